What follows belongs to an exercise in optimizing a design on an open flow for small area, a short achievable clock period and few clock cycles per item; a production flow would make more cautious choices. RTL that was checked went through simulation tests only; none was proved equivalent to the original. Order is by start time. A run may have started before the one above it ended, and the first run may already hold edits. Some runs may be left out. An edit can pass the tests and still lose a function that they never use. For runs 2 to 6, 9 to 16, 28 to 30, 35 and 36, only the layout was checked, not whether the RTL still works. Power figures rest on the tool's default switching activity, not on a simulated workload.

<file path="design/flow/design.v">
`timescale 1ns / 1ps
`default_nettype none
module rhs_div_stage #(
    parameter int unsigned BIT = 0
) (
    input  logic        i_clk,
    input  logic        i_rst_n,
    input  logic        i_en,
    input  logic        i_valid,
    input  logic [18:0] i_hue_rem,
    input  logic [10:0] i_hue_dvs,
    input  logic [7:0]  i_hue_q,
    input  logic [15:0] i_sat_rem,
    input  logic [7:0]  i_sat_dvs,
    input  logic [7:0]  i_sat_q,
    output logic        o_valid,
    output logic [18:0] o_hue_rem,
    output logic [10:0] o_hue_dvs,
    output logic [7:0]  o_hue_q,
    output logic [15:0] o_sat_rem,
    output logic [7:0]  o_sat_dvs,
    output logic [7:0]  o_sat_q
);
    logic [18:0] w_hue_sh;
    logic [15:0] w_sat_sh;
    logic [18:0] n_hue_rem;
    logic [7:0]  n_hue_q;
    logic [15:0] n_sat_rem;
    logic [7:0]  n_sat_q;
    logic        r_valid;
    always_comb begin
        w_hue_sh  = 19'(i_hue_dvs) << BIT;
        w_sat_sh  = 16'(i_sat_dvs) << BIT;
        n_hue_rem = i_hue_rem;
        n_hue_q   = i_hue_q;
        n_sat_rem = i_sat_rem;
        n_sat_q   = i_sat_q;
        if (i_hue_rem >= w_hue_sh) begin
            n_hue_rem    = i_hue_rem - w_hue_sh;
            n_hue_q[BIT] = 1'b1;
        end
        if (i_sat_rem >= w_sat_sh) begin
            n_sat_rem    = i_sat_rem - w_sat_sh;
            n_sat_q[BIT] = 1'b1;
        end
    end
    always_ff @(posedge i_clk) begin
        if (!i_rst_n) begin
            r_valid <= 1'b0;
        end else if (i_en) begin
            r_valid <= i_valid;
        end
    end
    always_ff @(posedge i_clk) begin
        if (i_en) begin
            o_hue_rem <= n_hue_rem;
            o_hue_dvs <= i_hue_dvs;
            o_hue_q   <= n_hue_q;
            o_sat_rem <= n_sat_rem;
            o_sat_dvs <= i_sat_dvs;
            o_sat_q   <= n_sat_q;
        end
    end
    assign o_valid = r_valid;
endmodule
`default_nettype wire
`timescale 1ns / 1ps
`default_nettype none
module rhs_front (
    input  logic        i_clk,
    input  logic        i_rst_n,
    input  logic        i_en,
    input  logic        i_valid,
    input  logic [7:0]  i_red,
    input  logic [7:0]  i_green,
    input  logic [7:0]  i_blue,
    output logic        o_valid,
    output logic [18:0] o_hue_rem,
    output logic [10:0] o_hue_dvs,
    output logic [7:0]  o_hue_q,
    output logic [15:0] o_sat_rem,
    output logic [7:0]  o_sat_dvs,
    output logic [7:0]  o_sat_q
);
    localparam logic [1:0] SEC_RED   = 2'd0;
    localparam logic [1:0] SEC_GREEN = 2'd1;
    localparam logic [1:0] SEC_BLUE  = 2'd2;
    logic [7:0] w_mx;
    logic [7:0] w_mn;
    logic [1:0] w_sec;
    logic       r_s1_valid;
    logic [7:0] r_s1_red;
    logic [7:0] r_s1_green;
    logic [7:0] r_s1_blue;
    logic [7:0] r_s1_mx;
    logic [7:0] r_s1_mn;
    logic [1:0] r_s1_sec;
    always_comb begin
        w_mx = i_red;
        w_mn = i_red;
        if (i_green > w_mx) w_mx = i_green;
        if (i_blue > w_mx)  w_mx = i_blue;
        if (i_green < w_mn) w_mn = i_green;
        if (i_blue < w_mn)  w_mn = i_blue;
        if (i_red >= i_green && i_red >= i_blue) begin
            w_sec = SEC_RED;
        end else if (i_green >= i_blue) begin
            w_sec = SEC_GREEN;
        end else begin
            w_sec = SEC_BLUE;
        end
    end
    always_ff @(posedge i_clk) begin
        if (!i_rst_n) begin
            r_s1_valid <= 1'b0;
        end else if (i_en) begin
            r_s1_valid <= i_valid;
        end
    end
    always_ff @(posedge i_clk) begin
        if (i_en) begin
            r_s1_red   <= i_red;
            r_s1_green <= i_green;
            r_s1_blue  <= i_blue;
            r_s1_mx    <= w_mx;
            r_s1_mn    <= w_mn;
            r_s1_sec   <= w_sec;
        end
    end
    logic [7:0]  w_d;
    logic [10:0] w_d11;
    logic [10:0] w_n;
    logic        r_s2_valid;
    logic [7:0]  r_s2_d;
    logic [10:0] r_s2_n;
    logic [7:0]  r_s2_mx;
    always_comb begin
        w_d   = r_s1_mx - r_s1_mn;
        w_d11 = 11'(w_d);
        case (r_s1_sec)
            SEC_RED: begin
                if (r_s1_green >= r_s1_blue) begin
                    w_n = 11'(r_s1_green) - 11'(r_s1_blue);
                end else begin
                    w_n = w_d11 * 11'd6 - (11'(r_s1_blue) - 11'(r_s1_green));
                end
            end
            SEC_GREEN: w_n = (w_d11 << 1) + 11'(r_s1_blue) - 11'(r_s1_red);
            SEC_BLUE:  w_n = (w_d11 << 2) + 11'(r_s1_red) - 11'(r_s1_green);
            default:   w_n = '0;
        endcase
    end
    always_ff @(posedge i_clk) begin
        if (!i_rst_n) begin
            r_s2_valid <= 1'b0;
        end else if (i_en) begin
            r_s2_valid <= r_s1_valid;
        end
    end
    always_ff @(posedge i_clk) begin
        if (i_en) begin
            r_s2_d  <= w_d;
            r_s2_n  <= w_n;
            r_s2_mx <= r_s1_mx;
        end
    end
    logic        r_s3_valid;
    logic [18:0] n_hue_rem;
    logic [10:0] n_hue_dvs;
    logic [15:0] n_sat_rem;
    logic [7:0]  n_sat_dvs;
    always_comb begin
        if (r_s2_d == '0) begin
            n_hue_rem = '0;
            n_hue_dvs = 11'd1;
        end else begin
            n_hue_rem = 19'(r_s2_n) * 19'd254 + 19'(r_s2_d) * 19'd3;
            n_hue_dvs = 11'(r_s2_d) * 11'd6;
        end
        n_sat_rem = 16'(r_s2_d) * 16'd254;
        n_sat_dvs = (r_s2_mx == '0) ? 8'd1 : r_s2_mx;
    end
    always_ff @(posedge i_clk) begin
        if (!i_rst_n) begin
            r_s3_valid <= 1'b0;
        end else if (i_en) begin
            r_s3_valid <= r_s2_valid;
        end
    end
    always_ff @(posedge i_clk) begin
        if (i_en) begin
            o_hue_rem <= n_hue_rem;
            o_hue_dvs <= n_hue_dvs;
            o_hue_q   <= '0;
            o_sat_rem <= n_sat_rem;
            o_sat_dvs <= n_sat_dvs;
            o_sat_q   <= '0;
        end
    end
    assign o_valid = r_s3_valid;
endmodule
`default_nettype wire
`timescale 1ns / 1ps
`default_nettype none
module rgb_to_hue_saturation_top (
    input  logic       i_clk,
    input  logic       i_rst_n,
    input  logic       i_valid,
    output logic       o_ready,
    input  logic [7:0] i_red,
    input  logic [7:0] i_green,
    input  logic [7:0] i_blue,
    output logic       o_valid,
    input  logic       i_ready,
    output logic [7:0] o_hue,
    output logic [7:0] o_saturation
);
    logic        w_en;
    logic [8:0]  w_vld;
    logic [18:0] w_hue_rem [9];
    logic [10:0] w_hue_dvs [9];
    logic [7:0]  w_hue_q   [9];
    logic [15:0] w_sat_rem [9];
    logic [7:0]  w_sat_dvs [9];
    logic [7:0]  w_sat_q   [9];
    assign w_en    = !w_vld[8] || i_ready;
    assign o_ready = w_en;
    rhs_front u_front (
        .i_clk     (i_clk),
        .i_rst_n   (i_rst_n),
        .i_en      (w_en),
        .i_valid   (i_valid),
        .i_red     (i_red),
        .i_green   (i_green),
        .i_blue    (i_blue),
        .o_valid   (w_vld[0]),
        .o_hue_rem (w_hue_rem[0]),
        .o_hue_dvs (w_hue_dvs[0]),
        .o_hue_q   (w_hue_q[0]),
        .o_sat_rem (w_sat_rem[0]),
        .o_sat_dvs (w_sat_dvs[0]),
        .o_sat_q   (w_sat_q[0])
    );
    for (genvar gi = 0; gi < 8; gi++) begin : g_div
        rhs_div_stage #(
            .BIT (7 - gi)
        ) u_stage (
            .i_clk     (i_clk),
            .i_rst_n   (i_rst_n),
            .i_en      (w_en),
            .i_valid   (w_vld[gi]),
            .i_hue_rem (w_hue_rem[gi]),
            .i_hue_dvs (w_hue_dvs[gi]),
            .i_hue_q   (w_hue_q[gi]),
            .i_sat_rem (w_sat_rem[gi]),
            .i_sat_dvs (w_sat_dvs[gi]),
            .i_sat_q   (w_sat_q[gi]),
            .o_valid   (w_vld[gi+1]),
            .o_hue_rem (w_hue_rem[gi+1]),
            .o_hue_dvs (w_hue_dvs[gi+1]),
            .o_hue_q   (w_hue_q[gi+1]),
            .o_sat_rem (w_sat_rem[gi+1]),
            .o_sat_dvs (w_sat_dvs[gi+1]),
            .o_sat_q   (w_sat_q[gi+1])
        );
    end
    assign o_valid      = w_vld[8];
    assign o_hue        = w_hue_q[8];
    assign o_saturation = w_sat_q[8];
endmodule
`default_nettype wire
</file>
<file path="design/flow/run.sh">
#!/bin/bash
# synth_recipe.tcl (not shown) runs the flow's synth.tcl, then flattens the netlist and writes it again
# the make line also repeats each setting of config.mk as NAME=value (left out here)
make -C /OpenROAD-flow-scripts/flow DESIGN_CONFIG=/design/flow/config.mk WORK_HOME=/design/flow/orfs CLKGATE_MAP_FILE= SYNTH_SCRIPT=/design/flow/synth_recipe.tcl finish
</file>
<file path="design/flow/config.mk">
export PLATFORM = sky130hd
export DESIGN_NAME = rgb_to_hue_saturation_top
export DESIGN_NICKNAME = rgb_to_hue_saturation_top
export VERILOG_FILES = /design/flow/design.v
export SDC_FILE = /design/flow/constraint.sdc
export NUM_CORES = 4
export LEC_CHECK = 0
export CAP_MARGIN = 20
export CORE_MARGIN = 2
export CORE_UTILIZATION = 40
export SLEW_MARGIN = 20
</file>
<file path="design/flow/constraint.sdc">
create_clock -name core_clock -period 5.5 [get_ports {i_clk}]
set_input_delay 1.1000 -clock core_clock [delete_from_list [all_inputs] [get_ports {i_clk}]]
set_output_delay 1.1000 -clock core_clock [all_outputs]
set_load 0.01 [all_outputs]
</file>
==> qor.txt, run 1 <==
Initial antenna violation count: 0
Die H: 300 microns
Top Ports: 46
Final wirelength: 64.1 mm
Slew margin rel.: 32.6%
Clock Latency Late Sink: 0.60 ns
Vias in the first global route: 22595
Root Driver: clkbuf_16
Routed WL per cell: 14.5 microns
Crit path required time: 5.84 ns
Avg Cell Area, Syn: 11.2 sq um
#FFs+latches synth: 568
RR Endpoint: u_front.o_hue_rem[11]
# port buffers: 45
Storage cell area: 16900 sq um
WHS: 0.400 ns
Max Freq: 0.192 GHz
Reg2reg setup slack: 0.29 ns
DRC: 0
Syn Inst Count: 3122
Core area: 86800 sq um
Final min period: 5.21 ns
CTS tree: built
Register area share after synthesis: 48.4%
WP data arrival: 5.55 ns
Syn Nets: 3578
Crit path launch type: flop
Main flop type after synthesis: edfxtp_1
Post-synth ARST share: 0%
Max clock buf depth: 3
Routed Antenna Nets: 0
Die X: 300 microns
Clock edge transition at the registers on the reported setup and hold paths: 0.06 ns
Clock Skew: 0.0205 ns
Final setup fails: 0
Number of synthesized flops with an enable pin: 557
Synth unique cells: 83
Synth warn: 16
Cell area after layout: 39000 sq um
Placed Area: 36900 sq um
Die area: 89800 sq um
Setup CP Type: flop to flop
Fin nets: 3671
Cell Area, Synth: 35000 sq um
Area Growth Syn to Fin: 11.6%
Via Count: 22079
DRT Pass-1 Iters: 5
CTS Sinks: 568
Outcome: no timing/DRC/antenna violations
R2R Path Start: u_front.r_s2_n[3]
Setup slack after layout: 0.292 ns
Overflow after GRT: 0
Layout cell share with drive strength beyond 1: 5.45%
N_diodes: 0
Maxcap violations: 0
GPL Wtd Cong: 0.837
Multi-input gate area: 16400 sq um
Hold_sp: g_div[5].u_stage.o_hue_q[5]
DP Worst Slack: 0.0509 ns
Total global-route track usage: 14.7%
Detailed Route Iter0 Violations: 977
Setup_tns: 0 ns
Final period util: 94.7%
Fin. Hold Viols: 0
Htree depth: 3
WHS Path Cells: 0
CTS buffer count: 68
DP Wirelength: 48.9 mm
Std-Cell Rows: 108
Worst min-delay path class: flop to flop
Hold EP: g_div[6].u_stage.o_hue_q[5]
Initial Util: 40.3%
Filler cells: 8110
Max Slew Vio Count: 0
Critical Path Fanout Max: 5
First-pass GRT wire length: 109 mm
Vias per inst: 5.00
Pin count of the biggest net entering global routing: 149
Worst reg2reg path depth: 19
Critical Path End Type: flop
Slew @ Worst Pin: 1.00 ns
[area by class of cell]
cell class                      count  share of cell area, %
Tap cell                         1155                   3.70
Sequential cell                   568                   43.4
Clock buffer                       89                   4.62
Inverter                          394                   3.81
Clock inverter                     30                  0.718
Timing Repair Buffer               69                   1.68
Multi-Input combinational cell   2114                   42.1
[metrics by stage]
stage / instances / utilization (%)
6_report: 4419 / 45.0
2_1_floorplan: 3122 / -
4_1_cts: 4417 / 44.9
3_5_place_dp: 4298 / 42.5
5_1_grt: 4419 / 45.0
3_3_place_gp: 4298 / 42.5
[Yosys cell counts (32+ instances only)]
master | n | share of area (%)
clkbuf_1 | 41 | 0.44
xnor2_1 | 123 | 3.1
nor2b_1 | 57 | 1.0
nor3_1 | 79 | 1.1
nand3_1 | 39 | 0.56
mux2i_1 | 43 | 1.2
edfxtp_1 | 557 | 48
nor2_1 | 206 | 2.2
a21o_1 | 62 | 1.3
a21boi_0 | 35 | 0.75
o21a_1 | 40 | 0.86
ha_1 | 340 | 12
a21oi_1 | 188 | 2.7
xor2_1 | 69 | 1.7
nand2_1 | 182 | 2.0
fa_1 | 88 | 5.0
inv_1 | 392 | 4.2
nand4_1 | 32 | 0.57
o21ai_0 | 148 | 2.1
o31ai_1 | 32 | 0.69
nand2b_1 | 42 | 0.75
[flip-flops by register name, indices dropped and copies added (netlist names), 11 cells and up]
register	count
g_div.u_stage.o_sat_rem	105
g_div.u_stage.o_hue_rem	126
u_front.o_sat_rem	15
g_div.u_stage.o_hue_dvs	77
g_div.u_stage.o_hue_q	36
g_div.u_stage.o_sat_q	36
u_front.o_hue_rem	18
u_front.r_s2_n	11
u_front.o_hue_dvs	11
g_div.u_stage.o_sat_dvs	56
[worst max path at each step]
| stage | start | to | slack (ns) | cells after the start |
|---|---|---|---|---|
| detailed placement | u_front.r_s2_n[3] | u_front.o_hue_rem[18] | 0.05 | 16 |
| global placement | u_front.r_s2_n[3] | u_front.o_hue_rem[11] | 0.20 | 19 |
| global route | u_front.r_s2_n[3] | u_front.o_hue_rem[11] | -0.03 | 19 |
| floorplan | u_front.r_s2_n[4] | u_front.o_hue_rem[11] | 0.33 | 19 |
| CTS | u_front.r_s2_n[3] | u_front.o_hue_rem[18] | 0.01 | 16 |
| finish | u_front.r_s2_n[3] | u_front.o_hue_rem[11] | 0.29 | 19 |
[placed cells by master, fill, tap and decap left out, types with 14 or more instances in the layout]
cell type,Yosys,routed
mux2i_1,43,43
clkinv_1,2,16
a21oi_1,188,185
a21o_1,62,62
xor2_1,69,69
mux2_2,21,21
buf_4,0,22
nor2b_1,57,57
fa_1,88,87
inv_1,392,389
nand2_1,182,182
nand3_1,39,39
o21ai_0,148,147
and2_1,18,18
o21bai_1,15,15
a21boi_0,35,35
edfxtp_1,557,557
xnor2_1,123,123
clkdlybuf4s50_1,0,45
o21a_1,40,40
o31ai_1,32,32
a211oi_1,22,21
a31oi_1,14,14
nand4_1,32,32
nor2_1,206,206
clkbuf_16,0,69
or2_2,15,15
nor3_1,79,79
nor4_1,23,23
or3_1,21,21
clkbuf_1,41,20
nand2b_1,42,42
and3_1,15,15
ha_1,340,339
o211ai_1,16,16
[critical path: stages (launching register included)]
cell and delay [ns]:
edfxtp_1 0.45, inv_2 0.12, fa_2 0.46, fa_1 0.58, fa_1 0.45, fa_1 0.51
inv_1 0.04, ha_1 0.36, a21oi_2 0.16, buf_4 0.12, o21ai_0 0.09, xor2_1 0.17
ha_1 0.34, or3_1 0.36, o21ai_0 0.10, a21oi_2 0.10, a21boi_0 0.17, a211oi_2 0.18
xnor2_1 0.14, nor2_1 0.05
[cells by family after synthesis]
group           share of synthesized area [%]
mux                                      1.91
flops                                    48.4
buf+inv                                  4.73
fa+ha+maj                                17.2
xor+xnor                                 4.85
simple gates                             11.0
compound gates                           11.9
[routing by layer]
metal	wire (microns)	share of wire, %	vias up	GRT usage (%)
li1	-	-	11405	-
met1	27900	44	10285	17.2
met5	0	0	-	0
met2	32300	50	263	26.9
met3	1690	2.6	126	2.12
met4	2190	3.4	0	5.58
[timing repair]
action                     4_1_cts  5_1_grt
setup endpoints to repair        0        9
setup buffers                    0        2
resized for setup                0        9
hold buffers                     0        0
Testbench counts, summed over its fixed seeds: cycles 16,088, items 16,000.
Power of run 1 is not shown: default switching activity piles up to over one toggle a cycle in this logic, so the estimate is an artifact.
==> run 2: changes to the inputs <==
==> design/flow/design.v (replaced) <==
`timescale 1ns / 1ps
`default_nettype none
module rgb_to_hue_saturation_top (
    input  logic       i_clk,
    input  logic       i_rst_n,
    input  logic       i_valid,
    output logic       o_ready,
    input  logic [7:0] i_red,
    input  logic [7:0] i_green,
    input  logic [7:0] i_blue,
    output logic       o_valid,
    input  logic       i_ready,
    output logic [7:0] o_hue,
    output logic [7:0] o_saturation
);
    logic w_en;
    logic [10:0] r_vld;
    logic [0:0] w_c_rg_0;
    logic [0:0] w_c_rb_0;
    logic [0:0] w_c_gb_0;
    logic [7:0] w_mx_0;
    logic [7:0] w_mn_0;
    logic [7:0] w_md_0;
    logic [2:0] w_j_0;
    logic [7:0] w_d_0;
    logic [7:0] w_rp_0;
    logic [7:0] r1_d;
    logic [2:0] r1_j;
    logic [7:0] r1_mx;
    logic [7:0] r1_rp;
    logic [8:0] w_hh9_0;
    logic [8:0] w_sh9_0;
    logic [6:0] w_hlo_0;
    logic [0:0] w_hl1_0;
    logic [0:0] w_hl2_0;
    logic [0:0] w_hl3_0;
    logic [0:0] w_hl4_0;
    logic [0:0] w_hl5_0;
    logic [0:0] w_hl6_0;
    logic [7:0] r2_d;
    logic [8:0] r2_hh9;
    logic [0:0] r2_hl1;
    logic [0:0] r2_hl2;
    logic [0:0] r2_hl3;
    logic [0:0] r2_hl4;
    logic [0:0] r2_hl5;
    logic [0:0] r2_hl6;
    logic [2:0] r2_j;
    logic [7:0] r2_mx;
    logic [8:0] r2_sh9;
    logic [0:0] w_hq7_0;
    logic [0:0] w_sq7_0;
    logic [7:0] w_hr7_0;
    logic [7:0] w_sr7_0;
    logic [8:0] w_hh9_1;
    logic [8:0] w_sh9_1;
    logic [7:0] r3_d;
    logic [8:0] r3_hh9;
    logic [0:0] r3_hl1;
    logic [0:0] r3_hl2;
    logic [0:0] r3_hl3;
    logic [0:0] r3_hl4;
    logic [0:0] r3_hl5;
    logic [0:0] r3_hq7;
    logic [2:0] r3_j;
    logic [7:0] r3_mx;
    logic [8:0] r3_sh9;
    logic [0:0] r3_sq7;
    logic [0:0] w_hq6_0;
    logic [0:0] w_sq6_0;
    logic [7:0] w_hr6_0;
    logic [7:0] w_sr6_0;
    logic [8:0] w_hh9_2;
    logic [8:0] w_sh9_2;
    logic [7:0] r4_d;
    logic [8:0] r4_hh9;
    logic [0:0] r4_hl1;
    logic [0:0] r4_hl2;
    logic [0:0] r4_hl3;
    logic [0:0] r4_hl4;
    logic [0:0] r4_hq6;
    logic [0:0] r4_hq7;
    logic [2:0] r4_j;
    logic [7:0] r4_mx;
    logic [8:0] r4_sh9;
    logic [0:0] r4_sq6;
    logic [0:0] r4_sq7;
    logic [0:0] w_hq5_0;
    logic [0:0] w_sq5_0;
    logic [7:0] w_hr5_0;
    logic [7:0] w_sr5_0;
    logic [8:0] w_hh9_3;
    logic [8:0] w_sh9_3;
    logic [7:0] r5_d;
    logic [8:0] r5_hh9;
    logic [0:0] r5_hl1;
    logic [0:0] r5_hl2;
    logic [0:0] r5_hl3;
    logic [0:0] r5_hq5;
    logic [0:0] r5_hq6;
    logic [0:0] r5_hq7;
    logic [2:0] r5_j;
    logic [7:0] r5_mx;
    logic [8:0] r5_sh9;
    logic [0:0] r5_sq5;
    logic [0:0] r5_sq6;
    logic [0:0] r5_sq7;
    logic [0:0] w_hq4_0;
    logic [0:0] w_sq4_0;
    logic [7:0] w_hr4_0;
    logic [7:0] w_sr4_0;
    logic [8:0] w_hh9_4;
    logic [8:0] w_sh9_4;
    logic [7:0] r6_d;
    logic [8:0] r6_hh9;
    logic [0:0] r6_hl1;
    logic [0:0] r6_hl2;
    logic [0:0] r6_hq4;
    logic [0:0] r6_hq5;
    logic [0:0] r6_hq6;
    logic [0:0] r6_hq7;
    logic [2:0] r6_j;
    logic [7:0] r6_mx;
    logic [8:0] r6_sh9;
    logic [0:0] r6_sq4;
    logic [0:0] r6_sq5;
    logic [0:0] r6_sq6;
    logic [0:0] r6_sq7;
    logic [0:0] w_hq3_0;
    logic [0:0] w_sq3_0;
    logic [7:0] w_hr3_0;
    logic [7:0] w_sr3_0;
    logic [8:0] w_hh9_5;
    logic [8:0] w_sh9_5;
    logic [7:0] r7_d;
    logic [8:0] r7_hh9;
    logic [0:0] r7_hl1;
    logic [0:0] r7_hq3;
    logic [0:0] r7_hq4;
    logic [0:0] r7_hq5;
    logic [0:0] r7_hq6;
    logic [0:0] r7_hq7;
    logic [2:0] r7_j;
    logic [7:0] r7_mx;
    logic [8:0] r7_sh9;
    logic [0:0] r7_sq3;
    logic [0:0] r7_sq4;
    logic [0:0] r7_sq5;
    logic [0:0] r7_sq6;
    logic [0:0] r7_sq7;
    logic [0:0] w_hq2_0;
    logic [0:0] w_sq2_0;
    logic [7:0] w_hr2_0;
    logic [7:0] w_sr2_0;
    logic [8:0] w_hh9_6;
    logic [8:0] w_sh9_6;
    logic [7:0] r8_d;
    logic [8:0] r8_hh9;
    logic [0:0] r8_hq2;
    logic [0:0] r8_hq3;
    logic [0:0] r8_hq4;
    logic [0:0] r8_hq5;
    logic [0:0] r8_hq6;
    logic [0:0] r8_hq7;
    logic [2:0] r8_j;
    logic [7:0] r8_mx;
    logic [8:0] r8_sh9;
    logic [0:0] r8_sq2;
    logic [0:0] r8_sq3;
    logic [0:0] r8_sq4;
    logic [0:0] r8_sq5;
    logic [0:0] r8_sq6;
    logic [0:0] r8_sq7;
    logic [0:0] w_hq1_0;
    logic [0:0] w_sq1_0;
    logic [7:0] w_hr1_0;
    logic [7:0] w_sr1_0;
    logic [8:0] w_hh9_7;
    logic [8:0] w_sh9_7;
    logic [7:0] r9_d;
    logic [8:0] r9_hh9;
    logic [0:0] r9_hq1;
    logic [0:0] r9_hq2;
    logic [0:0] r9_hq3;
    logic [0:0] r9_hq4;
    logic [0:0] r9_hq5;
    logic [0:0] r9_hq6;
    logic [0:0] r9_hq7;
    logic [2:0] r9_j;
    logic [7:0] r9_mx;
    logic [8:0] r9_sh9;
    logic [0:0] r9_sq1;
    logic [0:0] r9_sq2;
    logic [0:0] r9_sq3;
    logic [0:0] r9_sq4;
    logic [0:0] r9_sq5;
    logic [0:0] r9_sq6;
    logic [0:0] r9_sq7;
    logic [0:0] w_hq0_0;
    logic [0:0] w_sq0_0;
    logic [7:0] r10_d;
    logic [0:0] r10_hq0;
    logic [0:0] r10_hq1;
    logic [0:0] r10_hq2;
    logic [0:0] r10_hq3;
    logic [0:0] r10_hq4;
    logic [0:0] r10_hq5;
    logic [0:0] r10_hq6;
    logic [0:0] r10_hq7;
    logic [2:0] r10_j;
    logic [0:0] r10_sq0;
    logic [0:0] r10_sq1;
    logic [0:0] r10_sq2;
    logic [0:0] r10_sq3;
    logic [0:0] r10_sq4;
    logic [0:0] r10_sq5;
    logic [0:0] r10_sq6;
    logic [0:0] r10_sq7;
    logic [7:0] w_Q_0;
    logic [7:0] w_SQ_0;
    logic [0:0] w_z_0;
    logic [8:0] w_x_0;
    logic [7:0] w_hue_0;
    logic [7:0] w_sat_0;
    logic [7:0] r11_hue;
    logic [7:0] r11_sat;
    assign w_en    = !r_vld[10] || i_ready;
    assign o_ready = w_en;
    assign w_c_rg_0 = i_red >= i_green;
    assign w_c_rb_0 = i_red >= i_blue;
    assign w_c_gb_0 = i_green >= i_blue;
    assign w_mx_0 = (w_c_rg_0 & w_c_rb_0) ? i_red : ((!w_c_rg_0 & w_c_gb_0) ? i_green : i_blue);
    assign w_mn_0 = (!w_c_rg_0 & !w_c_rb_0) ? i_red : ((w_c_rg_0 & !w_c_gb_0) ? i_green : i_blue);
    assign w_md_0 = ((w_c_rg_0 ^ w_c_rb_0) ? i_red : ((w_c_rg_0 ^ !w_c_gb_0) ? i_green : i_blue));
    assign w_j_0 = (w_c_rg_0 & w_c_rb_0) ? (w_c_gb_0 ? 3'd0 : 3'd5) : ((!w_c_rg_0 & w_c_gb_0) ? (w_c_rb_0 ? 3'd1 : 3'd2) : (w_c_rg_0 ? 3'd4 : 3'd3));
    assign w_d_0 = w_mx_0 - w_mn_0;
    assign w_rp_0 = w_j_0[0] ? (w_mx_0 - w_md_0) : (w_md_0 - w_mn_0);
    assign w_hh9_0 = 9'((16'(r1_rp) * 16'd254) >> 7);
    assign w_sh9_0 = 9'((16'(r1_d) * 16'd254) >> 7);
    assign w_hlo_0 = 7'(16'(r1_rp) * 16'd254);
    assign w_hl1_0 = w_hlo_0[1];
    assign w_hl2_0 = w_hlo_0[2];
    assign w_hl3_0 = w_hlo_0[3];
    assign w_hl4_0 = w_hlo_0[4];
    assign w_hl5_0 = w_hlo_0[5];
    assign w_hl6_0 = w_hlo_0[6];
    assign w_hq7_0 = r2_hh9 >= {1'b0, r2_d};
    assign w_sq7_0 = r2_sh9 >= {1'b0, r2_mx};
    assign w_hr7_0 = 8'(w_hq7_0 ? (r2_hh9 - {1'b0, r2_d}) : r2_hh9);
    assign w_sr7_0 = 8'(w_sq7_0 ? (r2_sh9 - {1'b0, r2_mx}) : r2_sh9);
    assign w_hh9_1 = {w_hr7_0, r2_hl6};
    assign w_sh9_1 = {w_sr7_0, (r2_d[5] ^ (|r2_d[4:0]))};
    assign w_hq6_0 = r3_hh9 >= {1'b0, r3_d};
    assign w_sq6_0 = r3_sh9 >= {1'b0, r3_mx};
    assign w_hr6_0 = 8'(w_hq6_0 ? (r3_hh9 - {1'b0, r3_d}) : r3_hh9);
    assign w_sr6_0 = 8'(w_sq6_0 ? (r3_sh9 - {1'b0, r3_mx}) : r3_sh9);
    assign w_hh9_2 = {w_hr6_0, r3_hl5};
    assign w_sh9_2 = {w_sr6_0, (r3_d[4] ^ (|r3_d[3:0]))};
    assign w_hq5_0 = r4_hh9 >= {1'b0, r4_d};
    assign w_sq5_0 = r4_sh9 >= {1'b0, r4_mx};
    assign w_hr5_0 = 8'(w_hq5_0 ? (r4_hh9 - {1'b0, r4_d}) : r4_hh9);
    assign w_sr5_0 = 8'(w_sq5_0 ? (r4_sh9 - {1'b0, r4_mx}) : r4_sh9);
    assign w_hh9_3 = {w_hr5_0, r4_hl4};
    assign w_sh9_3 = {w_sr5_0, (r4_d[3] ^ (|r4_d[2:0]))};
    assign w_hq4_0 = r5_hh9 >= {1'b0, r5_d};
    assign w_sq4_0 = r5_sh9 >= {1'b0, r5_mx};
    assign w_hr4_0 = 8'(w_hq4_0 ? (r5_hh9 - {1'b0, r5_d}) : r5_hh9);
    assign w_sr4_0 = 8'(w_sq4_0 ? (r5_sh9 - {1'b0, r5_mx}) : r5_sh9);
    assign w_hh9_4 = {w_hr4_0, r5_hl3};
    assign w_sh9_4 = {w_sr4_0, (r5_d[2] ^ (|r5_d[1:0]))};
    assign w_hq3_0 = r6_hh9 >= {1'b0, r6_d};
    assign w_sq3_0 = r6_sh9 >= {1'b0, r6_mx};
    assign w_hr3_0 = 8'(w_hq3_0 ? (r6_hh9 - {1'b0, r6_d}) : r6_hh9);
    assign w_sr3_0 = 8'(w_sq3_0 ? (r6_sh9 - {1'b0, r6_mx}) : r6_sh9);
    assign w_hh9_5 = {w_hr3_0, r6_hl2};
    assign w_sh9_5 = {w_sr3_0, (r6_d[1] ^ (|r6_d[0:0]))};
    assign w_hq2_0 = r7_hh9 >= {1'b0, r7_d};
    assign w_sq2_0 = r7_sh9 >= {1'b0, r7_mx};
    assign w_hr2_0 = 8'(w_hq2_0 ? (r7_hh9 - {1'b0, r7_d}) : r7_hh9);
    assign w_sr2_0 = 8'(w_sq2_0 ? (r7_sh9 - {1'b0, r7_mx}) : r7_sh9);
    assign w_hh9_6 = {w_hr2_0, r7_hl1};
    assign w_sh9_6 = {w_sr2_0, r7_d[0]};
    assign w_hq1_0 = r8_hh9 >= {1'b0, r8_d};
    assign w_sq1_0 = r8_sh9 >= {1'b0, r8_mx};
    assign w_hr1_0 = 8'(w_hq1_0 ? (r8_hh9 - {1'b0, r8_d}) : r8_hh9);
    assign w_sr1_0 = 8'(w_sq1_0 ? (r8_sh9 - {1'b0, r8_mx}) : r8_sh9);
    assign w_hh9_7 = {w_hr1_0, 1'b0};
    assign w_sh9_7 = {w_sr1_0, 1'b0};
    assign w_hq0_0 = r9_hh9 >= {1'b0, r9_d};
    assign w_sq0_0 = r9_sh9 >= {1'b0, r9_mx};
    assign w_Q_0 = {r10_hq7, r10_hq6, r10_hq5, r10_hq4, r10_hq3, r10_hq2, r10_hq1, r10_hq0};
    assign w_SQ_0 = {r10_sq7, r10_sq6, r10_sq5, r10_sq4, r10_sq3, r10_sq2, r10_sq1, r10_sq0};
    assign w_z_0 = r10_d == 8'd0;
    assign w_x_0 = 9'(w_Q_0) + ((r10_j == 3'd1 || r10_j == 3'd4) ? 9'd5 : (r10_j == 3'd2 || r10_j == 3'd5) ? 9'd1 : 9'd3);
    assign w_hue_0 = w_z_0 ? 8'd0 : (8'((w_x_0 >> 1) / 9'd3) + (r10_j == 3'd0 ? 8'd0 : r10_j == 3'd1 ? 8'd42 : r10_j == 3'd2 ? 8'd85 : r10_j == 3'd3 ? 8'd127 : r10_j == 3'd4 ? 8'd169 : 8'd212));
    assign w_sat_0 = w_z_0 ? 8'd0 : w_SQ_0;
    always_ff @(posedge i_clk) begin
        if (!i_rst_n) begin
            r_vld <= '0;
        end else if (w_en) begin
            r_vld <= {r_vld[9:0], i_valid};
        end
    end
    always_ff @(posedge i_clk) begin
        if (w_en) begin
            r1_d <= w_d_0;
            r1_j <= w_j_0;
            r1_mx <= w_mx_0;
            r1_rp <= w_rp_0;
            r2_d <= r1_d;
            r2_hh9 <= w_hh9_0;
            r2_hl1 <= w_hl1_0;
            r2_hl2 <= w_hl2_0;
            r2_hl3 <= w_hl3_0;
            r2_hl4 <= w_hl4_0;
            r2_hl5 <= w_hl5_0;
            r2_hl6 <= w_hl6_0;
            r2_j <= r1_j;
            r2_mx <= r1_mx;
            r2_sh9 <= w_sh9_0;
            r3_d <= r2_d;
            r3_hh9 <= w_hh9_1;
            r3_hl1 <= r2_hl1;
            r3_hl2 <= r2_hl2;
            r3_hl3 <= r2_hl3;
            r3_hl4 <= r2_hl4;
            r3_hl5 <= r2_hl5;
            r3_hq7 <= w_hq7_0;
            r3_j <= r2_j;
            r3_mx <= r2_mx;
            r3_sh9 <= w_sh9_1;
            r3_sq7 <= w_sq7_0;
            r4_d <= r3_d;
            r4_hh9 <= w_hh9_2;
            r4_hl1 <= r3_hl1;
            r4_hl2 <= r3_hl2;
            r4_hl3 <= r3_hl3;
            r4_hl4 <= r3_hl4;
            r4_hq6 <= w_hq6_0;
            r4_hq7 <= r3_hq7;
            r4_j <= r3_j;
            r4_mx <= r3_mx;
            r4_sh9 <= w_sh9_2;
            r4_sq6 <= w_sq6_0;
            r4_sq7 <= r3_sq7;
            r5_d <= r4_d;
            r5_hh9 <= w_hh9_3;
            r5_hl1 <= r4_hl1;
            r5_hl2 <= r4_hl2;
            r5_hl3 <= r4_hl3;
            r5_hq5 <= w_hq5_0;
            r5_hq6 <= r4_hq6;
            r5_hq7 <= r4_hq7;
            r5_j <= r4_j;
            r5_mx <= r4_mx;
            r5_sh9 <= w_sh9_3;
            r5_sq5 <= w_sq5_0;
            r5_sq6 <= r4_sq6;
            r5_sq7 <= r4_sq7;
            r6_d <= r5_d;
            r6_hh9 <= w_hh9_4;
            r6_hl1 <= r5_hl1;
            r6_hl2 <= r5_hl2;
            r6_hq4 <= w_hq4_0;
            r6_hq5 <= r5_hq5;
            r6_hq6 <= r5_hq6;
            r6_hq7 <= r5_hq7;
            r6_j <= r5_j;
            r6_mx <= r5_mx;
            r6_sh9 <= w_sh9_4;
            r6_sq4 <= w_sq4_0;
            r6_sq5 <= r5_sq5;
            r6_sq6 <= r5_sq6;
            r6_sq7 <= r5_sq7;
            r7_d <= r6_d;
            r7_hh9 <= w_hh9_5;
            r7_hl1 <= r6_hl1;
            r7_hq3 <= w_hq3_0;
            r7_hq4 <= r6_hq4;
            r7_hq5 <= r6_hq5;
            r7_hq6 <= r6_hq6;
            r7_hq7 <= r6_hq7;
            r7_j <= r6_j;
            r7_mx <= r6_mx;
            r7_sh9 <= w_sh9_5;
            r7_sq3 <= w_sq3_0;
            r7_sq4 <= r6_sq4;
            r7_sq5 <= r6_sq5;
            r7_sq6 <= r6_sq6;
            r7_sq7 <= r6_sq7;
            r8_d <= r7_d;
            r8_hh9 <= w_hh9_6;
            r8_hq2 <= w_hq2_0;
            r8_hq3 <= r7_hq3;
            r8_hq4 <= r7_hq4;
            r8_hq5 <= r7_hq5;
            r8_hq6 <= r7_hq6;
            r8_hq7 <= r7_hq7;
            r8_j <= r7_j;
            r8_mx <= r7_mx;
            r8_sh9 <= w_sh9_6;
            r8_sq2 <= w_sq2_0;
            r8_sq3 <= r7_sq3;
            r8_sq4 <= r7_sq4;
            r8_sq5 <= r7_sq5;
            r8_sq6 <= r7_sq6;
            r8_sq7 <= r7_sq7;
            r9_d <= r8_d;
            r9_hh9 <= w_hh9_7;
            r9_hq1 <= w_hq1_0;
            r9_hq2 <= r8_hq2;
            r9_hq3 <= r8_hq3;
            r9_hq4 <= r8_hq4;
            r9_hq5 <= r8_hq5;
            r9_hq6 <= r8_hq6;
            r9_hq7 <= r8_hq7;
            r9_j <= r8_j;
            r9_mx <= r8_mx;
            r9_sh9 <= w_sh9_7;
            r9_sq1 <= w_sq1_0;
            r9_sq2 <= r8_sq2;
            r9_sq3 <= r8_sq3;
            r9_sq4 <= r8_sq4;
            r9_sq5 <= r8_sq5;
            r9_sq6 <= r8_sq6;
            r9_sq7 <= r8_sq7;
            r10_d <= r9_d;
            r10_hq0 <= w_hq0_0;
            r10_hq1 <= r9_hq1;
            r10_hq2 <= r9_hq2;
            r10_hq3 <= r9_hq3;
            r10_hq4 <= r9_hq4;
            r10_hq5 <= r9_hq5;
            r10_hq6 <= r9_hq6;
            r10_hq7 <= r9_hq7;
            r10_j <= r9_j;
            r10_sq0 <= w_sq0_0;
            r10_sq1 <= r9_sq1;
            r10_sq2 <= r9_sq2;
            r10_sq3 <= r9_sq3;
            r10_sq4 <= r9_sq4;
            r10_sq5 <= r9_sq5;
            r10_sq6 <= r9_sq6;
            r10_sq7 <= r9_sq7;
            r11_hue <= w_hue_0;
            r11_sat <= w_sat_0;
        end
    end
    assign o_valid      = r_vld[10];
    assign o_hue        = r11_hue;
    assign o_saturation = r11_sat;
endmodule
`default_nettype wire
==> qor.txt, run 2 <==
Outcome: finished with violations (was no timing/DRC/antenna violations)
Layout Check Failures: setup timing
Overflow after GRT: 0 (unchanged)
Synth unique cells: 73 (was 83)
Synth warn: 1 (was 16)
Slew @ Worst Pin: 1.11 ns (was 1.00 ns)
Core area: 63200 sq um (was 86800 sq um)
Final setup fails: 6 (was 0)
Routed Antenna Nets: 0 (unchanged)
Vias in the first global route: 16948 (was 22595)
Fin nets: 2752 (was 3671)
Std-Cell Rows: 92 (was 108)
Top post-synthesis cells by count: edfxtp_1 (440), inv_1 (346), ha_1 (250), o21ai_0 (166), nand2_1 (154) (was edfxtp_1 (557), inv_1 (392), ha_1 (340), nor2_1 (206), a21oi_1 (188))
CP max stage delay: 0.49 ns (was 0.58 ns)
Via Count: 16000 (was 22079)
Cell taking the most area after synthesis: edfxtp_1 (unchanged)
DRC: 0 (unchanged)
First-pass GRT wire length: 78.6 mm (was 109 mm)
N_diodes: 0 (unchanged)
Yosys top cell area share: 51.5% (was 47.8%)
Worst min-delay path class: flop to flop (unchanged)
Cell Area, Synth: 25600 sq um (was 35000 sq um)
Slew margin rel.: 25.9% (was 32.6%)
Largest register FFs: 11 (was 126)
WP data arrival: 6.40 ns (was 5.55 ns)
CTS Sinks: 451 (was 568)
# port buffers: 45 (unchanged)
Register area share after synthesis: 52.4% (was 48.4%)
Final min period: 6.09 ns (was 5.21 ns)
Pin count of the biggest net entering global routing: 196 (was 149)
Post-synth ARST share: 0% (unchanged)
Die X: 257 microns (was 300 microns)
CTS buffer count: 49 (was 68)
Slowest stage cell, crit path: or4_4 (was fa_1)
Final period util: 111% (was 94.7%)
Initial Util: 40.6% (was 40.3%)
Avg Cell Area, Syn: 11.9 sq um (was 11.2 sq um)
CTS tree: built (unchanged)
Total global-route track usage: 14.2% (was 14.7%)
Crit path required time: 5.80 ns (was 5.84 ns)
Number of synthesized flops with an enable pin: 440 (was 557)
RSZ-0062 raised after global routing: yes
DP Wirelength: 34.8 mm (was 48.9 mm)
Largest delay contributor family on the critical path: compound AO/OA/AOI/OAI gates (was adder cells)
Die area: 66100 sq um (was 89800 sq um)
Max Freq: 0.164 GHz (was 0.192 GHz)
Htree depth: 2 (was 3)
DRT Pass-1 Iters: 4 (was 5)
Final Util: 47.9% (was 45.0%)
CP Buf/Inv Count: 1 (was 3)
Detailed Route Iter0 Violations: 656 (was 977)
Main flop type after synthesis: edfxtp_1 (unchanged)
Setup CP Type: flop to flop (unchanged)
Final wirelength: 46.0 mm (was 64.1 mm)
Area Growth Syn to Fin: 18.1% (was 11.6%)
Critical Path Fanout Max: 6 (was 5)
Top post-synthesis cells by area: edfxtp_1 (52%), ha_1 (12%), inv_1 (5.1%) (was edfxtp_1 (48%), ha_1 (12%), fa_1 (5.0%))
Top Ports: 46 (unchanged)
Commonest non-fill, non-tap cell in the layout: edfxtp_1 (unchanged)
Syn Nets: 2503 (was 3578)
Commonest non-fill, non-tap cells in the layout: edfxtp_1 (440), inv_1 (343), ha_1 (242) (was edfxtp_1 (557), inv_1 (389), ha_1 (339))
#FFs+latches synth: 451 (was 568)
Root Driver: clkbuf_16 (unchanged)
Critical Path End Type: flop (unchanged)
Layout cell share with drive strength beyond 1: 13.5% (was 5.45%)
Clock edge transition at the registers on the reported setup and hold paths: 0.06 ns (about the same)
Max Slew Vio Count: 0 (unchanged)
Vias per inst: 4.86 (was 5.00)
Maxcap violations: 0 (unchanged)
Biggest register: r_vld (was g_div.u_stage.o_hue_rem)
GPL Wtd Cong: 0.867 (was 0.837)
Clock Skew: 0.0151 ns (was 0.0205 ns)
Syn Inst Count: 2161 (was 3122)
Routed WL per cell: 14.0 microns (was 14.5 microns)
Top-count cell post-synth: edfxtp_1 (unchanged)
Crit path launch type: flop (unchanged)
Clock Latency Late Sink: 0.56 ns (was 0.60 ns)
Setup slack after layout: -0.595 ns (was 0.292 ns)
Max clock buf depth: 3 (unchanged)
Fin. Hold Viols: 0 (unchanged)
Die H: 257 microns (was 300 microns)
Initial antenna violation count: 1 (was 0)
## run 2: cell types whose count changed in the layout (fill, tap and decap cells not counted), moves of 30 or more
cell | before | now
buf_4 | 22 | 182
ha_1 | 339 | 242
nor3_1 | 79 | 14
nand2_1 | 182 | 152
xnor2_1 | 123 | 54
a21oi_1 | 185 | 74
inv_1 | 389 | 343
nor2_1 | 206 | 77
edfxtp_1 | 557 | 440
## run 2: path summary, 6_finish.rpt
path | start | endpoint | slack, ns | depth (start not counted)
min | r5_hl2 | r6_hl2 | 0.41 | 0
min reg2reg | r5_hl2 | r6_hl2 | 0.41 | 0
max | r10_j[0] | r11_hue[6] | -0.59 | 27
max reg2reg | r10_j[0] | r11_hue[6] | -0.59 | 27
## run 2: logic make-up after synthesis
kind of cell               count (synthesis)  synth area share [%]
buffers and inverters                    381                  5.67
muxes                                     50                  1.98
AOI/OAI and AO/OA                        437                  10.8
DFF                                      451                  52.4
and+or+nand+nor                          421                  8.16
xor gates and xnor gates                 107                  3.79
adders and majority gates                314                  17.2
## run 2: layer usage
layer	vias up	GRT usage, %	part of all wire [%]
met3	83	2.28	3.1
met5	-	0	0.028
met4	2	4.04	2.2
li1	8129	-	-
met1	7610	16.8	43
met2	176	26.5	51
## run 2: stage by stage
stage / TNS, ns / worst slack, ns / cells / hold WS (ns) / cell area, sq um
final: -2.41 / -0.595 / 3292 / 0.407 / 30300
after global routing: -4.20 / -0.882 / 3292 / 0.410 / 30300
after CTS: -2.11 / -0.557 / 3283 / 0.406 / 30100
after detailed placement: -7.34 / -0.841 / 3177 / 0.405 / 28300
after global placement: -5.19 / -0.720 / 3177 / 0.400 / 28300
after floorplan: -1.83 / -0.630 / 2161 / 0.400 / 25700
## run 2: cell type report
| cell class | instances | area (sq um) |
|---|---|---|
| Sequential cell | 451 | 13400 |
| Multi-Input combinational cell | 1329 | 11100 |
| Clock inverter | 21 | 196 |
| Tap cell | 846 | 1060 |
| Inverter | 346 | 1310 |
| Fill cell | 5564 | 32900 |
| Clock buffer | 66 | 1320 |
| Timing Repair Buffer | 233 | 1890 |
## run 2: what timing repair did
action                     4_1_cts  5_1_grt
pin swaps                       26       30
hold buffers                     0        0
setup buffers                   19       12
gates resized for setup         17       43
setup endpoints to repair        8       12
cloned                           0        0
Power of run 2 is left out for the same reason.
==> run 3: changes to the inputs <==
--- a/design/flow/design.v
+++ b/design/flow/design.v
@@ -50,2 +50,4 @@
     logic [8:0] r2_sh9;
+    logic [9:0] w_hdf_0;
+    logic [9:0] w_sdf_0;
     logic [0:0] w_hq7_0;
@@ -56,2 +58,3 @@
     logic [8:0] w_sh9_1;
+    logic [2:0] w_hm_0;
     logic [7:0] r3_d;
@@ -63,3 +66,3 @@
     logic [0:0] r3_hl5;
-    logic [0:0] r3_hq7;
+    logic [2:0] r3_hm;
     logic [2:0] r3_j;
@@ -68,2 +71,4 @@
     logic [0:0] r3_sq7;
+    logic [9:0] w_hdf_1;
+    logic [9:0] w_sdf_1;
     logic [0:0] w_hq6_0;
@@ -74,2 +79,5 @@
     logic [8:0] w_sh9_2;
+    logic [3:0] w_hv6_0;
+    logic [0:0] w_hb6_0;
+    logic [2:0] w_hm_1;
     logic [7:0] r4_d;
@@ -80,4 +88,3 @@
     logic [0:0] r4_hl4;
-    logic [0:0] r4_hq6;
-    logic [0:0] r4_hq7;
+    logic [2:0] r4_hm;
     logic [2:0] r4_j;
@@ -87,2 +94,4 @@
     logic [0:0] r4_sq7;
+    logic [9:0] w_hdf_2;
+    logic [9:0] w_sdf_2;
     logic [0:0] w_hq5_0;
@@ -93,3 +102,7 @@
     logic [8:0] w_sh9_3;
+    logic [3:0] w_hv5_0;
+    logic [0:0] w_hb5_0;
+    logic [2:0] w_hm_2;
     logic [7:0] r5_d;
+    logic [0:0] r5_hb5;
     logic [8:0] r5_hh9;
@@ -98,5 +111,3 @@
     logic [0:0] r5_hl3;
-    logic [0:0] r5_hq5;
-    logic [0:0] r5_hq6;
-    logic [0:0] r5_hq7;
+    logic [2:0] r5_hm;
     logic [2:0] r5_j;
@@ -107,2 +118,4 @@
     logic [0:0] r5_sq7;
+    logic [9:0] w_hdf_3;
+    logic [9:0] w_sdf_3;
     logic [0:0] w_hq4_0;
@@ -113,3 +126,8 @@
     logic [8:0] w_sh9_4;
+    logic [3:0] w_hv4_0;
+    logic [0:0] w_hb4_0;
+    logic [2:0] w_hm_3;
     logic [7:0] r6_d;
+    logic [0:0] r6_hb4;
+    logic [0:0] r6_hb5;
     logic [8:0] r6_hh9;
@@ -117,6 +135,3 @@
     logic [0:0] r6_hl2;
-    logic [0:0] r6_hq4;
-    logic [0:0] r6_hq5;
-    logic [0:0] r6_hq6;
-    logic [0:0] r6_hq7;
+    logic [2:0] r6_hm;
     logic [2:0] r6_j;
@@ -128,2 +143,4 @@
     logic [0:0] r6_sq7;
+    logic [9:0] w_hdf_4;
+    logic [9:0] w_sdf_4;
     logic [0:0] w_hq3_0;
@@ -134,10 +151,12 @@
     logic [8:0] w_sh9_5;
+    logic [3:0] w_hv3_0;
+    logic [0:0] w_hb3_0;
+    logic [2:0] w_hm_4;
     logic [7:0] r7_d;
+    logic [0:0] r7_hb3;
+    logic [0:0] r7_hb4;
+    logic [0:0] r7_hb5;
     logic [8:0] r7_hh9;
     logic [0:0] r7_hl1;
-    logic [0:0] r7_hq3;
-    logic [0:0] r7_hq4;
-    logic [0:0] r7_hq5;
-    logic [0:0] r7_hq6;
-    logic [0:0] r7_hq7;
+    logic [2:0] r7_hm;
     logic [2:0] r7_j;
@@ -150,2 +169,4 @@
     logic [0:0] r7_sq7;
+    logic [9:0] w_hdf_5;
+    logic [9:0] w_sdf_5;
     logic [0:0] w_hq2_0;
@@ -156,10 +177,12 @@
     logic [8:0] w_sh9_6;
+    logic [3:0] w_hv2_0;
+    logic [0:0] w_hb2_0;
+    logic [2:0] w_hm_5;
     logic [7:0] r8_d;
+    logic [0:0] r8_hb2;
+    logic [0:0] r8_hb3;
+    logic [0:0] r8_hb4;
+    logic [0:0] r8_hb5;
     logic [8:0] r8_hh9;
-    logic [0:0] r8_hq2;
-    logic [0:0] r8_hq3;
-    logic [0:0] r8_hq4;
-    logic [0:0] r8_hq5;
-    logic [0:0] r8_hq6;
-    logic [0:0] r8_hq7;
+    logic [2:0] r8_hm;
     logic [2:0] r8_j;
@@ -173,2 +196,4 @@
     logic [0:0] r8_sq7;
+    logic [9:0] w_hdf_6;
+    logic [9:0] w_sdf_6;
     logic [0:0] w_hq1_0;
@@ -179,11 +204,13 @@
     logic [8:0] w_sh9_7;
+    logic [3:0] w_hv1_0;
+    logic [0:0] w_hb1_0;
+    logic [2:0] w_hm_6;
     logic [7:0] r9_d;
+    logic [0:0] r9_hb1;
+    logic [0:0] r9_hb2;
+    logic [0:0] r9_hb3;
+    logic [0:0] r9_hb4;
+    logic [0:0] r9_hb5;
     logic [8:0] r9_hh9;
-    logic [0:0] r9_hq1;
-    logic [0:0] r9_hq2;
-    logic [0:0] r9_hq3;
-    logic [0:0] r9_hq4;
-    logic [0:0] r9_hq5;
-    logic [0:0] r9_hq6;
-    logic [0:0] r9_hq7;
+    logic [2:0] r9_hm;
     logic [2:0] r9_j;
@@ -198,13 +225,17 @@
     logic [0:0] r9_sq7;
+    logic [9:0] w_hdf_7;
+    logic [9:0] w_sdf_7;
     logic [0:0] w_hq0_0;
     logic [0:0] w_sq0_0;
+    logic [3:0] w_hv0_0;
+    logic [0:0] w_hb0_0;
+    logic [2:0] w_hm_7;
     logic [7:0] r10_d;
-    logic [0:0] r10_hq0;
-    logic [0:0] r10_hq1;
-    logic [0:0] r10_hq2;
-    logic [0:0] r10_hq3;
-    logic [0:0] r10_hq4;
-    logic [0:0] r10_hq5;
-    logic [0:0] r10_hq6;
-    logic [0:0] r10_hq7;
+    logic [0:0] r10_hb0;
+    logic [0:0] r10_hb1;
+    logic [0:0] r10_hb2;
+    logic [0:0] r10_hb3;
+    logic [0:0] r10_hb4;
+    logic [0:0] r10_hb5;
+    logic [2:0] r10_hm;
     logic [2:0] r10_j;
@@ -218,6 +249,7 @@
     logic [0:0] r10_sq7;
-    logic [7:0] w_Q_0;
-    logic [7:0] w_SQ_0;
     logic [0:0] w_z_0;
-    logic [8:0] w_x_0;
+    logic [7:0] w_SQ_0;
+    logic [5:0] w_U_0;
+    logic [0:0] w_hc_0;
+    logic [7:0] w_hbase_0;
     logic [7:0] w_hue_0;
@@ -246,51 +278,90 @@
     assign w_hl6_0 = w_hlo_0[6];
-    assign w_hq7_0 = r2_hh9 >= {1'b0, r2_d};
-    assign w_sq7_0 = r2_sh9 >= {1'b0, r2_mx};
-    assign w_hr7_0 = 8'(w_hq7_0 ? (r2_hh9 - {1'b0, r2_d}) : r2_hh9);
-    assign w_sr7_0 = 8'(w_sq7_0 ? (r2_sh9 - {1'b0, r2_mx}) : r2_sh9);
+    assign w_hdf_0 = {1'b0, r2_hh9} - {2'b0, r2_d};
+    assign w_sdf_0 = {1'b0, r2_sh9} - {2'b0, r2_mx};
+    assign w_hq7_0 = !w_hdf_0[9];
+    assign w_sq7_0 = !w_sdf_0[9];
+    assign w_hr7_0 = w_hdf_0[9] ? r2_hh9[7:0] : w_hdf_0[7:0];
+    assign w_sr7_0 = w_sdf_0[9] ? r2_sh9[7:0] : w_sdf_0[7:0];
     assign w_hh9_1 = {w_hr7_0, r2_hl6};
     assign w_sh9_1 = {w_sr7_0, (r2_d[5] ^ (|r2_d[4:0]))};
-    assign w_hq6_0 = r3_hh9 >= {1'b0, r3_d};
-    assign w_sq6_0 = r3_sh9 >= {1'b0, r3_mx};
-    assign w_hr6_0 = 8'(w_hq6_0 ? (r3_hh9 - {1'b0, r3_d}) : r3_hh9);
-    assign w_sr6_0 = 8'(w_sq6_0 ? (r3_sh9 - {1'b0, r3_mx}) : r3_sh9);
+    assign w_hm_0 = {2'b0, w_hq7_0};
+    assign w_hdf_1 = {1'b0, r3_hh9} - {2'b0, r3_d};
+    assign w_sdf_1 = {1'b0, r3_sh9} - {2'b0, r3_mx};
+    assign w_hq6_0 = !w_hdf_1[9];
+    assign w_sq6_0 = !w_sdf_1[9];
+    assign w_hr6_0 = w_hdf_1[9] ? r3_hh9[7:0] : w_hdf_1[7:0];
+    assign w_sr6_0 = w_sdf_1[9] ? r3_sh9[7:0] : w_sdf_1[7:0];
     assign w_hh9_2 = {w_hr6_0, r3_hl5};
     assign w_sh9_2 = {w_sr6_0, (r3_d[4] ^ (|r3_d[3:0]))};
-    assign w_hq5_0 = r4_hh9 >= {1'b0, r4_d};
-    assign w_sq5_0 = r4_sh9 >= {1'b0, r4_mx};
-    assign w_hr5_0 = 8'(w_hq5_0 ? (r4_hh9 - {1'b0, r4_d}) : r4_hh9);
-    assign w_sr5_0 = 8'(w_sq5_0 ? (r4_sh9 - {1'b0, r4_mx}) : r4_sh9);
+    assign w_hv6_0 = {r3_hm, w_hq6_0};
+    assign w_hb6_0 = w_hv6_0 >= 4'd6;
+    assign w_hm_1 = 3'(w_hb6_0 ? w_hv6_0 - 4'd6 : w_hv6_0);
+    assign w_hdf_2 = {1'b0, r4_hh9} - {2'b0, r4_d};
+    assign w_sdf_2 = {1'b0, r4_sh9} - {2'b0, r4_mx};
+    assign w_hq5_0 = !w_hdf_2[9];
+    assign w_sq5_0 = !w_sdf_2[9];
+    assign w_hr5_0 = w_hdf_2[9] ? r4_hh9[7:0] : w_hdf_2[7:0];
+    assign w_sr5_0 = w_sdf_2[9] ? r4_sh9[7:0] : w_sdf_2[7:0];
     assign w_hh9_3 = {w_hr5_0, r4_hl4};
     assign w_sh9_3 = {w_sr5_0, (r4_d[3] ^ (|r4_d[2:0]))};
-    assign w_hq4_0 = r5_hh9 >= {1'b0, r5_d};
-    assign w_sq4_0 = r5_sh9 >= {1'b0, r5_mx};
-    assign w_hr4_0 = 8'(w_hq4_0 ? (r5_hh9 - {1'b0, r5_d}) : r5_hh9);
-    assign w_sr4_0 = 8'(w_sq4_0 ? (r5_sh9 - {1'b0, r5_mx}) : r5_sh9);
+    assign w_hv5_0 = {r4_hm, w_hq5_0};
+    assign w_hb5_0 = w_hv5_0 >= 4'd6;
+    assign w_hm_2 = 3'(w_hb5_0 ? w_hv5_0 - 4'd6 : w_hv5_0);
+    assign w_hdf_3 = {1'b0, r5_hh9} - {2'b0, r5_d};
+    assign w_sdf_3 = {1'b0, r5_sh9} - {2'b0, r5_mx};
+    assign w_hq4_0 = !w_hdf_3[9];
+    assign w_sq4_0 = !w_sdf_3[9];
+    assign w_hr4_0 = w_hdf_3[9] ? r5_hh9[7:0] : w_hdf_3[7:0];
+    assign w_sr4_0 = w_sdf_3[9] ? r5_sh9[7:0] : w_sdf_3[7:0];
     assign w_hh9_4 = {w_hr4_0, r5_hl3};
     assign w_sh9_4 = {w_sr4_0, (r5_d[2] ^ (|r5_d[1:0]))};
-    assign w_hq3_0 = r6_hh9 >= {1'b0, r6_d};
-    assign w_sq3_0 = r6_sh9 >= {1'b0, r6_mx};
-    assign w_hr3_0 = 8'(w_hq3_0 ? (r6_hh9 - {1'b0, r6_d}) : r6_hh9);
-    assign w_sr3_0 = 8'(w_sq3_0 ? (r6_sh9 - {1'b0, r6_mx}) : r6_sh9);
+    assign w_hv4_0 = {r5_hm, w_hq4_0};
+    assign w_hb4_0 = w_hv4_0 >= 4'd6;
+    assign w_hm_3 = 3'(w_hb4_0 ? w_hv4_0 - 4'd6 : w_hv4_0);
+    assign w_hdf_4 = {1'b0, r6_hh9} - {2'b0, r6_d};
+    assign w_sdf_4 = {1'b0, r6_sh9} - {2'b0, r6_mx};
+    assign w_hq3_0 = !w_hdf_4[9];
+    assign w_sq3_0 = !w_sdf_4[9];
+    assign w_hr3_0 = w_hdf_4[9] ? r6_hh9[7:0] : w_hdf_4[7:0];
+    assign w_sr3_0 = w_sdf_4[9] ? r6_sh9[7:0] : w_sdf_4[7:0];
     assign w_hh9_5 = {w_hr3_0, r6_hl2};
     assign w_sh9_5 = {w_sr3_0, (r6_d[1] ^ (|r6_d[0:0]))};
-    assign w_hq2_0 = r7_hh9 >= {1'b0, r7_d};
-    assign w_sq2_0 = r7_sh9 >= {1'b0, r7_mx};
-    assign w_hr2_0 = 8'(w_hq2_0 ? (r7_hh9 - {1'b0, r7_d}) : r7_hh9);
-    assign w_sr2_0 = 8'(w_sq2_0 ? (r7_sh9 - {1'b0, r7_mx}) : r7_sh9);
+    assign w_hv3_0 = {r6_hm, w_hq3_0};
+    assign w_hb3_0 = w_hv3_0 >= 4'd6;
+    assign w_hm_4 = 3'(w_hb3_0 ? w_hv3_0 - 4'd6 : w_hv3_0);
+    assign w_hdf_5 = {1'b0, r7_hh9} - {2'b0, r7_d};
+    assign w_sdf_5 = {1'b0, r7_sh9} - {2'b0, r7_mx};
+    assign w_hq2_0 = !w_hdf_5[9];
+    assign w_sq2_0 = !w_sdf_5[9];
+    assign w_hr2_0 = w_hdf_5[9] ? r7_hh9[7:0] : w_hdf_5[7:0];
+    assign w_sr2_0 = w_sdf_5[9] ? r7_sh9[7:0] : w_sdf_5[7:0];
     assign w_hh9_6 = {w_hr2_0, r7_hl1};
     assign w_sh9_6 = {w_sr2_0, r7_d[0]};
-    assign w_hq1_0 = r8_hh9 >= {1'b0, r8_d};
-    assign w_sq1_0 = r8_sh9 >= {1'b0, r8_mx};
-    assign w_hr1_0 = 8'(w_hq1_0 ? (r8_hh9 - {1'b0, r8_d}) : r8_hh9);
-    assign w_sr1_0 = 8'(w_sq1_0 ? (r8_sh9 - {1'b0, r8_mx}) : r8_sh9);
+    assign w_hv2_0 = {r7_hm, w_hq2_0};
+    assign w_hb2_0 = w_hv2_0 >= 4'd6;
+    assign w_hm_5 = 3'(w_hb2_0 ? w_hv2_0 - 4'd6 : w_hv2_0);
+    assign w_hdf_6 = {1'b0, r8_hh9} - {2'b0, r8_d};
+    assign w_sdf_6 = {1'b0, r8_sh9} - {2'b0, r8_mx};
+    assign w_hq1_0 = !w_hdf_6[9];
+    assign w_sq1_0 = !w_sdf_6[9];
+    assign w_hr1_0 = w_hdf_6[9] ? r8_hh9[7:0] : w_hdf_6[7:0];
+    assign w_sr1_0 = w_sdf_6[9] ? r8_sh9[7:0] : w_sdf_6[7:0];
     assign w_hh9_7 = {w_hr1_0, 1'b0};
     assign w_sh9_7 = {w_sr1_0, 1'b0};
-    assign w_hq0_0 = r9_hh9 >= {1'b0, r9_d};
-    assign w_sq0_0 = r9_sh9 >= {1'b0, r9_mx};
-    assign w_Q_0 = {r10_hq7, r10_hq6, r10_hq5, r10_hq4, r10_hq3, r10_hq2, r10_hq1, r10_hq0};
-    assign w_SQ_0 = {r10_sq7, r10_sq6, r10_sq5, r10_sq4, r10_sq3, r10_sq2, r10_sq1, r10_sq0};
+    assign w_hv1_0 = {r8_hm, w_hq1_0};
+    assign w_hb1_0 = w_hv1_0 >= 4'd6;
+    assign w_hm_6 = 3'(w_hb1_0 ? w_hv1_0 - 4'd6 : w_hv1_0);
+    assign w_hdf_7 = {1'b0, r9_hh9} - {2'b0, r9_d};
+    assign w_sdf_7 = {1'b0, r9_sh9} - {2'b0, r9_mx};
+    assign w_hq0_0 = !w_hdf_7[9];
+    assign w_sq0_0 = !w_sdf_7[9];
+    assign w_hv0_0 = {r9_hm, w_hq0_0};
+    assign w_hb0_0 = w_hv0_0 >= 4'd6;
+    assign w_hm_7 = 3'(w_hb0_0 ? w_hv0_0 - 4'd6 : w_hv0_0);
     assign w_z_0 = r10_d == 8'd0;
-    assign w_x_0 = 9'(w_Q_0) + ((r10_j == 3'd1 || r10_j == 3'd4) ? 9'd5 : (r10_j == 3'd2 || r10_j == 3'd5) ? 9'd1 : 9'd3);
-    assign w_hue_0 = w_z_0 ? 8'd0 : (8'((w_x_0 >> 1) / 9'd3) + (r10_j == 3'd0 ? 8'd0 : r10_j == 3'd1 ? 8'd42 : r10_j == 3'd2 ? 8'd85 : r10_j == 3'd3 ? 8'd127 : r10_j == 3'd4 ? 8'd169 : 8'd212));
+    assign w_SQ_0 = {r10_sq7, r10_sq6, r10_sq5, r10_sq4, r10_sq3, r10_sq2, r10_sq1, r10_sq0};
+    assign w_U_0 = {r10_hb5, r10_hb4, r10_hb3, r10_hb2, r10_hb1, r10_hb0};
+    assign w_hc_0 = (r10_j == 3'd1 || r10_j == 3'd4) ? (r10_hm >= 3'd1) : (r10_j == 3'd2 || r10_j == 3'd5) ? (r10_hm >= 3'd5) : (r10_hm >= 3'd3);
+    assign w_hbase_0 = r10_j == 3'd0 ? 8'd0 : r10_j == 3'd1 ? 8'd42 : r10_j == 3'd2 ? 8'd85 : r10_j == 3'd3 ? 8'd127 : r10_j == 3'd4 ? 8'd169 : 8'd212;
+    assign w_hue_0 = w_z_0 ? 8'd0 : (w_hbase_0 + 8'(w_U_0) + 8'(w_hc_0));
     assign w_sat_0 = w_z_0 ? 8'd0 : w_SQ_0;
@@ -327,3 +398,3 @@
             r3_hl5 <= r2_hl5;
-            r3_hq7 <= w_hq7_0;
+            r3_hm <= w_hm_0;
             r3_j <= r2_j;
@@ -338,4 +409,3 @@
             r4_hl4 <= r3_hl4;
-            r4_hq6 <= w_hq6_0;
-            r4_hq7 <= r3_hq7;
+            r4_hm <= w_hm_1;
             r4_j <= r3_j;
@@ -346,2 +416,3 @@
             r5_d <= r4_d;
+            r5_hb5 <= w_hb5_0;
             r5_hh9 <= w_hh9_3;
@@ -350,5 +421,3 @@
             r5_hl3 <= r4_hl3;
-            r5_hq5 <= w_hq5_0;
-            r5_hq6 <= r4_hq6;
-            r5_hq7 <= r4_hq7;
+            r5_hm <= w_hm_2;
             r5_j <= r4_j;
@@ -360,2 +429,4 @@
             r6_d <= r5_d;
+            r6_hb4 <= w_hb4_0;
+            r6_hb5 <= r5_hb5;
             r6_hh9 <= w_hh9_4;
@@ -363,6 +434,3 @@
             r6_hl2 <= r5_hl2;
-            r6_hq4 <= w_hq4_0;
-            r6_hq5 <= r5_hq5;
-            r6_hq6 <= r5_hq6;
-            r6_hq7 <= r5_hq7;
+            r6_hm <= w_hm_3;
             r6_j <= r5_j;
@@ -375,9 +443,8 @@
             r7_d <= r6_d;
+            r7_hb3 <= w_hb3_0;
+            r7_hb4 <= r6_hb4;
+            r7_hb5 <= r6_hb5;
             r7_hh9 <= w_hh9_5;
             r7_hl1 <= r6_hl1;
-            r7_hq3 <= w_hq3_0;
-            r7_hq4 <= r6_hq4;
-            r7_hq5 <= r6_hq5;
-            r7_hq6 <= r6_hq6;
-            r7_hq7 <= r6_hq7;
+            r7_hm <= w_hm_4;
             r7_j <= r6_j;
@@ -391,9 +458,8 @@
             r8_d <= r7_d;
+            r8_hb2 <= w_hb2_0;
+            r8_hb3 <= r7_hb3;
+            r8_hb4 <= r7_hb4;
+            r8_hb5 <= r7_hb5;
             r8_hh9 <= w_hh9_6;
-            r8_hq2 <= w_hq2_0;
-            r8_hq3 <= r7_hq3;
-            r8_hq4 <= r7_hq4;
-            r8_hq5 <= r7_hq5;
-            r8_hq6 <= r7_hq6;
-            r8_hq7 <= r7_hq7;
+            r8_hm <= w_hm_5;
             r8_j <= r7_j;
@@ -408,10 +474,9 @@
             r9_d <= r8_d;
+            r9_hb1 <= w_hb1_0;
+            r9_hb2 <= r8_hb2;
+            r9_hb3 <= r8_hb3;
+            r9_hb4 <= r8_hb4;
+            r9_hb5 <= r8_hb5;
             r9_hh9 <= w_hh9_7;
-            r9_hq1 <= w_hq1_0;
-            r9_hq2 <= r8_hq2;
-            r9_hq3 <= r8_hq3;
-            r9_hq4 <= r8_hq4;
-            r9_hq5 <= r8_hq5;
-            r9_hq6 <= r8_hq6;
-            r9_hq7 <= r8_hq7;
+            r9_hm <= w_hm_6;
             r9_j <= r8_j;
@@ -427,10 +492,9 @@
             r10_d <= r9_d;
-            r10_hq0 <= w_hq0_0;
-            r10_hq1 <= r9_hq1;
-            r10_hq2 <= r9_hq2;
-            r10_hq3 <= r9_hq3;
-            r10_hq4 <= r9_hq4;
-            r10_hq5 <= r9_hq5;
-            r10_hq6 <= r9_hq6;
-            r10_hq7 <= r9_hq7;
+            r10_hb0 <= w_hb0_0;
+            r10_hb1 <= r9_hb1;
+            r10_hb2 <= r9_hb2;
+            r10_hb3 <= r9_hb3;
+            r10_hb4 <= r9_hb4;
+            r10_hb5 <= r9_hb5;
+            r10_hm <= w_hm_7;
             r10_j <= r9_j;
==> qor.txt, run 3 <==
WL met2: 21.6 mm (was 23.5 mm)
Setup_tns: 0 ns (was -2.41 ns)
Storage cell area: 13600 sq um (was 13400 sq um)
Core area: 62700 sq um (was 63200 sq um)
Crit path required time: 5.82 ns (was 5.80 ns)
WP data arrival: 5.13 ns (was 6.40 ns)
CP max stage delay: 0.48 ns (was 0.49 ns)
Detailed Route Iter0 Violations: 545 (was 656)
CTS tree: built (unchanged)
DRC: 0 (unchanged)
Top post-synthesis cells by count: edfxtp_1 (446), inv_1 (316), ha_1 (245), nand2_1 (119), nor2_1 (108) (was edfxtp_1 (440), inv_1 (346), ha_1 (250), o21ai_0 (166), nand2_1 (154))
Initial antenna violation count: 0 (was 1)
Biggest register: r_vld (unchanged)
CP Buf/Inv Count: 5 (was 1)
Top Ports: 46 (unchanged)
Max Freq: 0.208 GHz (was 0.164 GHz)
Outcome: no timing/DRC/antenna violations (was finished with violations)
Number of synthesized flops with an enable pin: 446 (was 440)
DP Wirelength: 29.9 mm (was 34.8 mm)
Cell area after layout: 28500 sq um (was 30300 sq um)
RSZ-0062 raised after global routing: no (was yes)
GPL Wtd Cong: 0.791 (was 0.867)
Avg Cell Area, Syn: 12.5 sq um (was 11.9 sq um)
Maxcap violations: 0 (unchanged)
Final wirelength: 40.3 mm (was 46.0 mm)
Cell Area, Synth: 25300 sq um (was 25600 sq um)
Std-Cell Rows: 92 (unchanged)
Routed wl met3: 1.17 mm (was 1.44 mm)
Post-synth ARST share: 0% (unchanged)
Critical Path End Type: flop (unchanged)
Final min period: 4.81 ns (was 6.09 ns)
Commonest non-fill, non-tap cell in the layout: edfxtp_1 (unchanged)
Placed Area: 27000 sq um (was 28300 sq um)
Slew margin rel.: 29.2% (was 25.9%)
Top-count cell post-synth: edfxtp_1 (unchanged)
Clock edge transition at the registers on the reported setup and hold paths: 0.06 ns (about the same)
Reg2reg setup slack: 0.99 ns (was -0.59 ns)
Initial Util: 40.3% (was 40.6%)
Worst-path cell chain: clkdlybuf4s50_1 -> inv_1 -> ha_1 -> a21o_1 -> a31oi_1 -> o21ai_0 -> a211oi_1 -> o21bai_1 -> inv_1 -> ha_1 -> buf_12 -> mux2i_1 -> o21ai_0 -> inv_1 -> ha_1 -> a21oi_1 -> nor3b_2 -> o31ai_4 -> xnor2_1 -> mux2i_1 -> xnor2_1
#FFs+latches synth: 457 (was 451)
Routed WL per cell: 13.4 microns (was 14.0 microns)
Htree depth: 2 (unchanged)
Die H: 255 microns (was 257 microns)
Fin nets: 2459 (was 2752)
Register area share after synthesis: 53.8% (was 52.4%)
Vias in the first global route: 15219 (was 16948)
Pin count of the biggest net entering global routing: 193 (was 196)
Multi-input gate area: 10400 sq um (was 11100 sq um)
Met1 wire length: 16.3 mm (was 20.0 mm)
Clock Skew: 0.0300 ns (was 0.0151 ns)
Hold buffers post-CTS: 0 (unchanged)
Yosys top cell area share: 53.0% (was 51.5%)
Commonest non-fill, non-tap cells in the layout: edfxtp_1 (446), inv_1 (315), ha_1 (245) (was edfxtp_1 (440), inv_1 (343), ha_1 (242))
Max clock buf depth: 3 (unchanged)
Main flop type after synthesis: edfxtp_1 (unchanged)
Setup CP Type: input port to flop (was flop to flop)
Largest register FFs: 11 (unchanged)
Top post-synthesis cells by area: edfxtp_1 (53%), ha_1 (12%), fa_1 (4.8%) (was edfxtp_1 (52%), ha_1 (12%), inv_1 (5.1%))
First-pass GRT wire length: 69.2 mm (was 78.6 mm)
Crit path launch type: input port (was flop)
Cell taking the most area after synthesis: edfxtp_1 (unchanged)
Syn Nets: 2349 (was 2503)
Slowest stage cell, crit path: clkdlybuf4s50_1 (was or4_4)
Overflow after GRT: 0 (unchanged)
CTS Sinks: 457 (was 451)
Slew @ Worst Pin: 1.06 ns (was 1.11 ns)
Vias per inst: 4.79 (was 4.86)
Critical Path Fanout Max: 8 (was 6)
Filler cells: 5524 (was 5564)
CTS buffer count: 51 (was 49)
Via Count: 14413 (was 16000)
Synth warn: 1 (unchanged)
Final period util: 87.5% (was 111%)
Die area: 65200 sq um (was 66100 sq um)
DRT Pass-1 Iters: 4 (unchanged)
Final setup fails: 0 (was 6)
Largest delay contributor family on the critical path: compound AO/OA/AOI/OAI gates (unchanged)
Max Slew Vio Count: 0 (unchanged)
Layout cell share with drive strength beyond 1: 8.69% (was 13.5%)
Syn Inst Count: 2015 (was 2161)
Top layer in use: met4 (was met5)
Worst min-delay path class: flop to flop (unchanged)
Area Growth Syn to Fin: 12.7% (was 18.1%)
Routed Antenna Nets: 0 (unchanged)
Total global-route track usage: 12.6% (was 14.2%)
PostCTS Resize Cnt: 0 (was 17)
Root Driver: clkbuf_16 (unchanged)
Post-CTS Repair Setup Buffers: 0 (was 19)
Die X: 255 microns (was 257 microns)
N_diodes: 0 (unchanged)
Clock Latency Late Sink: 0.59 ns (was 0.56 ns)
# port buffers: 45 (unchanged)
Fin. Hold Viols: 0 (unchanged)
Synth unique cells: 58 (was 73)
[run 3: kinds of logic after synthesis]
family | synth area share [%]
AOI/OAI and AO/OA | 8.31
xor gates and xnor gates | 3.64
adders and majority gates | 17.2
buffers and inverters | 5.10
DFF | 53.8
muxes | 5.18
and+or+nand+nor | 6.79
[run 3: area by class of cell]
cell class | instances | share of cell area (%)
timing repair buffer | 75 | 2.50
inverter | 316 | 4.19
clock inverter | 35 | 0.759
multi-input combinational | 1224 | 36.4
clock buffer | 57 | 4.63
sequential | 457 | 47.8
tap | 846 | 3.71
[run 3: routing by layer]
layer  up-vias  global-route usage [%]
met3        80                    2.03
met4         0                    4.84
met1      6854                    13.9
li1       7319                       -
met2       160                    24.2
met5         -                       0
[run 3: worst paths after layout]
| check | startpoint | to | cells after the start |
|---|---|---|---|
| worst max-delay path | i_blue[2] | r1_rp[7] | 21 |
| worst min-delay path | r5_hl3 | r6_hh9[0] | 0 |
| worst max register to register | r1_d[6] | r2_sh9[8] | 14 |
| worst min register to register | r5_hl3 | r6_hh9[0] | 0 |
[run 3: per-stage QoR]
stage | utilization [%] | cells | hold WS, ns | setup slack [ns]
2_1_floorplan | - | 2015 | 0.400 | 0.986
3_3_place_gp | 43.0 | 2918 | 0.402 | 0.0960
3_5_place_dp | 43.0 | 2918 | 0.405 | 0.0671
4_1_cts | 45.4 | 3010 | 0.406 | 0.679
5_1_grt | 45.4 | 3010 | 0.418 | 0.283
6_report | 45.4 | 3010 | 0.408 | 0.689
[run 3: worst reg2reg max path, stage by stage (launching register included)]
cell and delay, ns:
edfxtp_1 0.55, fa_1 0.54, inv_1 0.08, fa_1 0.57
fa_1 0.45, fa_1 0.51, inv_1 0.04, ha_1 0.32
o21ai_0 0.11, a21oi_1 0.28, nand4_1 0.17, a21boi_0 0.29
o21a_1 0.18, nor2_1 0.05, xnor2_1 0.12
Power of run 3 is left out for the same reason.
==> run 4: changes to the inputs <==
--- a/design/flow/config.mk
+++ b/design/flow/config.mk
@@ -7,2 +7,3 @@
 export LEC_CHECK = 0
+export ABC_CLOCK_PERIOD_IN_PS = 3000
 export CAP_MARGIN = 20
@@ -10,2 +11,3 @@
 export CORE_UTILIZATION = 40
+export SETUP_SLACK_MARGIN = 2.5
 export SLEW_MARGIN = 20
==> qor.txt, run 4 <==
Number of synthesized flops with an enable pin: 446 (unchanged)
Top Ports: 46 (unchanged)
Synth warn: 1 (unchanged)
Biggest register: r_vld (unchanged)
Outcome: no timing/DRC/antenna violations (unchanged)
Hold buffers post-CTS: 0 (unchanged)
GPL Wtd Cong: 0.818 (was 0.791)
Fin nets: 2567 (was 2459)
Worst reg2reg path depth: 16 (was 14)
Syn Inst Count: 2015 (unchanged)
Routed WL per cell: 14.1 microns (was 13.4 microns)
Setup CP Type: flop to flop (was input port to flop)
Maxcap violations: 0 (unchanged)
Root Driver: clkbuf_16 (unchanged)
Slowest stage cell, crit path: fa_1 (was clkdlybuf4s50_1)
Slew margin rel.: 32.6% (was 29.2%)
Detailed Route Iter0 Violations: 572 (was 545)
Via Count: 15003 (was 14413)
DRT Pass-1 Iters: 4 (unchanged)
# port buffers: 45 (unchanged)
First-pass GRT wire length: 73.8 mm (was 69.2 mm)
Max Freq: 0.244 GHz (was 0.208 GHz)
DP Wirelength: 30.6 mm (was 29.9 mm)
Crit path launch type: flop (was input port)
Clock Skew: 0.0141 ns (was 0.0300 ns)
Post-synth ARST share: 0% (unchanged)
Total global-route track usage: 13.5% (was 12.6%)
Final setup fails: 0 (unchanged)
Crit path required time: 5.83 ns (was 5.82 ns)
RSZ-0062 raised after global routing: yes (was no)
N_diodes: 0 (unchanged)
Syn Nets: 2349 (unchanged)
CTS tree: built (unchanged)
Initial antenna violation count: 0 (unchanged)
R2R Path Start: r1_d[5] (was r1_d[6])
Area Growth Syn to Fin: 21.6% (was 12.7%)
Avg Cell Area, Syn: 12.5 sq um (unchanged)
Yosys top cell area share: 53.0% (unchanged)
Core area: 62700 sq um (unchanged)
Slew @ Worst Pin: 1.01 ns (was 1.06 ns)
Register area share after synthesis: 53.8% (unchanged)
Pin count of the biggest net entering global routing: 178 (was 193)
Clock edge transition at the registers on the reported setup and hold paths: 0.06 ns (about the same)
CTS buffer count: 51 (unchanged)
Largest register FFs: 11 (unchanged)
Main flop type after synthesis: edfxtp_1 (unchanged)
Overflow after GRT: 0 (unchanged)
Cell Area, Synth: 25300 sq um (unchanged)
WP data arrival: 4.43 ns (was 5.13 ns)
Die X: 255 microns (unchanged)
Reg2reg setup slack: 1.40 ns (was 0.99 ns)
Layout cell share with drive strength beyond 1: 22.0% (was 8.69%)
CP max stage delay: 0.60 ns (was 0.48 ns)
Vias per inst: 4.81 (was 4.79)
Top post-synthesis cells by area: edfxtp_1 (53%), ha_1 (12%), fa_1 (4.8%) (unchanged)
Commonest non-fill, non-tap cell in the layout: edfxtp_1 (unchanged)
Hold EP: r9_hb2 (was r6_hh9[0])
Critical Path Fanout Max: 5 (was 8)
Clock Latency Late Sink: 0.58 ns (was 0.59 ns)
#FFs+latches synth: 457 (unchanged)
Max clock buf depth: 3 (unchanged)
Synth unique cells: 58 (unchanged)
Commonest non-fill, non-tap cells in the layout: edfxtp_1 (446), inv_1 (279), ha_1 (206) (was edfxtp_1 (446), inv_1 (315), ha_1 (245))
Filler cells: 5397 (was 5524)
Cell taking the most area after synthesis: edfxtp_1 (unchanged)
Htree depth: 2 (unchanged)
Final period util: 74.6% (was 87.5%)
Setup_tns: 0 ns (unchanged)
Top-count cell post-synth: edfxtp_1 (unchanged)
Worst-path cell chain: fa_1 -> inv_2 -> fa_1 -> fa_1 -> fa_1 -> inv_2 -> ha_4 -> buf_6 -> o21ai_4 -> a21oi_4 -> nand4_1 -> a21boi_2 -> buf_4 -> buf_6 -> nor3_2 -> nor2_1 (was clkdlybuf4s50_1 -> inv_1 -> ha_1 -> a21o_1 -> a31oi_1 -> o21ai_0 -> a211oi_1 -> o21bai_1 -> inv_1 -> ha_1 -> buf_12 -> mux2i_1 -> o21ai_0 -> inv_1 -> ha_1 -> a21oi_1 -> nor3b_2 -> o31ai_4 -> xnor2_1 -> mux2i_1 -> xnor2_1)
RR Endpoint: r2_sh9[7] (was r2_sh9[8])
Std-Cell Rows: 92 (unchanged)
Final min period: 4.10 ns (was 4.81 ns)
Critical Path End Type: flop (unchanged)
Worst min-delay path class: flop to flop (unchanged)
Initial Util: 40.3% (unchanged)
DRC: 0 (unchanged)
Routed Antenna Nets: 0 (unchanged)
CTS Sinks: 457 (unchanged)
WHS Path Cells: 0 (unchanged)
Crit-path most repeated cell: fa_1
Vias in the first global route: 15531 (was 15219)
Final wirelength: 44.1 mm (was 40.3 mm)
Fin. Hold Viols: 0 (unchanged)
Die H: 255 microns (unchanged)
Top post-synthesis cells by count: edfxtp_1 (446), inv_1 (316), ha_1 (245), nand2_1 (119), nor2_1 (108) (unchanged)
Die area: 65200 sq um (unchanged)
Hold_sp: r8_hb2 (was r5_hl3)
Max Slew Vio Count: 0 (unchanged)
[run 4: changes by cell type in the layout (fill, tap and decap cells not counted), sizes merged]
cell | before | now
clkinv | 27 | 20
clkinvlp | 4 | 8
clkdlybuf4s50 | 45 | 19
bufinv | 1 | 3
inv | 319 | 322
dlygate4sd2 | 0 | 1
clkdlybuf4s15 | 0 | 3
buf | 30 | 153
clkbuf | 57 | 66
[run 4: critical path, delay by kind of cell, from the launching register on]
family / cells / cell delay [ns]
fa+ha+maj: 5 / 2.25
compound gates: 3 / 0.32
simple gates: 3 / 0.32
buf+inv: 5 / 0.46
flops: 1 / 0.51
[run 4: layout make-up]
type / count / area (sq um) / area share [%]
Sequential cell: 457 / 13600 / 44.3
Multi-Input combinational cell: 1224 / 11600 / 37.8
Timing Repair Buffer: 181 / 1630 / 5.29
Clock buffer: 61 / 1310 / 4.27
Inverter: 316 / 1230 / 3.99
Tap cell: 846 / 1060 / 3.44
Clock inverter: 35 / 275 / 0.895
Timing Repair inverter: 2 / 17.5 / 0.0570
[run 4: cells by family after synthesis]
| family | share of synthesized area [%] |
|---|---|
| DFF | 53.8 |
| and+or+nand+nor | 6.79 |
| buffers and inverters | 5.10 |
| AOI/OAI and AO/OA | 8.31 |
| adders and majority gates | 17.2 |
| muxes | 5.18 |
| xor gates and xnor gates | 3.64 |
[run 4: repair_timing]
action                     CTS  global route
hold endpoints to repair     0             0
pin swaps                   81            85
setup endpoints to repair  159           175
gates resized for setup    238           127
setup buffers               68            41
gates cloned                 2             0
[run 4: worst max-delay path by stage]
| stage | slack (ns) | cells after the start | end | start |
|---|---|---|---|---|
| global placement | 0.24 | 21 | r1_rp[7] | i_blue[2] |
| detailed placement | 0.15 | 18 | r1_rp[6] | i_green[6] |
| CTS | 1.41 | 14 | r2_sh9[8] | r1_d[5] |
| finish | 1.40 | 16 | r2_sh9[7] | r1_d[5] |
| global route | 1.27 | 15 | r2_sh9[8] | r1_d[5] |
| floorplan | 1.27 | 20 | r1_rp[7] | i_blue[2] |
[run 4: layer usage]
metal | vias up | track usage [%] | routed length [microns]
li1 | 7541 | - | -
met1 | 7194 | 15.2 | 17800
met2 | 193 | 26.0 | 23900
met3 | 75 | 2.38 | 1400
met4 | 0 | 3.59 | 946
met5 | - | 0 | 0
[run 4: per-stage QoR]
step / area, sq um / hold slack, ns / worst slack (ns) / util, % / cells
5_1_grt: 30700 / 0.415 / 1.27 / 49.0 / 3122
4_1_cts: 30000 / 0.410 / 1.41 / 47.8 / 3081
6_report: 30700 / 0.411 / 1.40 / 49.0 / 3122
3_5_place_dp: 27200 / 0.405 / 0.145 / 43.3 / 2915
3_3_place_gp: 27200 / 0.401 / 0.240 / 43.3 / 2915
2_1_floorplan: 25600 / 0.400 / 1.27 / - / 2015
Power of run 4 is left out for the same reason.
==> run 5: changes to the inputs <==
--- a/design/flow/design.v
+++ b/design/flow/design.v
@@ -17,2 +17,20 @@
     logic [10:0] r_vld;
+    logic [7:0] w_R_0;
+    logic [7:0] w_G_0;
+    logic [7:0] w_B_0;
+    logic [7:0] r1_B;
+    logic [7:0] r1_G;
+    logic [7:0] r1_R;
+    logic [8:0] w_xRG_0;
+    logic [8:0] w_xGR_0;
+    logic [8:0] w_xGB_0;
+    logic [8:0] w_xBG_0;
+    logic [8:0] w_xBR_0;
+    logic [8:0] w_xRB_0;
+    logic [2:0] w_cRG_0;
+    logic [2:0] w_cGR_0;
+    logic [2:0] w_cGB_0;
+    logic [2:0] w_cBG_0;
+    logic [2:0] w_cBR_0;
+    logic [2:0] w_cRB_0;
     logic [0:0] w_c_rg_0;
@@ -20,15 +38,14 @@
     logic [0:0] w_c_gb_0;
-    logic [7:0] w_mx_0;
-    logic [7:0] w_mn_0;
-    logic [7:0] w_md_0;
     logic [2:0] w_j_0;
+    logic [7:0] w_mx_0;
     logic [7:0] w_d_0;
     logic [7:0] w_rp_0;
-    logic [7:0] r1_d;
-    logic [2:0] r1_j;
-    logic [7:0] r1_mx;
-    logic [7:0] r1_rp;
-    logic [8:0] w_hh9_0;
-    logic [8:0] w_sh9_0;
-    logic [6:0] w_hlo_0;
+    logic [2:0] w_cs_0;
+    logic [2:0] w_ch_0;
+    logic [2:0] r2_ch;
+    logic [2:0] r2_cs;
+    logic [7:0] r2_d;
+    logic [2:0] r2_j;
+    logic [7:0] r2_mx;
+    logic [7:0] r2_rp;
     logic [0:0] w_hl1_0;
@@ -39,13 +56,4 @@
     logic [0:0] w_hl6_0;
-    logic [7:0] r2_d;
-    logic [8:0] r2_hh9;
-    logic [0:0] r2_hl1;
-    logic [0:0] r2_hl2;
-    logic [0:0] r2_hl3;
-    logic [0:0] r2_hl4;
-    logic [0:0] r2_hl5;
-    logic [0:0] r2_hl6;
-    logic [2:0] r2_j;
-    logic [7:0] r2_mx;
-    logic [8:0] r2_sh9;
+    logic [8:0] w_hh9_0;
+    logic [8:0] w_sh9_0;
     logic [9:0] w_hdf_0;
@@ -229,2 +237,3 @@
     logic [0:0] w_sq0_0;
+    logic [0:0] w_z_0;
     logic [3:0] w_hv0_0;
@@ -232,3 +241,2 @@
     logic [2:0] w_hm_7;
-    logic [7:0] r10_d;
     logic [0:0] r10_hb0;
@@ -249,3 +257,3 @@
     logic [0:0] r10_sq7;
-    logic [0:0] w_z_0;
+    logic [0:0] r10_z;
     logic [7:0] w_SQ_0;
@@ -258,29 +266,47 @@
     logic [7:0] r11_sat;
-    assign w_en    = !r_vld[10] || i_ready;
-    assign o_ready = w_en;
-    assign w_c_rg_0 = i_red >= i_green;
-    assign w_c_rb_0 = i_red >= i_blue;
-    assign w_c_gb_0 = i_green >= i_blue;
-    assign w_mx_0 = (w_c_rg_0 & w_c_rb_0) ? i_red : ((!w_c_rg_0 & w_c_gb_0) ? i_green : i_blue);
-    assign w_mn_0 = (!w_c_rg_0 & !w_c_rb_0) ? i_red : ((w_c_rg_0 & !w_c_gb_0) ? i_green : i_blue);
-    assign w_md_0 = ((w_c_rg_0 ^ w_c_rb_0) ? i_red : ((w_c_rg_0 ^ !w_c_gb_0) ? i_green : i_blue));
+    logic       r_sv;
+    logic       r_ordy;
+    logic [7:0] r_skid_hue;
+    logic [7:0] r_skid_sat;
+    logic       w_ofree;
+    logic       w_vin;
+    assign w_R_0 = i_red;
+    assign w_G_0 = i_green;
+    assign w_B_0 = i_blue;
+    assign w_xRG_0 = {1'b0, r1_R} - {1'b0, r1_G};
+    assign w_xGR_0 = {1'b0, r1_G} - {1'b0, r1_R};
+    assign w_xGB_0 = {1'b0, r1_G} - {1'b0, r1_B};
+    assign w_xBG_0 = {1'b0, r1_B} - {1'b0, r1_G};
+    assign w_xBR_0 = {1'b0, r1_B} - {1'b0, r1_R};
+    assign w_xRB_0 = {1'b0, r1_R} - {1'b0, r1_B};
+    assign w_cRG_0 = 3'(w_xRG_0[7:6]) + 3'(|w_xRG_0[5:0]);
+    assign w_cGR_0 = 3'(w_xGR_0[7:6]) + 3'(|w_xGR_0[5:0]);
+    assign w_cGB_0 = 3'(w_xGB_0[7:6]) + 3'(|w_xGB_0[5:0]);
+    assign w_cBG_0 = 3'(w_xBG_0[7:6]) + 3'(|w_xBG_0[5:0]);
+    assign w_cBR_0 = 3'(w_xBR_0[7:6]) + 3'(|w_xBR_0[5:0]);
+    assign w_cRB_0 = 3'(w_xRB_0[7:6]) + 3'(|w_xRB_0[5:0]);
+    assign w_c_rg_0 = !w_xRG_0[8];
+    assign w_c_rb_0 = !w_xRB_0[8];
+    assign w_c_gb_0 = !w_xGB_0[8];
     assign w_j_0 = (w_c_rg_0 & w_c_rb_0) ? (w_c_gb_0 ? 3'd0 : 3'd5) : ((!w_c_rg_0 & w_c_gb_0) ? (w_c_rb_0 ? 3'd1 : 3'd2) : (w_c_rg_0 ? 3'd4 : 3'd3));
-    assign w_d_0 = w_mx_0 - w_mn_0;
-    assign w_rp_0 = w_j_0[0] ? (w_mx_0 - w_md_0) : (w_md_0 - w_mn_0);
-    assign w_hh9_0 = 9'((16'(r1_rp) * 16'd254) >> 7);
-    assign w_sh9_0 = 9'((16'(r1_d) * 16'd254) >> 7);
-    assign w_hlo_0 = 7'(16'(r1_rp) * 16'd254);
-    assign w_hl1_0 = w_hlo_0[1];
-    assign w_hl2_0 = w_hlo_0[2];
-    assign w_hl3_0 = w_hlo_0[3];
-    assign w_hl4_0 = w_hlo_0[4];
-    assign w_hl5_0 = w_hlo_0[5];
-    assign w_hl6_0 = w_hlo_0[6];
-    assign w_hdf_0 = {1'b0, r2_hh9} - {2'b0, r2_d};
-    assign w_sdf_0 = {1'b0, r2_sh9} - {2'b0, r2_mx};
+    assign w_mx_0 = ((w_c_rg_0 & w_c_rb_0) ? r1_R : ((!w_c_rg_0 & w_c_gb_0) ? r1_G : r1_B)) | {7'b0, (r1_R == 8'd0 && r1_G == 8'd0 && r1_B == 8'd0)};
+    assign w_d_0 = 8'((w_c_rg_0 & w_c_rb_0) ? (w_c_gb_0 ? w_xRB_0 : w_xRG_0) : ((!w_c_rg_0 & w_c_gb_0) ? (w_c_rb_0 ? w_xGB_0 : w_xGR_0) : (w_c_rg_0 ? w_xBG_0 : w_xBR_0)));
+    assign w_rp_0 = 8'((w_c_rg_0 & w_c_rb_0) ? (w_c_gb_0 ? w_xGB_0 : w_xRB_0) : ((!w_c_rg_0 & w_c_gb_0) ? (w_c_rb_0 ? w_xGR_0 : w_xBR_0) : (w_c_rg_0 ? w_xRG_0 : w_xBG_0)));
+    assign w_cs_0 = (w_c_rg_0 & w_c_rb_0) ? (w_c_gb_0 ? w_cRB_0 : w_cRG_0) : ((!w_c_rg_0 & w_c_gb_0) ? (w_c_rb_0 ? w_cGB_0 : w_cGR_0) : (w_c_rg_0 ? w_cBG_0 : w_cBR_0));
+    assign w_ch_0 = (w_c_rg_0 & w_c_rb_0) ? (w_c_gb_0 ? w_cGB_0 : w_cRB_0) : ((!w_c_rg_0 & w_c_gb_0) ? (w_c_rb_0 ? w_cGR_0 : w_cBR_0) : (w_c_rg_0 ? w_cRG_0 : w_cBG_0));
+    assign w_hl1_0 = r2_rp[0];
+    assign w_hl2_0 = r2_rp[1] ^ (|r2_rp[0:0]);
+    assign w_hl3_0 = r2_rp[2] ^ (|r2_rp[1:0]);
+    assign w_hl4_0 = r2_rp[3] ^ (|r2_rp[2:0]);
+    assign w_hl5_0 = r2_rp[4] ^ (|r2_rp[3:0]);
+    assign w_hl6_0 = r2_rp[5] ^ (|r2_rp[4:0]);
+    assign w_hh9_0 = {r2_rp, 1'b0} - 9'(r2_ch);
+    assign w_sh9_0 = {r2_d, 1'b0} - 9'(r2_cs);
+    assign w_hdf_0 = {1'b0, r2_rp, 1'b0} - {2'b0, r2_d} - 10'(r2_ch);
+    assign w_sdf_0 = {1'b0, r2_d, 1'b0} - {2'b0, r2_mx} - 10'(r2_cs);
     assign w_hq7_0 = !w_hdf_0[9];
     assign w_sq7_0 = !w_sdf_0[9];
-    assign w_hr7_0 = w_hdf_0[9] ? r2_hh9[7:0] : w_hdf_0[7:0];
-    assign w_sr7_0 = w_sdf_0[9] ? r2_sh9[7:0] : w_sdf_0[7:0];
-    assign w_hh9_1 = {w_hr7_0, r2_hl6};
+    assign w_hr7_0 = w_hdf_0[9] ? w_hh9_0[7:0] : w_hdf_0[7:0];
+    assign w_sr7_0 = w_sdf_0[9] ? w_sh9_0[7:0] : w_sdf_0[7:0];
+    assign w_hh9_1 = {w_hr7_0, w_hl6_0};
     assign w_sh9_1 = {w_sr7_0, (r2_d[5] ^ (|r2_d[4:0]))};
@@ -357,2 +383,3 @@
     assign w_sq0_0 = !w_sdf_7[9];
+    assign w_z_0 = r9_d == 8'd0;
     assign w_hv0_0 = {r9_hm, w_hq0_0};
@@ -360,3 +387,2 @@
     assign w_hm_7 = 3'(w_hb0_0 ? w_hv0_0 - 4'd6 : w_hv0_0);
-    assign w_z_0 = r10_d == 8'd0;
     assign w_SQ_0 = {r10_sq7, r10_sq6, r10_sq5, r10_sq4, r10_sq3, r10_sq2, r10_sq1, r10_sq0};
@@ -365,4 +391,8 @@
     assign w_hbase_0 = r10_j == 3'd0 ? 8'd0 : r10_j == 3'd1 ? 8'd42 : r10_j == 3'd2 ? 8'd85 : r10_j == 3'd3 ? 8'd127 : r10_j == 3'd4 ? 8'd169 : 8'd212;
-    assign w_hue_0 = w_z_0 ? 8'd0 : (w_hbase_0 + 8'(w_U_0) + 8'(w_hc_0));
-    assign w_sat_0 = w_z_0 ? 8'd0 : w_SQ_0;
+    assign w_hue_0 = r10_z ? 8'd0 : (w_hbase_0 + 8'(w_U_0) + 8'(w_hc_0));
+    assign w_sat_0 = w_SQ_0;
+    assign w_en    = !r_sv;
+    assign o_ready = r_ordy;
+    assign w_ofree = !r_vld[10] || i_ready;
+    assign w_vin   = r_vld[9] && w_en;
     always_ff @(posedge i_clk) begin
@@ -370,4 +400,16 @@
             r_vld <= '0;
-        end else if (w_en) begin
-            r_vld <= {r_vld[9:0], i_valid};
+            r_sv  <= 1'b0;
+            r_ordy <= 1'b1;
+        end else begin
+            if (w_en) r_vld[9:0] <= {r_vld[8:0], i_valid};
+            if (w_ofree) r_vld[10] <= r_sv || w_vin;
+            if (r_sv) begin
+                if (w_ofree) begin
+                    r_sv   <= 1'b0;
+                    r_ordy <= 1'b1;
+                end
+            end else if (w_vin && !w_ofree) begin
+                r_sv   <= 1'b1;
+                r_ordy <= 1'b0;
+            end
         end
@@ -376,24 +418,18 @@
         if (w_en) begin
-            r1_d <= w_d_0;
-            r1_j <= w_j_0;
-            r1_mx <= w_mx_0;
-            r1_rp <= w_rp_0;
-            r2_d <= r1_d;
-            r2_hh9 <= w_hh9_0;
-            r2_hl1 <= w_hl1_0;
-            r2_hl2 <= w_hl2_0;
-            r2_hl3 <= w_hl3_0;
-            r2_hl4 <= w_hl4_0;
-            r2_hl5 <= w_hl5_0;
-            r2_hl6 <= w_hl6_0;
-            r2_j <= r1_j;
-            r2_mx <= r1_mx;
-            r2_sh9 <= w_sh9_0;
+            r1_B <= w_B_0;
+            r1_G <= w_G_0;
+            r1_R <= w_R_0;
+            r2_ch <= w_ch_0;
+            r2_cs <= w_cs_0;
+            r2_d <= w_d_0;
+            r2_j <= w_j_0;
+            r2_mx <= w_mx_0;
+            r2_rp <= w_rp_0;
             r3_d <= r2_d;
             r3_hh9 <= w_hh9_1;
-            r3_hl1 <= r2_hl1;
-            r3_hl2 <= r2_hl2;
-            r3_hl3 <= r2_hl3;
-            r3_hl4 <= r2_hl4;
-            r3_hl5 <= r2_hl5;
+            r3_hl1 <= w_hl1_0;
+            r3_hl2 <= w_hl2_0;
+            r3_hl3 <= w_hl3_0;
+            r3_hl4 <= w_hl4_0;
+            r3_hl5 <= w_hl5_0;
             r3_hm <= w_hm_0;
@@ -491,3 +527,2 @@
             r9_sq7 <= r8_sq7;
-            r10_d <= r9_d;
             r10_hb0 <= w_hb0_0;
@@ -508,4 +543,15 @@
             r10_sq7 <= r9_sq7;
-            r11_hue <= w_hue_0;
-            r11_sat <= w_sat_0;
+            r10_z <= w_z_0;
+        end
+    end
+    always_ff @(posedge i_clk) begin
+        if (!r_sv && w_vin && !w_ofree) begin
+            r_skid_hue <= w_hue_0;
+            r_skid_sat <= w_sat_0;
+        end
+    end
+    always_ff @(posedge i_clk) begin
+        if (w_ofree) begin
+            r11_hue <= r_sv ? r_skid_hue : w_hue_0;
+            r11_sat <= r_sv ? r_skid_sat : w_sat_0;
         end
==> qor.txt, run 5 <==
CP max stage delay: 0.57 ns (was 0.60 ns)
Total Power: 16600 uW
Fin. Hold Viols: 0 (unchanged)
Worst-path cell chain: inv_2 -> ha_4 -> inv_1 -> a311oi_1 -> o211ai_1 -> or4_1 -> ha_2 -> ha_1 -> nand2_1 -> a31oi_1 -> a21o_1 (was fa_1 -> inv_2 -> fa_1 -> fa_1 -> fa_1 -> inv_2 -> ha_4 -> buf_6 -> o21ai_4 -> a21oi_4 -> nand4_1 -> a21boi_2 -> buf_4 -> buf_6 -> nor3_2 -> nor2_1)
Detailed Route Iter0 Violations: 832 (was 572)
Max Freq: 0.312 GHz (was 0.244 GHz)
DP Wirelength: 37.3 mm (was 30.6 mm)
DRT Pass-1 Iters: 5 (was 4)
Clock Skew: 0.0439 ns (was 0.0141 ns)
Slowest stage cell, crit path: or4_1 (was fa_1)
Number of synthesized flops with an enable pin: 442 (was 446)
Top-count cell post-synth: edfxtp_1 (unchanged)
Commonest non-fill, non-tap cells in the layout: edfxtp_1 (442), inv_1 (224), ha_1 (184) (was edfxtp_1 (446), inv_1 (279), ha_1 (206))
CTS tree: built (unchanged)
Syn Nets: 2406 (was 2349)
#FFs+latches synth: 455 (was 457)
Layout Cells excl Fill: 3143 (was 3122)
Crit path required time: 5.86 ns (was 5.83 ns)
# port buffers: 45 (unchanged)
Core area: 61700 sq um (was 62700 sq um)
WP data arrival: 3.56 ns (was 4.43 ns)
N_diodes: 0 (unchanged)
Overflow after GRT: 0 (unchanged)
CP Buf/Inv Count: 2 (was 5)
Adder-Cell Fraction of Synth Area: 12.8% (was 17.2%)
Root Driver: clkbuf_16 (unchanged)
WHS: 0.402 ns (was 0.411 ns)
Final wirelength: 52.1 mm (was 44.1 mm)
Die H: 254 microns (was 255 microns)
Largest delay contributor family on the critical path: compound AO/OA/AOI/OAI gates (was adder cells)
Initial Util: 40.4% (was 40.3%)
Commonest non-fill, non-tap cell in the layout: edfxtp_1 (unchanged)
Maxcap violations: 0 (unchanged)
Die area: 64400 sq um (was 65200 sq um)
Fin nets: 2534 (was 2567)
Placed Area: 26400 sq um (was 27200 sq um)
Clock Latency Late Sink: 0.61 ns (was 0.58 ns)
Cell Area, Synth: 25000 sq um (was 25300 sq um)
Total global-route track usage: 16.0% (was 13.5%)
Vias per inst: 5.15 (was 4.81)
Setup_tns: 0 ns (unchanged)
CTS buffer count: 50 (was 51)
Clock edge transition at the registers on the reported setup and hold paths: 0.06 ns (about the same)
Std-Cell Rows: 91 (was 92)
Final min period: 3.20 ns (was 4.10 ns)
Max clock buf depth: 3 (unchanged)
CTS Sinks: 455 (was 457)
Cell area after layout: 29300 sq um (was 30700 sq um)
Post-synthesis compound-gate area fraction: 11.3% (was 8.31%)
Post-synth ARST share: 0% (unchanged)
Largest family of logic cells by synthesized area: adder cells (unchanged)
Slew margin rel.: 33.0% (was 32.6%)
Synth unique cells: 68 (was 58)
GPL Wtd Cong: 0.915 (was 0.818)
Post-synthesis simple-gate area fraction: 9.84% (was 6.79%)
Placed cells: 2983 (was 2915)
Critical Path End Type: flop (unchanged)
Worst min-delay path class: flop to flop (unchanged)
Layout cell share with drive strength beyond 1: 14.7% (was 22.0%)
Crit path launch type: flop (unchanged)
Top post-synthesis cells by count: edfxtp_1 (442), inv_1 (241), ha_1 (212), nor2_1 (151), nand2_1 (143) (was edfxtp_1 (446), inv_1 (316), ha_1 (245), nand2_1 (119), nor2_1 (108))
Htree depth: 2 (unchanged)
Vias in the first global route: 16000 (was 15531)
Pin count of the biggest net entering global routing: 153 (was 178)
Yosys top cell area share: 53.2% (was 53.0%)
Avg Cell Area, Syn: 11.7 sq um (was 12.5 sq um)
Final setup fails: 0 (unchanged)
PD cells: 566 nW/um^2
Via Count: 16193 (was 15003)
Initial antenna violation count: 0 (unchanged)
Synth warn: 1 (unchanged)
Syn Inst Count: 2140 (was 2015)
Main flop type after synthesis: edfxtp_1 (unchanged)
Register area share after synthesis: 54.2% (was 53.8%)
Die X: 254 microns (was 255 microns)
RSZ-0062 raised after global routing: yes (unchanged)
First-pass GRT wire length: 81.8 mm (was 73.8 mm)
Post-synthesis mux area share: 3.23% (was 5.18%)
Top Ports: 46 (unchanged)
Area Growth Syn to Fin: 17.4% (was 21.6%)
Cell taking the most area after synthesis: edfxtp_1 (unchanged)
Final period util: 58.2% (was 74.6%)
Setup CP Type: flop to flop (unchanged)
Max Slew Vio Count: 0 (unchanged)
Largest register FFs: 11 (unchanged)
DRC: 0 (unchanged)
Routed WL per cell: 16.6 microns (was 14.1 microns)
Top post-synthesis cells by area: edfxtp_1 (53%), ha_1 (11%), inv_1 (3.6%) (was edfxtp_1 (53%), ha_1 (12%), fa_1 (4.8%))
Leakage Power: 0.0119 uW
Outcome: no timing/DRC/antenna violations (unchanged)
Routed Antenna Nets: 0 (unchanged)
Biggest register: r_vld (unchanged)
Slew @ Worst Pin: 1.00 ns (was 1.01 ns)
XOR/XNOR share of the synthesized area: 3.93% (was 3.64%)
Maximum vdd drop: 0.000283 V
Critical Path Fanout Max: 7 (was 5)
==> run 5: cell types whose count changed after synthesis, moves of 30 or more <==
cell,before,now
fa_1,61,26
mux2i_1,61,31
inv_1,316,241
nand3_1,2,32
clkbuf_1,6,36
ha_1,245,212
nor2_1,108,151
a21oi_1,69,136
==> run 5: cell type report <==
class / count / area [sq um]
sequential: 455 / 13500
inverter: 242 / 913
tap: 837 / 1050
fill: 5590 / 32400
clock inverter: 31 / 295
multi-input combinational: 1391 / 11000
timing repair buffer: 128 / 1180
clock buffer: 59 / 1280
==> run 5: path summary, 6_finish.rpt <==
path / slack [ns] / startpoint / cells after the start / end
worst max register to register: 2.30 / r1_G[5] / 11 / r2_ch[1]
worst min register to register: 0.40 / r7_hl1 / 0 / r8_hh9[0]
worst min-delay path: 0.40 / r7_hl1 / 0 / r8_hh9[0]
worst max-delay path: 2.30 / r1_G[5] / 11 / r2_ch[1]
==> run 5: routing by layer <==
| metal | share of wire (%) | global-route usage [%] | vias up |
|---|---|---|---|
| met5 | 0 | 0 | - |
| met1 | 41 | 18.2 | 7802 |
| met3 | 3.6 | 2.27 | 97 |
| met2 | 52 | 30.0 | 280 |
| li1 | - | - | 8014 |
| met4 | 3.8 | 6.52 | 0 |
==> run 5: logic make-up after synthesis <==
logic type / after synthesis
simple gates: 517
fa+ha+maj: 241
xor+xnor: 112
flops: 455
buf+inv: 295
mux: 75
compound gates: 445
==> run 5: stage by stage <==
stage	utilization, %	setup slack [ns]
6_report	47.5	2.30
5_1_grt	47.5	2.21
4_1_cts	46.6	2.37
3_5_place_dp	42.8	1.87
3_3_place_gp	42.8	1.88
2_1_floorplan	-	-1.66
==> run 5: repair_timing <==
action,in CTS,in global routing
pin swaps,29,36
hold buffers,0,0
gates cloned,0,3
gates resized for setup,111,75
endpoints found under the setup margin,45,55
setup buffers,42,25
endpoints found under the hold margin,0,0
==> run 5: report_power, final <==
group          switching (uW)  internal, uW  total (uW)
logic                    3690          3360        7050
clock network            1360          1820        3180
registers                 666          5670        6330
==> run 6: changes to the inputs <==
--- a/design/flow/config.mk
+++ b/design/flow/config.mk
@@ -7,3 +7,3 @@
 export LEC_CHECK = 0
-export ABC_CLOCK_PERIOD_IN_PS = 3000
+export ABC_CLOCK_PERIOD_IN_PS = 2500
 export CAP_MARGIN = 20
@@ -11,3 +11,3 @@
 export CORE_UTILIZATION = 40
-export SETUP_SLACK_MARGIN = 2.5
+export SETUP_SLACK_MARGIN = 3.0
 export SLEW_MARGIN = 20
==> qor.txt, run 6 <==
Outcome: no timing/DRC/antenna violations (unchanged)
Placed Area: 26500 sq um (was 26400 sq um)
CP Buf/Inv Count: 2 (unchanged)
WP data arrival: 3.58 ns (was 3.56 ns)
Area Growth Syn to Fin: 26.1% (was 17.4%)
CTS buffer count: 50 (unchanged)
Reg2reg setup slack: 2.27 ns (was 2.30 ns)
Commonest non-fill, non-tap cell in the layout: edfxtp_1 (unchanged)
Cell Area, Synth: 25000 sq um (unchanged)
Worst min-delay path class: flop to flop (unchanged)
Final setup fails: 0 (unchanged)
Die area: 64400 sq um (unchanged)
RSZ-0062 raised after global routing: yes (unchanged)
Vias per inst: 5.24 (was 5.15)
Largest delay contributor family on the critical path: adder cells (was compound AO/OA/AOI/OAI gates)
N_diodes: 0 (unchanged)
CTS Sinks: 455 (unchanged)
CP max stage delay: 0.53 ns (was 0.57 ns)
Avg Cell Area, Syn: 11.7 sq um (unchanged)
Top post-synthesis cells by count: edfxtp_1 (442), inv_1 (241), ha_1 (212), nor2_1 (151), nand2_1 (143) (unchanged)
CTS tree: built (unchanged)
Main flop type after synthesis: edfxtp_1 (unchanged)
Via Count: 17013 (was 16193)
Filler cells: 5308 (was 5590)
Final wirelength: 56.9 mm (was 52.1 mm)
Core area: 61700 sq um (unchanged)
Root Driver: clkbuf_16 (unchanged)
Maxcap violations: 0 (unchanged)
Layout cell share with drive strength beyond 1: 23.5% (was 14.7%)
Number of synthesized flops with an enable pin: 442 (unchanged)
GPL Wtd Cong: 0.921 (was 0.915)
Routed wl met3: 2.45 mm (was 1.89 mm)
Hold buffers post-CTS: 0 (unchanged)
Die X: 254 microns (unchanged)
Worst-path cell chain: buf_6 -> ha_4 -> inv_2 -> fa_2 -> a21o_1 -> a21oi_2 -> xnor2_2 -> or4_4 -> ha_4 -> ha_4 -> nor2_1 -> a31oi_1 -> a21o_1 (was inv_2 -> ha_4 -> inv_1 -> a311oi_1 -> o211ai_1 -> or4_1 -> ha_2 -> ha_1 -> nand2_1 -> a31oi_1 -> a21o_1)
Stages on the worst setup path: 13 (was 11)
Crit path required time: 5.85 ns (was 5.86 ns)
Htree depth: 2 (unchanged)
Slew @ Worst Pin: 0.934 ns (was 1.00 ns)
Top layer in use: met4 (unchanged)
Slowest stage cell, crit path: or4_4 (was or4_1)
Detailed Route Iter0 Violations: 947 (was 832)
Commonest non-fill, non-tap cells in the layout: edfxtp_1 (442), inv_1 (218), ha_1 (167) (was edfxtp_1 (442), inv_1 (224), ha_1 (184))
Fin nets: 2636 (was 2534)
WHS: 0.406 ns (was 0.402 ns)
Crit path launch type: flop (unchanged)
Slew margin rel.: 37.7% (was 33.0%)
Clock Skew: 0.0248 ns (was 0.0439 ns)
Cell taking the most area after synthesis: edfxtp_1 (unchanged)
Yosys top cell area share: 53.2% (unchanged)
DRT Pass-1 Iters: 5 (unchanged)
CP Launch Point: r1_G[0] (was r1_G[5])
#FFs+latches synth: 455 (unchanged)
Crit-path most repeated cell: ha_4
Initial antenna violation count: 0 (unchanged)
Syn Nets: 2406 (unchanged)
Top-count cell post-synth: edfxtp_1 (unchanged)
Worst setup endpoint: r2_ch[2] (was r2_ch[1])
WL met2: 29.1 mm (was 27.1 mm)
R2R Path Start: r1_G[0] (was r1_G[5])
Synth unique cells: 68 (unchanged)
Worst reg2reg path depth: 13 (was 11)
Met1 wire length: 23.1 mm (was 21.1 mm)
Max Slew Vio Count: 0 (unchanged)
Max clock buf depth: 3 (unchanged)
DRC: 0 (unchanged)
Leakage Power: 0.0127 uW (was 0.0119 uW)
Syn Inst Count: 2140 (unchanged)
Vias in the first global route: 17104 (was 16000)
Clock edge transition at the registers on the reported setup and hold paths: 0.07 ns (was 0.06 ns)
Routed WL per cell: 17.5 microns (was 16.6 microns)
Post-synth ARST share: 0% (unchanged)
Total global-route track usage: 17.2% (was 16.0%)
# port buffers: 45 (unchanged)
Register area share after synthesis: 54.2% (unchanged)
Largest register FFs: 11 (unchanged)
Die H: 254 microns (unchanged)
Final period util: 58.7% (was 58.2%)
Layout Cells excl Fill: 3249 (was 3143)
DP Wirelength: 37.6 mm (was 37.3 mm)
Synth warn: 1 (unchanged)
Std-Cell Rows: 91 (unchanged)
PD cells: 590 nW/um^2 (was 566 nW/um^2)
Placed cells: 2982 (was 2983)
First-pass GRT wire length: 88.1 mm (was 81.8 mm)
Critical Path End Type: flop (unchanged)
Cell area after layout: 31500 sq um (was 29300 sq um)
Top post-synthesis cells by area: edfxtp_1 (53%), ha_1 (11%), inv_1 (3.6%) (unchanged)
Max Freq: 0.310 GHz (was 0.312 GHz)
RR Endpoint: r2_ch[2] (was r2_ch[1])
Critical Path Fanout Max: 4 (was 7)
Overflow after GRT: 0 (unchanged)
Maximum vdd drop: 0.000281 V (was 0.000283 V)
Setup CP Type: flop to flop (unchanged)
Clock Latency Late Sink: 0.60 ns (was 0.61 ns)
Biggest register: r_vld (unchanged)
Pin count of the biggest net entering global routing: 170 (was 153)
Initial Util: 40.4% (unchanged)
Top Ports: 46 (unchanged)
Fin. Hold Viols: 0 (unchanged)
Routed Antenna Nets: 0 (unchanged)
Final min period: 3.23 ns (was 3.20 ns)
[run 6: cell counts after synthesis]
Identical to the previous run, type by type.
[run 6: metal layers]
layer	vias to the layer above	global-route usage [%]
li1	8244	-
met1	8254	20.3
met3	133	2.51
met5	-	0
met2	382	31.1
met4	0	7.28
[run 6: final cells by class]
type,count,area (sq um),share of cell area (%)
clock buffers,58,1300,4.14
clock inverters,36,493,1.57
inverters,242,918,2.92
multi-input cells,1393,11900,37.7
flip-flops and latches,455,13500,43.0
well taps,837,1050,3.33
repair buffers,227,2290,7.27
repair inverters,1,7.51,0.0239
[run 6: how the worst min path moves through the flow]
stage,to,start,cells past startpoint
6_report,r6_j[0],r5_j[0],0
5_1_grt,r5_hl1,r4_hl1,0
4_1_cts,r4_j[2],r3_j[2],0
3_5_place_dp,r10_hb3,r9_hb3,0
3_3_place_gp,r7_sq5,r6_sq5,0
2_1_floorplan,r10_hb1,r9_hb1,0
[run 6: metrics by stage]
step / setup WS (ns) / util, % / total power, uW / TNS [ns]
finish: 2.27 / 51.0 / 18600 / 0
global placement: 1.95 / 42.9 / 12900 / 0
floorplan: -1.66 / - / 11500 / -629.79
global route: 2.25 / 51.0 / 19900 / 0
detailed placement: 1.91 / 42.9 / 13200 / 0
CTS: 2.32 / 48.8 / 17700 / 0
[run 6: cells by family (layout without fill, tap and decap cells)]
logic type	count (synthesis)	in the layout	share of synthesized area, %
simple gates	517	517	9.84
compound gates	445	448	11.3
mux	75	75	3.23
buf+inv	295	564	4.57
xor+xnor	112	112	3.93
fa+ha+maj	241	241	12.8
flops	455	455	54.2
[run 6: worst register-to-register path, stage by stage, from the launching register on]
cell and delay, ns:
edfxtp_1 0.47, buf_6 0.14, ha_4 0.13, inv_2 0.04, fa_2 0.41, a21o_1 0.19, a21oi_2 0.22, xnor2_2 0.11
or4_4 0.53, ha_4 0.19, ha_4 0.16, nor2_1 0.14, a31oi_1 0.08, a21o_1 0.20
[run 6: report_power, final]
part | leakage (uW) | internal (uW) | switching, uW | total (uW)
combinational | 0.00716 | 4280 | 4380 | 8660
clock | 0.000856 | 2190 | 1420 | 3600
sequential | 0.00473 | 5670 | 640 | 6310
total | 0.0127 | 12100 | 6440 | 18600
[run 6: timing repair]
| item | in CTS | in global routing |
|---|---|---|
| pin swaps | 62 | 93 |
| setup buffers | 95 | 63 |
| setup endpoints to repair | 163 | 141 |
| gates cloned | 8 | 7 |
| resized for setup | 250 | 149 |
==> run 7: changes to the inputs <==
--- a/design/flow/design.v
+++ b/design/flow/design.v
@@ -17,20 +17,2 @@
     logic [10:0] r_vld;
-    logic [7:0] w_R_0;
-    logic [7:0] w_G_0;
-    logic [7:0] w_B_0;
-    logic [7:0] r1_B;
-    logic [7:0] r1_G;
-    logic [7:0] r1_R;
-    logic [8:0] w_xRG_0;
-    logic [8:0] w_xGR_0;
-    logic [8:0] w_xGB_0;
-    logic [8:0] w_xBG_0;
-    logic [8:0] w_xBR_0;
-    logic [8:0] w_xRB_0;
-    logic [2:0] w_cRG_0;
-    logic [2:0] w_cGR_0;
-    logic [2:0] w_cGB_0;
-    logic [2:0] w_cBG_0;
-    logic [2:0] w_cBR_0;
-    logic [2:0] w_cRB_0;
     logic [0:0] w_c_rg_0;
@@ -38,10 +20,22 @@
     logic [0:0] w_c_gb_0;
+    logic [7:0] r1_B;
+    logic [7:0] r1_G;
+    logic [7:0] r1_R;
+    logic [0:0] r1_c_gb;
+    logic [0:0] r1_c_rb;
+    logic [0:0] r1_c_rg;
+    logic [0:0] w_rmx_0;
+    logic [0:0] w_gmx_0;
     logic [2:0] w_j_0;
-    logic [7:0] w_mx_0;
+    logic [7:0] w_vmx_0;
+    logic [7:0] w_vmn_0;
+    logic [7:0] w_vmd_0;
+    logic [0:0] w_odd_0;
+    logic [7:0] w_ra_0;
+    logic [7:0] w_rb_0;
     logic [7:0] w_d_0;
     logic [7:0] w_rp_0;
-    logic [2:0] w_cs_0;
-    logic [2:0] w_ch_0;
-    logic [2:0] r2_ch;
-    logic [2:0] r2_cs;
+    logic [0:0] w_nzd_0;
+    logic [0:0] w_nzr_0;
+    logic [7:0] w_mx_0;
     logic [7:0] r2_d;
@@ -49,3 +43,7 @@
     logic [7:0] r2_mx;
+    logic [0:0] r2_nzd;
+    logic [0:0] r2_nzr;
     logic [7:0] r2_rp;
+    logic [2:0] w_cs_0;
+    logic [2:0] w_ch_0;
     logic [0:0] w_hl1_0;
@@ -237,3 +235,2 @@
     logic [0:0] w_sq0_0;
-    logic [0:0] w_z_0;
     logic [3:0] w_hv0_0;
@@ -241,10 +238,8 @@
     logic [2:0] w_hm_7;
+    logic [0:0] w_z_0;
+    logic [0:0] w_hc_0;
+    logic [7:0] w_hA_0;
+    logic [7:0] r10_hA;
     logic [0:0] r10_hb0;
-    logic [0:0] r10_hb1;
-    logic [0:0] r10_hb2;
-    logic [0:0] r10_hb3;
-    logic [0:0] r10_hb4;
-    logic [0:0] r10_hb5;
-    logic [2:0] r10_hm;
-    logic [2:0] r10_j;
+    logic [0:0] r10_hc;
     logic [0:0] r10_sq0;
@@ -259,5 +254,2 @@
     logic [7:0] w_SQ_0;
-    logic [5:0] w_U_0;
-    logic [0:0] w_hc_0;
-    logic [7:0] w_hbase_0;
     logic [7:0] w_hue_0;
@@ -272,26 +264,21 @@
     logic       w_vin;
-    assign w_R_0 = i_red;
-    assign w_G_0 = i_green;
-    assign w_B_0 = i_blue;
-    assign w_xRG_0 = {1'b0, r1_R} - {1'b0, r1_G};
-    assign w_xGR_0 = {1'b0, r1_G} - {1'b0, r1_R};
-    assign w_xGB_0 = {1'b0, r1_G} - {1'b0, r1_B};
-    assign w_xBG_0 = {1'b0, r1_B} - {1'b0, r1_G};
-    assign w_xBR_0 = {1'b0, r1_B} - {1'b0, r1_R};
-    assign w_xRB_0 = {1'b0, r1_R} - {1'b0, r1_B};
-    assign w_cRG_0 = 3'(w_xRG_0[7:6]) + 3'(|w_xRG_0[5:0]);
-    assign w_cGR_0 = 3'(w_xGR_0[7:6]) + 3'(|w_xGR_0[5:0]);
-    assign w_cGB_0 = 3'(w_xGB_0[7:6]) + 3'(|w_xGB_0[5:0]);
-    assign w_cBG_0 = 3'(w_xBG_0[7:6]) + 3'(|w_xBG_0[5:0]);
-    assign w_cBR_0 = 3'(w_xBR_0[7:6]) + 3'(|w_xBR_0[5:0]);
-    assign w_cRB_0 = 3'(w_xRB_0[7:6]) + 3'(|w_xRB_0[5:0]);
-    assign w_c_rg_0 = !w_xRG_0[8];
-    assign w_c_rb_0 = !w_xRB_0[8];
-    assign w_c_gb_0 = !w_xGB_0[8];
-    assign w_j_0 = (w_c_rg_0 & w_c_rb_0) ? (w_c_gb_0 ? 3'd0 : 3'd5) : ((!w_c_rg_0 & w_c_gb_0) ? (w_c_rb_0 ? 3'd1 : 3'd2) : (w_c_rg_0 ? 3'd4 : 3'd3));
-    assign w_mx_0 = ((w_c_rg_0 & w_c_rb_0) ? r1_R : ((!w_c_rg_0 & w_c_gb_0) ? r1_G : r1_B)) | {7'b0, (r1_R == 8'd0 && r1_G == 8'd0 && r1_B == 8'd0)};
-    assign w_d_0 = 8'((w_c_rg_0 & w_c_rb_0) ? (w_c_gb_0 ? w_xRB_0 : w_xRG_0) : ((!w_c_rg_0 & w_c_gb_0) ? (w_c_rb_0 ? w_xGB_0 : w_xGR_0) : (w_c_rg_0 ? w_xBG_0 : w_xBR_0)));
-    assign w_rp_0 = 8'((w_c_rg_0 & w_c_rb_0) ? (w_c_gb_0 ? w_xGB_0 : w_xRB_0) : ((!w_c_rg_0 & w_c_gb_0) ? (w_c_rb_0 ? w_xGR_0 : w_xBR_0) : (w_c_rg_0 ? w_xRG_0 : w_xBG_0)));
-    assign w_cs_0 = (w_c_rg_0 & w_c_rb_0) ? (w_c_gb_0 ? w_cRB_0 : w_cRG_0) : ((!w_c_rg_0 & w_c_gb_0) ? (w_c_rb_0 ? w_cGB_0 : w_cGR_0) : (w_c_rg_0 ? w_cBG_0 : w_cBR_0));
-    assign w_ch_0 = (w_c_rg_0 & w_c_rb_0) ? (w_c_gb_0 ? w_cGB_0 : w_cRB_0) : ((!w_c_rg_0 & w_c_gb_0) ? (w_c_rb_0 ? w_cGR_0 : w_cBR_0) : (w_c_rg_0 ? w_cRG_0 : w_cBG_0));
+    assign w_c_rg_0 = i_red >= i_green;
+    assign w_c_rb_0 = i_red >= i_blue;
+    assign w_c_gb_0 = i_green >= i_blue;
+    assign w_rmx_0 = r1_c_rg & r1_c_rb;
+    assign w_gmx_0 = !r1_c_rg & r1_c_gb;
+    assign w_j_0 = w_rmx_0 ? (r1_c_gb ? 3'd0 : 3'd5) : (w_gmx_0 ? (r1_c_rb ? 3'd1 : 3'd2) : (r1_c_rg ? 3'd4 : 3'd3));
+    assign w_vmx_0 = w_rmx_0 ? r1_R : (w_gmx_0 ? r1_G : r1_B);
+    assign w_vmn_0 = (!r1_c_rg & !r1_c_rb) ? r1_R : ((r1_c_rg & !r1_c_gb) ? r1_G : r1_B);
+    assign w_vmd_0 = (r1_c_rg ^ r1_c_rb) ? r1_R : ((r1_c_rg ^ !r1_c_gb) ? r1_G : r1_B);
+    assign w_odd_0 = w_rmx_0 ? !r1_c_gb : (w_gmx_0 ? r1_c_rb : !r1_c_rg);
+    assign w_ra_0 = w_odd_0 ? w_vmx_0 : w_vmd_0;
+    assign w_rb_0 = w_odd_0 ? w_vmd_0 : w_vmn_0;
+    assign w_d_0 = w_vmx_0 - w_vmn_0;
+    assign w_rp_0 = w_ra_0 - w_rb_0;
+    assign w_nzd_0 = w_vmx_0[5:0] != w_vmn_0[5:0];
+    assign w_nzr_0 = w_ra_0[5:0] != w_rb_0[5:0];
+    assign w_mx_0 = w_vmx_0 | {7'b0, (w_vmx_0 == 8'd0)};
+    assign w_cs_0 = 3'(r2_d[7:6]) + 3'(r2_nzd);
+    assign w_ch_0 = 3'(r2_rp[7:6]) + 3'(r2_nzr);
     assign w_hl1_0 = r2_rp[0];
@@ -302,6 +289,6 @@
     assign w_hl6_0 = r2_rp[5] ^ (|r2_rp[4:0]);
-    assign w_hh9_0 = {r2_rp, 1'b0} - 9'(r2_ch);
-    assign w_sh9_0 = {r2_d, 1'b0} - 9'(r2_cs);
-    assign w_hdf_0 = {1'b0, r2_rp, 1'b0} - {2'b0, r2_d} - 10'(r2_ch);
-    assign w_sdf_0 = {1'b0, r2_d, 1'b0} - {2'b0, r2_mx} - 10'(r2_cs);
+    assign w_hh9_0 = {r2_rp, 1'b0} - 9'(w_ch_0);
+    assign w_sh9_0 = {r2_d, 1'b0} - 9'(w_cs_0);
+    assign w_hdf_0 = {1'b0, r2_rp, 1'b0} - {2'b0, r2_d} - 10'(w_ch_0);
+    assign w_sdf_0 = {1'b0, r2_d, 1'b0} - {2'b0, r2_mx} - 10'(w_cs_0);
     assign w_hq7_0 = !w_hdf_0[9];
@@ -383,3 +370,2 @@
     assign w_sq0_0 = !w_sdf_7[9];
-    assign w_z_0 = r9_d == 8'd0;
     assign w_hv0_0 = {r9_hm, w_hq0_0};
@@ -387,7 +373,7 @@
     assign w_hm_7 = 3'(w_hb0_0 ? w_hv0_0 - 4'd6 : w_hv0_0);
+    assign w_z_0 = r9_d == 8'd0;
+    assign w_hc_0 = (r9_j == 3'd1 || r9_j == 3'd4) ? (w_hm_7 >= 3'd1) : (r9_j == 3'd2 || r9_j == 3'd5) ? (w_hm_7 >= 3'd5) : (w_hm_7 >= 3'd3);
+    assign w_hA_0 = (r9_j == 3'd0 ? 8'd0 : r9_j == 3'd1 ? 8'd42 : r9_j == 3'd2 ? 8'd85 : r9_j == 3'd3 ? 8'd127 : r9_j == 3'd4 ? 8'd169 : 8'd212) + {2'b0, r9_hb5, r9_hb4, r9_hb3, r9_hb2, r9_hb1, 1'b0};
     assign w_SQ_0 = {r10_sq7, r10_sq6, r10_sq5, r10_sq4, r10_sq3, r10_sq2, r10_sq1, r10_sq0};
-    assign w_U_0 = {r10_hb5, r10_hb4, r10_hb3, r10_hb2, r10_hb1, r10_hb0};
-    assign w_hc_0 = (r10_j == 3'd1 || r10_j == 3'd4) ? (r10_hm >= 3'd1) : (r10_j == 3'd2 || r10_j == 3'd5) ? (r10_hm >= 3'd5) : (r10_hm >= 3'd3);
-    assign w_hbase_0 = r10_j == 3'd0 ? 8'd0 : r10_j == 3'd1 ? 8'd42 : r10_j == 3'd2 ? 8'd85 : r10_j == 3'd3 ? 8'd127 : r10_j == 3'd4 ? 8'd169 : 8'd212;
-    assign w_hue_0 = r10_z ? 8'd0 : (w_hbase_0 + 8'(w_U_0) + 8'(w_hc_0));
+    assign w_hue_0 = r10_z ? 8'd0 : (r10_hA + 8'(r10_hb0) + 8'(r10_hc));
     assign w_sat_0 = w_SQ_0;
@@ -418,7 +404,8 @@
         if (w_en) begin
-            r1_B <= w_B_0;
-            r1_G <= w_G_0;
-            r1_R <= w_R_0;
-            r2_ch <= w_ch_0;
-            r2_cs <= w_cs_0;
+            r1_B <= i_blue;
+            r1_G <= i_green;
+            r1_R <= i_red;
+            r1_c_gb <= w_c_gb_0;
+            r1_c_rb <= w_c_rb_0;
+            r1_c_rg <= w_c_rg_0;
             r2_d <= w_d_0;
@@ -426,2 +413,4 @@
             r2_mx <= w_mx_0;
+            r2_nzd <= w_nzd_0;
+            r2_nzr <= w_nzr_0;
             r2_rp <= w_rp_0;
@@ -527,10 +516,5 @@
             r9_sq7 <= r8_sq7;
+            r10_hA <= w_hA_0;
             r10_hb0 <= w_hb0_0;
-            r10_hb1 <= r9_hb1;
-            r10_hb2 <= r9_hb2;
-            r10_hb3 <= r9_hb3;
-            r10_hb4 <= r9_hb4;
-            r10_hb5 <= r9_hb5;
-            r10_hm <= w_hm_7;
-            r10_j <= r9_j;
+            r10_hc <= w_hc_0;
             r10_sq0 <= w_sq0_0;
==> qor.txt, run 7 <==
Final wirelength: 40.0 mm (was 56.9 mm)
Die X: 247 microns (was 254 microns)
Core area: 57900 sq um (was 61700 sq um)
Hold buffers post-CTS: 0 (unchanged)
Top post-synthesis cells by area: edfxtp_1 (56%), ha_1 (11%), inv_1 (4.1%) (was edfxtp_1 (53%), ha_1 (11%), inv_1 (3.6%))
GPL Wtd Cong: 0.843 (was 0.921)
Global routing usage on met3: 2.69% (was 2.51%)
Fin. Hold Viols: 0 (unchanged)
XOR/XNOR share of the synthesized area: 3.68% (was 3.93%)
Layout Cells excl Fill: 2846 (was 3249)
Crit path launch type: flop (unchanged)
Detailed Route Iter0 Violations: 405 (was 947)
Final min period: 3.07 ns (was 3.23 ns)
Reg2reg setup slack: 2.43 ns (was 2.27 ns)
Top post-synthesis cells by count: edfxtp_1 (439), inv_1 (258), ha_1 (204), nor2_1 (143), a21oi_1 (96) (was edfxtp_1 (442), inv_1 (241), ha_1 (212), nor2_1 (151), nand2_1 (143))
Routed Antenna Nets: 0 (unchanged)
Fin nets: 2294 (was 2636)
Post-synth ARST share: 0% (unchanged)
Commonest non-fill, non-tap cells in the layout: edfxtp_1 (439), inv_1 (239), ha_1 (177) (was edfxtp_1 (442), inv_1 (218), ha_1 (167))
Synth warn: 1 (unchanged)
Max Slew Vio Count: 0 (unchanged)
Overflow after GRT: 0 (unchanged)
Largest family of logic cells by synthesized area: adder cells (unchanged)
Maxcap violations: 0 (unchanged)
Adder-Cell Fraction of Synth Area: 12.7% (was 12.8%)
Critical Path End Type: flop (unchanged)
Top Ports: 46 (unchanged)
Crit-path most repeated cell: ha_4 (unchanged)
Final setup fails: 0 (unchanged)
Clock Skew: 0.0132 ns (was 0.0248 ns)
Max Freq: 0.325 GHz (was 0.310 GHz)
Met2 usage: 25.6% (was 31.1%)
Yosys top cell area share: 56.0% (was 53.2%)
Std-Cell Rows: 88 (was 91)
Area Growth Syn to Fin: 19.8% (was 26.1%)
WP data arrival: 3.41 ns (was 3.58 ns)
Slew @ Worst Pin: 0.949 ns (was 0.934 ns)
Initial Util: 40.7% (was 40.4%)
Number of synthesized flops with an enable pin: 439 (was 442)
Crit path required time: 5.84 ns (was 5.85 ns)
Via Count: 13944 (was 17013)
Top-count cell post-synth: edfxtp_1 (unchanged)
Clock edge transition at the registers on the reported setup and hold paths: 0.06 ns (was 0.07 ns)
Synth unique cells: 63 (was 68)
Commonest non-fill, non-tap cell in the layout: edfxtp_1 (unchanged)
DRT Pass-1 Iters: 7 (was 5)
DRC: 0 (unchanged)
Grt peak-use layer: met2 (unchanged)
Biggest register: r_vld (unchanged)
Worst reg2reg path depth: 12 (was 13)
WHS: 0.404 ns (was 0.406 ns)
Total global-route track usage: 13.2% (was 17.2%)
WHS Path Cells: 0 (unchanged)
Slew margin rel.: 36.8% (was 37.7%)
Root Driver: clkbuf_16 (unchanged)
First-pass GRT wire length: 66.1 mm (was 88.1 mm)
Post-synthesis simple-gate area fraction: 6.67% (was 9.84%)
Routed WL per cell: 14.0 microns (was 17.5 microns)
#FFs+latches synth: 452 (was 455)
Pin count of the biggest net entering global routing: 180 (was 170)
Layout cell share with drive strength beyond 1: 18.1% (was 23.5%)
Vias in the first global route: 14439 (was 17104)
Main flop type after synthesis: edfxtp_1 (unchanged)
Cell Area, Synth: 23600 sq um (was 25000 sq um)
N_diodes: 0 (unchanged)
Max clock buf depth: 3 (unchanged)
Syn Inst Count: 1862 (was 2140)
Post-synthesis mux area share: 5.91% (was 3.23%)
Register area share after synthesis: 57.1% (was 54.2%)
CTS buffer count: 50 (unchanged)
Cell area after layout: 28200 sq um (was 31500 sq um)
Outcome: no timing/DRC/antenna violations (unchanged)
Syn Nets: 2116 (was 2406)
Post-synthesis compound-gate area fraction: 9.42% (was 11.3%)
# port buffers: 45 (unchanged)
Vias per inst: 4.90 (was 5.24)
Avg Cell Area, Syn: 12.7 sq um (was 11.7 sq um)
Placed cells: 2657 (was 2982)
Clock Latency Late Sink: 0.60 ns (about the same)
RSZ-0062 raised after global routing: yes (unchanged)
CTS tree: built (unchanged)
Setup CP Type: flop to flop (unchanged)
Worst min-delay path class: flop to flop (unchanged)
CP max stage delay: 0.44 ns (was 0.53 ns)
Cell taking the most area after synthesis: edfxtp_1 (unchanged)
Met1 global-route usage: 13.8% (was 20.3%)
DP Wirelength: 27.6 mm (was 37.6 mm)
Worst-path cell chain: ha_2 -> ha_4 -> inv_4 -> fa_1 -> ha_4 -> a21oi_4 -> nor2_1 -> o21a_1 -> o41a_1 -> a31oi_1 -> buf_4 -> mux2_4 (was buf_6 -> ha_4 -> inv_2 -> fa_2 -> a21o_1 -> a21oi_2 -> xnor2_2 -> or4_4 -> ha_4 -> ha_4 -> nor2_1 -> a31oi_1 -> a21o_1)
Die H: 247 microns (was 254 microns)
Initial antenna violation count: 0 (unchanged)
Slowest stage cell, crit path: fa_1 (was or4_4)
Placed Area: 25200 sq um (was 26500 sq um)
Largest register FFs: 11 (unchanged)
Critical Path Fanout Max: 3 (was 4)
Final period util: 55.9% (was 58.7%)
Die area: 60800 sq um (was 64400 sq um)
CTS Sinks: 452 (was 455)
Htree depth: 2 (unchanged)
==> run 7: final timing paths <==
kind                            startpoint   endpoint
worst min-delay path                r5_hl2     r6_hl2
worst max register to register     r2_d[6]  r3_sh9[1]
worst max-delay path               r2_d[6]  r3_sh9[1]
worst min register to register      r5_hl2     r6_hl2
==> run 7: per-stage QoR <==
| stage | TNS (ns) | util, % | worst slack, ns |
|---|---|---|---|
| floorplan | -606.63 | - | -1.62 |
| global route | 0 | 48.7 | 2.29 |
| detailed placement | 0 | 43.4 | 1.93 |
| CTS | 0 | 47.9 | 2.40 |
| finish | 0 | 48.7 | 2.43 |
| global placement | 0 | 43.4 | 2.02 |
==> run 7: final cells by class <==
cell class | count | area (sq um)
inverter | 258 | 995
clock inverter | 34 | 313
clock buffer | 59 | 1310
fill | 5090 | 29700
multi-input combinational | 1130 | 9820
tap | 765 | 957
sequential | 452 | 13400
timing repair inverter | 1 | 5.00
timing repair buffer | 147 | 1380
==> run 7: worst max-delay path: cells and delay by family (launching register included) <==
kind	cells	cell delay [ns]
muxes	1	0.29
buffers and inverters	2	0.22
DFF	1	0.40
AOI/OAI and AO/OA	4	0.81
and+or+nand+nor	1	0.05
adders and majority gates	4	1.05
==> run 7: timing repair <==
action | in CTS | in global routing
pin swaps | 46 | 38
setup buffers | 62 | 32
gates cloned | 1 | 1
endpoints found under the setup margin | 128 | 404
gates resized for setup | 108 | 73
==> run 7: logic make-up after synthesis <==
logic type	Yosys count
multiplexers	131
adder cells (fa/ha/maj)	226
AND/OR/NAND/NOR	338
buffers and inverters	280
XOR/XNOR	99
flip-flops	452
AO/OA/AOI/OAI	336
==> run 7: layer usage <==
layer | vias to the layer above | routed length, microns
met5 | - | 0
met4 | 0 | 1490
met3 | 97 | 1430
met2 | 191 | 21300
met1 | 6644 | 15700
li1 | 7012 | -
Testbench counts for the RTL of run 7, summed over its fixed seeds: cycles 16,088, items 16,000.
Power of run 7 is not shown: the default activity estimate is doubtful for this run.
==> run 8: changes to the inputs <==
--- a/design/flow/config.mk
+++ b/design/flow/config.mk
@@ -7,3 +7,3 @@
 export LEC_CHECK = 0
-export ABC_CLOCK_PERIOD_IN_PS = 2500
+export ABC_CLOCK_PERIOD_IN_PS = 3000
 export CAP_MARGIN = 20
@@ -11,3 +11,3 @@
 export CORE_UTILIZATION = 40
-export SETUP_SLACK_MARGIN = 3.0
+export SETUP_SLACK_MARGIN = 2.5
 export SLEW_MARGIN = 20
==> qor.txt, run 8 <==
DRT Pass-1 Iters: 5 (was 7)
Crit path required time: 5.84 ns (about the same)
Max Slew Vio Count: 0 (unchanged)
Initial antenna violation count: 0 (unchanged)
Commonest non-fill, non-tap cells in the layout: edfxtp_1 (439), inv_1 (249), ha_1 (185) (was edfxtp_1 (439), inv_1 (239), ha_1 (177))
Via Count: 13666 (was 13944)
Yosys top cell area share: 56.0% (unchanged)
Die area: 60800 sq um (unchanged)
Die X: 247 microns (unchanged)
Cell Area, Synth: 23600 sq um (unchanged)
Syn Nets: 2116 (unchanged)
Total global-route track usage: 13.0% (was 13.2%)
GPL Wtd Cong: 0.830 (was 0.843)
Worst min-delay path class: flop to flop (unchanged)
Std-Cell Rows: 88 (unchanged)
Worst-path cell chain: ha_2 -> a21o_1 -> o21ai_4 -> buf_6 -> mux2_4 -> ha_2 -> fa_2 -> nor2b_1 -> o21ai_0 -> nand2b_1 -> a21o_1 -> a21oi_2 -> xnor2_1 (was ha_2 -> ha_4 -> inv_4 -> fa_1 -> ha_4 -> a21oi_4 -> nor2_1 -> o21a_1 -> o41a_1 -> a31oi_1 -> buf_4 -> mux2_4)
Final period util: 57.2% (was 55.9%)
Maxcap violations: 0 (unchanged)
Core area: 57900 sq um (unchanged)
Post-synth ARST share: 0% (unchanged)
Fin. Hold Viols: 0 (unchanged)
Pin count of the biggest net entering global routing: 181 (was 180)
Root Driver: clkbuf_16 (unchanged)
RSZ-0062 raised after global routing: yes (unchanged)
Initial Util: 40.7% (unchanged)
Outcome: no timing/DRC/antenna violations (unchanged)
Clock Latency Late Sink: 0.61 ns (was 0.60 ns)
DRC: 0 (unchanged)
CTS Sinks: 452 (unchanged)
CP max stage delay: 0.44 ns (about the same)
Final wirelength: 38.5 mm (was 40.0 mm)
Fin nets: 2243 (was 2294)
Detailed Route Iter0 Violations: 486 (was 405)
Main flop type after synthesis: edfxtp_1 (unchanged)
First-pass GRT wire length: 65.2 mm (was 66.1 mm)
Max clock buf depth: 3 (unchanged)
Slew margin rel.: 31.5% (was 36.8%)
Htree depth: 2 (unchanged)
Critical Path Fanout Max: 19 (was 3)
Top Ports: 46 (unchanged)
Setup CP Type: flop to flop (unchanged)
Vias in the first global route: 14270 (was 14439)
Placed Area: 25000 sq um (was 25200 sq um)
Vias per inst: 4.89 (was 4.90)
Syn Inst Count: 1862 (unchanged)
Clock Skew: 0.0286 ns (was 0.0132 ns)
CTS buffer count: 50 (unchanged)
# port buffers: 45 (unchanged)
Synth warn: 1 (unchanged)
Storage cell area: 13400 sq um (unchanged)
#FFs+latches synth: 452 (unchanged)
CTS tree: built (unchanged)
Cell taking the most area after synthesis: edfxtp_1 (unchanged)
Top post-synthesis cells by area: edfxtp_1 (56%), ha_1 (11%), inv_1 (4.1%) (unchanged)
Die H: 247 microns (unchanged)
Largest register FFs: 11 (unchanged)
Filler cells: 5132 (was 5090)
Multi-input gate area: 9350 sq um (was 9820 sq um)
Number of synthesized flops with an enable pin: 439 (unchanged)
Final min period: 3.14 ns (was 3.07 ns)
N_diodes: 0 (unchanged)
Top-count cell post-synth: edfxtp_1 (unchanged)
Critical Path End Type: flop (unchanged)
Slew @ Worst Pin: 1.03 ns (was 0.949 ns)
Top post-synthesis cells by count: edfxtp_1 (439), inv_1 (258), ha_1 (204), nor2_1 (143), a21oi_1 (96) (unchanged)
Slowest stage cell, crit path: edfxtp_1 (was fa_1)
Max Freq: 0.318 GHz (was 0.325 GHz)
DP Wirelength: 26.9 mm (was 27.6 mm)
Routed Antenna Nets: 0 (unchanged)
Overflow after GRT: 0 (unchanged)
Register area share after synthesis: 57.1% (unchanged)
Cell area after layout: 27300 sq um (was 28200 sq um)
Avg Cell Area, Syn: 12.7 sq um (unchanged)
Routed WL per cell: 13.8 microns (was 14.0 microns)
Commonest non-fill, non-tap cell in the layout: edfxtp_1 (unchanged)
WP data arrival: 3.48 ns (was 3.41 ns)
Final setup fails: 0 (unchanged)
Layout cell share with drive strength beyond 1: 12.9% (was 18.1%)
Crit path launch type: flop (unchanged)
Synth unique cells: 63 (unchanged)
Area Growth Syn to Fin: 16.1% (was 19.8%)
Clock edge transition at the registers on the reported setup and hold paths: 0.06 ns (about the same)
Biggest register: r_vld (unchanged)
-- run 8: worst paths after layout --
| kind | startpoint | end | slack [ns] | cells after the start |
|---|---|---|---|---|
| max reg2reg | r1_c_rg | r2_rp[6] | 2.36 | 13 |
| max | r1_c_rg | r2_rp[6] | 2.36 | 13 |
| min reg2reg | r4_sq6 | r5_sq6 | 0.40 | 0 |
| min | r4_sq6 | r5_sq6 | 0.40 | 0 |
-- run 8: repair_timing --
action / in CTS / in global routing
pin swaps: 18 / 27
setup buffers: 28 / 18
hold buffers: 0 / 0
gates resized for setup: 28 / 37
setup endpoints to repair: 28 / 24
-- run 8: cell type report --
type	instances	share of cell area, %
Sequential cell	452	49.2
Multi-Input combinational cell	1130	34.2
Clock buffer	69	5.06
Inverter	258	3.57
Tap cell	765	3.50
Timing Repair Buffer	97	3.30
Clock inverter	23	1.24
-- run 8: cell families (layout without fill, tap and decap cells) --
| logic type | Yosys count | after routing | share of synthesized area (%) |
|---|---|---|---|
| xor+xnor | 99 | 99 | 3.68 |
| simple gates | 338 | 338 | 6.67 |
| fa+ha+maj | 226 | 226 | 12.7 |
| flops | 452 | 452 | 57.1 |
| mux | 131 | 131 | 5.91 |
| buf+inv | 280 | 447 | 4.55 |
| compound gates | 336 | 336 | 9.42 |
-- run 8: stage by stage --
step	setup slack [ns]	hold WS, ns	setup TNS (ns)	cells	util [%]
6_report	2.36	0.401	0	2794	47.2
5_1_grt	2.20	0.404	0	2794	47.2
4_1_cts	2.37	0.396	0	2776	46.8
3_5_place_dp	1.91	0.405	0	2656	43.2
3_3_place_gp	2.07	0.401	0	2656	43.2
2_1_floorplan	-1.62	0.400	-606.63	1862	-
-- run 8: critical path, delay by kind of cell, from the launching register on --
kind | cells | cell delay, ns
multiplexers | 1 | 0.29
flip-flops | 1 | 0.44
XOR/XNOR | 1 | 0.12
AND/OR/NAND/NOR | 2 | 0.22
adder cells (fa/ha/maj) | 3 | 0.89
AO/OA/AOI/OAI | 5 | 0.78
buffers and inverters | 1 | 0.15
-- run 8: routing by layer --
layer	vias up	wire [microns]	global-route usage [%]	part of all wire [%]
met2	176	20200	24.7	52
li1	6932	-	-	-
met1	6471	15500	13.8	40
met5	-	0	0	0
met3	87	1340	2.77	3.5
met4	0	1440	5.58	3.7
Power of run 8 is not shown: the default activity estimate is doubtful for this run.
==> run 9: changes to the inputs <==
--- a/design/flow/design.v
+++ b/design/flow/design.v
@@ -20,15 +20,36 @@
     logic [0:0] w_c_gb_0;
-    logic [7:0] r1_B;
-    logic [7:0] r1_G;
-    logic [7:0] r1_R;
-    logic [0:0] r1_c_gb;
-    logic [0:0] r1_c_rb;
-    logic [0:0] r1_c_rg;
     logic [0:0] w_rmx_0;
     logic [0:0] w_gmx_0;
+    logic [0:0] w_bmx_0;
+    logic [0:0] w_rmn_0;
+    logic [0:0] w_gmn_0;
+    logic [0:0] w_bmn_0;
+    logic [0:0] w_odd_0;
     logic [2:0] w_j_0;
+    logic [0:0] w_sar_0;
+    logic [0:0] w_sag_0;
+    logic [0:0] w_sab_0;
+    logic [0:0] w_sbr_0;
+    logic [0:0] w_sbg_0;
+    logic [0:0] w_sbb_0;
+    logic [0:0] w_blk_0;
+    logic [7:0] r1_B;
+    logic [7:0] r1_G;
+    logic [7:0] r1_R;
+    logic [0:0] r1_blk;
+    logic [0:0] r1_bmn;
+    logic [0:0] r1_bmx;
+    logic [0:0] r1_gmn;
+    logic [0:0] r1_gmx;
+    logic [2:0] r1_j;
+    logic [0:0] r1_rmn;
+    logic [0:0] r1_rmx;
+    logic [0:0] r1_sab;
+    logic [0:0] r1_sag;
+    logic [0:0] r1_sar;
+    logic [0:0] r1_sbb;
+    logic [0:0] r1_sbg;
+    logic [0:0] r1_sbr;
     logic [7:0] w_vmx_0;
     logic [7:0] w_vmn_0;
-    logic [7:0] w_vmd_0;
-    logic [0:0] w_odd_0;
     logic [7:0] w_ra_0;
@@ -37,5 +58,7 @@
     logic [7:0] w_rp_0;
-    logic [0:0] w_nzd_0;
-    logic [0:0] w_nzr_0;
     logic [7:0] w_mx_0;
+    logic [2:0] w_cs_0;
+    logic [2:0] w_ch_0;
+    logic [2:0] r2_ch;
+    logic [2:0] r2_cs;
     logic [7:0] r2_d;
@@ -43,7 +66,3 @@
     logic [7:0] r2_mx;
-    logic [0:0] r2_nzd;
-    logic [0:0] r2_nzr;
     logic [7:0] r2_rp;
-    logic [2:0] w_cs_0;
-    logic [2:0] w_ch_0;
     logic [0:0] w_hl1_0;
@@ -56,3 +75,13 @@
     logic [8:0] w_sh9_0;
+    logic [9:0] w_hX_0;
+    logic [9:0] w_hY_0;
+    logic [9:0] w_hZ_0;
+    logic [9:0] w_hS_0;
+    logic [9:0] w_hC_0;
     logic [9:0] w_hdf_0;
+    logic [9:0] w_sX_0;
+    logic [9:0] w_sY_0;
+    logic [9:0] w_sZ_0;
+    logic [9:0] w_sS_0;
+    logic [9:0] w_sC_0;
     logic [9:0] w_sdf_0;
@@ -63,3 +92,3 @@
     logic [8:0] w_hh9_1;
-    logic [8:0] w_sh9_1;
+    logic [7:0] w_sr_0;
     logic [2:0] w_hm_0;
@@ -75,4 +104,5 @@
     logic [7:0] r3_mx;
-    logic [8:0] r3_sh9;
     logic [0:0] r3_sq7;
+    logic [7:0] r3_sr;
+    logic [8:0] w_sh9_1;
     logic [9:0] w_hdf_1;
@@ -84,3 +114,3 @@
     logic [8:0] w_hh9_2;
-    logic [8:0] w_sh9_2;
+    logic [7:0] w_sr_1;
     logic [3:0] w_hv6_0;
@@ -97,5 +127,6 @@
     logic [7:0] r4_mx;
-    logic [8:0] r4_sh9;
     logic [0:0] r4_sq6;
     logic [0:0] r4_sq7;
+    logic [7:0] r4_sr;
+    logic [8:0] w_sh9_2;
     logic [9:0] w_hdf_2;
@@ -107,3 +138,3 @@
     logic [8:0] w_hh9_3;
-    logic [8:0] w_sh9_3;
+    logic [7:0] w_sr_2;
     logic [3:0] w_hv5_0;
@@ -120,3 +151,2 @@
     logic [7:0] r5_mx;
-    logic [8:0] r5_sh9;
     logic [0:0] r5_sq5;
@@ -124,2 +154,4 @@
     logic [0:0] r5_sq7;
+    logic [7:0] r5_sr;
+    logic [8:0] w_sh9_3;
     logic [9:0] w_hdf_3;
@@ -131,3 +163,3 @@
     logic [8:0] w_hh9_4;
-    logic [8:0] w_sh9_4;
+    logic [7:0] w_sr_3;
     logic [3:0] w_hv4_0;
@@ -144,3 +176,2 @@
     logic [7:0] r6_mx;
-    logic [8:0] r6_sh9;
     logic [0:0] r6_sq4;
@@ -149,2 +180,4 @@
     logic [0:0] r6_sq7;
+    logic [7:0] r6_sr;
+    logic [8:0] w_sh9_4;
     logic [9:0] w_hdf_4;
@@ -156,3 +189,3 @@
     logic [8:0] w_hh9_5;
-    logic [8:0] w_sh9_5;
+    logic [7:0] w_sr_4;
     logic [3:0] w_hv3_0;
@@ -169,3 +202,2 @@
     logic [7:0] r7_mx;
-    logic [8:0] r7_sh9;
     logic [0:0] r7_sq3;
@@ -175,2 +207,4 @@
     logic [0:0] r7_sq7;
+    logic [7:0] r7_sr;
+    logic [8:0] w_sh9_5;
     logic [9:0] w_hdf_5;
@@ -182,3 +216,3 @@
     logic [8:0] w_hh9_6;
-    logic [8:0] w_sh9_6;
+    logic [7:0] w_sr_5;
     logic [3:0] w_hv2_0;
@@ -195,3 +229,2 @@
     logic [7:0] r8_mx;
-    logic [8:0] r8_sh9;
     logic [0:0] r8_sq2;
@@ -202,2 +235,4 @@
     logic [0:0] r8_sq7;
+    logic [7:0] r8_sr;
+    logic [8:0] w_sh9_6;
     logic [9:0] w_hdf_6;
@@ -209,3 +244,3 @@
     logic [8:0] w_hh9_7;
-    logic [8:0] w_sh9_7;
+    logic [7:0] w_sr_6;
     logic [3:0] w_hv1_0;
@@ -223,3 +258,2 @@
     logic [7:0] r9_mx;
-    logic [8:0] r9_sh9;
     logic [0:0] r9_sq1;
@@ -231,2 +265,4 @@
     logic [0:0] r9_sq7;
+    logic [7:0] r9_sr;
+    logic [8:0] w_sh9_7;
     logic [9:0] w_hdf_7;
@@ -267,18 +303,26 @@
     assign w_c_gb_0 = i_green >= i_blue;
-    assign w_rmx_0 = r1_c_rg & r1_c_rb;
-    assign w_gmx_0 = !r1_c_rg & r1_c_gb;
-    assign w_j_0 = w_rmx_0 ? (r1_c_gb ? 3'd0 : 3'd5) : (w_gmx_0 ? (r1_c_rb ? 3'd1 : 3'd2) : (r1_c_rg ? 3'd4 : 3'd3));
-    assign w_vmx_0 = w_rmx_0 ? r1_R : (w_gmx_0 ? r1_G : r1_B);
-    assign w_vmn_0 = (!r1_c_rg & !r1_c_rb) ? r1_R : ((r1_c_rg & !r1_c_gb) ? r1_G : r1_B);
-    assign w_vmd_0 = (r1_c_rg ^ r1_c_rb) ? r1_R : ((r1_c_rg ^ !r1_c_gb) ? r1_G : r1_B);
-    assign w_odd_0 = w_rmx_0 ? !r1_c_gb : (w_gmx_0 ? r1_c_rb : !r1_c_rg);
-    assign w_ra_0 = w_odd_0 ? w_vmx_0 : w_vmd_0;
-    assign w_rb_0 = w_odd_0 ? w_vmd_0 : w_vmn_0;
+    assign w_rmx_0 = w_c_rg_0 & w_c_rb_0;
+    assign w_gmx_0 = !w_c_rg_0 & w_c_gb_0;
+    assign w_bmx_0 = !w_c_rb_0 & !w_c_gb_0;
+    assign w_rmn_0 = !w_c_rg_0 & !w_c_rb_0;
+    assign w_gmn_0 = w_c_rg_0 & !w_c_gb_0;
+    assign w_bmn_0 = w_c_rb_0 & w_c_gb_0;
+    assign w_odd_0 = w_rmx_0 ? !w_c_gb_0 : (w_gmx_0 ? w_c_rb_0 : !w_c_rg_0);
+    assign w_j_0 = w_rmx_0 ? (w_c_gb_0 ? 3'd0 : 3'd5) : (w_gmx_0 ? (w_c_rb_0 ? 3'd1 : 3'd2) : (w_c_rg_0 ? 3'd4 : 3'd3));
+    assign w_sar_0 = w_odd_0 ? w_rmx_0 : (!w_rmx_0 & !w_rmn_0);
+    assign w_sag_0 = w_odd_0 ? w_gmx_0 : (!w_gmx_0 & !w_gmn_0);
+    assign w_sab_0 = w_odd_0 ? w_bmx_0 : (!w_bmx_0 & !w_bmn_0);
+    assign w_sbr_0 = w_odd_0 ? (!w_rmx_0 & !w_rmn_0) : w_rmn_0;
+    assign w_sbg_0 = w_odd_0 ? (!w_gmx_0 & !w_gmn_0) : w_gmn_0;
+    assign w_sbb_0 = w_odd_0 ? (!w_bmx_0 & !w_bmn_0) : w_bmn_0;
+    assign w_blk_0 = (i_red | i_green | i_blue) == 8'd0;
+    assign w_vmx_0 = (r1_rmx ? r1_R : 8'd0) | (r1_gmx ? r1_G : 8'd0) | (r1_bmx ? r1_B : 8'd0);
+    assign w_vmn_0 = (r1_rmn ? r1_R : 8'd0) | (r1_gmn ? r1_G : 8'd0) | (r1_bmn ? r1_B : 8'd0);
+    assign w_ra_0 = (r1_sar ? r1_R : 8'd0) | (r1_sag ? r1_G : 8'd0) | (r1_sab ? r1_B : 8'd0);
+    assign w_rb_0 = (r1_sbr ? r1_R : 8'd0) | (r1_sbg ? r1_G : 8'd0) | (r1_sbb ? r1_B : 8'd0);
     assign w_d_0 = w_vmx_0 - w_vmn_0;
     assign w_rp_0 = w_ra_0 - w_rb_0;
-    assign w_nzd_0 = w_vmx_0[5:0] != w_vmn_0[5:0];
-    assign w_nzr_0 = w_ra_0[5:0] != w_rb_0[5:0];
-    assign w_mx_0 = w_vmx_0 | {7'b0, (w_vmx_0 == 8'd0)};
-    assign w_cs_0 = 3'(r2_d[7:6]) + 3'(r2_nzd);
-    assign w_ch_0 = 3'(r2_rp[7:6]) + 3'(r2_nzr);
+    assign w_mx_0 = w_vmx_0 | {7'b0, r1_blk};
+    assign w_cs_0 = 3'(w_d_0[7:6]) + 3'(w_vmx_0[5:0] != w_vmn_0[5:0]);
+    assign w_ch_0 = 3'(w_rp_0[7:6]) + 3'(w_ra_0[5:0] != w_rb_0[5:0]);
     assign w_hl1_0 = r2_rp[0];
@@ -289,6 +333,16 @@
     assign w_hl6_0 = r2_rp[5] ^ (|r2_rp[4:0]);
-    assign w_hh9_0 = {r2_rp, 1'b0} - 9'(w_ch_0);
-    assign w_sh9_0 = {r2_d, 1'b0} - 9'(w_cs_0);
-    assign w_hdf_0 = {1'b0, r2_rp, 1'b0} - {2'b0, r2_d} - 10'(w_ch_0);
-    assign w_sdf_0 = {1'b0, r2_d, 1'b0} - {2'b0, r2_mx} - 10'(w_cs_0);
+    assign w_hh9_0 = {r2_rp, 1'b0} - 9'(r2_ch);
+    assign w_sh9_0 = {r2_d, 1'b0} - 9'(r2_cs);
+    assign w_hX_0 = {1'b0, r2_rp, 1'b0};
+    assign w_hY_0 = ~{2'b0, r2_d};
+    assign w_hZ_0 = ~{7'b0, r2_ch};
+    assign w_hS_0 = w_hX_0 ^ w_hY_0 ^ w_hZ_0;
+    assign w_hC_0 = {(w_hX_0[8:0] & w_hY_0[8:0]) | (w_hX_0[8:0] & w_hZ_0[8:0]) | (w_hY_0[8:0] & w_hZ_0[8:0]), 1'b1};
+    assign w_hdf_0 = w_hS_0 + w_hC_0 + 10'd1;
+    assign w_sX_0 = {1'b0, r2_d, 1'b0};
+    assign w_sY_0 = ~{2'b0, r2_mx};
+    assign w_sZ_0 = ~{7'b0, r2_cs};
+    assign w_sS_0 = w_sX_0 ^ w_sY_0 ^ w_sZ_0;
+    assign w_sC_0 = {(w_sX_0[8:0] & w_sY_0[8:0]) | (w_sX_0[8:0] & w_sZ_0[8:0]) | (w_sY_0[8:0] & w_sZ_0[8:0]), 1'b1};
+    assign w_sdf_0 = w_sS_0 + w_sC_0 + 10'd1;
     assign w_hq7_0 = !w_hdf_0[9];
@@ -298,6 +352,7 @@
     assign w_hh9_1 = {w_hr7_0, w_hl6_0};
-    assign w_sh9_1 = {w_sr7_0, (r2_d[5] ^ (|r2_d[4:0]))};
+    assign w_sr_0 = w_sr7_0;
     assign w_hm_0 = {2'b0, w_hq7_0};
+    assign w_sh9_1 = {r3_sr, (r3_d[5] ^ (|r3_d[4:0]))};
     assign w_hdf_1 = {1'b0, r3_hh9} - {2'b0, r3_d};
-    assign w_sdf_1 = {1'b0, r3_sh9} - {2'b0, r3_mx};
+    assign w_sdf_1 = {1'b0, w_sh9_1} - {2'b0, r3_mx};
     assign w_hq6_0 = !w_hdf_1[9];
@@ -305,5 +360,5 @@
     assign w_hr6_0 = w_hdf_1[9] ? r3_hh9[7:0] : w_hdf_1[7:0];
-    assign w_sr6_0 = w_sdf_1[9] ? r3_sh9[7:0] : w_sdf_1[7:0];
+    assign w_sr6_0 = w_sdf_1[9] ? w_sh9_1[7:0] : w_sdf_1[7:0];
     assign w_hh9_2 = {w_hr6_0, r3_hl5};
-    assign w_sh9_2 = {w_sr6_0, (r3_d[4] ^ (|r3_d[3:0]))};
+    assign w_sr_1 = w_sr6_0;
     assign w_hv6_0 = {r3_hm, w_hq6_0};
@@ -311,4 +366,5 @@
     assign w_hm_1 = 3'(w_hb6_0 ? w_hv6_0 - 4'd6 : w_hv6_0);
+    assign w_sh9_2 = {r4_sr, (r4_d[4] ^ (|r4_d[3:0]))};
     assign w_hdf_2 = {1'b0, r4_hh9} - {2'b0, r4_d};
-    assign w_sdf_2 = {1'b0, r4_sh9} - {2'b0, r4_mx};
+    assign w_sdf_2 = {1'b0, w_sh9_2} - {2'b0, r4_mx};
     assign w_hq5_0 = !w_hdf_2[9];
@@ -316,5 +372,5 @@
     assign w_hr5_0 = w_hdf_2[9] ? r4_hh9[7:0] : w_hdf_2[7:0];
-    assign w_sr5_0 = w_sdf_2[9] ? r4_sh9[7:0] : w_sdf_2[7:0];
+    assign w_sr5_0 = w_sdf_2[9] ? w_sh9_2[7:0] : w_sdf_2[7:0];
     assign w_hh9_3 = {w_hr5_0, r4_hl4};
-    assign w_sh9_3 = {w_sr5_0, (r4_d[3] ^ (|r4_d[2:0]))};
+    assign w_sr_2 = w_sr5_0;
     assign w_hv5_0 = {r4_hm, w_hq5_0};
@@ -322,4 +378,5 @@
     assign w_hm_2 = 3'(w_hb5_0 ? w_hv5_0 - 4'd6 : w_hv5_0);
+    assign w_sh9_3 = {r5_sr, (r5_d[3] ^ (|r5_d[2:0]))};
     assign w_hdf_3 = {1'b0, r5_hh9} - {2'b0, r5_d};
-    assign w_sdf_3 = {1'b0, r5_sh9} - {2'b0, r5_mx};
+    assign w_sdf_3 = {1'b0, w_sh9_3} - {2'b0, r5_mx};
     assign w_hq4_0 = !w_hdf_3[9];
@@ -327,5 +384,5 @@
     assign w_hr4_0 = w_hdf_3[9] ? r5_hh9[7:0] : w_hdf_3[7:0];
-    assign w_sr4_0 = w_sdf_3[9] ? r5_sh9[7:0] : w_sdf_3[7:0];
+    assign w_sr4_0 = w_sdf_3[9] ? w_sh9_3[7:0] : w_sdf_3[7:0];
     assign w_hh9_4 = {w_hr4_0, r5_hl3};
-    assign w_sh9_4 = {w_sr4_0, (r5_d[2] ^ (|r5_d[1:0]))};
+    assign w_sr_3 = w_sr4_0;
     assign w_hv4_0 = {r5_hm, w_hq4_0};
@@ -333,4 +390,5 @@
     assign w_hm_3 = 3'(w_hb4_0 ? w_hv4_0 - 4'd6 : w_hv4_0);
+    assign w_sh9_4 = {r6_sr, (r6_d[2] ^ (|r6_d[1:0]))};
     assign w_hdf_4 = {1'b0, r6_hh9} - {2'b0, r6_d};
-    assign w_sdf_4 = {1'b0, r6_sh9} - {2'b0, r6_mx};
+    assign w_sdf_4 = {1'b0, w_sh9_4} - {2'b0, r6_mx};
     assign w_hq3_0 = !w_hdf_4[9];
@@ -338,5 +396,5 @@
     assign w_hr3_0 = w_hdf_4[9] ? r6_hh9[7:0] : w_hdf_4[7:0];
-    assign w_sr3_0 = w_sdf_4[9] ? r6_sh9[7:0] : w_sdf_4[7:0];
+    assign w_sr3_0 = w_sdf_4[9] ? w_sh9_4[7:0] : w_sdf_4[7:0];
     assign w_hh9_5 = {w_hr3_0, r6_hl2};
-    assign w_sh9_5 = {w_sr3_0, (r6_d[1] ^ (|r6_d[0:0]))};
+    assign w_sr_4 = w_sr3_0;
     assign w_hv3_0 = {r6_hm, w_hq3_0};
@@ -344,4 +402,5 @@
     assign w_hm_4 = 3'(w_hb3_0 ? w_hv3_0 - 4'd6 : w_hv3_0);
+    assign w_sh9_5 = {r7_sr, (r7_d[1] ^ (|r7_d[0:0]))};
     assign w_hdf_5 = {1'b0, r7_hh9} - {2'b0, r7_d};
-    assign w_sdf_5 = {1'b0, r7_sh9} - {2'b0, r7_mx};
+    assign w_sdf_5 = {1'b0, w_sh9_5} - {2'b0, r7_mx};
     assign w_hq2_0 = !w_hdf_5[9];
@@ -349,5 +408,5 @@
     assign w_hr2_0 = w_hdf_5[9] ? r7_hh9[7:0] : w_hdf_5[7:0];
-    assign w_sr2_0 = w_sdf_5[9] ? r7_sh9[7:0] : w_sdf_5[7:0];
+    assign w_sr2_0 = w_sdf_5[9] ? w_sh9_5[7:0] : w_sdf_5[7:0];
     assign w_hh9_6 = {w_hr2_0, r7_hl1};
-    assign w_sh9_6 = {w_sr2_0, r7_d[0]};
+    assign w_sr_5 = w_sr2_0;
     assign w_hv2_0 = {r7_hm, w_hq2_0};
@@ -355,4 +414,5 @@
     assign w_hm_5 = 3'(w_hb2_0 ? w_hv2_0 - 4'd6 : w_hv2_0);
+    assign w_sh9_6 = {r8_sr, r8_d[0]};
     assign w_hdf_6 = {1'b0, r8_hh9} - {2'b0, r8_d};
-    assign w_sdf_6 = {1'b0, r8_sh9} - {2'b0, r8_mx};
+    assign w_sdf_6 = {1'b0, w_sh9_6} - {2'b0, r8_mx};
     assign w_hq1_0 = !w_hdf_6[9];
@@ -360,5 +420,5 @@
     assign w_hr1_0 = w_hdf_6[9] ? r8_hh9[7:0] : w_hdf_6[7:0];
-    assign w_sr1_0 = w_sdf_6[9] ? r8_sh9[7:0] : w_sdf_6[7:0];
+    assign w_sr1_0 = w_sdf_6[9] ? w_sh9_6[7:0] : w_sdf_6[7:0];
     assign w_hh9_7 = {w_hr1_0, 1'b0};
-    assign w_sh9_7 = {w_sr1_0, 1'b0};
+    assign w_sr_6 = w_sr1_0;
     assign w_hv1_0 = {r8_hm, w_hq1_0};
@@ -366,4 +426,5 @@
     assign w_hm_6 = 3'(w_hb1_0 ? w_hv1_0 - 4'd6 : w_hv1_0);
+    assign w_sh9_7 = {r9_sr, 1'b0};
     assign w_hdf_7 = {1'b0, r9_hh9} - {2'b0, r9_d};
-    assign w_sdf_7 = {1'b0, r9_sh9} - {2'b0, r9_mx};
+    assign w_sdf_7 = {1'b0, w_sh9_7} - {2'b0, r9_mx};
     assign w_hq0_0 = !w_hdf_7[9];
@@ -407,10 +468,21 @@
             r1_R <= i_red;
-            r1_c_gb <= w_c_gb_0;
-            r1_c_rb <= w_c_rb_0;
-            r1_c_rg <= w_c_rg_0;
+            r1_blk <= w_blk_0;
+            r1_bmn <= w_bmn_0;
+            r1_bmx <= w_bmx_0;
+            r1_gmn <= w_gmn_0;
+            r1_gmx <= w_gmx_0;
+            r1_j <= w_j_0;
+            r1_rmn <= w_rmn_0;
+            r1_rmx <= w_rmx_0;
+            r1_sab <= w_sab_0;
+            r1_sag <= w_sag_0;
+            r1_sar <= w_sar_0;
+            r1_sbb <= w_sbb_0;
+            r1_sbg <= w_sbg_0;
+            r1_sbr <= w_sbr_0;
+            r2_ch <= w_ch_0;
+            r2_cs <= w_cs_0;
             r2_d <= w_d_0;
-            r2_j <= w_j_0;
+            r2_j <= r1_j;
             r2_mx <= w_mx_0;
-            r2_nzd <= w_nzd_0;
-            r2_nzr <= w_nzr_0;
             r2_rp <= w_rp_0;
@@ -426,4 +498,4 @@
             r3_mx <= r2_mx;
-            r3_sh9 <= w_sh9_1;
             r3_sq7 <= w_sq7_0;
+            r3_sr <= w_sr_0;
             r4_d <= r3_d;
@@ -437,5 +509,5 @@
             r4_mx <= r3_mx;
-            r4_sh9 <= w_sh9_2;
             r4_sq6 <= w_sq6_0;
             r4_sq7 <= r3_sq7;
+            r4_sr <= w_sr_1;
             r5_d <= r4_d;
@@ -449,3 +521,2 @@
             r5_mx <= r4_mx;
-            r5_sh9 <= w_sh9_3;
             r5_sq5 <= w_sq5_0;
@@ -453,2 +524,3 @@
             r5_sq7 <= r4_sq7;
+            r5_sr <= w_sr_2;
             r6_d <= r5_d;
@@ -462,3 +534,2 @@
             r6_mx <= r5_mx;
-            r6_sh9 <= w_sh9_4;
             r6_sq4 <= w_sq4_0;
@@ -467,2 +538,3 @@
             r6_sq7 <= r5_sq7;
+            r6_sr <= w_sr_3;
             r7_d <= r6_d;
@@ -476,3 +548,2 @@
             r7_mx <= r6_mx;
-            r7_sh9 <= w_sh9_5;
             r7_sq3 <= w_sq3_0;
@@ -482,2 +553,3 @@
             r7_sq7 <= r6_sq7;
+            r7_sr <= w_sr_4;
             r8_d <= r7_d;
@@ -491,3 +563,2 @@
             r8_mx <= r7_mx;
-            r8_sh9 <= w_sh9_6;
             r8_sq2 <= w_sq2_0;
@@ -498,2 +569,3 @@
             r8_sq7 <= r7_sq7;
+            r8_sr <= w_sr_5;
             r9_d <= r8_d;
@@ -508,3 +580,2 @@
             r9_mx <= r8_mx;
-            r9_sh9 <= w_sh9_7;
             r9_sq1 <= w_sq1_0;
@@ -516,2 +587,3 @@
             r9_sq7 <= r8_sq7;
+            r9_sr <= w_sr_6;
             r10_hA <= w_hA_0;
--- a/design/flow/config.mk
+++ b/design/flow/config.mk
@@ -7,3 +7,3 @@
 export LEC_CHECK = 0
-export ABC_CLOCK_PERIOD_IN_PS = 3000
+export ABC_CLOCK_PERIOD_IN_PS = 2500
 export CAP_MARGIN = 20
@@ -11,3 +11,4 @@
 export CORE_UTILIZATION = 40
-export SETUP_SLACK_MARGIN = 2.5
+export CTS_BUF_LIST = sky130_fd_sc_hd__clkbuf_4 sky130_fd_sc_hd__clkbuf_8
+export SETUP_SLACK_MARGIN = 3.0
 export SLEW_MARGIN = 20
==> qor.txt, run 9 <==
Crit path launch type: flop (unchanged)
Vias per inst: 4.95 (was 4.89)
Total global-route track usage: 13.8% (was 13.0%)
Fin. Hold Viols: 0 (unchanged)
Max Freq: 0.318 GHz (about the same)
Main flop type after synthesis: edfxtp_1 (unchanged)
Std-Cell Rows: 89 (was 88)
GPL Wtd Cong: 0.853 (was 0.830)
Initial antenna violation count: 1 (was 0)
Biggest register: r_vld (unchanged)
Die area: 61400 sq um (was 60800 sq um)
Number of synthesized flops with an enable pin: 451 (was 439)
DP Worst Slack: 1.15 ns (was 1.91 ns)
Setup slack after layout: 2.35 ns (was 2.36 ns)
Core area: 58900 sq um (was 57900 sq um)
DRC: 0 (unchanged)
Critical Path End Type: flop (unchanged)
Routed WL per cell: 14.5 microns (was 13.8 microns)
Final setup fails: 0 (unchanged)
Clock edge transition at the registers on the reported setup and hold paths: 0.06 ns (about the same)
Root Driver: clkbuf_8 (was clkbuf_16)
Top post-synthesis cells by area: edfxtp_1 (57%), ha_1 (11%), inv_1 (3.9%) (was edfxtp_1 (56%), ha_1 (11%), inv_1 (4.1%))
Die H: 248 microns (was 247 microns)
Overflow after GRT: 0 (unchanged)
Final period util: 57.2% (about the same)
WP data arrival: 3.52 ns (was 3.48 ns)
Clock Skew: 0.0286 ns (about the same)
Worst reg2reg path depth: 13 (unchanged)
Worst min-delay path class: flop to flop (unchanged)
Commonest non-fill, non-tap cell in the layout: edfxtp_1 (unchanged)
Critical Path Fanout Max: 8 (was 19)
Final min period: 3.15 ns (was 3.14 ns)
#FFs+latches synth: 464 (was 452)
Area Growth Syn to Fin: 20.2% (was 16.1%)
CTS buffer count: 81 (was 50)
Synth warn: 1 (unchanged)
DP Wirelength: 28.4 mm (was 26.9 mm)
Top post-synthesis cells by count: edfxtp_1 (451), inv_1 (246), ha_1 (212), a21oi_1 (104), nor2_1 (88) (was edfxtp_1 (439), inv_1 (258), ha_1 (204), nor2_1 (143), a21oi_1 (96))
Die X: 248 microns (was 247 microns)
Commonest non-fill, non-tap cells in the layout: edfxtp_1 (451), inv_1 (214), ha_1 (176) (was edfxtp_1 (439), inv_1 (249), ha_1 (185))
Largest register FFs: 11 (unchanged)
CTS tree: built (unchanged)
Layout cell share with drive strength beyond 1: 23.3% (was 12.9%)
Crit path required time: 5.87 ns (was 5.84 ns)
Syn Inst Count: 1831 (was 1862)
Outcome: no timing/DRC/antenna violations (unchanged)
Clock Latency Late Sink: 0.65 ns (was 0.61 ns)
Top-count cell post-synth: edfxtp_1 (unchanged)
Synth unique cells: 64 (was 63)
Routed Antenna Nets: 0 (unchanged)
Max clock buf depth: 3 (unchanged)
Cell Area, Synth: 23800 sq um (was 23600 sq um)
Post-synth ARST share: 0% (unchanged)
WHS Path Cells: 0 (unchanged)
Maxcap violations: 0 (unchanged)
First-pass GRT wire length: 68.6 mm (was 65.2 mm)
CTS Sinks: 464 (was 452)
Initial Util: 40.4% (was 40.7%)
Via Count: 14275 (was 13666)
Vias in the first global route: 14849 (was 14270)
Pin count of the biggest net entering global routing: 199 (was 181)
# port buffers: 45 (unchanged)
Max Slew Vio Count: 0 (unchanged)
Slew @ Worst Pin: 1.08 ns (was 1.03 ns)
Detailed Route Iter0 Violations: 738 (was 486)
Htree depth: 3 (was 2)
Yosys top cell area share: 56.9% (was 56.0%)
Final wirelength: 41.8 mm (was 38.5 mm)
Top Ports: 46 (unchanged)
Fin nets: 2320 (was 2243)
Avg Cell Area, Syn: 13.0 sq um (was 12.7 sq um)
DRT Pass-1 Iters: 10 (was 5)
Slew margin rel.: 27.8% (was 31.5%)
Syn Nets: 2095 (was 2116)
Cell taking the most area after synthesis: edfxtp_1 (unchanged)
Setup CP Type: flop to flop (unchanged)
RSZ-0062 raised after global routing: yes (unchanged)
Register area share after synthesis: 58.0% (was 57.1%)
==> run 9: cell count changes after synthesis, sizes merged, moves of 14 or more <==
cell	delta
nand2b	+23
mux2i	-32
a222oi	+29
nor2	-54
a21o	-26
or3	+14
==> run 9: stage by stage <==
step / utilization, % / std cells / TNS (ns) / hold slack, ns / instance area [sq um]
after floorplan: - / 1831 / -700.75 / 0.400 / 24000
after global placement: 43.1 / 2628 / 0 / 0.402 / 25400
after CTS: 47.6 / 2853 / 0 / 0.373 / 28100
after detailed placement: 43.1 / 2628 / 0 / 0.405 / 25400
final: 48.6 / 2886 / 0 / 0.392 / 28600
after global routing: 48.6 / 2886 / 0 / 0.407 / 28600
==> run 9: final cells by class <==
| type | instances | area (sq um) |
|---|---|---|
| clock buffer | 110 | 1360 |
| antenna | 1 | 2.50 |
| fill | 5125 | 30300 |
| multi-input combinational | 1093 | 9830 |
| clock inverter | 29 | 190 |
| timing repair buffer | 169 | 1480 |
| sequential | 464 | 13800 |
| tap | 773 | 967 |
| inverter | 247 | 968 |
==> run 9: worst max-delay path, stage by stage, from the launching register on <==
cell       delay [ns]
edfxtp_1         0.42
inv_2            0.09
fa_1             0.41
inv_1            0.08
ha_2             0.19
inv_2            0.04
fa_2             0.34
a21o_1           0.17
a21oi_2          0.19
nor2b_1          0.07
o21a_1           0.19
o21ai_2          0.18
o2bb2ai_4        0.21
mux2_4           0.33
==> run 9: final timing paths <==
| kind | startpoint | to | slack, ns |
|---|---|---|---|
| min reg2reg | r8_j[0] | r9_j[0] | 0.39 |
| min | r8_j[0] | r9_j[0] | 0.39 |
| max reg2reg | r2_d[1] | r3_hh9[5] | 2.35 |
| max | r2_d[1] | r3_hh9[5] | 2.35 |
==> run 9: kinds of logic after synthesis <==
group	synth area share (%)
fa+ha+maj	13.2
xor+xnor	3.57
compound gates	9.59
mux	4.08
buf+inv	4.40
simple gates	7.17
flops	58.0
==> run 9: routing by layer <==
metal	share of wire, %	track usage, %	up-vias	routed length, microns
li1	-	-	7112	-
met1	38	14.0	6809	16100
met2	55	26.7	257	22900
met3	3.8	2.77	97	1600
met4	3.1	6.62	0	1290
met5	0	0	-	0
==> run 9: repair_timing <==
| action | CTS | global route |
|---|---|---|
| pin swaps | 55 | 43 |
| setup buffers | 85 | 31 |
| endpoints found under the setup margin | 147 | 110 |
| gates resized for setup | 201 | 84 |
| cloned | 1 | 1 |
| hold endpoints to repair | 0 | 0 |
| hold buffers | 0 | 0 |
Power of run 9 is not shown: the default activity estimate is doubtful for this run.
==> run 10: changes to the inputs <==
--- a/design/flow/config.mk
+++ b/design/flow/config.mk
@@ -7,3 +7,3 @@
 export LEC_CHECK = 0
-export ABC_CLOCK_PERIOD_IN_PS = 2500
+export ABC_CLOCK_PERIOD_IN_PS = 2750
 export CAP_MARGIN = 20
@@ -12,3 +12,3 @@
 export CTS_BUF_LIST = sky130_fd_sc_hd__clkbuf_4 sky130_fd_sc_hd__clkbuf_8
-export SETUP_SLACK_MARGIN = 3.0
+export SETUP_SLACK_MARGIN = 2.75
 export SLEW_MARGIN = 20
==> qor.txt, run 10 <==
Outcome: no timing/DRC/antenna violations (unchanged)
Largest register FFs: 11 (unchanged)
Cell taking the most area after synthesis: edfxtp_1 (unchanged)
Fin nets: 2289 (was 2320)
Crit path launch type: flop (unchanged)
Die area: 61400 sq um (unchanged)
Commonest non-fill, non-tap cell in the layout: edfxtp_1 (unchanged)
Vias per inst: 4.94 (was 4.95)
Top Ports: 46 (unchanged)
Synth unique cells: 64 (unchanged)
Cell Area, Synth: 23800 sq um (unchanged)
Routed Antenna Nets: 0 (unchanged)
Avg Cell Area, Syn: 13.0 sq um (unchanged)
Max Slew Vio Count: 0 (unchanged)
Final period util: 56.2% (was 57.2%)
Area Growth Syn to Fin: 17.8% (was 20.2%)
Crit-path most repeated cell: inv_2 (unchanged)
Largest delay contributor family on the critical path: adder cells (unchanged)
Clock Skew: 0.0342 ns (was 0.0286 ns)
Initial Util: 40.4% (unchanged)
DRT Pass-1 Iters: 9 (was 10)
CTS buffer count: 82 (was 81)
DP Wirelength: 28.3 mm (was 28.4 mm)
DRC: 0 (unchanged)
Max clock buf depth: 3 (unchanged)
Cell area after layout: 28000 sq um (was 28600 sq um)
Top post-synthesis cells by count: edfxtp_1 (451), inv_1 (246), ha_1 (212), a21oi_1 (104), nor2_1 (88) (unchanged)
Std-Cell Rows: 89 (unchanged)
RSZ-0062 raised after global routing: yes (unchanged)
Main flop type after synthesis: edfxtp_1 (unchanged)
WP data arrival: 3.46 ns (was 3.52 ns)
Total global-route track usage: 13.7% (was 13.8%)
Setup_tns: 0 ns (unchanged)
Die H: 248 microns (unchanged)
Clock Latency Late Sink: 0.65 ns (about the same)
Critical Path Fanout Max: 7 (was 8)
Pin count of the biggest net entering global routing: 200 (was 199)
Detailed Route Iter0 Violations: 826 (was 738)
WHS: 0.399 ns (was 0.392 ns)
Register area share after synthesis: 58.0% (unchanged)
Final setup fails: 0 (unchanged)
CP Buf/Inv Count: 3 (unchanged)
Clock edge transition at the registers on the reported setup and hold paths: 0.05 ns (was 0.06 ns)
First-pass GRT wire length: 68.5 mm (was 68.6 mm)
Initial antenna violation count: 1 (unchanged)
Overflow after GRT: 0 (unchanged)
Placed Area: 25300 sq um (was 25400 sq um)
Post-synth ARST share: 0% (unchanged)
Crit path required time: 5.87 ns (about the same)
Root Driver: clkbuf_8 (unchanged)
Maxcap violations: 0 (unchanged)
Top-count cell post-synth: edfxtp_1 (unchanged)
Layout cell share with drive strength beyond 1: 19.8% (was 23.3%)
CTS tree: built (unchanged)
Htree depth: 3 (unchanged)
Worst min-delay path class: flop to flop (unchanged)
Synth warn: 1 (unchanged)
Number of synthesized flops with an enable pin: 451 (unchanged)
Syn Nets: 2095 (unchanged)
Max Freq: 0.323 GHz (was 0.318 GHz)
Setup CP Type: flop to flop (unchanged)
Core area: 58900 sq um (unchanged)
GPL Wtd Cong: 0.868 (was 0.853)
Final wirelength: 41.5 mm (was 41.8 mm)
CTS Sinks: 464 (unchanged)
Biggest register: r_vld (unchanged)
Slew @ Worst Pin: 1.09 ns (was 1.08 ns)
Slowest stage cell, crit path: fa_1 (was edfxtp_1)
Critical Path End Type: flop (unchanged)
Top post-synthesis cells by area: edfxtp_1 (57%), ha_1 (11%), inv_1 (3.9%) (unchanged)
Routed WL per cell: 14.5 microns (about the same)
Commonest non-fill, non-tap cells in the layout: edfxtp_1 (451), inv_1 (216), ha_1 (183) (was edfxtp_1 (451), inv_1 (214), ha_1 (176))
Worst-path cell chain: inv_2 -> fa_1 -> inv_2 -> ha_4 -> inv_2 -> fa_2 -> a21o_1 -> a21oi_2 -> nor2b_1 -> o21a_1 -> o21ai_2 -> o2bb2ai_4 -> mux2_4 (was inv_2 -> fa_1 -> inv_1 -> ha_2 -> inv_2 -> fa_2 -> a21o_1 -> a21oi_2 -> nor2b_1 -> o21a_1 -> o21ai_2 -> o2bb2ai_4 -> mux2_4)
Slew margin rel.: 27.1% (was 27.8%)
#FFs+latches synth: 464 (unchanged)
# port buffers: 45 (unchanged)
Fin. Hold Viols: 0 (unchanged)
Final min period: 3.09 ns (was 3.15 ns)
Die X: 248 microns (unchanged)
Vias in the first global route: 14841 (was 14849)
Filler cells: 5129 (was 5125)
Yosys top cell area share: 56.9% (unchanged)
Syn Inst Count: 1831 (unchanged)
CP max stage delay: 0.48 ns (was 0.42 ns)
Via Count: 14154 (was 14275)
==> run 10: cell counts after synthesis <==
No cell type changed its count.
==> run 10: what timing repair did <==
item	in CTS	in global routing
pin swaps	41	54
hold buffers	0	0
gates resized for setup	125	94
setup buffers	54	32
endpoints found under the setup margin	65	84
==> run 10: area by class of cell <==
type | instances | area [sq um] | area share (%)
clock inverters | 41 | 267 | 0.951
inverters | 247 | 970 | 3.46
flip-flops and latches | 464 | 13800 | 49.3
repair buffers | 138 | 1130 | 4.05
diodes | 1 | 2.50 | 0.00893
clock buffers | 107 | 1350 | 4.81
well taps | 773 | 967 | 3.45
multi-input cells | 1092 | 9530 | 34.0
==> run 10: cell families (layout without fill, tap and decap cells) <==
family | count (synthesis) | count (layout) | share of synthesized area (%)
flops | 464 | 464 | 58.0
simple gates | 337 | 337 | 7.17
compound gates | 335 | 335 | 9.59
buf+inv | 275 | 533 | 4.40
fa+ha+maj | 236 | 236 | 13.2
xor+xnor | 97 | 97 | 3.57
mux | 87 | 87 | 4.08
other cells | 0 | 1 | 0
==> run 10: final timing paths <==
path,start,endpoint,slack [ns],cells past startpoint
hold / removal,r6_hb5,r7_hb5,0.40,0
setup / recovery,r2_cs[1],r3_sr[0],2.41,13
setup reg to reg,r2_cs[1],r3_sr[0],2.41,13
hold reg to reg,r6_hb5,r7_hb5,0.40,0
==> run 10: stage by stage <==
| step | cells | setup WS [ns] | utilization, % |
|---|---|---|---|
| finish | 2863 | 2.41 | 47.6 |
| global route | 2863 | 2.29 | 47.6 |
| CTS | 2830 | 2.36 | 46.7 |
| detailed placement | 2628 | 1.12 | 42.9 |
| global placement | 2628 | 1.22 | 42.9 |
| floorplan | 1831 | -1.79 | - |
==> run 10: per-layer routing <==
metal | up-vias | share of wire [%] | track usage (%)
met5 | - | 0 | 0
met4 | 0 | 2.4 | 5.83
met3 | 82 | 3.9 | 2.90
met2 | 252 | 55 | 26.6
met1 | 6772 | 39 | 14.0
li1 | 7048 | - | -
Power of run 10 is not shown: the default activity estimate is doubtful for this run.
==> run 11: changes to the inputs <==
--- a/design/flow/design.v
+++ b/design/flow/design.v
@@ -20,17 +20,2 @@
     logic [0:0] w_c_gb_0;
-    logic [0:0] w_rmx_0;
-    logic [0:0] w_gmx_0;
-    logic [0:0] w_bmx_0;
-    logic [0:0] w_rmn_0;
-    logic [0:0] w_gmn_0;
-    logic [0:0] w_bmn_0;
-    logic [0:0] w_odd_0;
-    logic [2:0] w_j_0;
-    logic [0:0] w_sar_0;
-    logic [0:0] w_sag_0;
-    logic [0:0] w_sab_0;
-    logic [0:0] w_sbr_0;
-    logic [0:0] w_sbg_0;
-    logic [0:0] w_sbb_0;
-    logic [0:0] w_blk_0;
     logic [7:0] r1_B;
@@ -38,18 +23,12 @@
     logic [7:0] r1_R;
-    logic [0:0] r1_blk;
-    logic [0:0] r1_bmn;
-    logic [0:0] r1_bmx;
-    logic [0:0] r1_gmn;
-    logic [0:0] r1_gmx;
-    logic [2:0] r1_j;
-    logic [0:0] r1_rmn;
-    logic [0:0] r1_rmx;
-    logic [0:0] r1_sab;
-    logic [0:0] r1_sag;
-    logic [0:0] r1_sar;
-    logic [0:0] r1_sbb;
-    logic [0:0] r1_sbg;
-    logic [0:0] r1_sbr;
+    logic [0:0] r1_c_gb;
+    logic [0:0] r1_c_rb;
+    logic [0:0] r1_c_rg;
+    logic [0:0] w_rmx_0;
+    logic [0:0] w_gmx_0;
+    logic [2:0] w_j_0;
     logic [7:0] w_vmx_0;
     logic [7:0] w_vmn_0;
+    logic [7:0] w_vmd_0;
+    logic [0:0] w_odd_0;
     logic [7:0] w_ra_0;
@@ -58,7 +37,5 @@
     logic [7:0] w_rp_0;
+    logic [0:0] w_nzd_0;
+    logic [0:0] w_nzr_0;
     logic [7:0] w_mx_0;
-    logic [2:0] w_cs_0;
-    logic [2:0] w_ch_0;
-    logic [2:0] r2_ch;
-    logic [2:0] r2_cs;
     logic [7:0] r2_d;
@@ -66,3 +43,7 @@
     logic [7:0] r2_mx;
+    logic [0:0] r2_nzd;
+    logic [0:0] r2_nzr;
     logic [7:0] r2_rp;
+    logic [2:0] w_cs_0;
+    logic [2:0] w_ch_0;
     logic [0:0] w_hl1_0;
@@ -75,13 +56,3 @@
     logic [8:0] w_sh9_0;
-    logic [9:0] w_hX_0;
-    logic [9:0] w_hY_0;
-    logic [9:0] w_hZ_0;
-    logic [9:0] w_hS_0;
-    logic [9:0] w_hC_0;
     logic [9:0] w_hdf_0;
-    logic [9:0] w_sX_0;
-    logic [9:0] w_sY_0;
-    logic [9:0] w_sZ_0;
-    logic [9:0] w_sS_0;
-    logic [9:0] w_sC_0;
     logic [9:0] w_sdf_0;
@@ -294,8 +265,4 @@
     logic [7:0] r11_sat;
-    logic       r_sv;
-    logic       r_ordy;
-    logic [7:0] r_skid_hue;
-    logic [7:0] r_skid_sat;
-    logic       w_ofree;
-    logic       w_vin;
+    assign w_en    = !r_vld[10] || i_ready;
+    assign o_ready = w_en;
     assign w_c_rg_0 = i_red >= i_green;
@@ -303,26 +270,18 @@
     assign w_c_gb_0 = i_green >= i_blue;
-    assign w_rmx_0 = w_c_rg_0 & w_c_rb_0;
-    assign w_gmx_0 = !w_c_rg_0 & w_c_gb_0;
-    assign w_bmx_0 = !w_c_rb_0 & !w_c_gb_0;
-    assign w_rmn_0 = !w_c_rg_0 & !w_c_rb_0;
-    assign w_gmn_0 = w_c_rg_0 & !w_c_gb_0;
-    assign w_bmn_0 = w_c_rb_0 & w_c_gb_0;
-    assign w_odd_0 = w_rmx_0 ? !w_c_gb_0 : (w_gmx_0 ? w_c_rb_0 : !w_c_rg_0);
-    assign w_j_0 = w_rmx_0 ? (w_c_gb_0 ? 3'd0 : 3'd5) : (w_gmx_0 ? (w_c_rb_0 ? 3'd1 : 3'd2) : (w_c_rg_0 ? 3'd4 : 3'd3));
-    assign w_sar_0 = w_odd_0 ? w_rmx_0 : (!w_rmx_0 & !w_rmn_0);
-    assign w_sag_0 = w_odd_0 ? w_gmx_0 : (!w_gmx_0 & !w_gmn_0);
-    assign w_sab_0 = w_odd_0 ? w_bmx_0 : (!w_bmx_0 & !w_bmn_0);
-    assign w_sbr_0 = w_odd_0 ? (!w_rmx_0 & !w_rmn_0) : w_rmn_0;
-    assign w_sbg_0 = w_odd_0 ? (!w_gmx_0 & !w_gmn_0) : w_gmn_0;
-    assign w_sbb_0 = w_odd_0 ? (!w_bmx_0 & !w_bmn_0) : w_bmn_0;
-    assign w_blk_0 = (i_red | i_green | i_blue) == 8'd0;
-    assign w_vmx_0 = (r1_rmx ? r1_R : 8'd0) | (r1_gmx ? r1_G : 8'd0) | (r1_bmx ? r1_B : 8'd0);
-    assign w_vmn_0 = (r1_rmn ? r1_R : 8'd0) | (r1_gmn ? r1_G : 8'd0) | (r1_bmn ? r1_B : 8'd0);
-    assign w_ra_0 = (r1_sar ? r1_R : 8'd0) | (r1_sag ? r1_G : 8'd0) | (r1_sab ? r1_B : 8'd0);
-    assign w_rb_0 = (r1_sbr ? r1_R : 8'd0) | (r1_sbg ? r1_G : 8'd0) | (r1_sbb ? r1_B : 8'd0);
+    assign w_rmx_0 = r1_c_rg & r1_c_rb;
+    assign w_gmx_0 = !r1_c_rg & r1_c_gb;
+    assign w_j_0 = w_rmx_0 ? (r1_c_gb ? 3'd0 : 3'd5) : (w_gmx_0 ? (r1_c_rb ? 3'd1 : 3'd2) : (r1_c_rg ? 3'd4 : 3'd3));
+    assign w_vmx_0 = w_rmx_0 ? r1_R : (w_gmx_0 ? r1_G : r1_B);
+    assign w_vmn_0 = (!r1_c_rg & !r1_c_rb) ? r1_R : ((r1_c_rg & !r1_c_gb) ? r1_G : r1_B);
+    assign w_vmd_0 = (r1_c_rg ^ r1_c_rb) ? r1_R : ((r1_c_rg ^ !r1_c_gb) ? r1_G : r1_B);
+    assign w_odd_0 = w_rmx_0 ? !r1_c_gb : (w_gmx_0 ? r1_c_rb : !r1_c_rg);
+    assign w_ra_0 = w_odd_0 ? w_vmx_0 : w_vmd_0;
+    assign w_rb_0 = w_odd_0 ? w_vmd_0 : w_vmn_0;
     assign w_d_0 = w_vmx_0 - w_vmn_0;
     assign w_rp_0 = w_ra_0 - w_rb_0;
-    assign w_mx_0 = w_vmx_0 | {7'b0, r1_blk};
-    assign w_cs_0 = 3'(w_d_0[7:6]) + 3'(w_vmx_0[5:0] != w_vmn_0[5:0]);
-    assign w_ch_0 = 3'(w_rp_0[7:6]) + 3'(w_ra_0[5:0] != w_rb_0[5:0]);
+    assign w_nzd_0 = w_vmx_0[5:0] != w_vmn_0[5:0];
+    assign w_nzr_0 = w_ra_0[5:0] != w_rb_0[5:0];
+    assign w_mx_0 = w_vmx_0 | {7'b0, (w_vmx_0 == 8'd0)};
+    assign w_cs_0 = 3'(r2_d[7:6]) + 3'(r2_nzd);
+    assign w_ch_0 = 3'(r2_rp[7:6]) + 3'(r2_nzr);
     assign w_hl1_0 = r2_rp[0];
@@ -333,16 +292,6 @@
     assign w_hl6_0 = r2_rp[5] ^ (|r2_rp[4:0]);
-    assign w_hh9_0 = {r2_rp, 1'b0} - 9'(r2_ch);
-    assign w_sh9_0 = {r2_d, 1'b0} - 9'(r2_cs);
-    assign w_hX_0 = {1'b0, r2_rp, 1'b0};
-    assign w_hY_0 = ~{2'b0, r2_d};
-    assign w_hZ_0 = ~{7'b0, r2_ch};
-    assign w_hS_0 = w_hX_0 ^ w_hY_0 ^ w_hZ_0;
-    assign w_hC_0 = {(w_hX_0[8:0] & w_hY_0[8:0]) | (w_hX_0[8:0] & w_hZ_0[8:0]) | (w_hY_0[8:0] & w_hZ_0[8:0]), 1'b1};
-    assign w_hdf_0 = w_hS_0 + w_hC_0 + 10'd1;
-    assign w_sX_0 = {1'b0, r2_d, 1'b0};
-    assign w_sY_0 = ~{2'b0, r2_mx};
-    assign w_sZ_0 = ~{7'b0, r2_cs};
-    assign w_sS_0 = w_sX_0 ^ w_sY_0 ^ w_sZ_0;
-    assign w_sC_0 = {(w_sX_0[8:0] & w_sY_0[8:0]) | (w_sX_0[8:0] & w_sZ_0[8:0]) | (w_sY_0[8:0] & w_sZ_0[8:0]), 1'b1};
-    assign w_sdf_0 = w_sS_0 + w_sC_0 + 10'd1;
+    assign w_hh9_0 = {r2_rp, 1'b0} - 9'(w_ch_0);
+    assign w_sh9_0 = {r2_d, 1'b0} - 9'(w_cs_0);
+    assign w_hdf_0 = {1'b0, r2_rp, 1'b0} - {2'b0, r2_d} - 10'(w_ch_0);
+    assign w_sdf_0 = {1'b0, r2_d, 1'b0} - {2'b0, r2_mx} - 10'(w_cs_0);
     assign w_hq7_0 = !w_hdf_0[9];
@@ -440,6 +389,2 @@
     assign w_sat_0 = w_SQ_0;
-    assign w_en    = !r_sv;
-    assign o_ready = r_ordy;
-    assign w_ofree = !r_vld[10] || i_ready;
-    assign w_vin   = r_vld[9] && w_en;
     always_ff @(posedge i_clk) begin
@@ -447,16 +392,4 @@
             r_vld <= '0;
-            r_sv  <= 1'b0;
-            r_ordy <= 1'b1;
-        end else begin
-            if (w_en) r_vld[9:0] <= {r_vld[8:0], i_valid};
-            if (w_ofree) r_vld[10] <= r_sv || w_vin;
-            if (r_sv) begin
-                if (w_ofree) begin
-                    r_sv   <= 1'b0;
-                    r_ordy <= 1'b1;
-                end
-            end else if (w_vin && !w_ofree) begin
-                r_sv   <= 1'b1;
-                r_ordy <= 1'b0;
-            end
+        end else if (w_en) begin
+            r_vld <= {r_vld[9:0], i_valid};
         end
@@ -468,21 +401,10 @@
             r1_R <= i_red;
-            r1_blk <= w_blk_0;
-            r1_bmn <= w_bmn_0;
-            r1_bmx <= w_bmx_0;
-            r1_gmn <= w_gmn_0;
-            r1_gmx <= w_gmx_0;
-            r1_j <= w_j_0;
-            r1_rmn <= w_rmn_0;
-            r1_rmx <= w_rmx_0;
-            r1_sab <= w_sab_0;
-            r1_sag <= w_sag_0;
-            r1_sar <= w_sar_0;
-            r1_sbb <= w_sbb_0;
-            r1_sbg <= w_sbg_0;
-            r1_sbr <= w_sbr_0;
-            r2_ch <= w_ch_0;
-            r2_cs <= w_cs_0;
+            r1_c_gb <= w_c_gb_0;
+            r1_c_rb <= w_c_rb_0;
+            r1_c_rg <= w_c_rg_0;
             r2_d <= w_d_0;
-            r2_j <= r1_j;
+            r2_j <= w_j_0;
             r2_mx <= w_mx_0;
+            r2_nzd <= w_nzd_0;
+            r2_nzr <= w_nzr_0;
             r2_rp <= w_rp_0;
@@ -600,14 +522,4 @@
             r10_z <= w_z_0;
-        end
-    end
-    always_ff @(posedge i_clk) begin
-        if (!r_sv && w_vin && !w_ofree) begin
-            r_skid_hue <= w_hue_0;
-            r_skid_sat <= w_sat_0;
-        end
-    end
-    always_ff @(posedge i_clk) begin
-        if (w_ofree) begin
-            r11_hue <= r_sv ? r_skid_hue : w_hue_0;
-            r11_sat <= r_sv ? r_skid_sat : w_sat_0;
+            r11_hue <= w_hue_0;
+            r11_sat <= w_sat_0;
         end
--- a/design/flow/config.mk
+++ b/design/flow/config.mk
@@ -7,3 +7,3 @@
 export LEC_CHECK = 0
-export ABC_CLOCK_PERIOD_IN_PS = 2750
+export ABC_CLOCK_PERIOD_IN_PS = 3000
 export CAP_MARGIN = 20
@@ -12,3 +12,3 @@
 export CTS_BUF_LIST = sky130_fd_sc_hd__clkbuf_4 sky130_fd_sc_hd__clkbuf_8
-export SETUP_SLACK_MARGIN = 2.75
+export SETUP_SLACK_MARGIN = 2.5
 export SLEW_MARGIN = 20
==> qor.txt, run 11 <==
CP Buf/Inv Count: 3 (unchanged)
Die H: 242 microns (was 248 microns)
Final period util: 54.3% (was 56.2%)
Met1 global-route usage: 13.8% (was 14.0%)
CTS tree: built (unchanged)
CP max stage delay: 0.44 ns (was 0.48 ns)
# port buffers: 45 (unchanged)
DP Wirelength: 28.1 mm (was 28.3 mm)
Largest register FFs: 11 (unchanged)
Fin nets: 2303 (was 2289)
Detailed Route Iter0 Violations: 647 (was 826)
Htree depth: 3 (unchanged)
Hold_sp: r4_hl4 (was r6_hb5)
WHS: 0.391 ns (was 0.399 ns)
DRC: 0 (unchanged)
Synth warn: 1 (unchanged)
Core area: 56300 sq um (was 58900 sq um)
CP Launch Point: r1_c_rg (was r2_cs[1])
Max clock buf depth: 3 (unchanged)
Overflow after GRT: 0 (unchanged)
Std-Cell Rows: 87 (was 89)
Final Util: 46.7% (was 47.6%)
Commonest non-fill, non-tap cell in the layout: edfxtp_1 (unchanged)
Routed Antenna Nets: 0 (unchanged)
Main flop type after synthesis: edfxtp_1 (unchanged)
First-pass GRT wire length: 66.7 mm (was 68.5 mm)
Top-count cell post-synth: edfxtp_1 (unchanged)
Critical Path End Type: flop (unchanged)
Largest delay contributor family on the critical path: adder cells (unchanged)
Total global-route track usage: 13.7% (about the same)
Global routing usage on met3: 2.97% (was 2.90%)
Crit path launch type: flop (unchanged)
Worst min-delay path class: flop to flop (unchanged)
Outcome: no timing/DRC/antenna violations (unchanged)
CTS buffer count: 76 (was 82)
Synth unique cells: 58 (was 64)
Pin count of the biggest net entering global routing: 200 (unchanged)
Top post-synthesis cells by count: edfxtp_1 (418), inv_1 (255), ha_1 (204), nor2_1 (134), a21oi_1 (110) (was edfxtp_1 (451), inv_1 (246), ha_1 (212), a21oi_1 (104), nor2_1 (88))
CTS Sinks: 429 (was 464)
Biggest register: r_vld (unchanged)
Final wirelength: 39.7 mm (was 41.5 mm)
Layout cell share with drive strength beyond 1: 12.6% (was 19.8%)
Filler cells: 5062 (was 5129)
Setup_tns: 0 ns (unchanged)
Number of synthesized flops with an enable pin: 418 (was 451)
Hold buffers post-CTS: 0 (unchanged)
Avg Cell Area, Syn: 12.0 sq um (was 13.0 sq um)
Storage cell area: 12800 sq um (was 13800 sq um)
Initial antenna violation count: 1 (unchanged)
Cell Area, Synth: 22700 sq um (was 23800 sq um)
Post-synth ARST share: 0% (unchanged)
Die X: 242 microns (was 248 microns)
Top Ports: 46 (unchanged)
Grt peak-use layer: met2 (unchanged)
Syn Nets: 2151 (was 2095)
RSZ-0062 raised after global routing: yes (unchanged)
#FFs+latches synth: 429 (was 464)
Clock edge transition at the registers on the reported setup and hold paths: 0.06 ns (was 0.05 ns)
Clock Skew: 0.0339 ns (was 0.0342 ns)
Final min period: 2.99 ns (was 3.09 ns)
Yosys top cell area share: 55.3% (was 56.9%)
Routed WL per cell: 13.9 microns (was 14.5 microns)
Max Slew Vio Count: 0 (unchanged)
Setup CP Type: flop to flop (unchanged)
Slew @ Worst Pin: 1.08 ns (was 1.09 ns)
Top post-synthesis cells by area: edfxtp_1 (55%), ha_1 (11%), inv_1 (4.2%) (was edfxtp_1 (57%), ha_1 (11%), inv_1 (3.9%))
DRT Pass-1 Iters: 5 (was 9)
Register area share after synthesis: 56.2% (was 58.0%)
Multi-input gate area: 9220 sq um (was 9530 sq um)
Fin. Hold Viols: 0 (unchanged)
Worst-path cell chain: inv_2 -> ha_4 -> inv_2 -> a21o_1 -> o21ai_4 -> buf_12 -> mux2_4 -> ha_4 -> fa_2 -> nor2b_1 -> o21ai_1 -> nand2b_1 -> a21o_1 -> a21oi_2 -> xnor2_1 (was inv_2 -> fa_1 -> inv_2 -> ha_4 -> inv_2 -> fa_2 -> a21o_1 -> a21oi_2 -> nor2b_1 -> o21a_1 -> o21ai_2 -> o2bb2ai_4 -> mux2_4)
Syn Inst Count: 1897 (was 1831)
Initial Util: 40.4% (about the same)
Maxcap violations: 0 (unchanged)
Vias in the first global route: 14749 (was 14841)
Area Growth Syn to Fin: 15.6% (was 17.8%)
GPL Wtd Cong: 0.848 (was 0.868)
R2R Path Start: r1_c_rg (was r2_cs[1])
WP data arrival: 3.36 ns (was 3.46 ns)
Cell taking the most area after synthesis: edfxtp_1 (unchanged)
Slew margin rel.: 28.3% (was 27.1%)
Critical Path Fanout Max: 6 (was 7)
Die area: 58700 sq um (was 61400 sq um)
Clock Latency Late Sink: 0.64 ns (was 0.65 ns)
Vias per inst: 4.92 (was 4.94)
Slowest stage cell, crit path: edfxtp_1 (was fa_1)
Met2 usage: 26.4% (was 26.6%)
Crit path required time: 5.87 ns (about the same)
Root Driver: clkbuf_8 (unchanged)
Max Freq: 0.335 GHz (was 0.323 GHz)
Via Count: 14072 (was 14154)
Commonest non-fill, non-tap cells in the layout: edfxtp_1 (418), inv_1 (247), ha_1 (187) (was edfxtp_1 (451), inv_1 (216), ha_1 (183))
Final setup fails: 0 (unchanged)
==> run 11: changes by cell type in the layout (fill, tap and decap cells not counted), moves of 33 or more <==
cell      previous run  this run
buf_4               86        43
edfxtp_1           451       418
nand3_1              9        56
nor2_1              87       133
o21ai_0             48       103
o31ai_1             10        46
==> run 11: kinds of logic after synthesis <==
group / count (synthesis) / synth area share, %
flip-flops: 429 / 56.2
AO/OA/AOI/OAI: 403 / 11.3
multiplexers: 65 / 2.92
buffers and inverters: 282 / 4.79
adder cells (fa/ha/maj): 226 / 13.2
AND/OR/NAND/NOR: 416 / 8.65
XOR/XNOR: 76 / 2.93
==> run 11: per-layer routing <==
layer	routed length, microns	part of all wire [%]
met1	15500	39
met5	0	0
met2	21500	54
met3	1570	4.0
met4	1180	3.0
==> run 11: layout make-up <==
cell class,count,share of cell area (%)
Timing Repair inverter,2,0.0667
Sequential cell,429,48.6
Tap cell,756,3.60
Multi-Input combinational cell,1186,35.1
Timing Repair Buffer,96,3.40
Inverter,258,3.77
Clock inverter,30,0.615
Antenna cell,2,0.0191
Clock buffer,102,4.77
==> run 11: through the flow <==
stage          setup WS [ns]  area [sq um]  cells
6_report                2.51         26300   2861
5_1_grt                 2.38         26300   2861
4_1_cts                 2.44         26000   2846
3_5_place_dp            1.65         24100   2678
3_3_place_gp            1.66         24100   2678
2_1_floorplan           2.11         22800   1897
==> run 11: timing repair <==
| action | in CTS | in global routing |
|---|---|---|
| pin swaps | 20 | 29 |
| setup buffers | 34 | 13 |
| gates cloned | 2 | 0 |
| resized for setup | 34 | 45 |
| endpoints found under the setup margin | 27 | 39 |
==> run 11: final timing paths <==
check | to | slack [ns] | cells past startpoint
setup / recovery | r2_rp[6] | 2.51 | 15
hold / removal | r5_hh9[0] | 0.39 | 0
setup reg to reg | r2_rp[6] | 2.51 | 15
hold reg to reg | r5_hh9[0] | 0.39 | 0
Power of run 11 is not shown: the default activity estimate is doubtful for this run.
==> run 12: changes to the inputs <==
--- a/design/flow/config.mk
+++ b/design/flow/config.mk
@@ -10,3 +10,3 @@
 export CORE_MARGIN = 2
-export CORE_UTILIZATION = 40
+export CORE_UTILIZATION = 60
 export CTS_BUF_LIST = sky130_fd_sc_hd__clkbuf_4 sky130_fd_sc_hd__clkbuf_8
==> qor.txt, run 12 <==
Outcome: no timing/DRC/antenna violations (unchanged)
Post-synth ARST share: 0% (unchanged)
Main flop type after synthesis: edfxtp_1 (unchanged)
CTS tree: built (unchanged)
Filler cells: 2773 (was 5062)
Vias in the first global route: 14187 (was 14749)
RSZ-0062 raised after global routing: yes (unchanged)
Routed Antenna Nets: 0 (unchanged)
XOR/XNOR share of the synthesized area: 2.93% (unchanged)
Final Util: 69.3% (was 46.7%)
Largest register FFs: 11 (unchanged)
Avg Cell Area, Syn: 12.0 sq um (unchanged)
WHS: 0.399 ns (was 0.391 ns)
Top post-synthesis cells by area: edfxtp_1 (55%), ha_1 (11%), inv_1 (4.2%) (unchanged)
Via Count: 14199 (was 14072)
Syn Inst Count: 1897 (unchanged)
DP Wirelength: 27.8 mm (was 28.1 mm)
Adder-Cell Fraction of Synth Area: 13.2% (unchanged)
Detailed Route Iter0 Violations: 755 (was 647)
Area Growth Syn to Fin: 14.3% (was 15.6%)
Die X: 199 microns (was 242 microns)
Routed wl met3: 1.54 mm (was 1.57 mm)
Top-count cell post-synth: edfxtp_1 (unchanged)
Top post-synthesis cells by count: edfxtp_1 (418), inv_1 (255), ha_1 (204), nor2_1 (134), a21oi_1 (110) (unchanged)
Layout Cells excl Fill: 2614 (was 2861)
Top layer in use: met4 (unchanged)
CTS Sinks: 429 (unchanged)
Layout cell share with drive strength beyond 1: 12.5% (was 12.6%)
Slew @ Worst Pin: 0.713 ns (was 1.08 ns)
WL met2: 21.0 mm (was 21.5 mm)
Cell Area, Synth: 22700 sq um (unchanged)
Maxcap violations: 0 (unchanged)
Max clock buf depth: 3 (unchanged)
Initial Util: 60.6% (was 40.4%)
Setup_tns: 0 ns (unchanged)
Commonest non-fill, non-tap cells in the layout: edfxtp_1 (418), inv_1 (247), ha_1 (188) (was edfxtp_1 (418), inv_1 (247), ha_1 (187))
GPL Wtd Cong: 0.832 (was 0.848)
DRC: 0 (unchanged)
Fin nets: 2302 (was 2303)
Final min period: 3.00 ns (was 2.99 ns)
Die area: 39400 sq um (was 58700 sq um)
Crit path required time: 5.85 ns (was 5.87 ns)
Number of synthesized flops with an enable pin: 418 (unchanged)
Overflow after GRT: 0 (unchanged)
Cell taking the most area after synthesis: edfxtp_1 (unchanged)
Routed WL per cell: 15.4 microns (was 13.9 microns)
Clock Latency Late Sink: 0.62 ns (was 0.64 ns)
First-pass GRT wire length: 65.5 mm (was 66.7 mm)
Fin. Hold Viols: 0 (unchanged)
CTS buffer count: 72 (was 76)
Syn Nets: 2151 (unchanged)
# port buffers: 45 (unchanged)
Max Freq: 0.334 GHz (was 0.335 GHz)
Top Ports: 46 (unchanged)
Largest family of logic cells by synthesized area: adder cells (unchanged)
Pin count of the biggest net entering global routing: 211 (was 200)
Synth warn: 1 (unchanged)
Slew margin rel.: 52.5% (was 28.3%)
Vias per inst: 5.43 (was 4.92)
Clock Skew: 0.0277 ns (was 0.0339 ns)
Final setup fails: 0 (unchanged)
WP data arrival: 3.35 ns (was 3.36 ns)
Htree depth: 3 (unchanged)
Post-synthesis compound-gate area fraction: 11.3% (unchanged)
Clock edge transition at the registers on the reported setup and hold paths: 0.06 ns (about the same)
#FFs+latches synth: 429 (unchanged)
Register area share after synthesis: 56.2% (unchanged)
Root Driver: clkbuf_8 (unchanged)
Setup CP Type: flop to flop (unchanged)
Initial antenna violation count: 0 (was 1)
Max Slew Vio Count: 0 (unchanged)
Post-synthesis mux area share: 2.92% (unchanged)
Crit path launch type: flop (unchanged)
Biggest register: r_vld (unchanged)
DRT Pass-1 Iters: 5 (unchanged)
Hold buffers post-CTS: 0 (unchanged)
Placed cells: 2434 (was 2678)
Post-synthesis simple-gate area fraction: 8.65% (unchanged)
Worst min-delay path class: flop to flop (unchanged)
Std-Cell Rows: 71 (was 87)
Final period util: 54.5% (was 54.3%)
Final wirelength: 40.2 mm (was 39.7 mm)
Critical Path End Type: flop (unchanged)
Die H: 199 microns (was 242 microns)
Commonest non-fill, non-tap cell in the layout: edfxtp_1 (unchanged)
Total global-route track usage: 20.8% (was 13.7%)
Critical Path Fanout Max: 4 (was 6)
Core area: 37500 sq um (was 56300 sq um)
Synth unique cells: 58 (unchanged)
Yosys top cell area share: 55.3% (unchanged)
Met1 wire length: 16.6 mm (was 15.5 mm)
-- run 12: what timing repair did --
action	CTS	global route
pin swaps	19	18
setup buffers	34	12
cloned	4	0
resized for setup	36	38
setup endpoints to repair	27	34
-- run 12: stage by stage --
stage               instance area, sq um  setup WS [ns]
floorplan                          22800           2.11
global placement                   23800           1.59
detailed placement                 23800           1.59
CTS                                25700           2.39
global route                       26000           2.39
finish                             26000           2.50
-- run 12: final cells by class --
cell class | instances | area [sq um] | area share (%)
diodes | 1 | 2.50 | 0.00964
clock buffers | 103 | 1250 | 4.81
clock inverters | 25 | 143 | 0.549
inverters | 258 | 985 | 3.79
multi-input cells | 1186 | 9190 | 35.4
flip-flops and latches | 429 | 12800 | 49.2
well taps | 511 | 639 | 2.46
repair buffers | 98 | 960 | 3.70
repair inverters | 3 | 26.3 | 0.101
-- run 12: final timing paths --
path	startpoint	slack (ns)	end	cells after the start
hold reg to reg	r5_hl2	0.40	r6_hl2	0
setup reg to reg	r1_c_rg	2.50	r2_rp[5]	15
setup / recovery	r1_c_rg	2.50	r2_rp[5]	15
hold / removal	r5_hl2	0.40	r6_hl2	0
-- run 12: logic make-up (layout without fill, tap and decap cells) --
family | Yosys count | in the layout
flops | 429 | 429
simple gates | 416 | 416
compound gates | 403 | 403
buf+inv | 282 | 487
fa+ha+maj | 226 | 226
xor+xnor | 76 | 76
mux | 65 | 65
other cells | 0 | 1
-- run 12: layer usage --
| layer | global-route usage [%] | vias up |
|---|---|---|
| met4 | 8.79 | 0 |
| met1 | 23.7 | 6746 |
| met5 | 0 | - |
| met2 | 38.2 | 232 |
| li1 | - | 7136 |
| met3 | 4.00 | 85 |
-- run 12: worst max-delay path, stage by stage, from the launching register on --
cell,delay (ns)
edfxtp_1,0.39
buf_4,0.17
buf_4,0.14
ha_4,0.31
mux2i_1,0.20
nor2_1,0.07
a21oi_2,0.14
nor2_1,0.06
a21o_1,0.16
ha_1,0.29
nor2b_1,0.19
o21ai_2,0.09
a21boi_2,0.18
o21ai_2,0.08
nor2b_2,0.16
xnor2_1,0.13
Power of run 12 is not shown: the default activity estimate is doubtful for this run.
==> run 13: changes to the inputs <==
--- a/design/flow/design.v
+++ b/design/flow/design.v
@@ -16,3 +16,3 @@
     logic w_en;
-    logic [10:0] r_vld;
+    logic [9:0] r_vld;
     logic [0:0] w_c_rg_0;
@@ -242,26 +242,16 @@
     logic [0:0] w_sq0_0;
-    logic [3:0] w_hv0_0;
-    logic [0:0] w_hb0_0;
-    logic [2:0] w_hm_7;
     logic [0:0] w_z_0;
-    logic [0:0] w_hc_0;
+    logic [0:0] w_hb0_0;
+    logic [2:0] w_hm0_0;
+    logic [2:0] w_hm1_0;
+    logic [0:0] w_hc0_0;
+    logic [0:0] w_hc1_0;
     logic [7:0] w_hA_0;
-    logic [7:0] r10_hA;
-    logic [0:0] r10_hb0;
-    logic [0:0] r10_hc;
-    logic [0:0] r10_sq0;
-    logic [0:0] r10_sq1;
-    logic [0:0] r10_sq2;
-    logic [0:0] r10_sq3;
-    logic [0:0] r10_sq4;
-    logic [0:0] r10_sq5;
-    logic [0:0] r10_sq6;
-    logic [0:0] r10_sq7;
-    logic [0:0] r10_z;
-    logic [7:0] w_SQ_0;
+    logic [7:0] w_hu0_0;
+    logic [7:0] w_hu1_0;
     logic [7:0] w_hue_0;
     logic [7:0] w_sat_0;
-    logic [7:0] r11_hue;
-    logic [7:0] r11_sat;
-    assign w_en    = !r_vld[10] || i_ready;
+    logic [7:0] r10_hue;
+    logic [7:0] r10_sat;
+    assign w_en    = !r_vld[9] || i_ready;
     assign o_ready = w_en;
@@ -380,11 +370,13 @@
     assign w_sq0_0 = !w_sdf_7[9];
-    assign w_hv0_0 = {r9_hm, w_hq0_0};
-    assign w_hb0_0 = w_hv0_0 >= 4'd6;
-    assign w_hm_7 = 3'(w_hb0_0 ? w_hv0_0 - 4'd6 : w_hv0_0);
     assign w_z_0 = r9_d == 8'd0;
-    assign w_hc_0 = (r9_j == 3'd1 || r9_j == 3'd4) ? (w_hm_7 >= 3'd1) : (r9_j == 3'd2 || r9_j == 3'd5) ? (w_hm_7 >= 3'd5) : (w_hm_7 >= 3'd3);
-    assign w_hA_0 = (r9_j == 3'd0 ? 8'd0 : r9_j == 3'd1 ? 8'd42 : r9_j == 3'd2 ? 8'd85 : r9_j == 3'd3 ? 8'd127 : r9_j == 3'd4 ? 8'd169 : 8'd212) + {2'b0, r9_hb5, r9_hb4, r9_hb3, r9_hb2, r9_hb1, 1'b0};
-    assign w_SQ_0 = {r10_sq7, r10_sq6, r10_sq5, r10_sq4, r10_sq3, r10_sq2, r10_sq1, r10_sq0};
-    assign w_hue_0 = r10_z ? 8'd0 : (r10_hA + 8'(r10_hb0) + 8'(r10_hc));
-    assign w_sat_0 = w_SQ_0;
+    assign w_hb0_0 = r9_hm >= 3'd3;
+    assign w_hm0_0 = 3'(w_hb0_0 ? {r9_hm, 1'b0} - 4'd6 : {r9_hm, 1'b0});
+    assign w_hm1_0 = w_hm0_0 + 3'd1;
+    assign w_hc0_0 = (r9_j == 3'd1 || r9_j == 3'd4) ? (w_hm0_0 >= 3'd1) : (r9_j == 3'd2 || r9_j == 3'd5) ? (w_hm0_0 >= 3'd5) : (w_hm0_0 >= 3'd3);
+    assign w_hc1_0 = (r9_j == 3'd1 || r9_j == 3'd4) ? (w_hm1_0 >= 3'd1) : (r9_j == 3'd2 || r9_j == 3'd5) ? (w_hm1_0 >= 3'd5) : (w_hm1_0 >= 3'd3);
+    assign w_hA_0 = (r9_j == 3'd0 ? 8'd0 : r9_j == 3'd1 ? 8'd42 : r9_j == 3'd2 ? 8'd85 : r9_j == 3'd3 ? 8'd127 : r9_j == 3'd4 ? 8'd169 : 8'd212) + {2'b0, r9_hb5, r9_hb4, r9_hb3, r9_hb2, r9_hb1, w_hb0_0};
+    assign w_hu0_0 = w_hA_0 + 8'(w_hc0_0);
+    assign w_hu1_0 = w_hA_0 + 8'(w_hc1_0);
+    assign w_hue_0 = w_z_0 ? 8'd0 : (w_hq0_0 ? w_hu1_0 : w_hu0_0);
+    assign w_sat_0 = {r9_sq7, r9_sq6, r9_sq5, r9_sq4, r9_sq3, r9_sq2, r9_sq1, w_sq0_0};
     always_ff @(posedge i_clk) begin
@@ -393,3 +385,3 @@
         end else if (w_en) begin
-            r_vld <= {r_vld[9:0], i_valid};
+            r_vld <= {r_vld[8:0], i_valid};
         end
@@ -510,21 +502,9 @@
             r9_sr <= w_sr_6;
-            r10_hA <= w_hA_0;
-            r10_hb0 <= w_hb0_0;
-            r10_hc <= w_hc_0;
-            r10_sq0 <= w_sq0_0;
-            r10_sq1 <= r9_sq1;
-            r10_sq2 <= r9_sq2;
-            r10_sq3 <= r9_sq3;
-            r10_sq4 <= r9_sq4;
-            r10_sq5 <= r9_sq5;
-            r10_sq6 <= r9_sq6;
-            r10_sq7 <= r9_sq7;
-            r10_z <= w_z_0;
-            r11_hue <= w_hue_0;
-            r11_sat <= w_sat_0;
+            r10_hue <= w_hue_0;
+            r10_sat <= w_sat_0;
         end
     end
-    assign o_valid      = r_vld[10];
-    assign o_hue        = r11_hue;
-    assign o_saturation = r11_sat;
+    assign o_valid      = r_vld[9];
+    assign o_hue        = r10_hue;
+    assign o_saturation = r10_sat;
 endmodule
--- a/design/flow/config.mk
+++ b/design/flow/config.mk
@@ -10,3 +10,3 @@
 export CORE_MARGIN = 2
-export CORE_UTILIZATION = 60
+export CORE_UTILIZATION = 40
 export CTS_BUF_LIST = sky130_fd_sc_hd__clkbuf_4 sky130_fd_sc_hd__clkbuf_8
==> qor.txt, run 13 <==
Crit path required time: 5.87 ns (was 5.85 ns)
Cell Area, Synth: 22300 sq um (was 22700 sq um)
Syn Inst Count: 1855 (was 1897)
Setup CP Type: flop to flop (unchanged)
Avg Cell Area, Syn: 12.0 sq um (about the same)
Initial antenna violation count: 1 (was 0)
Yosys top cell area share: 53.6% (was 55.3%)
CP max stage delay: 0.44 ns (was 0.39 ns)
Post-synth ARST share: 0% (unchanged)
Max Slew Vio Count: 0 (unchanged)
Detailed Route Iter0 Violations: 490 (was 755)
Clock Latency Late Sink: 0.63 ns (was 0.62 ns)
DP Wirelength: 27.4 mm (was 27.8 mm)
Htree depth: 3 (unchanged)
CTS buffer count: 73 (was 72)
Total global-route track usage: 14.0% (was 20.8%)
Die X: 240 microns (was 199 microns)
Cell taking the most area after synthesis: edfxtp_1 (unchanged)
GPL Wtd Cong: 0.859 (was 0.832)
DRT Pass-1 Iters: 7 (was 5)
Storage cell area: 12200 sq um (was 12800 sq um)
Main flop type after synthesis: edfxtp_1 (unchanged)
Crit path launch type: flop (unchanged)
Worst-path cell chain: ha_4 -> ha_4 -> ha_4 -> inv_4 -> ha_4 -> a21o_1 -> a21o_1 -> a21o_1 -> o311a_4 -> o41ai_4 -> buf_4 -> mux2_4 (was buf_4 -> buf_4 -> ha_4 -> mux2i_1 -> nor2_1 -> a21oi_2 -> nor2_1 -> a21o_1 -> ha_1 -> nor2b_1 -> o21ai_2 -> a21boi_2 -> o21ai_2 -> nor2b_2 -> xnor2_1)
Clock Skew: 0.0318 ns (was 0.0277 ns)
Root Driver: clkbuf_8 (unchanged)
Final period util: 57.8% (was 54.5%)
Layout cell share with drive strength beyond 1: 15.7% (was 12.5%)
Synth unique cells: 61 (was 58)
Area Growth Syn to Fin: 16.5% (was 14.3%)
Vias in the first global route: 14468 (was 14187)
DRC: 0 (unchanged)
Synth warn: 1 (unchanged)
Worst min-delay path class: flop to flop (unchanged)
# port buffers: 45 (unchanged)
WHS Path Cells: 0 (unchanged)
Final wirelength: 39.6 mm (was 40.2 mm)
Crit-path most repeated cell: ha_4
Worst reg2reg path depth: 12 (was 15)
Critical Path Fanout Max: 5 (was 4)
Critical Path End Type: flop (unchanged)
Std-Cell Rows: 86 (was 71)
Slew margin rel.: 26.2% (was 52.5%)
Top-count cell post-synth: edfxtp_1 (unchanged)
Via Count: 13936 (was 14199)
CTS tree: built (unchanged)
Die H: 240 microns (was 199 microns)
Biggest register: r_vld (unchanged)
Outcome: no timing/DRC/antenna violations (unchanged)
Final min period: 3.18 ns (was 3.00 ns)
Routed WL per cell: 14.1 microns (was 15.4 microns)
Vias per inst: 4.95 (was 5.43)
Number of synthesized flops with an enable pin: 399 (was 418)
Commonest non-fill, non-tap cells in the layout: edfxtp_1 (399), inv_1 (244), ha_1 (182) (was edfxtp_1 (418), inv_1 (247), ha_1 (188))
Maxcap violations: 0 (unchanged)
First-pass GRT wire length: 65.8 mm (was 65.5 mm)
Clock edge transition at the registers on the reported setup and hold paths: 0.06 ns (about the same)
Final Util: 47.2% (was 69.3%)
Setup_tns: 0 ns (unchanged)
Syn Nets: 2108 (was 2151)
Slowest stage cell, crit path: edfxtp_1 (unchanged)
Top Ports: 46 (unchanged)
Multi-input gate area: 9520 sq um (was 9190 sq um)
Filler cells: 4909 (was 2773)
Fin. Hold Viols: 0 (unchanged)
Core area: 55200 sq um (was 37500 sq um)
Top post-synthesis cells by count: edfxtp_1 (399), inv_1 (252), ha_1 (204), nor2_1 (135), nand2_1 (94) (was edfxtp_1 (418), inv_1 (255), ha_1 (204), nor2_1 (134), a21oi_1 (110))
Die area: 57800 sq um (was 39400 sq um)
Overflow after GRT: 0 (unchanged)
Register area share after synthesis: 54.5% (was 56.2%)
Max clock buf depth: 3 (unchanged)
Slew @ Worst Pin: 1.11 ns (was 0.713 ns)
CTS Sinks: 409 (was 429)
Commonest non-fill, non-tap cell in the layout: edfxtp_1 (unchanged)
Largest register FFs: 10 (was 11)
Routed Antenna Nets: 0 (unchanged)
Top post-synthesis cells by area: edfxtp_1 (54%), ha_1 (11%), inv_1 (4.2%) (was edfxtp_1 (55%), ha_1 (11%), inv_1 (4.2%))
Final setup fails: 0 (unchanged)
Max Freq: 0.315 GHz (was 0.334 GHz)
WP data arrival: 3.55 ns (was 3.35 ns)
#FFs+latches synth: 409 (was 429)
Initial Util: 40.5% (was 60.6%)
RSZ-0062 raised after global routing: yes (unchanged)
Pin count of the biggest net entering global routing: 182 (was 211)
Fin nets: 2263 (was 2302)
[run 13: cell count changes after synthesis, moves of 19 or more]
cell,change
nand3_1,-43
a21oi_1,-27
mux2_2,+49
edfxtp_1,-19
xor2_1,-19
o31ai_1,-29
[run 13: routing by layer]
metal	up-vias	GRT usage [%]	share of wire (%)
li1	7029	-	-
met1	6579	14.7	40
met2	223	25.8	52
met3	105	2.74	3.6
met4	0	8.19	4.4
met5	-	0	0
[run 13: stage by stage]
step | hold slack (ns) | area [sq um] | worst slack, ns | std cells
2_1_floorplan | 0.400 | 22500 | 2.03 | 1855
3_3_place_gp | 0.402 | 23900 | 1.53 | 2629
3_5_place_dp | 0.405 | 23900 | 1.51 | 2629
4_1_cts | 0.404 | 25700 | 2.30 | 2790
5_1_grt | 0.409 | 26000 | 2.24 | 2815
6_report | 0.399 | 26000 | 2.32 | 2815
[run 13: worst paths after layout]
| check | from | end | slack [ns] |
|---|---|---|---|
| setup / recovery | r2_d[6] | r3_sr[0] | 2.32 |
| hold / removal | r5_sq6 | r6_sq6 | 0.40 |
| setup reg to reg | r2_d[6] | r3_sr[0] | 2.32 |
| hold reg to reg | r5_sq6 | r6_sq6 | 0.40 |
[run 13: cell type report]
class | instances | area share [%]
well taps | 748 | 3.59
diodes | 1 | 0.00961
inverters | 254 | 3.77
repair inverters | 2 | 0.125
clock buffers | 97 | 4.62
multi-input cells | 1166 | 36.5
repair buffers | 104 | 3.60
clock inverters | 34 | 0.956
flip-flops and latches | 409 | 46.8
[run 13: cell families (layout without fill, tap and decap cells)]
family                   Yosys count  count (layout)  synth area share [%]
adder cells (fa/ha/maj)          226             226                  13.3
flip-flops                       409             409                  54.5
buffers and inverters            280             491                  4.73
other                              0               1                     0
AND/OR/NAND/NOR                  391             391                  8.34
AO/OA/AOI/OAI                    366             366                  10.9
multiplexers                     125             125                  5.94
XOR/XNOR                          58              58                  2.27
[run 13: worst max-delay path, delay by kind of cell, from the launching register on]
family / cells / cell delay, ns
fa+ha+maj: 4 / 0.89
flops: 1 / 0.44
buf+inv: 2 / 0.24
mux: 1 / 0.29
compound gates: 5 / 1.07
[run 13: repair_timing]
| action | in CTS | in global routing |
|---|---|---|
| setup endpoints to repair | 38 | 39 |
| cloned | 2 | 0 |
| hold buffers | 0 | 0 |
| resized for setup | 30 | 56 |
| setup buffers | 28 | 24 |
| pin swaps | 15 | 23 |
Power of run 13 is not shown: the default activity estimate is doubtful for this run.
==> run 14: changes to the inputs <==
--- a/design/flow/config.mk
+++ b/design/flow/config.mk
@@ -7,3 +7,3 @@
 export LEC_CHECK = 0
-export ABC_CLOCK_PERIOD_IN_PS = 3000
+export ABC_CLOCK_PERIOD_IN_PS = 2750
 export CAP_MARGIN = 20
@@ -12,3 +12,3 @@
 export CTS_BUF_LIST = sky130_fd_sc_hd__clkbuf_4 sky130_fd_sc_hd__clkbuf_8
-export SETUP_SLACK_MARGIN = 2.5
+export SETUP_SLACK_MARGIN = 2.75
 export SLEW_MARGIN = 20
==> qor.txt, run 14 <==
Htree depth: 3 (unchanged)
Final min period: 3.15 ns (was 3.18 ns)
Cell taking the most area after synthesis: edfxtp_1 (unchanged)
Worst min-delay path class: flop to flop (unchanged)
Syn Nets: 2108 (unchanged)
Commonest non-fill, non-tap cell in the layout: edfxtp_1 (unchanged)
Multi-input gate area: 9860 sq um (was 9520 sq um)
Max Freq: 0.317 GHz (was 0.315 GHz)
Setup_tns: 0 ns (unchanged)
Clock edge transition at the registers on the reported setup and hold paths: 0.06 ns (about the same)
Avg Cell Area, Syn: 12.0 sq um (unchanged)
Die area: 57800 sq um (unchanged)
First-pass GRT wire length: 66.6 mm (was 65.8 mm)
Layout cell share with drive strength beyond 1: 20.4% (was 15.7%)
Core area: 55200 sq um (unchanged)
Final wirelength: 40.6 mm (was 39.6 mm)
#FFs+latches synth: 409 (unchanged)
Root Driver: clkbuf_8 (unchanged)
Routed Antenna Nets: 0 (unchanged)
Fin. Hold Viols: 0 (unchanged)
Worst-path cell chain: ha_2 -> ha_4 -> ha_4 -> inv_4 -> ha_4 -> a21o_1 -> a21o_1 -> a21o_1 -> o311a_4 -> o41ai_4 -> buf_4 -> mux2_4 (was ha_4 -> ha_4 -> ha_4 -> inv_4 -> ha_4 -> a21o_1 -> a21o_1 -> a21o_1 -> o311a_4 -> o41ai_4 -> buf_4 -> mux2_4)
Final period util: 57.4% (was 57.8%)
DP Wirelength: 26.9 mm (was 27.4 mm)
Routed WL per cell: 14.2 microns (was 14.1 microns)
Vias in the first global route: 14546 (was 14468)
CTS Sinks: 409 (unchanged)
N_diodes: 0 (was 1)
Crit path launch type: flop (unchanged)
Final setup fails: 0 (unchanged)
RSZ-0062 raised after global routing: yes (unchanged)
# port buffers: 45 (unchanged)
Maxcap violations: 0 (unchanged)
Outcome: no timing/DRC/antenna violations (unchanged)
Die H: 240 microns (unchanged)
Detailed Route Iter0 Violations: 657 (was 490)
Initial antenna violation count: 0 (was 1)
Vias per inst: 4.97 (was 4.95)
Die X: 240 microns (unchanged)
Via Count: 14232 (was 13936)
Storage cell area: 12200 sq um (unchanged)
Max clock buf depth: 3 (unchanged)
Critical Path End Type: flop (unchanged)
Top post-synthesis cells by count: edfxtp_1 (399), inv_1 (252), ha_1 (204), nor2_1 (135), nand2_1 (94) (unchanged)
GPL Wtd Cong: 0.851 (was 0.859)
Slowest stage cell, crit path: edfxtp_1 (unchanged)
Synth unique cells: 61 (unchanged)
Std-Cell Rows: 86 (unchanged)
Post-synth ARST share: 0% (unchanged)
CTS tree: built (unchanged)
Clock Skew: 0.0282 ns (was 0.0318 ns)
Overflow after GRT: 0 (unchanged)
Register area share after synthesis: 54.5% (unchanged)
DRC: 0 (unchanged)
Largest register FFs: 10 (unchanged)
Slew margin rel.: 44.5% (was 26.2%)
Crit path required time: 5.88 ns (was 5.87 ns)
WP data arrival: 3.53 ns (was 3.55 ns)
Syn Inst Count: 1855 (unchanged)
Cell Area, Synth: 22300 sq um (unchanged)
Top Ports: 46 (unchanged)
Top-count cell post-synth: edfxtp_1 (unchanged)
DRT Pass-1 Iters: 7 (unchanged)
Commonest non-fill, non-tap cells in the layout: edfxtp_1 (399), inv_1 (242), ha_1 (176) (was edfxtp_1 (399), inv_1 (244), ha_1 (182))
Pin count of the biggest net entering global routing: 155 (was 182)
Area Growth Syn to Fin: 20.0% (was 16.5%)
Setup CP Type: flop to flop (unchanged)
Top post-synthesis cells by area: edfxtp_1 (54%), ha_1 (11%), inv_1 (4.2%) (unchanged)
Total global-route track usage: 14.3% (was 14.0%)
Synth warn: 1 (unchanged)
Fin nets: 2318 (was 2263)
Clock Latency Late Sink: 0.63 ns (about the same)
Initial Util: 40.5% (unchanged)
Number of synthesized flops with an enable pin: 399 (unchanged)
Yosys top cell area share: 53.6% (unchanged)
Max Slew Vio Count: 0 (unchanged)
CP max stage delay: 0.41 ns (was 0.44 ns)
CTS buffer count: 71 (was 73)
Filler cells: 4877 (was 4909)
Biggest register: r_vld (unchanged)
Slew @ Worst Pin: 0.832 ns (was 1.11 ns)
Main flop type after synthesis: edfxtp_1 (unchanged)
Critical Path Fanout Max: 4 (was 5)
Hold buffers post-CTS: 0 (unchanged)
## run 14: worst paths after layout
| path | from | cells after the start | slack, ns | to |
|---|---|---|---|---|
| worst max-delay path | r2_d[6] | 12 | 2.35 | r3_sr[0] |
| worst min-delay path | r4_hl3 | 0 | 0.41 | r5_hl3 |
| worst max register to register | r2_d[6] | 12 | 2.35 | r3_sr[0] |
| worst min register to register | r4_hl3 | 0 | 0.41 | r5_hl3 |
## run 14: area by class of cell
cell class / count / area share, %
clock inverters: 34 / 0.826
flip-flops and latches: 409 / 45.4
inverters: 254 / 3.68
well taps: 748 / 3.49
clock buffers: 92 / 4.25
repair buffers: 159 / 5.37
repair inverters: 3 / 0.182
multi-input cells: 1167 / 36.8
## run 14: worst max-delay path, delay by kind of cell (launching register included)
family	cells	cell delay (ns)
AO/OA/AOI/OAI	5	1.04
adder cells (fa/ha/maj)	4	0.93
buffers and inverters	2	0.24
flip-flops	1	0.41
multiplexers	1	0.30
## run 14: kinds of logic (layout without fill, tap and decap cells)
| kind of cell | count (synthesis) | in the layout | share of synthesized area, % |
|---|---|---|---|
| buf+inv | 280 | 542 | 4.73 |
| flops | 409 | 409 | 54.5 |
| simple gates | 391 | 392 | 8.34 |
| xor+xnor | 58 | 58 | 2.27 |
| fa+ha+maj | 226 | 226 | 13.3 |
| compound gates | 366 | 366 | 10.9 |
| mux | 125 | 125 | 5.94 |
## run 14: what timing repair did
item / CTS / global route
pin swaps: 53 / 58
cloned: 4 / 0
gates resized for setup: 87 / 90
endpoints found under the setup margin: 65 / 77
setup buffers: 64 / 43
## run 14: metal layers
layer  global-route usage, %  up-vias  share of wire [%]
li1                        -     7129                  -
met1                    14.7     6778                 39
met2                    26.9      222                 53
met3                    2.87      103                3.5
met4                    7.87        0                4.3
met5                       0        -                  0
## run 14: per-stage QoR
stage	hold slack [ns]	util [%]	setup slack [ns]	cell area [sq um]	std cells
finish	0.408	48.6	2.35	26800	2866
global route	0.415	48.6	2.26	26800	2866
CTS	0.400	47.4	2.32	26200	2823
detailed placement	0.405	43.3	1.48	23900	2629
global placement	0.403	43.3	1.50	23900	2629
floorplan	0.400	-	2.03	22600	1855
Power of run 14 is not shown: the default activity estimate is doubtful for this run.
==> run 15: changes to the inputs <==
--- a/design/flow/design.v
+++ b/design/flow/design.v
@@ -219,11 +219,9 @@
     logic [2:0] w_hm_6;
+    logic [7:0] w_hB_0;
+    logic [1:0] w_hmc_0;
     logic [7:0] r9_d;
-    logic [0:0] r9_hb1;
-    logic [0:0] r9_hb2;
-    logic [0:0] r9_hb3;
-    logic [0:0] r9_hb4;
-    logic [0:0] r9_hb5;
+    logic [7:0] r9_hB;
     logic [8:0] r9_hh9;
     logic [2:0] r9_hm;
-    logic [2:0] r9_j;
+    logic [1:0] r9_hmc;
     logic [7:0] r9_mx;
@@ -247,5 +245,4 @@
     logic [0:0] w_hc0_0;
-    logic [0:0] w_hc1_0;
-    logic [7:0] w_hA_0;
     logic [7:0] w_hu0_0;
+    logic [0:0] w_hc1_0;
     logic [7:0] w_hu1_0;
@@ -365,2 +362,4 @@
     assign w_hm_6 = 3'(w_hb1_0 ? w_hv1_0 - 4'd6 : w_hv1_0);
+    assign w_hB_0 = (r8_j == 3'd0 ? 8'd0 : r8_j == 3'd1 ? 8'd42 : r8_j == 3'd2 ? 8'd85 : r8_j == 3'd3 ? 8'd127 : r8_j == 3'd4 ? 8'd169 : 8'd212) + {2'b0, r8_hb5, r8_hb4, r8_hb3, r8_hb2, w_hb1_0, 1'b0};
+    assign w_hmc_0 = (r8_j == 3'd1 || r8_j == 3'd4) ? 2'd2 : (r8_j == 3'd2 || r8_j == 3'd5) ? 2'd1 : 2'd0;
     assign w_sh9_7 = {r9_sr, 1'b0};
@@ -374,7 +373,6 @@
     assign w_hm1_0 = w_hm0_0 + 3'd1;
-    assign w_hc0_0 = (r9_j == 3'd1 || r9_j == 3'd4) ? (w_hm0_0 >= 3'd1) : (r9_j == 3'd2 || r9_j == 3'd5) ? (w_hm0_0 >= 3'd5) : (w_hm0_0 >= 3'd3);
-    assign w_hc1_0 = (r9_j == 3'd1 || r9_j == 3'd4) ? (w_hm1_0 >= 3'd1) : (r9_j == 3'd2 || r9_j == 3'd5) ? (w_hm1_0 >= 3'd5) : (w_hm1_0 >= 3'd3);
-    assign w_hA_0 = (r9_j == 3'd0 ? 8'd0 : r9_j == 3'd1 ? 8'd42 : r9_j == 3'd2 ? 8'd85 : r9_j == 3'd3 ? 8'd127 : r9_j == 3'd4 ? 8'd169 : 8'd212) + {2'b0, r9_hb5, r9_hb4, r9_hb3, r9_hb2, r9_hb1, w_hb0_0};
-    assign w_hu0_0 = w_hA_0 + 8'(w_hc0_0);
-    assign w_hu1_0 = w_hA_0 + 8'(w_hc1_0);
+    assign w_hc0_0 = r9_hmc == 2'd2 ? (w_hm0_0 >= 3'd1) : r9_hmc == 2'd1 ? (w_hm0_0 >= 3'd5) : (w_hm0_0 >= 3'd3);
+    assign w_hu0_0 = r9_hB + 8'(w_hb0_0) + 8'(w_hc0_0);
+    assign w_hc1_0 = r9_hmc == 2'd2 ? (w_hm1_0 >= 3'd1) : r9_hmc == 2'd1 ? (w_hm1_0 >= 3'd5) : (w_hm1_0 >= 3'd3);
+    assign w_hu1_0 = r9_hB + 8'(w_hb0_0) + 8'(w_hc1_0);
     assign w_hue_0 = w_z_0 ? 8'd0 : (w_hq0_0 ? w_hu1_0 : w_hu0_0);
@@ -485,10 +483,6 @@
             r9_d <= r8_d;
-            r9_hb1 <= w_hb1_0;
-            r9_hb2 <= r8_hb2;
-            r9_hb3 <= r8_hb3;
-            r9_hb4 <= r8_hb4;
-            r9_hb5 <= r8_hb5;
+            r9_hB <= w_hB_0;
             r9_hh9 <= w_hh9_7;
             r9_hm <= w_hm_6;
-            r9_j <= r8_j;
+            r9_hmc <= w_hmc_0;
             r9_mx <= r8_mx;
--- a/design/flow/config.mk
+++ b/design/flow/config.mk
@@ -7,3 +7,3 @@
 export LEC_CHECK = 0
-export ABC_CLOCK_PERIOD_IN_PS = 2750
+export ABC_CLOCK_PERIOD_IN_PS = 3000
 export CAP_MARGIN = 20
@@ -12,3 +12,3 @@
 export CTS_BUF_LIST = sky130_fd_sc_hd__clkbuf_4 sky130_fd_sc_hd__clkbuf_8
-export SETUP_SLACK_MARGIN = 2.75
+export SETUP_SLACK_MARGIN = 2.5
 export SLEW_MARGIN = 20
==> qor.txt, run 15 <==
Initial antenna violation count: 0 (unchanged)
Initial Util: 40.5% (about the same)
Slew @ Worst Pin: 0.939 ns (was 0.832 ns)
Max Slew Vio Count: 0 (unchanged)
Setup_tns: 0 ns (unchanged)
Max Freq: 0.327 GHz (was 0.317 GHz)
RSZ-0062 raised after global routing: yes (unchanged)
Hold buffers post-CTS: 0 (unchanged)
Die H: 240 microns (about the same)
DRC: 0 (unchanged)
DP Wirelength: 26.2 mm (was 26.9 mm)
Final setup fails: 0 (unchanged)
Final wirelength: 38.5 mm (was 40.6 mm)
Top post-synthesis cells by area: edfxtp_1 (54%), ha_1 (12%), inv_1 (3.8%) (was edfxtp_1 (54%), ha_1 (11%), inv_1 (4.2%))
CTS Sinks: 411 (was 409)
DRT Pass-1 Iters: 4 (was 7)
Die X: 240 microns (about the same)
Cell taking the most area after synthesis: edfxtp_1 (unchanged)
Biggest register: r_vld (unchanged)
Routed WL per cell: 14.0 microns (was 14.2 microns)
# port buffers: 45 (unchanged)
Synth unique cells: 66 (was 61)
GPL Wtd Cong: 0.817 (was 0.851)
Fin. Hold Viols: 0 (unchanged)
Worst-path cell chain: ha_4 -> o21a_1 -> o31ai_4 -> a31oi_4 -> nor2_2 -> a311o_1 -> a21o_1 -> ha_2 -> inv_2 -> fa_2 -> inv_2 -> a21oi_2 -> o21bai_2 -> buf_4 -> buf_6 -> xor2_2 (was ha_2 -> ha_4 -> ha_4 -> inv_4 -> ha_4 -> a21o_1 -> a21o_1 -> a21o_1 -> o311a_4 -> o41ai_4 -> buf_4 -> mux2_4)
Max clock buf depth: 3 (unchanged)
Yosys top cell area share: 53.8% (was 53.6%)
Top-count cell post-synth: edfxtp_1 (unchanged)
Syn Inst Count: 1812 (was 1855)
Commonest non-fill, non-tap cell in the layout: edfxtp_1 (unchanged)
Final min period: 3.06 ns (was 3.15 ns)
#FFs+latches synth: 411 (was 409)
Setup CP Type: flop to flop (unchanged)
Routed Antenna Nets: 0 (unchanged)
Synth warn: 1 (unchanged)
Std-Cell Rows: 86 (unchanged)
Cell Area, Synth: 22400 sq um (was 22300 sq um)
Syn Nets: 2068 (was 2108)
Critical Path End Type: flop (unchanged)
Post-synth ARST share: 0% (unchanged)
Register area share after synthesis: 54.7% (was 54.5%)
Root Driver: clkbuf_8 (unchanged)
Fin nets: 2227 (was 2318)
Number of synthesized flops with an enable pin: 401 (was 399)
Outcome: no timing/DRC/antenna violations (unchanged)
Layout cell share with drive strength beyond 1: 16.2% (was 20.4%)
Vias per inst: 4.90 (was 4.97)
CTS tree: built (unchanged)
Maxcap violations: 0 (unchanged)
Overflow after GRT: 0 (unchanged)
Top post-synthesis cells by count: edfxtp_1 (401), inv_1 (229), ha_1 (207), nor2_1 (139), a21oi_1 (112) (was edfxtp_1 (399), inv_1 (252), ha_1 (204), nor2_1 (135), nand2_1 (94))
Crit path launch type: flop (unchanged)
Avg Cell Area, Syn: 12.3 sq um (was 12.0 sq um)
Largest register FFs: 10 (unchanged)
Die area: 57800 sq um (about the same)
Area Growth Syn to Fin: 16.1% (was 20.0%)
Critical Path Fanout Max: 4 (unchanged)
Pin count of the biggest net entering global routing: 132 (was 155)
Worst min-delay path class: flop to flop (unchanged)
Main flop type after synthesis: edfxtp_1 (unchanged)
N_diodes: 0 (unchanged)
CTS buffer count: 73 (was 71)
Slew margin rel.: 37.1% (was 44.5%)
Htree depth: 3 (unchanged)
Clock Skew: 0.0362 ns (was 0.0282 ns)
Core area: 55200 sq um (unchanged)
Top Ports: 46 (unchanged)
First-pass GRT wire length: 63.2 mm (was 66.6 mm)
Crit path required time: 5.88 ns (about the same)
Total global-route track usage: 13.5% (was 14.3%)
Clock Latency Late Sink: 0.64 ns (was 0.63 ns)
Detailed Route Iter0 Violations: 426 (was 657)
CP max stage delay: 0.44 ns (was 0.41 ns)
Clock edge transition at the registers on the reported setup and hold paths: 0.06 ns (about the same)
Final period util: 55.7% (was 57.4%)
Crit-path most repeated cell: inv_2
WP data arrival: 3.44 ns (was 3.53 ns)
Vias in the first global route: 13901 (was 14546)
Commonest non-fill, non-tap cells in the layout: edfxtp_1 (401), inv_1 (223), ha_1 (186) (was edfxtp_1 (399), inv_1 (242), ha_1 (176))
Via Count: 13535 (was 14232)
Slowest stage cell, crit path: edfxtp_1 (unchanged)
run 15: cell families (layout without fill, tap and decap cells):
family	after synthesis	after routing	share of synthesized area, %
DFF	411	411	54.7
AOI/OAI and AO/OA	357	358	10.3
muxes	117	117	5.80
adders and majority gates	229	229	13.5
and+or+nand+nor	358	358	7.73
buffers and inverters	248	450	4.32
xor gates and xnor gates	92	92	3.60
run 15: worst paths after layout:
path                            endpoint  slack, ns  cells past startpoint  startpoint
worst max register to register  r9_hB[5]       2.44                     16   r8_hh9[3]
worst max-delay path            r9_hB[5]       2.44                     16   r8_hh9[3]
worst min register to register   r7_j[1]       0.39                      0     r6_j[1]
worst min-delay path             r7_j[1]       0.39                      0     r6_j[1]
run 15: timing repair:
action | in CTS | in global routing
pin swaps | 16 | 32
setup buffers | 24 | 24
endpoints found under the hold margin | 0 | 0
resized for setup | 54 | 55
setup endpoints to repair | 122 | 43
cloned | 3 | 1
run 15: area by class of cell:
cell class	count	area, sq um
Clock buffer	93	1160
Clock inverter	26	160
Fill cell	4872	29200
Inverter	230	890
Multi-Input combinational cell	1154	9640
Sequential cell	411	12200
Tap cell	748	936
Timing Repair Buffer	98	908
Timing Repair inverter	3	43.8
run 15: per-layer routing:
layer  routed length [microns]  vias to the layer above  GRT usage (%)
li1                          -                     6891              -
met1                     15400                     6344           13.9
met2                     20300                      205           25.4
met3                      1540                       95           2.93
met4                      1350                        0           6.79
met5                         0                        -              0
run 15: through the flow:
stage	hold slack [ns]	cells	util (%)	cell area (sq um)	setup WS (ns)
after global routing	0.400	2763	47.1	26000	2.27
after floorplan	0.400	1812	-	22400	2.35
after global placement	0.402	2592	43.1	23800	1.41
after CTS	0.394	2738	46.2	25500	2.27
after detailed placement	0.405	2592	43.1	23800	1.36
final	0.389	2763	47.1	26000	2.44
run 15: worst max-delay path: cells and delay by family, from the launching register on:
| kind | cells | cell delay [ns] |
|---|---|---|
| AO/OA/AOI/OAI | 7 | 1.13 |
| buffers and inverters | 4 | 0.34 |
| adder cells (fa/ha/maj) | 3 | 0.71 |
| flip-flops | 1 | 0.44 |
| AND/OR/NAND/NOR | 1 | 0.06 |
| XOR/XNOR | 1 | 0.13 |
Power of run 15 is not shown: the default activity estimate is doubtful for this run.
==> run 16: changes to the inputs <==
--- a/design/flow/config.mk
+++ b/design/flow/config.mk
@@ -7,3 +7,3 @@
 export LEC_CHECK = 0
-export ABC_CLOCK_PERIOD_IN_PS = 3000
+export ABC_CLOCK_PERIOD_IN_PS = 2750
 export CAP_MARGIN = 20
@@ -12,3 +12,3 @@
 export CTS_BUF_LIST = sky130_fd_sc_hd__clkbuf_4 sky130_fd_sc_hd__clkbuf_8
-export SETUP_SLACK_MARGIN = 2.5
+export SETUP_SLACK_MARGIN = 2.75
 export SLEW_MARGIN = 20
==> qor.txt, run 16 <==
Die H: 240 microns (unchanged)
Synth unique cells: 66 (unchanged)
Worst min-delay path class: flop to flop (unchanged)
Crit-path most repeated cell: inv_2 (unchanged)
Hold buffers post-CTS: 0 (unchanged)
Top post-synthesis cells by area: edfxtp_1 (54%), ha_1 (12%), inv_1 (3.8%) (unchanged)
CTS Sinks: 411 (unchanged)
Slew @ Worst Pin: 0.753 ns (was 0.939 ns)
Fin. Hold Viols: 0 (unchanged)
Max Freq: 0.325 GHz (was 0.327 GHz)
Die X: 240 microns (unchanged)
Overflow after GRT: 0 (unchanged)
Syn Nets: 2068 (unchanged)
Critical Path Fanout Max: 4 (unchanged)
Placed cells: 2590 (was 2592)
Final setup fails: 0 (unchanged)
Routed Antenna Nets: 0 (unchanged)
Post-synth ARST share: 0% (unchanged)
Worst-path cell chain: ha_4 -> o21a_1 -> o31ai_4 -> a31oi_4 -> nor2_4 -> a311o_1 -> a21o_1 -> ha_2 -> inv_2 -> fa_2 -> inv_2 -> a21oi_2 -> o21bai_2 -> buf_4 -> buf_6 -> xor2_1 (was ha_4 -> o21a_1 -> o31ai_4 -> a31oi_4 -> nor2_2 -> a311o_1 -> a21o_1 -> ha_2 -> inv_2 -> fa_2 -> inv_2 -> a21oi_2 -> o21bai_2 -> buf_4 -> buf_6 -> xor2_2)
CTS tree: built (unchanged)
Max Slew Vio Count: 0 (unchanged)
Max clock buf depth: 3 (unchanged)
Slew margin rel.: 49.8% (was 37.1%)
Routed WL per cell: 14.3 microns (was 14.0 microns)
Outcome: no timing/DRC/antenna violations (unchanged)
Syn Inst Count: 1812 (unchanged)
XOR/XNOR share of the synthesized area: 3.60% (unchanged)
Post-synthesis simple-gate area fraction: 7.73% (unchanged)
Placed Area: 23900 sq um (was 23800 sq um)
Post-synthesis compound-gate area fraction: 10.3% (unchanged)
Final period util: 55.9% (was 55.7%)
Total global-route track usage: 14.4% (was 13.5%)
Initial antenna violation count: 1 (was 0)
DRT Pass-1 Iters: 5 (was 4)
Crit path required time: 5.87 ns (was 5.88 ns)
DP Wirelength: 26.2 mm (about the same)
Slowest stage cell, crit path: edfxtp_1 (unchanged)
Largest register FFs: 10 (unchanged)
Top post-synthesis cells by count: edfxtp_1 (401), inv_1 (229), ha_1 (207), nor2_1 (139), a21oi_1 (112) (unchanged)
Cell taking the most area after synthesis: edfxtp_1 (unchanged)
RSZ-0062 raised after global routing: yes (unchanged)
CTS buffer count: 71 (was 73)
Initial Util: 40.5% (unchanged)
Setup_tns: 0 ns (unchanged)
Largest family of logic cells by synthesized area: adder cells (unchanged)
WP data arrival: 3.45 ns (was 3.44 ns)
Vias in the first global route: 14391 (was 13901)
GPL Wtd Cong: 0.808 (was 0.817)
Area Growth Syn to Fin: 20.2% (was 16.1%)
CP max stage delay: 0.43 ns (was 0.44 ns)
Cell Area, Synth: 22400 sq um (unchanged)
Main flop type after synthesis: edfxtp_1 (unchanged)
Register area share after synthesis: 54.7% (unchanged)
Post-synthesis mux area share: 5.80% (unchanged)
Std-Cell Rows: 86 (unchanged)
Via Count: 13872 (was 13535)
R2R Path Start: r8_hh9[2] (was r8_hh9[3])
Top layer in use: met4 (unchanged)
Routed wl met3: 1.52 mm (was 1.54 mm)
Top-count cell post-synth: edfxtp_1 (unchanged)
Top Ports: 46 (unchanged)
Die area: 57800 sq um (unchanged)
Synth warn: 1 (unchanged)
Critical Path End Type: flop (unchanged)
Core area: 55200 sq um (unchanged)
#FFs+latches synth: 411 (unchanged)
Commonest non-fill, non-tap cells in the layout: edfxtp_1 (401), inv_1 (211), ha_1 (172) (was edfxtp_1 (401), inv_1 (223), ha_1 (186))
Cell area after layout: 26900 sq um (was 26000 sq um)
Pin count of the biggest net entering global routing: 148 (was 132)
Layout cell share with drive strength beyond 1: 21.9% (was 16.2%)
Vias per inst: 4.91 (was 4.90)
Filler cells: 4799 (was 4872)
Number of synthesized flops with an enable pin: 401 (unchanged)
DRC: 0 (unchanged)
Yosys top cell area share: 53.8% (unchanged)
Maxcap violations: 0 (unchanged)
Hold_sp: r6_sq7 (was r6_j[1])
Met1 wire length: 16.0 mm (was 15.4 mm)
First-pass GRT wire length: 67.0 mm (was 63.2 mm)
Setup CP Type: flop to flop (unchanged)
WL met2: 21.7 mm (was 20.3 mm)
Clock Skew: 0.0154 ns (was 0.0362 ns)
Avg Cell Area, Syn: 12.3 sq um (unchanged)
CP Launch Point: r8_hh9[2] (was r8_hh9[3])
# port buffers: 45 (unchanged)
Layout Cells excl Fill: 2825 (was 2763)
Crit path launch type: flop (unchanged)
Biggest register: r_vld (unchanged)
Detailed Route Iter0 Violations: 539 (was 426)
Htree depth: 3 (unchanged)
Root Driver: clkbuf_8 (unchanged)
Commonest non-fill, non-tap cell in the layout: edfxtp_1 (unchanged)
Final min period: 3.08 ns (was 3.06 ns)
Clock Latency Late Sink: 0.63 ns (was 0.64 ns)
Fin nets: 2283 (was 2227)
Final wirelength: 40.5 mm (was 38.5 mm)
Adder-Cell Fraction of Synth Area: 13.5% (unchanged)
Clock edge transition at the registers on the reported setup and hold paths: 0.06 ns (about the same)
## run 16: cell count changes in the layout (fill, tap and decap cells not counted), moves of 9 or more
cell / before / now
inv_1: 223 / 211
buf_4: 46 / 93
a21oi_2: 15 / 24
ha_4: 14 / 25
a21oi_1: 95 / 85
buf_6: 4 / 15
ha_1: 186 / 172
## run 16: area by class of cell
class | count | area (sq um) | share of cell area [%]
sequential | 411 | 12200 | 45.5
multi-input combinational | 1155 | 10100 | 37.4
timing repair buffer | 155 | 1370 | 5.10
clock buffer | 93 | 1150 | 4.27
tap | 748 | 936 | 3.48
inverter | 230 | 900 | 3.34
clock inverter | 29 | 200 | 0.744
timing repair inverter | 3 | 48.8 | 0.181
antenna | 1 | 2.50 | 0.00930
## run 16: critical path, delay by kind of cell, from the launching register on
family / cells / cell delay, ns
adder cells (fa/ha/maj): 3 / 0.70
AO/OA/AOI/OAI: 7 / 1.17
flip-flops: 1 / 0.43
XOR/XNOR: 1 / 0.13
AND/OR/NAND/NOR: 1 / 0.05
buffers and inverters: 4 / 0.33
## run 16: repair_timing
action                                  in CTS  in global routing
gates resized for setup                    115                 74
pin swaps                                   55                 71
setup buffers                               63                 44
endpoints found under the setup margin      61                 69
gates cloned                                 5                  0
## run 16: path summary, 6_finish.rpt
path                                  to  slack (ns)  depth (start not counted)
worst min-delay path              r7_sq7        0.40                          0
worst min register to register    r7_sq7        0.40                          0
worst max register to register  r9_hB[5]        2.42                         16
worst max-delay path            r9_hB[5]        2.42                         16
## run 16: kinds of logic after synthesis
group / after synthesis
and+or+nand+nor: 358
adders and majority gates: 229
xor gates and xnor gates: 92
AOI/OAI and AO/OA: 357
muxes: 117
DFF: 411
buffers and inverters: 248
## run 16: through the flow
| step | hold WS [ns] | worst slack [ns] | utilization, % |
|---|---|---|---|
| final | 0.404 | 2.42 | 48.7 |
| after global routing | 0.399 | 2.31 | 48.7 |
| after global placement | 0.403 | 1.51 | 43.3 |
| after detailed placement | 0.405 | 1.48 | 43.3 |
| after CTS | 0.401 | 2.37 | 47.7 |
| after floorplan | 0.400 | 2.35 | - |
## run 16: metal layers
| layer | track usage (%) | up-vias |
|---|---|---|
| li1 | - | 7005 |
| met1 | 15.2 | 6554 |
| met2 | 27.2 | 210 |
| met3 | 2.95 | 103 |
| met4 | 6.51 | 0 |
| met5 | 0 | - |
Power of run 16 is not shown: the default activity estimate is doubtful for this run.
==> run 17: changes to the inputs <==
--- a/design/flow/design.v
+++ b/design/flow/design.v
@@ -86,4 +86,4 @@
     logic [7:0] w_sr_1;
-    logic [3:0] w_hv6_0;
     logic [0:0] w_hb6_0;
+    logic [1:0] w_ha6_0;
     logic [2:0] w_hm_1;
@@ -110,4 +110,4 @@
     logic [7:0] w_sr_2;
-    logic [3:0] w_hv5_0;
     logic [0:0] w_hb5_0;
+    logic [1:0] w_ha5_0;
     logic [2:0] w_hm_2;
@@ -135,4 +135,4 @@
     logic [7:0] w_sr_3;
-    logic [3:0] w_hv4_0;
     logic [0:0] w_hb4_0;
+    logic [1:0] w_ha4_0;
     logic [2:0] w_hm_3;
@@ -161,4 +161,4 @@
     logic [7:0] w_sr_4;
-    logic [3:0] w_hv3_0;
     logic [0:0] w_hb3_0;
+    logic [1:0] w_ha3_0;
     logic [2:0] w_hm_4;
@@ -188,4 +188,4 @@
     logic [7:0] w_sr_5;
-    logic [3:0] w_hv2_0;
     logic [0:0] w_hb2_0;
+    logic [1:0] w_ha2_0;
     logic [2:0] w_hm_5;
@@ -216,4 +216,4 @@
     logic [7:0] w_sr_6;
-    logic [3:0] w_hv1_0;
     logic [0:0] w_hb1_0;
+    logic [1:0] w_ha1_0;
     logic [2:0] w_hm_6;
@@ -299,5 +299,5 @@
     assign w_sr_1 = w_sr6_0;
-    assign w_hv6_0 = {r3_hm, w_hq6_0};
-    assign w_hb6_0 = w_hv6_0 >= 4'd6;
-    assign w_hm_1 = 3'(w_hb6_0 ? w_hv6_0 - 4'd6 : w_hv6_0);
+    assign w_hb6_0 = r3_hm >= 3'd3;
+    assign w_ha6_0 = 2'(w_hb6_0 ? r3_hm - 3'd3 : r3_hm);
+    assign w_hm_1 = {w_ha6_0, w_hq6_0};
     assign w_sh9_2 = {r4_sr, (r4_d[4] ^ (|r4_d[3:0]))};
@@ -311,5 +311,5 @@
     assign w_sr_2 = w_sr5_0;
-    assign w_hv5_0 = {r4_hm, w_hq5_0};
-    assign w_hb5_0 = w_hv5_0 >= 4'd6;
-    assign w_hm_2 = 3'(w_hb5_0 ? w_hv5_0 - 4'd6 : w_hv5_0);
+    assign w_hb5_0 = r4_hm >= 3'd3;
+    assign w_ha5_0 = 2'(w_hb5_0 ? r4_hm - 3'd3 : r4_hm);
+    assign w_hm_2 = {w_ha5_0, w_hq5_0};
     assign w_sh9_3 = {r5_sr, (r5_d[3] ^ (|r5_d[2:0]))};
@@ -323,5 +323,5 @@
     assign w_sr_3 = w_sr4_0;
-    assign w_hv4_0 = {r5_hm, w_hq4_0};
-    assign w_hb4_0 = w_hv4_0 >= 4'd6;
-    assign w_hm_3 = 3'(w_hb4_0 ? w_hv4_0 - 4'd6 : w_hv4_0);
+    assign w_hb4_0 = r5_hm >= 3'd3;
+    assign w_ha4_0 = 2'(w_hb4_0 ? r5_hm - 3'd3 : r5_hm);
+    assign w_hm_3 = {w_ha4_0, w_hq4_0};
     assign w_sh9_4 = {r6_sr, (r6_d[2] ^ (|r6_d[1:0]))};
@@ -335,5 +335,5 @@
     assign w_sr_4 = w_sr3_0;
-    assign w_hv3_0 = {r6_hm, w_hq3_0};
-    assign w_hb3_0 = w_hv3_0 >= 4'd6;
-    assign w_hm_4 = 3'(w_hb3_0 ? w_hv3_0 - 4'd6 : w_hv3_0);
+    assign w_hb3_0 = r6_hm >= 3'd3;
+    assign w_ha3_0 = 2'(w_hb3_0 ? r6_hm - 3'd3 : r6_hm);
+    assign w_hm_4 = {w_ha3_0, w_hq3_0};
     assign w_sh9_5 = {r7_sr, (r7_d[1] ^ (|r7_d[0:0]))};
@@ -347,5 +347,5 @@
     assign w_sr_5 = w_sr2_0;
-    assign w_hv2_0 = {r7_hm, w_hq2_0};
-    assign w_hb2_0 = w_hv2_0 >= 4'd6;
-    assign w_hm_5 = 3'(w_hb2_0 ? w_hv2_0 - 4'd6 : w_hv2_0);
+    assign w_hb2_0 = r7_hm >= 3'd3;
+    assign w_ha2_0 = 2'(w_hb2_0 ? r7_hm - 3'd3 : r7_hm);
+    assign w_hm_5 = {w_ha2_0, w_hq2_0};
     assign w_sh9_6 = {r8_sr, r8_d[0]};
@@ -359,5 +359,5 @@
     assign w_sr_6 = w_sr1_0;
-    assign w_hv1_0 = {r8_hm, w_hq1_0};
-    assign w_hb1_0 = w_hv1_0 >= 4'd6;
-    assign w_hm_6 = 3'(w_hb1_0 ? w_hv1_0 - 4'd6 : w_hv1_0);
+    assign w_hb1_0 = r8_hm >= 3'd3;
+    assign w_ha1_0 = 2'(w_hb1_0 ? r8_hm - 3'd3 : r8_hm);
+    assign w_hm_6 = {w_ha1_0, w_hq1_0};
     assign w_hB_0 = (r8_j == 3'd0 ? 8'd0 : r8_j == 3'd1 ? 8'd42 : r8_j == 3'd2 ? 8'd85 : r8_j == 3'd3 ? 8'd127 : r8_j == 3'd4 ? 8'd169 : 8'd212) + {2'b0, r8_hb5, r8_hb4, r8_hb3, r8_hb2, w_hb1_0, 1'b0};
--- a/design/flow/config.mk
+++ b/design/flow/config.mk
@@ -7,3 +7,3 @@
 export LEC_CHECK = 0
-export ABC_CLOCK_PERIOD_IN_PS = 2750
+export ABC_CLOCK_PERIOD_IN_PS = 3000
 export CAP_MARGIN = 20
@@ -12,3 +12,3 @@
 export CTS_BUF_LIST = sky130_fd_sc_hd__clkbuf_4 sky130_fd_sc_hd__clkbuf_8
-export SETUP_SLACK_MARGIN = 2.75
+export SETUP_SLACK_MARGIN = 2.5
 export SLEW_MARGIN = 20
==> qor.txt, run 17 <==
R2R Path Start: r1_c_rg (was r8_hh9[2])
Yosys top cell area share: 53.1% (was 53.8%)
#FFs+latches synth: 411 (unchanged)
Final setup fails: 0 (unchanged)
Post-synthesis simple-gate area fraction: 9.37% (was 7.73%)
Top-count cell post-synth: edfxtp_1 (unchanged)
WP data arrival: 3.41 ns (was 3.45 ns)
Die area: 58700 sq um (was 57800 sq um)
DP Worst Slack: 1.36 ns (was 1.48 ns)
DRT Pass-1 Iters: 5 (unchanged)
Setup_tns: 0 ns (unchanged)
# port buffers: 45 (unchanged)
Htree depth: 3 (unchanged)
Top post-synthesis cells by area: edfxtp_1 (53%), ha_1 (11%), inv_1 (4.3%) (was edfxtp_1 (54%), ha_1 (12%), inv_1 (3.8%))
Slowest stage cell, crit path: edfxtp_1 (unchanged)
Critical Path End Type: flop (unchanged)
Die X: 242 microns (was 240 microns)
Vias per inst: 4.93 (was 4.91)
Core area: 56300 sq um (was 55200 sq um)
Syn Inst Count: 1923 (was 1812)
Clock Skew: 0.0367 ns (was 0.0154 ns)
Largest family of logic cells by synthesized area: adder cells (unchanged)
Cell taking the most area after synthesis: edfxtp_1 (unchanged)
Register area share after synthesis: 53.9% (was 54.7%)
Commonest non-fill, non-tap cells in the layout: edfxtp_1 (401), inv_1 (257), ha_1 (188) (was edfxtp_1 (401), inv_1 (211), ha_1 (172))
Main flop type after synthesis: edfxtp_1 (unchanged)
Filler cells: 5037 (was 4799)
Adder-Cell Fraction of Synth Area: 13.2% (was 13.5%)
N_diodes: 0 (was 1)
CP Buf/Inv Count: 3 (was 4)
Hold EP: r6_sq6 (was r7_sq7)
Post-synth ARST share: 0% (unchanged)
Max Slew Vio Count: 0 (unchanged)
Cell Area, Synth: 22700 sq um (was 22400 sq um)
Biggest register: r_vld (unchanged)
DP Wirelength: 27.1 mm (was 26.2 mm)
Avg Cell Area, Syn: 11.8 sq um (was 12.3 sq um)
Outcome: no timing/DRC/antenna violations (unchanged)
CP max stage delay: 0.41 ns (was 0.43 ns)
Worst-path cell chain: buf_6 -> inv_6 -> ha_4 -> buf_6 -> a21oi_4 -> o21ai_4 -> nand2_4 -> mux2_4 -> ha_4 -> fa_2 -> nor2b_1 -> o21ai_1 -> nand2b_1 -> a21o_1 -> a21oi_2 -> xnor2_1 (was ha_4 -> o21a_1 -> o31ai_4 -> a31oi_4 -> nor2_4 -> a311o_1 -> a21o_1 -> ha_2 -> inv_2 -> fa_2 -> inv_2 -> a21oi_2 -> o21bai_2 -> buf_4 -> buf_6 -> xor2_1)
Post-synthesis mux area share: 5.79% (was 5.80%)
Slew margin rel.: 38.2% (was 49.8%)
Root Driver: clkbuf_8 (unchanged)
RSZ-0062 raised after global routing: yes (unchanged)
Initial antenna violation count: 0 (was 1)
Detailed Route Iter0 Violations: 565 (was 539)
Critical Path Fanout Max: 5 (was 4)
Fin nets: 2334 (was 2283)
Largest register FFs: 10 (unchanged)
Top Ports: 46 (unchanged)
Final period util: 55.1% (was 55.9%)
Routed WL per cell: 13.9 microns (was 14.3 microns)
RR Endpoint: r2_rp[6] (was r9_hB[5])
Initial Util: 40.3% (was 40.5%)
Largest delay contributor family on the critical path: adder cells (was compound AO/OA/AOI/OAI gates)
Synth warn: 1 (unchanged)
Overflow after GRT: 0 (unchanged)
Vias in the first global route: 14482 (was 14391)
Die H: 242 microns (was 240 microns)
Post-synthesis compound-gate area fraction: 9.83% (was 10.3%)
Setup CP Type: flop to flop (unchanged)
Crit path launch type: flop (unchanged)
Top post-synthesis cells by count: edfxtp_1 (401), inv_1 (263), ha_1 (208), nand2_1 (150), nor2_1 (118) (was edfxtp_1 (401), inv_1 (229), ha_1 (207), nor2_1 (139), a21oi_1 (112))
Pin count of the biggest net entering global routing: 158 (was 148)
Max Freq: 0.330 GHz (was 0.325 GHz)
Final min period: 3.03 ns (was 3.08 ns)
DRC: 0 (unchanged)
Synth unique cells: 65 (was 66)
Reg2reg setup slack: 2.47 ns (was 2.42 ns)
Syn Nets: 2179 (was 2068)
CP Launch Point: r1_c_rg (was r8_hh9[2])
CTS Sinks: 411 (unchanged)
Area Growth Syn to Fin: 16.6% (was 20.2%)
Number of synthesized flops with an enable pin: 401 (unchanged)
Std-Cell Rows: 87 (was 86)
Commonest non-fill, non-tap cell in the layout: edfxtp_1 (unchanged)
Final Util: 47.0% (was 48.7%)
Max clock buf depth: 3 (unchanged)
Routed Antenna Nets: 0 (unchanged)
Slew @ Worst Pin: 0.927 ns (was 0.753 ns)
GPL Wtd Cong: 0.852 (was 0.808)
Hold buffers post-CTS: 0 (unchanged)
Clock Latency Late Sink: 0.64 ns (was 0.63 ns)
Crit path required time: 5.88 ns (was 5.87 ns)
Worst min-delay path class: flop to flop (unchanged)
Maxcap violations: 0 (unchanged)
WHS Path Cells: 0 (unchanged)
Fin. Hold Viols: 0 (unchanged)
XOR/XNOR share of the synthesized area: 3.09% (was 3.60%)
Layout cell share with drive strength beyond 1: 14.2% (was 21.9%)
Final wirelength: 40.1 mm (was 40.5 mm)
CTS tree: built (unchanged)
Total global-route track usage: 13.6% (was 14.4%)
First-pass GRT wire length: 66.2 mm (was 67.0 mm)
Hold_sp: r5_sq6 (was r6_sq7)
Worst reg2reg path depth: 16 (unchanged)
CTS buffer count: 74 (was 71)
Via Count: 14246 (was 13872)
Setup slack after layout: 2.47 ns (was 2.42 ns)
Clock edge transition at the registers on the reported setup and hold paths: 0.05 ns (was 0.06 ns)
WHS: 0.396 ns (was 0.404 ns)
run 17: layout make-up:
cell class                 count  area, sq um  area share, %
sequential                   411        12200           46.2
multi-input combinational   1227         9840           37.2
clock buffer                  99         1210           4.58
inverter                     264         1020           3.86
tap                          756          946           3.57
timing repair buffer          97          917           3.46
clock inverter                31          245          0.926
timing repair inverter         3         48.8          0.184
run 17: layer usage:
metal	vias up	share of wire, %	track usage [%]
met2	246	53	25.8
met3	87	3.5	2.64
li1	7224	-	-
met1	6689	40	14.2
met5	-	0	0
met4	0	3.7	6.77
run 17: worst max-delay path by stage:
stage,to,cells past startpoint
after global routing,r2_rp[6],16
after floorplan,o_ready,2
final,r2_rp[6],16
after detailed placement,o_ready,4
after global placement,o_ready,4
after CTS,r2_rp[6],15
run 17: per-stage QoR:
stage          instance area, sq um  std cells
2_1_floorplan                 22800       1923
4_1_cts                       26000       2866
3_5_place_dp                  24100       2706
3_3_place_gp                  24100       2706
6_report                      26500       2888
5_1_grt                       26500       2888
run 17: cells by family after synthesis:
| family | count (synthesis) |
|---|---|
| DFF | 411 |
| buffers and inverters | 286 |
| AOI/OAI and AO/OA | 340 |
| muxes | 124 |
| xor gates and xnor gates | 80 |
| adders and majority gates | 228 |
| and+or+nand+nor | 454 |
run 17: worst reg2reg max path: stages, from the launching register on:
cell and delay (ns):
edfxtp_1 0.41, buf_6 0.13, inv_6 0.04, ha_4 0.18
buf_6 0.12, a21oi_4 0.14, o21ai_4 0.10, nand2_4 0.11
mux2_4 0.34, ha_4 0.17, fa_2 0.39, nor2b_1 0.12
o21ai_1 0.08, nand2b_1 0.10, a21o_1 0.16, a21oi_2 0.07
xnor2_1 0.11
run 17: what timing repair did:
item,CTS,global route
cloned,4,0
setup buffers,26,22
pin swaps,13,26
resized for setup,51,60
setup endpoints to repair,34,37
Testbench counts for the RTL of run 17, summed over its fixed seeds: cycles 16,080, items 16,000.
Power of run 17 is not shown: the default activity estimate is doubtful for this run.
==> run 18: changes to the inputs <==
--- a/design/flow/config.mk
+++ b/design/flow/config.mk
@@ -12,2 +12,4 @@
 export CTS_BUF_LIST = sky130_fd_sc_hd__clkbuf_4 sky130_fd_sc_hd__clkbuf_8
+export CTS_CLUSTER_DIAMETER = 80
+export CTS_CLUSTER_SIZE = 20
 export SETUP_SLACK_MARGIN = 2.5
==> qor.txt, run 18 <==
Outcome: no timing/DRC/antenna violations (unchanged)
Total global-route track usage: 12.9% (was 13.6%)
Post-synthesis mux area share: 5.79% (unchanged)
#FFs+latches synth: 411 (unchanged)
Routed WL per cell: 13.8 microns (was 13.9 microns)
Number of synthesized flops with an enable pin: 401 (unchanged)
Register area share after synthesis: 53.9% (unchanged)
WHS Path Cells: 0 (unchanged)
Slew margin rel.: 37.4% (was 38.2%)
Clock Skew: 0.0384 ns (was 0.0367 ns)
Commonest non-fill, non-tap cells in the layout: edfxtp_1 (401), inv_1 (260), ha_1 (192) (was edfxtp_1 (401), inv_1 (257), ha_1 (188))
Multi-input gate area: 9780 sq um (was 9840 sq um)
Hold buffers post-CTS: 0 (unchanged)
Worst min-delay path class: flop to flop (unchanged)
Core area: 56300 sq um (unchanged)
Largest register FFs: 10 (unchanged)
DP Worst Slack: 1.36 ns (unchanged)
GPL Wtd Cong: 0.852 (unchanged)
Std-Cell Rows: 87 (unchanged)
Root Driver: clkbuf_8 (unchanged)
Routed Antenna Nets: 0 (unchanged)
Max Freq: 0.339 GHz (was 0.330 GHz)
Critical Path Fanout Max: 8 (was 5)
Cell taking the most area after synthesis: edfxtp_1 (unchanged)
Die X: 242 microns (unchanged)
Htree depth: 1 (was 3)
# port buffers: 45 (unchanged)
Via Count: 13916 (was 14246)
Top-count cell post-synth: edfxtp_1 (unchanged)
Final Util: 45.2% (was 47.0%)
XOR/XNOR share of the synthesized area: 3.09% (unchanged)
CP Launch Point: i_ready (was r1_c_rg)
Slew @ Worst Pin: 0.940 ns (was 0.927 ns)
Final min period: 2.95 ns (was 3.03 ns)
DRT Pass-1 Iters: 5 (unchanged)
CTS Sinks: 411 (unchanged)
Fin nets: 2286 (was 2334)
Maxcap violations: 0 (unchanged)
Max clock buf depth: 3 (unchanged)
Detailed Route Iter0 Violations: 563 (was 565)
Storage cell area: 12200 sq um (unchanged)
CTS tree: built (unchanged)
Crit path required time: 4.40 ns (was 5.88 ns)
Placed cells: 2706 (unchanged)
Avg Cell Area, Syn: 11.8 sq um (unchanged)
DRC: 0 (unchanged)
Fin. Hold Viols: 0 (unchanged)
Post-synthesis simple-gate area fraction: 9.37% (unchanged)
Clock Latency Late Sink: 0.65 ns (was 0.64 ns)
Top Ports: 46 (unchanged)
Crit path launch type: input port (was flop)
Final wirelength: 38.6 mm (was 40.1 mm)
Vias in the first global route: 13814 (was 14482)
Post-synth ARST share: 0% (unchanged)
Initial antenna violation count: 0 (unchanged)
Setup slack after layout: 2.55 ns (was 2.47 ns)
Hold_sp: r5_sq6 (unchanged)
Vias per inst: 4.97 (was 4.93)
Syn Inst Count: 1923 (unchanged)
Overflow after GRT: 0 (unchanged)
Top post-synthesis cells by count: edfxtp_1 (401), inv_1 (263), ha_1 (208), nand2_1 (150), nor2_1 (118) (unchanged)
WP data arrival: 1.85 ns (was 3.41 ns)
Biggest register: r_vld (unchanged)
CTS buffer count: 27 (was 74)
Final setup fails: 0 (unchanged)
Yosys top cell area share: 53.1% (unchanged)
Setup CP Type: input port to output port (was flop to flop)
Area Growth Syn to Fin: 12.2% (was 16.6%)
Adder-Cell Fraction of Synth Area: 13.2% (unchanged)
Synth unique cells: 65 (unchanged)
Synth warn: 1 (unchanged)
Syn Nets: 2179 (unchanged)
Die area: 58700 sq um (unchanged)
R2R Path Start: r2_d[6] (was r1_c_rg)
Commonest non-fill, non-tap cell in the layout: edfxtp_1 (unchanged)
First-pass GRT wire length: 63.8 mm (was 66.2 mm)
Die H: 242 microns (unchanged)
Worst reg2reg path depth: 10 (was 16)
Layout cell share with drive strength beyond 1: 10.6% (was 14.2%)
Top post-synthesis cells by area: edfxtp_1 (53%), ha_1 (11%), inv_1 (4.3%) (unchanged)
Clock edge transition at the registers on the reported setup and hold paths: 0.11 ns (was 0.05 ns)
Layout Cells excl Fill: 2799 (was 2888)
Cell Area, Synth: 22700 sq um (unchanged)
Critical Path End Type: output port (was flop)
Max Slew Vio Count: 0 (unchanged)
Main flop type after synthesis: edfxtp_1 (unchanged)
Initial Util: 40.3% (unchanged)
N_diodes: 0 (unchanged)
Largest family of logic cells by synthesized area: adder cells (unchanged)
Final period util: 53.6% (was 55.1%)
Setup_tns: 0 ns (unchanged)
RSZ-0062 raised after global routing: yes (unchanged)
DP Wirelength: 27.1 mm (unchanged)
Post-synthesis compound-gate area fraction: 9.83% (unchanged)
Filler cells: 5099 (was 5037)
Pin count of the biggest net entering global routing: 158 (unchanged)
run 18: worst paths after layout:
kind / endpoint / slack (ns)
hold reg to reg: r6_sq6 / 0.42
setup / recovery: o_ready / 2.55
hold / removal: r6_sq6 / 0.42
setup reg to reg: r3_sr[1] / 2.55
run 18: worst max-delay path, stage by stage:
cell and delay [ns]:
dlygate4sd2_1 0.25, nor2b_4 0.13, buf_12 0.14, clkinv_16 0.07, buf_8 0.14
run 18: cell families (layout without fill, tap and decap cells):
kind of cell             after synthesis  in the layout
multiplexers                         124            124
AO/OA/AOI/OAI                        340            340
adder cells (fa/ha/maj)              228            228
buffers and inverters                286            405
flip-flops                           411            411
XOR/XNOR                              80             80
AND/OR/NAND/NOR                      454            455
run 18: timing repair:
| item | 4_1_cts | 5_1_grt |
|---|---|---|
| gates cloned | 4 | 0 |
| gates resized for setup | 44 | 40 |
| pin swaps | 16 | 22 |
| setup buffers | 21 | 26 |
| endpoints found under the setup margin | 35 | 38 |
run 18: layout make-up:
| type | count | share of cell area [%] |
|---|---|---|
| Inverter | 264 | 3.99 |
| Tap cell | 756 | 3.71 |
| Sequential cell | 411 | 48.1 |
| Timing Repair inverter | 3 | 0.192 |
| Clock inverter | 13 | 0.595 |
| Clock buffer | 29 | 1.52 |
| Timing Repair Buffer | 96 | 3.51 |
| Multi-Input combinational cell | 1227 | 38.4 |
run 18: metal layers:
metal / share of wire [%] / vias up / track usage, %
li1: - / 7085 / -
met1: 41 / 6565 / 14.3
met2: 53 / 196 / 24.9
met3: 2.9 / 70 / 1.61
met4: 3.3 / 0 / 4.96
met5: 0 / - / 0
run 18: metrics by stage:
step / hold WS [ns] / instance area [sq um]
floorplan: 0.400 / 22800
global placement: 0.402 / 24100
detailed placement: 0.405 / 24100
CTS: 0.425 / 25000
global route: 0.430 / 25500
finish: 0.422 / 25500
Power of run 18 is not shown: the default activity estimate is doubtful for this run.
==> run 19: changes to the inputs <==
--- a/design/flow/config.mk
+++ b/design/flow/config.mk
@@ -7,3 +7,3 @@
 export LEC_CHECK = 0
-export ABC_CLOCK_PERIOD_IN_PS = 3000
+export ABC_CLOCK_PERIOD_IN_PS = 3300
 export CAP_MARGIN = 20
@@ -14,3 +14,3 @@
 export CTS_CLUSTER_SIZE = 20
-export SETUP_SLACK_MARGIN = 2.5
+export SETUP_SLACK_MARGIN = 2.2
 export SLEW_MARGIN = 20
==> qor.txt, run 19 <==
Overflow after GRT: 0 (unchanged)
Initial Util: 40.3% (unchanged)
First-pass GRT wire length: 63.2 mm (was 63.8 mm)
CTS buffer count: 27 (unchanged)
Final setup fails: 0 (unchanged)
Fin nets: 2253 (was 2286)
Die H: 242 microns (unchanged)
Critical Path End Type: output port (unchanged)
DRT Pass-1 Iters: 5 (unchanged)
Biggest register: r_vld (unchanged)
Routed Antenna Nets: 0 (unchanged)
Placed Area: 24100 sq um (about the same)
DRC: 0 (unchanged)
N_diodes: 0 (unchanged)
Clock Latency Late Sink: 0.64 ns (was 0.65 ns)
Outcome: no timing/DRC/antenna violations (unchanged)
GPL Wtd Cong: 0.847 (was 0.852)
Cell taking the most area after synthesis: edfxtp_1 (unchanged)
Synth warn: 1 (unchanged)
Top Ports: 46 (unchanged)
Post-synth ARST share: 0% (unchanged)
Yosys top cell area share: 53.1% (unchanged)
Max Freq: 0.311 GHz (was 0.339 GHz)
CTS Sinks: 411 (unchanged)
Main flop type after synthesis: edfxtp_1 (unchanged)
# port buffers: 45 (unchanged)
CP max stage delay: 0.44 ns (was 0.25 ns)
DP Wirelength: 27.0 mm (was 27.1 mm)
Number of synthesized flops with an enable pin: 401 (unchanged)
Setup CP Type: input port to output port (unchanged)
Htree depth: 1 (unchanged)
Slew @ Worst Pin: 1.02 ns (was 0.940 ns)
WP data arrival: 2.11 ns (was 1.85 ns)
Syn Inst Count: 1923 (unchanged)
Layout cell share with drive strength beyond 1: 7.50% (was 10.6%)
Cell Area, Synth: 22700 sq um (unchanged)
Final wirelength: 37.6 mm (was 38.6 mm)
Filler cells: 5123 (was 5099)
Clock Skew: 0.0238 ns (was 0.0384 ns)
Routed WL per cell: 13.6 microns (was 13.8 microns)
Max Slew Vio Count: 0 (unchanged)
Total global-route track usage: 12.7% (was 12.9%)
Setup_tns: 0 ns (unchanged)
Std-Cell Rows: 87 (unchanged)
Worst-path cell chain: clkdlybuf4s50_1 -> nor2b_4 -> buf_12 -> clkinv_16 -> buf_6 (was dlygate4sd2_1 -> nor2b_4 -> buf_12 -> clkinv_16 -> buf_8)
Slowest stage cell, crit path: clkdlybuf4s50_1 (was dlygate4sd2_1)
Crit path required time: 4.40 ns (about the same)
Critical Path Fanout Max: 21 (was 8)
Die X: 242 microns (unchanged)
Largest register FFs: 10 (unchanged)
Cell area after layout: 25000 sq um (was 25500 sq um)
Top post-synthesis cells by area: edfxtp_1 (53%), ha_1 (11%), inv_1 (4.3%) (unchanged)
Register area share after synthesis: 53.9% (unchanged)
Worst min-delay path class: flop to flop (unchanged)
Vias in the first global route: 13968 (was 13814)
Synth unique cells: 65 (unchanged)
Initial antenna violation count: 0 (unchanged)
Final min period: 3.21 ns (was 2.95 ns)
Vias per inst: 4.97 (about the same)
Syn Nets: 2179 (unchanged)
Area Growth Syn to Fin: 9.95% (was 12.2%)
Top-count cell post-synth: edfxtp_1 (unchanged)
Avg Cell Area, Syn: 11.8 sq um (unchanged)
Via Count: 13758 (was 13916)
Crit path launch type: input port (unchanged)
Detailed Route Iter0 Violations: 665 (was 563)
RSZ-0062 raised after global routing: yes (unchanged)
#FFs+latches synth: 411 (unchanged)
Final period util: 58.4% (was 53.6%)
Top post-synthesis cells by count: edfxtp_1 (401), inv_1 (263), ha_1 (208), nand2_1 (150), nor2_1 (118) (unchanged)
Pin count of the biggest net entering global routing: 186 (was 158)
Clock edge transition at the registers on the reported setup and hold paths: 0.12 ns (was 0.11 ns)
CTS tree: built (unchanged)
Fin. Hold Viols: 0 (unchanged)
Root Driver: clkbuf_8 (unchanged)
Maxcap violations: 0 (unchanged)
Commonest non-fill, non-tap cell in the layout: edfxtp_1 (unchanged)
Max clock buf depth: 3 (unchanged)
Die area: 58700 sq um (unchanged)
Slew margin rel.: 31.9% (was 37.4%)
Core area: 56300 sq um (unchanged)
Commonest non-fill, non-tap cells in the layout: edfxtp_1 (401), inv_1 (262), ha_1 (202) (was edfxtp_1 (401), inv_1 (260), ha_1 (192))
## run 19: path summary, 6_finish.rpt
| kind | startpoint | endpoint | slack [ns] | cells past startpoint |
|---|---|---|---|---|
| max | i_ready | o_ready | 2.29 | 5 |
| max reg2reg | r1_c_rg | r2_rp[7] | 2.34 | 12 |
| min | r6_hb4 | r7_hb4 | 0.42 | 0 |
| min reg2reg | r6_hb4 | r7_hb4 | 0.42 | 0 |
## run 19: final cells by class
class | instances | area, sq um | share of cell area (%)
timing repair inverter | 2 | 27.5 | 0.110
tap | 756 | 946 | 3.79
timing repair buffer | 65 | 627 | 2.51
clock inverter | 11 | 186 | 0.747
multi-input combinational | 1226 | 9480 | 38.0
sequential | 411 | 12200 | 49.1
inverter | 264 | 1020 | 4.08
clock buffer | 33 | 429 | 1.72
## run 19: kinds of logic (layout without fill, tap and decap cells)
| logic type | Yosys count | count (layout) | share of synthesized area, % |
|---|---|---|---|
| fa+ha+maj | 228 | 228 | 13.2 |
| compound gates | 340 | 340 | 9.83 |
| simple gates | 454 | 454 | 9.37 |
| xor+xnor | 80 | 80 | 3.09 |
| buf+inv | 286 | 375 | 4.76 |
| flops | 411 | 411 | 53.9 |
| mux | 124 | 124 | 5.79 |
## run 19: critical path: cells and delay by family
family                 cells  cell delay [ns]
buffers and inverters      4             0.83
and+or+nand+nor            1             0.14
## run 19: layer usage
metal	vias to the layer above	global-route usage (%)	routed length (microns)
met5	-	0	0
met1	6471	14.2	15900
met3	73	1.83	994
met4	0	4.59	1330
li1	7030	-	-
met2	184	24.2	19400
## run 19: what timing repair did
action / in CTS / in global routing
gates cloned: 1 / 1
gates resized for setup: 9 / 20
setup buffers: 7 / 9
pin swaps: 2 / 2
endpoints found under the setup margin: 11 / 16
hold buffers: 0 / 0
## run 19: metrics by stage
stage | worst slack, ns | utilization (%) | instances | hold WS, ns
floorplan | 2.35 | - | 1923 | 0.400
global placement | 1.48 | 42.8 | 2706 | 0.401
detailed placement | 1.45 | 42.8 | 2706 | 0.405
CTS | 2.07 | 44.1 | 2758 | 0.414
global route | 2.19 | 44.3 | 2768 | 0.423
finish | 2.29 | 44.3 | 2768 | 0.425
Power of run 19 is not shown: the default activity estimate is doubtful for this run.
==> run 20: changes to the inputs <==
==> design/flow/config.mk (replaced) <==
export PLATFORM = sky130hd
export DESIGN_NAME = rgb_to_hue_saturation_top
export DESIGN_NICKNAME = rgb_to_hue_saturation_top
export VERILOG_FILES = /design/flow/design.v
export SDC_FILE = /design/flow/constraint.sdc
export NUM_CORES = 4
export LEC_CHECK = 0
export ABC_CLOCK_PERIOD_IN_PS = 3000
export CAP_MARGIN = 20
export CORE_MARGIN = 2
export CORE_UTILIZATION = 40
export CTS_BUF_LIST = sky130_fd_sc_hd__clkbuf_8 sky130_fd_sc_hd__clkbuf_16
export CTS_CLUSTER_DIAMETER = 80
export CTS_CLUSTER_SIZE = 24
export SETUP_SLACK_MARGIN = 2.5
export SLEW_MARGIN = 20
==> qor.txt, run 20 <==
Total global-route track usage: 12.9% (was 12.7%)
Critical Path End Type: output port (unchanged)
Slew @ Worst Pin: 0.923 ns (was 1.02 ns)
Setup_tns: 0 ns (unchanged)
Worst min-delay path class: flop to flop (unchanged)
Fin nets: 2274 (was 2253)
Detailed Route Iter0 Violations: 594 (was 665)
#FFs+latches synth: 411 (unchanged)
Largest delay contributor family on the critical path: buffers and inverters (unchanged)
Vias per inst: 4.98 (was 4.97)
Post-synthesis mux area share: 5.79% (unchanged)
# port buffers: 45 (unchanged)
CTS Sinks: 411 (unchanged)
Critical Path Fanout Max: 12 (was 21)
N_diodes: 0 (unchanged)
Clock edge transition at the registers on the reported setup and hold paths: 0.08 ns (was 0.12 ns)
CP Launch Point: i_ready (unchanged)
Maxcap violations: 0 (unchanged)
WP data arrival: 1.87 ns (was 2.11 ns)
Hold_sp: r5_sq6 (was r6_hb4)
Layout Cells excl Fill: 2791 (was 2768)
Commonest non-fill, non-tap cells in the layout: edfxtp_1 (401), inv_1 (260), ha_1 (194) (was edfxtp_1 (401), inv_1 (262), ha_1 (202))
Adder-Cell Fraction of Synth Area: 13.2% (unchanged)
RSZ-0062 raised after global routing: yes (unchanged)
Top Ports: 46 (unchanged)
Pin count of the biggest net entering global routing: 158 (was 186)
Clock Latency Late Sink: 0.60 ns (was 0.64 ns)
Core area: 56300 sq um (unchanged)
Max clock buf depth: 3 (unchanged)
Cell Area, Synth: 22700 sq um (unchanged)
Outcome: no timing/DRC/antenna violations (unchanged)
DRC: 0 (unchanged)
Clock Skew: 0.0351 ns (was 0.0238 ns)
First-pass GRT wire length: 63.9 mm (was 63.2 mm)
Top post-synthesis cells by count: edfxtp_1 (401), inv_1 (263), ha_1 (208), nand2_1 (150), nor2_1 (118) (unchanged)
Setup CP Type: input port to output port (unchanged)
Register area share after synthesis: 53.9% (unchanged)
Top post-synthesis cells by area: edfxtp_1 (53%), ha_1 (11%), inv_1 (4.3%) (unchanged)
Crit path required time: 4.40 ns (about the same)
Final setup fails: 0 (unchanged)
Worst-path cell chain: dlygate4sd2_1 -> nor2b_4 -> buf_12 -> clkinv_16 -> buf_6 (was clkdlybuf4s50_1 -> nor2b_4 -> buf_12 -> clkinv_16 -> buf_6)
CP max stage delay: 0.25 ns (was 0.44 ns)
Placed cells: 2706 (unchanged)
Max Slew Vio Count: 0 (unchanged)
Final min period: 2.97 ns (was 3.21 ns)
Yosys top cell area share: 53.1% (unchanged)
Fin. Hold Viols: 0 (unchanged)
Final wirelength: 38.5 mm (was 37.6 mm)
Post-synth ARST share: 0% (unchanged)
Post-synthesis compound-gate area fraction: 9.83% (unchanged)
DP Wirelength: 27.1 mm (was 27.0 mm)
Largest family of logic cells by synthesized area: adder cells (unchanged)
Main flop type after synthesis: edfxtp_1 (unchanged)
Commonest non-fill, non-tap cell in the layout: edfxtp_1 (unchanged)
DRT Pass-1 Iters: 5 (unchanged)
Slew margin rel.: 38.5% (was 31.9%)
Syn Nets: 2179 (unchanged)
Cell taking the most area after synthesis: edfxtp_1 (unchanged)
Post-synthesis simple-gate area fraction: 9.37% (unchanged)
Area Growth Syn to Fin: 13.2% (was 9.95%)
Std-Cell Rows: 87 (unchanged)
WHS: 0.420 ns (was 0.425 ns)
Largest register FFs: 10 (unchanged)
Overflow after GRT: 0 (unchanged)
Syn Inst Count: 1923 (unchanged)
Routed Antenna Nets: 0 (unchanged)
GPL Wtd Cong: 0.852 (was 0.847)
CTS buffer count: 26 (was 27)
CP Buf/Inv Count: 4 (unchanged)
Synth warn: 1 (unchanged)
Via Count: 13904 (was 13758)
Initial antenna violation count: 0 (unchanged)
Number of synthesized flops with an enable pin: 401 (unchanged)
Crit path launch type: input port (unchanged)
XOR/XNOR share of the synthesized area: 3.09% (unchanged)
Max Freq: 0.337 GHz (was 0.311 GHz)
Die area: 58700 sq um (unchanged)
Top-count cell post-synth: edfxtp_1 (unchanged)
Vias in the first global route: 13834 (was 13968)
Die H: 242 microns (unchanged)
Htree depth: 1 (unchanged)
Die X: 242 microns (unchanged)
Root Driver: clkbuf_16 (was clkbuf_8)
Biggest register: r_vld (unchanged)
Layout cell share with drive strength beyond 1: 10.0% (was 7.50%)
Initial Util: 40.3% (unchanged)
R2R Path Start: r2_d[6] (was r1_c_rg)
Slowest stage cell, crit path: dlygate4sd2_1 (was clkdlybuf4s50_1)
Routed WL per cell: 13.8 microns (was 13.6 microns)
Avg Cell Area, Syn: 11.8 sq um (unchanged)
CTS tree: built (unchanged)
Final period util: 53.9% (was 58.4%)
Synth unique cells: 65 (unchanged)
[run 20: cell counts after synthesis]
Identical to the previous run, type by type.
[run 20: cell type report]
class	instances	area, sq um
timing repair buffer	85	800
clock inverter	19	250
inverter	264	1020
multi-input combinational	1227	9730
sequential	411	12200
fill	5069	30600
clock buffer	26	651
tap	756	946
timing repair inverter	3	48.8
[run 20: path summary, 6_finish.rpt]
kind	endpoint	slack, ns	depth (start not counted)
worst max-delay path	o_ready	2.53	5
worst min-delay path	r6_sq6	0.42	0
worst max register to register	r3_sr[1]	2.53	10
worst min register to register	r6_sq6	0.42	0
[run 20: through the flow]
stage                     utilization [%]  setup slack, ns  area [sq um]
final                                45.6             2.53         25700
after global routing                 45.6             2.41         25700
after CTS                            45.1             2.48         25400
after detailed placement             42.8             1.36         24100
after global placement               42.8             1.37         24100
after floorplan                         -             2.35         22800
[run 20: repair_timing]
action	CTS	global route
pin swaps	12	18
hold buffers	0	0
cloned	4	0
endpoints found under the setup margin	34	34
setup buffers	19	17
gates resized for setup	45	35
[run 20: logic make-up (layout without fill, tap and decap cells)]
| family | after synthesis | count (layout) |
|---|---|---|
| XOR/XNOR | 80 | 80 |
| flip-flops | 411 | 411 |
| AO/OA/AOI/OAI | 340 | 340 |
| AND/OR/NAND/NOR | 454 | 455 |
| multiplexers | 124 | 124 |
| adder cells (fa/ha/maj) | 228 | 228 |
| buffers and inverters | 286 | 397 |
[run 20: per-layer routing]
layer / wire length [microns] / vias up / share of wire (%) / GRT usage [%]
met4: 1590 / 0 / 4.1 / 5.48
li1: - / 7071 / - / -
met3: 1280 / 87 / 3.3 / 1.81
met5: 0 / - / 0 / 0
met1: 15600 / 6548 / 41 / 14.3
met2: 20000 / 198 / 52 / 24.7
Power of run 20 is not shown: the default activity estimate is doubtful for this run.
==> run 21: changes to the inputs <==
--- a/design/flow/config.mk
+++ b/design/flow/config.mk
@@ -7,3 +7,3 @@
 export LEC_CHECK = 0
-export ABC_CLOCK_PERIOD_IN_PS = 3000
+export ABC_CLOCK_PERIOD_IN_PS = 3600
 export CAP_MARGIN = 20
@@ -11,5 +11,5 @@
 export CORE_UTILIZATION = 40
-export CTS_BUF_LIST = sky130_fd_sc_hd__clkbuf_8 sky130_fd_sc_hd__clkbuf_16
+export CTS_BUF_LIST = sky130_fd_sc_hd__clkbuf_4 sky130_fd_sc_hd__clkbuf_8
 export CTS_CLUSTER_DIAMETER = 80
-export CTS_CLUSTER_SIZE = 24
+export CTS_CLUSTER_SIZE = 20
 export SETUP_SLACK_MARGIN = 2.5
==> qor.txt, run 21 <==
Cell taking the most area after synthesis: edfxtp_1 (unchanged)
Filler cells: 5099 (was 5069)
Synth unique cells: 65 (unchanged)
Layout cell share with drive strength beyond 1: 10.6% (was 10.0%)
Maxcap violations: 0 (unchanged)
R2R Path Start: r2_d[6] (unchanged)
Slew @ Worst Pin: 0.940 ns (was 0.923 ns)
Clock Latency Late Sink: 0.65 ns (was 0.60 ns)
Pin count of the biggest net entering global routing: 158 (unchanged)
Cell Area, Synth: 22700 sq um (unchanged)
Worst setup endpoint: o_ready (unchanged)
Synth warn: 1 (unchanged)
Commonest non-fill, non-tap cell in the layout: edfxtp_1 (unchanged)
Routed Antenna Nets: 0 (unchanged)
Storage cell area: 12200 sq um (unchanged)
Crit path required time: 4.40 ns (about the same)
Main flop type after synthesis: edfxtp_1 (unchanged)
CP max stage delay: 0.25 ns (about the same)
Max Slew Vio Count: 0 (unchanged)
Largest register FFs: 10 (unchanged)
Syn Nets: 2179 (unchanged)
Setup CP Type: input port to output port (unchanged)
Die area: 58700 sq um (unchanged)
Slew margin rel.: 37.4% (was 38.5%)
Top Ports: 46 (unchanged)
Reg2reg setup slack: 2.55 ns (was 2.53 ns)
Std-Cell Rows: 87 (unchanged)
Syn Inst Count: 1923 (unchanged)
Commonest non-fill, non-tap cells in the layout: edfxtp_1 (401), inv_1 (260), ha_1 (192) (was edfxtp_1 (401), inv_1 (260), ha_1 (194))
Biggest register: r_vld (unchanged)
Critical Path End Type: output port (unchanged)
N_diodes: 0 (unchanged)
GPL Wtd Cong: 0.852 (unchanged)
# port buffers: 45 (unchanged)
Overflow after GRT: 0 (unchanged)
Clock edge transition at the registers on the reported setup and hold paths: 0.11 ns (was 0.08 ns)
Top post-synthesis cells by area: edfxtp_1 (53%), ha_1 (11%), inv_1 (4.3%) (unchanged)
Detailed Route Iter0 Violations: 563 (was 594)
Root Driver: clkbuf_8 (was clkbuf_16)
Worst reg2reg path depth: 10 (unchanged)
Via Count: 13916 (was 13904)
Total global-route track usage: 12.9% (about the same)
Hold buffers post-CTS: 0 (unchanged)
Fin nets: 2286 (was 2274)
Final min period: 2.95 ns (was 2.97 ns)
CP Launch Point: i_ready (unchanged)
Worst-path cell chain: dlygate4sd2_1 -> nor2b_4 -> buf_12 -> clkinv_16 -> buf_8 (was dlygate4sd2_1 -> nor2b_4 -> buf_12 -> clkinv_16 -> buf_6)
First-pass GRT wire length: 63.8 mm (was 63.9 mm)
Final setup fails: 0 (unchanged)
RR Endpoint: r3_sr[1] (unchanged)
Max clock buf depth: 3 (unchanged)
Vias per inst: 4.97 (was 4.98)
#FFs+latches synth: 411 (unchanged)
CTS tree: built (unchanged)
Vias in the first global route: 13814 (was 13834)
RSZ-0062 raised after global routing: yes (unchanged)
Top post-synthesis cells by count: edfxtp_1 (401), inv_1 (263), ha_1 (208), nand2_1 (150), nor2_1 (118) (unchanged)
Htree depth: 1 (unchanged)
Register area share after synthesis: 53.9% (unchanged)
Top-count cell post-synth: edfxtp_1 (unchanged)
Slowest stage cell, crit path: dlygate4sd2_1 (unchanged)
Multi-input gate area: 9780 sq um (was 9730 sq um)
Routed WL per cell: 13.8 microns (about the same)
Die X: 242 microns (unchanged)
DRT Pass-1 Iters: 5 (unchanged)
Critical Path Fanout Max: 8 (was 12)
Crit path launch type: input port (unchanged)
Final wirelength: 38.6 mm (was 38.5 mm)
Clock Skew: 0.0384 ns (was 0.0351 ns)
Max Freq: 0.339 GHz (was 0.337 GHz)
Initial antenna violation count: 0 (unchanged)
Fin. Hold Viols: 0 (unchanged)
Worst min-delay path class: flop to flop (unchanged)
Post-synth ARST share: 0% (unchanged)
CTS buffer count: 27 (was 26)
Hold_sp: r5_sq6 (unchanged)
Initial Util: 40.3% (unchanged)
Area Growth Syn to Fin: 12.2% (was 13.2%)
Setup_tns: 0 ns (unchanged)
CTS Sinks: 411 (unchanged)
Number of synthesized flops with an enable pin: 401 (unchanged)
Yosys top cell area share: 53.1% (unchanged)
Final period util: 53.6% (was 53.9%)
Avg Cell Area, Syn: 11.8 sq um (unchanged)
Outcome: no timing/DRC/antenna violations (unchanged)
DRC: 0 (unchanged)
WP data arrival: 1.85 ns (was 1.87 ns)
Core area: 56300 sq um (unchanged)
Die H: 242 microns (unchanged)
DP Wirelength: 27.1 mm (unchanged)
==> run 21: cell types whose count changed in the layout (fill, tap and decap cells not counted), moves of 3 or more <==
cell	before	now
clkbuf_16	26	0
ha_4	11	14
clkinv_8	9	4
buf_4	34	45
clkinvlp_4	4	7
clkbuf_8	0	27
inv_8	4	0
==> run 21: critical path: cells and delay by family <==
| kind | cells | cell delay [ns] |
|---|---|---|
| buffers and inverters | 4 | 0.60 |
| and+or+nand+nor | 1 | 0.13 |
==> run 21: metal layers <==
| layer | wire length (microns) | GRT usage [%] | vias up |
|---|---|---|---|
| li1 | - | - | 7085 |
| met1 | 15900 | 14.3 | 6565 |
| met2 | 20300 | 24.9 | 196 |
| met3 | 1130 | 1.61 | 70 |
| met4 | 1270 | 4.96 | 0 |
| met5 | 0 | 0 | - |
==> run 21: kinds of logic (layout without fill, tap and decap cells) <==
family	count (synthesis)	count (layout)	synth area share, %
AND/OR/NAND/NOR	454	455	9.37
flip-flops	411	411	53.9
AO/OA/AOI/OAI	340	340	9.83
buffers and inverters	286	405	4.76
adder cells (fa/ha/maj)	228	228	13.2
multiplexers	124	124	5.79
XOR/XNOR	80	80	3.09
==> run 21: worst min-delay path by stage <==
stage / endpoint / cells past startpoint
2_1_floorplan: r10_sat[1] / 0
6_report: r6_sq6 / 0
4_1_cts: r8_sq5 / 0
5_1_grt: r8_sq5 / 0
3_5_place_dp: r10_sat[4] / 0
3_3_place_gp: r6_sq6 / 0
==> run 21: final cells by class <==
class / instances / area share [%]
clock buffers: 29 / 1.52
clock inverters: 13 / 0.595
inverters: 264 / 3.99
multi-input cells: 1227 / 38.4
flip-flops and latches: 411 / 48.1
well taps: 756 / 3.71
repair buffers: 96 / 3.51
repair inverters: 3 / 0.192
==> run 21: repair_timing <==
action	CTS	global route
setup endpoints to repair	35	38
pin swaps	16	22
resized for setup	44	40
setup buffers	21	26
cloned	4	0
==> run 21: metrics by stage <==
step | utilization, % | cell area (sq um) | setup slack [ns] | instances | hold slack, ns
after floorplan | - | 22800 | 2.35 | 1923 | 0.400
after global placement | 42.8 | 24100 | 1.37 | 2706 | 0.402
after detailed placement | 42.8 | 24100 | 1.36 | 2706 | 0.405
after CTS | 44.5 | 25000 | 2.50 | 2773 | 0.425
after global routing | 45.2 | 25500 | 2.45 | 2799 | 0.430
final | 45.2 | 25500 | 2.55 | 2799 | 0.422
Power of run 21 is not shown: the default activity estimate is doubtful for this run.
==> run 22: changes to the inputs <==
--- a/design/flow/config.mk
+++ b/design/flow/config.mk
@@ -7,3 +7,3 @@
 export LEC_CHECK = 0
-export ABC_CLOCK_PERIOD_IN_PS = 3600
+export ABC_CLOCK_PERIOD_IN_PS = 2400
 export CAP_MARGIN = 20
==> qor.txt, run 22 <==
Outcome: no timing/DRC/antenna violations (unchanged)
Commonest non-fill, non-tap cells in the layout: edfxtp_1 (401), inv_1 (260), ha_1 (192) (unchanged)
CTS tree: built (unchanged)
DP Wirelength: 27.1 mm (unchanged)
Core area: 56300 sq um (unchanged)
Max Slew Vio Count: 0 (unchanged)
Final wirelength: 38.6 mm (unchanged)
Fin nets: 2286 (unchanged)
Top Ports: 46 (unchanged)
Main flop type after synthesis: edfxtp_1 (unchanged)
Setup_tns: 0 ns (unchanged)
Die X: 242 microns (unchanged)
Setup slack after layout: 2.55 ns (unchanged)
Slew margin rel.: 37.4% (unchanged)
CTS buffer count: 27 (unchanged)
Routed wl met3: 1.13 mm (unchanged)
Top layer in use: met4 (unchanged)
#FFs+latches synth: 411 (unchanged)
Initial antenna violation count: 0 (unchanged)
Cell Area, Synth: 22700 sq um (unchanged)
Synth unique cells: 65 (unchanged)
Crit path launch type: input port (unchanged)
WL met2: 20.3 mm (unchanged)
GPL Wtd Cong: 0.852 (unchanged)
Max clock buf depth: 3 (unchanged)
Max Freq: 0.339 GHz (unchanged)
Pin count of the biggest net entering global routing: 158 (unchanged)
Layout cell share with drive strength beyond 1: 10.6% (unchanged)
Root Driver: clkbuf_8 (unchanged)
DRC: 0 (unchanged)
Die area: 58700 sq um (unchanged)
Fin. Hold Viols: 0 (unchanged)
Syn Nets: 2179 (unchanged)
Detailed Route Iter0 Violations: 563 (unchanged)
Slew @ Worst Pin: 0.940 ns (unchanged)
Htree depth: 1 (unchanged)
Syn Inst Count: 1923 (unchanged)
N_diodes: 0 (unchanged)
DRT Pass-1 Iters: 5 (unchanged)
DP Worst Slack: 1.36 ns (unchanged)
WHS: 0.422 ns (unchanged)
Commonest non-fill, non-tap cell in the layout: edfxtp_1 (unchanged)
Final min period: 2.95 ns (unchanged)
Std-Cell Rows: 87 (unchanged)
Clock edge transition at the registers on the reported setup and hold paths: 0.11 ns (about the same)
Top post-synthesis cells by count: edfxtp_1 (401), inv_1 (263), ha_1 (208), nand2_1 (150), nor2_1 (118) (unchanged)
Critical Path Fanout Max: 8 (unchanged)
Routed Antenna Nets: 0 (unchanged)
Top-count cell post-synth: edfxtp_1 (unchanged)
First-pass GRT wire length: 63.8 mm (unchanged)
Via Count: 13916 (unchanged)
Setup CP Type: input port to output port (unchanged)
Synth warn: 1 (unchanged)
Initial Util: 40.3% (unchanged)
Clock Skew: 0.0384 ns (unchanged)
Vias per inst: 4.97 (unchanged)
Biggest register: r_vld (unchanged)
Final period util: 53.6% (unchanged)
Die H: 242 microns (unchanged)
Overflow after GRT: 0 (unchanged)
Clock Latency Late Sink: 0.65 ns (about the same)
Top post-synthesis cells by area: edfxtp_1 (53%), ha_1 (11%), inv_1 (4.3%) (unchanged)
Area Growth Syn to Fin: 12.2% (unchanged)
Critical Path End Type: output port (unchanged)
Worst min-delay path class: flop to flop (unchanged)
Routed WL per cell: 13.8 microns (unchanged)
Final setup fails: 0 (unchanged)
Largest register FFs: 10 (unchanged)
Yosys top cell area share: 53.1% (unchanged)
RSZ-0062 raised after global routing: yes (unchanged)
Met1 wire length: 15.9 mm (unchanged)
Number of synthesized flops with an enable pin: 401 (unchanged)
Hold buffers post-CTS: 0 (unchanged)
Cell taking the most area after synthesis: edfxtp_1 (unchanged)
Crit path required time: 4.40 ns (about the same)
CTS Sinks: 411 (unchanged)
Post-synth ARST share: 0% (unchanged)
Maxcap violations: 0 (unchanged)
Vias in the first global route: 13814 (unchanged)
WP data arrival: 1.85 ns (about the same)
Register area share after synthesis: 53.9% (unchanged)
# port buffers: 45 (unchanged)
Total global-route track usage: 12.9% (unchanged)
Avg Cell Area, Syn: 11.8 sq um (unchanged)
run 22: worst paths after layout:
kind	from	to	slack (ns)	cells after the start
worst max-delay path	i_ready	o_ready	2.55	5
worst min-delay path	r5_sq6	r6_sq6	0.42	0
worst min register to register	r5_sq6	r6_sq6	0.42	0
worst max register to register	r2_d[6]	r3_sr[1]	2.55	10
run 22: critical path: stages:
cell and delay [ns]:
dlygate4sd2_1 0.25, nor2b_4 0.13, buf_12 0.14, clkinv_16 0.07, buf_8 0.14
run 22: cell families (layout without fill, tap and decap cells):
family,after synthesis,in the layout,share of synthesized area (%)
buffers and inverters,286,405,4.76
xor gates and xnor gates,80,80,3.09
AOI/OAI and AO/OA,340,340,9.83
adders and majority gates,228,228,13.2
muxes,124,124,5.79
DFF,411,411,53.9
and+or+nand+nor,454,455,9.37
run 22: timing repair:
| item | in CTS | in global routing |
|---|---|---|
| setup buffers | 21 | 26 |
| cloned | 4 | 0 |
| resized for setup | 44 | 40 |
| setup endpoints to repair | 35 | 38 |
| pin swaps | 16 | 22 |
run 22: area by class of cell:
class | count | area [sq um]
Sequential cell | 411 | 12200
Clock inverter | 13 | 151
Inverter | 264 | 1020
Multi-Input combinational cell | 1227 | 9780
Timing Repair Buffer | 96 | 895
Fill cell | 5099 | 30800
Timing Repair inverter | 3 | 48.8
Clock buffer | 29 | 387
Tap cell | 756 | 946
run 22: stage by stage:
step,std cells,cell area [sq um],utilization (%)
floorplan,1923,22800,-
global placement,2706,24100,42.8
detailed placement,2706,24100,42.8
CTS,2773,25000,44.5
global route,2799,25500,45.2
finish,2799,25500,45.2
run 22: metal layers:
metal,vias to the layer above,track usage (%)
met1,6565,14.3
met5,-,0
met3,70,1.61
li1,7085,-
met4,0,4.96
met2,196,24.9
Power of run 22 is not shown: the default activity estimate is doubtful for this run.
==> run 23: changes to the inputs <==
--- a/design/flow/config.mk
+++ b/design/flow/config.mk
@@ -7,3 +7,2 @@
 export LEC_CHECK = 0
-export ABC_CLOCK_PERIOD_IN_PS = 2400
 export CAP_MARGIN = 20
@@ -14,3 +13,3 @@
 export CTS_CLUSTER_SIZE = 20
-export SETUP_SLACK_MARGIN = 2.5
+export SETUP_SLACK_MARGIN = 2.4
 export SLEW_MARGIN = 20
==> qor.txt, run 23 <==
Outcome: no timing/DRC/antenna violations (unchanged)
Top Ports: 46 (unchanged)
Fin nets: 2269 (was 2286)
Commonest non-fill, non-tap cells in the layout: edfxtp_1 (401), inv_1 (262), ha_1 (199) (was edfxtp_1 (401), inv_1 (260), ha_1 (192))
Total global-route track usage: 12.9% (about the same)
Maxcap violations: 0 (unchanged)
Max clock buf depth: 3 (unchanged)
CTS Sinks: 411 (unchanged)
Via Count: 13870 (was 13916)
Initial Util: 40.3% (unchanged)
Cell taking the most area after synthesis: edfxtp_1 (unchanged)
Slew margin rel.: 33.4% (was 37.4%)
Filler cells: 5134 (was 5099)
Die H: 242 microns (unchanged)
Clock Latency Late Sink: 0.66 ns (was 0.65 ns)
Avg Cell Area, Syn: 11.8 sq um (unchanged)
Overflow after GRT: 0 (unchanged)
Largest delay contributor family on the critical path: buffers and inverters (unchanged)
Slew @ Worst Pin: 0.999 ns (was 0.940 ns)
Syn Inst Count: 1923 (unchanged)
Layout cell share with drive strength beyond 1: 9.06% (was 10.6%)
Initial antenna violation count: 1 (was 0)
Vias in the first global route: 14091 (was 13814)
CTS buffer count: 30 (was 27)
Area Growth Syn to Fin: 11.1% (was 12.2%)
Critical Path End Type: output port (unchanged)
Top post-synthesis cells by count: edfxtp_1 (401), inv_1 (263), ha_1 (208), nand2_1 (150), nor2_1 (118) (unchanged)
Routed WL per cell: 13.7 microns (was 13.8 microns)
Vias per inst: 4.98 (was 4.97)
Yosys top cell area share: 53.1% (unchanged)
Synth unique cells: 65 (unchanged)
Number of synthesized flops with an enable pin: 401 (unchanged)
Max Freq: 0.332 GHz (was 0.339 GHz)
Setup_tns: 0 ns (unchanged)
DRT Pass-1 Iters: 5 (unchanged)
Std-Cell Rows: 87 (unchanged)
# port buffers: 45 (unchanged)
Biggest register: r_vld (unchanged)
Crit path launch type: input port (unchanged)
Pin count of the biggest net entering global routing: 184 (was 158)
CP max stage delay: 0.25 ns (about the same)
Main flop type after synthesis: edfxtp_1 (unchanged)
GPL Wtd Cong: 0.837 (was 0.852)
Worst-path cell chain: dlygate4sd2_1 -> nor2b_4 -> buf_12 -> clkinv_16 -> buf_6 (was dlygate4sd2_1 -> nor2b_4 -> buf_12 -> clkinv_16 -> buf_8)
Die area: 58700 sq um (unchanged)
WP data arrival: 1.91 ns (was 1.85 ns)
Critical Path Fanout Max: 22 (was 8)
Cell Area, Synth: 22700 sq um (unchanged)
Die X: 242 microns (unchanged)
Top-count cell post-synth: edfxtp_1 (unchanged)
Worst min-delay path class: flop to flop (unchanged)
Top post-synthesis cells by area: edfxtp_1 (53%), ha_1 (11%), inv_1 (4.3%) (unchanged)
CP Buf/Inv Count: 4 (unchanged)
Final wirelength: 38.1 mm (was 38.6 mm)
Setup slack after layout: 2.49 ns (was 2.55 ns)
Htree depth: 1 (unchanged)
#FFs+latches synth: 411 (unchanged)
Final min period: 3.01 ns (was 2.95 ns)
Clock Skew: 0.0260 ns (was 0.0384 ns)
Final setup fails: 0 (unchanged)
Fin. Hold Viols: 0 (unchanged)
DRC: 0 (unchanged)
Synth warn: 1 (unchanged)
Routed Antenna Nets: 0 (unchanged)
Core area: 56300 sq um (unchanged)
Setup CP Type: input port to output port (unchanged)
Slowest stage cell, crit path: dlygate4sd2_1 (unchanged)
Max Slew Vio Count: 0 (unchanged)
Largest register FFs: 10 (unchanged)
CTS tree: built (unchanged)
Detailed Route Iter0 Violations: 549 (was 563)
Clock edge transition at the registers on the reported setup and hold paths: 0.11 ns (about the same)
Crit path required time: 4.40 ns (about the same)
Register area share after synthesis: 53.9% (unchanged)
RSZ-0062 raised after global routing: yes (unchanged)
Post-synth ARST share: 0% (unchanged)
Commonest non-fill, non-tap cell in the layout: edfxtp_1 (unchanged)
Syn Nets: 2179 (unchanged)
First-pass GRT wire length: 64.3 mm (was 63.8 mm)
Root Driver: clkbuf_8 (unchanged)
DP Wirelength: 27.3 mm (was 27.1 mm)
Final period util: 54.8% (was 53.6%)
DP Worst Slack: 1.44 ns (was 1.36 ns)
run 23: changes by cell type in the layout (fill, tap and decap cells not counted), moves of 3 or more:
cell        previous run  this run
ha_4                  14         7
clkinvlp_4             7         3
a21oi_1               77        80
inv_8                  0         3
buf_4                 45        30
clkbuf_8              27        31
a21oi_2                9         6
ha_1                 192       199
run 23: area by class of cell:
class	instances	area, sq um	share of cell area, %
clock buffer	33	442	1.75
timing repair buffer	78	727	2.88
sequential	411	12200	48.5
clock inverter	16	209	0.829
antenna	1	2.50	0.00992
inverter	264	1020	4.03
timing repair inverter	2	32.5	0.129
tap	756	946	3.75
multi-input combinational	1226	9600	38.1
run 23: logic make-up after synthesis:
family / count (synthesis) / synth area share (%)
AND/OR/NAND/NOR: 454 / 9.37
flip-flops: 411 / 53.9
AO/OA/AOI/OAI: 340 / 9.83
buffers and inverters: 286 / 4.76
adder cells (fa/ha/maj): 228 / 13.2
multiplexers: 124 / 5.79
XOR/XNOR: 80 / 3.09
run 23: final timing paths:
check	start	end	slack, ns	depth (start not counted)
setup / recovery	i_ready	o_ready	2.49	5
hold / removal	r3_j[1]	r4_j[1]	0.42	0
setup reg to reg	r1_c_rg	r2_rp[6]	2.49	14
hold reg to reg	r3_j[1]	r4_j[1]	0.42	0
run 23: repair_timing:
item	in CTS	in global routing
resized for setup	25	29
pin swaps	5	15
gates cloned	2	0
hold buffers	0	0
setup buffers	10	19
endpoints found under the setup margin	23	30
endpoints found under the hold margin	0	0
run 23: metal layers:
metal	GRT usage [%]	up-vias	part of all wire [%]
met5	0	-	0
li1	-	7069	-
met2	25.1	169	53
met4	4.67	0	2.9
met3	1.69	69	3.2
met1	14.3	6563	41
run 23: through the flow:
| step | hold WS [ns] | cell area [sq um] | utilization [%] | cells |
|---|---|---|---|---|
| 2_1_floorplan | 0.400 | 22700 | - | 1923 |
| 3_3_place_gp | 0.403 | 24100 | 42.8 | 2706 |
| 3_5_place_dp | 0.405 | 24100 | 42.8 | 2706 |
| 4_1_cts | 0.424 | 24900 | 44.3 | 2767 |
| 5_1_grt | 0.416 | 25200 | 44.8 | 2787 |
| 6_report | 0.419 | 25200 | 44.8 | 2787 |
Power of run 23 is not shown: the default activity estimate is doubtful for this run.
==> run 24: changes to the inputs <==
--- a/design/flow/config.mk
+++ b/design/flow/config.mk
@@ -13,3 +13,3 @@
 export CTS_CLUSTER_SIZE = 20
-export SETUP_SLACK_MARGIN = 2.4
+export SETUP_SLACK_MARGIN = 2.8
 export SLEW_MARGIN = 20
==> qor.txt, run 24 <==
Outcome: no timing/DRC/antenna violations (unchanged)
Vias in the first global route: 14424 (was 14091)
Syn Inst Count: 1923 (unchanged)
Max Slew Vio Count: 0 (unchanged)
WP data arrival: 3.28 ns (was 1.91 ns)
Commonest non-fill, non-tap cells in the layout: edfxtp_1 (401), inv_1 (253), ha_1 (180) (was edfxtp_1 (401), inv_1 (262), ha_1 (199))
Detailed Route Iter0 Violations: 558 (was 549)
Register area share after synthesis: 53.9% (unchanged)
Routed WL per cell: 14.3 microns (was 13.7 microns)
Layout cell share with drive strength beyond 1: 16.4% (was 9.06%)
Synth unique cells: 65 (unchanged)
Die area: 58700 sq um (unchanged)
Via Count: 14222 (was 13870)
Clock Skew: 0.0239 ns (was 0.0260 ns)
Fin nets: 2335 (was 2269)
Setup CP Type: flop to flop (was input port to output port)
Avg Cell Area, Syn: 11.8 sq um (unchanged)
Number of synthesized flops with an enable pin: 401 (unchanged)
Root Driver: clkbuf_8 (unchanged)
Total global-route track usage: 13.7% (was 12.9%)
Critical Path End Type: flop (was output port)
Top post-synthesis cells by count: edfxtp_1 (401), inv_1 (263), ha_1 (208), nand2_1 (150), nor2_1 (118) (unchanged)
Routed Antenna Nets: 0 (unchanged)
Max clock buf depth: 3 (unchanged)
CP Launch Point: r2_d[6] (was i_ready)
Hold_sp: r2_j[1] (was r3_j[1])
CP Buf/Inv Count: 6 (was 4)
Area Growth Syn to Fin: 16.2% (was 11.1%)
# port buffers: 45 (unchanged)
Commonest non-fill, non-tap cell in the layout: edfxtp_1 (unchanged)
CTS tree: built (unchanged)
Post-synth ARST share: 0% (unchanged)
Syn Nets: 2179 (unchanged)
Die X: 242 microns (unchanged)
CTS buffer count: 29 (was 30)
Vias per inst: 4.98 (about the same)
Final min period: 2.88 ns (was 3.01 ns)
DP Wirelength: 27.6 mm (was 27.3 mm)
Final setup fails: 0 (unchanged)
Initial antenna violation count: 1 (unchanged)
Std-Cell Rows: 87 (unchanged)
CTS Sinks: 411 (unchanged)
Worst-path cell chain: buf_4 -> buf_4 -> buf_4 -> inv_1 -> ha_1 -> inv_1 -> ha_1 -> a21oi_1 -> inv_1 -> a31oi_4 -> mux2_4 (was dlygate4sd2_1 -> nor2b_4 -> buf_12 -> clkinv_16 -> buf_6)
Largest delay contributor family on the critical path: buffers and inverters (unchanged)
Slew @ Worst Pin: 1.00 ns (was 0.999 ns)
First-pass GRT wire length: 67.1 mm (was 64.3 mm)
Synth warn: 1 (unchanged)
CP max stage delay: 0.46 ns (was 0.25 ns)
Filler cells: 5012 (was 5134)
Worst min-delay path class: flop to flop (unchanged)
Cell taking the most area after synthesis: edfxtp_1 (unchanged)
Biggest register: r_vld (unchanged)
Clock edge transition at the registers on the reported setup and hold paths: 0.12 ns (was 0.11 ns)
GPL Wtd Cong: 0.836 (was 0.837)
Pin count of the biggest net entering global routing: 158 (was 184)
Final period util: 52.4% (was 54.8%)
Die H: 242 microns (unchanged)
Top Ports: 46 (unchanged)
Max Freq: 0.347 GHz (was 0.332 GHz)
DRT Pass-1 Iters: 5 (unchanged)
Fin. Hold Viols: 0 (unchanged)
Top-count cell post-synth: edfxtp_1 (unchanged)
Cell Area, Synth: 22700 sq um (unchanged)
Overflow after GRT: 0 (unchanged)
Top post-synthesis cells by area: edfxtp_1 (53%), ha_1 (11%), inv_1 (4.3%) (unchanged)
Yosys top cell area share: 53.1% (unchanged)
RSZ-0062 raised after global routing: yes (unchanged)
Initial Util: 40.3% (unchanged)
Final wirelength: 40.7 mm (was 38.1 mm)
Largest register FFs: 10 (unchanged)
R2R Path Start: r2_d[6] (was r1_c_rg)
Main flop type after synthesis: edfxtp_1 (unchanged)
Critical Path Fanout Max: 5 (was 22)
Crit path launch type: flop (was input port)
DRC: 0 (unchanged)
Htree depth: 1 (unchanged)
Clock Latency Late Sink: 0.64 ns (was 0.66 ns)
Core area: 56300 sq um (unchanged)
Slew margin rel.: 33.2% (was 33.4%)
N_diodes: 0 (was 1)
Maxcap violations: 0 (unchanged)
Slowest stage cell, crit path: edfxtp_1 (was dlygate4sd2_1)
#FFs+latches synth: 411 (unchanged)
Crit path required time: 5.90 ns (was 4.40 ns)
Setup_tns: 0 ns (unchanged)
-- run 24: cell counts after synthesis --
Identical to the previous run, type by type.
-- run 24: metal layers --
metal	track usage (%)	wire length, microns	share of wire, %	up-vias
met5	0	0	0	-
li1	-	-	-	7196
met3	1.73	1150	2.8	85
met2	26.7	21700	53	188
met1	14.8	16400	40	6753
met4	5.28	1460	3.6	0
-- run 24: what timing repair did --
item,CTS,global route
setup endpoints to repair,60,82
gates resized for setup,86,80
hold buffers,0,0
cloned,4,0
pin swaps,28,33
setup buffers,53,41
-- run 24: worst paths after layout --
| path | slack, ns | cells past startpoint | end |
|---|---|---|---|
| worst max-delay path | 2.62 | 11 | r3_sr[1] |
| worst min-delay path | 0.43 | 0 | r3_j[1] |
| worst max register to register | 2.62 | 11 | r3_sr[1] |
| worst min register to register | 0.43 | 0 | r3_j[1] |
-- run 24: worst reg2reg max path: stages (launching register included) --
cell and delay (ns):
edfxtp_1 0.46, buf_4 0.16, buf_4 0.14, buf_4 0.15, inv_1 0.11, ha_1 0.16, inv_1 0.04, ha_1 0.33
a21oi_1 0.34, inv_1 0.12, a31oi_4 0.30, mux2_4 0.33
-- run 24: cells by family after synthesis --
family                     count (synthesis)  synth area share, %
adders and majority gates                228                 13.2
AOI/OAI and AO/OA                        340                 9.83
muxes                                    124                 5.79
DFF                                      411                 53.9
and+or+nand+nor                          454                 9.37
buffers and inverters                    286                 4.76
xor gates and xnor gates                  80                 3.09
-- run 24: cell type report --
type | count | area, sq um | area share [%]
clock buffers | 35 | 457 | 1.73
clock inverters | 14 | 180 | 0.683
inverters | 264 | 1030 | 3.89
multi-input cells | 1227 | 10200 | 38.6
flip-flops and latches | 411 | 12200 | 46.4
well taps | 756 | 946 | 3.59
repair buffers | 143 | 1290 | 4.89
repair inverters | 3 | 48.8 | 0.185
-- run 24: stage by stage --
stage	worst slack [ns]	utilization (%)	hold WS, ns	instances	area (sq um)
6_report	2.62	46.9	0.426	2853	26400
5_1_grt	2.46	46.9	0.434	2853	26400
4_1_cts	2.61	45.7	0.415	2812	25700
3_5_place_dp	1.40	43.2	0.405	2706	24300
3_3_place_gp	1.42	43.2	0.401	2706	24300
2_1_floorplan	2.35	-	0.400	1923	23000
Power of run 24 is not shown: the default activity estimate is doubtful for this run.
==> run 25: changes to the inputs <==
--- a/design/flow/config.mk
+++ b/design/flow/config.mk
@@ -13,3 +13,3 @@
 export CTS_CLUSTER_SIZE = 20
-export SETUP_SLACK_MARGIN = 2.8
+export SETUP_SLACK_MARGIN = 3.1
 export SLEW_MARGIN = 20
==> qor.txt, run 25 <==
Outcome: no timing/DRC/antenna violations (unchanged)
Avg Cell Area, Syn: 11.8 sq um (unchanged)
Biggest register: r_vld (unchanged)
Area Growth Syn to Fin: 19.4% (was 16.2%)
Max Freq: 0.348 GHz (was 0.347 GHz)
Top post-synthesis cells by area: edfxtp_1 (53%), ha_1 (11%), inv_1 (4.3%) (unchanged)
Final wirelength: 41.7 mm (was 40.7 mm)
Final setup fails: 0 (unchanged)
Root Driver: clkbuf_8 (unchanged)
Slowest stage cell, crit path: edfxtp_1 (unchanged)
Slew margin rel.: 42.0% (was 33.2%)
DRT Pass-1 Iters: 5 (unchanged)
Placed Area: 24500 sq um (was 24300 sq um)
Max Slew Vio Count: 0 (unchanged)
CTS Sinks: 411 (unchanged)
Cell area after layout: 27100 sq um (was 26400 sq um)
Via Count: 14355 (was 14222)
Overflow after GRT: 0 (unchanged)
Fin. Hold Viols: 0 (unchanged)
Initial antenna violation count: 1 (unchanged)
Register area share after synthesis: 53.9% (unchanged)
Routed WL per cell: 14.4 microns (was 14.3 microns)
Layout Cells excl Fill: 2890 (was 2853)
Placed cells: 2705 (was 2706)
Fin nets: 2371 (was 2335)
Std-Cell Rows: 87 (unchanged)
Detailed Route Iter0 Violations: 728 (was 558)
Critical Path Fanout Max: 3 (was 5)
CTS buffer count: 28 (was 29)
CTS tree: built (unchanged)
Top Ports: 46 (unchanged)
Die X: 242 microns (unchanged)
Slew @ Worst Pin: 0.870 ns (was 1.00 ns)
Setup_tns: 0 ns (unchanged)
Final min period: 2.87 ns (was 2.88 ns)
Maxcap violations: 0 (unchanged)
Cell Area, Synth: 22700 sq um (unchanged)
Synth warn: 1 (unchanged)
Number of synthesized flops with an enable pin: 401 (unchanged)
First-pass GRT wire length: 69.0 mm (was 67.1 mm)
Critical Path End Type: flop (unchanged)
Htree depth: 1 (unchanged)
WHS Path Cells: 0 (unchanged)
WP data arrival: 3.25 ns (was 3.28 ns)
DP Wirelength: 28.0 mm (was 27.6 mm)
Synth unique cells: 65 (unchanged)
GPL Wtd Cong: 0.852 (was 0.836)
Crit path required time: 5.88 ns (was 5.90 ns)
Routed Antenna Nets: 0 (unchanged)
# port buffers: 45 (unchanged)
Largest register FFs: 10 (unchanged)
Max clock buf depth: 3 (unchanged)
Crit-path most repeated cell: ha_4
Commonest non-fill, non-tap cells in the layout: edfxtp_1 (401), inv_1 (249), ha_1 (170) (was edfxtp_1 (401), inv_1 (253), ha_1 (180))
Syn Nets: 2179 (unchanged)
Stages on the worst setup path: 13 (was 11)
Top post-synthesis cells by count: edfxtp_1 (401), inv_1 (263), ha_1 (208), nand2_1 (150), nor2_1 (118) (unchanged)
Final period util: 52.2% (was 52.4%)
Commonest non-fill, non-tap cell in the layout: edfxtp_1 (unchanged)
Main flop type after synthesis: edfxtp_1 (unchanged)
N_diodes: 0 (unchanged)
Cell taking the most area after synthesis: edfxtp_1 (unchanged)
Layout cell share with drive strength beyond 1: 22.6% (was 16.4%)
Crit path launch type: flop (unchanged)
Setup CP Type: flop to flop (unchanged)
Worst-path cell chain: ha_4 -> a211oi_2 -> nand2_1 -> o221ai_4 -> a31oi_2 -> a2bb2oi_2 -> o2bb2a_4 -> ha_4 -> ha_4 -> a22o_1 -> a32oi_1 -> xor2_1 -> nor2_1 (was buf_4 -> buf_4 -> buf_4 -> inv_1 -> ha_1 -> inv_1 -> ha_1 -> a21oi_1 -> inv_1 -> a31oi_4 -> mux2_4)
#FFs+latches synth: 411 (unchanged)
Top-count cell post-synth: edfxtp_1 (unchanged)
Hold buffers post-CTS: 0 (unchanged)
Initial Util: 40.3% (unchanged)
Clock edge transition at the registers on the reported setup and hold paths: 0.11 ns (was 0.12 ns)
Yosys top cell area share: 53.1% (unchanged)
Clock Skew: 0.0400 ns (was 0.0239 ns)
Syn Inst Count: 1923 (unchanged)
Clock Latency Late Sink: 0.64 ns (about the same)
Worst reg2reg path depth: 13 (was 11)
Vias per inst: 4.97 (was 4.98)
CP max stage delay: 0.43 ns (was 0.46 ns)
CP Buf/Inv Count: 0 (was 6)
DRC: 0 (unchanged)
Die H: 242 microns (unchanged)
Largest delay contributor family on the critical path: compound AO/OA/AOI/OAI gates (was buffers and inverters)
RSZ-0062 raised after global routing: yes (unchanged)
Vias in the first global route: 14847 (was 14424)
Filler cells: 4974 (was 5012)
Worst min-delay path class: flop to flop (unchanged)
Total global-route track usage: 13.9% (was 13.7%)
Post-synth ARST share: 0% (unchanged)
Pin count of the biggest net entering global routing: 87 (was 158)
Die area: 58700 sq um (unchanged)
Core area: 56300 sq um (unchanged)
-- run 25: cell counts after synthesis --
No cell type changed its count.
-- run 25: kinds of logic (layout without fill, tap and decap cells) --
kind of cell	Yosys count	after routing	synth area share, %
AO/OA/AOI/OAI	340	340	9.83
XOR/XNOR	80	80	3.09
flip-flops	411	411	53.9
adder cells (fa/ha/maj)	228	228	13.2
AND/OR/NAND/NOR	454	455	9.37
multiplexers	124	124	5.79
buffers and inverters	286	496	4.76
-- run 25: what timing repair did --
item / in CTS / in global routing
setup buffers: 86 / 44
cloned: 5 / 1
gates resized for setup: 219 / 118
pin swaps: 57 / 65
setup endpoints to repair: 460 / 294
-- run 25: metrics by stage --
stage                     utilization [%]  worst slack [ns]  hold WS [ns]
after global placement               43.5              1.43         0.401
after floorplan                         -              2.35         0.400
after detailed placement             43.5              1.42         0.405
after global routing                 48.2              2.47         0.431
final                                48.2              2.63         0.425
after CTS                            46.9              2.61         0.410
-- run 25: worst reg2reg max path, cell delays in order, from the launching register on --
cell	delay, ns
edfxtp_1	0.43
ha_4	0.26
a211oi_2	0.17
nand2_1	0.12
o221ai_4	0.22
a31oi_2	0.12
a2bb2oi_2	0.15
o2bb2a_4	0.23
ha_4	0.16
ha_4	0.16
a22o_1	0.17
a32oi_1	0.19
xor2_1	0.19
nor2_1	0.05
-- run 25: metal layers --
metal | vias to the layer above | share of wire, % | GRT usage, %
li1 | 7255 | - | -
met1 | 6839 | 40 | 15.4
met2 | 190 | 55 | 27.5
met3 | 71 | 2.8 | 1.65
met4 | 0 | 2.5 | 4.18
met5 | - | 0 | 0
-- run 25: area by class of cell --
type	count	area [sq um]	area share (%)
clock inverters	15	173	0.637
repair inverters	3	48.8	0.180
flip-flops and latches	411	12200	45.2
clock buffers	34	437	1.61
multi-input cells	1227	10600	39.3
repair buffers	180	1590	5.88
inverters	264	1020	3.77
well taps	756	946	3.49
-- run 25: final timing paths --
path,start,endpoint,slack [ns]
setup reg to reg,r9_hh9[4],r10_hue[4],2.63
setup / recovery,r9_hh9[4],r10_hue[4],2.63
hold / removal,r3_hl3,r4_hl3,0.43
hold reg to reg,r3_hl3,r4_hl3,0.43
Power of run 25 is not shown: the default activity estimate is doubtful for this run.
==> run 26: changes to the inputs <==
--- a/design/flow/config.mk
+++ b/design/flow/config.mk
@@ -13,3 +13,3 @@
 export CTS_CLUSTER_SIZE = 20
-export SETUP_SLACK_MARGIN = 3.1
+export SETUP_SLACK_MARGIN = 2.6
 export SLEW_MARGIN = 20
==> qor.txt, run 26 <==
Post-synth ARST share: 0% (unchanged)
Synth warn: 1 (unchanged)
XOR/XNOR share of the synthesized area: 3.09% (unchanged)
Final min period: 2.88 ns (was 2.87 ns)
Final wirelength: 39.0 mm (was 41.7 mm)
Total global-route track usage: 13.1% (was 13.9%)
Std-Cell Rows: 87 (unchanged)
Htree depth: 1 (unchanged)
Max clock buf depth: 3 (unchanged)
Critical Path End Type: flop (unchanged)
Crit path required time: 5.89 ns (was 5.88 ns)
Core area: 56300 sq um (unchanged)
Critical Path Fanout Max: 19 (was 3)
Clock edge transition at the registers on the reported setup and hold paths: 0.11 ns (about the same)
Clock Latency Late Sink: 0.64 ns (about the same)
Final period util: 52.4% (was 52.2%)
RR Endpoint: r2_rp[7] (was r10_hue[4])
Hold EP: r7_sq6 (was r4_hl3)
DRC: 0 (unchanged)
R2R Path Start: r1_c_rg (was r9_hh9[4])
Cell area after layout: 25700 sq um (was 27100 sq um)
WP data arrival: 3.28 ns (was 3.25 ns)
Die area: 58700 sq um (unchanged)
Die X: 242 microns (unchanged)
Post-synthesis compound-gate area fraction: 9.83% (unchanged)
Biggest register: r_vld (unchanged)
Hold_sp: r6_sq6 (was r3_hl3)
Routed Antenna Nets: 0 (unchanged)
GPL Wtd Cong: 0.841 (was 0.852)
Top Ports: 46 (unchanged)
Avg Cell Area, Syn: 11.8 sq um (unchanged)
Cell Area, Synth: 22700 sq um (unchanged)
Die H: 242 microns (unchanged)
Clock Skew: 0.0215 ns (was 0.0400 ns)
Maxcap violations: 0 (unchanged)
First-pass GRT wire length: 65.1 mm (was 69.0 mm)
Commonest non-fill, non-tap cell in the layout: edfxtp_1 (unchanged)
Fin nets: 2301 (was 2371)
Hold buffers post-CTS: 0 (unchanged)
RSZ-0062 raised after global routing: yes (unchanged)
Reg2reg setup slack: 2.62 ns (was 2.63 ns)
WHS: 0.418 ns (was 0.425 ns)
Slew margin rel.: 31.7% (was 42.0%)
Fin. Hold Viols: 0 (unchanged)
Main flop type after synthesis: edfxtp_1 (unchanged)
DP Wirelength: 27.7 mm (was 28.0 mm)
Vias in the first global route: 14290 (was 14847)
Via Count: 14025 (was 14355)
Synth unique cells: 65 (unchanged)
N_diodes: 0 (unchanged)
Syn Inst Count: 1923 (unchanged)
Routed WL per cell: 13.8 microns (was 14.4 microns)
Largest register FFs: 10 (unchanged)
Register area share after synthesis: 53.9% (unchanged)
Final setup fails: 0 (unchanged)
Layout cell share with drive strength beyond 1: 12.5% (was 22.6%)
Worst reg2reg path depth: 11 (was 13)
Placed cells: 2708 (was 2705)
Layout Cells excl Fill: 2817 (was 2890)
Initial antenna violation count: 0 (was 1)
Largest family of logic cells by synthesized area: adder cells (unchanged)
Worst min-delay path class: flop to flop (unchanged)
Top-count cell post-synth: edfxtp_1 (unchanged)
Syn Nets: 2179 (unchanged)
Max Slew Vio Count: 0 (unchanged)
Root Driver: clkbuf_8 (unchanged)
Top post-synthesis cells by count: edfxtp_1 (401), inv_1 (263), ha_1 (208), nand2_1 (150), nor2_1 (118) (unchanged)
Multi-input gate area: 9900 sq um (was 10600 sq um)
Cell taking the most area after synthesis: edfxtp_1 (unchanged)
CTS buffer count: 28 (unchanged)
#FFs+latches synth: 411 (unchanged)
Post-synthesis mux area share: 5.79% (unchanged)
Storage cell area: 12200 sq um (about the same)
Setup CP Type: flop to flop (unchanged)
Pin count of the biggest net entering global routing: 79 (was 87)
Vias per inst: 4.98 (was 4.97)
Area Growth Syn to Fin: 13.3% (was 19.4%)
Adder-Cell Fraction of Synth Area: 13.2% (unchanged)
Number of synthesized flops with an enable pin: 401 (unchanged)
# port buffers: 45 (unchanged)
CTS Sinks: 411 (unchanged)
Commonest non-fill, non-tap cells in the layout: edfxtp_1 (401), inv_1 (258), ha_1 (187) (was edfxtp_1 (401), inv_1 (249), ha_1 (170))
Post-synthesis simple-gate area fraction: 9.37% (unchanged)
Setup_tns: 0 ns (unchanged)
Outcome: no timing/DRC/antenna violations (unchanged)
Slew @ Worst Pin: 1.02 ns (was 0.870 ns)
Placed Area: 24200 sq um (was 24500 sq um)
DRT Pass-1 Iters: 4 (was 5)
Detailed Route Iter0 Violations: 498 (was 728)
Initial Util: 40.3% (unchanged)
Filler cells: 5104 (was 4974)
WHS Path Cells: 0 (unchanged)
CTS tree: built (unchanged)
Top post-synthesis cells by area: edfxtp_1 (53%), ha_1 (11%), inv_1 (4.3%) (unchanged)
Crit path launch type: flop (unchanged)
Yosys top cell area share: 53.1% (unchanged)
Overflow after GRT: 0 (unchanged)
Max Freq: 0.347 GHz (was 0.348 GHz)
-- run 26: critical path, stage by stage (launching register included) --
cell	delay (ns)
edfxtp_1	0.52
ha_4	0.30
a21oi_4	0.18
o21ai_4	0.09
nand2_4	0.13
buf_6	0.16
mux2_2	0.37
ha_4	0.27
or2_2	0.28
a21oi_1	0.16
a21oi_1	0.07
xnor2_1	0.12
-- run 26: stage by stage --
stage	worst slack (ns)	utilization (%)
detailed placement	1.47	42.9
CTS	2.57	45.0
global placement	1.49	42.9
finish	2.62	45.7
global route	2.46	45.7
floorplan	2.35	-
-- run 26: area by class of cell --
class	instances	share of cell area, %
Inverter	264	3.96
Tap cell	756	3.68
Timing Repair Buffer	112	3.86
Sequential cell	411	47.6
Clock inverter	12	0.526
Multi-Input combinational cell	1226	38.5
Clock buffer	34	1.72
Timing Repair inverter	2	0.127
-- run 26: kinds of logic (layout without fill, tap and decap cells) --
| logic type | Yosys count | count (layout) |
|---|---|---|
| flip-flops | 411 | 411 |
| buffers and inverters | 286 | 424 |
| adder cells (fa/ha/maj) | 228 | 228 |
| AO/OA/AOI/OAI | 340 | 340 |
| AND/OR/NAND/NOR | 454 | 454 |
| multiplexers | 124 | 124 |
| XOR/XNOR | 80 | 80 |
-- run 26: what timing repair did --
| action | in CTS | in global routing |
|---|---|---|
| cloned | 2 | 0 |
| setup buffers | 39 | 22 |
| pin swaps | 34 | 34 |
| endpoints found under the setup margin | 43 | 40 |
| gates resized for setup | 63 | 41 |
-- run 26: how the worst max path moves through the flow --
stage	start	endpoint	slack, ns	depth (start not counted)
after floorplan	i_ready	o_ready	2.35	2
after global placement	i_ready	o_ready	1.49	4
after detailed placement	i_ready	o_ready	1.47	4
after CTS	r2_d[6]	r3_sr[1]	2.57	10
after global routing	r1_c_rg	r2_d[6]	2.46	14
final	r1_c_rg	r2_rp[7]	2.62	11
-- run 26: routing by layer --
metal,track usage [%],part of all wire (%)
met4,5.16,3.3
met2,25.5,53
met5,0,0
met3,1.57,3.2
met1,14.3,40
Power of run 26 is not shown: the default activity estimate is doubtful for this run.
==> run 27: changes to the inputs <==
--- a/design/flow/config.mk
+++ b/design/flow/config.mk
@@ -9,3 +9,3 @@
 export CORE_MARGIN = 2
-export CORE_UTILIZATION = 40
+export CORE_UTILIZATION = 55
 export CTS_BUF_LIST = sky130_fd_sc_hd__clkbuf_4 sky130_fd_sc_hd__clkbuf_8
@@ -13,2 +13,3 @@
 export CTS_CLUSTER_SIZE = 20
+export PLACE_DENSITY = 0.8
 export SETUP_SLACK_MARGIN = 2.6
==> qor.txt, run 27 <==
Commonest non-fill, non-tap cells in the layout: edfxtp_1 (401), inv_1 (257), ha_1 (187) (was edfxtp_1 (401), inv_1 (258), ha_1 (187))
DRT Pass-1 Iters: 7 (was 4)
Syn Nets: 2179 (unchanged)
Cell taking the most area after synthesis: edfxtp_1 (unchanged)
Slew @ Worst Pin: 1.01 ns (was 1.02 ns)
Commonest non-fill, non-tap cell in the layout: edfxtp_1 (unchanged)
Register area share after synthesis: 53.9% (unchanged)
Cell Area, Synth: 22700 sq um (unchanged)
Area Growth Syn to Fin: 11.7% (was 13.3%)
Synth warn: 1 (unchanged)
Avg Cell Area, Syn: 11.8 sq um (unchanged)
Top post-synthesis cells by area: edfxtp_1 (53%), ha_1 (11%), inv_1 (4.3%) (unchanged)
Die H: 207 microns (was 242 microns)
Detailed Route Iter0 Violations: 737 (was 498)
Hold buffers post-CTS: 0 (unchanged)
Top post-synthesis cells by count: edfxtp_1 (401), inv_1 (263), ha_1 (208), nand2_1 (150), nor2_1 (118) (unchanged)
Root Driver: clkbuf_8 (unchanged)
Multi-input gate area: 9900 sq um (unchanged)
Number of synthesized flops with an enable pin: 401 (unchanged)
Htree depth: 1 (unchanged)
Biggest register: r_vld (unchanged)
Max Slew Vio Count: 0 (unchanged)
Via Count: 14354 (was 14025)
Pin count of the biggest net entering global routing: 154 (was 79)
Critical Path Fanout Max: 4 (was 19)
Max Freq: 0.328 GHz (was 0.347 GHz)
First-pass GRT wire length: 64.7 mm (was 65.1 mm)
Clock Skew: 0.0333 ns (was 0.0215 ns)
Outcome: no timing/DRC/antenna violations (unchanged)
Core area: 40700 sq um (was 56300 sq um)
Setup CP Type: flop to flop (unchanged)
CTS tree: built (unchanged)
Std-Cell Rows: 74 (was 87)
Fin. Hold Viols: 0 (unchanged)
Final setup fails: 0 (unchanged)
WHS: 0.419 ns (was 0.418 ns)
Crit path required time: 5.87 ns (was 5.89 ns)
Total global-route track usage: 17.8% (was 13.1%)
Worst min-delay path class: flop to flop (unchanged)
WP data arrival: 3.41 ns (was 3.28 ns)
Die X: 207 microns (was 242 microns)
Die area: 42900 sq um (was 58700 sq um)
Syn Inst Count: 1923 (unchanged)
Vias per inst: 5.55 (was 4.98)
Layout cell share with drive strength beyond 1: 12.4% (was 12.5%)
Top Ports: 46 (unchanged)
Routed Antenna Nets: 0 (unchanged)
Initial Util: 55.7% (was 40.3%)
Synth unique cells: 65 (unchanged)
Storage cell area: 12200 sq um (unchanged)
Largest register FFs: 10 (unchanged)
Clock edge transition at the registers on the reported setup and hold paths: 0.12 ns (was 0.11 ns)
Main flop type after synthesis: edfxtp_1 (unchanged)
Crit path launch type: flop (unchanged)
Filler cells: 3030 (was 5104)
Initial antenna violation count: 0 (unchanged)
Slew margin rel.: 32.5% (was 31.7%)
Top-count cell post-synth: edfxtp_1 (unchanged)
Overflow after GRT: 0 (unchanged)
Clock Latency Late Sink: 0.62 ns (was 0.64 ns)
Vias in the first global route: 14504 (was 14290)
Yosys top cell area share: 53.1% (unchanged)
Max clock buf depth: 3 (unchanged)
GPL Wtd Cong: 0.889 (was 0.841)
N_diodes: 0 (unchanged)
Setup_tns: 0 ns (unchanged)
DP Wirelength: 27.4 mm (was 27.7 mm)
Fin nets: 2299 (was 2301)
RSZ-0062 raised after global routing: yes (unchanged)
Final wirelength: 39.5 mm (was 39.0 mm)
Final min period: 3.05 ns (was 2.88 ns)
CTS Sinks: 411 (unchanged)
Post-synth ARST share: 0% (unchanged)
#FFs+latches synth: 411 (unchanged)
# port buffers: 45 (unchanged)
Routed WL per cell: 15.3 microns (was 13.8 microns)
DRC: 0 (unchanged)
Critical Path End Type: flop (unchanged)
Final period util: 55.4% (was 52.4%)
Maxcap violations: 0 (unchanged)
CTS buffer count: 25 (was 28)
-- run 27: changes by cell type in the layout (fill, tap and decap cells not counted), moves of 3 or more --
| cell | previous run | this run |
|---|---|---|
| buf_4 | 62 | 57 |
| clkbuf_8 | 30 | 25 |
| inv_6 | 5 | 1 |
| ha_4 | 19 | 16 |
| a21boi_1 | 7 | 4 |
| buf_12 | 2 | 5 |
| o21ai_1 | 7 | 3 |
| ha_2 | 2 | 5 |
-- run 27: critical path, stage by stage (launching register included) --
cell      delay (ns)
edfxtp_1        0.46
buf_4           0.17
buf_6           0.12
ha_4            0.30
buf_4           0.11
mux2i_1         0.20
nor2_1          0.09
a21oi_1         0.19
mux2i_1         0.16
ha_4            0.29
nor2b_1         0.13
o21ai_1         0.15
nand2b_1        0.09
a21o_1          0.17
a21oi_2         0.13
xnor2_1         0.08
-- run 27: stage by stage --
stage | instance area, sq um | utilization [%] | instances | worst slack (ns)
2_1_floorplan | 22800 | - | 1923 | 2.35
6_report | 25400 | 62.2 | 2585 | 2.45
3_5_place_dp | 23900 | 58.6 | 2483 | 1.49
3_3_place_gp | 23900 | 58.6 | 2483 | 1.51
4_1_cts | 24900 | 61.0 | 2554 | 2.53
5_1_grt | 25400 | 62.2 | 2585 | 2.27
-- run 27: path summary, 6_finish.rpt --
path,depth (start not counted),to,slack [ns],from
max,15,r2_rp[6],2.45,r1_c_rg
min,0,r7_hl1,0.42,r6_hl1
max reg2reg,15,r2_rp[6],2.45,r1_c_rg
min reg2reg,0,r7_hl1,0.42,r6_hl1
-- run 27: cell type report --
cell class | instances | area share [%]
timing repair inverter | 3 | 0.192
clock inverter | 6 | 0.281
clock buffer | 31 | 1.53
sequential | 411 | 48.3
inverter | 264 | 4.01
tap | 532 | 2.63
timing repair buffer | 111 | 4.04
multi-input combinational | 1227 | 39.0
-- run 27: routing by layer --
| metal | up-vias | GRT usage (%) | wire length [microns] |
|---|---|---|---|
| li1 | 7106 | - | - |
| met1 | 6852 | 19.3 | 15300 |
| met2 | 283 | 34.8 | 21300 |
| met3 | 113 | 2.11 | 1140 |
| met4 | 0 | 7.39 | 1720 |
| met5 | - | 0 | 0 |
-- run 27: cell families (layout without fill, tap and decap cells) --
| kind of cell | Yosys count | in the layout | synth area share, % |
|---|---|---|---|
| AOI/OAI and AO/OA | 340 | 340 | 9.83 |
| xor gates and xnor gates | 80 | 80 | 3.09 |
| muxes | 124 | 124 | 5.79 |
| DFF | 411 | 411 | 53.9 |
| adders and majority gates | 228 | 228 | 13.2 |
| buffers and inverters | 286 | 415 | 4.76 |
| and+or+nand+nor | 454 | 455 | 9.37 |
-- run 27: what timing repair did --
| action | CTS | global route |
|---|---|---|
| gates cloned | 4 | 0 |
| setup endpoints to repair | 43 | 44 |
| resized for setup | 49 | 59 |
| pin swaps | 22 | 42 |
| setup buffers | 30 | 31 |
Power of run 27 is not shown: the default activity estimate is doubtful for this run.
==> run 28: changes to the inputs <==
--- a/design/flow/design.v
+++ b/design/flow/design.v
@@ -221,7 +221,26 @@
     logic [1:0] w_hmc_0;
+    logic [2:0] w_hn0_0;
+    logic [0:0] w_hp0_0;
+    logic [2:0] w_hw0_0;
+    logic [2:0] w_hx00_0;
+    logic [0:0] w_hc00_0;
+    logic [7:0] w_hy00_0;
+    logic [2:0] w_hx01_0;
+    logic [0:0] w_hc01_0;
+    logic [7:0] w_hy01_0;
+    logic [2:0] w_hn1_0;
+    logic [0:0] w_hp1_0;
+    logic [2:0] w_hw1_0;
+    logic [2:0] w_hx10_0;
+    logic [0:0] w_hc10_0;
+    logic [7:0] w_hy10_0;
+    logic [2:0] w_hx11_0;
+    logic [0:0] w_hc11_0;
+    logic [7:0] w_hy11_0;
+    logic [7:0] w_hu0_0;
+    logic [7:0] w_hu1_0;
     logic [7:0] r9_d;
-    logic [7:0] r9_hB;
     logic [8:0] r9_hh9;
-    logic [2:0] r9_hm;
-    logic [1:0] r9_hmc;
+    logic [7:0] r9_hu0;
+    logic [7:0] r9_hu1;
     logic [7:0] r9_mx;
@@ -241,9 +260,2 @@
     logic [0:0] w_z_0;
-    logic [0:0] w_hb0_0;
-    logic [2:0] w_hm0_0;
-    logic [2:0] w_hm1_0;
-    logic [0:0] w_hc0_0;
-    logic [7:0] w_hu0_0;
-    logic [0:0] w_hc1_0;
-    logic [7:0] w_hu1_0;
     logic [7:0] w_hue_0;
@@ -364,2 +376,22 @@
     assign w_hmc_0 = (r8_j == 3'd1 || r8_j == 3'd4) ? 2'd2 : (r8_j == 3'd2 || r8_j == 3'd5) ? 2'd1 : 2'd0;
+    assign w_hn0_0 = {w_ha1_0, 1'b0};
+    assign w_hp0_0 = w_hn0_0 >= 3'd3;
+    assign w_hw0_0 = 3'(w_hp0_0 ? {w_hn0_0, 1'b0} - 4'd6 : {w_hn0_0, 1'b0});
+    assign w_hx00_0 = w_hw0_0 + 3'd0;
+    assign w_hc00_0 = w_hmc_0 == 2'd2 ? (w_hx00_0 >= 3'd1) : w_hmc_0 == 2'd1 ? (w_hx00_0 >= 3'd5) : (w_hx00_0 >= 3'd3);
+    assign w_hy00_0 = w_hB_0 + 8'(w_hp0_0) + 8'(w_hc00_0);
+    assign w_hx01_0 = w_hw0_0 + 3'd1;
+    assign w_hc01_0 = w_hmc_0 == 2'd2 ? (w_hx01_0 >= 3'd1) : w_hmc_0 == 2'd1 ? (w_hx01_0 >= 3'd5) : (w_hx01_0 >= 3'd3);
+    assign w_hy01_0 = w_hB_0 + 8'(w_hp0_0) + 8'(w_hc01_0);
+    assign w_hn1_0 = {w_ha1_0, 1'b1};
+    assign w_hp1_0 = w_hn1_0 >= 3'd3;
+    assign w_hw1_0 = 3'(w_hp1_0 ? {w_hn1_0, 1'b0} - 4'd6 : {w_hn1_0, 1'b0});
+    assign w_hx10_0 = w_hw1_0 + 3'd0;
+    assign w_hc10_0 = w_hmc_0 == 2'd2 ? (w_hx10_0 >= 3'd1) : w_hmc_0 == 2'd1 ? (w_hx10_0 >= 3'd5) : (w_hx10_0 >= 3'd3);
+    assign w_hy10_0 = w_hB_0 + 8'(w_hp1_0) + 8'(w_hc10_0);
+    assign w_hx11_0 = w_hw1_0 + 3'd1;
+    assign w_hc11_0 = w_hmc_0 == 2'd2 ? (w_hx11_0 >= 3'd1) : w_hmc_0 == 2'd1 ? (w_hx11_0 >= 3'd5) : (w_hx11_0 >= 3'd3);
+    assign w_hy11_0 = w_hB_0 + 8'(w_hp1_0) + 8'(w_hc11_0);
+    assign w_hu0_0 = w_hq1_0 ? w_hy10_0 : w_hy00_0;
+    assign w_hu1_0 = w_hq1_0 ? w_hy11_0 : w_hy01_0;
     assign w_sh9_7 = {r9_sr, 1'b0};
@@ -370,10 +402,3 @@
     assign w_z_0 = r9_d == 8'd0;
-    assign w_hb0_0 = r9_hm >= 3'd3;
-    assign w_hm0_0 = 3'(w_hb0_0 ? {r9_hm, 1'b0} - 4'd6 : {r9_hm, 1'b0});
-    assign w_hm1_0 = w_hm0_0 + 3'd1;
-    assign w_hc0_0 = r9_hmc == 2'd2 ? (w_hm0_0 >= 3'd1) : r9_hmc == 2'd1 ? (w_hm0_0 >= 3'd5) : (w_hm0_0 >= 3'd3);
-    assign w_hu0_0 = r9_hB + 8'(w_hb0_0) + 8'(w_hc0_0);
-    assign w_hc1_0 = r9_hmc == 2'd2 ? (w_hm1_0 >= 3'd1) : r9_hmc == 2'd1 ? (w_hm1_0 >= 3'd5) : (w_hm1_0 >= 3'd3);
-    assign w_hu1_0 = r9_hB + 8'(w_hb0_0) + 8'(w_hc1_0);
-    assign w_hue_0 = w_z_0 ? 8'd0 : (w_hq0_0 ? w_hu1_0 : w_hu0_0);
+    assign w_hue_0 = w_z_0 ? 8'd0 : (w_hq0_0 ? r9_hu1 : r9_hu0);
     assign w_sat_0 = {r9_sq7, r9_sq6, r9_sq5, r9_sq4, r9_sq3, r9_sq2, r9_sq1, w_sq0_0};
@@ -483,6 +508,5 @@
             r9_d <= r8_d;
-            r9_hB <= w_hB_0;
             r9_hh9 <= w_hh9_7;
-            r9_hm <= w_hm_6;
-            r9_hmc <= w_hmc_0;
+            r9_hu0 <= w_hu0_0;
+            r9_hu1 <= w_hu1_0;
             r9_mx <= r8_mx;
--- a/design/flow/config.mk
+++ b/design/flow/config.mk
@@ -9,3 +9,3 @@
 export CORE_MARGIN = 2
-export CORE_UTILIZATION = 55
+export CORE_UTILIZATION = 40
 export CTS_BUF_LIST = sky130_fd_sc_hd__clkbuf_4 sky130_fd_sc_hd__clkbuf_8
@@ -13,3 +13,2 @@
 export CTS_CLUSTER_SIZE = 20
-export PLACE_DENSITY = 0.8
 export SETUP_SLACK_MARGIN = 2.6
==> qor.txt, run 28 <==
Outcome: no timing/DRC/antenna violations (unchanged)
# port buffers: 45 (unchanged)
Syn Inst Count: 1897 (was 1923)
N_diodes: 0 (unchanged)
Commonest non-fill, non-tap cells in the layout: edfxtp_1 (404), inv_1 (222), ha_1 (182) (was edfxtp_1 (401), inv_1 (257), ha_1 (187))
Critical Path Fanout Max: 6 (was 4)
CTS tree: built (unchanged)
#FFs+latches synth: 414 (was 411)
Setup_tns: 0 ns (unchanged)
RSZ-0062 raised after global routing: yes (unchanged)
Number of synthesized flops with an enable pin: 404 (was 401)
Synth unique cells: 65 (unchanged)
Crit path required time: 5.90 ns (was 5.87 ns)
Avg Cell Area, Syn: 11.9 sq um (was 11.8 sq um)
Final wirelength: 39.4 mm (was 39.5 mm)
Worst min-delay path class: flop to flop (unchanged)
Pin count of the biggest net entering global routing: 185 (was 154)
Clock Skew: 0.0242 ns (was 0.0333 ns)
Placed cells: 2674 (was 2483)
Htree depth: 1 (unchanged)
Cell taking the most area after synthesis: edfxtp_1 (unchanged)
Final setup fails: 0 (unchanged)
Vias in the first global route: 14161 (was 14504)
Std-Cell Rows: 87 (was 74)
Die H: 241 microns (was 207 microns)
CTS Sinks: 414 (was 411)
Initial antenna violation count: 0 (unchanged)
Critical Path End Type: flop (unchanged)
DP Wirelength: 26.0 mm (was 27.4 mm)
Layout cell share with drive strength beyond 1: 15.4% (was 12.4%)
Max Freq: 0.316 GHz (was 0.328 GHz)
Biggest register: r_vld (unchanged)
Area Growth Syn to Fin: 16.9% (was 11.7%)
GPL Wtd Cong: 0.817 (was 0.889)
Routed Antenna Nets: 0 (unchanged)
Core area: 56100 sq um (was 40700 sq um)
Clock Latency Late Sink: 0.64 ns (was 0.62 ns)
DRC: 0 (unchanged)
Max clock buf depth: 3 (unchanged)
Slew @ Worst Pin: 1.04 ns (was 1.01 ns)
Die X: 241 microns (was 207 microns)
Die area: 58300 sq um (was 42900 sq um)
CTS buffer count: 27 (was 25)
Final min period: 3.16 ns (was 3.05 ns)
Largest register FFs: 10 (unchanged)
Initial Util: 40.2% (was 55.7%)
Post-synth ARST share: 0% (unchanged)
Root Driver: clkbuf_8 (unchanged)
Top post-synthesis cells by count: edfxtp_1 (404), inv_1 (227), ha_1 (214), nor2_1 (167), a21oi_1 (151) (was edfxtp_1 (401), inv_1 (263), ha_1 (208), nand2_1 (150), nor2_1 (118))
Top post-synthesis cells by area: edfxtp_1 (54%), ha_1 (12%), inv_1 (3.8%) (was edfxtp_1 (53%), ha_1 (11%), inv_1 (4.3%))
Clock edge transition at the registers on the reported setup and hold paths: 0.12 ns (about the same)
Syn Nets: 2160 (was 2179)
Routed WL per cell: 14.0 microns (was 15.3 microns)
Via Count: 13877 (was 14354)
Main flop type after synthesis: edfxtp_1 (unchanged)
Filler cells: 4887 (was 3030)
Max Slew Vio Count: 0 (unchanged)
Setup CP Type: flop to flop (unchanged)
Fin nets: 2306 (was 2299)
Synth warn: 1 (unchanged)
WP data arrival: 3.57 ns (was 3.41 ns)
Fin. Hold Viols: 0 (unchanged)
Detailed Route Iter0 Violations: 653 (was 737)
Top-count cell post-synth: edfxtp_1 (unchanged)
Maxcap violations: 0 (unchanged)
Commonest non-fill, non-tap cell in the layout: edfxtp_1 (unchanged)
Setup slack after layout: 2.34 ns (was 2.45 ns)
Final period util: 57.5% (was 55.4%)
Layout Cells excl Fill: 2812 (was 2585)
Crit path launch type: flop (unchanged)
Vias per inst: 4.93 (was 5.55)
Slew margin rel.: 30.6% (was 32.5%)
Top Ports: 46 (unchanged)
Cell Area, Synth: 22500 sq um (was 22700 sq um)
First-pass GRT wire length: 64.2 mm (was 64.7 mm)
DRT Pass-1 Iters: 5 (was 7)
Overflow after GRT: 0 (unchanged)
Total global-route track usage: 13.3% (was 17.8%)
Register area share after synthesis: 54.7% (was 53.9%)
Yosys top cell area share: 53.8% (was 53.1%)
Hold buffers post-CTS: 0 (unchanged)
DP Worst Slack: 1.46 ns (was 1.49 ns)
## run 28: cell count changes after synthesis, moves of 28 or more
cell | before | now
a21oi_1 | 87 | 151
nand2_1 | 150 | 89
nor2_1 | 118 | 167
inv_1 | 263 | 227
xnor2_1 | 58 | 87
mux2_2 | 50 | 22
## run 28: critical path, cell delays in order (launching register included)
cell and delay, ns:
edfxtp_1 0.46, ha_2 0.22, ha_4 0.16, inv_4 0.05, fa_1 0.45, ha_4 0.25, a21oi_4 0.15, nor2b_1 0.06
o21a_1 0.19, o31a_1 0.28, nor3_2 0.20, o21bai_4 0.14, mux2_4 0.32
## run 28: per-stage QoR
step                      hold slack, ns  cell area (sq um)  util, %
after floorplan                    0.400              22800        -
after global placement             0.403              24100     42.9
after detailed placement           0.405              24100     43.0
after CTS                          0.420              25700     45.9
after global routing               0.429              26300     47.0
final                              0.423              26300     47.0
## run 28: final timing paths
kind                            startpoint  endpoint  slack, ns  depth (start not counted)
worst max-delay path               r2_d[6]  r3_sr[0]       2.34                         12
worst min-delay path                r5_hl2    r6_hl2       0.42                          0
worst max register to register     r2_d[6]  r3_sr[0]       2.34                         12
worst min register to register      r5_hl2    r6_hl2       0.42                          0
## run 28: area by class of cell
type / instances / area [sq um] / area share (%)
clock buffer: 29 / 387 / 1.47
multi-input combinational: 1227 / 10300 / 39.0
timing repair inverter: 3 / 43.8 / 0.166
inverter: 228 / 890 / 3.38
sequential: 414 / 12300 / 46.8
timing repair buffer: 142 / 1300 / 4.92
tap: 756 / 946 / 3.59
clock inverter: 13 / 169 / 0.641
## run 28: per-layer routing
metal  share of wire [%]  routed length, microns  GRT usage (%)
met5                   0                       0              0
met4                 3.8                    1490           5.78
met2                  54                   21100           25.7
met3                 3.0                    1190           1.69
met1                  40                   15600           14.5
## run 28: cell families after synthesis
family / Yosys count / share of synthesized area, %
and+or+nand+nor: 412 / 8.43
adders and majority gates: 235 / 13.7
AOI/OAI and AO/OA: 375 / 10.2
muxes: 76 / 3.50
DFF: 414 / 54.7
buffers and inverters: 259 / 4.41
xor gates and xnor gates: 126 / 5.08
## run 28: timing repair
item	CTS	global route
setup buffers	58	32
pin swaps	43	66
hold endpoints to repair	0	0
gates cloned	3	3
gates resized for setup	113	79
setup endpoints to repair	89	89
Power of run 28 is not shown: the default activity estimate is doubtful for this run.
==> run 29: changes to the inputs <==
--- a/design/flow/design.v
+++ b/design/flow/design.v
@@ -20,15 +20,34 @@
     logic [0:0] w_c_gb_0;
-    logic [7:0] r1_B;
-    logic [7:0] r1_G;
-    logic [7:0] r1_R;
-    logic [0:0] r1_c_gb;
-    logic [0:0] r1_c_rb;
-    logic [0:0] r1_c_rg;
     logic [0:0] w_rmx_0;
     logic [0:0] w_gmx_0;
+    logic [0:0] w_bmx_0;
+    logic [0:0] w_rmn_0;
+    logic [0:0] w_gmn_0;
+    logic [0:0] w_bmn_0;
+    logic [0:0] w_odd_0;
     logic [2:0] w_j_0;
+    logic [0:0] w_sar_0;
+    logic [0:0] w_sag_0;
+    logic [0:0] w_sab_0;
+    logic [0:0] w_sbr_0;
+    logic [0:0] w_sbg_0;
+    logic [0:0] w_sbb_0;
+    logic [7:0] r1_B;
+    logic [7:0] r1_G;
+    logic [7:0] r1_R;
+    logic [0:0] r1_bmn;
+    logic [0:0] r1_bmx;
+    logic [0:0] r1_gmn;
+    logic [0:0] r1_gmx;
+    logic [2:0] r1_j;
+    logic [0:0] r1_rmn;
+    logic [0:0] r1_rmx;
+    logic [0:0] r1_sab;
+    logic [0:0] r1_sag;
+    logic [0:0] r1_sar;
+    logic [0:0] r1_sbb;
+    logic [0:0] r1_sbg;
+    logic [0:0] r1_sbr;
     logic [7:0] w_vmx_0;
     logic [7:0] w_vmn_0;
-    logic [7:0] w_vmd_0;
-    logic [0:0] w_odd_0;
     logic [7:0] w_ra_0;
@@ -269,11 +288,20 @@
     assign w_c_gb_0 = i_green >= i_blue;
-    assign w_rmx_0 = r1_c_rg & r1_c_rb;
-    assign w_gmx_0 = !r1_c_rg & r1_c_gb;
-    assign w_j_0 = w_rmx_0 ? (r1_c_gb ? 3'd0 : 3'd5) : (w_gmx_0 ? (r1_c_rb ? 3'd1 : 3'd2) : (r1_c_rg ? 3'd4 : 3'd3));
-    assign w_vmx_0 = w_rmx_0 ? r1_R : (w_gmx_0 ? r1_G : r1_B);
-    assign w_vmn_0 = (!r1_c_rg & !r1_c_rb) ? r1_R : ((r1_c_rg & !r1_c_gb) ? r1_G : r1_B);
-    assign w_vmd_0 = (r1_c_rg ^ r1_c_rb) ? r1_R : ((r1_c_rg ^ !r1_c_gb) ? r1_G : r1_B);
-    assign w_odd_0 = w_rmx_0 ? !r1_c_gb : (w_gmx_0 ? r1_c_rb : !r1_c_rg);
-    assign w_ra_0 = w_odd_0 ? w_vmx_0 : w_vmd_0;
-    assign w_rb_0 = w_odd_0 ? w_vmd_0 : w_vmn_0;
+    assign w_rmx_0 = w_c_rg_0 & w_c_rb_0;
+    assign w_gmx_0 = !w_c_rg_0 & w_c_gb_0;
+    assign w_bmx_0 = !w_c_rb_0 & !w_c_gb_0;
+    assign w_rmn_0 = !w_c_rg_0 & !w_c_rb_0;
+    assign w_gmn_0 = w_c_rg_0 & !w_c_gb_0;
+    assign w_bmn_0 = w_c_rb_0 & w_c_gb_0;
+    assign w_odd_0 = w_rmx_0 ? !w_c_gb_0 : (w_gmx_0 ? w_c_rb_0 : !w_c_rg_0);
+    assign w_j_0 = w_rmx_0 ? (w_c_gb_0 ? 3'd0 : 3'd5) : (w_gmx_0 ? (w_c_rb_0 ? 3'd1 : 3'd2) : (w_c_rg_0 ? 3'd4 : 3'd3));
+    assign w_sar_0 = w_odd_0 ? w_rmx_0 : (!w_rmx_0 & !w_rmn_0);
+    assign w_sag_0 = w_odd_0 ? w_gmx_0 : (!w_gmx_0 & !w_gmn_0);
+    assign w_sab_0 = w_odd_0 ? w_bmx_0 : (!w_bmx_0 & !w_bmn_0);
+    assign w_sbr_0 = w_odd_0 ? (!w_rmx_0 & !w_rmn_0) : w_rmn_0;
+    assign w_sbg_0 = w_odd_0 ? (!w_gmx_0 & !w_gmn_0) : w_gmn_0;
+    assign w_sbb_0 = w_odd_0 ? (!w_bmx_0 & !w_bmn_0) : w_bmn_0;
+    assign w_vmx_0 = (r1_rmx ? r1_R : 8'd0) | (r1_gmx ? r1_G : 8'd0) | (r1_bmx ? r1_B : 8'd0);
+    assign w_vmn_0 = (r1_rmn ? r1_R : 8'd0) | (r1_gmn ? r1_G : 8'd0) | (r1_bmn ? r1_B : 8'd0);
+    assign w_ra_0 = (r1_sar ? r1_R : 8'd0) | (r1_sag ? r1_G : 8'd0) | (r1_sab ? r1_B : 8'd0);
+    assign w_rb_0 = (r1_sbr ? r1_R : 8'd0) | (r1_sbg ? r1_G : 8'd0) | (r1_sbb ? r1_B : 8'd0);
     assign w_d_0 = w_vmx_0 - w_vmn_0;
@@ -416,7 +444,17 @@
             r1_R <= i_red;
-            r1_c_gb <= w_c_gb_0;
-            r1_c_rb <= w_c_rb_0;
-            r1_c_rg <= w_c_rg_0;
+            r1_bmn <= w_bmn_0;
+            r1_bmx <= w_bmx_0;
+            r1_gmn <= w_gmn_0;
+            r1_gmx <= w_gmx_0;
+            r1_j <= w_j_0;
+            r1_rmn <= w_rmn_0;
+            r1_rmx <= w_rmx_0;
+            r1_sab <= w_sab_0;
+            r1_sag <= w_sag_0;
+            r1_sar <= w_sar_0;
+            r1_sbb <= w_sbb_0;
+            r1_sbg <= w_sbg_0;
+            r1_sbr <= w_sbr_0;
             r2_d <= w_d_0;
-            r2_j <= w_j_0;
+            r2_j <= r1_j;
             r2_mx <= w_mx_0;
==> qor.txt, run 29 <==
Via Count: 14142 (was 13877)
Initial Util: 40.4% (was 40.2%)
Worst min-delay path class: flop to flop (unchanged)
Routed Antenna Nets: 0 (unchanged)
Final wirelength: 40.0 mm (was 39.4 mm)
Die X: 243 microns (was 241 microns)
Slew @ Worst Pin: 0.961 ns (was 1.04 ns)
Max Slew Vio Count: 0 (unchanged)
Slew margin rel.: 35.9% (was 30.6%)
Final period util: 58.7% (was 57.5%)
Crit path launch type: flop (unchanged)
Htree depth: 1 (unchanged)
Max Freq: 0.310 GHz (was 0.316 GHz)
Top Ports: 46 (unchanged)
Hold buffers post-CTS: 0 (unchanged)
Cell taking the most area after synthesis: edfxtp_1 (unchanged)
Fin nets: 2291 (was 2306)
Post-synth ARST share: 0% (unchanged)
Overflow after GRT: 0 (unchanged)
Crit path required time: 5.89 ns (was 5.90 ns)
Commonest non-fill, non-tap cell in the layout: edfxtp_1 (unchanged)
Synth unique cells: 63 (was 65)
Maxcap violations: 0 (unchanged)
CTS Sinks: 426 (was 414)
CP Launch Point: r8_j[1] (was r2_d[6])
Worst-path cell chain: nand2b_2 -> ha_1 -> a211oi_1 -> o21bai_1 -> a21oi_1 -> xor2_2 -> or3_4 -> xor2_4 -> xor2_1 -> mux2i_1 (was ha_2 -> ha_4 -> inv_4 -> fa_1 -> ha_4 -> a21oi_4 -> nor2b_1 -> o21a_1 -> o31a_1 -> nor3_2 -> o21bai_4 -> mux2_4)
Outcome: no timing/DRC/antenna violations (unchanged)
Syn Inst Count: 1904 (was 1897)
Die H: 243 microns (was 241 microns)
CTS tree: built (unchanged)
Commonest non-fill, non-tap cells in the layout: edfxtp_1 (416), inv_1 (225), ha_1 (178) (was edfxtp_1 (404), inv_1 (222), ha_1 (182))
Setup CP Type: flop to flop (unchanged)
Fin. Hold Viols: 0 (unchanged)
Vias in the first global route: 14242 (was 14161)
Clock edge transition at the registers on the reported setup and hold paths: 0.12 ns (about the same)
# port buffers: 45 (unchanged)
Largest register FFs: 10 (unchanged)
Root Driver: clkbuf_8 (unchanged)
Slowest stage cell, crit path: edfxtp_1 (unchanged)
Layout cell share with drive strength beyond 1: 13.8% (was 15.4%)
Core area: 56400 sq um (was 56100 sq um)
Clock Latency Late Sink: 0.64 ns (about the same)
Top post-synthesis cells by area: edfxtp_1 (55%), ha_1 (12%), inv_1 (3.9%) (was edfxtp_1 (54%), ha_1 (12%), inv_1 (3.8%))
Number of synthesized flops with an enable pin: 416 (was 404)
Register area share after synthesis: 55.7% (was 54.7%)
Yosys top cell area share: 54.8% (was 53.8%)
Routed WL per cell: 14.3 microns (was 14.0 microns)
Filler cells: 5080 (was 4887)
Critical Path Fanout Max: 8 (was 6)
Total global-route track usage: 13.3% (about the same)
Std-Cell Rows: 87 (unchanged)
Setup_tns: 0 ns (unchanged)
First-pass GRT wire length: 66.2 mm (was 64.2 mm)
Top post-synthesis cells by count: edfxtp_1 (416), inv_1 (236), ha_1 (216), a21oi_1 (147), nor2_1 (140) (was edfxtp_1 (404), inv_1 (227), ha_1 (214), nor2_1 (167), a21oi_1 (151))
CP Buf/Inv Count: 0 (was 1)
Area Growth Syn to Fin: 15.5% (was 16.9%)
Top-count cell post-synth: edfxtp_1 (unchanged)
Pin count of the biggest net entering global routing: 97 (was 185)
Main flop type after synthesis: edfxtp_1 (unchanged)
Die area: 58900 sq um (was 58300 sq um)
R2R Path Start: r8_j[1] (was r2_d[6])
Final min period: 3.23 ns (was 3.16 ns)
DP Wirelength: 26.9 mm (was 26.0 mm)
DRC: 0 (unchanged)
Vias per inst: 5.06 (was 4.93)
Detailed Route Iter0 Violations: 748 (was 653)
Avg Cell Area, Syn: 12.0 sq um (was 11.9 sq um)
CP max stage delay: 0.53 ns (was 0.46 ns)
Largest delay contributor family on the critical path: simple AND/OR/NAND/NOR gates (was adder cells)
Max clock buf depth: 3 (unchanged)
Hold_sp: r3_j[0] (was r5_hl2)
Final setup fails: 0 (unchanged)
GPL Wtd Cong: 0.855 (was 0.817)
#FFs+latches synth: 426 (was 414)
Biggest register: r_vld (unchanged)
DRT Pass-1 Iters: 9 (was 5)
WP data arrival: 3.62 ns (was 3.57 ns)
CTS buffer count: 28 (was 27)
Cell Area, Synth: 22800 sq um (was 22500 sq um)
Synth warn: 1 (unchanged)
Critical Path End Type: flop (unchanged)
Clock Skew: 0.0260 ns (was 0.0242 ns)
RSZ-0062 raised after global routing: yes (unchanged)
Initial antenna violation count: 1 (was 0)
Syn Nets: 2169 (was 2160)
[run 29: changes by cell type in the layout (fill, tap and decap cells not counted), moves of 11 or more]
cell and change:
buf_6 -12, mux2i_1 -32, edfxtp_1 +12, a222oi_1 +27
buf_4 -11, nor2_1 -26, clkdlybuf4s50_1 -20, nand2_1 +14
[run 29: final timing paths]
check	to	slack (ns)	cells past startpoint
max reg2reg	r9_hu0[7]	2.27	10
min reg2reg	r4_j[0]	0.40	0
max	r9_hu0[7]	2.27	10
min	r4_j[0]	0.40	0
[run 29: through the flow]
| stage | utilization [%] | cell area, sq um | hold slack, ns | instances | setup slack [ns] |
|---|---|---|---|---|---|
| 5_1_grt | 46.7 | 26300 | 0.408 | 2797 | 2.07 |
| 3_3_place_gp | 43.4 | 24400 | 0.402 | 2679 | 1.42 |
| 6_report | 46.7 | 26300 | 0.403 | 2797 | 2.27 |
| 3_5_place_dp | 43.4 | 24500 | 0.405 | 2679 | 1.34 |
| 2_1_floorplan | - | 23100 | 0.400 | 1904 | 2.25 |
| 4_1_cts | 45.7 | 25800 | 0.404 | 2767 | 2.18 |
[run 29: kinds of logic after synthesis]
kind of cell	Yosys count	synth area share, %
flops	426	55.7
compound gates	409	11.4
simple gates	396	8.02
buf+inv	270	4.45
fa+ha+maj	239	13.8
xor+xnor	123	4.76
mux	41	1.92
[run 29: layer usage]
metal,GRT usage (%),vias up,part of all wire (%)
li1,-,7100,-
met1,15.4,6698,42
met2,25.0,264,52
met3,1.69,80,3.4
met4,4.91,0,2.9
met5,0,-,0
[run 29: layout make-up]
class	count	area, sq um	share of cell area, %
Antenna cell	1	2.50	0.00950
Clock buffer	34	443	1.68
Clock inverter	10	95.1	0.361
Inverter	237	936	3.55
Multi-Input combinational cell	1211	10100	38.4
Sequential cell	426	12700	48.2
Tap cell	756	946	3.59
Timing Repair Buffer	119	1060	4.03
Timing Repair inverter	3	43.8	0.166
[run 29: what timing repair did]
action / in CTS / in global routing
setup buffers: 38 / 28
pin swaps: 42 / 53
setup endpoints to repair: 160 / 86
cloned: 6 / 1
gates resized for setup: 109 / 83
[run 29: worst register-to-register path, stage by stage, from the launching register on]
cell      delay [ns]
edfxtp_1        0.53
nand2b_2        0.33
ha_1            0.31
a211oi_1        0.31
o21bai_1        0.12
a21oi_1         0.28
xor2_2          0.22
or3_4           0.46
xor2_4          0.16
xor2_1          0.16
mux2i_1         0.09
Power of run 29 is not shown: the default activity estimate is doubtful for this run.
==> run 30: changes to the inputs <==
--- a/design/flow/design.v
+++ b/design/flow/design.v
@@ -56,5 +56,7 @@
     logic [7:0] w_rp_0;
-    logic [0:0] w_nzd_0;
-    logic [0:0] w_nzr_0;
     logic [7:0] w_mx_0;
+    logic [2:0] w_cs_0;
+    logic [2:0] w_ch_0;
+    logic [2:0] r2_ch;
+    logic [2:0] r2_cs;
     logic [7:0] r2_d;
@@ -62,7 +64,3 @@
     logic [7:0] r2_mx;
-    logic [0:0] r2_nzd;
-    logic [0:0] r2_nzr;
     logic [7:0] r2_rp;
-    logic [2:0] w_cs_0;
-    logic [2:0] w_ch_0;
     logic [0:0] w_hl1_0;
@@ -308,7 +306,5 @@
     assign w_rp_0 = w_ra_0 - w_rb_0;
-    assign w_nzd_0 = w_vmx_0[5:0] != w_vmn_0[5:0];
-    assign w_nzr_0 = w_ra_0[5:0] != w_rb_0[5:0];
     assign w_mx_0 = w_vmx_0 | {7'b0, (w_vmx_0 == 8'd0)};
-    assign w_cs_0 = 3'(r2_d[7:6]) + 3'(r2_nzd);
-    assign w_ch_0 = 3'(r2_rp[7:6]) + 3'(r2_nzr);
+    assign w_cs_0 = 3'(w_d_0[7:6]) + 3'(w_vmx_0[5:0] != w_vmn_0[5:0]);
+    assign w_ch_0 = 3'(w_rp_0[7:6]) + 3'(w_ra_0[5:0] != w_rb_0[5:0]);
     assign w_hl1_0 = r2_rp[0];
@@ -319,6 +315,6 @@
     assign w_hl6_0 = r2_rp[5] ^ (|r2_rp[4:0]);
-    assign w_hh9_0 = {r2_rp, 1'b0} - 9'(w_ch_0);
-    assign w_sh9_0 = {r2_d, 1'b0} - 9'(w_cs_0);
-    assign w_hdf_0 = {1'b0, r2_rp, 1'b0} - {2'b0, r2_d} - 10'(w_ch_0);
-    assign w_sdf_0 = {1'b0, r2_d, 1'b0} - {2'b0, r2_mx} - 10'(w_cs_0);
+    assign w_hh9_0 = {r2_rp, 1'b0} - 9'(r2_ch);
+    assign w_sh9_0 = {r2_d, 1'b0} - 9'(r2_cs);
+    assign w_hdf_0 = {1'b0, r2_rp, 1'b0} - {2'b0, r2_d} - 10'(r2_ch);
+    assign w_sdf_0 = {1'b0, r2_d, 1'b0} - {2'b0, r2_mx} - 10'(r2_cs);
     assign w_hq7_0 = !w_hdf_0[9];
@@ -457,2 +453,4 @@
             r1_sbr <= w_sbr_0;
+            r2_ch <= w_ch_0;
+            r2_cs <= w_cs_0;
             r2_d <= w_d_0;
@@ -460,4 +458,2 @@
             r2_mx <= w_mx_0;
-            r2_nzd <= w_nzd_0;
-            r2_nzr <= w_nzr_0;
             r2_rp <= w_rp_0;
==> qor.txt, run 30 <==
Final setup fails: 0 (unchanged)
Slew @ Worst Pin: 0.873 ns (was 0.961 ns)
Filler cells: 5093 (was 5080)
Top post-synthesis cells by area: edfxtp_1 (55%), ha_1 (12%), inv_1 (3.6%) (was edfxtp_1 (55%), ha_1 (12%), inv_1 (3.9%))
Vias per inst: 5.06 (about the same)
Core area: 57500 sq um (was 56400 sq um)
Top layer in use: met4 (unchanged)
Register area share after synthesis: 55.4% (was 55.7%)
Total global-route track usage: 13.7% (was 13.3%)
Die X: 244 microns (was 243 microns)
Overflow after GRT: 0 (unchanged)
Setup_tns: 0 ns (unchanged)
Final period util: 56.7% (was 58.7%)
Root Driver: clkbuf_8 (unchanged)
Syn Inst Count: 1828 (was 1904)
CTS tree: built (unchanged)
Main flop type after synthesis: edfxtp_1 (unchanged)
Cell taking the most area after synthesis: edfxtp_1 (unchanged)
Top Ports: 46 (unchanged)
Critical Path Fanout Max: 3 (was 8)
Synth unique cells: 70 (was 63)
WP data arrival: 3.54 ns (was 3.62 ns)
Cell area after layout: 27000 sq um (was 26300 sq um)
DRT Pass-1 Iters: 8 (was 9)
Multi-input gate area: 10400 sq um (was 10100 sq um)
Clock Latency Late Sink: 0.65 ns (was 0.64 ns)
#FFs+latches synth: 430 (was 426)
Initial Util: 40.2% (was 40.4%)
GPL Wtd Cong: 0.819 (was 0.855)
Hold buffers post-CTS: 0 (unchanged)
Routed wl met3: 1.20 mm (was 1.36 mm)
Final min period: 3.12 ns (was 3.23 ns)
Routed Antenna Nets: 0 (unchanged)
Via Count: 14067 (was 14142)
Slew margin rel.: 41.8% (was 35.9%)
Initial antenna violation count: 1 (unchanged)
Crit path required time: 5.92 ns (was 5.89 ns)
Commonest non-fill, non-tap cell in the layout: edfxtp_1 (unchanged)
CTS Sinks: 430 (was 426)
Number of synthesized flops with an enable pin: 420 (was 416)
Max Slew Vio Count: 0 (unchanged)
Final Util: 47.0% (was 46.7%)
WHS Path Cells: 0 (unchanged)
Layout cell share with drive strength beyond 1: 19.8% (was 13.8%)
WL met2: 21.9 mm (was 20.8 mm)
Max Freq: 0.321 GHz (was 0.310 GHz)
CTS buffer count: 30 (was 28)
DP Worst Slack: 1.24 ns (was 1.34 ns)
DRC: 0 (unchanged)
Top-count cell post-synth: edfxtp_1 (unchanged)
Fin nets: 2261 (was 2291)
Crit path launch type: flop (unchanged)
Fin. Hold Viols: 0 (unchanged)
Setup CP Type: flop to flop (unchanged)
Vias in the first global route: 14510 (was 14242)
Met1 wire length: 16.9 mm (was 16.7 mm)
Std-Cell Rows: 88 (was 87)
Routed WL per cell: 14.9 microns (was 14.3 microns)
RSZ-0062 raised after global routing: yes (unchanged)
First-pass GRT wire length: 68.4 mm (was 66.2 mm)
Biggest register: r_vld (unchanged)
Clock Skew: 0.0163 ns (was 0.0260 ns)
Worst min-delay path class: flop to flop (unchanged)
Max clock buf depth: 3 (unchanged)
Detailed Route Iter0 Violations: 640 (was 748)
Placed Area: 24700 sq um (was 24500 sq um)
Die area: 59800 sq um (was 58900 sq um)
Largest register FFs: 10 (unchanged)
Storage cell area: 12800 sq um (was 12700 sq um)
Yosys top cell area share: 54.5% (was 54.8%)
DP Wirelength: 27.5 mm (was 26.9 mm)
Cell Area, Synth: 23100 sq um (was 22800 sq um)
# port buffers: 45 (unchanged)
Worst reg2reg path depth: 12 (was 10)
Synth warn: 1 (unchanged)
Top post-synthesis cells by count: edfxtp_1 (420), inv_1 (219), ha_1 (216), nor2_1 (94), o21ai_0 (91) (was edfxtp_1 (416), inv_1 (236), ha_1 (216), a21oi_1 (147), nor2_1 (140))
Clock edge transition at the registers on the reported setup and hold paths: 0.12 ns (about the same)
Pin count of the biggest net entering global routing: 205 (was 97)
Post-synth ARST share: 0% (unchanged)
Critical Path End Type: flop (unchanged)
Commonest non-fill, non-tap cells in the layout: edfxtp_1 (420), inv_1 (208), ha_1 (181) (was edfxtp_1 (416), inv_1 (225), ha_1 (178))
Final wirelength: 41.5 mm (was 40.0 mm)
Maxcap violations: 0 (unchanged)
Outcome: no timing/DRC/antenna violations (unchanged)
Setup slack after layout: 2.38 ns (was 2.27 ns)
Syn Nets: 2093 (was 2169)
Avg Cell Area, Syn: 12.7 sq um (was 12.0 sq um)
Htree depth: 1 (unchanged)
Area Growth Syn to Fin: 16.9% (was 15.5%)
Die H: 244 microns (was 243 microns)
[run 30: layout make-up]
class	count	area share [%]
Inverter	220	3.19
Clock buffer	33	1.63
Clock inverter	16	0.625
Timing Repair Buffer	155	4.89
Tap cell	765	3.54
Sequential cell	430	47.4
Multi-Input combinational cell	1156	38.5
Timing Repair inverter	3	0.181
Antenna cell	1	0.00926
[run 30: final timing paths]
path | startpoint | end | slack, ns
worst max-delay path | r1_gmx | r2_cs[1] | 2.38
worst min-delay path | r2_j[1] | r3_j[1] | 0.42
worst max register to register | r1_gmx | r2_cs[1] | 2.38
worst min register to register | r2_j[1] | r3_j[1] | 0.42
[run 30: critical path, cell delays in order, from the launching register on]
cell      delay (ns)
edfxtp_1        0.51
buf_4           0.19
a222oi_1        0.43
ha_2            0.30
fa_2            0.22
inv_2           0.04
a21o_1          0.16
a21oi_2         0.16
o21bai_1        0.10
a21oi_1         0.18
xnor2_1         0.17
ha_2            0.23
ha_4            0.19
[run 30: kinds of logic (layout without fill, tap and decap cells)]
group,after synthesis,after routing,share of synthesized area (%)
flip-flops,430,430,55.4
AO/OA/AOI/OAI,356,358,10.6
AND/OR/NAND/NOR,352,352,7.68
buffers and inverters,244,427,4.00
adder cells (fa/ha/maj),237,237,13.5
XOR/XNOR,112,112,4.31
multiplexers,97,97,4.55
other,0,1,0
[run 30: repair_timing]
action | 4_1_cts | 5_1_grt
gates resized for setup | 107 | 97
pin swaps | 60 | 83
gates cloned | 4 | 1
setup buffers | 68 | 37
setup endpoints to repair | 129 | 106
[run 30: through the flow]
| stage | cells | hold WS, ns |
|---|---|---|
| 3_5_place_dp | 2618 | 0.405 |
| 4_1_cts | 2739 | 0.412 |
| 5_1_grt | 2779 | 0.417 |
| 3_3_place_gp | 2618 | 0.400 |
| 2_1_floorplan | 1828 | 0.400 |
| 6_report | 2779 | 0.419 |
[run 30: routing by layer]
layer,GRT usage [%],vias to the layer above
met5,0,-
met2,26.2,211
li1,-,7033
met4,5.54,0
met3,1.72,93
met1,15.4,6730
Power of run 30 is not shown: the default activity estimate is doubtful for this run.
==> run 31: changes to the inputs <==
==> design/flow/design.v: back to that of run 17 <==
--- a/design/flow/config.mk
+++ b/design/flow/config.mk
@@ -15 +15,2 @@
 export SLEW_MARGIN = 20
+export TNS_END_PERCENT = 20
==> qor.txt, run 31 <==
WHS: 0.419 ns (about the same)
N_diodes: 0 (was 1)
Setup slack after layout: 2.54 ns (was 2.38 ns)
CTS Sinks: 411 (was 430)
Filler cells: 5076 (was 5093)
Die area: 58700 sq um (was 59800 sq um)
Final wirelength: 39.1 mm (was 41.5 mm)
DRT Pass-1 Iters: 6 (was 8)
First-pass GRT wire length: 64.9 mm (was 68.4 mm)
Avg Cell Area, Syn: 11.8 sq um (was 12.7 sq um)
CTS buffer count: 27 (was 30)
Crit-path most repeated cell: ha_4 (was ha_2)
Setup CP Type: flop to flop (unchanged)
Worst min-delay path class: flop to flop (unchanged)
Std-Cell Rows: 87 (was 88)
DP Wirelength: 27.0 mm (was 27.5 mm)
Top Ports: 46 (unchanged)
Syn Nets: 2179 (was 2093)
CTS tree: built (unchanged)
Root Driver: clkbuf_8 (unchanged)
Biggest register: r_vld (unchanged)
Number of synthesized flops with an enable pin: 401 (was 420)
Fin nets: 2291 (was 2261)
Maxcap violations: 0 (unchanged)
GPL Wtd Cong: 0.847 (was 0.819)
Pin count of the biggest net entering global routing: 186 (was 205)
Overflow after GRT: 0 (unchanged)
Core area: 56300 sq um (was 57500 sq um)
Total global-route track usage: 13.1% (was 13.7%)
Final setup fails: 0 (unchanged)
Routed WL per cell: 13.9 microns (was 14.9 microns)
CP Launch Point: r1_c_rg (was r1_gmx)
Vias per inst: 4.95 (was 5.06)
Die H: 242 microns (was 244 microns)
Main flop type after synthesis: edfxtp_1 (unchanged)
Top post-synthesis cells by count: edfxtp_1 (401), inv_1 (263), ha_1 (208), nand2_1 (150), nor2_1 (118) (was edfxtp_1 (420), inv_1 (219), ha_1 (216), nor2_1 (94), o21ai_0 (91))
Outcome: no timing/DRC/antenna violations (unchanged)
Clock Latency Late Sink: 0.65 ns (about the same)
Via Count: 13903 (was 14067)
Clock Skew: 0.0282 ns (was 0.0163 ns)
Stages on the worst setup path: 14 (was 12)
Multi-input gate area: 9820 sq um (was 10400 sq um)
Cell Area, Synth: 22700 sq um (was 23100 sq um)
Post-synth ARST share: 0% (unchanged)
R2R Path Start: r1_c_rg (was r1_gmx)
Storage cell area: 12200 sq um (was 12800 sq um)
Initial antenna violation count: 0 (was 1)
Cell taking the most area after synthesis: edfxtp_1 (unchanged)
Area Growth Syn to Fin: 12.8% (was 16.9%)
Largest register FFs: 10 (unchanged)
DP Worst Slack: 1.45 ns (was 1.24 ns)
Layout cell share with drive strength beyond 1: 11.7% (was 19.8%)
Initial Util: 40.3% (was 40.2%)
RR Endpoint: r2_rp[6] (was r2_cs[1])
Syn Inst Count: 1923 (was 1828)
Clock edge transition at the registers on the reported setup and hold paths: 0.11 ns (was 0.12 ns)
# port buffers: 45 (unchanged)
Worst setup endpoint: r2_rp[6] (was r2_cs[1])
Htree depth: 1 (unchanged)
Top post-synthesis cells by area: edfxtp_1 (53%), ha_1 (11%), inv_1 (4.3%) (was edfxtp_1 (55%), ha_1 (12%), inv_1 (3.6%))
Yosys top cell area share: 53.1% (was 54.5%)
Fin. Hold Viols: 0 (unchanged)
Largest delay contributor family on the critical path: adder cells (was compound AO/OA/AOI/OAI gates)
Crit path required time: 5.90 ns (was 5.92 ns)
Synth warn: 1 (unchanged)
DRC: 0 (unchanged)
Detailed Route Iter0 Violations: 647 (was 640)
Setup_tns: 0 ns (unchanged)
Top-count cell post-synth: edfxtp_1 (unchanged)
Slew margin rel.: 32.1% (was 41.8%)
Worst reg2reg path depth: 14 (was 12)
Commonest non-fill, non-tap cells in the layout: edfxtp_1 (401), inv_1 (256), ha_1 (191) (was edfxtp_1 (420), inv_1 (208), ha_1 (181))
Final min period: 2.96 ns (was 3.12 ns)
RSZ-0062 raised after global routing: yes (unchanged)
Die X: 242 microns (was 244 microns)
Crit path launch type: flop (unchanged)
Reg2reg setup slack: 2.54 ns (was 2.38 ns)
Synth unique cells: 65 (was 70)
CP max stage delay: 0.46 ns (was 0.51 ns)
Final period util: 53.7% (was 56.7%)
Commonest non-fill, non-tap cell in the layout: edfxtp_1 (unchanged)
Max Freq: 0.338 GHz (was 0.321 GHz)
Critical Path Fanout Max: 6 (was 3)
#FFs+latches synth: 411 (was 430)
Slew @ Worst Pin: 1.02 ns (was 0.873 ns)
Vias in the first global route: 14169 (was 14510)
WP data arrival: 3.36 ns (was 3.54 ns)
Critical Path End Type: flop (unchanged)
Slowest stage cell, crit path: edfxtp_1 (unchanged)
Routed Antenna Nets: 0 (unchanged)
CP Buf/Inv Count: 2 (unchanged)
Max clock buf depth: 3 (unchanged)
Register area share after synthesis: 53.9% (was 55.4%)
Worst-path cell chain: inv_2 -> ha_4 -> buf_4 -> o21ai_2 -> nand2_4 -> mux2_4 -> ha_4 -> fa_2 -> nor2b_1 -> o21ai_1 -> nand2b_1 -> a21o_1 -> a21oi_2 -> xnor2_1 (was buf_4 -> a222oi_1 -> ha_2 -> fa_2 -> inv_2 -> a21o_1 -> a21oi_2 -> o21bai_1 -> a21oi_1 -> xnor2_1 -> ha_2 -> ha_4)
Max Slew Vio Count: 0 (unchanged)
[run 31: cell count changes in the layout (fill, tap and decap cells not counted), sizes merged, moves of 22 or more]
| cell | delta |
|---|---|
| a21boi | +22 |
| a222oi | -26 |
| buf | -55 |
| clkdlybuf4s50 | +22 |
| inv | +43 |
| mux2i | +40 |
| nand2 | +67 |
| nand2b | -27 |
| nor2 | +22 |
| nor3 | +34 |
[run 31: area by class of cell]
type	count	area share, %
Multi-Input combinational cell	1226	38.3
Timing Repair inverter	3	0.191
Inverter	264	3.98
Clock inverter	11	0.728
Timing Repair Buffer	102	3.60
Tap cell	756	3.69
Clock buffer	33	1.68
Sequential cell	411	47.8
[run 31: worst min-delay path by stage]
stage / startpoint / end / depth (start not counted)
global route: r5_sq7 / r6_sq7 / 0
detailed placement: r4_j[2] / r5_j[2] / 0
floorplan: r9_sq1 / r10_sat[1] / 0
finish: r5_sq7 / r6_sq7 / 0
global placement: r8_sq5 / r9_sq5 / 0
CTS: r4_hl4 / r5_hh9[0] / 0
[run 31: what timing repair did]
| action | in CTS | in global routing |
|---|---|---|
| pin swaps | 16 | 35 |
| resized for setup | 57 | 52 |
| hold buffers | 0 | 0 |
| setup buffers | 33 | 20 |
| endpoints found under the setup margin | 45 | 52 |
| cloned | 3 | 0 |
[run 31: kinds of logic (layout without fill, tap and decap cells)]
logic type               count (synthesis)  after routing  share of synthesized area, %
AO/OA/AOI/OAI                          340            340                          9.83
adder cells (fa/ha/maj)                228            228                          13.2
flip-flops                             411            411                          53.9
AND/OR/NAND/NOR                        454            454                          9.37
multiplexers                           124            124                          5.79
buffers and inverters                  286            413                          4.76
XOR/XNOR                                80             80                          3.09
[run 31: worst register-to-register path: cells and delay by family, from the launching register on]
| family | cells | cell delay [ns] |
|---|---|---|
| adder cells (fa/ha/maj) | 3 | 0.77 |
| AO/OA/AOI/OAI | 4 | 0.46 |
| XOR/XNOR | 1 | 0.11 |
| multiplexers | 1 | 0.33 |
| buffers and inverters | 2 | 0.24 |
| AND/OR/NAND/NOR | 3 | 0.35 |
| flip-flops | 1 | 0.46 |
[run 31: per-stage QoR]
step | utilization (%) | cells | instance area, sq um
floorplan | - | 1923 | 22700
global placement | 42.8 | 2706 | 24100
detailed placement | 42.8 | 2706 | 24100
CTS | 44.8 | 2786 | 25200
global route | 45.5 | 2806 | 25600
finish | 45.5 | 2806 | 25600
[run 31: layer usage]
layer,vias to the layer above,track usage [%],wire [microns]
met5,-,0,0
met4,0,5.43,1610
met3,77,2.10,1200
met2,181,24.8,20300
met1,6550,14.5,16000
li1,7095,-,-
Testbench counts for the RTL of run 31, summed over its fixed seeds: cycles 16,080, items 16,000.
Power of run 31 is not shown: the default activity estimate is doubtful for this run.
==> run 32: changes to the inputs <==
--- a/design/flow/config.mk
+++ b/design/flow/config.mk
@@ -13,4 +13,4 @@
 export CTS_CLUSTER_SIZE = 20
-export SETUP_SLACK_MARGIN = 2.6
+export SETUP_SLACK_MARGIN = 2.8
 export SLEW_MARGIN = 20
-export TNS_END_PERCENT = 20
+export TNS_END_PERCENT = 5
==> qor.txt, run 32 <==
Htree depth: 1 (unchanged)
Commonest non-fill, non-tap cells in the layout: edfxtp_1 (401), inv_1 (254), ha_1 (183) (was edfxtp_1 (401), inv_1 (256), ha_1 (191))
Final min period: 2.94 ns (was 2.96 ns)
Clock Skew: 0.0274 ns (was 0.0282 ns)
Yosys top cell area share: 53.1% (unchanged)
Routed Antenna Nets: 0 (unchanged)
Final setup fails: 0 (unchanged)
Fin nets: 2300 (was 2291)
Crit path required time: 5.91 ns (was 5.90 ns)
Total global-route track usage: 13.2% (was 13.1%)
Top-count cell post-synth: edfxtp_1 (unchanged)
Layout cell share with drive strength beyond 1: 12.8% (was 11.7%)
Maxcap violations: 0 (unchanged)
Top Ports: 46 (unchanged)
Die H: 242 microns (unchanged)
DP Wirelength: 27.0 mm (unchanged)
Critical Path End Type: flop (unchanged)
DRC: 0 (unchanged)
Outcome: no timing/DRC/antenna violations (unchanged)
Initial antenna violation count: 1 (was 0)
Syn Inst Count: 1923 (unchanged)
Die X: 242 microns (unchanged)
Via Count: 14002 (was 13903)
Vias in the first global route: 14216 (was 14169)
Area Growth Syn to Fin: 13.6% (was 12.8%)
Max Slew Vio Count: 0 (unchanged)
Syn Nets: 2179 (unchanged)
Slew margin rel.: 34.5% (was 32.1%)
Worst min-delay path class: flop to flop (unchanged)
Commonest non-fill, non-tap cell in the layout: edfxtp_1 (unchanged)
Cell area after layout: 25800 sq um (was 25600 sq um)
Fin. Hold Viols: 0 (unchanged)
Synth unique cells: 65 (unchanged)
#FFs+latches synth: 411 (unchanged)
Overflow after GRT: 0 (unchanged)
Placed Area: 24100 sq um (unchanged)
Largest register FFs: 10 (unchanged)
Pin count of the biggest net entering global routing: 186 (unchanged)
Number of synthesized flops with an enable pin: 401 (unchanged)
Routed WL per cell: 14.0 microns (was 13.9 microns)
Max Freq: 0.340 GHz (was 0.338 GHz)
Hold buffers post-CTS: 0 (unchanged)
DRT Pass-1 Iters: 5 (was 6)
Max clock buf depth: 3 (unchanged)
Clock Latency Late Sink: 0.66 ns (was 0.65 ns)
Vias per inst: 4.97 (was 4.95)
Filler cells: 5024 (was 5076)
Initial Util: 40.3% (unchanged)
Slew @ Worst Pin: 0.982 ns (was 1.02 ns)
Die area: 58700 sq um (unchanged)
CTS Sinks: 411 (unchanged)
Top post-synthesis cells by count: edfxtp_1 (401), inv_1 (263), ha_1 (208), nand2_1 (150), nor2_1 (118) (unchanged)
Setup_tns: 0 ns (unchanged)
First-pass GRT wire length: 65.2 mm (was 64.9 mm)
RSZ-0062 raised after global routing: yes (unchanged)
Crit path launch type: flop (unchanged)
Biggest register: r_vld (unchanged)
Register area share after synthesis: 53.9% (unchanged)
Detailed Route Iter0 Violations: 692 (was 647)
Clock edge transition at the registers on the reported setup and hold paths: 0.11 ns (about the same)
Root Driver: clkbuf_8 (unchanged)
Final period util: 53.5% (was 53.7%)
Main flop type after synthesis: edfxtp_1 (unchanged)
Critical Path Fanout Max: 6 (unchanged)
Final wirelength: 39.4 mm (was 39.1 mm)
Synth warn: 1 (unchanged)
Post-synth ARST share: 0% (unchanged)
CTS tree: built (unchanged)
Std-Cell Rows: 87 (unchanged)
Core area: 56300 sq um (unchanged)
# port buffers: 45 (unchanged)
Top post-synthesis cells by area: edfxtp_1 (53%), ha_1 (11%), inv_1 (4.3%) (unchanged)
Cell Area, Synth: 22700 sq um (unchanged)
Cell taking the most area after synthesis: edfxtp_1 (unchanged)
WP data arrival: 3.35 ns (was 3.36 ns)
GPL Wtd Cong: 0.847 (unchanged)
CTS buffer count: 27 (unchanged)
Avg Cell Area, Syn: 11.8 sq um (unchanged)
Setup CP Type: flop to flop (unchanged)
==> run 32: final cells by class <==
type,count,area [sq um],area share [%]
tap,756,946,3.67
antenna,1,2.50,0.00971
clock inverter,11,186,0.723
timing repair inverter,3,48.8,0.189
clock buffer,33,429,1.67
inverter,264,1020,3.97
timing repair buffer,111,995,3.86
sequential,411,12200,47.5
multi-input combinational,1226,9900,38.4
==> run 32: routing by layer <==
metal	global-route usage (%)	vias to the layer above	wire length, microns
li1	-	7122	-
met1	14.4	6588	15900
met2	24.9	213	20400
met3	2.43	79	1570
met4	5.50	0	1560
met5	0	-	0
==> run 32: path summary, 6_finish.rpt <==
path	cells past startpoint	start	end	slack, ns
worst max-delay path	14	r1_c_rg	r2_rp[6]	2.56
worst max register to register	14	r1_c_rg	r2_rp[6]	2.56
worst min register to register	0	r5_sq7	r6_sq7	0.42
worst min-delay path	0	r5_sq7	r6_sq7	0.42
==> run 32: through the flow <==
stage               worst slack (ns)  util (%)  hold slack [ns]  cells
global route                    2.47      45.8            0.418   2815
detailed placement              1.45      42.8            0.405   2706
finish                          2.56      45.8            0.419   2816
CTS                             2.59      45.0            0.414   2791
floorplan                       2.35         -            0.400   1923
global placement                1.48      42.8            0.401   2706
==> run 32: worst max-delay path: stages, from the launching register on <==
cell and delay, ns:
edfxtp_1 0.49, buf_6 0.16, ha_4 0.16, a21oi_2 0.12, o21ai_1 0.11, nand2_2 0.19, mux2_4 0.33, ha_2 0.19
fa_2 0.35, nor2b_1 0.12, o21ai_1 0.07, nand2b_1 0.10, a21o_1 0.16, a21oi_2 0.07, xnor2_1 0.11
==> run 32: logic make-up (layout without fill, tap and decap cells) <==
kind of cell	Yosys count	in the layout	synth area share (%)
DFF	411	411	53.9
and+or+nand+nor	454	454	9.37
other	0	1	0
xor gates and xnor gates	80	80	3.09
buffers and inverters	286	422	4.76
AOI/OAI and AO/OA	340	340	9.83
muxes	124	124	5.79
adders and majority gates	228	228	13.2
==> run 32: what timing repair did <==
| item | 4_1_cts | 5_1_grt |
|---|---|---|
| setup endpoints to repair | 70 | 107 |
| pin swaps | 28 | 27 |
| setup buffers | 38 | 24 |
| hold endpoints to repair | 0 | 0 |
| resized for setup | 69 | 57 |
| cloned | 3 | 0 |
Power of run 32 is not shown: the default activity estimate is doubtful for this run.
==> run 33: changes to the inputs <==
--- a/design/flow/config.mk
+++ b/design/flow/config.mk
@@ -13,4 +13,3 @@
 export CTS_CLUSTER_SIZE = 20
-export SETUP_SLACK_MARGIN = 2.8
+export SETUP_SLACK_MARGIN = 2.55
 export SLEW_MARGIN = 20
-export TNS_END_PERCENT = 5
==> qor.txt, run 33 <==
Top Ports: 46 (unchanged)
Initial Util: 40.3% (unchanged)
Commonest non-fill, non-tap cells in the layout: edfxtp_1 (401), inv_1 (256), ha_1 (186) (was edfxtp_1 (401), inv_1 (254), ha_1 (183))
Avg Cell Area, Syn: 11.8 sq um (unchanged)
Routed Antenna Nets: 0 (unchanged)
Crit path launch type: flop (unchanged)
Outcome: no timing/DRC/antenna violations (unchanged)
Top-count cell post-synth: edfxtp_1 (unchanged)
Commonest non-fill, non-tap cell in the layout: edfxtp_1 (unchanged)
Filler cells: 5082 (was 5024)
Total global-route track usage: 12.9% (was 13.2%)
Die H: 242 microns (unchanged)
Slew margin rel.: 35.2% (was 34.5%)
Final min period: 2.90 ns (was 2.94 ns)
Layout cell share with drive strength beyond 1: 13.2% (was 12.8%)
Clock edge transition at the registers on the reported setup and hold paths: 0.12 ns (was 0.11 ns)
Die X: 242 microns (unchanged)
Clock Latency Late Sink: 0.64 ns (was 0.66 ns)
Clock Skew: 0.0202 ns (was 0.0274 ns)
CP Launch Point: r2_d[6] (was r1_c_rg)
Top post-synthesis cells by area: edfxtp_1 (53%), ha_1 (11%), inv_1 (4.3%) (unchanged)
Crit-path most repeated cell: ha_4
Post-synth ARST share: 0% (unchanged)
Syn Nets: 2179 (unchanged)
Final setup fails: 0 (unchanged)
RSZ-0062 raised after global routing: yes (unchanged)
Root Driver: clkbuf_8 (unchanged)
Overflow after GRT: 0 (unchanged)
Fin. Hold Viols: 0 (unchanged)
Cell taking the most area after synthesis: edfxtp_1 (unchanged)
Worst min-delay path class: flop to flop (unchanged)
Htree depth: 1 (unchanged)
Initial antenna violation count: 0 (was 1)
CTS buffer count: 29 (was 27)
Die area: 58700 sq um (unchanged)
R2R Path Start: r2_d[6] (was r1_c_rg)
Syn Inst Count: 1923 (unchanged)
WP data arrival: 3.30 ns (was 3.35 ns)
Area Growth Syn to Fin: 13.7% (was 13.6%)
Via Count: 13962 (was 14002)
Final wirelength: 38.8 mm (was 39.4 mm)
Final period util: 52.8% (was 53.5%)
Top post-synthesis cells by count: edfxtp_1 (401), inv_1 (263), ha_1 (208), nand2_1 (150), nor2_1 (118) (unchanged)
Slowest stage cell, crit path: edfxtp_1 (unchanged)
Crit path required time: 5.89 ns (was 5.91 ns)
Maxcap violations: 0 (unchanged)
Yosys top cell area share: 53.1% (unchanged)
Synth unique cells: 65 (unchanged)
Vias in the first global route: 14198 (was 14216)
Max Slew Vio Count: 0 (unchanged)
Fin nets: 2308 (was 2300)
GPL Wtd Cong: 0.869 (was 0.847)
Slew @ Worst Pin: 0.973 ns (was 0.982 ns)
Register area share after synthesis: 53.9% (unchanged)
First-pass GRT wire length: 64.4 mm (was 65.2 mm)
Cell Area, Synth: 22700 sq um (unchanged)
Max Freq: 0.344 GHz (was 0.340 GHz)
Std-Cell Rows: 87 (unchanged)
#FFs+latches synth: 411 (unchanged)
Core area: 56300 sq um (unchanged)
Hold buffers post-CTS: 0 (unchanged)
Pin count of the biggest net entering global routing: 171 (was 186)
Number of synthesized flops with an enable pin: 401 (unchanged)
Synth warn: 1 (unchanged)
CTS tree: built (unchanged)
CTS Sinks: 411 (unchanged)
Routed WL per cell: 13.7 microns (was 14.0 microns)
Critical Path Fanout Max: 3 (was 6)
DRC: 0 (unchanged)
DRT Pass-1 Iters: 5 (unchanged)
CP max stage delay: 0.47 ns (was 0.49 ns)
Max clock buf depth: 3 (unchanged)
Hold_sp: r2_j[1] (was r5_sq7)
Setup_tns: 0 ns (unchanged)
Main flop type after synthesis: edfxtp_1 (unchanged)
N_diodes: 0 (was 1)
Detailed Route Iter0 Violations: 593 (was 692)
Biggest register: r_vld (unchanged)
Vias per inst: 4.94 (was 4.97)
Largest register FFs: 10 (unchanged)
DP Wirelength: 27.5 mm (was 27.0 mm)
# port buffers: 45 (unchanged)
Critical Path End Type: flop (unchanged)
Worst-path cell chain: ha_4 -> ha_4 -> xnor2_4 -> buf_4 -> fa_1 -> a21o_1 -> a21oi_1 -> o21bai_1 -> a21oi_2 -> xor2_1 -> mux2i_1 (was buf_6 -> ha_4 -> a21oi_2 -> o21ai_1 -> nand2_2 -> mux2_4 -> ha_2 -> fa_2 -> nor2b_1 -> o21ai_1 -> nand2b_1 -> a21o_1 -> a21oi_2 -> xnor2_1)
Setup CP Type: flop to flop (unchanged)
==> run 33: metrics by stage <==
step | setup slack, ns | cells | hold slack [ns] | area, sq um | utilization (%)
2_1_floorplan | 2.35 | 1923 | 0.400 | 22800 | -
3_3_place_gp | 1.53 | 2707 | 0.401 | 24100 | 42.8
3_5_place_dp | 1.49 | 2707 | 0.405 | 24100 | 42.8
4_1_cts | 2.49 | 2786 | 0.408 | 25200 | 44.8
5_1_grt | 2.44 | 2828 | 0.412 | 25800 | 45.9
6_report | 2.60 | 2828 | 0.411 | 25800 | 45.9
==> run 33: area by class of cell <==
| type | instances | area (sq um) | area share, % |
|---|---|---|---|
| Clock buffer | 34 | 437 | 1.69 |
| Clock inverter | 17 | 169 | 0.654 |
| Inverter | 264 | 1020 | 3.94 |
| Multi-Input combinational cell | 1226 | 9920 | 38.4 |
| Sequential cell | 411 | 12200 | 47.4 |
| Tap cell | 756 | 946 | 3.66 |
| Timing Repair Buffer | 118 | 1050 | 4.08 |
| Timing Repair inverter | 2 | 32.5 | 0.126 |
==> run 33: final timing paths <==
check	to	slack, ns	depth (start not counted)
worst max-delay path	r3_sr[6]	2.60	11
worst min-delay path	r3_j[1]	0.41	0
worst max register to register	r3_sr[6]	2.60	11
worst min register to register	r3_j[1]	0.41	0
==> run 33: kinds of logic after synthesis <==
kind of cell             after synthesis  synth area share (%)
AND/OR/NAND/NOR                      454                  9.37
flip-flops                           411                  53.9
AO/OA/AOI/OAI                        340                  9.83
buffers and inverters                286                  4.76
adder cells (fa/ha/maj)              228                  13.2
multiplexers                         124                  5.79
XOR/XNOR                              80                  3.09
==> run 33: critical path, delay by kind of cell, from the launching register on <==
| family | cells | cell delay [ns] |
|---|---|---|
| xor+xnor | 2 | 0.33 |
| compound gates | 4 | 0.71 |
| buf+inv | 1 | 0.14 |
| fa+ha+maj | 3 | 0.89 |
| flops | 1 | 0.47 |
| mux | 1 | 0.10 |
==> run 33: timing repair <==
item | 4_1_cts | 5_1_grt
setup endpoints to repair | 98 | 38
gates cloned | 2 | 0
setup buffers | 26 | 42
pin swaps | 18 | 36
resized for setup | 55 | 64
==> run 33: metal layers <==
| layer | GRT usage [%] | share of wire [%] | routed length [microns] |
|---|---|---|---|
| met5 | 0 | 0 | 0 |
| met4 | 4.81 | 3.3 | 1260 |
| met3 | 1.60 | 2.7 | 1030 |
| met2 | 25.2 | 53 | 20700 |
| met1 | 14.0 | 41 | 15800 |
Power of run 33 is not shown: the default activity estimate is doubtful for this run.
==> run 34: changes to the inputs <==
--- a/design/flow/config.mk
+++ b/design/flow/config.mk
@@ -13,3 +13,3 @@
 export CTS_CLUSTER_SIZE = 20
-export SETUP_SLACK_MARGIN = 2.55
+export SETUP_SLACK_MARGIN = 2.7
 export SLEW_MARGIN = 20
==> qor.txt, run 34 <==
Outcome: no timing/DRC/antenna violations (unchanged)
DRT Pass-1 Iters: 5 (unchanged)
Via Count: 14090 (was 13962)
First-pass GRT wire length: 66.0 mm (was 64.4 mm)
Filler cells: 5063 (was 5082)
Pin count of the biggest net entering global routing: 168 (was 171)
Max Freq: 0.343 GHz (was 0.344 GHz)
Slew margin rel.: 44.5% (was 35.2%)
Critical Path End Type: flop (unchanged)
Max Slew Vio Count: 0 (unchanged)
GPL Wtd Cong: 0.845 (was 0.869)
Crit path required time: 5.91 ns (was 5.89 ns)
Htree depth: 1 (unchanged)
Post-synth ARST share: 0% (unchanged)
Crit path launch type: flop (unchanged)
Cell area after layout: 26000 sq um (was 25800 sq um)
Root Driver: clkbuf_8 (unchanged)
Register area share after synthesis: 53.9% (unchanged)
Top post-synthesis cells by area: edfxtp_1 (53%), ha_1 (11%), inv_1 (4.3%) (unchanged)
Placed Area: 24300 sq um (was 24100 sq um)
Initial antenna violation count: 2 (was 0)
Die H: 242 microns (unchanged)
CTS Sinks: 411 (unchanged)
Core area: 56300 sq um (unchanged)
DP Wirelength: 27.3 mm (was 27.5 mm)
CP max stage delay: 0.46 ns (was 0.47 ns)
Synth warn: 1 (unchanged)
Grt peak-use layer: met2 (unchanged)
Worst min-delay path class: flop to flop (unchanged)
Total global-route track usage: 13.3% (was 12.9%)
Max clock buf depth: 3 (unchanged)
Maxcap violations: 0 (unchanged)
Largest register FFs: 10 (unchanged)
Layout cell share with drive strength beyond 1: 14.0% (was 13.2%)
Met2 usage: 26.0% (was 25.2%)
Die X: 242 microns (unchanged)
Area Growth Syn to Fin: 14.4% (was 13.7%)
Synth unique cells: 65 (unchanged)
Fin. Hold Viols: 0 (unchanged)
Crit-path most repeated cell: ha_4 (unchanged)
#FFs+latches synth: 411 (unchanged)
Main flop type after synthesis: edfxtp_1 (unchanged)
Critical Path Fanout Max: 6 (was 3)
Fin nets: 2307 (was 2308)
Cell taking the most area after synthesis: edfxtp_1 (unchanged)
Global routing usage on met3: 1.67% (was 1.60%)
Routed Antenna Nets: 0 (unchanged)
Avg Cell Area, Syn: 11.8 sq um (unchanged)
# port buffers: 45 (unchanged)
Final wirelength: 39.8 mm (was 38.8 mm)
Initial Util: 40.3% (unchanged)
CTS tree: built (unchanged)
Slew @ Worst Pin: 0.833 ns (was 0.973 ns)
RSZ-0062 raised after global routing: yes (unchanged)
Final Util: 46.1% (was 45.9%)
WP data arrival: 3.32 ns (was 3.30 ns)
Final period util: 52.9% (was 52.8%)
Routed WL per cell: 14.1 microns (was 13.7 microns)
Top-count cell post-synth: edfxtp_1 (unchanged)
CP Buf/Inv Count: 1 (unchanged)
Final min period: 2.91 ns (was 2.90 ns)
Syn Inst Count: 1923 (unchanged)
Commonest non-fill, non-tap cell in the layout: edfxtp_1 (unchanged)
Slowest stage cell, crit path: edfxtp_1 (unchanged)
Yosys top cell area share: 53.1% (unchanged)
Met1 global-route usage: 14.9% (was 14.0%)
Clock Skew: 0.0237 ns (was 0.0202 ns)
Biggest register: r_vld (unchanged)
Largest delay contributor family on the critical path: adder cells (unchanged)
Top post-synthesis cells by count: edfxtp_1 (401), inv_1 (263), ha_1 (208), nand2_1 (150), nor2_1 (118) (unchanged)
Syn Nets: 2179 (unchanged)
Vias per inst: 4.99 (was 4.94)
Std-Cell Rows: 87 (unchanged)
Setup CP Type: flop to flop (unchanged)
Clock Latency Late Sink: 0.65 ns (was 0.64 ns)
Worst-path cell chain: ha_4 -> ha_4 -> inv_2 -> fa_1 -> ha_4 -> a21oi_4 -> o21ai_2 -> a31o_4 -> a31oi_4 -> mux2_4 (was ha_4 -> ha_4 -> xnor2_4 -> buf_4 -> fa_1 -> a21o_1 -> a21oi_1 -> o21bai_1 -> a21oi_2 -> xor2_1 -> mux2i_1)
Hold buffers post-CTS: 0 (unchanged)
Final setup fails: 0 (unchanged)
DRC: 0 (unchanged)
Die area: 58700 sq um (unchanged)
CTS buffer count: 28 (was 29)
Number of synthesized flops with an enable pin: 401 (unchanged)
Clock edge transition at the registers on the reported setup and hold paths: 0.12 ns (about the same)
Top Ports: 46 (unchanged)
Commonest non-fill, non-tap cells in the layout: edfxtp_1 (401), inv_1 (252), ha_1 (184) (was edfxtp_1 (401), inv_1 (256), ha_1 (186))
Vias in the first global route: 14267 (was 14198)
Detailed Route Iter0 Violations: 653 (was 593)
Overflow after GRT: 0 (unchanged)
Cell Area, Synth: 22700 sq um (unchanged)
Setup_tns: 0 ns (unchanged)
-- run 34: layer usage --
metal	part of all wire (%)	up-vias
li1	-	7140
met1	41	6701
met2	53	183
met3	2.6	66
met4	3.0	0
met5	0	-
-- run 34: kinds of logic after synthesis --
logic type | after synthesis | synth area share, %
muxes | 124 | 5.79
xor gates and xnor gates | 80 | 3.09
and+or+nand+nor | 454 | 9.37
adders and majority gates | 228 | 13.2
AOI/OAI and AO/OA | 340 | 9.83
buffers and inverters | 286 | 4.76
DFF | 411 | 53.9
-- run 34: worst paths after layout --
path | endpoint | depth (start not counted) | from | slack, ns
max | r3_sr[0] | 10 | r2_d[6] | 2.59
min | r5_hh9[0] | 0 | r4_hl4 | 0.43
max reg2reg | r3_sr[0] | 10 | r2_d[6] | 2.59
min reg2reg | r5_hh9[0] | 0 | r4_hl4 | 0.43
-- run 34: what timing repair did --
item	CTS	global route
cloned	3	0
endpoints found under the setup margin	47	61
setup buffers	43	25
resized for setup	56	72
pin swaps	34	23
-- run 34: cell type report --
class | count | area [sq um] | area share, %
timing repair inverter | 2 | 32.5 | 0.125
antenna | 1 | 2.50 | 0.00964
clock inverter | 16 | 226 | 0.872
timing repair buffer | 117 | 1070 | 4.11
inverter | 264 | 1020 | 3.94
tap | 756 | 946 | 3.64
multi-input combinational | 1227 | 10000 | 38.6
clock buffer | 29 | 393 | 1.51
sequential | 411 | 12200 | 47.2
-- run 34: per-stage QoR --
stage	worst slack (ns)	cells	hold WS, ns
2_1_floorplan	2.35	1923	0.400
3_3_place_gp	1.56	2706	0.403
3_5_place_dp	1.56	2706	0.405
4_1_cts	2.57	2797	0.429
5_1_grt	2.48	2823	0.432
6_report	2.59	2823	0.427
Power of run 34 is not shown: the default activity estimate is doubtful for this run.
==> run 35: changes to the inputs <==
==> design/flow/design.v: back to that of run 11 <==
--- a/design/flow/config.mk
+++ b/design/flow/config.mk
@@ -13,3 +13,3 @@
 export CTS_CLUSTER_SIZE = 20
-export SETUP_SLACK_MARGIN = 2.7
+export SETUP_SLACK_MARGIN = 2.6
 export SLEW_MARGIN = 20
==> qor.txt, run 35 <==
Storage cell area: 12800 sq um (was 12200 sq um)
Top post-synthesis cells by count: edfxtp_1 (418), inv_1 (255), ha_1 (204), nor2_1 (134), a21oi_1 (110) (was edfxtp_1 (401), inv_1 (263), ha_1 (208), nand2_1 (150), nor2_1 (118))
Yosys top cell area share: 55.3% (was 53.1%)
R2R Path Start: r1_c_rg (was r2_d[6])
Final setup fails: 0 (unchanged)
Final min period: 3.03 ns (was 2.91 ns)
Largest register FFs: 11 (was 10)
First-pass GRT wire length: 65.6 mm (was 66.0 mm)
Setup_tns: 0 ns (unchanged)
Die H: 242 microns (about the same)
Fin nets: 2270 (was 2307)
Main flop type after synthesis: edfxtp_1 (unchanged)
CTS Sinks: 429 (was 411)
Avg Cell Area, Syn: 12.0 sq um (was 11.8 sq um)
Setup CP Type: flop to flop (unchanged)
Cell Area, Synth: 22700 sq um (about the same)
Die area: 58700 sq um (about the same)
Maxcap violations: 0 (unchanged)
Commonest non-fill, non-tap cell in the layout: edfxtp_1 (unchanged)
Total global-route track usage: 13.2% (was 13.3%)
Max clock buf depth: 3 (unchanged)
Worst reg2reg path depth: 15 (was 10)
Clock Skew: 0.0664 ns (was 0.0237 ns)
Crit path launch type: flop (unchanged)
Top Ports: 46 (unchanged)
Slowest stage cell, crit path: edfxtp_1 (unchanged)
Die X: 242 microns (about the same)
Vias in the first global route: 14260 (was 14267)
Initial antenna violation count: 0 (was 2)
CP max stage delay: 0.48 ns (was 0.46 ns)
CP Buf/Inv Count: 3 (was 1)
Routed Antenna Nets: 0 (unchanged)
Commonest non-fill, non-tap cells in the layout: edfxtp_1 (418), inv_1 (245), ha_1 (183) (was edfxtp_1 (401), inv_1 (252), ha_1 (184))
Register area share after synthesis: 56.2% (was 53.9%)
Syn Nets: 2151 (was 2179)
Routed WL per cell: 13.8 microns (was 14.1 microns)
Max Freq: 0.330 GHz (was 0.343 GHz)
RSZ-0062 raised after global routing: yes (unchanged)
Overflow after GRT: 0 (unchanged)
Post-synth ARST share: 0% (unchanged)
# port buffers: 45 (unchanged)
Stages on the worst setup path: 15 (was 10)
CP Launch Point: r1_c_rg (was r2_d[6])
Number of synthesized flops with an enable pin: 418 (was 401)
Synth unique cells: 58 (was 65)
Top-count cell post-synth: edfxtp_1 (unchanged)
DP Wirelength: 27.0 mm (was 27.3 mm)
Synth warn: 1 (unchanged)
CTS buffer count: 30 (was 28)
CTS tree: built (unchanged)
Layout cell share with drive strength beyond 1: 11.5% (was 14.0%)
Initial Util: 40.4% (was 40.3%)
Core area: 56300 sq um (unchanged)
Cell taking the most area after synthesis: edfxtp_1 (unchanged)
Max Slew Vio Count: 0 (unchanged)
Multi-input gate area: 9350 sq um (was 10000 sq um)
Pin count of the biggest net entering global routing: 203 (was 168)
Std-Cell Rows: 87 (unchanged)
Outcome: no timing/DRC/antenna violations (unchanged)
Critical Path Fanout Max: 5 (was 6)
Slew @ Worst Pin: 1.04 ns (was 0.833 ns)
Filler cells: 5041 (was 5063)
Vias per inst: 4.99 (about the same)
GPL Wtd Cong: 0.849 (was 0.845)
#FFs+latches synth: 429 (was 411)
RR Endpoint: r2_rp[6] (was r3_sr[0])
Final wirelength: 38.7 mm (was 39.8 mm)
Slew margin rel.: 30.9% (was 44.5%)
Detailed Route Iter0 Violations: 684 (was 653)
Biggest register: r_vld (unchanged)
Worst-path cell chain: inv_2 -> ha_4 -> inv_2 -> a21o_1 -> o21ai_4 -> buf_12 -> mux2_4 -> ha_4 -> fa_2 -> nor2b_1 -> o21ai_1 -> nand2b_1 -> a21o_1 -> a21oi_2 -> xnor2_1 (was ha_4 -> ha_4 -> inv_2 -> fa_1 -> ha_4 -> a21oi_4 -> o21ai_2 -> a31o_4 -> a31oi_4 -> mux2_4)
Crit path required time: 5.91 ns (about the same)
DRT Pass-1 Iters: 5 (unchanged)
Clock Latency Late Sink: 0.68 ns (was 0.65 ns)
Via Count: 13960 (was 14090)
Fin. Hold Viols: 0 (unchanged)
Area Growth Syn to Fin: 13.6% (was 14.4%)
Clock edge transition at the registers on the reported setup and hold paths: 0.12 ns (about the same)
WP data arrival: 3.45 ns (was 3.32 ns)
Final period util: 55.2% (was 52.9%)
Worst min-delay path class: flop to flop (unchanged)
Htree depth: 1 (unchanged)
Largest delay contributor family on the critical path: adder cells (unchanged)
Worst setup endpoint: r2_rp[6] (was r3_sr[0])
Critical Path End Type: flop (unchanged)
Reg2reg setup slack: 2.47 ns (was 2.59 ns)
Syn Inst Count: 1897 (was 1923)
Root Driver: clkbuf_8 (unchanged)
Top post-synthesis cells by area: edfxtp_1 (55%), ha_1 (11%), inv_1 (4.2%) (was edfxtp_1 (53%), ha_1 (11%), inv_1 (4.3%))
DRC: 0 (unchanged)
Hold buffers post-CTS: 0 (unchanged)
[run 35: cells by family after synthesis]
group / share of synthesized area [%]
buffers and inverters: 4.79
AOI/OAI and AO/OA: 11.3
and+or+nand+nor: 8.65
xor gates and xnor gates: 2.93
DFF: 56.2
muxes: 2.92
adders and majority gates: 13.2
[run 35: cell type report]
class                   count  area share, %
clock buffers              39           1.86
multi-input cells        1186           36.2
well taps                 756           3.66
clock inverters            16          0.800
repair buffers            109           4.07
diodes                      1        0.00969
inverters                 258           3.82
repair inverters            2         0.0679
flip-flops and latches    429           49.5
[run 35: timing repair]
action	CTS	global route
gates resized for setup	38	58
setup buffers	43	18
pin swaps	27	28
endpoints found under the setup margin	30	54
cloned	3	0
[run 35: how the worst min path moves through the flow]
stage,from,endpoint,slack [ns],depth (start not counted)
after floorplan,r9_sq1,r10_sq1,0.40,0
after global placement,r6_sq6,r7_sq6,0.40,0
after detailed placement,r4_j[0],r5_j[0],0.40,0
after CTS,r5_j[2],r6_j[2],0.39,0
after global routing,r5_hb5,r6_hb5,0.40,0
final,r5_j[2],r6_j[2],0.39,0
[run 35: per-stage QoR]
stage / setup WS, ns / cell area [sq um] / utilization [%] / instances / hold slack, ns
6_report: 2.47 / 25800 / 45.9 / 2796 / 0.391
2_1_floorplan: 2.11 / 22900 / - / 1897 / 0.400
4_1_cts: 2.49 / 25400 / 45.2 / 2777 / 0.386
3_3_place_gp: 1.76 / 24200 / 42.9 / 2676 / 0.401
5_1_grt: 2.35 / 25800 / 45.9 / 2795 / 0.400
3_5_place_dp: 1.75 / 24200 / 42.9 / 2676 / 0.405
[run 35: per-layer routing]
layer | vias to the layer above | track usage, % | share of wire [%]
met1 | 6650 | 14.5 | 40
met3 | 80 | 1.76 | 2.7
li1 | 7044 | - | -
met2 | 186 | 25.6 | 53
met4 | 0 | 4.61 | 3.6
met5 | - | 0 | 0
Power of run 35 is not shown: the default activity estimate is doubtful for this run.
==> run 36: changes to the inputs <==
==> design/flow/design.v: back to that of run 15 <==
==> qor.txt, run 36 <==
Outcome: no timing/DRC/antenna violations (unchanged)
Cell taking the most area after synthesis: edfxtp_1 (unchanged)
#FFs+latches synth: 411 (was 429)
Biggest register: r_vld (unchanged)
Cell area after layout: 25800 sq um (about the same)
Critical Path Fanout Max: 3 (was 5)
Syn Nets: 2068 (was 2151)
Crit path launch type: flop (unchanged)
Synth warn: 1 (unchanged)
Die X: 240 microns (was 242 microns)
Top Ports: 46 (unchanged)
Die area: 57800 sq um (was 58700 sq um)
Worst min-delay path class: flop to flop (unchanged)
Root Driver: clkbuf_8 (unchanged)
Overflow after GRT: 0 (unchanged)
Maxcap violations: 0 (unchanged)
Routed WL per cell: 14.0 microns (was 13.8 microns)
Setup CP Type: flop to flop (unchanged)
Top post-synthesis cells by area: edfxtp_1 (54%), ha_1 (12%), inv_1 (3.8%) (was edfxtp_1 (55%), ha_1 (11%), inv_1 (4.2%))
Number of synthesized flops with an enable pin: 401 (was 418)
Critical Path End Type: flop (unchanged)
CP max stage delay: 0.41 ns (was 0.48 ns)
CP Buf/Inv Count: 2 (was 3)
Initial antenna violation count: 0 (unchanged)
Final wirelength: 38.3 mm (was 38.7 mm)
Detailed Route Iter0 Violations: 646 (was 684)
Via Count: 13522 (was 13960)
Core area: 55200 sq um (was 56300 sq um)
Final Util: 46.7% (was 45.9%)
Slew margin rel.: 38.2% (was 30.9%)
Fin nets: 2214 (was 2270)
Crit path required time: 5.93 ns (was 5.91 ns)
# port buffers: 45 (unchanged)
RSZ-0062 raised after global routing: yes (unchanged)
Max Slew Vio Count: 0 (unchanged)
DRC: 0 (unchanged)
Synth unique cells: 66 (was 58)
Layout cell share with drive strength beyond 1: 16.8% (was 11.5%)
Fin. Hold Viols: 0 (unchanged)
Avg Cell Area, Syn: 12.3 sq um (was 12.0 sq um)
Setup_tns: 0 ns (unchanged)
CTS buffer count: 28 (was 30)
Syn Inst Count: 1812 (was 1897)
GPL Wtd Cong: 0.829 (was 0.849)
Max Freq: 0.309 GHz (was 0.330 GHz)
Vias in the first global route: 13738 (was 14260)
Area Growth Syn to Fin: 15.2% (was 13.6%)
Top post-synthesis cells by count: edfxtp_1 (401), inv_1 (229), ha_1 (207), nor2_1 (139), a21oi_1 (112) (was edfxtp_1 (418), inv_1 (255), ha_1 (204), nor2_1 (134), a21oi_1 (110))
Largest delay contributor family on the critical path: compound AO/OA/AOI/OAI gates (was adder cells)
Final period util: 58.8% (was 55.2%)
Top-count cell post-synth: edfxtp_1 (unchanged)
Cell Area, Synth: 22400 sq um (was 22700 sq um)
Std-Cell Rows: 86 (was 87)
Initial Util: 40.5% (was 40.4%)
DRT Pass-1 Iters: 5 (unchanged)
Register area share after synthesis: 54.7% (was 56.2%)
Worst-path cell chain: ha_1 -> nor2b_4 -> o31ai_4 -> a31oi_2 -> nor2_1 -> a311o_1 -> a21o_1 -> ha_2 -> inv_2 -> fa_2 -> inv_2 -> a21oi_2 -> o21bai_2 -> a21oi_2 -> o21ai_1 -> o21ai_1 (was inv_2 -> ha_4 -> inv_2 -> a21o_1 -> o21ai_4 -> buf_12 -> mux2_4 -> ha_4 -> fa_2 -> nor2b_1 -> o21ai_1 -> nand2b_1 -> a21o_1 -> a21oi_2 -> xnor2_1)
Placed Area: 23800 sq um (was 24200 sq um)
First-pass GRT wire length: 63.3 mm (was 65.6 mm)
Die H: 240 microns (was 242 microns)
CTS tree: built (unchanged)
Clock Skew: 0.0328 ns (was 0.0664 ns)
Yosys top cell area share: 53.8% (was 55.3%)
WP data arrival: 3.66 ns (was 3.45 ns)
Setup slack after layout: 2.27 ns (was 2.47 ns)
Total global-route track usage: 13.2% (about the same)
Largest register FFs: 10 (was 11)
Htree depth: 1 (unchanged)
Main flop type after synthesis: edfxtp_1 (unchanged)
Vias per inst: 4.96 (was 4.99)
Slew @ Worst Pin: 0.922 ns (was 1.04 ns)
Post-synth ARST share: 0% (unchanged)
CTS Sinks: 411 (was 429)
Pin count of the biggest net entering global routing: 139 (was 203)
Commonest non-fill, non-tap cell in the layout: edfxtp_1 (unchanged)
Final min period: 3.23 ns (was 3.03 ns)
Clock edge transition at the registers on the reported setup and hold paths: 0.11 ns (was 0.12 ns)
Final setup fails: 0 (unchanged)
N_diodes: 0 (was 1)
Max clock buf depth: 3 (unchanged)
Routed Antenna Nets: 0 (unchanged)
Clock Latency Late Sink: 0.67 ns (was 0.68 ns)
Slowest stage cell, crit path: edfxtp_1 (unchanged)
DP Wirelength: 26.1 mm (was 27.0 mm)
Commonest non-fill, non-tap cells in the layout: edfxtp_1 (401), inv_1 (216), ha_1 (177) (was edfxtp_1 (418), inv_1 (245), ha_1 (183))
DP Worst Slack: 1.56 ns (was 1.75 ns)
## run 36: per-layer routing
| layer | track usage [%] | wire, microns |
|---|---|---|
| met1 | 14.3 | 15300 |
| met4 | 5.42 | 1610 |
| met3 | 2.02 | 1150 |
| met5 | 0 | 0 |
| met2 | 25.5 | 20200 |
## run 36: per-stage QoR
stage,cells,hold WS (ns)
after floorplan,1812,0.400
after global placement,2591,0.403
after detailed placement,2591,0.405
after CTS,2685,0.404
after global routing,2725,0.415
final,2725,0.414
## run 36: area by class of cell
type,count,area (sq um)
Inverter,230,892
Tap cell,748,936
Multi-Input combinational cell,1155,9900
Clock buffer,32,415
Timing Repair Buffer,130,1180
Fill cell,4870,29400
Timing Repair inverter,2,32.5
Clock inverter,17,186
Sequential cell,411,12200
## run 36: kinds of logic after synthesis
kind of cell    synth area share (%)
xor+xnor                        3.60
simple gates                    7.73
buf+inv                         4.32
flops                           54.7
mux                             5.80
fa+ha+maj                       13.5
compound gates                  10.3
## run 36: worst paths after layout
path | from | to | slack, ns | depth (start not counted)
max | r8_hh9[1] | r9_hB[7] | 2.27 | 16
min | r4_hl4 | r5_hh9[0] | 0.41 | 0
max reg2reg | r8_hh9[1] | r9_hB[7] | 2.27 | 16
min reg2reg | r4_hl4 | r5_hh9[0] | 0.41 | 0
## run 36: repair_timing
item	CTS	global route
resized for setup	89	72
setup endpoints to repair	53	42
pin swaps	36	60
setup buffers	42	39
endpoints found under the hold margin	0	0
hold buffers	0	0
gates cloned	3	1
## run 36: worst register-to-register path, delay by kind of cell, from the launching register on
| kind | cells | cell delay (ns) |
|---|---|---|
| flip-flops | 1 | 0.41 |
| buffers and inverters | 2 | 0.10 |
| AO/OA/AOI/OAI | 9 | 1.25 |
| AND/OR/NAND/NOR | 2 | 0.34 |
| adder cells (fa/ha/maj) | 3 | 0.90 |
Power of run 36 is not shown: the default activity estimate is doubtful for this run.

==> port drivers added, routing unchanged <==
In the flow no input, the clock included, has a driving cell. The finished layouts below were timed again as built, in two steps.
Step 1, drivers: a clkbuf_16 drives i_clk and a buf_2 each remaining input, both assumed.
Step 2 moves the port delays by t, midway between the first and last clock arrival at a register: inputs arrive t later, outputs are due t later. That takes back most of the time a late clock gives input paths.
Three values: no drivers, after step 1, after step 2; two values: the first two.
| run | t (ns) | setup WS [ns] | cell pins on the clock port's net |
|---|---|---|---|
| run 1 | 0.649 | 0.292 / 0.292 / 0.292 | 1 |
| run 2 | 0.611 | -0.595 / -0.595 / -0.595 | 1 |
| run 3 | 0.633 | 0.689 / 0.719 / 0.086 | 1 |
| run 4 | 0.625 | 1.399 / 1.399 / 0.922 | 1 |
| run 5 | 0.641 | 2.299 / 2.299 / 2.299 | 1 |
| run 6 | 0.642 | 2.270 / 2.270 / 2.270 | 1 |
| run 7 | 0.650 | 2.427 / 2.427 / 2.427 | 1 |
| run 8 | 0.650 | 2.357 / 2.357 / 2.169 | 1 |
| run 9 | 0.687 | 2.354 / 2.354 / 1.929 | 1 |
| run 10 | 0.692 | 2.407 / 2.407 / 2.031 | 1 |
| run 11 | 0.671 | 2.512 / 2.512 / 2.228 | 1 |
| run 12 | 0.655 | 2.503 / 2.503 / 2.222 | 1 |
| run 13 | 0.671 | 2.323 / 2.323 / 2.241 | 1 |
| run 14 | 0.671 | 2.345 / 2.345 / 2.217 | 1 |
| run 15 | 0.677 | 2.438 / 2.438 / 2.302 | 1 |
| run 16 | 0.680 | 2.424 / 2.424 / 2.315 | 1 |
| run 17 | 0.674 | 2.468 / 2.468 / 2.385 | 1 |
| run 18 | 0.687 | 2.552 / 2.533 / 2.384 | 1 |
| run 19 | 0.689 | 2.287 / 2.267 / 2.267 | 1 |
| run 20 | 0.635 | 2.534 / 2.515 / 2.374 | 1 |
| run 21 | 0.687 | 2.552 / 2.533 / 2.384 | 1 |
| run 22 | 0.687 | 2.552 / 2.533 / 2.384 | 1 |
| run 23 | 0.703 | 2.488 / 2.470 / 2.367 | 1 |
| run 24 | 0.683 | 2.616 / 2.616 / 2.378 | 1 |
| run 25 | 0.670 | 2.627 / 2.627 / 2.507 | 1 |
| run 26 | 0.684 | 2.617 / 2.617 / 2.377 | 1 |
| run 27 | 0.651 | 2.454 / 2.454 / 2.386 | 1 |
| run 28 | 0.682 | 2.337 / 2.337 / 2.201 | 1 |
| run 29 | 0.691 | 2.269 / 2.269 / 1.941 | 1 |
| run 30 | 0.702 | 2.382 / 2.382 / 1.964 | 1 |
| run 31 | 0.685 | 2.545 / 2.529 / 2.386 | 1 |
| run 32 | 0.686 | 2.556 / 2.556 / 2.389 | 1 |
| run 33 | 0.680 | 2.596 / 2.583 / 2.259 | 1 |
| run 34 | 0.692 | 2.589 / 2.589 / 2.389 | 1 |
| run 35 | 0.706 | 2.465 / 2.465 / 2.309 | 1 |
| run 36 | 0.702 | 2.266 / 2.266 / 2.257 | 1 |
For run 3, which loses most, drivers alone change the setup slack by +0.030 ns; drivers and shift together by -0.603 ns.
